This design comes from an exercise in tuning for small area on the open sky130 flow, not from production work.
At most, simulation tests tie the RTL to the original design; equivalence was not proved.
Order is by start time. A run may have started before the one above it ended, and the first run may already hold edits.
Some runs may be left out. An edit can pass the tests and still lose a function that they never use.
For runs 12 to 16, 31 to 33 and 50, only the layout was checked, not whether the RTL still works.
The clock port is modelled as an ideal driver; clocking choices that lean on that would not hold on a real chip.

File: design.v
module ram_burst_ctrl #(
  parameter int DATA_W = 32,
  parameter int ADDR_W = 9,
  parameter int BURST  = 16
) (
  input  logic                       clk,
  input  logic                       rst,
  input  logic                       cmd_valid,
  output logic                       cmd_ready,
  input  logic                       cmd_we,
  input  logic [ADDR_W-1:0]          cmd_addr,
  input  logic [5:0]                 cmd_len,
  input  logic                       wr_valid,
  output logic                       wr_ready,
  input  logic [DATA_W-1:0]          wr_data,
  output logic                       rd_valid,
  input  logic                       rd_ready,
  output logic [DATA_W-1:0]          rd_data,
  output logic                       rd_last,
  output logic                       busy,
  output logic                       done,
  output logic                       err,
  output logic                       ram_we,
  output logic [ADDR_W-1:0]          ram_addr,
  output logic [$clog2(BURST)-1:0]   ram_cnt,
  output logic [DATA_W*BURST-1:0]    ram_wdata,
  input  logic [DATA_W*BURST-1:0]    ram_rdata
);
  localparam int CNT_W = $clog2(BURST);
  localparam int CW    = CNT_W + 1;
  localparam logic [2:0] S_IDLE   = 3'd0;
  localparam logic [2:0] S_WFILL  = 3'd1;
  localparam logic [2:0] S_WBURST = 3'd2;
  localparam logic [2:0] S_RISSUE = 3'd3;
  localparam logic [2:0] S_RWAIT  = 3'd4;
  localparam logic [2:0] S_RDRAIN = 3'd5;
  logic [2:0]        r_state;
  logic [ADDR_W:0]   r_cur_addr;
  logic [6:0]        r_remaining;
  logic [CNT_W-1:0]  r_idx;
  logic              r_ram_we;
  logic [ADDR_W-1:0] r_ram_addr;
  logic [CNT_W-1:0]  r_ram_cnt;
  logic              r_done;
  logic              r_err;
  logic [DATA_W-1:0] r_buf       [BURST];
  logic [DATA_W-1:0] r_ram_wdata [BURST];
  logic [DATA_W-1:0] w_rdata [BURST];
  logic [CW-1:0]     w_chunk, w_next_chunk, w_cmd_chunk;
  logic [CW-1:0]     w_inrange, w_next_inrange, w_cmd_inrange;
  logic [ADDR_W:0]   w_next_addr;
  logic [6:0]        w_next_rem, w_cmd_rem;
  logic              w_cmd_oor;
  logic              w_chunk_end;
  logic              w_wr_hs, w_wr_last;
  localparam logic [6:0]    BURST_7  = BURST;
  localparam logic [CW-1:0] BURST_CW = BURST;
  function automatic logic [CW-1:0] f_chunk(input logic [6:0] rem);
    f_chunk = (rem > BURST_7) ? BURST_CW : rem[CW-1:0];
  endfunction
  function automatic logic [CNT_W-1:0] f_cnt(input logic [CW-1:0] n);
    logic [CW-1:0] m;
    m = n - 1'b1;
    f_cnt = (n == '0) ? '0 : m[CNT_W-1:0];
  endfunction
  assign w_cmd_rem    = {1'b0, cmd_len} + 7'd1;
  assign w_cmd_chunk  = f_chunk(w_cmd_rem);
  assign w_chunk      = f_chunk(r_remaining);
  assign w_next_addr  = r_cur_addr + {{(ADDR_W+1-CW){1'b0}}, w_chunk};
  assign w_next_rem   = r_remaining - {{(7-CW){1'b0}}, w_chunk};
  assign w_next_chunk = f_chunk(w_next_rem);
  localparam logic [ADDR_W:0] DEPTH = {1'b1, {ADDR_W{1'b0}}};
  function automatic logic [CW-1:0] f_inrange(input logic [ADDR_W:0] addr, input logic [CW-1:0] chunk);
    logic [ADDR_W:0] room;
    room = DEPTH - addr;
    if (addr >= DEPTH) f_inrange = '0;
    else if (room < {{(ADDR_W+1-CW){1'b0}}, chunk}) f_inrange = room[CW-1:0];
    else f_inrange = chunk;
  endfunction
  assign w_inrange      = f_inrange(r_cur_addr, w_chunk);
  assign w_next_inrange = f_inrange(w_next_addr, w_next_chunk);
  assign w_cmd_inrange  = f_inrange({1'b0, cmd_addr}, w_cmd_chunk);
  assign w_cmd_oor      = (({1'b0, cmd_addr} + {{(ADDR_W+1-6){1'b0}}, cmd_len}) > (DEPTH - 1'b1));
  assign w_chunk_end = ({1'b0, r_idx} == w_chunk - 1'b1);
  assign w_wr_hs     = (r_state == S_WFILL) && wr_valid;
  assign w_wr_last   = w_wr_hs && w_chunk_end;
  generate
    for (genvar gi = 0; gi < BURST; gi++) begin : g_word
      localparam logic [CNT_W-1:0] GI_IDX = gi;
      localparam logic [CW-1:0]    GI_CW  = gi;
      assign w_rdata[gi] = ram_rdata[gi*DATA_W +: DATA_W];
      assign ram_wdata[gi*DATA_W +: DATA_W] = r_ram_wdata[gi];
      always_ff @(posedge clk) begin
        if (rst) begin
          r_buf[gi]       <= '0;
          r_ram_wdata[gi] <= '0;
        end else begin
          if (w_wr_hs && (r_idx == GI_IDX))
            r_buf[gi] <= wr_data;
          else if (r_state == S_RWAIT)
            r_buf[gi] <= (GI_CW < w_inrange) ? w_rdata[gi] : '0;
          if (w_wr_last)
            r_ram_wdata[gi] <= (r_idx == GI_IDX) ? wr_data : r_buf[gi];
        end
      end
    end
  endgenerate
  always_ff @(posedge clk) begin
    if (rst) begin
      r_state     <= S_IDLE;
      r_cur_addr  <= '0;
      r_remaining <= '0;
      r_idx       <= '0;
      r_ram_we    <= 1'b0;
      r_ram_addr  <= '0;
      r_ram_cnt   <= '0;
      r_done      <= 1'b0;
      r_err       <= 1'b0;
    end else begin
      r_done   <= 1'b0;
      r_ram_we <= 1'b0;
      case (r_state)
        S_IDLE: begin
          if (cmd_valid) begin
            r_cur_addr  <= {1'b0, cmd_addr};
            r_remaining <= w_cmd_rem;
            r_idx       <= '0;
            r_err       <= w_cmd_oor;
            if (cmd_we) begin
              r_state <= S_WFILL;
            end else begin
              r_state    <= S_RISSUE;
              r_ram_addr <= cmd_addr;
              r_ram_cnt  <= f_cnt(w_cmd_inrange);
            end
          end
        end
        S_WFILL: begin
          if (w_wr_last) begin
            r_state    <= S_WBURST;
            r_ram_we   <= (w_inrange != '0);
            r_ram_addr <= r_cur_addr[ADDR_W-1:0];
            r_ram_cnt  <= f_cnt(w_inrange);
            r_idx      <= '0;
          end else if (w_wr_hs) begin
            r_idx <= r_idx + 1'b1;
          end
        end
        S_WBURST: begin
          r_cur_addr  <= w_next_addr;
          r_remaining <= w_next_rem;
          if (w_next_rem != '0) begin
            r_state <= S_WFILL;
          end else begin
            r_state <= S_IDLE;
            r_done  <= 1'b1;
          end
        end
        S_RISSUE: r_state <= S_RWAIT;
        S_RWAIT: begin
          r_state <= S_RDRAIN;
          r_idx   <= '0;
        end
        S_RDRAIN: begin
          if (rd_ready) begin
            if (w_chunk_end) begin
              r_idx       <= '0;
              r_cur_addr  <= w_next_addr;
              r_remaining <= w_next_rem;
              if (w_next_rem != '0) begin
                r_state    <= S_RISSUE;
                r_ram_addr <= w_next_addr[ADDR_W-1:0];
                r_ram_cnt  <= f_cnt(w_next_inrange);
              end else begin
                r_state <= S_IDLE;
                r_done  <= 1'b1;
              end
            end else begin
              r_idx <= r_idx + 1'b1;
            end
          end
        end
        default: r_state <= S_IDLE;
      endcase
    end
  end
  assign cmd_ready = (r_state == S_IDLE);
  assign busy      = (r_state != S_IDLE);
  assign wr_ready  = (r_state == S_WFILL);
  assign rd_valid  = (r_state == S_RDRAIN);
  assign rd_data   = r_buf[r_idx];
  assign rd_last   = (r_state == S_RDRAIN) && w_chunk_end && (r_remaining == {{(7-CW){1'b0}}, w_chunk});
  assign done      = r_done;
  assign err       = r_err;
  assign ram_we    = r_ram_we;
  assign ram_addr  = r_ram_addr;
  assign ram_cnt   = r_ram_cnt;
endmodule
File: run.sh
#!/bin/bash
# synth_recipe.tcl (not shown) runs the flow's synth.tcl, then flattens the netlist and writes it again
# the make line also repeats each setting of config.mk as NAME=value (left out here)
make -C /OpenROAD-flow-scripts/flow DESIGN_CONFIG=/design/flow/config.mk WORK_HOME=/design/flow/orfs CLKGATE_MAP_FILE= SYNTH_SCRIPT=/design/flow/synth_recipe.tcl finish
File: config.mk
export PLATFORM = sky130hd
export DESIGN_NAME = ram_burst_ctrl
export DESIGN_NICKNAME = ram_burst_ctrl
export VERILOG_FILES = /design/flow/design.v
export SDC_FILE = /design/flow/constraint.sdc
export NUM_CORES = 4
export LEC_CHECK = 0
export CAP_MARGIN = 40
export CORE_AREA = 4 4 416 416
export DIE_AREA = 0 0 420 420
export SLEW_MARGIN = 40
File: constraint.sdc
create_clock -name core_clock -period 7.0 [get_ports {clk}]
set_input_delay 1.4000 -clock core_clock [delete_from_list [all_inputs] [get_ports {clk}]]
set_output_delay 1.4000 -clock core_clock [all_outputs]
set_load 0.01 [all_outputs]
==> results.sh, run 1 <==
export IMPL_cts_max_level=3
export IMPL_hpwl_um=279000
export IMPL_cts_buffers_inserted=120
export IMPL_via_per_inst=6.32
export IMPL_relSlewSlack_pct=32.0
export IMPL_cts_repair_resized=0
export IMPL_cts_sinks=1064
export IMPL_drt_iter0_drc=9680
export IMPL_hold_violations=0
export IMPL_netlist_instances=6536
export IMPL_first_global_vias=54300
export IMPL_r2r_start="r_remaining[4]"
export IMPL_gr_total_overflow=0
export IMPL_synth_flop_cell="dfxtp_1"
export IMPL_ys_warn_count=4
export IMPL_fp_row_count=150
export IMPL_synth_area_top_cells="dfxtp_1, nand2_1, a311oi_1, nor2_1, clkbuf_1"
export IMPL_grt_max_degree=183
export IMPL_critPathSlowestCell="dfxtp_1"
export IMPL_most_common_layout_cells="nand2_1, clkdlybuf4s50_1, dfxtp_1"
export IMPL_portBuffers=1129
export IMPL_gp_congestion=1.00
export IMPL_synth_cell_area_um2=50100
export IMPL_drv_slew=0
export IMPL_grt_antenna_before_repair=110
export IMPL_arrival_ps=5330
export IMPL_worstMarginPinSlew_ps=1020
export IMPL_yosysUniqueCellTypes=80
export IMPL_nets=7806
export IMPL_area_delta_synth_final_pct=34.0
export IMPL_layout_commonest_cell="nand2_1"
export IMPL_ys_ff_latch=1064
export IMPL_hold_class="reg -> reg"
export IMPL_min_period_over_period_pct=96.1
export IMPL_crit_fanout=22
export IMPL_min_from="r_ram_addr[2]"
export IMPL_r2r_slack_ps=1030
export IMPL_drive_gt1_share_pct=5.84
export IMPL_rsz0062_at_grt="false"
export IMPL_holdPathStages=2
export IMPL_fin_worst_skew_ps=53.1
export IMPL_via_count=60500
export IMPL_clockBufferDepth=3
export IMPL_grt_total_usage_pct=40.9
export IMPL_start_kind="flop"
export IMPL_r2r_end="r_ram_cnt[2]"
export IMPL_synth_edf_count=0
export IMPL_fin_crit_ps=6730
export IMPL_yosys_area_top_type="dfxtp_1"
export IMPL_r2r_cells=23
export IMPL_clk_pin_slew_ps=60
export IMPL_maxCapViolCount=0
export IMPL_slowest_delay_ps=860
export IMPL_tns_ps=0
export IMPL_clk_latency_ps=810
export IMPL_wirelength_um=381000
export IMPL_required_ps=5600
export IMPL_cts_setup_buffers=0
export IMPL_path_class="reg -> out"
export IMPL_syn_area_per_cell_um2=7.67
export IMPL_max_freq_ghz=0.149
export IMPL_drt_wirelength_per_cell_um=39.8
export IMPL_drc=0
export IMPL_ios=1130
export IMPL_die_area_um2=176000
export IMPL_crit_chain="nor2b_1 -> and2_2 -> buf_4 -> a221oi_1 -> clkbuf_2 -> and3_1 -> a41oi_1 -> clkdlybuf4s50_1"
export IMPL_antenna_left=0
export IMPL_cts_hold_buf=0
export IMPL_holdPathEnd="r_ram_addr[2]"
export IMPL_yosysTopAreaCellShare_pct=42.5
export IMPL_cp_end_kind="primary output"
export IMPL_initial_core_util_pct=29.8
export IMPL_core_area_um2=168000
export IMPL_cts_root_buffer="clkbuf_16"
export IMPL_setup_violations=0
export IMPL_firstDrtPassIters=6
export IMPL_dieWidth_um=420
export IMPL_tritoncts="done"
export IMPL_die_h_um=420
export IMPL_grt_pass1_wl_um=495000
export IMPL_post_route_util_pct=40.0
export IMPL_async_reset_ff_share_pct=0
export IMPL_synth_seq_area_share_pct=42.5
export IMPL_status="timing/DRC/antenna clean"
cells by family after synthesis:
| family | share of synthesized area, % |
|---|---|
| AOI/OAI and AO/OA | 23.3 |
| other | 0.00748 |
| and+or+nand+nor | 24.1 |
| muxes | 2.98 |
| adders and majority gates | 0.964 |
| xor gates and xnor gates | 0.472 |
| buffers and inverters | 5.69 |
| DFF | 42.5 |
how the worst max path moves through the flow:
stage	start	endpoint	slack (ps)
4_1_cts	r_idx[3]	rd_data[21]	430
2_1_floorplan	r_remaining[6]	r_ram_cnt[2]	2120
3_5_place_dp	r_remaining[4]	r_ram_cnt[2]	1250
6_report	r_idx[3]	rd_data[21]	270
3_3_place_gp	r_remaining[4]	r_ram_cnt[2]	1320
5_1_grt	r_idx[3]	rd_data[21]	200
layer usage:
metal / vias up / global-route usage (%) / share of wire (%)
met5: - / 0 / 0.066
met4: 28 / 33.2 / 9.6
met3: 1174 / 11.7 / 11
met2: 4597 / 59.4 / 42
met1: 29700 / 50.2 / 37
li1: 25000 / - / -
state kept, by name, summed over array words and instances, names as in the netlist:
| name | cells |
|---|---|
| r_ram_addr | 9 |
| r_cur_addr | 10 |
| r_state | 3 |
| r_remaining | 7 |
| r_idx | 4 |
| r_ram_wdata | 512 |
| r_ram_we | 1 |
| r_ram_cnt | 4 |
| r_done | 1 |
| r_buf | 512 |
| r_err | 1 |
metrics by stage:
| step | cells | hold slack (ps) | setup WS (ps) | cell area (um^2) |
|---|---|---|---|---|
| after floorplan | 6536 | 466 | 2120 | 50100 |
| after global placement | 9271 | 460 | 1320 | 62600 |
| after detailed placement | 9281 | 457 | 1250 | 62800 |
| after CTS | 9493 | 473 | 434 | 66900 |
| after global routing | 9540 | 494 | 202 | 67100 |
| final | 9573 | 472 | 274 | 67200 |
cell usage after synthesis (all sizes together) (21+ instances only):
master / n
a222oi: 25
o2bb2ai: 21
a22oi: 135
inv: 33
buf: 78
o22ai: 131
clkbuf: 640
a211oi: 142
o21ai: 39
a21oi: 272
nand3: 298
a311oi: 391
nor4: 67
nand2: 1358
a22o: 36
and3: 40
and2: 25
nor3: 214
nand4: 24
nor2: 831
dfxtp: 1064
mux2i: 142
ha: 37
a221oi: 98
a31oi: 241
area by class of cell:
type	instances	area, um^2
diodes	76	190
clock buffers	168	3410
clock inverters	44	652
fillers	17000	101000
inverters	34	129
multi-input cells	4720	26200
flip-flops and latches	1064	21300
well taps	2204	2760
repair buffers	1263	12600
critical path: cells and delay by family, from the launching register on:
family	cells	cell delay, ps
AO/OA/AOI/OAI	2	880
buffers and inverters	3	1280
flip-flops	1	860
AND/OR/NAND/NOR	3	1490
Power of run 1 is not shown: the default activity estimate is doubtful for this run.
==> run 2: changes to the inputs <==
==> design.v (replaced) <==
module ram_burst_ctrl #(
  parameter int DATA_W = 32,
  parameter int ADDR_W = 9,
  parameter int BURST  = 16
) (
  input  logic                       clk,
  input  logic                       rst,
  input  logic                       cmd_valid,
  output logic                       cmd_ready,
  input  logic                       cmd_we,
  input  logic [ADDR_W-1:0]          cmd_addr,
  input  logic [5:0]                 cmd_len,
  input  logic                       wr_valid,
  output logic                       wr_ready,
  input  logic [DATA_W-1:0]          wr_data,
  output logic                       rd_valid,
  input  logic                       rd_ready,
  output logic [DATA_W-1:0]          rd_data,
  output logic                       rd_last,
  output logic                       busy,
  output logic                       done,
  output logic                       err,
  output logic                       ram_we,
  output logic [ADDR_W-1:0]          ram_addr,
  output logic [$clog2(BURST)-1:0]   ram_cnt,
  output logic [DATA_W*BURST-1:0]    ram_wdata,
  input  logic [DATA_W*BURST-1:0]    ram_rdata
);
  localparam logic [2:0] S_IDLE   = 3'd0;
  localparam logic [2:0] S_WFILL  = 3'd1;
  localparam logic [2:0] S_WBURST = 3'd2;
  localparam logic [2:0] S_RISSUE = 3'd3;
  localparam logic [2:0] S_RWAIT  = 3'd4;
  localparam logic [2:0] S_RDRAIN = 3'd5;
  logic [2:0]        r_state;
  logic [ADDR_W:0]   r_addr;    
  logic [5:0]        r_left;    
  logic [3:0]        r_idx;     
  logic              r_done;
  logic              r_err;
  logic [DATA_W-1:0] r_wbuf [BURST-1];
  logic [DATA_W-1:0] r_wlast;
  logic w_fill, w_drain, w_wburst, w_accept;
  logic w_wr_hs, w_rd_hs, w_last, w_wdone, w_chunk_end;
  logic [ADDR_W:0] w_addr_inc;
  logic [3:0]      w_cnt;
  assign w_fill      = (r_state == S_WFILL);
  assign w_drain     = (r_state == S_RDRAIN);
  assign w_wburst    = (r_state == S_WBURST);
  assign w_accept    = (r_state == S_IDLE) && cmd_valid;
  assign w_wr_hs     = w_fill && wr_valid;
  assign w_rd_hs     = w_drain && rd_ready;
  assign w_last      = (r_left == '0);
  assign w_wdone     = r_left[5] && r_left[4];
  assign w_chunk_end = (r_idx == 4'd15) || w_last;
  assign w_addr_inc  = r_addr + 1'b1;
  always_ff @(posedge clk) begin
    if (rst) begin
      r_state <= S_IDLE;
      r_done  <= 1'b0;
      r_err   <= 1'b0;
    end else begin
      r_done <= 1'b0;
      case (r_state)
        S_IDLE: begin
          if (cmd_valid) begin
            r_err   <= ({1'b0, cmd_addr} + {4'b0, cmd_len}) > 10'd511;
            r_state <= cmd_we ? S_WFILL : S_RISSUE;
          end
        end
        S_WFILL:  if (wr_valid && w_chunk_end) r_state <= S_WBURST;
        S_WBURST: begin
          r_state <= w_wdone ? S_IDLE : S_WFILL;
          r_done  <= w_wdone;
        end
        S_RISSUE: r_state <= S_RWAIT;
        S_RWAIT:  r_state <= S_RDRAIN;
        S_RDRAIN: begin
          if (rd_ready) begin
            if (w_last) begin
              r_state <= S_IDLE;
              r_done  <= 1'b1;
            end else if (r_idx == 4'd15) begin
              r_state <= S_RISSUE;
            end
          end
        end
        default: r_state <= S_IDLE;
      endcase
    end
  end
  always_ff @(posedge clk) begin
    if (w_accept) begin
      r_addr <= {1'b0, cmd_addr};
      r_left <= cmd_len;
      r_idx  <= '0;
    end else begin
      if (w_wr_hs || w_rd_hs) begin
        r_idx  <= r_idx + 1'b1;
        r_left <= r_left - 1'b1;
      end
      if (w_rd_hs) r_addr <= w_addr_inc;
      else if (w_wburst) r_addr <= {r_addr[ADDR_W:4] + 1'b1, r_addr[3:0]};
    end
  end
  generate
    for (genvar gi = 0; gi < BURST - 1; gi++) begin : g_word
      always_ff @(posedge clk)
        if (w_wr_hs && (r_idx == gi)) r_wbuf[gi] <= wr_data;
      assign ram_wdata[gi*DATA_W +: DATA_W] = r_wbuf[gi];
    end
  endgenerate
  always_ff @(posedge clk) r_wlast <= wr_data;
  assign ram_wdata[(BURST-1)*DATA_W +: DATA_W] = r_wlast;
  assign w_cnt = r_idx - 1'b1;
  assign cmd_ready = (r_state == S_IDLE);
  assign busy      = (r_state != S_IDLE);
  assign wr_ready  = w_fill;
  assign rd_valid  = w_drain;
  assign rd_data   = r_addr[ADDR_W] ? '0 : ram_rdata[DATA_W-1:0];
  assign rd_last   = w_last;
  assign done      = r_done;
  assign err       = r_err;
  assign ram_we    = w_wburst && !r_addr[ADDR_W];
  assign ram_addr  = w_rd_hs ? w_addr_inc[ADDR_W-1:0] : r_addr[ADDR_W-1:0];
  assign ram_cnt   = ((r_addr[ADDR_W-1:4] == 5'h1f) && (w_cnt > ~r_addr[3:0])) ? ~r_addr[3:0] : w_cnt;
endmodule
==> results.sh, run 2 <==
export IMPL_setup_violations=0
export IMPL_synth_seq_area_share_pct=90.6
export IMPL_clockBufferDepth=3
export IMPL_largest_reg_flops=480
export IMPL_drt_wirelength_per_cell_um=18.6
export IMPL_yosysTopAreaCellShare_pct=85.7
export IMPL_grt_pass1_wl_um=87900
export IMPL_ys_warn_count=2
export IMPL_grt_max_degree=32
export IMPL_drive_gt1_share_pct=10.6
export IMPL_worstMarginPinSlew_ps=785
export IMPL_path_class="reg -> out"
export IMPL_core_area_um2=168000
export IMPL_die_area_um2=176000
export IMPL_cts_buffers_inserted=55
export IMPL_hpwl_um=53800
export IMPL_fin_crit_ps=5190
export IMPL_clk_pin_slew_ps=60
export IMPL_cp_end_kind="primary output"
export IMPL_most_common_layout_cells="clkdlybuf4s50_1, edfxtp_1, clkbuf_16"
export IMPL_ys_ff_latch=537
export IMPL_via_count=10300
export IMPL_first_global_vias=10100
export IMPL_synth_edf_count=495
export IMPL_fin_worst_skew_ps=48.7
export IMPL_crit_fanout=8
export IMPL_critPathSlowestCell="clkdlybuf4s50_1"
export IMPL_cts_repair_resized=0
export IMPL_grt_total_usage_pct=7.33
export IMPL_start_kind="flop"
export IMPL_synth_area_top_cells="edfxtp_1, dfxtp_1, ha_1, nor2b_1, nand2_1"
export IMPL_layout_commonest_cell="clkdlybuf4s50_1"
export IMPL_dieWidth_um=420
export IMPL_layout_top_registers="r_wbuf: 480 flops, r_wlast: 32 flops, r_addr: 10 flops"
export IMPL_fp_row_count=150
export IMPL_netlist_instances=796
export IMPL_nFillCells=18100
export IMPL_tritoncts="done"
export IMPL_cts_setup_buffers=0
export IMPL_crit_chain="inv_1 -> ha_1 -> inv_1 -> ha_1 -> nor2b_1 -> o211ai_1 -> a21oi_1 -> mux2i_2 -> clkdlybuf4s50_1"
export IMPL_grt_antenna_before_repair=14
export IMPL_cts_max_level=2
export IMPL_drc=0
export IMPL_required_ps=5600
export IMPL_cts_sinks=537
export IMPL_ios=1130
export IMPL_cts_hold_buf=0
export IMPL_largest_register="r_wbuf"
export IMPL_synth_flop_cell="edfxtp_1"
export IMPL_nets=2112
export IMPL_die_h_um=420
export IMPL_crit_family="buffers and inverters"
export IMPL_gr_total_overflow=0
export IMPL_clk_latency_ps=650
export IMPL_via_per_inst=2.73
export IMPL_yosysUniqueCellTypes=44
export IMPL_min_period_over_period_pct=74.1
export IMPL_synth_common_cells="edfxtp_1, dfxtp_1, nand2_1, nor2_1, nor2b_1"
export IMPL_gp_congestion=0.740
export IMPL_hold_class="reg -> reg"
export IMPL_max_freq_ghz=0.193
export IMPL_wirelength_um=70200
export IMPL_r2r_start="r_state[0]"
export IMPL_crit_path_start="r_idx[0]"
export IMPL_min_from="r_err"
export IMPL_portBuffers=649
export IMPL_status="timing/DRC/antenna clean"
export IMPL_drv_slew=0
export IMPL_slowest_delay_ps=650
export IMPL_area_delta_synth_final_pct=66.8
export IMPL_cts_root_buffer="clkbuf_16"
export IMPL_rsz0062_at_grt="false"
export IMPL_arrival_ps=3790
export IMPL_hold_violations=0
export IMPL_synth_most_common_cell="edfxtp_1"
export IMPL_drt_iter0_drc=695
export IMPL_antenna_left=0
export IMPL_initial_core_util_pct=10.3
export IMPL_maxCapViolCount=0
export IMPL_yosys_area_top_type="edfxtp_1"
export IMPL_tns_ps=0
export IMPL_relSlewSlack_pct=47.5
export IMPL_async_reset_ff_share_pct=0
export IMPL_synth_cell_area_um2=17300
export IMPL_crit_buf_inv=3
export IMPL_firstDrtPassIters=4
export IMPL_syn_area_per_cell_um2=21.8
## run 2: cell count changes in the layout (fill, tap and decap cells not counted), moves of 131 or more
cell / change
a211oi_1: -138
a21oi_1: -260
a22oi_1: -134
a311oi_1: -390
a31oi_1: -241
clkdlybuf4s50_1: -460
dfxtp_1: -1022
edfxtp_1: +495
mux2i_1: -139
nand2_1: -1315
nand3_1: -288
nor2_1: -800
nor3_1: -206
o22ai_1: -131
## run 2: cell type report
type	instances	area (um^2)	share of cell area (%)
flip-flops and latches	537	15700	54.3
repair buffers	686	6850	23.7
well taps	2204	2760	9.54
multi-input cells	231	1620	5.60
clock buffers	75	1570	5.43
clock inverters	24	343	1.19
inverters	15	61.3	0.212
diodes	2	5.00	0.0173
## run 2: routing by layer
layer  vias up  GRT usage (%)  part of all wire, %
met2       516           12.7                   51
met1      5178           8.71                   39
met3       101           2.00                  7.1
met4         0           2.47                  3.0
li1       4514              -                    -
met5         -              0                    0
## run 2: stage by stage
step	worst slack [ps]	hold WS [ps]	cell area [um^2]	cells	utilization, %
finish	1810	522	28900	3774	17.2
global route	1520	562	28900	3772	17.2
global placement	2130	498	26800	3660	16.0
CTS	1640	526	28900	3772	17.2
detailed placement	2110	500	27000	3673	16.1
floorplan	2570	512	17300	796	-
## run 2: path summary, 6_finish.rpt
check	to	cells past startpoint	slack, ps
setup / recovery	ram_cnt[0]	9	1810
hold / removal	r_err	1	520
setup reg to reg	r_wbuf[0][1]	5	3670
hold reg to reg	r_err	1	520
## run 2: kinds of logic (layout without fill, tap and decap cells)
kind of cell	after synthesis	after routing	synth area share (%)
AO/OA/AOI/OAI	41	41	1.50
XOR/XNOR	23	23	1.16
buffers and inverters	28	800	0.686
adder cells (fa/ha/maj)	21	21	1.52
other	0	2	0
flip-flops	537	537	90.6
AND/OR/NAND/NOR	141	141	4.24
multiplexers	5	5	0.303
Power of run 2 is not shown: the default activity estimate is doubtful for this run.
==> run 3: changes to the inputs <==
==> flow/run.sh (new file) <==
#!/bin/bash
# Standard layout, with the port buffers made from the smallest buffer cell.
set -e
cp standard.sh standard_sh.txt.log 2>/dev/null || true
export BUFFER_PORTS_ARGS="-buffer_cell sky130_fd_sc_hd__buf_1"
bash standard.sh > standard.log 2>&1
==> standard.sh (new file) <==
#!/bin/bash
# synth_recipe.tcl (not shown) runs the flow's synth.tcl, then flattens the netlist and writes it again
# the make line also repeats each setting of config.mk as NAME=value (left out here)
make -C /OpenROAD-flow-scripts/flow DESIGN_CONFIG=/design/flow/config.mk WORK_HOME=/design/flow/orfs CLKGATE_MAP_FILE= SYNTH_SCRIPT=/design/flow/synth_recipe.tcl "${@:-finish}"
removed: run.sh
==> results.sh, run 3 <==
export IMPL_status="timing/DRC/antenna clean"
export IMPL_hold_violations=0
export IMPL_yosysUniqueCellTypes=44
export IMPL_design_area_um2=25000
export IMPL_dpl_instance_area_um2=23100
export IMPL_synth_seq_area_share_pct=90.6
export IMPL_setup_violations=0
export IMPL_synth_cell_area_um2=17300
export IMPL_antenna_left=0
export IMPL_synth_edf_count=495
export IMPL_nets=2119
export IMPL_layout_commonest_cell="buf_1"
export IMPL_relSlewSlack_pct=38.7
export IMPL_synth_area_top_cells="edfxtp_1, dfxtp_1, ha_1, nor2b_1, nand2_1"
export IMPL_drv_slew=0
export IMPL_portBuffers=649
export IMPL_nFillCells=18500
export IMPL_cts_max_level=2
export IMPL_crit_fanout=8
export IMPL_maxCapViolCount=0
export IMPL_grt_antenna_before_repair=10
export IMPL_path_class="reg -> out"
export IMPL_syn_area_per_cell_um2=21.8
export IMPL_critPathSlowestCell="mux2i_1"
export IMPL_slowest_delay_ps=600
export IMPL_worstMarginPinSlew_ps=919
export IMPL_tritoncts="done"
export IMPL_cts_hold_buf=0
export IMPL_fin_worst_skew_ps=39.0
export IMPL_core_area_um2=168000
export IMPL_required_ps=5600
export IMPL_most_common_layout_cells="buf_1, edfxtp_1, clkbuf_16"
export IMPL_max_freq_ghz=0.205
export IMPL_die_area_um2=176000
export IMPL_wirelength_um=67800
export IMPL_cts_repair_resized=0
export IMPL_grt_total_usage_pct=7.03
export IMPL_min_period_over_period_pct=69.7
export IMPL_cts_setup_buffers=0
export IMPL_tns_ps=0
export IMPL_hold_slack_ps=510
export IMPL_clk_latency_ps=650
export IMPL_synth_common_cells="edfxtp_1, dfxtp_1, nand2_1, nor2_1, nor2b_1"
export IMPL_hold_class="reg -> reg"
export IMPL_fp_row_count=150
export IMPL_synth_flop_cell="edfxtp_1"
export IMPL_cts_buffers_inserted=55
export IMPL_rsz0062_at_grt="false"
export IMPL_arrival_ps=3480
export IMPL_yosys_area_top_type="edfxtp_1"
export IMPL_area_delta_synth_final_pct=44.0
export IMPL_cp_end_kind="primary output"
export IMPL_ys_warn_count=2
export IMPL_largest_register="r_wbuf"
export IMPL_via_per_inst=2.77
export IMPL_drc=0
export IMPL_cts_root_buffer="clkbuf_16"
export IMPL_first_global_vias=9945
export IMPL_gp_congestion=0.761
export IMPL_ios=1130
export IMPL_ys_ff_latch=537
export IMPL_async_reset_ff_share_pct=0
export IMPL_drive_gt1_share_pct=10.8
export IMPL_dieWidth_um=420
export IMPL_fin_crit_ps=4880
export IMPL_initial_core_util_pct=10.3
export IMPL_hpwl_um=51600
export IMPL_drt_iter0_drc=756
export IMPL_yosysTopAreaCellShare_pct=85.7
export IMPL_crit_chain="inv_1 -> ha_1 -> inv_1 -> ha_1 -> nor2b_1 -> o211ai_1 -> a21oi_1 -> mux2i_1 -> buf_1"
export IMPL_netlist_instances=796
export IMPL_synth_most_common_cell="edfxtp_1"
export IMPL_layout_top_registers="r_wbuf: 480 flops, r_wlast: 32 flops, r_addr: 10 flops"
export IMPL_clk_pin_slew_ps=70
export IMPL_via_count=10500
export IMPL_gr_total_overflow=0
export IMPL_largest_reg_flops=480
export IMPL_firstDrtPassIters=5
export IMPL_cts_sinks=537
export IMPL_die_h_um=420
export IMPL_start_kind="flop"
export IMPL_grt_pass1_wl_um=84500
export IMPL_clockBufferDepth=3
export IMPL_post_route_util_pct=14.9
export IMPL_drt_wirelength_per_cell_um=17.9
export IMPL_grt_max_degree=33
-- run 3: changes by cell type in the layout (fill, tap and decap cells not counted), moves of 3 or more --
cell and delta:
buf_1 +635, buf_16 +3, buf_2 -10, buf_4 +8, buf_8 -3, clkbuf_1 +5, clkbuf_2 +8, clkbuf_4 +3
clkbuf_8 -4, clkdlybuf4s50_1 -636, clkinv_1 +3, diode_2 +5, inv_8 +3
-- run 3: through the flow --
| step | worst slack (ps) | std cells |
|---|---|---|
| CTS | 1820 | 3783 |
| finish | 2120 | 3790 |
| floorplan | 2570 | 796 |
| global route | 1760 | 3783 |
| global placement | 2650 | 3667 |
| detailed placement | 2580 | 3680 |
-- run 3: cell type report --
| cell class | count | area [um^2] | share of cell area [%] |
|---|---|---|---|
| Tap cell | 2204 | 2760 | 11.0 |
| Clock buffer | 76 | 1540 | 6.15 |
| Antenna cell | 7 | 17.5 | 0.0702 |
| Multi-Input combinational cell | 231 | 1620 | 6.48 |
| Clock inverter | 27 | 303 | 1.21 |
| Sequential cell | 537 | 15700 | 62.9 |
| Timing Repair Buffer | 693 | 2970 | 11.9 |
| Inverter | 15 | 61.3 | 0.246 |
-- run 3: cells by family (layout without fill, tap and decap cells) --
family	count (synthesis)	after routing	share of synthesized area [%]
flops	537	537	90.6
simple gates	141	141	4.24
compound gates	41	41	1.50
buf+inv	28	811	0.686
xor+xnor	23	23	1.16
fa+ha+maj	21	21	1.52
mux	5	5	0.303
other cells	0	7	0
-- run 3: final timing paths --
kind              start  cells past startpoint  slack (ps)       endpoint
min               r_err                      1         510          r_err
max            r_idx[0]                      9        2120     ram_cnt[0]
max reg2reg  r_state[0]                      5        3540  r_wbuf[11][3]
min reg2reg       r_err                      1         510          r_err
-- run 3: critical path, delay by kind of cell, from the launching register on --
family,cells,cell delay [ps]
adder cells (fa/ha/maj),2,650
multiplexers,1,600
flip-flops,1,530
AO/OA/AOI/OAI,2,500
buffers and inverters,3,410
AND/OR/NAND/NOR,1,130
-- run 3: per-layer routing --
| layer | GRT usage (%) | vias up | wire, um |
|---|---|---|---|
| met3 | 1.58 | 108 | 4720 |
| met5 | 0 | - | 0 |
| met4 | 2.36 | 0 | 2040 |
| li1 | - | 4541 | - |
| met2 | 12.1 | 564 | 34300 |
| met1 | 8.61 | 5298 | 26700 |
Power of run 3 is not shown: the default activity estimate is doubtful for this run.
==> run 4: changes to the inputs <==
==> flow/run.sh (replaced) <==
#!/bin/bash
# Standard layout, with the port buffers made from the smallest buffer cell and a leaner clock tree.
set -e
export BUFFER_PORTS_ARGS="-buffer_cell sky130_fd_sc_hd__buf_1"
export CTS_ARGS="-sink_clustering_enable -repair_clock_nets -dont_use_dummy_load -buf_list sky130_fd_sc_hd__clkbuf_8 -sink_clustering_size 30"
bash standard.sh > standard.log 2>&1
==> results.sh, run 4 <==
export IMPL_ys_ff_latch=537
export IMPL_worstMarginPinSlew_ps=867
export IMPL_drive_gt1_share_pct=10.9
export IMPL_maxCapViolCount=0
export IMPL_start_kind="flop"
export IMPL_gr_total_overflow=0
export IMPL_crit_chain="inv_1 -> ha_1 -> inv_1 -> ha_1 -> nor2b_1 -> o211ai_1 -> a21oi_1 -> mux2i_1 -> buf_1"
export IMPL_initial_core_util_pct=10.3
export IMPL_cts_hold_buf=0
export IMPL_synth_flop_cell="edfxtp_1"
export IMPL_hpwl_um=51600
export IMPL_cts_max_level=3
export IMPL_synth_edf_count=495
export IMPL_hold_violations=0
export IMPL_syn_area_per_cell_um2=21.8
export IMPL_post_place_ws_ps=2580
export IMPL_cts_setup_buffers=0
export IMPL_ys_warn_count=2
export IMPL_async_reset_ff_share_pct=0
export IMPL_crit_buf_inv=3
export IMPL_netlist_instances=796
export IMPL_busiest_layer="met2"
export IMPL_hold_class="reg -> reg"
export IMPL_post_route_util_pct=14.5
export IMPL_cts_root_buffer="clkbuf_8"
export IMPL_cts_buffers_inserted=86
export IMPL_arrival_ps=3520
export IMPL_portBuffers=649
export IMPL_status="timing/DRC/antenna clean"
export IMPL_cts_sinks=537
export IMPL_synth_seq_area_share_pct=90.6
export IMPL_drc=0
export IMPL_slowest_delay_ps=600
export IMPL_nets=2150
export IMPL_wirelength_um=67300
export IMPL_area_delta_synth_final_pct=40.2
export IMPL_fin_worst_skew_ps=72.9
export IMPL_grt_pass1_wl_um=84300
export IMPL_tritoncts="done"
export IMPL_antenna_left=0
export IMPL_max_freq_ghz=0.203
export IMPL_ios=1130
export IMPL_worst_slack_ps=2080
export IMPL_die_area_um2=176000
export IMPL_required_ps=5600
export IMPL_path_class="reg -> out"
export IMPL_first_global_vias=10100
export IMPL_layout_commonest_cell="buf_1"
export IMPL_design_area_um2=24300
export IMPL_layout_top_registers="r_wbuf: 480 flops, r_wlast: 32 flops, r_addr: 10 flops"
export IMPL_tns_ps=0
export IMPL_grt_total_usage_pct=7.06
export IMPL_crit_fanout=8
export IMPL_largest_reg_flops=480
export IMPL_via_per_inst=2.79
export IMPL_grt_antenna_before_repair=9
export IMPL_critPathSlowestCell="mux2i_1"
export IMPL_clk_latency_ps=740
export IMPL_cp_end_kind="primary output"
export IMPL_fp_row_count=150
export IMPL_clk_pin_slew_ps=60
export IMPL_crit_family="adder cells"
export IMPL_most_common_layout_cells="buf_1, edfxtp_1, clkbuf_8"
export IMPL_setup_violations=0
export IMPL_die_h_um=420
export IMPL_fin_crit_ps=4920
export IMPL_grt_max_degree=33
export IMPL_relSlewSlack_pct=42.2
export IMPL_drt_wirelength_per_cell_um=17.9
export IMPL_synth_common_cells="edfxtp_1, dfxtp_1, nand2_1, nor2_1, nor2b_1"
export IMPL_synth_most_common_cell="edfxtp_1"
export IMPL_yosysUniqueCellTypes=44
export IMPL_largest_register="r_wbuf"
export IMPL_min_period_over_period_pct=70.3
export IMPL_cts_repair_resized=0
export IMPL_clockBufferDepth=3
export IMPL_nFillCells=18600
export IMPL_dieWidth_um=420
export IMPL_rsz0062_at_grt="false"
export IMPL_yosysTopAreaCellShare_pct=85.7
export IMPL_dpl_instance_area_um2=23100
export IMPL_drt_iter0_drc=878
export IMPL_yosys_area_top_type="edfxtp_1"
export IMPL_via_count=10500
export IMPL_synth_cell_area_um2=17300
export IMPL_core_area_um2=168000
export IMPL_grt_util_met1_pct=8.48
export IMPL_firstDrtPassIters=5
export IMPL_grt_use_met3_pct=1.97
export IMPL_gp_congestion=0.761
export IMPL_grtUsageMet2_pct=12.0
export IMPL_drv_slew=0
export IMPL_synth_area_top_cells="edfxtp_1, dfxtp_1, ha_1, nor2b_1, nand2_1"
==> run 4: worst paths after layout <==
path | start | endpoint | slack [ps] | cells past startpoint
worst max register to register | r_state[0] | r_wbuf[11][3] | 3590 | 5
worst min-delay path | r_err | r_err | 510 | 1
worst max-delay path | r_idx[0] | ram_cnt[0] | 2080 | 9
worst min register to register | r_err | r_err | 510 | 1
==> run 4: layer usage <==
metal	up-vias	wire length, um
met1	5284	26100
met4	0	2130
met5	-	0
met2	604	34000
met3	116	5140
li1	4529	-
==> run 4: logic make-up (layout without fill, tap and decap cells) <==
family / Yosys count / after routing / share of synthesized area [%]
other: 0 / 4 / 0
AOI/OAI and AO/OA: 41 / 41 / 1.50
and+or+nand+nor: 141 / 141 / 4.24
DFF: 537 / 537 / 90.6
adders and majority gates: 21 / 21 / 1.52
buffers and inverters: 28 / 794 / 0.686
xor gates and xnor gates: 23 / 23 / 1.16
muxes: 5 / 5 / 0.303
==> run 4: final cells by class <==
type	instances	area [um^2]	share of cell area, %
flip-flops and latches	537	15700	64.6
repair buffers	693	2970	12.2
clock buffers	86	1180	4.87
inverters	15	61.3	0.252
diodes	4	10.0	0.0412
multi-input cells	231	1620	6.66
well taps	2204	2760	11.3
==> run 4: metrics by stage <==
step / instances / hold slack [ps]
after floorplan: 796 / 512
after global placement: 3667 / 488
after detailed placement: 3680 / 495
after CTS: 3766 / 510
after global routing: 3766 / 533
final: 3770 / 508
==> run 4: worst register-to-register path, delay by kind of cell (launching register included) <==
kind | cells | cell delay, ps
flops | 1 | 630
simple gates | 4 | 1760
buf+inv | 1 | 590
Power of run 4 is not shown: the default activity estimate is doubtful for this run.
==> run 5: changes to the inputs <==
==> flow/run.sh (replaced) <==
#!/bin/bash
# Standard layout, with the port buffers made from the smallest buffer cell and a leaner clock tree.
set -e
export BUFFER_PORTS_ARGS="-buffer_cell sky130_fd_sc_hd__buf_1"
export CTS_ARGS="-sink_clustering_enable -repair_clock_nets -dont_use_dummy_load -buf_list sky130_fd_sc_hd__clkbuf_4"
bash standard.sh > standard.log 2>&1
==> results.sh, run 5 <==
export IMPL_nets=2203
export IMPL_min_period_over_period_pct=73.7
export IMPL_wirelength_um=67700
export IMPL_cts_setup_buffers=0
export IMPL_hold_class="reg -> reg"
export IMPL_cts_repair_resized=0
export IMPL_gp_congestion=0.761
export IMPL_portBuffers=649
export IMPL_die_h_um=420
export IMPL_cts_sinks=537
export IMPL_layout_commonest_cell="buf_1"
export IMPL_grt_antenna_before_repair=10
export IMPL_hpwl_um=51600
export IMPL_tritoncts="done"
export IMPL_via_per_inst=2.84
export IMPL_multiInputGateArea_um2=1620
export IMPL_yosys_area_top_type="edfxtp_1"
export IMPL_layout_top_registers="r_wbuf: 480 flops, r_wlast: 32 flops, r_addr: 10 flops"
export IMPL_synth_seq_area_share_pct=90.6
export IMPL_fp_row_count=150
export IMPL_r2r_slack_ps=3560
export IMPL_gr_total_overflow=0
export IMPL_hold_violations=0
export IMPL_die_area_um2=176000
export IMPL_placed_cells=3680
export IMPL_largest_reg_flops=480
export IMPL_synth_edf_count=495
export IMPL_most_common_layout_cells="buf_1, edfxtp_1, clkbuf_4"
export IMPL_antenna_left=0
export IMPL_synth_area_top_cells="edfxtp_1, dfxtp_1, ha_1, nor2b_1, nand2_1"
export IMPL_setup_violations=0
export IMPL_seqCellArea_um2=15700
export IMPL_ys_ff_latch=537
export IMPL_crit_fanout=8
export IMPL_relSlewSlack_pct=40.7
export IMPL_grt_max_degree=33
export IMPL_maxCapViolCount=0
export IMPL_synth_flop_cell="edfxtp_1"
export IMPL_required_ps=5600
export IMPL_async_reset_ff_share_pct=0
export IMPL_initial_core_util_pct=10.3
export IMPL_ios=1130
export IMPL_grt_pass1_wl_um=84900
export IMPL_yosysTopAreaCellShare_pct=85.7
export IMPL_clk_latency_ps=1010
export IMPL_grt_total_usage_pct=7.15
export IMPL_largest_register="r_wbuf"
export IMPL_first_global_vias=10500
export IMPL_path_class="reg -> out"
export IMPL_fin_worst_skew_ps=125
export IMPL_worstMarginPinSlew_ps=890
export IMPL_synth_common_cells="edfxtp_1, dfxtp_1, nand2_1, nor2_1, nor2b_1"
export IMPL_ys_warn_count=2
export IMPL_drt_iter0_drc=875
export IMPL_drt_wirelength_per_cell_um=17.7
export IMPL_arrival_ps=3760
export IMPL_rsz0062_at_grt="false"
export IMPL_firstDrtPassIters=5
export IMPL_via_count=10900
export IMPL_drv_slew=0
export IMPL_cts_hold_buf=0
export IMPL_drc=0
export IMPL_core_area_um2=168000
export IMPL_max_freq_ghz=0.194
export IMPL_nFillCells=18600
export IMPL_cts_max_level=4
export IMPL_start_kind="flop"
export IMPL_tns_ps=0
export IMPL_status="timing/DRC/antenna clean"
export IMPL_cts_buffers_inserted=139
export IMPL_clk_pin_slew_ps=60
export IMPL_cp_end_kind="primary output"
export IMPL_layoutNonFillerInstCount=3826
export IMPL_syn_area_per_cell_um2=21.8
export IMPL_cts_root_buffer="clkbuf_4"
export IMPL_fin_crit_ps=5160
export IMPL_dieWidth_um=420
export IMPL_yosysUniqueCellTypes=44
export IMPL_clockBufferDepth=3
export IMPL_drive_gt1_share_pct=13.9
export IMPL_synth_cell_area_um2=17300
export IMPL_synth_most_common_cell="edfxtp_1"
export IMPL_netlist_instances=796
export IMPL_area_delta_synth_final_pct=39.4
## run 5: cell counts after synthesis
No cell type changed its count.
## run 5: path summary, 6_finish.rpt
| check | depth (start not counted) | from | end |
|---|---|---|---|
| worst max register to register | 5 | r_state[0] | r_wbuf[11][27] |
| worst min-delay path | 1 | r_err | r_err |
| worst min register to register | 1 | r_err | r_err |
| worst max-delay path | 9 | r_idx[0] | ram_cnt[0] |
## run 5: logic make-up after synthesis
family | synth area share [%]
buffers and inverters | 0.686
multiplexers | 0.303
flip-flops | 90.6
AO/OA/AOI/OAI | 1.50
adder cells (fa/ha/maj) | 1.52
AND/OR/NAND/NOR | 4.24
XOR/XNOR | 1.16
## run 5: metal layers
layer	vias up	global-route usage, %	part of all wire [%]
li1	4704	-	-
met2	667	12.0	51
met4	0	2.78	2.6
met1	5389	8.42	38
met5	-	0	0
met3	94	2.42	8.5
## run 5: worst max-delay path: stages (launching register included)
cell and delay [ps]:
dfxtp_1 520, inv_1 140, ha_1 380, inv_1 70, ha_1 280, nor2b_1 130
o211ai_1 90, a21oi_1 420, mux2i_1 610, buf_1 210
## run 5: area by class of cell
| type | instances | share of cell area (%) |
|---|---|---|
| Sequential cell | 537 | 65.0 |
| Timing Repair Buffer | 693 | 12.3 |
| Tap cell | 2204 | 11.4 |
| Multi-Input combinational cell | 231 | 6.70 |
| Clock buffer | 139 | 4.32 |
| Inverter | 15 | 0.254 |
| Antenna cell | 7 | 0.0725 |
## run 5: through the flow
stage | area (um^2) | hold WS [ps] | worst slack (ps) | util, %
final | 24200 | 504 | 1840 | 14.4
after global routing | 24200 | 496 | 1380 | 14.4
after CTS | 24100 | 443 | 1430 | 14.4
after detailed placement | 23100 | 495 | 2580 | 13.8
after global placement | 22800 | 488 | 2650 | 13.6
after floorplan | 17300 | 512 | 2570 | -
Power of run 5 is not shown: the default activity estimate is doubtful for this run.
==> run 6: changes to the inputs <==
--- a/flow/run.sh
+++ b/flow/run.sh
@@ -3,4 +3,5 @@
 set -e
 export BUFFER_PORTS_ARGS="-buffer_cell sky130_fd_sc_hd__buf_1"
+export PLACE_PINS_ARGS="-min_distance 1 -min_distance_in_tracks"
 export CTS_ARGS="-sink_clustering_enable -repair_clock_nets -dont_use_dummy_load -buf_list sky130_fd_sc_hd__clkbuf_4"
 bash standard.sh > standard.log 2>&1
--- a/config.mk
+++ b/config.mk
@@ -7,5 +7,5 @@
 export LEC_CHECK = 0
 export CAP_MARGIN = 40
-export CORE_AREA = 4 4 416 416
-export DIE_AREA = 0 0 420 420
+export CORE_AREA = 4 4 246 246
+export DIE_AREA = 0 0 250 250
 export SLEW_MARGIN = 40
==> results.sh, run 6 <==
export IMPL_status="timing/DRC/antenna clean"
export IMPL_yosysUniqueCellTypes=44
export IMPL_netlist_instances=796
export IMPL_rsz0062_at_grt="false"
export IMPL_path_class="reg -> out"
export IMPL_placed_cells=2216
export IMPL_dieWidth_um=250
export IMPL_wirelength_um=56500
export IMPL_ys_ff_latch=537
export IMPL_largest_reg_flops=480
export IMPL_initial_core_util_pct=30.0
export IMPL_tritoncts="done"
export IMPL_ios=1130
export IMPL_cp_end_kind="primary output"
export IMPL_fin_worst_skew_ps=94.1
export IMPL_yosys_area_top_type="edfxtp_1"
export IMPL_synth_seq_area_share_pct=90.6
export IMPL_clk_pin_slew_ps=50
export IMPL_hpwl_um=38500
export IMPL_setup_violations=0
export IMPL_post_place_ws_ps=2970
export IMPL_min_period_over_period_pct=67.3
export IMPL_drive_gt1_share_pct=11.9
export IMPL_drt_iter0_drc=799
export IMPL_drt_wirelength_per_cell_um=23.9
export IMPL_grt_antenna_before_repair=2
export IMPL_worst_slack_ps=2290
export IMPL_drc=0
export IMPL_yosysTopAreaCellShare_pct=85.7
export IMPL_arrival_ps=3310
export IMPL_clk_latency_ps=920
export IMPL_clockBufferDepth=3
export IMPL_relSlewSlack_pct=43.5
export IMPL_area_delta_synth_final_pct=26.8
export IMPL_gr_total_overflow=0
export IMPL_cts_hold_buf=0
export IMPL_start_kind="flop"
export IMPL_via_per_inst=4.62
export IMPL_antenna_left=0
export IMPL_grt_total_usage_pct=17.5
export IMPL_synth_cell_area_um2=17300
export IMPL_tns_ps=0
export IMPL_cts_repair_resized=0
export IMPL_synth_area_top_cells="edfxtp_1, dfxtp_1, ha_1, nor2b_1, nand2_1"
export IMPL_cts_buffers_inserted=138
export IMPL_hold_class="reg -> reg"
export IMPL_first_global_vias=11000
export IMPL_largest_register="r_wbuf"
export IMPL_nets=2178
export IMPL_grt_pass1_wl_um=78000
export IMPL_cts_root_buffer="clkbuf_4"
export IMPL_die_area_um2=62500
export IMPL_hold_violations=0
export IMPL_synth_edf_count=495
export IMPL_synth_most_common_cell="edfxtp_1"
export IMPL_drv_slew=0
export IMPL_firstDrtPassIters=5
export IMPL_cts_setup_buffers=0
export IMPL_post_route_util_pct=38.0
export IMPL_gp_congestion=0.916
export IMPL_synth_common_cells="edfxtp_1, dfxtp_1, nand2_1, nor2_1, nor2b_1"
export IMPL_layoutNonFillerInstCount=2360
export IMPL_ys_warn_count=2
export IMPL_worstMarginPinSlew_ps=848
export IMPL_portBuffers=649
export IMPL_fp_row_count=88
export IMPL_via_count=10900
export IMPL_nFillCells=5449
export IMPL_core_area_um2=57800
export IMPL_maxCapViolCount=0
export IMPL_most_common_layout_cells="buf_1, edfxtp_1, clkbuf_4"
export IMPL_max_freq_ghz=0.212
export IMPL_required_ps=5600
export IMPL_syn_area_per_cell_um2=21.8
export IMPL_grt_max_degree=36
export IMPL_cts_max_level=4
export IMPL_fin_crit_ps=4710
export IMPL_cts_sinks=537
export IMPL_async_reset_ff_share_pct=0
export IMPL_die_h_um=250
export IMPL_layout_commonest_cell="buf_1"
export IMPL_synth_flop_cell="edfxtp_1"
export IMPL_crit_fanout=8
export IMPL_layout_top_registers="r_wbuf: 480 flops, r_wlast: 32 flops, r_addr: 10 flops"
## run 6: cell counts after synthesis
Identical to the previous run, type by type.
## run 6: area by class of cell
cell class | count | area (um^2) | share of cell area (%)
Antenna cell | 5 | 12.5 | 0.0569
Sequential cell | 537 | 15700 | 71.5
Tap cell | 765 | 957 | 4.35
Clock buffer | 138 | 1040 | 4.71
Multi-Input combinational cell | 231 | 1620 | 7.35
Timing Repair Buffer | 669 | 2590 | 11.8
Inverter | 15 | 61.3 | 0.279
## run 6: layer usage
metal  wire (um)  GRT usage, %  up-vias  share of wire, %
li1            -             -     4630                 -
met1       21300          21.5     5114                38
met2       22900          24.4     1012                41
met3        9930          10.5      139                18
met4        2280          8.35        0               4.0
met5           0             0        -                 0
## run 6: path summary, 6_finish.rpt
path / start / endpoint / slack, ps / cells past startpoint
setup / recovery: r_idx[0] / ram_cnt[3] / 2290 / 9
hold / removal: r_err / r_err / 520 / 1
setup reg to reg: r_state[0] / r_wbuf[2][25] / 3560 / 5
hold reg to reg: r_err / r_err / 520 / 1
## run 6: cell families (layout without fill, tap and decap cells)
family / count (synthesis) / after routing / synth area share (%)
flops: 537 / 537 / 90.6
simple gates: 141 / 141 / 4.24
compound gates: 41 / 41 / 1.50
buf+inv: 28 / 822 / 0.686
xor+xnor: 23 / 23 / 1.16
fa+ha+maj: 21 / 21 / 1.52
mux: 5 / 5 / 0.303
other cells: 0 / 5 / 0
## run 6: worst max-delay path, stage by stage, from the launching register on
cell      delay, ps
dfxtp_1         510
inv_1           140
ha_1            350
inv_1            60
ha_1            280
nor2b_1         130
o211ai_1         90
a21oi_1         380
mux2_2          390
buf_1           160
## run 6: stage by stage
step / hold slack (ps) / instance area (um^2)
3_3_place_gp: 481 / 20900
4_1_cts: 515 / 22000
6_report: 520 / 22000
5_1_grt: 548 / 22000
2_1_floorplan: 512 / 17300
3_5_place_dp: 494 / 20900
Power of run 6 is not shown: the default activity estimate is doubtful for this run.
==> run 7: changes to the inputs <==
==> flow/run.sh (replaced) <==
#!/bin/bash
# Standard layout, with the port buffers made from the smallest buffer cell and a leaner clock tree.
set -e
export BUFFER_PORTS_ARGS="-buffer_cell sky130_fd_sc_hd__buf_1"
export PLACE_PINS_ARGS="-min_distance 1 -min_distance_in_tracks"
export CTS_ARGS="-sink_clustering_enable -repair_clock_nets -dont_use_dummy_load -buf_list sky130_fd_sc_hd__clkbuf_16 -sink_clustering_size 30 -sink_clustering_max_diameter 80"
bash standard.sh > standard.log 2>&1
==> results.sh, run 7 <==
export IMPL_fin_crit_ps=4410
export IMPL_die_area_um2=62500
export IMPL_setup_violations=0
export IMPL_yosysUniqueCellTypes=44
export IMPL_drive_gt1_share_pct=5.21
export IMPL_dieWidth_um=250
export IMPL_synth_most_common_cell="edfxtp_1"
export IMPL_critPathSlowestCell="dfxtp_1"
export IMPL_hold_class="reg -> reg"
export IMPL_holdPathEnd="r_err"
export IMPL_synth_seq_area_share_pct=90.6
export IMPL_crit_fanout=8
export IMPL_r2r_cells=5
export IMPL_worstMarginPinSlew_ps=810
export IMPL_grt_pass1_wl_um=75300
export IMPL_required_ps=5600
export IMPL_placed_cells=2216
export IMPL_fp_row_count=88
export IMPL_grt_antenna_before_repair=0
export IMPL_portBuffers=649
export IMPL_drt_wirelength_per_cell_um=24.6
export IMPL_cts_hold_buf=0
export IMPL_ios=1130
export IMPL_start_kind="flop"
export IMPL_clk_latency_ps=590
export IMPL_maxCapViolCount=0
export IMPL_gp_congestion=0.916
export IMPL_max_freq_ghz=0.227
export IMPL_syn_area_per_cell_um2=21.8
export IMPL_seqCellArea_um2=15700
export IMPL_yosys_area_top_type="edfxtp_1"
export IMPL_status="timing/DRC/antenna clean"
export IMPL_grt_max_degree=36
export IMPL_nFillCells=5433
export IMPL_cts_sinks=537
export IMPL_min_from="r_err"
export IMPL_wirelength_um=55100
export IMPL_tritoncts="done"
export IMPL_cts_repair_resized=0
export IMPL_async_reset_ff_share_pct=0
export IMPL_drc=0
export IMPL_clockBufferDepth=3
export IMPL_clk_pin_slew_ps=80
export IMPL_synth_flop_cell="edfxtp_1"
export IMPL_ys_ff_latch=537
export IMPL_area_delta_synth_final_pct=24.5
export IMPL_nets=2066
export IMPL_most_common_layout_cells="buf_1, edfxtp_1, dfxtp_1"
export IMPL_slowest_delay_ps=510
export IMPL_synth_cell_area_um2=17300
export IMPL_synth_area_top_cells="edfxtp_1, dfxtp_1, ha_1, nor2b_1, nand2_1"
export IMPL_r2r_slack_ps=3640
export IMPL_fin_worst_skew_ps=65.0
export IMPL_drt_iter0_drc=839
export IMPL_synth_common_cells="edfxtp_1, dfxtp_1, nand2_1, nor2_1, nor2b_1"
export IMPL_drv_slew=0
export IMPL_cts_setup_buffers=0
export IMPL_layout_top_registers="r_wbuf: 480 flops, r_wlast: 32 flops, r_addr: 10 flops"
export IMPL_yosysTopAreaCellShare_pct=85.7
export IMPL_cts_buffers_inserted=26
export IMPL_antenna_left=0
export IMPL_r2r_end="r_wbuf[2][21]"
export IMPL_holdPathStages=1
export IMPL_largest_register="r_wbuf"
export IMPL_rsz0062_at_grt="false"
export IMPL_firstDrtPassIters=4
export IMPL_ys_warn_count=2
export IMPL_hold_violations=0
export IMPL_crit_chain="inv_1 -> ha_1 -> inv_1 -> ha_1 -> nor2b_1 -> o211ai_1 -> a21oi_1 -> mux2_2 -> buf_1"
export IMPL_netlist_instances=796
export IMPL_relSlewSlack_pct=46.0
export IMPL_min_period_over_period_pct=63.0
export IMPL_core_area_um2=57800
export IMPL_largest_reg_flops=480
export IMPL_grt_total_usage_pct=16.6
export IMPL_initial_core_util_pct=30.0
export IMPL_path_class="reg -> out"
export IMPL_multiInputGateArea_um2=1620
export IMPL_cts_max_level=1
export IMPL_cts_root_buffer="clkbuf_16"
export IMPL_via_per_inst=4.60
export IMPL_r2r_start="r_state[0]"
export IMPL_layout_commonest_cell="buf_1"
export IMPL_first_global_vias=10100
export IMPL_die_h_um=250
export IMPL_hpwl_um=38500
export IMPL_synth_edf_count=495
export IMPL_via_count=10300
export IMPL_tns_ps=0
export IMPL_cp_end_kind="primary output"
export IMPL_layoutNonFillerInstCount=2244
export IMPL_gr_total_overflow=0
export IMPL_arrival_ps=3010
-- run 7: cell counts after synthesis --
Identical to the previous run, type by type.
-- run 7: through the flow --
| step | hold slack [ps] | setup slack [ps] | instance area (um^2) | utilization [%] |
|---|---|---|---|---|
| 6_report | 517 | 2590 | 21600 | 37.3 |
| 5_1_grt | 556 | 2360 | 21600 | 37.3 |
| 4_1_cts | 522 | 2550 | 21600 | 37.3 |
| 3_5_place_dp | 494 | 2970 | 20900 | 36.2 |
| 3_3_place_gp | 481 | 2970 | 20900 | 36.2 |
| 2_1_floorplan | 512 | 2570 | 17300 | - |
-- run 7: cell type report --
class	instances	area share, %
Tap cell	765	4.43
Antenna cell	1	0.0116
Multi-Input combinational cell	231	7.48
Clock buffer	26	3.01
Sequential cell	537	72.8
Inverter	15	0.284
Timing Repair Buffer	669	12.0
-- run 7: cell families after synthesis --
kind of cell / after synthesis / share of synthesized area (%)
AO/OA/AOI/OAI: 41 / 1.50
adder cells (fa/ha/maj): 21 / 1.52
XOR/XNOR: 23 / 1.16
AND/OR/NAND/NOR: 141 / 4.24
flip-flops: 537 / 90.6
multiplexers: 5 / 0.303
buffers and inverters: 28 / 0.686
-- run 7: routing by layer --
metal / global-route usage [%] / vias up / part of all wire [%]
met2: 23.7 / 941 / 40
met3: 8.68 / 123 / 17
li1: - / 4359 / -
met4: 6.01 / 0 / 4.3
met5: 0 / - / 0
met1: 21.5 / 4906 / 38
-- run 7: worst max-delay path by stage --
stage / startpoint / endpoint / slack [ps] / cells past startpoint
4_1_cts: r_idx[0] / ram_cnt[2] / 2550 / 9
2_1_floorplan: wr_valid / r_wbuf[0][0] / 2570 / 3
5_1_grt: r_idx[0] / ram_cnt[2] / 2360 / 9
3_5_place_dp: rd_ready / ram_addr[8] / 2970 / 5
6_report: r_idx[0] / ram_cnt[3] / 2590 / 9
3_3_place_gp: rd_ready / ram_addr[8] / 2970 / 5
-- run 7: worst max-delay path, delay by kind of cell, from the launching register on --
kind	cells	cell delay [ps]
compound gates	2	470
fa+ha+maj	2	630
buf+inv	3	360
flops	1	510
mux	1	390
simple gates	1	130
Power of run 7 is not shown: the default activity estimate is doubtful for this run.
==> run 8: changes to the inputs <==
==> flow/run.sh (replaced) <==
#!/bin/bash
# Standard layout, with the port buffers made from the smallest buffer cell and a leaner clock tree.
set -e
export BUFFER_PORTS_ARGS="-buffer_cell sky130_fd_sc_hd__buf_1"
export PLACE_PINS_ARGS="-min_distance 1 -min_distance_in_tracks"
export CTS_ARGS="-sink_clustering_enable -repair_clock_nets -dont_use_dummy_load -buf_list sky130_fd_sc_hd__clkbuf_8 -sink_clustering_size 20 -sink_clustering_max_diameter 60"
bash standard.sh > standard.log 2>&1
==> results.sh, run 8 <==
export IMPL_grt_pass1_wl_um=75800
export IMPL_placed_cells=2216
export IMPL_yosysUniqueCellTypes=44
export IMPL_busiest_layer="met2"
export IMPL_die_area_um2=62500
export IMPL_grt_total_usage_pct=16.8
export IMPL_via_count=10400
export IMPL_fin_crit_ps=4440
export IMPL_clk_latency_ps=630
export IMPL_cts_repair_resized=0
export IMPL_path_class="reg -> out"
export IMPL_fp_row_count=88
export IMPL_first_global_vias=10200
export IMPL_post_place_ws_ps=2970
export IMPL_start_kind="flop"
export IMPL_hpwl_um=38500
export IMPL_grtUsageMet2_pct=23.9
export IMPL_layout_commonest_cell="buf_1"
export IMPL_holdPathStages=1
export IMPL_status="timing/DRC/antenna clean"
export IMPL_gr_total_overflow=0
export IMPL_cts_root_buffer="clkbuf_8"
export IMPL_drt_iter0_drc=784
export IMPL_cts_buffers_inserted=40
export IMPL_syn_area_per_cell_um2=21.8
export IMPL_portBuffers=649
export IMPL_fin_worst_skew_ps=100
export IMPL_maxCapViolCount=0
export IMPL_r2r_cells=5
export IMPL_netlist_instances=796
export IMPL_r2r_slack_ps=3700
export IMPL_synth_flop_cell="edfxtp_1"
export IMPL_nets=2080
export IMPL_ys_ff_latch=537
export IMPL_holdPathEnd="r_err"
export IMPL_cp_end_kind="primary output"
export IMPL_ys_warn_count=2
export IMPL_layoutNonFillerInstCount=2258
export IMPL_drc=0
export IMPL_ios=1130
export IMPL_layout_top_registers="r_wbuf: 480 flops, r_wlast: 32 flops, r_addr: 10 flops"
export IMPL_r2r_start="r_state[0]"
export IMPL_min_from="r_err"
export IMPL_nFillCells=5449
export IMPL_cts_hold_buf=0
export IMPL_drv_slew=0
export IMPL_clk_pin_slew_ps=80
export IMPL_worstMarginPinSlew_ps=806
export IMPL_antenna_left=0
export IMPL_max_freq_ghz=0.225
export IMPL_synth_cell_area_um2=17300
export IMPL_largest_register="r_wbuf"
export IMPL_largest_reg_flops=480
export IMPL_gp_congestion=0.916
export IMPL_area_delta_synth_final_pct=23.9
export IMPL_grt_util_met1_pct=21.7
export IMPL_async_reset_ff_share_pct=0
export IMPL_min_period_over_period_pct=63.4
export IMPL_firstDrtPassIters=5
export IMPL_relSlewSlack_pct=46.3
export IMPL_r2r_end="r_wbuf[2][7]"
export IMPL_synth_area_top_cells="edfxtp_1, dfxtp_1, ha_1, nor2b_1, nand2_1"
export IMPL_synth_edf_count=495
export IMPL_grt_antenna_before_repair=0
export IMPL_via_per_inst=4.59
export IMPL_wirelength_um=55400
export IMPL_grt_use_met3_pct=8.88
export IMPL_crit_fanout=8
export IMPL_clockBufferDepth=3
export IMPL_yosysTopAreaCellShare_pct=85.7
export IMPL_multiInputGateArea_um2=1620
export IMPL_grt_max_degree=36
export IMPL_most_common_layout_cells="buf_1, edfxtp_1, dfxtp_1"
export IMPL_die_h_um=250
export IMPL_seqCellArea_um2=15700
export IMPL_dieWidth_um=250
export IMPL_initial_core_util_pct=30.0
export IMPL_cts_setup_buffers=0
export IMPL_hold_violations=0
export IMPL_tns_ps=0
export IMPL_cts_sinks=537
export IMPL_drive_gt1_share_pct=6.10
export IMPL_core_area_um2=57800
export IMPL_tritoncts="done"
export IMPL_drt_wirelength_per_cell_um=24.5
export IMPL_setup_violations=0
export IMPL_required_ps=5600
export IMPL_synth_seq_area_share_pct=90.6
export IMPL_rsz0062_at_grt="false"
export IMPL_synth_common_cells="edfxtp_1, dfxtp_1, nand2_1, nor2_1, nor2b_1"
export IMPL_cts_max_level=2
export IMPL_synth_most_common_cell="edfxtp_1"
export IMPL_yosys_area_top_type="edfxtp_1"
export IMPL_worst_slack_ps=2560
export IMPL_hold_class="reg -> reg"
export IMPL_arrival_ps=3040
[run 8: how the worst max path moves through the flow]
stage	slack (ps)	startpoint	to	depth (start not counted)
after floorplan	2570	wr_valid	r_wbuf[0][0]	3
after global placement	2970	rd_ready	ram_addr[8]	5
after detailed placement	2970	rd_ready	ram_addr[8]	5
after CTS	2540	r_idx[0]	ram_cnt[2]	9
after global routing	2350	r_idx[0]	ram_cnt[2]	9
final	2560	r_idx[0]	ram_cnt[2]	9
[run 8: cells by family (layout without fill, tap and decap cells)]
family	Yosys count	in the layout	synth area share, %
simple gates	141	141	4.24
buf+inv	28	724	0.686
compound gates	41	41	1.50
mux	5	5	0.303
fa+ha+maj	21	21	1.52
xor+xnor	23	23	1.16
other cells	0	1	0
flops	537	537	90.6
[run 8: per-stage QoR]
| stage | hold slack [ps] | utilization (%) | area, um^2 |
|---|---|---|---|
| 5_1_grt | 555 | 37.2 | 21500 |
| 6_report | 514 | 37.2 | 21500 |
| 2_1_floorplan | 512 | - | 17300 |
| 4_1_cts | 521 | 37.1 | 21500 |
| 3_3_place_gp | 481 | 36.2 | 20900 |
| 3_5_place_dp | 494 | 36.2 | 20900 |
[run 8: critical path, stage by stage (launching register included)]
cell and delay [ps]:
dfxtp_1 510, inv_1 140, ha_1 350, inv_1 60, ha_1 280, nor2b_1 130, o211ai_1 90, a21oi_1 390
mux2_2 390, buf_1 160
[run 8: routing by layer]
metal	vias to the layer above	routed length [um]
met3	129	9690
met2	947	22400
met4	0	2300
li1	4382	-
met1	4904	21000
met5	-	0
[run 8: final cells by class]
type / count / share of cell area (%)
inverter: 15 / 0.285
tap: 765 / 4.46
antenna: 1 / 0.0116
multi-input combinational: 231 / 7.52
sequential: 537 / 73.1
clock buffer: 40 / 2.56
timing repair buffer: 669 / 12.1
Power of run 8 is not shown: the default activity estimate is doubtful for this run.
==> run 9: changes to the inputs <==
==> flow/run.sh (replaced) <==
#!/bin/bash
# Standard layout, with the port buffers made from the smallest buffer cell and a leaner clock tree.
set -e
export BUFFER_PORTS_ARGS="-buffer_cell sky130_fd_sc_hd__buf_1"
export PLACE_PINS_ARGS="-min_distance 1 -min_distance_in_tracks"
export CTS_ARGS="-sink_clustering_enable -repair_clock_nets -dont_use_dummy_load -buf_list sky130_fd_sc_hd__clkbuf_16 -sink_clustering_size 36 -sink_clustering_max_diameter 70"
bash standard.sh > standard.log 2>&1
==> results.sh, run 9 <==
export IMPL_yosysUniqueCellTypes=44
export IMPL_die_h_um=250
export IMPL_arrival_ps=3000
export IMPL_max_freq_ghz=0.227
export IMPL_cts_root_buffer="clkbuf_16"
export IMPL_cts_max_level=1
export IMPL_maxCapViolCount=0
export IMPL_wirelength_um=55100
export IMPL_synth_area_top_cells="edfxtp_1, dfxtp_1, ha_1, nor2b_1, nand2_1"
export IMPL_hold_class="reg -> reg"
export IMPL_synth_edf_count=495
export IMPL_portBuffers=649
export IMPL_drt_iter0_drc=830
export IMPL_fin_worst_skew_ps=107
export IMPL_synth_flop_cell="edfxtp_1"
export IMPL_rsz0062_at_grt="false"
export IMPL_clk_latency_ps=620
export IMPL_synth_seq_area_share_pct=90.6
export IMPL_syn_area_per_cell_um2=21.8
export IMPL_worstMarginPinSlew_ps=816
export IMPL_path_class="reg -> out"
export IMPL_drc=0
export IMPL_grt_total_usage_pct=16.6
export IMPL_drv_slew=0
export IMPL_synth_most_common_cell="edfxtp_1"
export IMPL_clk_pin_slew_ps=60
export IMPL_grt_pass1_wl_um=75400
export IMPL_min_period_over_period_pct=62.9
export IMPL_tns_ps=0
export IMPL_setup_violations=0
export IMPL_dieWidth_um=250
export IMPL_via_per_inst=4.58
export IMPL_cts_buffers_inserted=27
export IMPL_cp_end_kind="primary output"
export IMPL_hold_violations=0
export IMPL_start_kind="flop"
export IMPL_async_reset_ff_share_pct=0
export IMPL_gr_total_overflow=0
export IMPL_largest_reg_flops=480
export IMPL_grt_max_degree=37
export IMPL_required_ps=5600
export IMPL_yosysTopAreaCellShare_pct=85.7
export IMPL_drt_wirelength_per_cell_um=24.6
export IMPL_firstDrtPassIters=5
export IMPL_relSlewSlack_pct=45.6
export IMPL_hpwl_um=38500
export IMPL_via_count=10300
export IMPL_fp_row_count=88
export IMPL_tritoncts="done"
export IMPL_cts_hold_buf=0
export IMPL_fin_crit_ps=4400
export IMPL_antenna_left=0
export IMPL_initial_core_util_pct=30.0
export IMPL_nets=2067
export IMPL_grt_antenna_before_repair=0
export IMPL_ios=1130
export IMPL_crit_fanout=8
export IMPL_gp_congestion=0.916
export IMPL_min_from="r_err"
export IMPL_area_delta_synth_final_pct=24.6
export IMPL_cts_repair_resized=0
export IMPL_clockBufferDepth=3
export IMPL_layout_commonest_cell="buf_1"
export IMPL_most_common_layout_cells="buf_1, edfxtp_1, dfxtp_1"
export IMPL_cts_sinks=537
export IMPL_status="timing/DRC/antenna clean"
export IMPL_layout_top_registers="r_wbuf: 480 flops, r_wlast: 32 flops, r_addr: 10 flops"
export IMPL_cts_setup_buffers=0
export IMPL_hold_slack_ps=515
export IMPL_first_global_vias=10100
export IMPL_core_area_um2=57800
export IMPL_ys_warn_count=2
export IMPL_synth_cell_area_um2=17300
export IMPL_ys_ff_latch=537
export IMPL_netlist_instances=796
export IMPL_antenna_cells=0
export IMPL_crit_path_start="r_idx[0]"
export IMPL_r2r_start="r_state[0]"
export IMPL_synth_common_cells="edfxtp_1, dfxtp_1, nand2_1, nor2_1, nor2b_1"
export IMPL_drive_gt1_share_pct=5.27
export IMPL_die_area_um2=62500
export IMPL_largest_register="r_wbuf"
export IMPL_yosys_area_top_type="edfxtp_1"
[run 9: stage by stage]
stage | setup WS, ps | util [%] | instances | area [um^2]
2_1_floorplan | 2570 | - | 796 | 17300
3_3_place_gp | 2970 | 36.2 | 2215 | 20900
3_5_place_dp | 2970 | 36.2 | 2216 | 20900
4_1_cts | 2560 | 37.4 | 2243 | 21600
5_1_grt | 2380 | 37.4 | 2244 | 21600
6_report | 2600 | 37.4 | 2244 | 21600
[run 9: worst paths after layout]
check / slack [ps] / end / cells past startpoint
min: 520 / r_err / 1
min reg2reg: 520 / r_err / 1
max reg2reg: 3670 / r_wbuf[2][8] / 5
max: 2600 / ram_cnt[3] / 9
[run 9: layer usage]
layer	track usage, %	part of all wire, %	vias to the layer above
met5	0	0	-
met4	5.56	3.9	0
met3	8.43	17	107
met2	23.8	41	904
met1	21.9	39	4910
li1	-	-	4365
[run 9: worst max-delay path, cell delays in order, from the launching register on]
cell	delay, ps
dfxtp_1	510
inv_1	140
ha_1	350
inv_1	60
ha_1	280
nor2b_1	130
o211ai_1	90
a21oi_1	380
mux2_2	390
buf_1	160
[run 9: cells by family (layout without fill, tap and decap cells)]
kind of cell | count (synthesis) | after routing | synth area share (%)
mux | 5 | 5 | 0.303
buf+inv | 28 | 711 | 0.686
fa+ha+maj | 21 | 21 | 1.52
xor+xnor | 23 | 23 | 1.16
compound gates | 41 | 41 | 1.50
flops | 537 | 537 | 90.6
simple gates | 141 | 141 | 4.24
[run 9: area by class of cell]
cell class	instances	area, um^2
Clock buffer	27	676
Fill cell	5433	36200
Inverter	15	61.3
Multi-Input combinational cell	231	1620
Sequential cell	537	15700
Tap cell	765	957
Timing Repair Buffer	669	2590
Power of run 9 is not shown: the default activity estimate is doubtful for this run.
==> run 10: changes to the inputs <==
==> flow/run.sh (replaced) <==
#!/bin/bash
# Standard layout, with the port buffers made from the smallest buffer cell and a leaner clock tree.
set -e
export BUFFER_PORTS_ARGS="-buffer_cell sky130_fd_sc_hd__buf_1"
export PLACE_PINS_ARGS="-min_distance 1 -min_distance_in_tracks"
export CTS_ARGS="-sink_clustering_enable -repair_clock_nets -dont_use_dummy_load -buf_list sky130_fd_sc_hd__clkbuf_16 -sink_clustering_size 30 -sink_clustering_max_diameter 80"
bash standard.sh > standard.log 2>&1
--- a/config.mk
+++ b/config.mk
@@ -7,5 +7,5 @@
 export LEC_CHECK = 0
 export CAP_MARGIN = 40
-export CORE_AREA = 4 4 246 246
-export DIE_AREA = 0 0 250 250
+export CORE_AREA = 4 4 206 206
+export DIE_AREA = 0 0 210 210
 export SLEW_MARGIN = 40
==> results.sh, run 10 <==
export IMPL_ios=1130
export IMPL_core_area_um2=40000
export IMPL_synth_seq_area_share_pct=90.6
export IMPL_via_count=10600
export IMPL_clk_pin_slew_ps=70
export IMPL_worstMarginPinSlew_ps=789
export IMPL_async_reset_ff_share_pct=0
export IMPL_yosysUniqueCellTypes=44
export IMPL_netlist_instances=796
export IMPL_drv_slew=0
export IMPL_grt_antenna_before_repair=1
export IMPL_drc=0
export IMPL_post_place_ws_ps=3060
export IMPL_hold_class="reg -> reg"
export IMPL_synth_flop_cell="edfxtp_1"
export IMPL_layout_commonest_cell="buf_1"
export IMPL_clockBufferDepth=3
export IMPL_portBuffers=649
export IMPL_synth_common_cells="edfxtp_1, dfxtp_1, nand2_1, nor2_1, nor2b_1"
export IMPL_rsz0062_at_grt="false"
export IMPL_grtUsageMet2_pct=37.0
export IMPL_setup_violations=0
export IMPL_maxCapViolCount=0
export IMPL_holdPathStages=1
export IMPL_fin_crit_ps=4370
export IMPL_status="timing/DRC/antenna clean"
export IMPL_r2r_cells=5
export IMPL_layout_top_registers="r_wbuf: 480 flops, r_wlast: 32 flops, r_addr: 10 flops"
export IMPL_relSlewSlack_pct=47.4
export IMPL_ys_warn_count=2
export IMPL_slowest_delay_ps=510
export IMPL_arrival_ps=2970
export IMPL_hold_violations=0
export IMPL_crit_family="adder cells"
export IMPL_busiest_layer="met2"
export IMPL_tritoncts="done"
export IMPL_nFillCells=3200
export IMPL_seqCellArea_um2=15700
export IMPL_nets=2063
export IMPL_gr_total_overflow=0
export IMPL_multiInputGateArea_um2=1620
export IMPL_die_area_um2=44100
export IMPL_gp_congestion=0.967
export IMPL_cts_buffers_inserted=26
export IMPL_die_h_um=210
export IMPL_synth_most_common_cell="edfxtp_1"
export IMPL_largest_register="r_wbuf"
export IMPL_area_delta_synth_final_pct=22.7
export IMPL_synth_area_top_cells="edfxtp_1, dfxtp_1, ha_1, nor2b_1, nand2_1"
export IMPL_antenna_left=0
export IMPL_dpl_instance_area_um2=20600
export IMPL_grt_pass1_wl_um=78900
export IMPL_grt_use_met3_pct=10.5
export IMPL_synth_cell_area_um2=17300
export IMPL_grt_max_degree=36
export IMPL_min_period_over_period_pct=62.5
export IMPL_drive_gt1_share_pct=5.29
export IMPL_tns_ps=0
export IMPL_min_from="r_err"
export IMPL_yosysTopAreaCellShare_pct=85.7
export IMPL_cts_max_level=1
export IMPL_crit_path_start="r_idx[0]"
export IMPL_dieWidth_um=210
export IMPL_yosys_area_top_type="edfxtp_1"
export IMPL_synth_edf_count=495
export IMPL_r2r_start="r_state[0]"
export IMPL_crit_chain="inv_1 -> ha_1 -> inv_1 -> ha_1 -> nor2b_1 -> o211ai_1 -> a21oi_1 -> mux2_2 -> buf_1"
export IMPL_syn_area_per_cell_um2=21.8
export IMPL_largest_reg_flops=480
export IMPL_cts_setup_buffers=0
export IMPL_grt_util_met1_pct=31.2
export IMPL_design_area_um2=21300
export IMPL_grt_total_usage_pct=25.2
export IMPL_path_class="reg -> out"
export IMPL_via_per_inst=5.30
export IMPL_critPathSlowestCell="dfxtp_1"
export IMPL_cts_root_buffer="clkbuf_16"
export IMPL_required_ps=5600
export IMPL_most_common_layout_cells="buf_1, edfxtp_1, dfxtp_1"
export IMPL_cts_repair_resized=0
export IMPL_initial_core_util_pct=43.3
export IMPL_crit_fanout=8
export IMPL_hpwl_um=42600
export IMPL_clk_latency_ps=590
export IMPL_first_global_vias=10100
export IMPL_ys_ff_latch=537
export IMPL_firstDrtPassIters=5
export IMPL_crit_cells=9
export IMPL_max_freq_ghz=0.229
export IMPL_post_route_util_pct=53.2
export IMPL_fin_worst_skew_ps=83.2
export IMPL_fp_row_count=73
export IMPL_wirelength_um=58500
export IMPL_start_kind="flop"
export IMPL_cp_end_kind="primary output"
export IMPL_crit_buf_inv=3
export IMPL_worst_slack_ps=2630
export IMPL_cts_sinks=537
export IMPL_cts_hold_buf=0
export IMPL_drt_iter0_drc=984
export IMPL_drt_wirelength_per_cell_um=29.2
[run 10: cell counts after synthesis]
Identical to the previous run, type by type.
[run 10: worst reg2reg max path, delay by kind of cell (launching register included)]
kind          cells  cell delay (ps)
simple gates      4             1560
flops             1              650
buf+inv           1              560
[run 10: per-stage QoR]
stage,hold slack [ps],cells
6_report,519,2004
5_1_grt,550,2001
3_5_place_dp,498,1974
4_1_cts,515,2000
2_1_floorplan,512,796
3_3_place_gp,478,1973
[run 10: worst paths after layout]
check / to / slack (ps)
setup reg to reg: r_wbuf[1][9] / 3850
hold / removal: r_err / 520
setup / recovery: ram_cnt[3] / 2630
hold reg to reg: r_err / 520
[run 10: logic make-up after synthesis]
| family | Yosys count | share of synthesized area [%] |
|---|---|---|
| flops | 537 | 90.6 |
| simple gates | 141 | 4.24 |
| compound gates | 41 | 1.50 |
| buf+inv | 28 | 0.686 |
| xor+xnor | 23 | 1.16 |
| fa+ha+maj | 21 | 1.52 |
| mux | 5 | 0.303 |
[run 10: final cells by class]
type / count / area share [%]
Sequential cell: 537 / 73.8
Timing Repair Buffer: 666 / 12.1
Multi-Input combinational cell: 231 / 7.59
Tap cell: 525 / 3.09
Clock buffer: 26 / 3.06
Inverter: 15 / 0.288
Antenna cell: 4 / 0.0471
[run 10: layer usage]
metal | up-vias | share of wire [%]
li1 | 4355 | -
met3 | 175 | 15
met1 | 5208 | 35
met2 | 882 | 42
met4 | 0 | 8.0
met5 | - | 0
Power of run 10 is not shown: the default activity estimate is doubtful for this run.
==> run 11: changes to the inputs <==
--- a/design.v
+++ b/design.v
@@ -54,5 +54,7 @@
   assign w_wdone     = r_left[5] && r_left[4];
   assign w_chunk_end = (r_idx == 4'd15) || w_last;
-  assign w_addr_inc  = r_addr + 1'b1;
+  logic [4:0] w_lo_inc;
+  assign w_lo_inc    = {1'b0, r_addr[3:0]} + {4'b0, w_rd_hs};
+  assign w_addr_inc  = {r_addr[ADDR_W:4] + {5'b0, (w_lo_inc[4] | w_wburst)}, w_lo_inc[3:0]};
   always_ff @(posedge clk) begin
     if (rst) begin
@@ -100,6 +102,5 @@
         r_left <= r_left - 1'b1;
       end
-      if (w_rd_hs) r_addr <= w_addr_inc;
-      else if (w_wburst) r_addr <= {r_addr[ADDR_W:4] + 1'b1, r_addr[3:0]};
+      if (w_rd_hs || w_wburst) r_addr <= w_addr_inc;
     end
   end
@@ -123,5 +124,5 @@
   assign err       = r_err;
   assign ram_we    = w_wburst && !r_addr[ADDR_W];
-  assign ram_addr  = w_rd_hs ? w_addr_inc[ADDR_W-1:0] : r_addr[ADDR_W-1:0];
+  assign ram_addr  = w_wburst ? r_addr[ADDR_W-1:0] : w_addr_inc[ADDR_W-1:0];
   assign ram_cnt   = ((r_addr[ADDR_W-1:4] == 5'h1f) && (w_cnt > ~r_addr[3:0])) ? ~r_addr[3:0] : w_cnt;
 endmodule
--- a/config.mk
+++ b/config.mk
@@ -7,5 +7,5 @@
 export LEC_CHECK = 0
 export CAP_MARGIN = 40
-export CORE_AREA = 4 4 206 206
-export DIE_AREA = 0 0 210 210
+export CORE_AREA = 4 4 246 246
+export DIE_AREA = 0 0 250 250
 export SLEW_MARGIN = 40
==> results.sh, run 11 <==
export IMPL_status="timing/DRC/antenna clean"
export IMPL_tritoncts="done"
export IMPL_synth_flop_cell="edfxtp_1"
export IMPL_drt_iter0_drc=819
export IMPL_r2r_end="r_wbuf[14][12]"
export IMPL_die_h_um=250
export IMPL_crit_path_end="ram_addr[8]"
export IMPL_yosys_area_top_type="edfxtp_1"
export IMPL_via_per_inst=4.58
export IMPL_portBuffers=649
export IMPL_maxCapViolCount=0
export IMPL_yosysUniqueCellTypes=44
export IMPL_wirelength_um=53100
export IMPL_relSlewSlack_pct=41.1
export IMPL_r2r_start="r_state[0]"
export IMPL_setup_violations=0
export IMPL_ys_warn_count=2
export IMPL_gp_congestion=0.890
export IMPL_yosysTopAreaCellShare_pct=86.0
export IMPL_layout_commonest_cell="buf_1"
export IMPL_grt_total_usage_pct=15.9
export IMPL_ys_ff_latch=537
export IMPL_cts_sinks=537
export IMPL_synth_most_common_cell="edfxtp_1"
export IMPL_rsz0062_at_grt="false"
export IMPL_netlist_instances=785
export IMPL_first_global_vias=9879
export IMPL_r2r_slack_ps=3990
export IMPL_drv_slew=0
export IMPL_drive_gt1_share_pct=4.92
export IMPL_path_class="in -> out"
export IMPL_synth_common_cells="edfxtp_1, nand2_1, dfxtp_1, nor2b_1, nor2_1"
export IMPL_r2r_cells=4
export IMPL_synth_area_top_cells="edfxtp_1, dfxtp_1, ha_1, nor2b_1, nand2_1"
export IMPL_synth_edf_count=495
export IMPL_cp_end_kind="primary output"
export IMPL_initial_core_util_pct=29.9
export IMPL_cts_repair_resized=0
export IMPL_required_ps=5600
export IMPL_antenna_cells=0
export IMPL_firstDrtPassIters=5
export IMPL_hold_violations=0
export IMPL_tns_ps=0
export IMPL_fin_crit_ps=5130
export IMPL_arrival_ps=3730
export IMPL_clk_latency_ps=590
export IMPL_crit_path_start="rd_ready"
export IMPL_cts_setup_buffers=0
export IMPL_via_count=10200
export IMPL_synth_seq_area_share_pct=90.8
export IMPL_fp_row_count=88
export IMPL_die_area_um2=62500
export IMPL_fin_worst_skew_ps=74.0
export IMPL_hpwl_um=37200
export IMPL_worstMarginPinSlew_ps=883
export IMPL_antenna_left=0
export IMPL_synth_cell_area_um2=17300
export IMPL_drc=0
export IMPL_cts_hold_buf=0
export IMPL_most_common_layout_cells="buf_1, edfxtp_1, nand2_1"
export IMPL_nets=2052
export IMPL_gr_total_overflow=0
export IMPL_area_delta_synth_final_pct=24.5
export IMPL_cts_max_level=1
export IMPL_grt_antenna_before_repair=1
export IMPL_drt_wirelength_per_cell_um=23.8
export IMPL_dieWidth_um=250
export IMPL_grt_max_degree=35
export IMPL_cts_root_buffer="clkbuf_16"
export IMPL_hold_class="reg -> reg"
export IMPL_syn_area_per_cell_um2=22.0
export IMPL_core_area_um2=57800
export IMPL_cts_buffers_inserted=26
export IMPL_largest_reg_flops=480
export IMPL_ios=1130
export IMPL_start_kind="input port"
export IMPL_max_freq_ghz=0.195
export IMPL_layout_top_registers="r_wbuf: 480 flops, r_wlast: 32 flops, r_addr: 10 flops"
export IMPL_crit_fanout=8
export IMPL_clk_pin_slew_ps=100
export IMPL_grt_pass1_wl_um=72800
export IMPL_min_period_over_period_pct=73.2
export IMPL_async_reset_ff_share_pct=0
export IMPL_clockBufferDepth=3
export IMPL_largest_register="r_wbuf"
## run 11: how the worst min path moves through the flow
stage	start	depth (start not counted)	slack (ps)	to
2_1_floorplan	r_idx[1]	2	490	r_idx[1]
3_3_place_gp	r_err	2	470	r_err
5_1_grt	r_err	2	530	r_err
6_report	r_err	2	490	r_err
4_1_cts	r_err	2	490	r_err
3_5_place_dp	r_err	2	470	r_err
## run 11: stage by stage
stage	worst slack, ps	area (um^2)	std cells	hold slack (ps)	util, %
after floorplan	2500	17300	785	487	-
after global placement	1970	20800	2201	468	36.0
after detailed placement	1940	20900	2202	471	36.1
after CTS	1920	21500	2228	492	37.2
after global routing	1700	21500	2229	526	37.2
final	1870	21500	2229	491	37.2
## run 11: logic make-up (layout without fill, tap and decap cells)
| family | count (synthesis) | count (layout) | synth area share [%] |
|---|---|---|---|
| AOI/OAI and AO/OA | 35 | 35 | 1.22 |
| xor gates and xnor gates | 20 | 20 | 1.01 |
| adders and majority gates | 21 | 21 | 1.52 |
| buffers and inverters | 24 | 703 | 0.767 |
| DFF | 537 | 537 | 90.8 |
| muxes | 5 | 5 | 0.304 |
| and+or+nand+nor | 143 | 143 | 4.36 |
## run 11: cell type report
type | count | area, um^2
Fill cell | 5437 | 36300
Sequential cell | 537 | 15700
Timing Repair Buffer | 667 | 2590
Multi-Input combinational cell | 224 | 1580
Tap cell | 765 | 957
Clock buffer | 26 | 651
Inverter | 10 | 37.5
## run 11: metal layers
metal | vias to the layer above | track usage, % | wire length (um)
met3 | 113 | 7.36 | 8510
met5 | - | 0 | 0
met4 | 0 | 6.12 | 2360
li1 | 4312 | - | -
met2 | 867 | 22.6 | 21500
met1 | 4907 | 21.2 | 20700
## run 11: worst max-delay path, cell delays in order
cell and delay (ps):
buf_1 120, and4b_1 470, ha_1 260, ha_1 230
nand3_1 90, nand2_1 90, ha_1 170, ha_1 220
nand3_1 160, nor2_1 150, xor2_1 160, buf_1 210
Power of run 11 is not shown: the default activity estimate is doubtful for this run.
==> run 12: changes to the inputs <==
--- a/design.v
+++ b/design.v
@@ -41,20 +41,55 @@
   logic [DATA_W-1:0] r_wbuf [BURST-1];
   logic [DATA_W-1:0] r_wlast;
-  logic w_fill, w_drain, w_wburst, w_accept;
-  logic w_wr_hs, w_rd_hs, w_last, w_wdone, w_chunk_end;
+  function automatic logic [4:0] f_inc4(input logic [3:0] x, input logic ci);
+    logic c;
+    c = ci;
+    for (int i = 0; i < 4; i++) begin
+      f_inc4[i] = x[i] ^ c;
+      c = c & x[i];
+    end
+    f_inc4[4] = c;
+  endfunction
+  function automatic logic [5:0] f_inc6(input logic [5:0] x, input logic ci);
+    logic c;
+    c = ci;
+    for (int i = 0; i < 6; i++) begin
+      f_inc6[i] = x[i] ^ c;
+      c = c & x[i];
+    end
+  endfunction
+  function automatic logic [5:0] f_dec6(input logic [5:0] x, input logic bi);
+    logic b;
+    b = bi;
+    for (int i = 0; i < 6; i++) begin
+      f_dec6[i] = x[i] ^ b;
+      b = b & ~x[i];
+    end
+  endfunction
+  logic w_idle, w_fill, w_drain, w_wburst, w_accept;
+  logic w_wr_hs, w_rd_hs, w_hs, w_last, w_wdone, w_idx15, w_chunk_end;
+  logic w_cmd_oor, w_cnt_clamp;
+  logic [4:0]      w_lo_inc;
   logic [ADDR_W:0] w_addr_inc;
   logic [3:0]      w_cnt;
+  assign w_idle      = (r_state == S_IDLE);
   assign w_fill      = (r_state == S_WFILL);
   assign w_drain     = (r_state == S_RDRAIN);
   assign w_wburst    = (r_state == S_WBURST);
-  assign w_accept    = (r_state == S_IDLE) && cmd_valid;
+  assign w_accept    = w_idle && cmd_valid;
   assign w_wr_hs     = w_fill && wr_valid;
   assign w_rd_hs     = w_drain && rd_ready;
+  assign w_hs        = w_wr_hs || w_rd_hs;
   assign w_last      = (r_left == '0);
   assign w_wdone     = r_left[5] && r_left[4];
-  assign w_chunk_end = (r_idx == 4'd15) || w_last;
-  logic [4:0] w_lo_inc;
-  assign w_lo_inc    = {1'b0, r_addr[3:0]} + {4'b0, w_rd_hs};
-  assign w_addr_inc  = {r_addr[ADDR_W:4] + {5'b0, (w_lo_inc[4] | w_wburst)}, w_lo_inc[3:0]};
+  assign w_idx15     = (r_idx == 4'd15);
+  assign w_chunk_end = w_idx15 || w_last;
+  assign w_lo_inc   = f_inc4(r_addr[3:0], w_rd_hs);
+  assign w_addr_inc = {f_inc6(r_addr[ADDR_W:4], w_lo_inc[4] | w_wburst), w_lo_inc[3:0]};
+  always_comb begin
+    logic c;
+    c = 1'b0;
+    for (int i = 0; i < 6; i++) c = (cmd_addr[i] & cmd_len[i]) | (c & (cmd_addr[i] | cmd_len[i]));
+    w_cmd_oor = c & (&cmd_addr[8:6]);
+  end
   always_ff @(posedge clk) begin
     if (rst) begin
@@ -67,5 +102,5 @@
         S_IDLE: begin
           if (cmd_valid) begin
-            r_err   <= ({1'b0, cmd_addr} + {4'b0, cmd_len}) > 10'd511;
+            r_err   <= w_cmd_oor;
             r_state <= cmd_we ? S_WFILL : S_RISSUE;
           end
@@ -83,5 +118,5 @@
               r_state <= S_IDLE;
               r_done  <= 1'b1;
-            end else if (r_idx == 4'd15) begin
+            end else if (w_idx15) begin
               r_state <= S_RISSUE;
             end
@@ -93,15 +128,7 @@
   end
   always_ff @(posedge clk) begin
-    if (w_accept) begin
-      r_addr <= {1'b0, cmd_addr};
-      r_left <= cmd_len;
-      r_idx  <= '0;
-    end else begin
-      if (w_wr_hs || w_rd_hs) begin
-        r_idx  <= r_idx + 1'b1;
-        r_left <= r_left - 1'b1;
-      end
-      if (w_rd_hs || w_wburst) r_addr <= w_addr_inc;
-    end
+    r_addr <= w_accept ? {1'b0, cmd_addr} : w_addr_inc;
+    r_left <= w_accept ? cmd_len : f_dec6(r_left, w_hs);
+    r_idx  <= w_accept ? 4'd0 : f_inc4(r_idx, w_hs);
   end
   generate
@@ -115,6 +142,12 @@
   assign ram_wdata[(BURST-1)*DATA_W +: DATA_W] = r_wlast;
   assign w_cnt = r_idx - 1'b1;
-  assign cmd_ready = (r_state == S_IDLE);
-  assign busy      = (r_state != S_IDLE);
+  always_comb begin
+    logic c;
+    c = 1'b0;
+    for (int i = 0; i < 4; i++) c = (r_addr[i] & w_cnt[i]) | (c & (r_addr[i] | w_cnt[i]));
+    w_cnt_clamp = c & (&r_addr[ADDR_W-1:4]);
+  end
+  assign cmd_ready = w_idle;
+  assign busy      = !w_idle;
   assign wr_ready  = w_fill;
   assign rd_valid  = w_drain;
@@ -125,4 +158,4 @@
   assign ram_we    = w_wburst && !r_addr[ADDR_W];
   assign ram_addr  = w_wburst ? r_addr[ADDR_W-1:0] : w_addr_inc[ADDR_W-1:0];
-  assign ram_cnt   = ((r_addr[ADDR_W-1:4] == 5'h1f) && (w_cnt > ~r_addr[3:0])) ? ~r_addr[3:0] : w_cnt;
+  assign ram_cnt   = w_cnt_clamp ? ~r_addr[3:0] : w_cnt;
 endmodule
==> results.sh, run 12 <==
export IMPL_status="timing/DRC/antenna clean"
export IMPL_fin_crit_ps=5570
export IMPL_busiest_layer="met2"
export IMPL_yosysUniqueCellTypes=44
export IMPL_setup_violations=0
export IMPL_gp_congestion=0.893
export IMPL_hold_violations=0
export IMPL_post_place_ws_ps=1420
export IMPL_drive_gt1_share_pct=6.32
export IMPL_worst_slack_ps=1430
export IMPL_dpl_instance_area_um2=20600
export IMPL_grt_util_met1_pct=20.8
export IMPL_cts_root_buffer="clkbuf_16"
export IMPL_hold_class="reg -> reg"
export IMPL_cp_end_kind="primary output"
export IMPL_crit_fanout=4
export IMPL_grt_pass1_wl_um=70900
export IMPL_min_period_over_period_pct=79.5
export IMPL_cts_hold_buf=0
export IMPL_portBuffers=649
export IMPL_largest_register="r_wbuf"
export IMPL_grt_antenna_before_repair=1
export IMPL_drt_wirelength_per_cell_um=23.8
export IMPL_most_common_layout_cells="buf_1, edfxtp_1, dfxtp_1"
export IMPL_ios=1130
export IMPL_synth_area_top_cells="edfxtp_1, dfxtp_1, ha_1, nor2b_1, mux2_2"
export IMPL_yosysTopAreaCellShare_pct=84.9
export IMPL_start_kind="input port"
export IMPL_via_count=9859
export IMPL_clk_pin_slew_ps=110
export IMPL_synth_cell_area_um2=17000
export IMPL_core_area_um2=57800
export IMPL_cts_repair_resized=0
export IMPL_via_per_inst=4.50
export IMPL_die_area_um2=62500
export IMPL_clk_latency_ps=600
export IMPL_cts_max_level=1
export IMPL_netlist_instances=739
export IMPL_min_from="r_err"
export IMPL_ys_warn_count=2
export IMPL_wirelength_um=52000
export IMPL_synth_flop_cell="edfxtp_1"
export IMPL_initial_core_util_pct=29.4
export IMPL_design_area_um2=21300
export IMPL_layout_commonest_cell="buf_1"
export IMPL_grt_total_usage_pct=15.5
export IMPL_async_reset_ff_share_pct=0
export IMPL_maxCapViolCount=0
export IMPL_clockBufferDepth=3
export IMPL_synth_edf_count=480
export IMPL_max_freq_ghz=0.180
export IMPL_synth_seq_area_share_pct=91.6
export IMPL_die_h_um=250
export IMPL_grtUsageMet2_pct=21.7
export IMPL_antenna_left=0
export IMPL_worstMarginPinSlew_ps=842
export IMPL_r2r_start="r_state[1]"
export IMPL_placed_cells=2161
export IMPL_cts_sinks=537
export IMPL_drc=0
export IMPL_syn_area_per_cell_um2=23.0
export IMPL_relSlewSlack_pct=43.6
export IMPL_path_class="in -> out"
export IMPL_tns_ps=0
export IMPL_grt_use_met3_pct=7.70
export IMPL_synth_common_cells="edfxtp_1, dfxtp_1, nor2b_1, nor2_1, ha_1"
export IMPL_cp_common_cell="ha_1"
export IMPL_hpwl_um=36500
export IMPL_layout_top_registers="r_wbuf: 480 flops, r_wlast: 32 flops, r_addr: 10 flops"
export IMPL_firstDrtPassIters=5
export IMPL_rsz0062_at_grt="false"
export IMPL_critPathSlowestCell="or2_2"
export IMPL_area_delta_synth_final_pct=25.3
export IMPL_layoutNonFillerInstCount=2190
export IMPL_gr_total_overflow=0
export IMPL_nets=2013
export IMPL_crit_chain="buf_1 -> and2_1 -> ha_1 -> ha_1 -> ha_1 -> ha_1 -> or2_2 -> ha_1 -> ha_1 -> ha_1 -> ha_1 -> ha_1 -> mux2_2 -> buf_1"
export IMPL_dieWidth_um=250
export IMPL_fp_row_count=88
export IMPL_tritoncts="done"
export IMPL_cts_buffers_inserted=26
export IMPL_drv_slew=0
export IMPL_arrival_ps=4170
export IMPL_drt_iter0_drc=833
export IMPL_first_global_vias=9532
export IMPL_slowest_delay_ps=290
export IMPL_grt_max_degree=35
export IMPL_required_ps=5600
export IMPL_largest_reg_flops=480
export IMPL_crit_path_start="rd_ready"
export IMPL_synth_most_common_cell="edfxtp_1"
export IMPL_ys_ff_latch=537
export IMPL_fin_worst_skew_ps=68.7
export IMPL_cts_setup_buffers=0
export IMPL_yosys_area_top_type="edfxtp_1"
export IMPL_r2r_slack_ps=3600
## run 12: changes by cell type after synthesis, moves of 9 or more
cell,previous run,this run
nand2_1,47,9
mux2_2,0,18
dfxtp_1,42,57
edfxtp_1,495,480
xnor2_1,12,3
## run 12: worst paths after layout
path | to | cells past startpoint
worst max-delay path | ram_addr[8] | 14
worst min-delay path | r_err | 2
worst max register to register | r_addr[8] | 13
worst min register to register | r_err | 2
## run 12: cell families after synthesis
logic type	share of synthesized area (%)
adders and majority gates	1.68
and+or+nand+nor	3.43
buffers and inverters	0.479
DFF	91.6
muxes	1.31
AOI/OAI and AO/OA	1.30
xor gates and xnor gates	0.206
## run 12: area by class of cell
type / count / area [um^2]
Inverter: 10 / 37.5
Sequential cell: 537 / 15600
Multi-Input combinational cell: 184 / 1460
Clock buffer: 26 / 651
Tap cell: 765 / 957
Fill cell: 5410 / 36500
Timing Repair Buffer: 667 / 2610
Antenna cell: 1 / 2.50
## run 12: stage by stage
stage                     utilization [%]  hold slack [ps]
after floorplan                         -              535
after global placement               35.6              531
after detailed placement             35.6              539
after CTS                            36.7              564
after global routing                 36.8              614
final                                36.8              580
## run 12: critical path: cells and delay by family
family,cells,cell delay (ps)
adders and majority gates,9,1760
muxes,1,260
buffers and inverters,2,260
and+or+nand+nor,2,480
## run 12: metal layers
| metal | routed length, um | vias up | share of wire, % |
|---|---|---|---|
| li1 | - | 4193 | - |
| met3 | 8510 | 111 | 16 |
| met4 | 2290 | 0 | 4.4 |
| met2 | 20800 | 877 | 40 |
| met1 | 20500 | 4678 | 39 |
| met5 | 0 | - | 0 |
Power of run 12 is not shown: the default activity estimate is doubtful for this run.
==> run 13: changes to the inputs <==
==> flow/run.sh (replaced) <==
#!/bin/bash
# Standard layout, with the port buffers made from the smallest buffer cell and a leaner clock tree.
set -e
export BUFFER_PORTS_ARGS="-buffer_cell sky130_fd_sc_hd__buf_1"
export PLACE_PINS_ARGS="-min_distance 1 -min_distance_in_tracks"
export CTS_ARGS="-sink_clustering_enable -repair_clock_nets -dont_use_dummy_load -buf_list sky130_fd_sc_hd__clkbuf_16 -sink_clustering_size 40 -sink_clustering_max_diameter 60"
bash standard.sh > standard.log 2>&1
==> results.sh, run 13 <==
export IMPL_min_from="r_err"
export IMPL_ys_warn_count=2
export IMPL_drv_slew=0
export IMPL_wirelength_um=52300
export IMPL_via_count=9905
export IMPL_hpwl_um=36500
export IMPL_clockBufferDepth=3
export IMPL_clk_latency_ps=570
export IMPL_die_area_um2=62500
export IMPL_cts_buffers_inserted=36
export IMPL_cts_max_level=2
export IMPL_min_period_over_period_pct=79.6
export IMPL_cts_setup_buffers=0
export IMPL_die_h_um=250
export IMPL_design_area_um2=21500
export IMPL_drc=0
export IMPL_synth_most_common_cell="edfxtp_1"
export IMPL_first_global_vias=9694
export IMPL_synth_seq_area_share_pct=91.6
export IMPL_portBuffers=649
export IMPL_antenna_left=0
export IMPL_synth_area_top_cells="edfxtp_1, dfxtp_1, ha_1, nor2b_1, mux2_2"
export IMPL_grt_antenna_before_repair=1
export IMPL_synth_common_cells="edfxtp_1, dfxtp_1, nor2b_1, nor2_1, ha_1"
export IMPL_yosysUniqueCellTypes=44
export IMPL_drt_wirelength_per_cell_um=23.8
export IMPL_firstDrtPassIters=5
export IMPL_setup_violations=0
export IMPL_gr_total_overflow=0
export IMPL_arrival_ps=4170
export IMPL_hold_violations=0
export IMPL_ys_ff_latch=537
export IMPL_fin_crit_ps=5570
export IMPL_crit_fanout=4
export IMPL_initial_core_util_pct=29.4
export IMPL_async_reset_ff_share_pct=0
export IMPL_clk_pin_slew_ps=60
export IMPL_layout_top_registers="r_wbuf: 480 flops, r_wlast: 32 flops, r_addr: 10 flops"
export IMPL_cp_common_cell="ha_1"
export IMPL_synth_edf_count=480
export IMPL_tns_ps=0
export IMPL_syn_area_per_cell_um2=23.0
export IMPL_tritoncts="done"
export IMPL_worst_slack_ps=1430
export IMPL_placed_cells=2161
export IMPL_grt_total_usage_pct=15.7
export IMPL_area_delta_synth_final_pct=26.8
export IMPL_core_area_um2=57800
export IMPL_cts_hold_buf=0
export IMPL_nets=2023
export IMPL_required_ps=5600
export IMPL_nFillCells=5366
export IMPL_ios=1130
export IMPL_cp_end_kind="primary output"
export IMPL_layout_commonest_cell="buf_1"
export IMPL_drt_iter0_drc=768
export IMPL_most_common_layout_cells="buf_1, edfxtp_1, dfxtp_1"
export IMPL_r2r_start="r_state[1]"
export IMPL_cts_sinks=537
export IMPL_critPathSlowestCell="or2_2"
export IMPL_worstMarginPinSlew_ps=813
export IMPL_fin_worst_skew_ps=64.7
export IMPL_slowest_delay_ps=290
export IMPL_dpl_instance_area_um2=20600
export IMPL_largest_register="r_wbuf"
export IMPL_maxCapViolCount=0
export IMPL_path_class="in -> out"
export IMPL_gp_congestion=0.893
export IMPL_status="timing/DRC/antenna clean"
export IMPL_yosys_area_top_type="edfxtp_1"
export IMPL_synth_flop_cell="edfxtp_1"
export IMPL_max_freq_ghz=0.180
export IMPL_post_place_ws_ps=1420
export IMPL_relSlewSlack_pct=45.5
export IMPL_rsz0062_at_grt="false"
export IMPL_hold_class="reg -> reg"
export IMPL_cts_repair_resized=0
export IMPL_dieWidth_um=250
export IMPL_crit_path_start="rd_ready"
export IMPL_drive_gt1_share_pct=6.97
export IMPL_largest_reg_flops=480
export IMPL_yosysTopAreaCellShare_pct=84.9
export IMPL_netlist_instances=739
export IMPL_start_kind="input port"
export IMPL_grt_max_degree=35
export IMPL_synth_cell_area_um2=17000
export IMPL_via_per_inst=4.50
export IMPL_crit_chain="buf_1 -> and2_1 -> ha_1 -> ha_1 -> ha_1 -> ha_1 -> or2_2 -> ha_1 -> ha_1 -> ha_1 -> ha_1 -> ha_1 -> mux2_2 -> buf_1"
export IMPL_cts_root_buffer="clkbuf_16"
export IMPL_grt_pass1_wl_um=71400
export IMPL_fp_row_count=88
export IMPL_layoutNonFillerInstCount=2201
## run 13: cell count changes in the layout (fill, tap and decap cells not counted)
cell,before,now
clkbuf_16,27,37
diode_2,1,2
## run 13: layout make-up
cell class	instances	area (um^2)	area share, %
tap	765	957	4.45
timing repair buffer	667	2610	12.1
sequential	537	15600	72.2
multi-input combinational	184	1460	6.79
inverter	10	37.5	0.174
clock buffer	36	901	4.18
antenna	2	5.00	0.0232
## run 13: routing by layer
layer / routed length [um] / up-vias / GRT usage (%) / share of wire [%]
met2: 20700 / 862 / 21.7 / 40
li1: - / 4214 / - / -
met4: 2440 / 0 / 6.91 / 4.7
met1: 20900 / 4709 / 20.9 / 40
met3: 8290 / 120 / 7.86 / 16
met5: 0 / - / 0 / 0
## run 13: path summary, 6_finish.rpt
path / to / slack, ps / depth (start not counted)
setup / recovery: ram_addr[8] / 1430 / 14
setup reg to reg: r_addr[8] / 3600 / 13
hold reg to reg: r_err / 560 / 2
hold / removal: r_err / 560 / 2
## run 13: cell families (layout without fill, tap and decap cells)
family | count (synthesis) | in the layout | share of synthesized area, %
flip-flops | 537 | 537 | 91.6
AND/OR/NAND/NOR | 103 | 103 | 3.43
AO/OA/AOI/OAI | 34 | 34 | 1.30
adder cells (fa/ha/maj) | 23 | 23 | 1.68
multiplexers | 20 | 20 | 1.31
buffers and inverters | 18 | 713 | 0.479
XOR/XNOR | 4 | 4 | 0.206
other | 0 | 2 | 0
## run 13: metrics by stage
stage | util [%] | hold slack [ps]
floorplan | - | 535
global placement | 35.6 | 531
detailed placement | 35.6 | 539
CTS | 37.1 | 557
global route | 37.2 | 614
finish | 37.2 | 556
## run 13: critical path, delay by kind of cell
kind,cells,cell delay (ps)
AND/OR/NAND/NOR,2,480
adder cells (fa/ha/maj),9,1760
buffers and inverters,2,260
multiplexers,1,260
Power of run 13 is not shown: the default activity estimate is doubtful for this run.
==> run 14: changes to the inputs <==
==> flow/run.sh (replaced) <==
#!/bin/bash
# Standard layout, with the port buffers made from the smallest buffer cell and a leaner clock tree.
set -e
export BUFFER_PORTS_ARGS="-buffer_cell sky130_fd_sc_hd__buf_1"
export PLACE_PINS_ARGS="-min_distance 1 -min_distance_in_tracks"
export CTS_ARGS="-sink_clustering_enable -repair_clock_nets -dont_use_dummy_load -buf_list sky130_fd_sc_hd__clkbuf_16 -sink_clustering_size 30 -sink_clustering_max_diameter 80"
bash standard.sh > standard.log 2>&1
--- a/config.mk
+++ b/config.mk
@@ -6,6 +6,6 @@
 export NUM_CORES = 4
 export LEC_CHECK = 0
-export CAP_MARGIN = 40
+export CAP_MARGIN = 10
 export CORE_AREA = 4 4 246 246
 export DIE_AREA = 0 0 250 250
-export SLEW_MARGIN = 40
+export SLEW_MARGIN = 10
==> results.sh, run 14 <==
export IMPL_status="timing/DRC/antenna clean"
export IMPL_setup_violations=0
export IMPL_cts_max_level=1
export IMPL_cts_sinks=537
export IMPL_gr_total_overflow=0
export IMPL_min_period_over_period_pct=79.8
export IMPL_cts_hold_buf=0
export IMPL_layout_top_registers="r_wbuf: 480 flops, r_wlast: 32 flops, r_addr: 10 flops"
export IMPL_antenna_left=0
export IMPL_clk_pin_slew_ps=110
export IMPL_maxCapViolCount=0
export IMPL_synth_edf_count=480
export IMPL_max_freq_ghz=0.179
export IMPL_r2r_cells=13
export IMPL_die_h_um=250
export IMPL_yosys_area_top_type="edfxtp_1"
export IMPL_grt_antenna_before_repair=1
export IMPL_drc=0
export IMPL_rsz0062_at_grt="false"
export IMPL_largest_reg_flops=480
export IMPL_clockBufferDepth=3
export IMPL_placed_cells=2162
export IMPL_post_place_ws_ps=1430
export IMPL_synth_area_top_cells="edfxtp_1, dfxtp_1, ha_1, nor2b_1, mux2_2"
export IMPL_drt_wirelength_per_cell_um=23.9
export IMPL_area_delta_synth_final_pct=25.0
export IMPL_netlist_instances=739
export IMPL_worstMarginPinSlew_ps=1050
export IMPL_ios=1130
export IMPL_grt_pass1_wl_um=71600
export IMPL_layout_commonest_cell="buf_1"
export IMPL_synth_cell_area_um2=17000
export IMPL_nets=2012
export IMPL_tritoncts="done"
export IMPL_worst_slack_ps=1420
export IMPL_cts_setup_buffers=0
export IMPL_cp_end_kind="primary output"
export IMPL_first_global_vias=9624
export IMPL_ys_warn_count=2
export IMPL_fp_row_count=88
export IMPL_syn_area_per_cell_um2=23.0
export IMPL_clk_latency_ps=600
export IMPL_cts_buffers_inserted=26
export IMPL_cts_root_buffer="clkbuf_16"
export IMPL_start_kind="input port"
export IMPL_multiInputGateArea_um2=1450
export IMPL_die_area_um2=62500
export IMPL_via_per_inst=4.50
export IMPL_portBuffers=649
export IMPL_via_count=9856
export IMPL_path_class="in -> out"
export IMPL_fin_crit_ps=5580
export IMPL_yosysUniqueCellTypes=44
export IMPL_required_ps=5600
export IMPL_nFillCells=5421
export IMPL_largest_register="r_wbuf"
export IMPL_ys_ff_latch=537
export IMPL_arrival_ps=4180
export IMPL_hpwl_um=36700
export IMPL_cts_repair_resized=0
export IMPL_dieWidth_um=250
export IMPL_drt_iter0_drc=821
export IMPL_wirelength_um=52400
export IMPL_grt_max_degree=35
export IMPL_async_reset_ff_share_pct=0
export IMPL_seqCellArea_um2=15600
export IMPL_yosysTopAreaCellShare_pct=84.9
export IMPL_core_area_um2=57800
export IMPL_grt_total_usage_pct=15.7
export IMPL_holdPathStages=2
export IMPL_relSlewSlack_pct=29.9
export IMPL_most_common_layout_cells="buf_1, edfxtp_1, dfxtp_1"
export IMPL_fin_worst_skew_ps=68.6
export IMPL_drive_gt1_share_pct=5.90
export IMPL_tns_ps=0
export IMPL_initial_core_util_pct=29.4
export IMPL_gp_congestion=0.893
export IMPL_layoutNonFillerInstCount=2190
export IMPL_hold_class="reg -> reg"
export IMPL_hold_violations=0
export IMPL_synth_flop_cell="edfxtp_1"
export IMPL_drv_slew=0
export IMPL_synth_seq_area_share_pct=91.6
export IMPL_synth_common_cells="edfxtp_1, dfxtp_1, nor2b_1, nor2_1, ha_1"
export IMPL_firstDrtPassIters=5
export IMPL_crit_fanout=4
export IMPL_synth_most_common_cell="edfxtp_1"
[run 14: cell counts after synthesis]
Identical to the previous run, type by type.
[run 14: through the flow]
step                      cell area, um^2  hold WS (ps)  utilization [%]
after detailed placement            20600           538             35.6
final                               21200           560             36.7
after global placement              20600           531             35.6
after global routing                21200           581             36.7
after CTS                           21200           553             36.7
after floorplan                     17000           535                -
[run 14: worst paths after layout]
path	from	end	slack [ps]
setup / recovery	rd_ready	ram_addr[8]	1420
hold / removal	r_err	r_err	560
setup reg to reg	r_state[1]	r_addr[8]	3600
hold reg to reg	r_err	r_err	560
[run 14: cell type report]
cell class | count | area share, %
inverter | 10 | 0.177
clock buffer | 26 | 3.07
antenna | 2 | 0.0236
timing repair buffer | 666 | 12.1
sequential | 537 | 73.3
multi-input combinational | 184 | 6.83
tap | 765 | 4.51
[run 14: logic make-up after synthesis]
kind of cell,Yosys count,share of synthesized area [%]
flip-flops,537,91.6
multiplexers,20,1.31
AND/OR/NAND/NOR,103,3.43
adder cells (fa/ha/maj),23,1.68
XOR/XNOR,4,0.206
AO/OA/AOI/OAI,34,1.30
buffers and inverters,18,0.479
[run 14: routing by layer]
layer | GRT usage, % | share of wire [%] | up-vias
met2 | 22.4 | 40 | 828
met4 | 5.14 | 3.7 | 0
met3 | 7.79 | 16 | 103
met5 | 0 | 0 | -
li1 | - | - | 4191
met1 | 20.9 | 40 | 4734
[run 14: critical path, stage by stage]
cell    delay, ps
buf_1         120
and2_1        190
ha_1          210
ha_1          190
ha_1          180
ha_1          180
or2_2         290
ha_1          190
ha_1          190
ha_1          180
ha_1          180
ha_1          280
mux2_2        270
buf_1         140
Power of run 14 is not shown: the default activity estimate is doubtful for this run.
==> run 15: changes to the inputs <==
--- a/design.v
+++ b/design.v
@@ -38,4 +38,5 @@
   logic [3:0]        r_idx;     
   logic              r_done;
+  logic              r_wnext;
   logic              r_err;
   logic [DATA_W-1:0] r_wbuf [BURST-1];
@@ -85,5 +86,5 @@
   assign w_chunk_end = w_idx15 || w_last;
   assign w_lo_inc   = f_inc4(r_addr[3:0], w_rd_hs);
-  assign w_addr_inc = {f_inc6(r_addr[ADDR_W:4], w_lo_inc[4] | w_wburst), w_lo_inc[3:0]};
+  assign w_addr_inc = {f_inc6(r_addr[ADDR_W:4], w_lo_inc[4] | r_wnext), w_lo_inc[3:0]};
   always_comb begin
     logic c;
@@ -131,4 +132,5 @@
     r_left <= w_accept ? cmd_len : f_dec6(r_left, w_hs);
     r_idx  <= w_accept ? 4'd0 : f_inc4(r_idx, w_hs);
+    r_wnext <= w_wburst;
   end
   generate
@@ -157,5 +159,5 @@
   assign err       = r_err;
   assign ram_we    = w_wburst && !r_addr[ADDR_W];
-  assign ram_addr  = w_wburst ? r_addr[ADDR_W-1:0] : w_addr_inc[ADDR_W-1:0];
+  assign ram_addr  = w_addr_inc[ADDR_W-1:0];
   assign ram_cnt   = w_cnt_clamp ? ~r_addr[3:0] : w_cnt;
 endmodule
==> flow/run.sh (replaced) <==
#!/bin/bash
# Standard layout, with the port buffers made from the smallest buffer cell and a leaner clock tree.
set -e
export BUFFER_PORTS_ARGS="-buffer_cell sky130_fd_sc_hd__buf_1"
export PLACE_PINS_ARGS="-min_distance 1 -min_distance_in_tracks"
export REMOVE_ABC_BUFFERS=1
export CTS_ARGS="-sink_clustering_enable -repair_clock_nets -dont_use_dummy_load -buf_list sky130_fd_sc_hd__clkbuf_16 -sink_clustering_size 30 -sink_clustering_max_diameter 110"
bash standard.sh > standard.log 2>&1
==> results.sh, run 15 <==
export IMPL_status="timing/DRC/antenna clean"
export IMPL_yosysTopAreaCellShare_pct=84.9
export IMPL_nets=1995
export IMPL_setup_violations=0
export IMPL_clockBufferDepth=3
export IMPL_hold_violations=0
export IMPL_path_class="in -> out"
export IMPL_yosys_area_top_type="edfxtp_1"
export IMPL_gr_total_overflow=0
export IMPL_fin_crit_ps=5370
export IMPL_grt_total_usage_pct=15.5
export IMPL_worst_slack_ps=1630
export IMPL_min_from="r_err"
export IMPL_synth_most_common_cell="edfxtp_1"
export IMPL_firstDrtPassIters=5
export IMPL_crit_fanout=3
export IMPL_fp_row_count=88
export IMPL_synth_cell_area_um2=17000
export IMPL_first_global_vias=9652
export IMPL_r2r_end="r_addr[8]"
export IMPL_area_delta_synth_final_pct=23.8
export IMPL_required_ps=5600
export IMPL_synth_edf_count=480
export IMPL_cts_root_buffer="clkbuf_16"
export IMPL_cts_hold_buf=0
export IMPL_relSlewSlack_pct=27.1
export IMPL_antenna_cells=0
export IMPL_post_place_ws_ps=1620
export IMPL_start_kind="input port"
export IMPL_drive_gt1_share_pct=5.12
export IMPL_yosysUniqueCellTypes=50
export IMPL_hold_class="reg -> reg"
export IMPL_maxCapViolCount=0
export IMPL_largest_register="r_wbuf"
export IMPL_grt_pass1_wl_um=71000
export IMPL_drv_slew=0
export IMPL_synth_area_top_cells="edfxtp_1, dfxtp_1, ha_1, nor2b_1, mux2_2"
export IMPL_die_area_um2=62500
export IMPL_dieWidth_um=250
export IMPL_min_period_over_period_pct=76.7
export IMPL_netlist_instances=737
export IMPL_ios=1130
export IMPL_synth_seq_area_share_pct=91.8
export IMPL_ys_ff_latch=538
export IMPL_synth_common_cells="edfxtp_1, dfxtp_1, nor2b_1, nor2_1, ha_1"
export IMPL_seqCellArea_um2=15600
export IMPL_rsz0062_at_grt="false"
export IMPL_drt_wirelength_per_cell_um=23.8
export IMPL_most_common_layout_cells="buf_1, edfxtp_1, dfxtp_1"
export IMPL_grt_max_degree=35
export IMPL_portBuffers=649
export IMPL_cts_buffers_inserted=22
export IMPL_drc=0
export IMPL_worstMarginPinSlew_ps=1090
export IMPL_cp_end_kind="primary output"
export IMPL_max_freq_ghz=0.186
export IMPL_r2r_cells=13
export IMPL_antenna_left=0
export IMPL_cts_repair_resized=0
export IMPL_cts_setup_buffers=0
export IMPL_gp_congestion=0.899
export IMPL_die_h_um=250
export IMPL_clk_pin_slew_ps=110
export IMPL_multiInputGateArea_um2=1340
export IMPL_layout_top_registers="r_wbuf: 480 flops, r_wlast: 32 flops, r_addr: 10 flops"
export IMPL_async_reset_ff_share_pct=0
export IMPL_core_area_um2=57800
export IMPL_r2r_start="r_state[1]"
export IMPL_largest_reg_flops=480
export IMPL_clk_latency_ps=550
export IMPL_grt_antenna_before_repair=0
export IMPL_hpwl_um=36500
export IMPL_syn_area_per_cell_um2=23.0
export IMPL_tritoncts="done"
export IMPL_holdPathEnd="r_err"
export IMPL_layout_commonest_cell="buf_1"
export IMPL_fin_worst_skew_ps=39.6
export IMPL_crit_path_start="rd_ready"
export IMPL_holdPathStages=2
export IMPL_initial_core_util_pct=29.4
export IMPL_synth_flop_cell="edfxtp_1"
export IMPL_nFillCells=5432
export IMPL_cts_max_level=1
export IMPL_arrival_ps=3970
export IMPL_wirelength_um=51800
export IMPL_via_count=9802
export IMPL_via_per_inst=4.51
export IMPL_ys_warn_count=2
export IMPL_cts_sinks=538
export IMPL_r2r_slack_ps=3630
export IMPL_drt_iter0_drc=893
export IMPL_tns_ps=0
[run 15: changes by cell type after synthesis, sizes merged, moves of 2 or more]
cell and change:
nand3 -2, nor3 -5, nand3b +2, and2b +2
mux2 -9, nor3b -2, buf +8
[run 15: cell families (layout without fill, tap and decap cells)]
| family | count (synthesis) | after routing | synth area share [%] |
|---|---|---|---|
| buffers and inverters | 27 | 696 | 0.951 |
| multiplexers | 12 | 12 | 0.774 |
| AO/OA/AOI/OAI | 34 | 34 | 1.28 |
| AND/OR/NAND/NOR | 99 | 99 | 3.35 |
| flip-flops | 538 | 538 | 91.8 |
| adder cells (fa/ha/maj) | 23 | 23 | 1.68 |
| XOR/XNOR | 4 | 4 | 0.206 |
[run 15: critical path, cell delays in order]
cell and delay (ps):
buf_1 100, and3_1 210, ha_1 200, ha_1 170, ha_1 180, ha_1 190, or2_2 300, ha_1 200
ha_1 190, ha_1 180, ha_1 180, ha_1 280, buf_1 200
[run 15: metal layers]
| metal | share of wire (%) | track usage, % | vias to the layer above |
|---|---|---|---|
| met3 | 15 | 7.17 | 116 |
| met2 | 41 | 22.2 | 838 |
| met1 | 39 | 20.4 | 4722 |
| met4 | 4.6 | 6.13 | 0 |
| met5 | 0 | 0 | - |
| li1 | - | - | 4126 |
[run 15: stage by stage]
stage / cells / hold slack, ps / area, um^2 / util [%]
2_1_floorplan: 720 / 492 / 16800 / -
3_3_place_gp: 2149 / 472 / 20500 / 35.4
3_5_place_dp: 2149 / 491 / 20500 / 35.4
4_1_cts: 2171 / 511 / 21000 / 36.3
5_1_grt: 2171 / 544 / 21000 / 36.3
6_report: 2171 / 515 / 21000 / 36.3
[run 15: cell type report]
type	instances	area share, %
flip-flops and latches	538	74.1
multi-input cells	172	6.38
repair buffers	664	12.1
well taps	765	4.56
clock buffers	22	2.62
inverters	10	0.179
[run 15: how the worst max path moves through the flow]
| stage | slack (ps) | end | cells after the start |
|---|---|---|---|
| 2_1_floorplan | 2060 | ram_addr[8] | 11 |
| 3_3_place_gp | 1620 | ram_addr[8] | 13 |
| 3_5_place_dp | 1620 | ram_addr[8] | 13 |
| 4_1_cts | 1620 | ram_addr[8] | 13 |
| 5_1_grt | 1480 | ram_addr[8] | 13 |
| 6_report | 1630 | ram_addr[8] | 13 |
Power of run 15 is not shown: the default activity estimate is doubtful for this run.
==> run 16: changes to the inputs <==
==> flow/run.sh (replaced) <==
#!/bin/bash
# Standard layout, with the port buffers made from the smallest buffer cell and a leaner clock tree.
set -e
export BUFFER_PORTS_ARGS="-buffer_cell sky130_fd_sc_hd__buf_1"
export PLACE_PINS_ARGS="-min_distance 1 -min_distance_in_tracks"
export CTS_ARGS="-sink_clustering_enable -repair_clock_nets -dont_use_dummy_load -buf_list sky130_fd_sc_hd__clkbuf_16 -sink_clustering_size 30 -sink_clustering_max_diameter 80"
bash standard.sh > standard.log 2>&1
--- a/config.mk
+++ b/config.mk
@@ -6,4 +6,5 @@
 export NUM_CORES = 4
 export LEC_CHECK = 0
+export ABC_AREA = 1
 export CAP_MARGIN = 10
 export CORE_AREA = 4 4 246 246
==> results.sh, run 16 <==
export IMPL_synth_most_common_cell="edfxtp_1"
export IMPL_drt_wirelength_per_cell_um=23.2
export IMPL_clockBufferDepth=3
export IMPL_synth_cell_area_um2=17100
export IMPL_async_reset_ff_share_pct=0
export IMPL_grt_max_degree=35
export IMPL_relSlewSlack_pct=19.5
export IMPL_yosysUniqueCellTypes=32
export IMPL_firstDrtPassIters=5
export IMPL_layout_commonest_cell="buf_1"
export IMPL_rsz0062_at_grt="false"
export IMPL_placed_cells=2252
export IMPL_required_ps=5600
export IMPL_grt_pass1_wl_um=72000
export IMPL_fin_worst_skew_ps=63.9
export IMPL_portBuffers=649
export IMPL_dieWidth_um=250
export IMPL_nFillCells=5516
export IMPL_hold_class="reg -> reg"
export IMPL_wirelength_um=52800
export IMPL_status="timing/DRC/antenna clean"
export IMPL_drc=0
export IMPL_largest_reg_flops=480
export IMPL_tritoncts="done"
export IMPL_cts_hold_buf=0
export IMPL_path_class="in -> out"
export IMPL_nets=2102
export IMPL_fp_row_count=88
export IMPL_largest_register="r_wbuf"
export IMPL_initial_core_util_pct=29.6
export IMPL_hold_slack_ps=480
export IMPL_antenna_cells=0
export IMPL_syn_area_per_cell_um2=20.5
export IMPL_core_area_um2=57800
export IMPL_gp_congestion=0.847
export IMPL_drive_gt1_share_pct=5.68
export IMPL_via_per_inst=4.44
export IMPL_synth_common_cells="edfxtp_1, nand2_1, inv_1, dfxtp_1, nor2_1"
export IMPL_cts_root_buffer="clkbuf_16"
export IMPL_layoutNonFillerInstCount=2278
export IMPL_r2r_slack_ps=4100
export IMPL_maxCapViolCount=0
export IMPL_via_count=10100
export IMPL_drv_slew=0
export IMPL_min_period_over_period_pct=75.7
export IMPL_area_delta_synth_final_pct=24.4
export IMPL_die_area_um2=62500
export IMPL_synth_seq_area_share_pct=91.0
export IMPL_hpwl_um=36500
export IMPL_most_common_layout_cells="buf_1, edfxtp_1, nand2_1"
export IMPL_drt_iter0_drc=744
export IMPL_antenna_left=0
export IMPL_synth_flop_cell="edfxtp_1"
export IMPL_hold_violations=0
export IMPL_arrival_ps=3900
export IMPL_grt_antenna_before_repair=1
export IMPL_cts_setup_buffers=0
export IMPL_cts_buffers_inserted=26
export IMPL_ys_warn_count=2
export IMPL_yosys_area_top_type="edfxtp_1"
export IMPL_ys_ff_latch=538
export IMPL_cp_end_kind="primary output"
export IMPL_cts_sinks=538
export IMPL_ios=1130
export IMPL_synth_edf_count=480
export IMPL_max_freq_ghz=0.189
export IMPL_cts_max_level=1
export IMPL_worstMarginPinSlew_ps=1210
export IMPL_yosysTopAreaCellShare_pct=84.2
export IMPL_clk_pin_slew_ps=60
export IMPL_start_kind="input port"
export IMPL_cts_repair_resized=0
export IMPL_tns_ps=0
export IMPL_worst_slack_ps=1700
export IMPL_layout_top_registers="r_wbuf: 480 flops, r_wlast: 32 flops, r_addr: 10 flops"
export IMPL_die_h_um=250
export IMPL_synth_area_top_cells="edfxtp_1, dfxtp_1, nand2_1, ha_1, inv_1"
export IMPL_crit_fanout=3
export IMPL_grt_total_usage_pct=15.7
export IMPL_post_place_ws_ps=1690
export IMPL_netlist_instances=836
export IMPL_fin_crit_ps=5300
export IMPL_setup_violations=0
export IMPL_first_global_vias=9970
export IMPL_gr_total_overflow=0
export IMPL_clk_latency_ps=600
## run 16: layout make-up
class	instances	area [um^2]	area share [%]
Sequential cell	538	15600	73.2
Tap cell	765	957	4.50
Multi-Input combinational cell	211	1270	5.95
Clock buffer	26	651	3.06
Inverter	71	269	1.26
Timing Repair Buffer	667	2570	12.1
## run 16: path summary, 6_finish.rpt
| kind | startpoint | endpoint | depth (start not counted) |
|---|---|---|---|
| setup / recovery | rd_ready | ram_addr[8] | 14 |
| hold / removal | r_err | r_err | 2 |
| setup reg to reg | r_state[1] | r_addr[9] | 14 |
| hold reg to reg | r_err | r_err | 2 |
## run 16: worst max-delay path, stage by stage
cell and delay (ps):
buf_1 80, inv_1 90, nor4_2 70, ha_1 200, ha_1 180, ha_1 180
ha_1 160, or2_2 290, ha_1 190, ha_1 180, ha_1 180, ha_1 180
ha_1 300, buf_1 200
## run 16: kinds of logic (layout without fill, tap and decap cells)
kind of cell    count (synthesis)  after routing  synth area share [%]
xor+xnor                        4              4                 0.205
flops                         538            538                  91.0
simple gates                  163            163                  4.17
compound gates                 22             22                 0.804
buf+inv                        87            764                  2.21
fa+ha+maj                      22             22                  1.61
## run 16: metal layers
metal	part of all wire, %	GRT usage, %
met1	39	20.3
met2	40	22.6
met3	17	8.60
met4	3.9	5.34
met5	0	0
## run 16: per-stage QoR
step	area, um^2	utilization [%]
3_5_place_dp	20600	35.7
4_1_cts	21300	36.8
6_report	21300	36.8
5_1_grt	21300	36.8
2_1_floorplan	17100	-
3_3_place_gp	20600	35.7
Power of run 16 is not shown: the default activity estimate is doubtful for this run.
==> run 17: changes to the inputs <==
--- a/design.v
+++ b/design.v
@@ -37,6 +37,5 @@
   logic [5:0]        r_left;    
   logic [3:0]        r_idx;     
-  logic              r_done;
-  logic              r_wnext;
+  logic              r_ended;   
   logic              r_err;
   logic [DATA_W-1:0] r_wbuf [BURST-1];
@@ -86,5 +85,5 @@
   assign w_chunk_end = w_idx15 || w_last;
   assign w_lo_inc   = f_inc4(r_addr[3:0], w_rd_hs);
-  assign w_addr_inc = {f_inc6(r_addr[ADDR_W:4], w_lo_inc[4] | r_wnext), w_lo_inc[3:0]};
+  assign w_addr_inc = {f_inc6(r_addr[ADDR_W:4], w_lo_inc[4] | r_ended), w_lo_inc[3:0]};
   always_comb begin
     logic c;
@@ -96,8 +95,8 @@
     if (rst) begin
       r_state <= S_IDLE;
-      r_done  <= 1'b0;
+      r_ended <= 1'b0;
       r_err   <= 1'b0;
     end else begin
-      r_done <= 1'b0;
+      r_ended <= w_wburst || (w_rd_hs && w_last);
       case (r_state)
         S_IDLE: begin
@@ -110,5 +109,4 @@
         S_WBURST: begin
           r_state <= w_wdone ? S_IDLE : S_WFILL;
-          r_done  <= w_wdone;
         end
         S_RISSUE: r_state <= S_RWAIT;
@@ -118,5 +116,4 @@
             if (w_last) begin
               r_state <= S_IDLE;
-              r_done  <= 1'b1;
             end else if (w_idx15) begin
               r_state <= S_RISSUE;
@@ -132,5 +129,4 @@
     r_left <= w_accept ? cmd_len : f_dec6(r_left, w_hs);
     r_idx  <= w_accept ? 4'd0 : f_inc4(r_idx, w_hs);
-    r_wnext <= w_wburst;
   end
   generate
@@ -156,5 +152,5 @@
   assign rd_data   = r_addr[ADDR_W] ? '0 : ram_rdata[DATA_W-1:0];
   assign rd_last   = w_last;
-  assign done      = r_done;
+  assign done      = w_idle && r_ended;
   assign err       = r_err;
   assign ram_we    = w_wburst && !r_addr[ADDR_W];
==> flow/run.sh (replaced) <==
#!/bin/bash
# Standard layout, with the port buffers made from the smallest buffer cell and a leaner clock tree.
set -e
export BUFFER_PORTS_ARGS="-buffer_cell sky130_fd_sc_hd__buf_1"
export PLACE_PINS_ARGS="-min_distance 1 -min_distance_in_tracks"
export REMOVE_ABC_BUFFERS=1
export CTS_ARGS="-sink_clustering_enable -repair_clock_nets -dont_use_dummy_load -buf_list sky130_fd_sc_hd__clkbuf_16 -sink_clustering_size 30 -sink_clustering_max_diameter 110"
bash standard.sh > standard.log 2>&1
--- a/config.mk
+++ b/config.mk
@@ -6,5 +6,4 @@
 export NUM_CORES = 4
 export LEC_CHECK = 0
-export ABC_AREA = 1
 export CAP_MARGIN = 10
 export CORE_AREA = 4 4 246 246
==> results.sh, run 17 <==
export IMPL_status="timing/DRC/antenna clean"
export IMPL_ios=1130
export IMPL_crit_fanout=3
export IMPL_grt_antenna_before_repair=0
export IMPL_cts_sinks=537
export IMPL_ys_warn_count=2
export IMPL_cts_buffers_inserted=23
export IMPL_core_area_um2=57800
export IMPL_cts_root_buffer="clkbuf_16"
export IMPL_cp_common_cell="ha_1"
export IMPL_drive_gt1_share_pct=4.30
export IMPL_crit_path_start="rd_ready"
export IMPL_min_period_over_period_pct=76.6
export IMPL_path_class="in -> out"
export IMPL_clk_latency_ps=580
export IMPL_clk_pin_slew_ps=110
export IMPL_fin_crit_ps=5360
export IMPL_required_ps=5600
export IMPL_r2r_end="r_wbuf[2][31]"
export IMPL_setup_violations=0
export IMPL_cts_max_level=1
export IMPL_yosys_area_top_type="edfxtp_1"
export IMPL_holdPathEnd="r_err"
export IMPL_hpwl_um=37100
export IMPL_via_per_inst=4.53
export IMPL_wirelength_um=52900
export IMPL_most_common_layout_cells="buf_1, edfxtp_1, dfxtp_1"
export IMPL_maxCapViolCount=0
export IMPL_max_freq_ghz=0.187
export IMPL_via_count=10000
export IMPL_initial_core_util_pct=29.4
export IMPL_clockBufferDepth=3
export IMPL_largest_reg_flops=480
export IMPL_relSlewSlack_pct=18.9
export IMPL_grt_max_degree=35
export IMPL_dieWidth_um=250
export IMPL_start_kind="input port"
export IMPL_synth_most_common_cell="edfxtp_1"
export IMPL_r2r_start="r_state[0]"
export IMPL_r2r_cells=5
export IMPL_gr_total_overflow=0
export IMPL_synth_edf_count=480
export IMPL_critPathSlowestCell="or2_2"
export IMPL_holdPathStages=3
export IMPL_slowest_delay_ps=310
export IMPL_netlist_instances=773
export IMPL_portBuffers=649
export IMPL_die_area_um2=62500
export IMPL_async_reset_ff_share_pct=0
export IMPL_drt_iter0_drc=1014
export IMPL_syn_area_per_cell_um2=22.0
export IMPL_layout_top_registers="r_wbuf: 480 flops, r_wlast: 32 flops, r_addr: 10 flops"
export IMPL_tns_ps=0
export IMPL_drc=0
export IMPL_cts_setup_buffers=0
export IMPL_grt_total_usage_pct=15.8
export IMPL_die_h_um=250
export IMPL_worstMarginPinSlew_ps=1210
export IMPL_antenna_left=0
export IMPL_cts_repair_resized=0
export IMPL_cts_hold_buf=0
export IMPL_firstDrtPassIters=6
export IMPL_nFillCells=5484
export IMPL_yosysTopAreaCellShare_pct=84.9
export IMPL_antenna_cells=0
export IMPL_hold_class="reg -> reg"
export IMPL_hold_violations=0
export IMPL_min_from="r_err"
export IMPL_area_delta_synth_final_pct=24.0
export IMPL_gp_congestion=0.894
export IMPL_r2r_slack_ps=3530
export IMPL_tritoncts="done"
export IMPL_ys_ff_latch=537
export IMPL_first_global_vias=9630
export IMPL_yosysUniqueCellTypes=45
export IMPL_synth_flop_cell="edfxtp_1"
export IMPL_arrival_ps=3960
export IMPL_layout_commonest_cell="buf_1"
export IMPL_drt_wirelength_per_cell_um=24.0
export IMPL_synth_common_cells="edfxtp_1, dfxtp_1, nand2_1, nor2_1, nor2b_1"
export IMPL_synth_seq_area_share_pct=91.6
export IMPL_crit_chain="buf_1 -> and2_1 -> ha_1 -> ha_1 -> ha_1 -> ha_1 -> or2_2 -> ha_1 -> ha_1 -> ha_1 -> ha_1 -> ha_1 -> buf_1"
export IMPL_rsz0062_at_grt="false"
export IMPL_fin_worst_skew_ps=46.3
export IMPL_drv_slew=0
export IMPL_nets=2031
export IMPL_synth_cell_area_um2=17000
export IMPL_grt_pass1_wl_um=72300
export IMPL_cp_end_kind="primary output"
export IMPL_fp_row_count=88
export IMPL_synth_area_top_cells="edfxtp_1, dfxtp_1, ha_1, nor2b_1, nand2_1"
export IMPL_largest_register="r_wbuf"
==> run 17: how the worst max path moves through the flow <==
stage / to / cells after the start
floorplan: ram_addr[8] / 11
global placement: ram_addr[8] / 13
detailed placement: ram_addr[8] / 13
CTS: ram_addr[8] / 13
global route: ram_addr[8] / 13
finish: ram_addr[8] / 13
==> run 17: layout make-up <==
class / count / area (um^2) / share of cell area, %
inverter: 15 / 57.6 / 0.273
clock buffer: 23 / 576 / 2.73
multi-input combinational: 202 / 1350 / 6.41
tap: 765 / 957 / 4.55
timing repair buffer: 665 / 2560 / 12.1
sequential: 537 / 15600 / 73.9
==> run 17: critical path, delay by kind of cell <==
kind	cells	cell delay (ps)
adders and majority gates	9	1760
buffers and inverters	2	340
and+or+nand+nor	2	490
==> run 17: through the flow <==
stage	cells	cell area, um^2	utilization (%)	hold WS (ps)	setup slack (ps)
after floorplan	754	16900	-	503	2090
after global placement	2184	20500	35.4	540	1650
after detailed placement	2184	20500	35.4	547	1620
after CTS	2207	21100	36.4	567	1620
after global routing	2207	21100	36.4	604	1480
final	2207	21100	36.4	573	1640
==> run 17: routing by layer <==
layer  global-route usage [%]  vias up  share of wire, %
met2                     22.6      888                41
met3                     7.88       99                17
met5                        0        -                 0
li1                         -     4226                 -
met4                     5.04        0               3.7
met1                     21.1     4790                39
==> run 17: kinds of logic after synthesis <==
logic type | share of synthesized area [%]
muxes | 0.118
and+or+nand+nor | 4.00
xor gates and xnor gates | 0.206
buffers and inverters | 1.02
DFF | 91.6
adders and majority gates | 1.68
AOI/OAI and AO/OA | 1.34
Power of run 17 is not shown: the default activity estimate is doubtful for this run.
==> run 18: changes to the inputs <==
--- a/config.mk
+++ b/config.mk
@@ -9,3 +9,4 @@
 export CORE_AREA = 4 4 246 246
 export DIE_AREA = 0 0 250 250
+export PLACE_DENSITY = 0.8
 export SLEW_MARGIN = 10
==> results.sh, run 18 <==
export IMPL_status="timing/DRC/antenna clean"
export IMPL_nets=2031
export IMPL_synth_flop_cell="edfxtp_1"
export IMPL_cts_repair_resized=0
export IMPL_max_freq_ghz=0.185
export IMPL_tritoncts="done"
export IMPL_min_period_over_period_pct=77.1
export IMPL_maxCapViolCount=0
export IMPL_relSlewSlack_pct=34.5
export IMPL_hpwl_um=35700
export IMPL_synth_most_common_cell="edfxtp_1"
export IMPL_cts_buffers_inserted=23
export IMPL_fin_worst_skew_ps=64.0
export IMPL_rsz0062_at_grt="false"
export IMPL_crit_fanout=3
export IMPL_largest_register="r_wbuf"
export IMPL_required_ps=5600
export IMPL_dpl_instance_area_um2=20500
export IMPL_path_class="in -> out"
export IMPL_cts_setup_buffers=0
export IMPL_ys_ff_latch=537
export IMPL_via_per_inst=4.71
export IMPL_drt_iter0_drc=1079
export IMPL_gp_congestion=0.948
export IMPL_drc=0
export IMPL_grt_antenna_before_repair=0
export IMPL_hold_violations=0
export IMPL_netlist_instances=773
export IMPL_cts_sinks=537
export IMPL_cts_root_buffer="clkbuf_16"
export IMPL_die_h_um=250
export IMPL_synth_cell_area_um2=17000
export IMPL_clockBufferDepth=3
export IMPL_design_area_um2=21100
export IMPL_layout_commonest_cell="buf_1"
export IMPL_yosysTopAreaCellShare_pct=84.9
export IMPL_yosys_area_top_type="edfxtp_1"
export IMPL_fp_row_count=88
export IMPL_drt_wirelength_per_cell_um=24.2
export IMPL_drive_gt1_share_pct=4.30
export IMPL_layoutNonFillerInstCount=2208
export IMPL_grt_total_usage_pct=16.0
export IMPL_tns_ps=0
export IMPL_fin_crit_ps=5400
export IMPL_cp_end_kind="primary output"
export IMPL_firstDrtPassIters=5
export IMPL_placed_cells=2184
export IMPL_antenna_left=0
export IMPL_largest_reg_flops=480
export IMPL_ys_warn_count=2
export IMPL_via_count=10400
export IMPL_first_global_vias=10000
export IMPL_initial_core_util_pct=29.4
export IMPL_clk_pin_slew_ps=120
export IMPL_wirelength_um=53500
export IMPL_synth_edf_count=480
export IMPL_layout_top_registers="r_wbuf: 480 flops, r_wlast: 32 flops, r_addr: 10 flops"
export IMPL_synth_common_cells="edfxtp_1, dfxtp_1, nand2_1, nor2_1, nor2b_1"
export IMPL_grt_pass1_wl_um=73700
export IMPL_syn_area_per_cell_um2=22.0
export IMPL_arrival_ps=4000
export IMPL_area_delta_synth_final_pct=24.0
export IMPL_portBuffers=649
export IMPL_drv_slew=0
export IMPL_ios=1130
export IMPL_core_area_um2=57800
export IMPL_synth_area_top_cells="edfxtp_1, dfxtp_1, ha_1, nor2b_1, nand2_1"
export IMPL_clk_latency_ps=580
export IMPL_gr_total_overflow=0
export IMPL_dieWidth_um=250
export IMPL_async_reset_ff_share_pct=0
export IMPL_grt_max_degree=35
export IMPL_cts_hold_buf=0
export IMPL_worstMarginPinSlew_ps=983
export IMPL_synth_seq_area_share_pct=91.6
export IMPL_hold_class="reg -> reg"
export IMPL_setup_violations=0
export IMPL_yosysUniqueCellTypes=45
export IMPL_start_kind="input port"
export IMPL_most_common_layout_cells="buf_1, edfxtp_1, dfxtp_1"
export IMPL_cts_max_level=1
export IMPL_die_area_um2=62500
export IMPL_hold_slack_ps=569
run 18: changes by cell type in the layout (fill, tap and decap cells not counted):
cell,previous run,this run
diode_2,0,1
run 18: cell families (layout without fill, tap and decap cells):
| group | count (synthesis) | in the layout | synth area share [%] |
|---|---|---|---|
| DFF | 537 | 537 | 91.6 |
| and+or+nand+nor | 138 | 138 | 4.00 |
| AOI/OAI and AO/OA | 35 | 35 | 1.34 |
| buffers and inverters | 34 | 703 | 1.02 |
| adders and majority gates | 23 | 23 | 1.68 |
| xor gates and xnor gates | 4 | 4 | 0.206 |
| muxes | 2 | 2 | 0.118 |
| other | 0 | 1 | 0 |
run 18: path summary, 6_finish.rpt:
| check | cells past startpoint | start | to | slack [ps] |
|---|---|---|---|---|
| worst min register to register | 3 | r_err | r_err | 570 |
| worst max-delay path | 13 | rd_ready | ram_addr[8] | 1600 |
| worst min-delay path | 3 | r_err | r_err | 570 |
| worst max register to register | 15 | r_state[1] | r_addr[8] | 3710 |
run 18: area by class of cell:
| type | instances | area, um^2 |
|---|---|---|
| timing repair buffer | 665 | 2560 |
| tap | 765 | 957 |
| fill | 5292 | 36800 |
| clock buffer | 23 | 576 |
| inverter | 15 | 57.6 |
| multi-input combinational | 202 | 1350 |
| sequential | 537 | 15600 |
| antenna | 1 | 2.50 |
run 18: critical path: stages:
cell	delay, ps
buf_1	120
and2_1	180
ha_1	180
ha_1	180
ha_1	180
ha_1	160
or2_2	300
ha_1	180
ha_1	180
ha_1	190
ha_1	190
ha_1	320
buf_1	230
run 18: per-stage QoR:
step	utilization, %	setup WS (ps)
floorplan	-	2090
global placement	35.4	1670
detailed placement	35.4	1610
CTS	36.4	1610
global route	36.4	1540
finish	36.4	1600
run 18: per-layer routing:
metal  global-route usage, %  share of wire, %  vias to the layer above
li1                        -                 -                     4230
met1                    20.6                36                     4902
met2                    24.4                43                     1101
met3                    6.34                16                      157
met4                    6.42               4.6                        0
met5                       0                 0                        -
Power of run 18 is not shown: the default activity estimate is doubtful for this run.
==> run 19: changes to the inputs <==
--- a/config.mk
+++ b/config.mk
@@ -7,6 +7,5 @@
 export LEC_CHECK = 0
 export CAP_MARGIN = 10
-export CORE_AREA = 4 4 246 246
-export DIE_AREA = 0 0 250 250
-export PLACE_DENSITY = 0.8
+export CORE_AREA = 4 4 216 216
+export DIE_AREA = 0 0 220 220
 export SLEW_MARGIN = 10
==> results.sh, run 19 <==
export IMPL_status="timing/DRC/antenna clean"
export IMPL_cts_hold_buf=0
export IMPL_via_count=10100
export IMPL_cts_setup_buffers=0
export IMPL_synth_flop_cell="edfxtp_1"
export IMPL_initial_core_util_pct=38.3
export IMPL_post_place_ws_ps=1610
export IMPL_syn_area_per_cell_um2=22.0
export IMPL_clk_latency_ps=570
export IMPL_antenna_left=0
export IMPL_max_freq_ghz=0.185
export IMPL_critPathSlowestCell="or2_2"
export IMPL_yosysTopAreaCellShare_pct=84.9
export IMPL_clk_pin_slew_ps=110
export IMPL_crit_family="adder cells"
export IMPL_cp_end_kind="primary output"
export IMPL_die_area_um2=48400
export IMPL_portBuffers=649
export IMPL_setup_violations=0
export IMPL_fp_row_count=77
export IMPL_largest_reg_flops=480
export IMPL_yosysUniqueCellTypes=45
export IMPL_nets=2031
export IMPL_synth_area_top_cells="edfxtp_1, dfxtp_1, ha_1, nor2b_1, nand2_1"
export IMPL_dieWidth_um=220
export IMPL_post_route_util_pct=47.0
export IMPL_rsz0062_at_grt="false"
export IMPL_synth_seq_area_share_pct=91.6
export IMPL_largest_register="r_wbuf"
export IMPL_layout_top_registers="r_wbuf: 480 flops, r_wlast: 32 flops, r_addr: 10 flops"
export IMPL_hold_violations=0
export IMPL_area_delta_synth_final_pct=22.7
export IMPL_synth_common_cells="edfxtp_1, dfxtp_1, nand2_1, nor2_1, nor2b_1"
export IMPL_wirelength_um=56400
export IMPL_gr_total_overflow=0
export IMPL_hold_class="reg -> reg"
export IMPL_cts_root_buffer="clkbuf_16"
export IMPL_arrival_ps=4010
export IMPL_slowest_delay_ps=300
export IMPL_crit_chain="buf_1 -> and2_1 -> ha_1 -> ha_1 -> ha_1 -> ha_1 -> or2_2 -> ha_1 -> ha_1 -> ha_1 -> ha_1 -> ha_1 -> buf_1"
export IMPL_clockBufferDepth=3
export IMPL_grt_antenna_before_repair=7
export IMPL_fin_crit_ps=5410
export IMPL_worst_slack_ps=1590
export IMPL_grt_max_degree=35
export IMPL_firstDrtPassIters=5
export IMPL_tritoncts="done"
export IMPL_drive_gt1_share_pct=4.23
export IMPL_via_per_inst=4.95
export IMPL_dpl_instance_area_um2=20300
export IMPL_first_global_vias=9497
export IMPL_nFillCells=3929
export IMPL_ys_ff_latch=537
export IMPL_drt_iter0_drc=858
export IMPL_hpwl_um=40000
export IMPL_tns_ps=0
export IMPL_fin_worst_skew_ps=71.6
export IMPL_synth_cell_area_um2=17000
export IMPL_drv_slew=0
export IMPL_most_common_layout_cells="buf_1, edfxtp_1, dfxtp_1"
export IMPL_cts_repair_resized=0
export IMPL_crit_fanout=3
export IMPL_cts_buffers_inserted=22
export IMPL_die_h_um=220
export IMPL_cp_common_cell="ha_1"
export IMPL_ios=1130
export IMPL_async_reset_ff_share_pct=0
export IMPL_grt_pass1_wl_um=73400
export IMPL_core_area_um2=44300
export IMPL_relSlewSlack_pct=29.5
export IMPL_start_kind="input port"
export IMPL_grt_total_usage_pct=21.7
export IMPL_cts_max_level=1
export IMPL_layout_commonest_cell="buf_1"
export IMPL_crit_buf_inv=2
export IMPL_ys_warn_count=2
export IMPL_yosys_area_top_type="edfxtp_1"
export IMPL_path_class="in -> out"
export IMPL_drt_wirelength_per_cell_um=27.6
export IMPL_drc=0
export IMPL_min_period_over_period_pct=77.2
export IMPL_synth_most_common_cell="edfxtp_1"
export IMPL_cts_sinks=537
export IMPL_required_ps=5600
export IMPL_maxCapViolCount=0
export IMPL_gp_congestion=0.941
export IMPL_design_area_um2=20800
export IMPL_synth_edf_count=480
export IMPL_netlist_instances=773
export IMPL_worstMarginPinSlew_ps=1060
[run 19: cells by family after synthesis]
group / synth area share (%)
fa+ha+maj: 1.68
simple gates: 4.00
buf+inv: 1.02
mux: 0.118
compound gates: 1.34
flops: 91.6
xor+xnor: 0.206
[run 19: layout make-up]
type	count	area, um^2	share of cell area [%]
diodes	6	15.0	0.0721
clock buffers	22	551	2.64
inverters	15	57.6	0.276
multi-input cells	202	1350	6.48
flip-flops and latches	537	15600	74.7
well taps	592	741	3.56
repair buffers	666	2560	12.3
[run 19: worst register-to-register path: cells and delay by family (launching register included)]
family / cells / cell delay (ps)
adders and majority gates: 9 / 1750
buffers and inverters: 1 / 150
DFF: 1 / 470
and+or+nand+nor: 5 / 900
[run 19: path summary, 6_finish.rpt]
path                    from          end  slack [ps]  cells past startpoint
setup / recovery    rd_ready  ram_addr[8]        1590                     13
hold / removal         r_err        r_err         570                      3
setup reg to reg  r_state[1]    r_addr[8]        3590                     15
hold reg to reg        r_err        r_err         570                      3
[run 19: through the flow]
step	hold slack (ps)	instances
after floorplan	503	754
after global placement	535	2012
after detailed placement	544	2012
after CTS	563	2034
after global routing	601	2040
final	565	2040
[run 19: layer usage]
layer  wire length (um)  global-route usage (%)  vias to the layer above
li1                   -                       -                     4238
met1              20000                    25.9                     4876
met2              24200                    32.2                      840
met3               8530                    10.6                      134
met4               3630                    11.9                        0
met5                  0                       0                        -
Power of run 19 is not shown: the default activity estimate is doubtful for this run.
==> run 20: changes to the inputs <==
--- a/config.mk
+++ b/config.mk
@@ -6,6 +6,6 @@
 export NUM_CORES = 4
 export LEC_CHECK = 0
-export CAP_MARGIN = 10
+export CAP_MARGIN = 0
 export CORE_AREA = 4 4 216 216
 export DIE_AREA = 0 0 220 220
-export SLEW_MARGIN = 10
+export SLEW_MARGIN = 0
==> results.sh, run 20 <==
export IMPL_slowest_delay_ps=300
export IMPL_placed_cells=2012
export IMPL_start_kind="input port"
export IMPL_drive_gt1_share_pct=4.23
export IMPL_async_reset_ff_share_pct=0
export IMPL_synth_most_common_cell="edfxtp_1"
export IMPL_cts_buffers_inserted=22
export IMPL_critPathSlowestCell="or2_2"
export IMPL_layoutNonFillerInstCount=2040
export IMPL_synth_common_cells="edfxtp_1, dfxtp_1, nand2_1, nor2_1, nor2b_1"
export IMPL_drt_wirelength_per_cell_um=27.6
export IMPL_die_h_um=220
export IMPL_crit_family="adder cells"
export IMPL_required_ps=5600
export IMPL_maxCapViolCount=0
export IMPL_worst_slack_ps=1590
export IMPL_drt_iter0_drc=858
export IMPL_yosysUniqueCellTypes=45
export IMPL_wirelength_um=56400
export IMPL_hold_violations=0
export IMPL_tns_ps=0
export IMPL_grt_max_degree=35
export IMPL_synth_flop_cell="edfxtp_1"
export IMPL_ys_ff_latch=537
export IMPL_min_period_over_period_pct=77.2
export IMPL_r2r_slack_ps=3590
export IMPL_post_place_ws_ps=1610
export IMPL_portBuffers=649
export IMPL_gp_congestion=0.941
export IMPL_first_global_vias=9497
export IMPL_yosys_area_top_type="edfxtp_1"
export IMPL_tritoncts="done"
export IMPL_yosysTopAreaCellShare_pct=84.9
export IMPL_crit_cells=13
export IMPL_seqCellArea_um2=15600
export IMPL_nFillCells=3929
export IMPL_grt_antenna_before_repair=7
export IMPL_clk_pin_slew_ps=110
export IMPL_synth_seq_area_share_pct=91.6
export IMPL_hold_class="reg -> reg"
export IMPL_holdPathStages=3
export IMPL_cts_sinks=537
export IMPL_r2r_start="r_state[1]"
export IMPL_cts_repair_resized=0
export IMPL_crit_fanout=3
export IMPL_syn_area_per_cell_um2=22.0
export IMPL_synth_edf_count=480
export IMPL_grt_total_usage_pct=21.7
export IMPL_initial_core_util_pct=38.3
export IMPL_path_class="in -> out"
export IMPL_gr_total_overflow=0
export IMPL_cts_hold_buf=0
export IMPL_clockBufferDepth=3
export IMPL_cp_end_kind="primary output"
export IMPL_grt_pass1_wl_um=73400
export IMPL_largest_reg_flops=480
export IMPL_relSlewSlack_pct=29.5
export IMPL_multiInputGateArea_um2=1350
export IMPL_largest_register="r_wbuf"
export IMPL_core_area_um2=44300
export IMPL_min_from="r_err"
export IMPL_cts_root_buffer="clkbuf_16"
export IMPL_hpwl_um=40000
export IMPL_antenna_left=0
export IMPL_setup_violations=0
export IMPL_via_per_inst=4.95
export IMPL_cp_common_cell="ha_1"
export IMPL_most_common_layout_cells="buf_1, edfxtp_1, dfxtp_1"
export IMPL_crit_buf_inv=2
export IMPL_status="timing/DRC/antenna clean"
export IMPL_holdPathEnd="r_err"
export IMPL_max_freq_ghz=0.185
export IMPL_r2r_cells=15
export IMPL_r2r_end="r_addr[8]"
export IMPL_crit_chain="buf_1 -> and2_1 -> ha_1 -> ha_1 -> ha_1 -> ha_1 -> or2_2 -> ha_1 -> ha_1 -> ha_1 -> ha_1 -> ha_1 -> buf_1"
export IMPL_rsz0062_at_grt="false"
export IMPL_firstDrtPassIters=5
export IMPL_layout_commonest_cell="buf_1"
export IMPL_netlist_instances=773
export IMPL_drv_slew=0
export IMPL_drc=0
export IMPL_arrival_ps=4010
export IMPL_fp_row_count=77
export IMPL_layout_top_registers="r_wbuf: 480 flops, r_wlast: 32 flops, r_addr: 10 flops"
export IMPL_via_count=10100
export IMPL_clk_latency_ps=570
export IMPL_synth_area_top_cells="edfxtp_1, dfxtp_1, ha_1, nor2b_1, nand2_1"
export IMPL_cts_max_level=1
export IMPL_ys_warn_count=2
export IMPL_worstMarginPinSlew_ps=1060
export IMPL_die_area_um2=48400
export IMPL_ios=1130
export IMPL_nets=2031
export IMPL_fin_worst_skew_ps=71.6
export IMPL_synth_cell_area_um2=17000
export IMPL_cts_setup_buffers=0
export IMPL_area_delta_synth_final_pct=22.7
export IMPL_dieWidth_um=220
export IMPL_fin_crit_ps=5410
run 20: cell counts in the layout (fill, tap and decap cells not counted):
No cell type changed its count.
run 20: worst max-delay path by stage:
stage / start / to
after floorplan: rd_ready / ram_addr[8]
after global placement: rd_ready / ram_addr[8]
after detailed placement: rd_ready / ram_addr[8]
after CTS: rd_ready / ram_addr[8]
after global routing: r_state[1] / ram_addr[8]
final: rd_ready / ram_addr[8]
run 20: through the flow:
step	util, %	cell area, um^2	hold WS (ps)
3_3_place_gp	45.7	20300	535
4_1_cts	47.0	20800	563
5_1_grt	47.0	20800	601
2_1_floorplan	-	16900	503
3_5_place_dp	45.7	20300	544
6_report	47.0	20800	565
run 20: kinds of logic (layout without fill, tap and decap cells):
family,count (synthesis),after routing,synth area share [%]
AO/OA/AOI/OAI,35,35,1.34
XOR/XNOR,4,4,0.206
adder cells (fa/ha/maj),23,23,1.68
buffers and inverters,34,703,1.02
flip-flops,537,537,91.6
multiplexers,2,2,0.118
other,0,6,0
AND/OR/NAND/NOR,138,138,4.00
run 20: final cells by class:
class	instances	area share, %
clock buffers	22	2.64
inverters	15	0.276
diodes	6	0.0721
well taps	592	3.56
flip-flops and latches	537	74.7
repair buffers	666	12.3
multi-input cells	202	6.48
run 20: per-layer routing:
metal / up-vias / share of wire (%) / GRT usage, %
li1: 4238 / - / -
met1: 4876 / 35 / 25.9
met2: 840 / 43 / 32.2
met3: 134 / 15 / 10.6
met4: 0 / 6.4 / 11.9
met5: - / 0 / 0
run 20: worst register-to-register path: stages (launching register included):
cell and delay [ps]:
dfxtp_1 470, inv_1 150, and3_1 240, and2_1 220
ha_1 200, ha_1 180, ha_1 180, ha_1 170
or2_2 300, ha_1 180, ha_1 190, ha_1 180
ha_1 180, ha_1 290, nand2_1 70, nand2_1 70
Power of run 20 is not shown: the default activity estimate is doubtful for this run.
==> run 21: changes to the inputs <==
--- a/config.mk
+++ b/config.mk
@@ -9,3 +9,4 @@
 export CORE_AREA = 4 4 216 216
 export DIE_AREA = 0 0 220 220
+export GPL_TIMING_DRIVEN = 0
 export SLEW_MARGIN = 0
==> results.sh, run 21 <==
export IMPL_status="timing/DRC/antenna clean"
export IMPL_cts_sinks=537
export IMPL_nets=2043
export IMPL_grt_max_degree=35
export IMPL_wirelength_um=55500
export IMPL_cts_buffers_inserted=22
export IMPL_portBuffers=649
export IMPL_post_place_ws_ps=1620
export IMPL_setup_violations=0
export IMPL_die_area_um2=48400
export IMPL_hold_slack_ps=573
export IMPL_fp_row_count=77
export IMPL_relSlewSlack_pct=19.1
export IMPL_gr_total_overflow=0
export IMPL_drv_slew=0
export IMPL_layout_top_registers="r_wbuf: 480 flops, r_wlast: 32 flops, r_addr: 10 flops"
export IMPL_min_period_over_period_pct=76.9
export IMPL_design_area_um2=21200
export IMPL_grt_antenna_before_repair=6
export IMPL_synth_edf_count=480
export IMPL_yosysTopAreaCellShare_pct=84.9
export IMPL_synth_area_top_cells="edfxtp_1, dfxtp_1, ha_1, nor2b_1, nand2_1"
export IMPL_cp_end_kind="primary output"
export IMPL_worstMarginPinSlew_ps=1210
export IMPL_clk_latency_ps=540
export IMPL_hold_violations=0
export IMPL_min_from="r_err"
export IMPL_clk_pin_slew_ps=120
export IMPL_cts_root_buffer="clkbuf_16"
export IMPL_fin_worst_skew_ps=32.9
export IMPL_via_per_inst=4.99
export IMPL_synth_seq_area_share_pct=91.6
export IMPL_synth_most_common_cell="edfxtp_1"
export IMPL_start_kind="input port"
export IMPL_hold_class="reg -> reg"
export IMPL_max_freq_ghz=0.186
export IMPL_dieWidth_um=220
export IMPL_arrival_ps=3980
export IMPL_gp_congestion=0.978
export IMPL_dpl_instance_area_um2=20600
export IMPL_most_common_layout_cells="buf_1, edfxtp_1, dfxtp_1"
export IMPL_required_ps=5600
export IMPL_synth_cell_area_um2=17000
export IMPL_largest_reg_flops=480
export IMPL_initial_core_util_pct=38.3
export IMPL_drive_gt1_share_pct=5.02
export IMPL_cts_repair_resized=0
export IMPL_cts_setup_buffers=0
export IMPL_hpwl_um=42000
export IMPL_async_reset_ff_share_pct=0
export IMPL_antenna_left=0
export IMPL_syn_area_per_cell_um2=22.0
export IMPL_first_global_vias=9394
export IMPL_rsz0062_at_grt="false"
export IMPL_r2r_cells=15
export IMPL_core_area_um2=44300
export IMPL_fin_crit_ps=5380
export IMPL_ios=1130
export IMPL_synth_common_cells="edfxtp_1, dfxtp_1, nand2_1, nor2_1, nor2b_1"
export IMPL_netlist_instances=773
export IMPL_grt_total_usage_pct=21.3
export IMPL_ys_warn_count=2
export IMPL_crit_fanout=3
export IMPL_layout_commonest_cell="buf_1"
export IMPL_maxCapViolCount=0
export IMPL_r2r_start="r_state[1]"
export IMPL_yosysUniqueCellTypes=45
export IMPL_drt_wirelength_per_cell_um=27.0
export IMPL_crit_path_start="rd_ready"
export IMPL_area_delta_synth_final_pct=24.7
export IMPL_path_class="in -> out"
export IMPL_grt_pass1_wl_um=72300
export IMPL_largest_register="r_wbuf"
export IMPL_post_route_util_pct=47.8
export IMPL_die_h_um=220
export IMPL_yosys_area_top_type="edfxtp_1"
export IMPL_drt_iter0_drc=1037
export IMPL_cts_max_level=1
export IMPL_tritoncts="done"
export IMPL_synth_flop_cell="edfxtp_1"
export IMPL_holdPathStages=3
export IMPL_clockBufferDepth=3
export IMPL_cts_hold_buf=0
export IMPL_firstDrtPassIters=6
export IMPL_via_count=10200
export IMPL_drc=0
export IMPL_worst_slack_ps=1620
export IMPL_ys_ff_latch=537
run 21: changes by cell type in the layout (fill, tap and decap cells not counted):
| cell | change |
|---|---|
| buf_4 | -16 |
| buf_6 | +15 |
| buf_12 | +8 |
| buf_16 | +4 |
| buf_8 | +1 |
run 21: cells by family after synthesis:
kind of cell | count (synthesis) | share of synthesized area (%)
xor gates and xnor gates | 4 | 0.206
adders and majority gates | 23 | 1.68
and+or+nand+nor | 138 | 4.00
DFF | 537 | 91.6
AOI/OAI and AO/OA | 35 | 1.34
muxes | 2 | 0.118
buffers and inverters | 34 | 1.02
run 21: metrics by stage:
step	setup TNS [ps]	instances
after floorplan	0	754
after global placement	-126350	1995
after detailed placement	0	2024
after CTS	0	2046
after global routing	0	2052
final	0	2052
run 21: worst paths after layout:
check	to	slack [ps]
max reg2reg	r_addr[8]	3680
max	ram_addr[8]	1620
min	r_err	570
min reg2reg	r_err	570
run 21: cell type report:
class	count	area, um^2
flip-flops and latches	537	15600
inverters	15	57.6
clock buffers	22	551
repair buffers	678	2900
multi-input cells	202	1350
fillers	3826	23200
diodes	6	15.0
well taps	592	741
run 21: layer usage:
metal  vias up  routed length (um)  track usage, %
met4         2                3770            11.7
li1       4261                   -               -
met5         -                  68            1.04
met2       815               23800            31.2
met3       155                7860            9.24
met1      5007               20000            26.5
run 21: critical path: stages:
cell,delay [ps]
buf_1,110
and2_1,200
ha_1,190
ha_1,170
ha_1,180
ha_1,180
or2_2,300
ha_1,190
ha_1,180
ha_1,190
ha_1,180
ha_1,310
buf_1,210
Power of run 21 is not shown: the default activity estimate is doubtful for this run.
==> run 22: changes to the inputs <==
==> flow/run.sh (replaced) <==
#!/bin/bash
# Standard layout, with the port buffers made from the smallest buffer cell, each RAM write
# word's pins kept together, and a leaner clock tree.
set -e
export BUFFER_PORTS_ARGS="-buffer_cell sky130_fd_sc_hd__buf_1"
export PLACE_PINS_ARGS="-min_distance 1 -min_distance_in_tracks"
export PRE_IO_PLACEMENT_TCL="$(pwd)/flow/pins.tcl"
export REMOVE_ABC_BUFFERS=1
export CTS_ARGS="-sink_clustering_enable -repair_clock_nets -dont_use_dummy_load -buf_list sky130_fd_sc_hd__clkbuf_16 -sink_clustering_size 30 -sink_clustering_max_diameter 110"
bash standard.sh > standard.log 2>&1
==> flow/pins.tcl (new file) <==
# Keep each ram_wdata word's 32 pins together, so each word's registers (which share one
# load enable) sit together near their pins.
for {set w 0} {$w < 16} {incr w} {
  set names {}
  for {set b 0} {$b < 32} {incr b} {
    lappend names "ram_wdata\[[expr {$w * 32 + $b}]\]"
  }
  set_io_pin_constraint -group -order -pin_names $names
}
--- a/config.mk
+++ b/config.mk
@@ -6,7 +6,6 @@
 export NUM_CORES = 4
 export LEC_CHECK = 0
-export CAP_MARGIN = 0
+export CAP_MARGIN = 10
 export CORE_AREA = 4 4 216 216
 export DIE_AREA = 0 0 220 220
-export GPL_TIMING_DRIVEN = 0
-export SLEW_MARGIN = 0
+export SLEW_MARGIN = 10
==> results.sh, run 22 <==
export IMPL_clk_pin_slew_ps=90
export IMPL_dieWidth_um=220
export IMPL_cp_end_kind="primary output"
export IMPL_fin_crit_ps=5300
export IMPL_cts_max_level=1
export IMPL_drc=0
export IMPL_drt_wirelength_per_cell_um=31.6
export IMPL_die_h_um=220
export IMPL_cts_hold_buf=0
export IMPL_synth_edf_count=480
export IMPL_grt_pass1_wl_um=83000
export IMPL_r2r_cells=15
export IMPL_clockBufferDepth=3
export IMPL_largest_register="r_wbuf"
export IMPL_crit_fanout=3
export IMPL_ios=1130
export IMPL_layout_top_registers="r_wbuf: 480 flops, r_wlast: 32 flops, r_addr: 10 flops"
export IMPL_async_reset_ff_share_pct=0
export IMPL_worstMarginPinSlew_ps=1400
export IMPL_wirelength_um=64800
export IMPL_drive_gt1_share_pct=5.36
export IMPL_grt_max_degree=35
export IMPL_synth_area_top_cells="edfxtp_1, dfxtp_1, ha_1, nor2b_1, nand2_1"
export IMPL_fp_row_count=77
export IMPL_slowest_delay_ps=310
export IMPL_synth_seq_area_share_pct=91.6
export IMPL_crit_path_end="ram_addr[8]"
export IMPL_yosysUniqueCellTypes=45
export IMPL_cts_setup_buffers=0
export IMPL_crit_cells=13
export IMPL_crit_family="adder cells"
export IMPL_hpwl_um=49000
export IMPL_grt_util_met1_pct=31.5
export IMPL_drv_slew=0
export IMPL_nets=2045
export IMPL_crit_chain="buf_1 -> and2_1 -> ha_1 -> ha_1 -> ha_1 -> ha_1 -> or2_2 -> ha_1 -> ha_1 -> ha_1 -> ha_1 -> ha_1 -> buf_1"
export IMPL_ys_ff_latch=537
export IMPL_status="timing/DRC/antenna clean"
export IMPL_clk_latency_ps=540
export IMPL_cts_root_buffer="clkbuf_16"
export IMPL_relSlewSlack_pct=6.77
export IMPL_initial_core_util_pct=38.3
export IMPL_core_area_um2=44300
export IMPL_r2r_end="r_addr[8]"
export IMPL_hold_class="reg -> reg"
export IMPL_arrival_ps=3900
export IMPL_cp_common_cell="ha_1"
export IMPL_via_per_inst=5.32
export IMPL_first_global_vias=9479
export IMPL_min_period_over_period_pct=75.7
export IMPL_yosys_area_top_type="edfxtp_1"
export IMPL_portBuffers=649
export IMPL_synth_flop_cell="edfxtp_1"
export IMPL_yosysTopAreaCellShare_pct=84.9
export IMPL_critPathSlowestCell="ha_1"
export IMPL_start_kind="input port"
export IMPL_drt_iter0_drc=1613
export IMPL_cts_sinks=537
export IMPL_syn_area_per_cell_um2=22.0
export IMPL_fin_worst_skew_ps=47.3
export IMPL_tritoncts="done"
export IMPL_gr_total_overflow=0
export IMPL_antenna_left=0
export IMPL_gp_congestion=1.07
export IMPL_most_common_layout_cells="buf_1, edfxtp_1, dfxtp_1"
export IMPL_grt_use_met3_pct=17.0
export IMPL_grtUsageMet2_pct=33.7
export IMPL_r2r_slack_ps=3700
export IMPL_layout_commonest_cell="buf_1"
export IMPL_grt_antenna_before_repair=3
export IMPL_max_freq_ghz=0.189
export IMPL_largest_reg_flops=480
export IMPL_die_area_um2=48400
export IMPL_synth_most_common_cell="edfxtp_1"
export IMPL_cts_buffers_inserted=22
export IMPL_cts_repair_resized=0
export IMPL_via_count=10900
export IMPL_area_delta_synth_final_pct=23.0
export IMPL_grt_total_usage_pct=25.2
export IMPL_maxCapViolCount=0
export IMPL_crit_buf_inv=2
export IMPL_netlist_instances=773
export IMPL_rsz0062_at_grt="false"
export IMPL_required_ps=5600
export IMPL_path_class="in -> out"
export IMPL_tns_ps=0
export IMPL_synth_cell_area_um2=17000
export IMPL_crit_path_start="rd_ready"
export IMPL_synth_common_cells="edfxtp_1, dfxtp_1, nand2_1, nor2_1, nor2b_1"
export IMPL_busiest_layer="met2"
export IMPL_firstDrtPassIters=8
export IMPL_ys_warn_count=2
export IMPL_setup_violations=0
export IMPL_r2r_start="r_state[1]"
export IMPL_hold_violations=0
[run 22: cell counts after synthesis]
Identical to the previous run, type by type.
[run 22: per-stage QoR]
stage	area, um^2	hold WS (ps)	cells	setup slack [ps]	util, %
floorplan	16900	503	754	2090	-
global placement	20300	538	2026	1710	45.8
detailed placement	20300	545	2026	1690	45.8
CTS	20900	560	2048	1680	47.1
global route	20900	609	2048	1590	47.1
finish	20900	561	2050	1700	47.1
[run 22: how the worst min path moves through the flow]
stage	from	endpoint	slack [ps]	depth (start not counted)
2_1_floorplan	r_state[1]	r_state[1]	500	1
3_3_place_gp	r_err	r_err	540	3
3_5_place_dp	r_err	r_err	540	3
4_1_cts	r_err	r_err	560	3
5_1_grt	r_left[1]	r_left[1]	610	3
6_report	r_err	r_err	560	3
[run 22: cell families (layout without fill, tap and decap cells)]
logic type      after synthesis  in the layout  synth area share, %
other cells                   0              2                    0
mux                           2              2                0.118
buf+inv                      34            717                 1.02
flops                       537            537                 91.6
simple gates                138            138                 4.00
compound gates               35             35                 1.34
fa+ha+maj                    23             23                 1.68
xor+xnor                      4              4                0.206
[run 22: area by class of cell]
type,instances,area (um^2)
inverter,15,57.6
sequential,537,15600
timing repair buffer,680,2670
antenna,2,5.00
clock buffer,22,551
multi-input combinational,202,1290
fill,3841,23400
tap,592,741
[run 22: layer usage]
layer,routed length (um),vias up
li1,-,4260
met1,22600,5339
met2,25800,1093
met3,13300,217
met4,2990,6
met5,170,-
[run 22: worst reg2reg max path: cells and delay by family, from the launching register on]
| family | cells | cell delay, ps |
|---|---|---|
| fa+ha+maj | 9 | 1750 |
| simple gates | 5 | 870 |
| flops | 1 | 450 |
| buf+inv | 1 | 140 |
Power of run 22 is not shown: the default activity estimate is doubtful for this run.
==> run 23: changes to the inputs <==
==> flow/pins.tcl (replaced) <==
# Keep each data bit's pins together (that bit of every RAM write word, of wr_data, rd_data
# and ram_rdata word 0), so each bit slice's registers sit together near their pins.
for {set b 0} {$b < 32} {incr b} {
  set names [list "wr_data\[$b\]" "ram_rdata\[$b\]" "rd_data\[$b\]"]
  for {set w 0} {$w < 16} {incr w} {
    lappend names "ram_wdata\[[expr {$w * 32 + $b}]\]"
  }
  set_io_pin_constraint -group -order -pin_names $names
}
==> results.sh, run 23 <==
export IMPL_status="timing/DRC/antenna clean"
export IMPL_r2r_start="r_state[1]"
export IMPL_gr_total_overflow=0
export IMPL_tns_ps=0
export IMPL_relSlewSlack_pct=31.6
export IMPL_drv_slew=0
export IMPL_grt_pass1_wl_um=65100
export IMPL_synth_common_cells="edfxtp_1, dfxtp_1, nand2_1, nor2_1, nor2b_1"
export IMPL_yosysTopAreaCellShare_pct=84.9
export IMPL_drt_wirelength_per_cell_um=23.9
export IMPL_core_area_um2=44300
export IMPL_netlist_instances=773
export IMPL_fin_worst_skew_ps=37.9
export IMPL_cts_hold_buf=0
export IMPL_cts_max_level=1
export IMPL_synth_area_top_cells="edfxtp_1, dfxtp_1, ha_1, nor2b_1, nand2_1"
export IMPL_grt_antenna_before_repair=0
export IMPL_setup_violations=0
export IMPL_slowest_delay_ps=300
export IMPL_hold_class="reg -> reg"
export IMPL_ys_warn_count=2
export IMPL_antenna_left=0
export IMPL_synth_seq_area_share_pct=91.6
export IMPL_clockBufferDepth=3
export IMPL_cts_setup_buffers=0
export IMPL_initial_core_util_pct=38.3
export IMPL_die_area_um2=48400
export IMPL_min_from="r_err"
export IMPL_drc=0
export IMPL_yosys_area_top_type="edfxtp_1"
export IMPL_cts_buffers_inserted=21
export IMPL_worstMarginPinSlew_ps=1030
export IMPL_drt_iter0_drc=927
export IMPL_synth_most_common_cell="edfxtp_1"
export IMPL_cp_common_cell="ha_1"
export IMPL_path_class="in -> out"
export IMPL_cts_repair_resized=0
export IMPL_via_per_inst=4.95
export IMPL_firstDrtPassIters=4
export IMPL_start_kind="input port"
export IMPL_synth_cell_area_um2=17000
export IMPL_cts_root_buffer="clkbuf_16"
export IMPL_hold_violations=0
export IMPL_portBuffers=649
export IMPL_ios=1130
export IMPL_multiInputGateArea_um2=1350
export IMPL_required_ps=5600
export IMPL_clk_pin_slew_ps=110
export IMPL_min_period_over_period_pct=75.9
export IMPL_r2r_cells=15
export IMPL_rsz0062_at_grt="false"
export IMPL_first_global_vias=9293
export IMPL_r2r_slack_ps=3630
export IMPL_fin_crit_ps=5310
export IMPL_fp_row_count=77
export IMPL_crit_fanout=3
export IMPL_clk_latency_ps=560
export IMPL_die_h_um=220
export IMPL_seqCellArea_um2=15600
export IMPL_via_count=10100
export IMPL_maxCapViolCount=0
export IMPL_wirelength_um=48600
export IMPL_area_delta_synth_final_pct=22.6
export IMPL_largest_register="r_wbuf"
export IMPL_cp_end_kind="primary output"
export IMPL_grt_max_degree=35
export IMPL_async_reset_ff_share_pct=0
export IMPL_layout_commonest_cell="buf_1"
export IMPL_nets=2032
export IMPL_synth_edf_count=480
export IMPL_cts_sinks=537
export IMPL_most_common_layout_cells="buf_1, edfxtp_1, dfxtp_1"
export IMPL_antenna_cells=0
export IMPL_dieWidth_um=220
export IMPL_critPathSlowestCell="or2_2"
export IMPL_hpwl_um=34100
export IMPL_tritoncts="done"
export IMPL_holdPathEnd="r_err"
export IMPL_syn_area_per_cell_um2=22.0
export IMPL_largest_reg_flops=480
export IMPL_holdPathStages=3
export IMPL_yosysUniqueCellTypes=45
export IMPL_nFillCells=3843
export IMPL_drive_gt1_share_pct=4.37
export IMPL_grt_total_usage_pct=18.5
export IMPL_r2r_end="r_addr[8]"
export IMPL_synth_flop_cell="edfxtp_1"
export IMPL_layout_top_registers="r_wbuf: 480 flops, r_wlast: 32 flops, r_addr: 10 flops"
export IMPL_arrival_ps=3910
export IMPL_max_freq_ghz=0.188
export IMPL_gp_congestion=0.880
export IMPL_ys_ff_latch=537
export IMPL_crit_chain="buf_1 -> and2_1 -> ha_1 -> ha_1 -> ha_1 -> ha_1 -> or2_2 -> ha_1 -> ha_1 -> ha_1 -> ha_1 -> ha_1 -> buf_1"
==> run 23: worst max path at each step <==
stage	start	end	slack [ps]	cells after the start
after floorplan	rd_ready	ram_addr[8]	2090	11
after detailed placement	rd_ready	ram_addr[8]	1660	13
final	rd_ready	ram_addr[8]	1690	13
after global routing	rd_ready	ram_addr[8]	1530	13
after global placement	rd_ready	ram_addr[8]	1690	13
after CTS	rd_ready	ram_addr[8]	1650	13
==> run 23: final cells by class <==
class | count | area share, %
sequential | 537 | 74.8
timing repair buffer | 668 | 12.4
multi-input combinational | 202 | 6.49
tap | 592 | 3.56
clock buffer | 21 | 2.53
inverter | 15 | 0.277
==> run 23: logic make-up (layout without fill, tap and decap cells) <==
kind of cell	after synthesis	count (layout)	share of synthesized area (%)
buf+inv	34	704	1.02
mux	2	2	0.118
fa+ha+maj	23	23	1.68
compound gates	35	35	1.34
xor+xnor	4	4	0.206
simple gates	138	138	4.00
flops	537	537	91.6
==> run 23: worst max-delay path, delay by kind of cell <==
kind | cells | cell delay (ps)
fa+ha+maj | 9 | 1770
simple gates | 2 | 490
buf+inv | 2 | 260
==> run 23: layer usage <==
metal | track usage, % | routed length [um] | up-vias
li1 | - | - | 4230
met1 | 22.8 | 18200 | 4995
met2 | 30.2 | 23100 | 671
met3 | 4.61 | 4340 | 169
met4 | 9.92 | 2970 | 0
met5 | 0 | 0 | -
==> run 23: through the flow <==
step / worst slack, ps / util (%) / instances / hold WS (ps) / area [um^2]
floorplan: 2090 / - / 754 / 503 / 16900
finish: 1690 / 47.0 / 2035 / 557 / 20800
global placement: 1690 / 45.8 / 2014 / 537 / 20300
global route: 1530 / 47.0 / 2035 / 585 / 20800
detailed placement: 1660 / 45.8 / 2014 / 544 / 20300
CTS: 1650 / 47.0 / 2035 / 562 / 20800
Power of run 23 is not shown: the default activity estimate is doubtful for this run.
==> run 24: changes to the inputs <==
--- a/design.v
+++ b/design.v
@@ -89,5 +89,5 @@
     logic c;
     c = 1'b0;
-    for (int i = 0; i < 6; i++) c = (cmd_addr[i] & cmd_len[i]) | (c & (cmd_addr[i] | cmd_len[i]));
+    for (int i = 0; i < 6; i++) c = (cmd_addr[i] & cmd_len[i]) | (c & cmd_addr[i]) | (c & cmd_len[i]);
     w_cmd_oor = c & (&cmd_addr[8:6]);
   end
@@ -139,5 +139,6 @@
   always_ff @(posedge clk) r_wlast <= wr_data;
   assign ram_wdata[(BURST-1)*DATA_W +: DATA_W] = r_wlast;
-  assign w_cnt = r_idx - 1'b1;
+  assign w_cnt = {r_idx[3] ^ ~(r_idx[2] | r_idx[1] | r_idx[0]), r_idx[2] ^ ~(r_idx[1] | r_idx[0]),
+                  ~(r_idx[1] ^ r_idx[0]), ~r_idx[0]};
   always_comb begin
     logic c;
==> flow/run.sh (replaced) <==
#!/bin/bash
# Standard layout, with the port buffers made from the smallest buffer cell and a leaner clock tree.
set -e
export BUFFER_PORTS_ARGS="-buffer_cell sky130_fd_sc_hd__buf_1"
export PLACE_PINS_ARGS="-min_distance 1 -min_distance_in_tracks"
export REMOVE_ABC_BUFFERS=1
export CTS_ARGS="-sink_clustering_enable -repair_clock_nets -dont_use_dummy_load -buf_list sky130_fd_sc_hd__clkbuf_16 -sink_clustering_size 30 -sink_clustering_max_diameter 110"
bash standard.sh > standard.log 2>&1
removed: flow/pins.tcl
==> results.sh, run 24 <==
export IMPL_die_area_um2=48400
export IMPL_clockBufferDepth=3
export IMPL_cts_sinks=537
export IMPL_netlist_instances=732
export IMPL_largest_reg_flops=480
export IMPL_ys_ff_latch=537
export IMPL_cts_root_buffer="clkbuf_16"
export IMPL_synth_most_common_cell="edfxtp_1"
export IMPL_die_h_um=220
export IMPL_setup_violations=0
export IMPL_drv_slew=0
export IMPL_synth_seq_area_share_pct=92.0
export IMPL_gr_total_overflow=0
export IMPL_multiInputGateArea_um2=1290
export IMPL_layout_top_registers="r_wbuf: 480 flops, r_wlast: 32 flops, r_addr: 10 flops"
export IMPL_grt_pass1_wl_um=71300
export IMPL_ys_warn_count=2
export IMPL_synth_area_top_cells="edfxtp_1, dfxtp_1, ha_1, nor2b_1, mux2_2"
export IMPL_tritoncts="done"
export IMPL_drive_gt1_share_pct=5.07
export IMPL_fp_row_count=77
export IMPL_tns_ps=0
export IMPL_drt_wirelength_per_cell_um=27.3
export IMPL_fin_worst_skew_ps=81.7
export IMPL_ios=1130
export IMPL_required_ps=5600
export IMPL_yosysTopAreaCellShare_pct=85.3
export IMPL_start_kind="input port"
export IMPL_clk_latency_ps=580
export IMPL_cts_max_level=1
export IMPL_cts_buffers_inserted=22
export IMPL_crit_fanout=5
export IMPL_core_area_um2=44300
export IMPL_synth_flop_cell="edfxtp_1"
export IMPL_fin_crit_ps=5340
export IMPL_nets=1989
export IMPL_largest_register="r_wbuf"
export IMPL_yosys_area_top_type="edfxtp_1"
export IMPL_arrival_ps=3940
export IMPL_firstDrtPassIters=5
export IMPL_initial_core_util_pct=38.1
export IMPL_cts_setup_buffers=0
export IMPL_grt_antenna_before_repair=6
export IMPL_synth_edf_count=480
export IMPL_status="timing/DRC/antenna clean"
export IMPL_seqCellArea_um2=15600
export IMPL_synth_common_cells="edfxtp_1, dfxtp_1, nor2b_1, nor2_1, ha_1"
export IMPL_cp_end_kind="primary output"
export IMPL_drt_iter0_drc=1072
export IMPL_relSlewSlack_pct=21.5
export IMPL_hold_class="reg -> reg"
export IMPL_hold_violations=0
export IMPL_max_freq_ghz=0.187
export IMPL_most_common_layout_cells="buf_1, edfxtp_1, dfxtp_1"
export IMPL_cts_hold_buf=0
export IMPL_drc=0
export IMPL_hpwl_um=37800
export IMPL_grt_total_usage_pct=20.9
export IMPL_min_period_over_period_pct=76.3
export IMPL_syn_area_per_cell_um2=23.1
export IMPL_first_global_vias=9381
export IMPL_synth_cell_area_um2=16900
export IMPL_clk_pin_slew_ps=90
export IMPL_dieWidth_um=220
export IMPL_portBuffers=649
export IMPL_via_per_inst=4.95
export IMPL_layout_commonest_cell="buf_1"
export IMPL_wirelength_um=54600
export IMPL_nFillCells=3810
export IMPL_cts_repair_resized=0
export IMPL_maxCapViolCount=0
export IMPL_async_reset_ff_share_pct=0
export IMPL_path_class="in -> out"
export IMPL_grt_max_degree=35
export IMPL_yosysUniqueCellTypes=42
export IMPL_via_count=9885
export IMPL_rsz0062_at_grt="false"
export IMPL_worstMarginPinSlew_ps=1180
export IMPL_area_delta_synth_final_pct=22.8
export IMPL_antenna_left=0
export IMPL_gp_congestion=0.911
-- run 24: cell count changes in the layout (fill, tap and decap cells not counted), moves of 2 or more --
cell      before  now
nor2_1        22   12
nor3_4         0    2
mux2_2         0    9
nor4_1         2    0
o31ai_1        0    2
nand4_1        2    0
buf_4         19   16
diode_2        0    5
a31oi_1        4    2
a211oi_1       2    0
nand2_1       42    7
a21oi_1       12   14
-- run 24: path summary, 6_finish.rpt --
check | start | to | slack [ps] | cells after the start
max | rd_ready | ram_addr[8] | 1660 | 13
max reg2reg | r_state[1] | r_addr[8] | 3620 | 14
min reg2reg | r_err | r_err | 520 | 2
min | r_err | r_err | 520 | 2
-- run 24: logic make-up (layout without fill, tap and decap cells) --
family                     count (synthesis)  in the layout  synth area share, %
adders and majority gates                 22             22                 1.61
and+or+nand+nor                           91             91                 3.06
other                                      0              5                    0
AOI/OAI and AO/OA                         34             34                 1.35
xor gates and xnor gates                   5              5                0.259
muxes                                     12             12                0.777
buffers and inverters                     31            700                0.940
DFF                                      537            537                 92.0
-- run 24: worst max-delay path, stage by stage --
cell    delay, ps
buf_1         130
and2_1        190
ha_1          190
ha_1          180
ha_1          180
ha_1          180
or2_2         280
ha_1          180
ha_1          190
ha_1          180
ha_1          180
ha_1          290
buf_1         200
-- run 24: area by class of cell --
cell class | count | share of cell area [%]
clock buffer | 22 | 2.65
antenna | 5 | 0.0603
sequential | 537 | 74.9
timing repair buffer | 665 | 12.3
multi-input combinational | 164 | 6.24
inverter | 13 | 0.235
tap | 592 | 3.57
-- run 24: metal layers --
layer / up-vias / GRT usage (%) / part of all wire, %
met2: 813 / 29.8 / 41
met4: 0 / 13.5 / 7.8
li1: 4110 / - / -
met3: 181 / 9.27 / 15
met1: 4781 / 25.9 / 36
met5: - / 0 / 0
-- run 24: stage by stage --
step / hold WS (ps) / worst slack, ps / utilization, % / cell area, um^2 / instances
after floorplan: 505 / 2130 / - / 16800 / 714
after global placement: 474 / 1680 / 45.6 / 20200 / 1971
after detailed placement: 501 / 1650 / 45.6 / 20200 / 1971
after CTS: 515 / 1640 / 46.8 / 20700 / 1993
after global routing: 547 / 1540 / 46.8 / 20800 / 1998
final: 520 / 1660 / 46.8 / 20800 / 1998
Power of run 24 is not shown: the default activity estimate is doubtful for this run.
==> run 25: changes to the inputs <==
--- a/flow/run.sh
+++ b/flow/run.sh
@@ -5,4 +5,5 @@
 export PLACE_PINS_ARGS="-min_distance 1 -min_distance_in_tracks"
 export REMOVE_ABC_BUFFERS=1
+export RECOVER_POWER=100
 export CTS_ARGS="-sink_clustering_enable -repair_clock_nets -dont_use_dummy_load -buf_list sky130_fd_sc_hd__clkbuf_16 -sink_clustering_size 30 -sink_clustering_max_diameter 110"
 bash standard.sh > standard.log 2>&1
==> results.sh, run 25 <==
export IMPL_cts_hold_buf=0
export IMPL_synth_compound_area_share_pct=1.35
export IMPL_hold_slack_ps=522
export IMPL_yosysTopAreaCellShare_pct=85.3
export IMPL_path_class="in -> out"
export IMPL_clk_pin_slew_ps=90
export IMPL_tritoncts="done"
export IMPL_max_freq_ghz=0.187
export IMPL_fp_row_count=77
export IMPL_yosys_area_top_type="edfxtp_1"
export IMPL_async_reset_ff_share_pct=0
export IMPL_r2r_slack_ps=2420
export IMPL_grt_max_degree=35
export IMPL_post_route_util_pct=46.4
export IMPL_relSlewSlack_pct=-98.1
export IMPL_grt_total_usage_pct=20.9
export IMPL_cts_repair_resized=0
export IMPL_critPathSlowestCell="ha_1"
export IMPL_via_count=9912
export IMPL_setup_violations=0
export IMPL_cts_sinks=537
export IMPL_clockBufferDepth=3
export IMPL_syn_area_per_cell_um2=23.1
export IMPL_worstMarginPinSlew_ps=2970
export IMPL_ys_warn_count=2
export IMPL_status="complete, but fails checks"
export IMPL_fin_crit_ps=5350
export IMPL_yosysUniqueCellTypes=42
export IMPL_cts_setup_buffers=0
export IMPL_synth_common_cells="edfxtp_1, dfxtp_1, nor2b_1, nor2_1, ha_1"
export IMPL_hpwl_um=37800
export IMPL_arrival_ps=3950
export IMPL_initial_core_util_pct=38.1
export IMPL_largest_register="r_wbuf"
export IMPL_drt_wirelength_per_cell_um=27.4
export IMPL_synthAdderAreaFrac_pct=1.61
export IMPL_crit_chain="buf_1 -> and2_0 -> ha_1 -> ha_1 -> ha_1 -> ha_1 -> or2_2 -> ha_1 -> ha_1 -> ha_1 -> ha_1 -> ha_1 -> buf_1"
export IMPL_gp_congestion=0.911
export IMPL_seqCellArea_um2=15600
export IMPL_antenna_left=0
export IMPL_synth_mux_area_fraction_pct=0.777
export IMPL_core_area_um2=44300
export IMPL_portBuffers=649
export IMPL_synth_most_common_cell="edfxtp_1"
export IMPL_ios=1130
export IMPL_die_h_um=220
export IMPL_tns_ps=0
export IMPL_cts_root_buffer="clkbuf_16"
export IMPL_grt_antenna_before_repair=6
export IMPL_gr_total_overflow=0
export IMPL_die_area_um2=48400
export IMPL_hold_violations=0
export IMPL_largest_reg_flops=480
export IMPL_crit_fanout=5
export IMPL_r2r_cells=5
export IMPL_violations="max-capacitance violations, max-slew violations"
export IMPL_ys_ff_latch=537
export IMPL_drv_slew=442
export IMPL_synth_cell_area_um2=16900
export IMPL_netlist_instances=732
export IMPL_via_per_inst=4.96
export IMPL_most_common_layout_cells="buf_1, edfxtp_1, clkbuf_1"
export IMPL_firstDrtPassIters=5
export IMPL_holdPathStages=2
export IMPL_required_ps=5600
export IMPL_synth_comb_area_leader="simple AND/OR/NAND/NOR gates"
export IMPL_synth_simple_gate_area_share_pct=3.06
export IMPL_drt_iter0_drc=958
export IMPL_nFillCells=3851
export IMPL_synth_area_top_cells="edfxtp_1, dfxtp_1, ha_1, nor2b_1, mux2_2"
export IMPL_clk_latency_ps=580
export IMPL_synth_flop_cell="edfxtp_1"
export IMPL_slowest_delay_ps=290
export IMPL_min_period_over_period_pct=76.5
export IMPL_nets=1989
export IMPL_grt_pass1_wl_um=71300
export IMPL_yosys_area_share_xor_xnor_pct=0.259
export IMPL_area_delta_synth_final_pct=21.7
export IMPL_synth_seq_area_share_pct=92.0
export IMPL_layout_top_registers="r_wbuf: 480 flops, r_wlast: 32 flops, r_addr: 10 flops"
export IMPL_multiInputGateArea_um2=1170
export IMPL_maxCapViolCount=18
export IMPL_cp_end_kind="primary output"
export IMPL_first_global_vias=9381
export IMPL_fin_worst_skew_ps=76.0
export IMPL_cts_max_level=1
export IMPL_hold_class="reg -> reg"
export IMPL_dieWidth_um=220
export IMPL_drive_gt1_share_pct=2.64
export IMPL_synth_edf_count=480
export IMPL_start_kind="input port"
export IMPL_layout_commonest_cell="buf_1"
export IMPL_rsz0062_at_grt="false"
export IMPL_drc=0
export IMPL_cts_buffers_inserted=22
export IMPL_wirelength_um=54800
export IMPL_cp_common_cell="ha_1"
[run 25: changes by cell type in the layout (fill, tap and decap cells not counted), moves of 2 or more]
cell / previous run / this run
nor2_4: 11 / 1
nor3_4: 2 / 0
nor3_1: 1 / 7
clkbuf_1: 0 / 63
and2_0: 0 / 5
buf_4: 16 / 0
and2_1: 6 / 1
buf_1: 649 / 602
nor3_2: 4 / 0
nor2_1: 12 / 22
[run 25: per-layer routing]
metal | GRT usage [%] | vias to the layer above | routed length, um
met5 | 0 | - | 0
met4 | 13.5 | 0 | 4180
met3 | 9.27 | 174 | 8110
met2 | 29.8 | 849 | 22700
met1 | 25.9 | 4788 | 19800
li1 | - | 4101 | -
[run 25: logic make-up (layout without fill, tap and decap cells)]
group,count (synthesis),after routing
AOI/OAI and AO/OA,34,34
xor gates and xnor gates,5,5
adders and majority gates,22,22
buffers and inverters,31,700
DFF,537,537
muxes,12,12
other,0,5
and+or+nand+nor,91,91
[run 25: area by class of cell]
class | count | area share, %
sequential | 537 | 75.6
timing repair buffer | 665 | 12.1
multi-input combinational | 164 | 5.68
tap | 592 | 3.60
clock buffer | 22 | 2.68
inverter | 13 | 0.237
antenna | 5 | 0.0608
[run 25: path summary, 6_finish.rpt]
path | startpoint | endpoint
min | r_err | r_err
min reg2reg | r_err | r_err
max reg2reg | r_state[0] | r_wbuf[0][21]
max | rd_ready | ram_addr[8]
[run 25: per-stage QoR]
step	cells	setup WS (ps)	instance area (um^2)
final	1998	1650	20600
after global routing	1998	1510	20600
after CTS	1993	1640	20700
after detailed placement	1971	1650	20200
after global placement	1971	1680	20200
after floorplan	714	2130	16800
[run 25: worst max-delay path: cells and delay by family]
family | cells | cell delay [ps]
adders and majority gates | 9 | 1770
buffers and inverters | 2 | 320
and+or+nand+nor | 2 | 470
Power of run 25 is not shown: the default activity estimate is doubtful for this run.
==> run 26: changes to the inputs <==
--- a/flow/run.sh
+++ b/flow/run.sh
@@ -5,5 +5,5 @@
 export PLACE_PINS_ARGS="-min_distance 1 -min_distance_in_tracks"
 export REMOVE_ABC_BUFFERS=1
-export RECOVER_POWER=100
+export POST_CTS_TCL="$(pwd)/flow/recover.tcl"
 export CTS_ARGS="-sink_clustering_enable -repair_clock_nets -dont_use_dummy_load -buf_list sky130_fd_sc_hd__clkbuf_16 -sink_clustering_size 30 -sink_clustering_max_diameter 110"
 bash standard.sh > standard.log 2>&1
==> flow/recover.tcl (new file) <==
# After clock tree synthesis: downsize gates that have timing slack to spare; the global
# route step's repair_design then fixes any slew or capacitance limit this breaks.
log_cmd estimate_parasitics -placement
log_cmd repair_timing -recover_power 100 -verbose
log_cmd detailed_placement
==> results.sh, run 26 <==
export IMPL_nets=2004
export IMPL_max_freq_ghz=0.187
export IMPL_critPathSlowestCell="ha_1"
export IMPL_synth_common_cells="edfxtp_1, dfxtp_1, nor2b_1, nor2_1, ha_1"
export IMPL_via_count=9936
export IMPL_layout_top_registers="r_wbuf: 480 flops, r_wlast: 32 flops, r_addr: 10 flops"
export IMPL_firstDrtPassIters=4
export IMPL_drive_gt1_share_pct=4.94
export IMPL_grt_total_usage_pct=20.9
export IMPL_wirelength_um=54700
export IMPL_status="timing/DRC/antenna clean"
export IMPL_ios=1130
export IMPL_fin_crit_ps=5360
export IMPL_largest_reg_flops=480
export IMPL_area_delta_synth_final_pct=23.7
export IMPL_antenna_left=0
export IMPL_drc=0
export IMPL_syn_area_per_cell_um2=23.1
export IMPL_cp_end_kind="primary output"
export IMPL_netlist_instances=732
export IMPL_synth_cell_area_um2=16900
export IMPL_gr_total_overflow=0
export IMPL_slowest_delay_ps=290
export IMPL_grt_pass1_wl_um=71300
export IMPL_fin_worst_skew_ps=84.2
export IMPL_synth_edf_count=480
export IMPL_yosysTopAreaCellShare_pct=85.3
export IMPL_most_common_layout_cells="buf_1, edfxtp_1, dfxtp_1"
export IMPL_largest_register="r_wbuf"
export IMPL_tritoncts="done"
export IMPL_tns_ps=0
export IMPL_cp_common_cell="ha_1"
export IMPL_worstMarginPinSlew_ps=1170
export IMPL_arrival_ps=3960
export IMPL_fp_row_count=77
export IMPL_min_period_over_period_pct=76.5
export IMPL_rsz0062_at_grt="false"
export IMPL_grt_antenna_before_repair=6
export IMPL_path_class="in -> out"
export IMPL_async_reset_ff_share_pct=0
export IMPL_synth_seq_area_share_pct=92.0
export IMPL_crit_chain="buf_1 -> and2_0 -> ha_1 -> ha_1 -> ha_1 -> ha_1 -> or2_2 -> ha_1 -> ha_1 -> ha_1 -> ha_1 -> ha_1 -> buf_1"
export IMPL_setup_violations=0
export IMPL_drt_wirelength_per_cell_um=27.2
export IMPL_gp_congestion=0.911
export IMPL_dieWidth_um=220
export IMPL_hold_class="reg -> reg"
export IMPL_die_area_um2=48400
export IMPL_clk_latency_ps=580
export IMPL_drt_iter0_drc=1040
export IMPL_drv_slew=0
export IMPL_required_ps=5600
export IMPL_first_global_vias=9398
export IMPL_crit_fanout=5
export IMPL_crit_family="adder cells"
export IMPL_synth_most_common_cell="edfxtp_1"
export IMPL_layout_commonest_cell="buf_1"
export IMPL_yosys_area_top_type="edfxtp_1"
export IMPL_portBuffers=649
export IMPL_hold_violations=0
export IMPL_grt_max_degree=35
export IMPL_crit_buf_inv=2
export IMPL_hpwl_um=37800
export IMPL_ys_warn_count=2
export IMPL_start_kind="input port"
export IMPL_core_area_um2=44300
export IMPL_clk_pin_slew_ps=90
export IMPL_ys_ff_latch=537
export IMPL_synth_area_top_cells="edfxtp_1, dfxtp_1, ha_1, nor2b_1, mux2_2"
export IMPL_synth_flop_cell="edfxtp_1"
export IMPL_via_per_inst=4.94
export IMPL_yosysUniqueCellTypes=42
export IMPL_relSlewSlack_pct=21.8
export IMPL_die_h_um=220
export IMPL_initial_core_util_pct=38.1
export IMPL_maxCapViolCount=0
export IMPL_cts_sinks=537
run 26: cell counts after synthesis:
Identical to the previous run, type by type.
run 26: worst paths after layout:
path	start	to	slack, ps	cells past startpoint
min	r_err	r_err	520	2
min reg2reg	r_err	r_err	520	2
max	rd_ready	ram_addr[8]	1640	13
max reg2reg	r_state[1]	r_addr[8]	3680	14
run 26: worst register-to-register path: cells and delay by family, from the launching register on:
family                     cells  cell delay (ps)
adders and majority gates      9             1760
buffers and inverters          1              110
DFF                            1              410
muxes                          1              270
and+or+nand+nor                3              700
run 26: final cells by class:
cell class                 count  area, um^2
timing repair buffer         680        2830
sequential                   537       15600
clock buffer                  22         551
multi-input combinational    164        1190
antenna                        5        12.5
fill                        3804       23400
tap                          592         741
inverter                      13        48.8
run 26: kinds of logic (layout without fill, tap and decap cells):
kind of cell	Yosys count	count (layout)	share of synthesized area [%]
flip-flops	537	537	92.0
AND/OR/NAND/NOR	91	91	3.06
AO/OA/AOI/OAI	34	34	1.35
buffers and inverters	31	715	0.940
adder cells (fa/ha/maj)	22	22	1.61
multiplexers	12	12	0.777
XOR/XNOR	5	5	0.259
other	0	5	0
run 26: per-layer routing:
layer  part of all wire (%)  track usage, %  vias to the layer above  wire, um
met5                      0               0                        -         0
met1                     36            25.9                     4805     19500
met4                    7.6            13.5                        0      4140
li1                       -               -                     4138         -
met3                     15            9.25                      170      8400
met2                     41            29.8                      823     22600
run 26: per-stage QoR:
stage | worst slack [ps] | instance area (um^2) | instances | hold slack (ps) | utilization (%)
5_1_grt | 1510 | 20900 | 2013 | 547 | 47.2
2_1_floorplan | 2130 | 16800 | 714 | 505 | -
3_5_place_dp | 1650 | 20200 | 1971 | 501 | 45.6
6_report | 1640 | 20900 | 2013 | 520 | 47.2
3_3_place_gp | 1680 | 20200 | 1971 | 474 | 45.6
Power of run 26 is not shown: the default activity estimate is doubtful for this run.
==> run 27: changes to the inputs <==
--- a/flow/run.sh
+++ b/flow/run.sh
@@ -5,5 +5,6 @@
 export PLACE_PINS_ARGS="-min_distance 1 -min_distance_in_tracks"
 export REMOVE_ABC_BUFFERS=1
-export POST_CTS_TCL="$(pwd)/flow/recover.tcl"
+export RECOVER_POWER=100
+export POST_GLOBAL_ROUTE_TCL="$(pwd)/flow/repair.tcl"
 export CTS_ARGS="-sink_clustering_enable -repair_clock_nets -dont_use_dummy_load -buf_list sky130_fd_sc_hd__clkbuf_16 -sink_clustering_size 30 -sink_clustering_max_diameter 110"
 bash standard.sh > standard.log 2>&1
==> flow/repair.tcl (new file) <==
# After the global route step's power recovery (which downsizes gates with slack to
# spare): repair the slew and capacitance limits that downsizing broke, then legalize and
# reroute the changed nets and rewrite the route guides for detailed routing.
log_cmd global_route -start_incremental
repair_design_helper
log_cmd detailed_placement
log_cmd global_route -end_incremental
log_cmd estimate_parasitics -global_routing
write_guides $::env(RESULTS_DIR)/route.guide
removed: flow/recover.tcl
==> results.sh, run 27 <==
export IMPL_synth_mux_area_fraction_pct=0.777
export IMPL_drv_slew=0
export IMPL_post_place_ws_ps=1650
export IMPL_synth_cell_area_um2=16900
export IMPL_clk_latency_ps=580
export IMPL_synth_seq_area_share_pct=92.0
export IMPL_dieWidth_um=220
export IMPL_clockBufferDepth=3
export IMPL_yosysTopAreaCellShare_pct=85.3
export IMPL_cts_hold_buf=0
export IMPL_cts_buffers_inserted=22
export IMPL_synth_edf_count=480
export IMPL_tns_ps=0
export IMPL_drc=0
export IMPL_hpwl_um=37800
export IMPL_drive_gt1_share_pct=4.94
export IMPL_synth_flop_cell="edfxtp_1"
export IMPL_synth_comb_area_leader="simple AND/OR/NAND/NOR gates"
export IMPL_grt_max_degree=35
export IMPL_path_class="in -> out"
export IMPL_synth_simple_gate_area_share_pct=3.06
export IMPL_largest_reg_flops=480
export IMPL_area_delta_synth_final_pct=23.7
export IMPL_drt_iter0_drc=932
export IMPL_die_h_um=220
export IMPL_fin_worst_skew_ps=79.8
export IMPL_fp_row_count=77
export IMPL_gr_total_overflow=0
export IMPL_yosys_area_share_xor_xnor_pct=0.259
export IMPL_post_route_util_pct=47.2
export IMPL_portBuffers=649
export IMPL_firstDrtPassIters=5
export IMPL_ys_ff_latch=537
export IMPL_yosysUniqueCellTypes=42
export IMPL_most_common_layout_cells="buf_1, edfxtp_1, dfxtp_1"
export IMPL_via_per_inst=4.96
export IMPL_synth_area_top_cells="edfxtp_1, dfxtp_1, ha_1, nor2b_1, mux2_2"
export IMPL_gp_congestion=0.911
export IMPL_nets=2004
export IMPL_cts_max_level=1
export IMPL_netlist_instances=732
export IMPL_start_kind="input port"
export IMPL_design_area_um2=20900
export IMPL_maxCapViolCount=0
export IMPL_wirelength_um=54700
export IMPL_ys_warn_count=2
export IMPL_r2r_slack_ps=3690
export IMPL_grt_pass1_wl_um=71300
export IMPL_layout_commonest_cell="buf_1"
export IMPL_synthAdderAreaFrac_pct=1.61
export IMPL_drt_wirelength_per_cell_um=27.2
export IMPL_arrival_ps=3950
export IMPL_cts_sinks=537
export IMPL_min_period_over_period_pct=76.4
export IMPL_worst_slack_ps=1650
export IMPL_fin_crit_ps=5350
export IMPL_crit_fanout=5
export IMPL_setup_violations=0
export IMPL_max_freq_ghz=0.187
export IMPL_hold_violations=0
export IMPL_synth_compound_area_share_pct=1.35
export IMPL_worstMarginPinSlew_ps=1200
export IMPL_grt_antenna_before_repair=6
export IMPL_hold_class="reg -> reg"
export IMPL_synth_most_common_cell="edfxtp_1"
export IMPL_cp_end_kind="primary output"
export IMPL_antenna_left=0
export IMPL_dpl_instance_area_um2=20200
export IMPL_cts_root_buffer="clkbuf_16"
export IMPL_layout_top_registers="r_wbuf: 480 flops, r_wlast: 32 flops, r_addr: 10 flops"
export IMPL_required_ps=5600
export IMPL_relSlewSlack_pct=19.7
export IMPL_grt_total_usage_pct=20.9
export IMPL_status="timing/DRC/antenna clean"
export IMPL_clk_pin_slew_ps=80
export IMPL_first_global_vias=9381
export IMPL_core_area_um2=44300
export IMPL_async_reset_ff_share_pct=0
export IMPL_synth_common_cells="edfxtp_1, dfxtp_1, nor2b_1, nor2_1, ha_1"
export IMPL_cts_repair_resized=0
export IMPL_initial_core_util_pct=38.1
export IMPL_tritoncts="done"
export IMPL_cts_setup_buffers=0
export IMPL_syn_area_per_cell_um2=23.1
export IMPL_largest_register="r_wbuf"
export IMPL_yosys_area_top_type="edfxtp_1"
export IMPL_ios=1130
export IMPL_die_area_um2=48400
export IMPL_via_count=9992
[run 27: critical path, cell delays in order]
cell and delay (ps):
buf_1 130, and2_0 190, ha_1 200, ha_1 180
ha_1 180, ha_1 190, or2_2 280, ha_1 180
ha_1 180, ha_1 180, ha_1 180, ha_1 290
buf_1 190
[run 27: kinds of logic after synthesis]
kind of cell	count (synthesis)
DFF	537
adders and majority gates	22
buffers and inverters	31
xor gates and xnor gates	5
muxes	12
AOI/OAI and AO/OA	34
and+or+nand+nor	91
[run 27: worst paths after layout]
path                 endpoint  cells after the start        from
setup / recovery  ram_addr[8]                     13    rd_ready
hold / removal          r_err                      2       r_err
setup reg to reg    r_addr[8]                     14  r_state[1]
hold reg to reg         r_err                      2       r_err
[run 27: final cells by class]
class,count,area (um^2)
clock buffer,22,551
fill,3804,23400
timing repair buffer,680,2830
sequential,537,15600
antenna,5,12.5
multi-input combinational,164,1190
tap,592,741
inverter,13,48.8
[run 27: stage by stage]
stage	hold WS, ps	std cells
final	521	2013
after CTS	515	1993
after detailed placement	501	1971
after global placement	474	1971
after floorplan	505	714
[run 27: layer usage]
metal  GRT usage, %  wire length [um]
met5              0                 0
met4           13.5              4320
met3           9.27              8260
met2           29.8             22500
met1           25.9             19700
Power of run 27 is not shown: the default activity estimate is doubtful for this run.
==> run 28: changes to the inputs <==
--- a/flow/run.sh
+++ b/flow/run.sh
@@ -5,6 +5,4 @@
 export PLACE_PINS_ARGS="-min_distance 1 -min_distance_in_tracks"
 export REMOVE_ABC_BUFFERS=1
-export RECOVER_POWER=100
-export POST_GLOBAL_ROUTE_TCL="$(pwd)/flow/repair.tcl"
 export CTS_ARGS="-sink_clustering_enable -repair_clock_nets -dont_use_dummy_load -buf_list sky130_fd_sc_hd__clkbuf_16 -sink_clustering_size 30 -sink_clustering_max_diameter 110"
 bash standard.sh > standard.log 2>&1
--- a/config.mk
+++ b/config.mk
@@ -7,5 +7,5 @@
 export LEC_CHECK = 0
 export CAP_MARGIN = 10
-export CORE_AREA = 4 4 216 216
-export DIE_AREA = 0 0 220 220
+export CORE_AREA = 4 4 196 196
+export DIE_AREA = 0 0 200 200
 export SLEW_MARGIN = 10
removed: flow/repair.tcl
==> results.sh, run 28 <==
export IMPL_min_period_over_period_pct=77.8
export IMPL_critPathSlowestCell="ha_1"
export IMPL_setup_violations=0
export IMPL_cp_common_cell="ha_1"
export IMPL_cts_sinks=537
export IMPL_cts_hold_buf=0
export IMPL_synth_flop_cell="edfxtp_1"
export IMPL_grt_total_usage_pct=28.1
export IMPL_core_area_um2=36500
export IMPL_hold_class="reg -> reg"
export IMPL_tns_ps=0
export IMPL_syn_area_per_cell_um2=23.1
export IMPL_hpwl_um=45100
export IMPL_worstMarginPinSlew_ps=1090
export IMPL_rsz0062_at_grt="false"
export IMPL_ys_ff_latch=537
export IMPL_crit_family="adder cells"
export IMPL_wirelength_um=59800
export IMPL_drv_slew=0
export IMPL_post_route_util_pct=56.4
export IMPL_fin_crit_ps=5450
export IMPL_grt_antenna_before_repair=9
export IMPL_most_common_layout_cells="buf_1, edfxtp_1, dfxtp_1"
export IMPL_synth_most_common_cell="edfxtp_1"
export IMPL_crit_chain="buf_1 -> and2_1 -> ha_1 -> ha_1 -> ha_1 -> ha_1 -> or2_2 -> ha_1 -> ha_1 -> ha_1 -> ha_1 -> ha_1 -> buf_1"
export IMPL_die_area_um2=40000
export IMPL_drc=0
export IMPL_crit_buf_inv=2
export IMPL_cts_root_buffer="clkbuf_16"
export IMPL_yosys_area_top_type="edfxtp_1"
export IMPL_r2r_end="r_addr[8]"
export IMPL_antenna_left=0
export IMPL_cts_max_level=1
export IMPL_grt_max_degree=31
export IMPL_grt_pass1_wl_um=78300
export IMPL_ios=1130
export IMPL_dieWidth_um=200
export IMPL_cp_end_kind="primary output"
export IMPL_via_count=10200
export IMPL_largest_reg_flops=480
export IMPL_via_per_inst=5.47
export IMPL_start_kind="input port"
export IMPL_yosysTopAreaCellShare_pct=85.3
export IMPL_initial_core_util_pct=46.3
export IMPL_netlist_instances=732
export IMPL_path_class="in -> out"
export IMPL_ys_warn_count=2
export IMPL_nFillCells=2930
export IMPL_hold_violations=0
export IMPL_gr_total_overflow=0
export IMPL_drt_iter0_drc=977
export IMPL_crit_fanout=5
export IMPL_area_delta_synth_final_pct=21.8
export IMPL_holdPathEnd="r_err"
export IMPL_clk_pin_slew_ps=120
export IMPL_synth_area_top_cells="edfxtp_1, dfxtp_1, ha_1, nor2b_1, mux2_2"
export IMPL_r2r_start="r_state[1]"
export IMPL_status="timing/DRC/antenna clean"
export IMPL_cts_buffers_inserted=21
export IMPL_clockBufferDepth=3
export IMPL_synth_seq_area_share_pct=92.0
export IMPL_layout_top_registers="r_wbuf: 480 flops, r_wlast: 32 flops, r_addr: 10 flops"
export IMPL_min_from="r_err"
export IMPL_multiInputGateArea_um2=1290
export IMPL_cts_repair_resized=0
export IMPL_clk_latency_ps=560
export IMPL_seqCellArea_um2=15600
export IMPL_portBuffers=649
export IMPL_max_freq_ghz=0.184
export IMPL_yosysUniqueCellTypes=42
export IMPL_arrival_ps=4050
export IMPL_nets=1990
export IMPL_async_reset_ff_share_pct=0
export IMPL_synth_common_cells="edfxtp_1, dfxtp_1, nor2b_1, nor2_1, ha_1"
export IMPL_holdPathStages=2
export IMPL_synth_cell_area_um2=16900
export IMPL_drt_wirelength_per_cell_um=32.0
export IMPL_layout_commonest_cell="buf_1"
export IMPL_die_h_um=200
export IMPL_fin_worst_skew_ps=38.9
export IMPL_drive_gt1_share_pct=5.14
export IMPL_synth_edf_count=480
export IMPL_tritoncts="done"
export IMPL_gp_congestion=1.03
export IMPL_largest_register="r_wbuf"
export IMPL_slowest_delay_ps=300
export IMPL_first_global_vias=9647
export IMPL_maxCapViolCount=0
export IMPL_firstDrtPassIters=4
export IMPL_r2r_slack_ps=3560
export IMPL_cts_setup_buffers=0
export IMPL_fp_row_count=70
export IMPL_relSlewSlack_pct=26.8
export IMPL_required_ps=5600
export IMPL_r2r_cells=14
export IMPL_crit_path_start="rd_ready"
-- run 28: worst reg2reg max path, cell delays in order, from the launching register on --
cell and delay (ps):
dfxtp_1 480, inv_1 130, and3_1 220, and2_1 210, ha_1 190, ha_1 180, ha_1 180, ha_1 200
or2_2 280, ha_1 180, ha_1 180, ha_1 180, ha_1 180, ha_1 290, mux2_2 260
-- run 28: cells by family after synthesis --
group,synth area share [%]
mux,0.777
compound gates,1.35
xor+xnor,0.259
buf+inv,0.940
simple gates,3.06
flops,92.0
fa+ha+maj,1.61
-- run 28: worst max-delay path by stage --
stage	endpoint	slack (ps)	depth (start not counted)
final	ram_addr[8]	1550	13
after detailed placement	ram_addr[8]	1540	13
after CTS	ram_addr[8]	1540	13
after floorplan	ram_addr[8]	2130	11
after global placement	ram_addr[8]	1580	13
after global routing	ram_addr[8]	1450	13
-- run 28: cell type report --
cell class,count,area share [%]
Antenna cell,2,0.0243
Clock buffer,21,2.55
Inverter,13,0.237
Multi-Input combinational cell,164,6.29
Sequential cell,537,75.6
Tap cell,468,2.84
Timing Repair Buffer,667,12.5
-- run 28: stage by stage --
stage | cells | hold slack, ps | instance area (um^2) | worst slack, ps
2_1_floorplan | 714 | 505 | 16800 | 2130
3_3_place_gp | 1849 | 474 | 20100 | 1580
3_5_place_dp | 1849 | 496 | 20100 | 1540
4_1_cts | 1870 | 523 | 20600 | 1540
5_1_grt | 1871 | 552 | 20600 | 1450
6_report | 1872 | 525 | 20600 | 1550
-- run 28: per-layer routing --
metal  wire length [um]  track usage [%]  up-vias
li1                   -                -     4107
met1              21700             36.5     5058
met2              24700             40.1      898
met3              10500             15.9      159
met4               2840             9.61       12
met5                102            0.358        -
Power of run 28 is not shown: the default activity estimate is doubtful for this run.
==> run 29: changes to the inputs <==
--- a/config.mk
+++ b/config.mk
@@ -7,5 +7,5 @@
 export LEC_CHECK = 0
 export CAP_MARGIN = 10
-export CORE_AREA = 4 4 196 196
-export DIE_AREA = 0 0 200 200
+export CORE_AREA = 4 4 168 168
+export DIE_AREA = 0 0 172 172
 export SLEW_MARGIN = 10
==> results.sh, run 29 <==
export IMPL_synth_cell_area_um2=16900
export IMPL_yosysUniqueCellTypes=42
export IMPL_synth_most_common_cell="edfxtp_1"
export IMPL_grt_pass1_wl_um=95800
export IMPL_cts_root_buffer="clkbuf_16"
export IMPL_cts_max_level=1
export IMPL_cts_setup_buffers=0
export IMPL_status="did not finish"
export IMPL_synth_seq_area_share_pct=92.0
export IMPL_fp_row_count=59
export IMPL_yosys_area_top_type="edfxtp_1"
export IMPL_cts_hold_buf=0
export IMPL_gp_congestion=0.998
export IMPL_gr_total_overflow=12
export IMPL_synth_edf_count=480
export IMPL_clockBufferDepth=3
export IMPL_hpwl_um=47400
export IMPL_synth_area_top_cells="edfxtp_1, dfxtp_1, ha_1, nor2b_1, mux2_2"
export IMPL_ys_ff_latch=537
export IMPL_grt_max_degree=35
export IMPL_cts_buffers_inserted=21
export IMPL_ios=1130
export IMPL_portBuffers=649
export IMPL_dieWidth_um=172
export IMPL_die_h_um=172
export IMPL_synth_common_cells="edfxtp_1, dfxtp_1, nor2b_1, nor2_1, ha_1"
export IMPL_tool_error="[ERROR GRT-0116] Global routing finished with congestion. Check the congestion regions in the DRC Viewer."
export IMPL_cts_repair_resized=0
export IMPL_first_global_vias=11200
export IMPL_grt_total_usage_pct=49.3
export IMPL_initial_core_util_pct=64.3
export IMPL_failing_step="global routing"
export IMPL_cts_sinks=537
export IMPL_netlist_instances=732
export IMPL_dpl_instance_area_um2=19900
export IMPL_ys_warn_count=2
export IMPL_yosysTopAreaCellShare_pct=85.3
export IMPL_syn_area_per_cell_um2=23.1
export IMPL_synth_flop_cell="edfxtp_1"
export IMPL_async_reset_ff_share_pct=0
-- run 29: cell counts after synthesis --
Identical to the previous run, type by type.
-- run 29: worst min path at each step --
| stage | from | endpoint | slack, ps |
|---|---|---|---|
| 2_1_floorplan | r_err | r_err | 510 |
| 3_3_place_gp | r_err | r_err | 480 |
| 3_5_place_dp | r_err | r_err | 490 |
| 4_1_cts | r_err | r_err | 510 |
-- run 29: logic make-up after synthesis --
family	share of synthesized area (%)
multiplexers	0.777
AND/OR/NAND/NOR	3.06
AO/OA/AOI/OAI	1.35
flip-flops	92.0
XOR/XNOR	0.259
adder cells (fa/ha/maj)	1.61
buffers and inverters	0.940
-- run 29: through the flow --
step	instances	setup slack (ps)	utilization [%]	hold WS, ps
floorplan	714	2130	-	505
global placement	1713	1750	75.6	478
detailed placement	1713	1700	75.6	494
CTS	1734	1680	77.6	513
-- run 29: metal layers --
layer  GRT overflow  track usage (%)
met3              1             34.8
met2              9             68.1
met4              2             31.2
met5              0             6.19
met1              0             54.5
==> run 30: changes to the inputs <==
--- a/config.mk
+++ b/config.mk
@@ -7,5 +7,5 @@
 export LEC_CHECK = 0
 export CAP_MARGIN = 10
-export CORE_AREA = 4 4 168 168
-export DIE_AREA = 0 0 172 172
+export CORE_AREA = 4 4 181 181
+export DIE_AREA = 0 0 185 185
 export SLEW_MARGIN = 10
==> results.sh, run 30 <==
export IMPL_layout_top_registers="r_wbuf: 480 flops, r_wlast: 32 flops, r_addr: 10 flops"
export IMPL_r2r_cells=14
export IMPL_setup_violations=0
export IMPL_antenna_left=0
export IMPL_path_class="in -> out"
export IMPL_initial_core_util_pct=55.0
export IMPL_hpwl_um=44500
export IMPL_hold_violations=0
export IMPL_placed_cells=1774
export IMPL_gp_congestion=0.994
export IMPL_firstDrtPassIters=5
export IMPL_cts_sinks=537
export IMPL_layout_commonest_cell="buf_1"
export IMPL_worstMarginPinSlew_ps=1010
export IMPL_holdPathEnd="r_err"
export IMPL_syn_area_per_cell_um2=23.1
export IMPL_grt_max_degree=35
export IMPL_ys_ff_latch=537
export IMPL_synth_common_cells="edfxtp_1, dfxtp_1, nor2b_1, nor2_1, ha_1"
export IMPL_via_per_inst=5.70
export IMPL_cts_hold_buf=0
export IMPL_cp_end_kind="primary output"
export IMPL_top_layer="met4"
export IMPL_crit_buf_inv=2
export IMPL_synthAdderAreaFrac_pct=1.61
export IMPL_status="timing/DRC/antenna clean"
export IMPL_r2r_slack_ps=3630
export IMPL_cts_setup_buffers=0
export IMPL_largest_register="r_wbuf"
export IMPL_drt_iter0_drc=1071
export IMPL_synth_compound_area_share_pct=1.35
export IMPL_crit_family="adder cells"
export IMPL_clockBufferDepth=3
export IMPL_min_period_over_period_pct=75.0
export IMPL_max_freq_ghz=0.190
export IMPL_area_delta_synth_final_pct=21.1
export IMPL_relSlewSlack_pct=32.9
export IMPL_netlist_instances=732
export IMPL_grt_antenna_before_repair=4
export IMPL_core_area_um2=30700
export IMPL_first_global_vias=9879
export IMPL_synth_area_top_cells="edfxtp_1, dfxtp_1, ha_1, nor2b_1, mux2_2"
export IMPL_nFillCells=2220
export IMPL_rsz0062_at_grt="false"
export IMPL_die_area_um2=34200
export IMPL_synth_edf_count=480
export IMPL_cts_root_buffer="clkbuf_16"
export IMPL_drv_slew=0
export IMPL_largest_reg_flops=480
export IMPL_fin_worst_skew_ps=31.8
export IMPL_hold_slack_ps=498
export IMPL_cts_repair_resized=0
export IMPL_synth_flop_cell="edfxtp_1"
export IMPL_yosysUniqueCellTypes=42
export IMPL_cts_buffers_inserted=21
export IMPL_fp_row_count=64
export IMPL_drt_wirelength_per_cell_um=33.9
export IMPL_yosys_area_share_xor_xnor_pct=0.259
export IMPL_tritoncts="done"
export IMPL_min_from="r_err"
export IMPL_grt_pass1_wl_um=80900
export IMPL_drc=0
export IMPL_portBuffers=649
export IMPL_holdPathStages=2
export IMPL_cp_common_cell="ha_1"
export IMPL_via_count=10300
export IMPL_synth_most_common_cell="edfxtp_1"
export IMPL_clk_latency_ps=560
export IMPL_die_h_um=185
export IMPL_r2r_start="r_state[1]"
export IMPL_post_route_util_pct=66.6
export IMPL_dieWidth_um=185
export IMPL_layoutNonFillerInstCount=1799
export IMPL_wirelength_um=61100
export IMPL_wl_met1_um=20100
export IMPL_nets=1987
export IMPL_ios=1130
export IMPL_arrival_ps=3850
export IMPL_wl_met2_um=25500
export IMPL_ys_warn_count=2
export IMPL_fin_crit_ps=5250
export IMPL_required_ps=5600
export IMPL_grt_total_usage_pct=34.8
export IMPL_start_kind="input port"
export IMPL_critPathSlowestCell="ha_1"
export IMPL_yosys_area_top_type="edfxtp_1"
export IMPL_async_reset_ff_share_pct=0
export IMPL_synth_mux_area_fraction_pct=0.777
export IMPL_most_common_layout_cells="buf_1, edfxtp_1, dfxtp_1"
export IMPL_synth_simple_gate_area_share_pct=3.06
export IMPL_synth_seq_area_share_pct=92.0
export IMPL_synth_cell_area_um2=16900
export IMPL_met3_length_um=9370
export IMPL_hold_class="reg -> reg"
export IMPL_gr_total_overflow=0
export IMPL_clk_pin_slew_ps=100
export IMPL_slowest_delay_ps=290
export IMPL_r2r_end="r_addr[8]"
export IMPL_drive_gt1_share_pct=5.00
export IMPL_tns_ps=0
export IMPL_yosysTopAreaCellShare_pct=85.3
export IMPL_crit_fanout=5
export IMPL_synth_comb_area_leader="simple AND/OR/NAND/NOR gates"
export IMPL_crit_chain="buf_1 -> and2_1 -> ha_1 -> ha_1 -> ha_1 -> ha_1 -> or2_2 -> ha_1 -> ha_1 -> ha_1 -> ha_1 -> ha_1 -> buf_1"
export IMPL_maxCapViolCount=0
export IMPL_cts_max_level=1
-- run 30: cells by family after synthesis --
group                    count (synthesis)
adder cells (fa/ha/maj)                 22
AND/OR/NAND/NOR                         91
buffers and inverters                   31
flip-flops                             537
AO/OA/AOI/OAI                           34
XOR/XNOR                                 5
multiplexers                            12
-- run 30: worst max-delay path by stage --
| stage | from | to | slack (ps) | cells past startpoint |
|---|---|---|---|---|
| 6_report | rd_ready | ram_addr[8] | 1750 | 13 |
| 5_1_grt | rd_ready | ram_addr[8] | 1640 | 13 |
| 4_1_cts | rd_ready | ram_addr[8] | 1740 | 13 |
| 3_5_place_dp | rd_ready | ram_addr[8] | 1740 | 13 |
| 3_3_place_gp | rd_ready | ram_addr[8] | 1750 | 13 |
| 2_1_floorplan | rd_ready | ram_addr[8] | 2130 | 11 |
-- run 30: layer usage --
metal | up-vias | track usage (%)
met2 | 836 | 48.3
met3 | 201 | 18.7
met4 | 0 | 25.6
li1 | 4110 | -
met1 | 5114 | 41.0
met5 | - | 0
-- run 30: final cells by class --
class	count	area (um^2)	share of cell area, %
inverter	13	48.8	0.238
tap	396	495	2.42
timing repair buffer	664	2550	12.4
multi-input combinational	164	1290	6.32
sequential	537	15600	76.0
antenna	4	10.0	0.0489
clock buffer	21	526	2.57
-- run 30: worst min-delay path: cells and delay by family, from the launching register on --
kind	cells	cell delay, ps
AO/OA/AOI/OAI	1	60
flip-flops	1	320
AND/OR/NAND/NOR	1	80
-- run 30: stage by stage --
stage | worst slack, ps | cell area [um^2]
floorplan | 2130 | 16800
global placement | 1750 | 19900
detailed placement | 1740 | 19900
CTS | 1740 | 20500
global route | 1640 | 20500
finish | 1750 | 20500
Power of run 30 is not shown: the default activity estimate is doubtful for this run.
==> run 31: changes to the inputs <==
--- a/design.v
+++ b/design.v
@@ -28,8 +28,8 @@
 );
   localparam logic [2:0] S_IDLE   = 3'd0;
-  localparam logic [2:0] S_WFILL  = 3'd1;
-  localparam logic [2:0] S_WBURST = 3'd2;
-  localparam logic [2:0] S_RISSUE = 3'd3;
-  localparam logic [2:0] S_RWAIT  = 3'd4;
+  localparam logic [2:0] S_WFILL  = 3'd2;
+  localparam logic [2:0] S_WBURST = 3'd6;
+  localparam logic [2:0] S_RISSUE = 3'd1;
+  localparam logic [2:0] S_RWAIT  = 3'd3;
   localparam logic [2:0] S_RDRAIN = 3'd5;
   logic [2:0]        r_state;
==> results.sh, run 31 <==
export IMPL_status="timing/DRC/antenna clean"
export IMPL_clk_pin_slew_ps=100
export IMPL_dieWidth_um=185
export IMPL_yosys_area_top_type="edfxtp_1"
export IMPL_maxCapViolCount=0
export IMPL_cts_root_buffer="clkbuf_16"
export IMPL_portBuffers=649
export IMPL_nFillCells=2192
export IMPL_cts_sinks=537
export IMPL_cts_hold_buf=0
export IMPL_crit_fanout=3
export IMPL_async_reset_ff_share_pct=0
export IMPL_grt_total_usage_pct=35.4
export IMPL_via_count=10300
export IMPL_path_class="in -> out"
export IMPL_tns_ps=0
export IMPL_ios=1130
export IMPL_gp_congestion=0.961
export IMPL_via_per_inst=5.75
export IMPL_drive_gt1_share_pct=4.72
export IMPL_layout_commonest_cell="buf_1"
export IMPL_start_kind="input port"
export IMPL_rsz0062_at_grt="false"
export IMPL_grt_util_met1_pct=39.2
export IMPL_synth_flop_cell="edfxtp_1"
export IMPL_layout_top_registers="r_wbuf: 480 flops, r_wlast: 32 flops, r_addr: 10 flops"
export IMPL_synth_seq_area_share_pct=92.3
export IMPL_firstDrtPassIters=5
export IMPL_synth_common_cells="edfxtp_1, dfxtp_1, nor2b_1, nor2_1, ha_1"
export IMPL_grt_antenna_before_repair=4
export IMPL_synth_edf_count=480
export IMPL_fin_worst_skew_ps=18.3
export IMPL_setup_violations=0
export IMPL_largest_register="r_wbuf"
export IMPL_tritoncts="done"
export IMPL_hold_class="reg -> reg"
export IMPL_first_global_vias=9883
export IMPL_arrival_ps=3870
export IMPL_required_ps=5600
export IMPL_drt_iter0_drc=1048
export IMPL_fin_crit_ps=5270
export IMPL_ys_warn_count=2
export IMPL_drc=0
export IMPL_cts_repair_resized=0
export IMPL_syn_area_per_cell_um2=23.2
export IMPL_drv_slew=0
export IMPL_yosysUniqueCellTypes=41
export IMPL_busiest_layer="met2"
export IMPL_grt_use_met3_pct=22.0
export IMPL_area_delta_synth_final_pct=21.2
export IMPL_min_period_over_period_pct=75.3
export IMPL_largest_reg_flops=480
export IMPL_cts_max_level=1
export IMPL_cts_buffers_inserted=21
export IMPL_relSlewSlack_pct=32.7
export IMPL_synth_cell_area_um2=16900
export IMPL_drt_wirelength_per_cell_um=34.6
export IMPL_core_area_um2=30700
export IMPL_synth_most_common_cell="edfxtp_1"
export IMPL_synth_area_top_cells="edfxtp_1, dfxtp_1, ha_1, nor2b_1, mux2_2"
export IMPL_max_freq_ghz=0.190
export IMPL_gr_total_overflow=0
export IMPL_cts_setup_buffers=0
export IMPL_grtUsageMet2_pct=51.0
export IMPL_worstMarginPinSlew_ps=1000
export IMPL_netlist_instances=728
export IMPL_clockBufferDepth=3
export IMPL_grt_max_degree=35
export IMPL_nets=1985
export IMPL_clk_latency_ps=550
export IMPL_ys_ff_latch=537
export IMPL_cp_end_kind="primary output"
export IMPL_yosysTopAreaCellShare_pct=85.5
export IMPL_fp_row_count=64
export IMPL_die_area_um2=34200
export IMPL_die_h_um=185
export IMPL_hpwl_um=45300
export IMPL_antenna_left=0
export IMPL_grt_pass1_wl_um=82100
export IMPL_hold_violations=0
export IMPL_initial_core_util_pct=54.8
export IMPL_wirelength_um=62000
export IMPL_most_common_layout_cells="buf_1, edfxtp_1, dfxtp_1"
==> run 31: changes by cell type in the layout (fill, tap and decap cells not counted), moves of 2 or more <==
cell	change
diode_2	-2
inv_1	-3
nand2b_1	+3
nand3_1	-2
o21ai_0	+2
==> run 31: worst paths after layout <==
path / to / slack, ps / startpoint / cells past startpoint
worst max-delay path: ram_addr[8] / 1730 / rd_ready / 13
worst min-delay path: r_err / 500 / r_err / 2
worst max register to register: r_addr[8] / 3700 / r_state[1] / 13
worst min register to register: r_err / 500 / r_err / 2
==> run 31: per-layer routing <==
metal / vias to the layer above / share of wire, %
met2: 890 / 43
met1: 5126 / 31
met4: 2 / 9.2
met3: 199 / 17
li1: 4096 / -
met5: - / 0.018
==> run 31: kinds of logic after synthesis <==
logic type	share of synthesized area, %
and+or+nand+nor	3.19
muxes	0.779
DFF	92.3
AOI/OAI and AO/OA	1.08
buffers and inverters	0.794
xor gates and xnor gates	0.260
adders and majority gates	1.62
==> run 31: critical path: stages <==
cell and delay, ps:
buf_1 100, and2_1 200, ha_1 200, ha_1 180
ha_1 180, ha_1 160, or2_2 270, ha_1 190
ha_1 180, ha_1 180, ha_1 180, ha_1 290
buf_1 180
==> run 31: area by class of cell <==
| class | count | area (um^2) | area share, % |
|---|---|---|---|
| Sequential cell | 537 | 15600 | 76.1 |
| Timing Repair Buffer | 664 | 2550 | 12.5 |
| Multi-Input combinational cell | 165 | 1270 | 6.22 |
| Clock buffer | 21 | 526 | 2.57 |
| Tap cell | 396 | 495 | 2.42 |
| Inverter | 10 | 37.5 | 0.184 |
| Antenna cell | 2 | 5.00 | 0.0245 |
==> run 31: metrics by stage <==
step | std cells | instance area (um^2) | setup slack, ps | hold slack, ps | util (%)
floorplan | 712 | 16800 | 2130 | 487 | -
global placement | 1772 | 19900 | 1750 | 473 | 64.7
detailed placement | 1772 | 19900 | 1730 | 478 | 64.7
CTS | 1793 | 20400 | 1730 | 496 | 66.5
global route | 1794 | 20400 | 1660 | 535 | 66.5
finish | 1795 | 20400 | 1730 | 498 | 66.5
Power of run 31 is not shown: the default activity estimate is doubtful for this run.
==> run 32: changes to the inputs <==
--- a/config.mk
+++ b/config.mk
@@ -9,3 +9,4 @@
 export CORE_AREA = 4 4 181 181
 export DIE_AREA = 0 0 185 185
+export GPL_ROUTABILITY_DRIVEN = 0
 export SLEW_MARGIN = 10
==> results.sh, run 32 <==
export IMPL_start_kind="input port"
export IMPL_hpwl_um=45200
export IMPL_status="timing/DRC/antenna clean"
export IMPL_cts_hold_buf=0
export IMPL_ys_ff_latch=537
export IMPL_drv_slew=0
export IMPL_layout_commonest_cell="buf_1"
export IMPL_r2r_end="r_addr[8]"
export IMPL_initial_core_util_pct=54.8
export IMPL_yosysTopAreaCellShare_pct=85.5
export IMPL_hold_violations=0
export IMPL_crit_path_end="ram_addr[8]"
export IMPL_dieWidth_um=185
export IMPL_cts_buffers_inserted=21
export IMPL_first_global_vias=9877
export IMPL_hold_class="reg -> reg"
export IMPL_required_ps=5600
export IMPL_cts_root_buffer="clkbuf_16"
export IMPL_ys_warn_count=2
export IMPL_core_area_um2=30700
export IMPL_drt_iter0_drc=1080
export IMPL_crit_fanout=3
export IMPL_grt_max_degree=35
export IMPL_cts_sinks=537
export IMPL_clk_latency_ps=550
export IMPL_fp_row_count=64
export IMPL_netlist_instances=728
export IMPL_async_reset_ff_share_pct=0
export IMPL_firstDrtPassIters=5
export IMPL_layout_top_registers="r_wbuf: 480 flops, r_wlast: 32 flops, r_addr: 10 flops"
export IMPL_synth_common_cells="edfxtp_1, dfxtp_1, nor2b_1, nor2_1, ha_1"
export IMPL_path_class="in -> out"
export IMPL_grt_pass1_wl_um=81500
export IMPL_portBuffers=649
export IMPL_antenna_left=0
export IMPL_clk_pin_slew_ps=100
export IMPL_nets=1985
export IMPL_drt_wirelength_per_cell_um=34.3
export IMPL_largest_register="r_wbuf"
export IMPL_gr_total_overflow=0
export IMPL_synth_cell_area_um2=16900
export IMPL_crit_path_start="rd_ready"
export IMPL_min_period_over_period_pct=74.8
export IMPL_worstMarginPinSlew_ps=956
export IMPL_hold_slack_ps=501
export IMPL_via_count=10300
export IMPL_cts_repair_resized=0
export IMPL_synth_area_top_cells="edfxtp_1, dfxtp_1, ha_1, nor2b_1, mux2_2"
export IMPL_dpl_instance_area_um2=19900
export IMPL_die_h_um=185
export IMPL_drc=0
export IMPL_area_delta_synth_final_pct=21.2
export IMPL_most_common_layout_cells="buf_1, edfxtp_1, dfxtp_1"
export IMPL_via_per_inst=5.73
export IMPL_arrival_ps=3830
export IMPL_worst_slack_ps=1770
export IMPL_cts_max_level=1
export IMPL_yosysUniqueCellTypes=41
export IMPL_r2r_cells=13
export IMPL_grt_total_usage_pct=35.0
export IMPL_die_area_um2=34200
export IMPL_clockBufferDepth=3
export IMPL_r2r_slack_ps=3770
export IMPL_setup_violations=0
export IMPL_yosys_area_top_type="edfxtp_1"
export IMPL_fin_crit_ps=5230
export IMPL_post_place_ws_ps=1770
export IMPL_tns_ps=0
export IMPL_fin_worst_skew_ps=20.4
export IMPL_rsz0062_at_grt="false"
export IMPL_min_from="r_err"
export IMPL_ios=1130
export IMPL_drive_gt1_share_pct=4.72
export IMPL_grt_antenna_before_repair=5
export IMPL_tritoncts="done"
export IMPL_design_area_um2=20400
export IMPL_max_freq_ghz=0.191
export IMPL_synth_flop_cell="edfxtp_1"
export IMPL_synth_edf_count=480
export IMPL_cts_setup_buffers=0
export IMPL_r2r_start="r_state[1]"
export IMPL_wirelength_um=61600
export IMPL_synth_seq_area_share_pct=92.3
export IMPL_cp_end_kind="primary output"
export IMPL_largest_reg_flops=480
export IMPL_relSlewSlack_pct=35.9
export IMPL_synth_most_common_cell="edfxtp_1"
export IMPL_maxCapViolCount=0
export IMPL_syn_area_per_cell_um2=23.2
==> run 32: cell counts after synthesis <==
Identical to the previous run, type by type.
==> run 32: worst min path at each step <==
stage,endpoint,slack (ps),depth (start not counted)
6_report,r_err,500,2
3_3_place_gp,r_err,470,2
4_1_cts,r_err,500,2
2_1_floorplan,r_state[0],490,2
5_1_grt,r_err,540,2
3_5_place_dp,r_err,480,2
==> run 32: per-layer routing <==
metal  routed length (um)  track usage [%]
met4                 5240             21.5
met1                19600             39.0
met2                26900             51.6
met3                 9780             20.7
met5                  148             2.14
==> run 32: metrics by stage <==
step | util, % | cells
floorplan | - | 712
global placement | 64.7 | 1772
detailed placement | 64.7 | 1772
CTS | 66.5 | 1793
global route | 66.5 | 1795
finish | 66.5 | 1795
==> run 32: kinds of logic (layout without fill, tap and decap cells) <==
group,after synthesis,in the layout,share of synthesized area (%)
xor+xnor,5,5,0.260
flops,537,537,92.3
compound gates,31,31,1.08
other cells,0,2,0
buf+inv,26,695,0.794
mux,12,12,0.779
fa+ha+maj,22,22,1.62
simple gates,95,95,3.19
==> run 32: critical path, stage by stage <==
cell    delay, ps
buf_1         100
and2_1        170
ha_1          190
ha_1          180
ha_1          180
ha_1          160
or2_2         270
ha_1          180
ha_1          180
ha_1          180
ha_1          180
ha_1          290
buf_1         180
==> run 32: layout make-up <==
class	count	area [um^2]
antenna	2	5.00
clock buffer	21	526
fill	2220	10300
inverter	10	37.5
multi-input combinational	165	1270
sequential	537	15600
tap	396	495
timing repair buffer	664	2550
Power of run 32 is not shown: the default activity estimate is doubtful for this run.
==> run 33: changes to the inputs <==
==> flow/run.sh (replaced) <==
#!/bin/bash
# Standard layout, with the port buffers made from the smallest buffer cell and a leaner clock tree.
set -e
export BUFFER_PORTS_ARGS="-buffer_cell sky130_fd_sc_hd__buf_1"
export PLACE_PINS_ARGS="-min_distance 1 -min_distance_in_tracks"
export REMOVE_ABC_BUFFERS=1
export CTS_ARGS="-sink_clustering_enable -repair_clock_nets -dont_use_dummy_load -buf_list sky130_fd_sc_hd__clkbuf_16 -sink_clustering_size 30 -sink_clustering_max_diameter 140"
bash standard.sh > standard.log 2>&1
--- a/config.mk
+++ b/config.mk
@@ -9,4 +9,3 @@
 export CORE_AREA = 4 4 181 181
 export DIE_AREA = 0 0 185 185
-export GPL_ROUTABILITY_DRIVEN = 0
 export SLEW_MARGIN = 10
==> results.sh, run 33 <==
export IMPL_layoutNonFillerInstCount=1795
export IMPL_cts_sinks=537
export IMPL_synth_area_top_cells="edfxtp_1, dfxtp_1, ha_1, nor2b_1, mux2_2"
export IMPL_seqCellArea_um2=15600
export IMPL_worstMarginPinSlew_ps=1000
export IMPL_synth_seq_area_share_pct=92.3
export IMPL_drv_slew=0
export IMPL_post_place_ws_ps=1730
export IMPL_min_from="r_err"
export IMPL_die_h_um=185
export IMPL_async_reset_ff_share_pct=0
export IMPL_r2r_cells=13
export IMPL_crit_chain="buf_1 -> and2_1 -> ha_1 -> ha_1 -> ha_1 -> ha_1 -> or2_2 -> ha_1 -> ha_1 -> ha_1 -> ha_1 -> ha_1 -> buf_1"
export IMPL_holdPathEnd="r_err"
export IMPL_clk_latency_ps=550
export IMPL_dieWidth_um=185
export IMPL_cts_max_level=1
export IMPL_cts_root_buffer="clkbuf_16"
export IMPL_status="timing/DRC/antenna clean"
export IMPL_max_freq_ghz=0.190
export IMPL_grt_total_usage_pct=35.4
export IMPL_path_class="in -> out"
export IMPL_ios=1130
export IMPL_syn_area_per_cell_um2=23.2
export IMPL_synth_flop_cell="edfxtp_1"
export IMPL_wirelength_um=62000
export IMPL_drt_iter0_drc=1048
export IMPL_placed_cells=1772
export IMPL_gp_congestion=0.961
export IMPL_initial_core_util_pct=54.8
export IMPL_drt_wirelength_per_cell_um=34.6
export IMPL_slowest_delay_ps=290
export IMPL_grt_max_degree=35
export IMPL_hpwl_um=45300
export IMPL_r2r_slack_ps=3700
export IMPL_fp_row_count=64
export IMPL_via_count=10300
export IMPL_netlist_instances=728
export IMPL_layout_commonest_cell="buf_1"
export IMPL_hold_violations=0
export IMPL_drc=0
export IMPL_gr_total_overflow=0
export IMPL_crit_family="adder cells"
export IMPL_clockBufferDepth=3
export IMPL_rsz0062_at_grt="false"
export IMPL_crit_fanout=3
export IMPL_area_delta_synth_final_pct=21.2
export IMPL_portBuffers=649
export IMPL_ys_ff_latch=537
export IMPL_die_area_um2=34200
export IMPL_setup_violations=0
export IMPL_holdPathStages=2
export IMPL_core_area_um2=30700
export IMPL_synth_most_common_cell="edfxtp_1"
export IMPL_cts_repair_resized=0
export IMPL_worst_slack_ps=1730
export IMPL_antenna_left=0
export IMPL_cts_hold_buf=0
export IMPL_nFillCells=2192
export IMPL_cts_setup_buffers=0
export IMPL_grt_antenna_before_repair=4
export IMPL_tritoncts="done"
export IMPL_maxCapViolCount=0
export IMPL_drive_gt1_share_pct=4.72
export IMPL_grt_pass1_wl_um=82100
export IMPL_met3_length_um=10500
export IMPL_start_kind="input port"
export IMPL_firstDrtPassIters=5
export IMPL_top_layer="met5"
export IMPL_critPathSlowestCell="ha_1"
export IMPL_cts_buffers_inserted=21
export IMPL_min_period_over_period_pct=75.3
export IMPL_largest_register="r_wbuf"
export IMPL_r2r_start="r_state[1]"
export IMPL_crit_buf_inv=2
export IMPL_synth_edf_count=480
export IMPL_layout_top_registers="r_wbuf: 480 flops, r_wlast: 32 flops, r_addr: 10 flops"
export IMPL_r2r_end="r_addr[8]"
export IMPL_most_common_layout_cells="buf_1, edfxtp_1, dfxtp_1"
export IMPL_cp_common_cell="ha_1"
export IMPL_multiInputGateArea_um2=1270
export IMPL_fin_worst_skew_ps=18.3
export IMPL_synth_cell_area_um2=16900
export IMPL_yosysTopAreaCellShare_pct=85.5
export IMPL_wl_met2_um=26400
export IMPL_via_per_inst=5.75
export IMPL_yosysUniqueCellTypes=41
export IMPL_fin_crit_ps=5270
export IMPL_wl_met1_um=19500
export IMPL_ys_warn_count=2
export IMPL_nets=1985
export IMPL_first_global_vias=9883
export IMPL_cp_end_kind="primary output"
export IMPL_clk_pin_slew_ps=100
export IMPL_relSlewSlack_pct=32.7
export IMPL_hold_class="reg -> reg"
export IMPL_yosys_area_top_type="edfxtp_1"
export IMPL_arrival_ps=3870
export IMPL_required_ps=5600
export IMPL_tns_ps=0
export IMPL_synth_common_cells="edfxtp_1, dfxtp_1, nor2b_1, nor2_1, ha_1"
export IMPL_largest_reg_flops=480
[run 33: cell counts in the layout (fill, tap and decap cells not counted)]
No cell type changed its count.
[run 33: worst min-delay path: cells and delay by family, from the launching register on]
kind             cells  cell delay [ps]
AO/OA/AOI/OAI        1               60
flip-flops           1              330
AND/OR/NAND/NOR      1               80
[run 33: cells by family after synthesis]
kind of cell               share of synthesized area [%]
AOI/OAI and AO/OA                                   1.08
xor gates and xnor gates                           0.260
DFF                                                 92.3
muxes                                              0.779
and+or+nand+nor                                     3.19
buffers and inverters                              0.794
adders and majority gates                           1.62
[run 33: area by class of cell]
cell class                 count  area share (%)
tap                          396            2.42
inverter                      10           0.184
antenna                        2          0.0245
clock buffer                  21            2.57
multi-input combinational    165            6.22
timing repair buffer         664            12.5
sequential                   537            76.1
[run 33: worst max-delay path by stage]
| stage | startpoint | to | slack [ps] | cells after the start |
|---|---|---|---|---|
| after detailed placement | rd_ready | ram_addr[8] | 1730 | 13 |
| after global placement | rd_ready | ram_addr[8] | 1750 | 13 |
| after CTS | rd_ready | ram_addr[8] | 1730 | 13 |
| after floorplan | rd_ready | ram_addr[8] | 2130 | 11 |
| after global routing | rd_ready | ram_addr[8] | 1660 | 13 |
| final | rd_ready | ram_addr[8] | 1730 | 13 |
[run 33: through the flow]
stage | instance area (um^2) | util (%) | hold slack (ps)
floorplan | 16800 | - | 487
global placement | 19900 | 64.7 | 473
detailed placement | 19900 | 64.7 | 478
CTS | 20400 | 66.5 | 496
global route | 20400 | 66.5 | 535
finish | 20400 | 66.5 | 498
[run 33: metal layers]
metal / global-route usage, % / vias to the layer above
li1: - / 4096
met1: 39.2 / 5126
met2: 51.0 / 890
met3: 22.0 / 199
met4: 23.4 / 2
met5: 0.571 / -
Power of run 33 is not shown: the default activity estimate is doubtful for this run.
==> run 34: changes to the inputs <==
--- a/design.v
+++ b/design.v
@@ -145,5 +145,5 @@
     c = 1'b0;
     for (int i = 0; i < 4; i++) c = (r_addr[i] & w_cnt[i]) | (c & (r_addr[i] | w_cnt[i]));
-    w_cnt_clamp = c & (&r_addr[ADDR_W-1:4]);
+    w_cnt_clamp = c & (&r_addr[ADDR_W-1:4]) & w_wburst;
   end
   assign cmd_ready = w_idle;
@@ -157,4 +157,4 @@
   assign ram_we    = w_wburst && !r_addr[ADDR_W];
   assign ram_addr  = w_addr_inc[ADDR_W-1:0];
-  assign ram_cnt   = w_cnt_clamp ? ~r_addr[3:0] : w_cnt;
+  assign ram_cnt   = w_cnt_clamp ? ~r_addr[3:0] : (w_cnt & {4{w_wburst}});
 endmodule
==> flow/run.sh (replaced) <==
#!/bin/bash
# Standard layout, with the port buffers made from the smallest buffer cell and a leaner clock tree.
set -e
export BUFFER_PORTS_ARGS="-buffer_cell sky130_fd_sc_hd__buf_1"
export PLACE_PINS_ARGS="-min_distance 1 -min_distance_in_tracks"
export REMOVE_ABC_BUFFERS=1
export CTS_ARGS="-sink_clustering_enable -repair_clock_nets -dont_use_dummy_load -buf_list sky130_fd_sc_hd__clkbuf_16 -sink_clustering_size 30 -sink_clustering_max_diameter 110"
bash standard.sh > standard.log 2>&1
==> results.sh, run 34 <==
export IMPL_die_area_um2=34200
export IMPL_min_period_over_period_pct=74.7
export IMPL_grt_total_usage_pct=38.6
export IMPL_cts_buffers_inserted=21
export IMPL_nets=2009
export IMPL_area_delta_synth_final_pct=21.1
export IMPL_via_count=10900
export IMPL_worstMarginPinSlew_ps=1070
export IMPL_layout_top_registers="r_wbuf: 480 flops, r_wlast: 32 flops, r_addr: 10 flops"
export IMPL_synth_flop_cell="edfxtp_1"
export IMPL_r2r_slack_ps=3870
export IMPL_wirelength_um=67800
export IMPL_gr_total_overflow=0
export IMPL_synth_mux_area_fraction_pct=0
export IMPL_drc=0
export IMPL_clk_pin_slew_ps=120
export IMPL_cp_common_cell="ha_1"
export IMPL_dieWidth_um=185
export IMPL_fp_row_count=64
export IMPL_relSlewSlack_pct=28.8
export IMPL_cts_repair_resized=0
export IMPL_synth_simple_gate_area_share_pct=3.93
export IMPL_r2r_cells=14
export IMPL_required_ps=5600
export IMPL_status="timing/DRC/antenna clean"
export IMPL_drt_iter0_drc=1377
export IMPL_antenna_left=0
export IMPL_yosysUniqueCellTypes=40
export IMPL_synth_comb_area_leader="simple AND/OR/NAND/NOR gates"
export IMPL_slowest_delay_ps=290
export IMPL_start_kind="input port"
export IMPL_path_class="in -> out"
export IMPL_core_area_um2=30700
export IMPL_clk_latency_ps=560
export IMPL_portBuffers=649
export IMPL_gp_congestion=0.996
export IMPL_via_per_inst=5.96
export IMPL_grt_max_degree=35
export IMPL_initial_core_util_pct=54.9
export IMPL_synthAdderAreaFrac_pct=1.56
export IMPL_nFillCells=2217
export IMPL_drt_wirelength_per_cell_um=37.2
export IMPL_cts_setup_buffers=0
export IMPL_ios=1130
export IMPL_die_h_um=185
export IMPL_hpwl_um=47700
export IMPL_synth_area_top_cells="edfxtp_1, dfxtp_1, ha_1, nor2b_1, nand2_1"
export IMPL_ys_ff_latch=537
export IMPL_setup_violations=0
export IMPL_tritoncts="done"
export IMPL_fin_worst_skew_ps=34.4
export IMPL_netlist_instances=752
export IMPL_yosys_area_share_xor_xnor_pct=0.259
export IMPL_crit_path_end="ram_addr[8]"
export IMPL_tns_ps=0
export IMPL_largest_register="r_wbuf"
export IMPL_first_global_vias=10200
export IMPL_yosys_area_top_type="edfxtp_1"
export IMPL_firstDrtPassIters=5
export IMPL_clockBufferDepth=3
export IMPL_synth_most_common_cell="edfxtp_1"
export IMPL_r2r_start="r_state[1]"
export IMPL_grt_pass1_wl_um=88400
export IMPL_cts_hold_buf=0
export IMPL_yosysTopAreaCellShare_pct=85.3
export IMPL_synth_edf_count=480
export IMPL_critPathSlowestCell="ha_1"
export IMPL_fin_crit_ps=5230
export IMPL_drive_gt1_share_pct=3.94
export IMPL_async_reset_ff_share_pct=0
export IMPL_syn_area_per_cell_um2=22.5
export IMPL_most_common_layout_cells="buf_1, edfxtp_1, dfxtp_1"
export IMPL_drv_slew=0
export IMPL_grt_antenna_before_repair=7
export IMPL_synth_compound_area_share_pct=1.27
export IMPL_cts_root_buffer="clkbuf_16"
export IMPL_maxCapViolCount=0
export IMPL_max_freq_ghz=0.191
export IMPL_hold_violations=0
export IMPL_hold_class="reg -> reg"
export IMPL_crit_chain="buf_1 -> and2_1 -> ha_1 -> ha_1 -> ha_1 -> ha_1 -> or2_2 -> ha_1 -> ha_1 -> ha_1 -> ha_1 -> ha_1 -> buf_1"
export IMPL_cp_end_kind="primary output"
export IMPL_crit_path_start="rd_ready"
export IMPL_layout_commonest_cell="buf_1"
export IMPL_rsz0062_at_grt="false"
export IMPL_arrival_ps=3830
export IMPL_crit_fanout=3
export IMPL_synth_common_cells="edfxtp_1, dfxtp_1, nand2_1, nor2b_1, nor2_1"
export IMPL_cts_sinks=537
export IMPL_r2r_end="r_addr[8]"
export IMPL_largest_reg_flops=480
export IMPL_ys_warn_count=2
export IMPL_synth_cell_area_um2=16900
export IMPL_synth_seq_area_share_pct=92.1
export IMPL_cts_max_level=1
[run 34: cell types whose count changed in the layout (fill, tap and decap cells not counted), moves of 2 or more]
cell       change
o21ai_1        +2
nand2b_1       -2
nor2_1         +5
a21oi_1        -3
o2bb2ai_1      +3
diode_2        +3
a22oi_1        -2
mux2i_1        -3
nand2_1       +29
nor3_1         +2
mux2_2         -9
[run 34: worst max-delay path: cells and delay by family]
kind | cells | cell delay (ps)
fa+ha+maj | 9 | 1720
buf+inv | 2 | 270
simple gates | 2 | 440
[run 34: routing by layer]
| layer | vias to the layer above | wire (um) | track usage (%) |
|---|---|---|---|
| met5 | - | 126 | 2.00 |
| li1 | 4167 | - | - |
| met4 | 6 | 6760 | 27.2 |
| met2 | 981 | 28500 | 54.4 |
| met1 | 5463 | 21400 | 43.9 |
| met3 | 244 | 11000 | 22.4 |
[run 34: layout make-up]
cell class / count / area, um^2 / area share, %
Sequential cell: 537 / 15600 / 76.0
Timing Repair Buffer: 665 / 2560 / 12.5
Multi-Input combinational cell: 188 / 1290 / 6.29
Clock buffer: 21 / 526 / 2.57
Tap cell: 396 / 495 / 2.42
Inverter: 10 / 37.5 / 0.183
Antenna cell: 5 / 12.5 / 0.0611
[run 34: kinds of logic (layout without fill, tap and decap cells)]
family / after synthesis / after routing
AOI/OAI and AO/OA: 33 / 33
buffers and inverters: 27 / 696
DFF: 537 / 537
other: 0 / 5
xor gates and xnor gates: 5 / 5
adders and majority gates: 21 / 21
and+or+nand+nor: 129 / 129
[run 34: worst min-delay path by stage]
stage / from / to / slack (ps) / cells after the start
global route: r_err / r_err / 540 / 2
floorplan: r_err / r_err / 510 / 2
finish: r_err / r_err / 510 / 2
global placement: r_err / r_err / 470 / 2
detailed placement: r_err / r_err / 480 / 2
CTS: r_err / r_err / 500 / 2
[run 34: through the flow]
stage	setup WS, ps	cell area (um^2)	hold slack, ps	cells	util, %
2_1_floorplan	2110	16800	508	735	-
3_3_place_gp	1780	19900	473	1796	64.8
3_5_place_dp	1760	19900	481	1796	64.8
4_1_cts	1760	20500	503	1817	66.5
5_1_grt	1640	20500	539	1818	66.5
6_report	1770	20500	515	1822	66.6
Power of run 34 is not shown: the default activity estimate is doubtful for this run.
==> run 35: changes to the inputs <==
==> flow/run.sh (replaced) <==
#!/bin/bash
# Standard layout, with the port buffers made from the smallest buffer cell and a leaner clock tree.
set -e
export BUFFER_PORTS_ARGS="-buffer_cell sky130_fd_sc_hd__buf_1"
export PLACE_PINS_ARGS="-min_distance 1 -min_distance_in_tracks"
export REMOVE_ABC_BUFFERS=1
export CTS_ARGS="-sink_clustering_enable -repair_clock_nets -dont_use_dummy_load -buf_list sky130_fd_sc_hd__clkbuf_16 -sink_clustering_size 28 -sink_clustering_max_diameter 110"
bash standard.sh > standard.log 2>&1
==> results.sh, run 35 <==
export IMPL_status="timing/DRC/antenna clean"
export IMPL_portBuffers=649
export IMPL_clk_latency_ps=570
export IMPL_r2r_slack_ps=3860
export IMPL_wirelength_um=68200
export IMPL_drive_gt1_share_pct=4.08
export IMPL_worstMarginPinSlew_ps=1060
export IMPL_drc=0
export IMPL_tns_ps=0
export IMPL_start_kind="input port"
export IMPL_cts_buffers_inserted=23
export IMPL_dieWidth_um=185
export IMPL_arrival_ps=3830
export IMPL_synth_common_cells="edfxtp_1, dfxtp_1, nand2_1, nor2b_1, nor2_1"
export IMPL_nets=2011
export IMPL_first_global_vias=10200
export IMPL_layout_commonest_cell="buf_1"
export IMPL_antenna_left=0
export IMPL_most_common_layout_cells="buf_1, edfxtp_1, dfxtp_1"
export IMPL_cts_root_buffer="clkbuf_16"
export IMPL_fin_crit_ps=5230
export IMPL_via_count=10800
export IMPL_die_area_um2=34200
export IMPL_die_h_um=185
export IMPL_drv_slew=0
export IMPL_gp_congestion=0.996
export IMPL_synth_edf_count=480
export IMPL_cp_end_kind="primary output"
export IMPL_grt_total_usage_pct=39.0
export IMPL_path_class="in -> out"
export IMPL_yosysTopAreaCellShare_pct=85.3
export IMPL_min_period_over_period_pct=74.8
export IMPL_yosys_area_top_type="edfxtp_1"
export IMPL_drt_iter0_drc=1301
export IMPL_netlist_instances=752
export IMPL_synth_most_common_cell="edfxtp_1"
export IMPL_tritoncts="done"
export IMPL_synth_area_top_cells="edfxtp_1, dfxtp_1, ha_1, nor2b_1, nand2_1"
export IMPL_hold_class="reg -> reg"
export IMPL_maxCapViolCount=0
export IMPL_required_ps=5600
export IMPL_relSlewSlack_pct=29.3
export IMPL_cts_setup_buffers=0
export IMPL_hold_violations=0
export IMPL_post_place_ws_ps=1760
export IMPL_fin_worst_skew_ps=54.8
export IMPL_area_delta_synth_final_pct=21.4
export IMPL_ys_ff_latch=537
export IMPL_syn_area_per_cell_um2=22.5
export IMPL_grt_pass1_wl_um=88900
export IMPL_hpwl_um=47700
export IMPL_ys_warn_count=2
export IMPL_synth_cell_area_um2=16900
export IMPL_rsz0062_at_grt="false"
export IMPL_worst_slack_ps=1770
export IMPL_crit_fanout=3
export IMPL_yosysUniqueCellTypes=40
export IMPL_gr_total_overflow=0
export IMPL_largest_reg_flops=480
export IMPL_firstDrtPassIters=5
export IMPL_max_freq_ghz=0.191
export IMPL_cts_max_level=1
export IMPL_core_area_um2=30700
export IMPL_layout_top_registers="r_wbuf: 480 flops, r_wlast: 32 flops, r_addr: 10 flops"
export IMPL_ios=1130
export IMPL_cts_sinks=537
export IMPL_largest_register="r_wbuf"
export IMPL_cts_repair_resized=0
export IMPL_synth_seq_area_share_pct=92.1
export IMPL_async_reset_ff_share_pct=0
export IMPL_setup_violations=0
export IMPL_grt_antenna_before_repair=7
export IMPL_grt_max_degree=35
export IMPL_fp_row_count=64
export IMPL_clk_pin_slew_ps=110
export IMPL_clockBufferDepth=3
export IMPL_via_per_inst=5.93
export IMPL_synth_flop_cell="edfxtp_1"
export IMPL_cts_hold_buf=0
export IMPL_initial_core_util_pct=54.9
export IMPL_drt_wirelength_per_cell_um=37.4
-- run 35: changes by cell type in the layout (fill, tap and decap cells not counted), sizes merged --
cell	change
diode	-2
clkbuf	+2
-- run 35: kinds of logic (layout without fill, tap and decap cells) --
group                    Yosys count  count (layout)  share of synthesized area (%)
adder cells (fa/ha/maj)           21              21                           1.56
AND/OR/NAND/NOR                  129             129                           3.93
AO/OA/AOI/OAI                     33              33                           1.27
other                              0               3                              0
flip-flops                       537             537                           92.1
XOR/XNOR                           5               5                          0.259
buffers and inverters             27             698                          0.926
-- run 35: critical path, cell delays in order --
cell    delay [ps]
buf_1           80
and2_1         170
ha_1           190
ha_1           180
ha_1           180
ha_1           160
or2_2          270
ha_1           180
ha_1           180
ha_1           180
ha_1           180
ha_1           290
buf_1          190
-- run 35: worst paths after layout --
kind,from,end,cells after the start
max,rd_ready,ram_addr[8],13
max reg2reg,r_state[1],r_addr[8],14
min reg2reg,r_err,r_err,2
min,r_err,r_err,2
-- run 35: cell type report --
cell class	count	area (um^2)
diodes	3	7.51
repair buffers	665	2560
multi-input cells	188	1290
flip-flops and latches	537	15600
fillers	2207	10200
well taps	396	495
clock buffers	23	576
inverters	10	37.5
-- run 35: through the flow --
step           utilization (%)  hold WS, ps  instances  area [um^2]
3_5_place_dp              64.8          481       1796        19900
6_report                  66.7          507       1822        20500
3_3_place_gp              64.8          473       1796        19900
2_1_floorplan                -          508        735        16800
5_1_grt                   66.7          538       1820        20500
4_1_cts                   66.7          501       1819        20500
-- run 35: per-layer routing --
layer	track usage [%]	part of all wire [%]	up-vias	wire, um
met5	3.43	0.23	-	157
met4	29.4	11	8	7230
met3	22.7	16	273	11100
met2	53.4	41	960	28000
met1	45.0	32	5391	21700
li1	-	-	4176	-
Power of run 35 is not shown: the default activity estimate is doubtful for this run.
==> run 36: changes to the inputs <==
==> flow/run.sh (replaced) <==
#!/bin/bash
# Standard layout, with the port buffers made from the smallest buffer cell and a leaner clock tree.
set -e
export BUFFER_PORTS_ARGS="-buffer_cell sky130_fd_sc_hd__buf_1"
export PLACE_PINS_ARGS="-min_distance 1 -min_distance_in_tracks"
export REMOVE_ABC_BUFFERS=1
export CTS_ARGS="-sink_clustering_enable -repair_clock_nets -dont_use_dummy_load -buf_list sky130_fd_sc_hd__clkbuf_16 -sink_clustering_size 30 -sink_clustering_max_diameter 95"
bash standard.sh > standard.log 2>&1
==> results.sh, run 36 <==
export IMPL_status="timing/DRC/antenna clean"
export IMPL_nFillCells=2214
export IMPL_syn_area_per_cell_um2=22.5
export IMPL_fp_row_count=64
export IMPL_tritoncts="done"
export IMPL_required_ps=5600
export IMPL_fin_worst_skew_ps=34.6
export IMPL_wirelength_um=68000
export IMPL_fin_crit_ps=5240
export IMPL_grt_antenna_before_repair=7
export IMPL_cts_setup_buffers=0
export IMPL_gr_total_overflow=0
export IMPL_synth_simple_gate_area_share_pct=3.93
export IMPL_clockBufferDepth=3
export IMPL_synthAdderAreaFrac_pct=1.56
export IMPL_min_from="r_err"
export IMPL_nets=2009
export IMPL_die_area_um2=34200
export IMPL_clk_latency_ps=560
export IMPL_relSlewSlack_pct=28.7
export IMPL_synth_common_cells="edfxtp_1, dfxtp_1, nand2_1, nor2b_1, nor2_1"
export IMPL_synth_comb_area_leader="simple AND/OR/NAND/NOR gates"
export IMPL_cp_common_cell="ha_1"
export IMPL_ys_ff_latch=537
export IMPL_tns_ps=0
export IMPL_cts_buffers_inserted=21
export IMPL_layout_commonest_cell="buf_1"
export IMPL_drc=0
export IMPL_grt_pass1_wl_um=88600
export IMPL_arrival_ps=3840
export IMPL_yosys_area_share_xor_xnor_pct=0.259
export IMPL_cts_repair_resized=0
export IMPL_synth_edf_count=480
export IMPL_synth_flop_cell="edfxtp_1"
export IMPL_initial_core_util_pct=54.9
export IMPL_holdPathStages=2
export IMPL_worstMarginPinSlew_ps=1070
export IMPL_setup_violations=0
export IMPL_cp_end_kind="primary output"
export IMPL_yosysUniqueCellTypes=40
export IMPL_most_common_layout_cells="buf_1, edfxtp_1, dfxtp_1"
export IMPL_slowest_delay_ps=290
export IMPL_placed_cells=1796
export IMPL_drv_slew=0
export IMPL_r2r_end="r_addr[8]"
export IMPL_ios=1130
export IMPL_antenna_left=0
export IMPL_cts_hold_buf=0
export IMPL_via_per_inst=5.94
export IMPL_maxCapViolCount=0
export IMPL_cts_sinks=537
export IMPL_synth_most_common_cell="edfxtp_1"
export IMPL_synth_compound_area_share_pct=1.27
export IMPL_crit_family="adder cells"
export IMPL_crit_fanout=3
export IMPL_layout_top_registers="r_wbuf: 480 flops, r_wlast: 32 flops, r_addr: 10 flops"
export IMPL_synth_mux_area_fraction_pct=0
export IMPL_crit_buf_inv=2
export IMPL_post_route_util_pct=66.6
export IMPL_clk_pin_slew_ps=110
export IMPL_netlist_instances=752
export IMPL_drt_wirelength_per_cell_um=37.4
export IMPL_r2r_start="r_state[1]"
export IMPL_dieWidth_um=185
export IMPL_firstDrtPassIters=5
export IMPL_first_global_vias=10200
export IMPL_drive_gt1_share_pct=3.94
export IMPL_yosysTopAreaCellShare_pct=85.3
export IMPL_seqCellArea_um2=15600
export IMPL_synth_seq_area_share_pct=92.1
export IMPL_yosys_area_top_type="edfxtp_1"
export IMPL_synth_cell_area_um2=16900
export IMPL_async_reset_ff_share_pct=0
export IMPL_cts_max_level=1
export IMPL_largest_register="r_wbuf"
export IMPL_grt_max_degree=35
export IMPL_gp_congestion=0.996
export IMPL_crit_chain="buf_1 -> and2_1 -> ha_1 -> ha_1 -> ha_1 -> ha_1 -> or2_2 -> ha_1 -> ha_1 -> ha_1 -> ha_1 -> ha_1 -> buf_1"
export IMPL_area_delta_synth_final_pct=21.1
export IMPL_via_count=10800
export IMPL_path_class="in -> out"
export IMPL_largest_reg_flops=480
export IMPL_critPathSlowestCell="ha_1"
export IMPL_die_h_um=185
export IMPL_holdPathEnd="r_err"
export IMPL_max_freq_ghz=0.191
export IMPL_ys_warn_count=2
export IMPL_hold_class="reg -> reg"
export IMPL_synth_area_top_cells="edfxtp_1, dfxtp_1, ha_1, nor2b_1, nand2_1"
export IMPL_r2r_cells=14
export IMPL_drt_iter0_drc=1197
export IMPL_hpwl_um=47700
export IMPL_r2r_slack_ps=3880
export IMPL_portBuffers=649
export IMPL_hold_violations=0
export IMPL_cts_root_buffer="clkbuf_16"
export IMPL_min_period_over_period_pct=74.8
export IMPL_multiInputGateArea_um2=1290
export IMPL_rsz0062_at_grt="false"
export IMPL_grt_total_usage_pct=38.7
export IMPL_core_area_um2=30700
export IMPL_start_kind="input port"
export IMPL_layoutNonFillerInstCount=1821
## run 36: cell type report
type | count | share of cell area, %
multi-input combinational | 188 | 6.29
tap | 396 | 2.42
inverter | 10 | 0.183
clock buffer | 21 | 2.57
timing repair buffer | 665 | 12.5
sequential | 537 | 76.0
antenna | 4 | 0.0489
## run 36: worst max path at each step
stage / end / slack (ps) / depth (start not counted) / from
global route: ram_addr[8] / 1640 / 13 / rd_ready
global placement: ram_addr[8] / 1780 / 13 / rd_ready
floorplan: ram_addr[8] / 2110 / 11 / rd_ready
CTS: ram_addr[8] / 1760 / 13 / rd_ready
detailed placement: ram_addr[8] / 1760 / 13 / rd_ready
finish: ram_addr[8] / 1760 / 13 / rd_ready
## run 36: logic make-up (layout without fill, tap and decap cells)
family	count (synthesis)	in the layout
DFF	537	537
xor gates and xnor gates	5	5
AOI/OAI and AO/OA	33	33
other	0	4
buffers and inverters	27	696
and+or+nand+nor	129	129
adders and majority gates	21	21
## run 36: metal layers
layer / vias to the layer above / track usage (%) / wire [um]
met3: 259 / 22.7 / 11400
met5: - / 1.86 / 81
met2: 957 / 53.8 / 28200
met1: 5428 / 44.2 / 21300
met4: 6 / 28.7 / 7120
li1: 4161 / - / -
## run 36: through the flow
| step | setup WS, ps | hold slack [ps] | area, um^2 |
|---|---|---|---|
| 6_report | 1760 | 503 | 20500 |
| 3_5_place_dp | 1760 | 481 | 19900 |
| 4_1_cts | 1760 | 503 | 20500 |
| 5_1_grt | 1640 | 539 | 20500 |
| 3_3_place_gp | 1780 | 473 | 19900 |
| 2_1_floorplan | 2110 | 508 | 16800 |
## run 36: worst register-to-register path, stage by stage, from the launching register on
cell and delay, ps:
dfxtp_1 460, and3b_1 240, and2_1 200, ha_1 190, ha_1 180, ha_1 180, ha_1 160, or2_2 270
ha_1 180, ha_1 180, ha_1 180, ha_1 180, ha_1 290, nand2_1 60, nand2_1 60
Power of run 36 is not shown: the default activity estimate is doubtful for this run.
==> run 37: changes to the inputs <==
--- a/config.mk
+++ b/config.mk
@@ -7,5 +7,5 @@
 export LEC_CHECK = 0
 export CAP_MARGIN = 10
-export CORE_AREA = 4 4 181 181
-export DIE_AREA = 0 0 185 185
+export CORE_AREA = 4 4 174 174
+export DIE_AREA = 0 0 178 178
 export SLEW_MARGIN = 10
==> results.sh, run 37 <==
export IMPL_status="did not finish"
export IMPL_failing_step="global routing"
export IMPL_tool_error="[ERROR GRT-0116] Global routing finished with congestion. Check the congestion regions in the DRC Viewer."
export IMPL_netlist_instances=752
export IMPL_fp_row_count=61
export IMPL_clockBufferDepth=3
export IMPL_ys_ff_latch=537
export IMPL_synth_area_top_cells="edfxtp_1, dfxtp_1, ha_1, nor2b_1, nand2_1"
export IMPL_portBuffers=649
export IMPL_dpl_instance_area_um2=19900
export IMPL_synth_most_common_cell="edfxtp_1"
export IMPL_synth_seq_area_share_pct=92.1
export IMPL_syn_area_per_cell_um2=22.5
export IMPL_ys_warn_count=2
export IMPL_cts_root_buffer="clkbuf_16"
export IMPL_placed_cells=1778
export IMPL_gr_total_overflow=6
export IMPL_dieWidth_um=178
export IMPL_gp_congestion=1.03
export IMPL_initial_core_util_pct=60.0
export IMPL_cts_hold_buf=0
export IMPL_ios=1130
export IMPL_cts_setup_buffers=0
export IMPL_cts_sinks=537
export IMPL_synth_edf_count=480
export IMPL_grt_max_degree=35
export IMPL_yosys_area_top_type="edfxtp_1"
export IMPL_grt_total_usage_pct=47.6
export IMPL_cts_max_level=1
export IMPL_grt_pass1_wl_um=98000
export IMPL_die_h_um=178
export IMPL_yosysTopAreaCellShare_pct=85.3
export IMPL_synth_common_cells="edfxtp_1, dfxtp_1, nand2_1, nor2b_1, nor2_1"
export IMPL_first_global_vias=11100
export IMPL_synth_cell_area_um2=16900
export IMPL_cts_buffers_inserted=21
export IMPL_async_reset_ff_share_pct=0
export IMPL_synth_flop_cell="edfxtp_1"
export IMPL_hpwl_um=47900
export IMPL_yosysUniqueCellTypes=40
export IMPL_cts_repair_resized=0
==> run 37: worst max path at each step <==
stage / start / to / slack (ps) / cells past startpoint
after CTS: rd_ready / ram_addr[8] / 1730 / 13
after global placement: rd_ready / ram_addr[8] / 1780 / 13
after floorplan: rd_ready / ram_addr[8] / 2110 / 11
after detailed placement: rd_ready / ram_addr[8] / 1750 / 13
==> run 37: per-stage QoR <==
stage | setup WS (ps) | utilization [%]
after floorplan | 2110 | -
after global placement | 1780 | 70.7
after detailed placement | 1750 | 70.7
after CTS | 1730 | 72.6
==> run 37: kinds of logic after synthesis <==
group	synth area share, %
flops	92.1
simple gates	3.93
compound gates	1.27
buf+inv	0.926
fa+ha+maj	1.56
xor+xnor	0.259
==> run 37: metal layers <==
layer	overflow	GRT usage, %
met1	0	52.5
met2	3	59.8
met3	0	38.0
met4	3	34.5
met5	0	10.4
==> run 38: changes to the inputs <==
--- a/config.mk
+++ b/config.mk
@@ -7,5 +7,5 @@
 export LEC_CHECK = 0
 export CAP_MARGIN = 10
-export CORE_AREA = 4 4 174 174
-export DIE_AREA = 0 0 178 178
+export CORE_AREA = 4 4 188 188
+export DIE_AREA = 0 0 192 192
 export SLEW_MARGIN = 10
==> results.sh, run 38 <==
export IMPL_min_period_over_period_pct=75.7
export IMPL_required_ps=5600
export IMPL_fin_worst_skew_ps=26.1
export IMPL_yosys_area_top_type="edfxtp_1"
export IMPL_drt_iter0_drc=945
export IMPL_clockBufferDepth=3
export IMPL_ys_ff_latch=537
export IMPL_nets=2008
export IMPL_ys_warn_count=2
export IMPL_core_area_um2=33400
export IMPL_wl_met2_um=25200
export IMPL_syn_area_per_cell_um2=22.5
export IMPL_multiInputGateArea_um2=1290
export IMPL_grt_pass1_wl_um=75900
export IMPL_first_global_vias=9615
export IMPL_hold_violations=0
export IMPL_path_class="in -> out"
export IMPL_cts_buffers_inserted=21
export IMPL_top_layer="met5"
export IMPL_initial_core_util_pct=50.5
export IMPL_most_common_layout_cells="buf_1, edfxtp_1, dfxtp_1"
export IMPL_synth_seq_area_share_pct=92.1
export IMPL_tns_ps=0
export IMPL_dieWidth_um=192
export IMPL_nFillCells=2578
export IMPL_worstMarginPinSlew_ps=1180
export IMPL_grt_total_usage_pct=30.0
export IMPL_maxCapViolCount=0
export IMPL_async_reset_ff_share_pct=0
export IMPL_wirelength_um=57700
export IMPL_drt_wirelength_per_cell_um=30.8
export IMPL_hold_class="reg -> reg"
export IMPL_max_freq_ghz=0.189
export IMPL_status="timing/DRC/antenna clean"
export IMPL_drc=0
export IMPL_synth_common_cells="edfxtp_1, dfxtp_1, nand2_1, nor2b_1, nor2_1"
export IMPL_grt_antenna_before_repair=3
export IMPL_drv_slew=0
export IMPL_largest_reg_flops=480
export IMPL_wl_met1_um=19200
export IMPL_fin_crit_ps=5300
export IMPL_via_per_inst=5.45
export IMPL_arrival_ps=3900
export IMPL_synth_edf_count=480
export IMPL_crit_fanout=3
export IMPL_setup_violations=0
export IMPL_largest_register="r_wbuf"
export IMPL_cts_setup_buffers=0
export IMPL_met3_length_um=8950
export IMPL_portBuffers=649
export IMPL_ios=1130
export IMPL_clk_pin_slew_ps=110
export IMPL_seqCellArea_um2=15600
export IMPL_hpwl_um=42100
export IMPL_yosysUniqueCellTypes=40
export IMPL_cts_root_buffer="clkbuf_16"
export IMPL_start_kind="input port"
export IMPL_synth_cell_area_um2=16900
export IMPL_via_count=10200
export IMPL_synth_most_common_cell="edfxtp_1"
export IMPL_cts_sinks=537
export IMPL_gr_total_overflow=0
export IMPL_layout_top_registers="r_wbuf: 480 flops, r_wlast: 32 flops, r_addr: 10 flops"
export IMPL_gp_congestion=0.969
export IMPL_cts_repair_resized=0
export IMPL_cts_max_level=1
export IMPL_tritoncts="done"
export IMPL_rsz0062_at_grt="false"
export IMPL_firstDrtPassIters=5
export IMPL_synth_area_top_cells="edfxtp_1, dfxtp_1, ha_1, nor2b_1, nand2_1"
export IMPL_fp_row_count=67
export IMPL_synth_flop_cell="edfxtp_1"
export IMPL_cp_end_kind="primary output"
export IMPL_yosysTopAreaCellShare_pct=85.3
export IMPL_layout_commonest_cell="buf_1"
export IMPL_area_delta_synth_final_pct=21.5
export IMPL_cts_hold_buf=0
export IMPL_die_area_um2=36900
export IMPL_grt_max_degree=35
export IMPL_clk_latency_ps=550
export IMPL_die_h_um=192
export IMPL_antenna_left=0
export IMPL_drive_gt1_share_pct=3.87
export IMPL_netlist_instances=752
export IMPL_relSlewSlack_pct=21.2
[run 38: cell counts after synthesis]
No cell type changed its count.
[run 38: stage by stage]
stage / area [um^2] / std cells / hold WS [ps] / utilization [%] / worst slack, ps
after floorplan: 16800 / 735 / 508 / - / 2110
after global placement: 20000 / 1847 / 479 / 59.8 / 1740
after detailed placement: 20000 / 1847 / 480 / 59.8 / 1700
after CTS: 20500 / 1868 / 507 / 61.3 / 1690
after global routing: 20500 / 1870 / 543 / 61.3 / 1570
final: 20500 / 1871 / 505 / 61.4 / 1700
[run 38: kinds of logic (layout without fill, tap and decap cells)]
| family | count (synthesis) | after routing | share of synthesized area (%) |
|---|---|---|---|
| buf+inv | 27 | 695 | 0.926 |
| compound gates | 33 | 33 | 1.27 |
| fa+ha+maj | 21 | 21 | 1.56 |
| other cells | 0 | 3 | 0 |
| xor+xnor | 5 | 5 | 0.259 |
| flops | 537 | 537 | 92.1 |
| simple gates | 129 | 129 | 3.93 |
[run 38: per-layer routing]
layer  up-vias  track usage (%)
met5         -             3.16
met4         6             16.4
met3       177             15.6
met1      5015             35.3
met2       847             44.5
li1       4160                -
[run 38: worst paths after layout]
check	startpoint	end	slack, ps	cells past startpoint
max	rd_ready	ram_addr[8]	1700	13
min	r_err	r_err	500	2
max reg2reg	r_state[1]	r_addr[9]	3790	14
min reg2reg	r_err	r_err	500	2
[run 38: critical path, stage by stage]
cell	delay, ps
buf_1	80
and2_1	190
ha_1	200
ha_1	180
ha_1	180
ha_1	200
or2_2	280
ha_1	190
ha_1	180
ha_1	190
ha_1	190
ha_1	290
buf_1	150
[run 38: layout make-up]
| class | count | area share, % |
|---|---|---|
| antenna | 3 | 0.0366 |
| tap | 448 | 2.73 |
| multi-input combinational | 188 | 6.27 |
| sequential | 537 | 75.8 |
| inverter | 10 | 0.183 |
| timing repair buffer | 664 | 12.4 |
| clock buffer | 21 | 2.56 |
Power of run 38 is not shown: the default activity estimate is doubtful for this run.
==> run 39: changes to the inputs <==
==> flow/run.sh (replaced) <==
#!/bin/bash
# Layout flow: the standard ORFS flow (standard.sh) with these changes, none of which
# touches the registers, the constraints or the measurement:
#  - synthesis maps the logic with an area-oriented ABC script (flow/abc_area.script, used
#    through a copy of the ORFS scripts folder); registers are mapped before ABC runs, so
#    they are exactly the standard synthesis's;
#  - the buffers ABC inserted are removed before placement;
#  - every port still gets a buffer, made from the smallest buffer cell (buf_1);
#  - pins may sit one routing track apart, so a small die holds all 1132 ports;
#  - the clock tree uses clkbuf_16 leaves driving up to 30 registers each, with no dummy loads.
# Each tool's full output goes to ORFS's per-step logs under orfs/logs/ and to the *.log
# files written here.
set -e
rm -rf scripts_abc
cp -r "$FLOW_HOME/scripts" scripts_abc
cp flow/abc_area.script scripts_abc/abc_area.script
export BUFFER_PORTS_ARGS="-buffer_cell sky130_fd_sc_hd__buf_1"
export PLACE_PINS_ARGS="-min_distance 1 -min_distance_in_tracks"
export REMOVE_ABC_BUFFERS=1
export CTS_ARGS="-sink_clustering_enable -repair_clock_nets -dont_use_dummy_load -buf_list sky130_fd_sc_hd__clkbuf_16 -sink_clustering_size 30 -sink_clustering_max_diameter 95"
bash standard.sh ABC_AREA=1 SCRIPTS_DIR="$(pwd)/scripts_abc" synth > standard_synth.log 2>&1
bash standard.sh > standard.log 2>&1
==> flow/abc_area.script (new file) <==
&get -n
&st
&dch
&nf -a
&st
&syn2
&dch
&nf -a
&put
--- a/config.mk
+++ b/config.mk
@@ -7,5 +7,5 @@
 export LEC_CHECK = 0
 export CAP_MARGIN = 10
-export CORE_AREA = 4 4 188 188
-export DIE_AREA = 0 0 192 192
+export CORE_AREA = 4 4 181 181
+export DIE_AREA = 0 0 185 185
 export SLEW_MARGIN = 10
==> results.sh, run 39 <==
export IMPL_status="timing/DRC/antenna clean"
export IMPL_cts_root_buffer="clkbuf_16"
export IMPL_synth_most_common_cell="edfxtp_1"
export IMPL_grt_antenna_before_repair=3
export IMPL_first_global_vias=9930
export IMPL_required_ps=5600
export IMPL_drc=0
export IMPL_syn_area_per_cell_um2=23.2
export IMPL_area_delta_synth_final_pct=21.5
export IMPL_die_area_um2=34200
export IMPL_fp_row_count=64
export IMPL_clk_pin_slew_ps=110
export IMPL_core_area_um2=30700
export IMPL_rsz0062_at_grt="false"
export IMPL_largest_register="r_wbuf"
export IMPL_grt_util_met1_pct=39.7
export IMPL_cts_hold_buf=0
export IMPL_layout_top_registers="r_wbuf: 480 flops, r_wlast: 32 flops, r_addr: 10 flops"
export IMPL_clockBufferDepth=3
export IMPL_relSlewSlack_pct=32.9
export IMPL_ys_warn_count=2
export IMPL_cts_repair_resized=0
export IMPL_busiest_layer="met2"
export IMPL_largest_reg_flops=480
export IMPL_nets=1991
export IMPL_tritoncts="done"
export IMPL_yosysUniqueCellTypes=38
export IMPL_via_count=10200
export IMPL_cts_max_level=1
export IMPL_drt_iter0_drc=961
export IMPL_ios=1130
export IMPL_cts_buffers_inserted=21
export IMPL_arrival_ps=3830
export IMPL_cts_setup_buffers=0
export IMPL_yosys_area_top_type="edfxtp_1"
export IMPL_most_common_layout_cells="buf_1, edfxtp_1, dfxtp_1"
export IMPL_firstDrtPassIters=5
export IMPL_synth_flop_cell="edfxtp_1"
export IMPL_grt_use_met3_pct=18.4
export IMPL_grt_pass1_wl_um=80800
export IMPL_tns_ps=0
export IMPL_nFillCells=2219
export IMPL_ys_ff_latch=537
export IMPL_path_class="in -> out"
export IMPL_gr_total_overflow=0
export IMPL_drv_slew=0
export IMPL_setup_violations=0
export IMPL_netlist_instances=726
export IMPL_synth_edf_count=480
export IMPL_synth_common_cells="edfxtp_1, dfxtp_1, nor2b_1, ha_1, nand2_1"
export IMPL_hold_violations=0
export IMPL_fin_worst_skew_ps=19.2
export IMPL_wirelength_um=60600
export IMPL_clk_latency_ps=550
export IMPL_yosysTopAreaCellShare_pct=85.6
export IMPL_start_kind="input port"
export IMPL_grt_total_usage_pct=34.5
export IMPL_synth_cell_area_um2=16800
export IMPL_layout_commonest_cell="buf_1"
export IMPL_min_period_over_period_pct=74.8
export IMPL_worstMarginPinSlew_ps=1010
export IMPL_drt_wirelength_per_cell_um=33.6
export IMPL_maxCapViolCount=0
export IMPL_max_freq_ghz=0.191
export IMPL_drive_gt1_share_pct=3.78
export IMPL_hold_class="reg -> reg"
export IMPL_portBuffers=649
export IMPL_die_h_um=185
export IMPL_grt_max_degree=35
export IMPL_grtUsageMet2_pct=50.8
export IMPL_synth_area_top_cells="edfxtp_1, dfxtp_1, ha_1, nor2b_1, mux2_1"
export IMPL_gp_congestion=1.00
export IMPL_fin_crit_ps=5230
export IMPL_cts_sinks=537
export IMPL_via_per_inst=5.64
export IMPL_initial_core_util_pct=54.7
export IMPL_hpwl_um=44300
export IMPL_dieWidth_um=185
export IMPL_crit_fanout=3
export IMPL_antenna_left=0
export IMPL_async_reset_ff_share_pct=0
export IMPL_cp_end_kind="primary output"
export IMPL_synth_seq_area_share_pct=92.4
[run 39: cell count changes in the layout (fill, tap and decap cells not counted), sizes merged, moves of 4 or more]
| cell | previous run | this run |
|---|---|---|
| nand2 | 37 | 19 |
| inv | 10 | 0 |
| mux2 | 0 | 9 |
| nor2 | 27 | 18 |
| clkinv | 0 | 8 |
| a21oi | 10 | 4 |
| nand2b | 3 | 7 |
[run 39: area by class of cell]
cell class	instances	area, um^2	share of cell area (%)
Tap cell	396	495	2.42
Sequential cell	537	15600	76.0
Timing Repair Buffer	665	2560	12.5
Inverter	8	30.0	0.147
Antenna cell	4	10.0	0.0489
Multi-Input combinational cell	172	1280	6.27
Clock buffer	21	526	2.57
[run 39: per-stage QoR]
stage               util [%]  std cells  hold slack [ps]  cell area [um^2]  worst slack [ps]
floorplan                  -        717              485             16800              2170
global placement        64.8       1778              462             19900              1780
detailed placement      64.8       1778              473             19900              1770
CTS                     66.5       1799              489             20400              1770
global route            66.5       1800              540             20400              1650
finish                  66.5       1803              485             20500              1770
[run 39: path summary, 6_finish.rpt]
| path | end | cells after the start | slack, ps | startpoint |
|---|---|---|---|---|
| min | r_err | 2 | 480 | r_err |
| max | ram_addr[8] | 13 | 1770 | rd_ready |
| min reg2reg | r_err | 2 | 480 | r_err |
| max reg2reg | r_addr[8] | 13 | 3790 | r_state[1] |
[run 39: routing by layer]
| layer | routed length, um | part of all wire (%) |
|---|---|---|
| met1 | 19800 | 33 |
| met2 | 26600 | 44 |
| met3 | 8930 | 15 |
| met4 | 5210 | 8.6 |
| met5 | 32 | 0.053 |
[run 39: kinds of logic (layout without fill, tap and decap cells)]
| kind of cell | Yosys count | count (layout) | synth area share, % |
|---|---|---|---|
| AO/OA/AOI/OAI | 29 | 29 | 1.12 |
| XOR/XNOR | 4 | 4 | 0.208 |
| adder cells (fa/ha/maj) | 21 | 21 | 1.56 |
| buffers and inverters | 17 | 694 | 0.580 |
| flip-flops | 537 | 537 | 92.4 |
| multiplexers | 12 | 12 | 0.781 |
| other | 0 | 4 | 0 |
| AND/OR/NAND/NOR | 106 | 106 | 3.34 |
[run 39: worst max-delay path, stage by stage]
cell	delay, ps
buf_1	80
and2_0	220
ha_1	220
ha_1	180
ha_1	180
ha_1	160
or2_0	200
ha_1	190
ha_1	180
ha_1	170
ha_1	170
ha_1	290
buf_1	190
Power of run 39 is not shown: the default activity estimate is doubtful for this run.
==> run 40: changes to the inputs <==
==> flow/abc_area.script (replaced) <==
&get -n
&st
&dch -f
&nf -a -R 1000
&put
==> results.sh, run 40 <==
export IMPL_cts_max_level=1
export IMPL_crit_chain="buf_1 -> and3_1 -> ha_1 -> ha_1 -> ha_1 -> ha_1 -> or2_0 -> ha_1 -> ha_1 -> ha_1 -> ha_1 -> ha_1 -> buf_1"
export IMPL_worstMarginPinSlew_ps=1280
export IMPL_nets=1990
export IMPL_grt_antenna_before_repair=1
export IMPL_min_from="r_err"
export IMPL_antenna_left=0
export IMPL_synth_area_top_cells="edfxtp_1, dfxtp_1, ha_1, nor2b_1, mux2_1"
export IMPL_netlist_instances=724
export IMPL_die_area_um2=34200
export IMPL_cts_buffers_inserted=21
export IMPL_relSlewSlack_pct=14.6
export IMPL_min_period_over_period_pct=74.6
export IMPL_area_delta_synth_final_pct=21.6
export IMPL_wirelength_um=61000
export IMPL_wl_met1_um=19500
export IMPL_fin_crit_ps=5220
export IMPL_required_ps=5600
export IMPL_core_area_um2=30700
export IMPL_initial_core_util_pct=54.6
export IMPL_async_reset_ff_share_pct=0
export IMPL_grt_max_degree=35
export IMPL_wl_met2_um=26600
export IMPL_die_h_um=185
export IMPL_largest_reg_flops=480
export IMPL_firstDrtPassIters=5
export IMPL_crit_cells=13
export IMPL_max_freq_ghz=0.191
export IMPL_drive_gt1_share_pct=3.78
export IMPL_critPathSlowestCell="ha_1"
export IMPL_syn_area_per_cell_um2=23.2
export IMPL_r2r_start="r_state[0]"
export IMPL_dieWidth_um=185
export IMPL_clk_pin_slew_ps=100
export IMPL_synth_edf_count=480
export IMPL_nFillCells=2196
export IMPL_ios=1130
export IMPL_crit_fanout=3
export IMPL_synth_most_common_cell="edfxtp_1"
export IMPL_path_class="in -> out"
export IMPL_drt_iter0_drc=962
export IMPL_crit_family="adder cells"
export IMPL_gr_total_overflow=0
export IMPL_arrival_ps=3820
export IMPL_cp_common_cell="ha_1"
export IMPL_cts_repair_resized=0
export IMPL_via_count=10300
export IMPL_cp_end_kind="primary output"
export IMPL_fin_worst_skew_ps=24.2
export IMPL_setup_violations=0
export IMPL_hold_violations=0
export IMPL_layout_top_registers="r_wbuf: 480 flops, r_wlast: 32 flops, r_addr: 10 flops"
export IMPL_hold_class="reg -> reg"
export IMPL_rsz0062_at_grt="false"
export IMPL_tns_ps=0
export IMPL_via_per_inst=5.72
export IMPL_cts_setup_buffers=0
export IMPL_synth_seq_area_share_pct=92.6
export IMPL_met3_length_um=9270
export IMPL_largest_register="r_wbuf"
export IMPL_fp_row_count=64
export IMPL_cts_sinks=537
export IMPL_drc=0
export IMPL_crit_buf_inv=2
export IMPL_status="timing/DRC/antenna clean"
export IMPL_yosysTopAreaCellShare_pct=85.8
export IMPL_r2r_cells=13
export IMPL_hpwl_um=44800
export IMPL_portBuffers=649
export IMPL_synth_flop_cell="edfxtp_1"
export IMPL_drt_wirelength_per_cell_um=33.9
export IMPL_synth_common_cells="edfxtp_1, dfxtp_1, nor2b_1, ha_1, nor2_1"
export IMPL_yosysUniqueCellTypes=31
export IMPL_ys_warn_count=2
export IMPL_first_global_vias=9830
export IMPL_start_kind="input port"
export IMPL_drv_slew=0
export IMPL_clk_latency_ps=550
export IMPL_gp_congestion=0.941
export IMPL_yosys_area_top_type="edfxtp_1"
export IMPL_top_layer="met4"
export IMPL_crit_path_start="rd_ready"
export IMPL_grt_pass1_wl_um=80100
export IMPL_most_common_layout_cells="buf_1, edfxtp_1, dfxtp_1"
export IMPL_layout_commonest_cell="buf_1"
export IMPL_cts_hold_buf=0
export IMPL_holdPathStages=2
export IMPL_tritoncts="done"
export IMPL_ys_ff_latch=537
export IMPL_maxCapViolCount=0
export IMPL_grt_total_usage_pct=34.5
export IMPL_clockBufferDepth=3
export IMPL_cts_root_buffer="clkbuf_16"
export IMPL_synth_cell_area_um2=16800
export IMPL_slowest_delay_ps=280
run 40: cell count changes after synthesis, moves of 2 or more:
cell      before  now
o21ai_0       11   16
mux2i_1        3    0
nand4_1        1    4
nor3_1         9    6
a22oi_1        1    3
maj3_1         0    2
nand2_1       19   17
nand2b_1       7    5
or2_0          4    2
run 40: path summary, 6_finish.rpt:
kind / end / slack, ps
setup / recovery: ram_addr[8] / 1780
hold / removal: r_err / 500
setup reg to reg: r_addr[8] / 3920
hold reg to reg: r_err / 500
run 40: cell families (layout without fill, tap and decap cells):
kind of cell / after synthesis / count (layout) / synth area share [%]
AO/OA/AOI/OAI: 31 / 31 / 1.08
flip-flops: 537 / 537 / 92.6
multiplexers: 9 / 9 / 0.603
XOR/XNOR: 5 / 5 / 0.261
AND/OR/NAND/NOR: 101 / 101 / 3.19
adder cells (fa/ha/maj): 23 / 23 / 1.68
buffers and inverters: 18 / 696 / 0.603
other: 0 / 2 / 0
run 40: stage by stage:
stage / hold slack (ps) / instance area, um^2 / util, % / std cells / setup WS, ps
5_1_grt: 505 / 20400 / 66.4 / 1798 / 1660
6_report: 496 / 20400 / 66.4 / 1800 / 1780
3_3_place_gp: 456 / 19900 / 64.7 / 1777 / 1810
2_1_floorplan: 485 / 16700 / - / 715 / 2160
4_1_cts: 500 / 20400 / 66.4 / 1798 / 1780
3_5_place_dp: 484 / 19900 / 64.7 / 1777 / 1780
run 40: layer usage:
| metal | vias up | GRT usage (%) |
|---|---|---|
| li1 | 4121 | - |
| met4 | 0 | 23.8 |
| met3 | 171 | 18.2 |
| met1 | 5159 | 38.9 |
| met2 | 851 | 51.0 |
| met5 | - | 0 |
run 40: area by class of cell:
class	count	area, um^2	area share (%)
Sequential cell	537	15600	76.1
Clock buffer	21	526	2.57
Inverter	9	33.8	0.165
Multi-Input combinational cell	169	1250	6.11
Timing Repair Buffer	666	2560	12.6
Tap cell	396	495	2.43
Antenna cell	2	5.00	0.0245
run 40: worst reg2reg max path, delay by kind of cell, from the launching register on:
kind	cells	cell delay, ps
flip-flops	1	360
multiplexers	1	280
AND/OR/NAND/NOR	3	600
adder cells (fa/ha/maj)	9	1730
Power of run 40 is not shown: the default activity estimate is doubtful for this run.
==> run 41: changes to the inputs <==
==> flow/abc_area.script (replaced) <==
strash
dch
amap
topo
==> results.sh, run 41 <==
export IMPL_status="timing/DRC/antenna clean"
export IMPL_cts_buffers_inserted=21
export IMPL_grt_antenna_before_repair=4
export IMPL_maxCapViolCount=0
export IMPL_synth_most_common_cell="edfxtp_1"
export IMPL_fp_row_count=64
export IMPL_arrival_ps=3800
export IMPL_die_area_um2=34200
export IMPL_worstMarginPinSlew_ps=990
export IMPL_ys_ff_latch=537
export IMPL_die_h_um=185
export IMPL_core_area_um2=30700
export IMPL_tritoncts="done"
export IMPL_drive_gt1_share_pct=3.67
export IMPL_antenna_left=0
export IMPL_layoutNonFillerInstCount=1814
export IMPL_via_per_inst=5.73
export IMPL_netlist_instances=738
export IMPL_gr_total_overflow=0
export IMPL_r2r_cells=5
export IMPL_cts_sinks=537
export IMPL_synth_area_top_cells="edfxtp_1, dfxtp_1, ha_1, nor2b_1, nor2_1"
export IMPL_syn_area_per_cell_um2=22.7
export IMPL_cts_max_level=1
export IMPL_drv_slew=0
export IMPL_cts_root_buffer="clkbuf_16"
export IMPL_path_class="reg -> out"
export IMPL_firstDrtPassIters=5
export IMPL_yosysUniqueCellTypes=25
export IMPL_crit_path_start="r_idx[0]"
export IMPL_cts_setup_buffers=0
export IMPL_cp_end_kind="primary output"
export IMPL_hold_violations=0
export IMPL_first_global_vias=9864
export IMPL_rsz0062_at_grt="false"
export IMPL_via_count=10400
export IMPL_synth_flop_cell="edfxtp_1"
export IMPL_holdPathEnd="r_err"
export IMPL_dieWidth_um=185
export IMPL_r2r_slack_ps=3790
export IMPL_wirelength_um=62300
export IMPL_hpwl_um=46300
export IMPL_gp_congestion=0.985
export IMPL_ios=1130
export IMPL_setup_violations=0
export IMPL_yosys_area_top_type="edfxtp_1"
export IMPL_ys_warn_count=2
export IMPL_placed_cells=1790
export IMPL_synth_cell_area_um2=16800
export IMPL_min_from="r_err"
export IMPL_drt_wirelength_per_cell_um=34.3
export IMPL_portBuffers=649
export IMPL_clk_pin_slew_ps=100
export IMPL_grt_pass1_wl_um=82100
export IMPL_most_common_layout_cells="buf_1, edfxtp_1, dfxtp_1"
export IMPL_clockBufferDepth=3
export IMPL_largest_register="r_wbuf"
export IMPL_layout_top_registers="r_wbuf: 480 flops, r_wlast: 32 flops, r_addr: 10 flops"
export IMPL_grt_max_degree=36
export IMPL_nets=2003
export IMPL_start_kind="flop"
export IMPL_synth_edf_count=480
export IMPL_synth_common_cells="edfxtp_1, dfxtp_1, nor2b_1, nor2_1, clkinv_1"
export IMPL_cts_repair_resized=0
export IMPL_drt_iter0_drc=1083
export IMPL_async_reset_ff_share_pct=0
export IMPL_drc=0
export IMPL_r2r_end="r_wbuf[8][14]"
export IMPL_tns_ps=0
export IMPL_layout_commonest_cell="buf_1"
export IMPL_crit_fanout=6
export IMPL_yosysTopAreaCellShare_pct=85.9
export IMPL_relSlewSlack_pct=34.0
export IMPL_min_period_over_period_pct=74.2
export IMPL_clk_latency_ps=560
export IMPL_max_freq_ghz=0.192
export IMPL_hold_class="reg -> reg"
export IMPL_area_delta_synth_final_pct=21.6
export IMPL_required_ps=5600
export IMPL_initial_core_util_pct=54.6
export IMPL_r2r_start="r_state[1]"
export IMPL_fin_worst_skew_ps=33.8
export IMPL_grt_total_usage_pct=35.4
export IMPL_synth_seq_area_share_pct=92.7
export IMPL_fin_crit_ps=5200
export IMPL_cts_hold_buf=0
export IMPL_largest_reg_flops=480
export IMPL_holdPathStages=2
==> run 41: cell types whose count changed after synthesis, moves of 6 or more <==
cell      delta
nor2_1      +12
nand3_1      +6
a22o_1       +8
clkinv_1    +15
mux2_1       -9
==> run 41: metrics by stage <==
stage | area (um^2) | util (%) | setup WS (ps) | hold slack, ps
after floorplan | 16700 | - | 2230 | 490
after global placement | 19900 | 64.7 | 1810 | 480
after detailed placement | 19900 | 64.7 | 1800 | 497
after CTS | 20400 | 66.4 | 1590 | 523
after global routing | 20400 | 66.4 | 1410 | 563
final | 20400 | 66.4 | 1800 | 523
==> run 41: worst max path at each step <==
stage	slack, ps	cells after the start	end
final	1800	9	ram_cnt[2]
after global routing	1410	9	ram_cnt[1]
after CTS	1590	9	ram_cnt[1]
after detailed placement	1800	14	ram_addr[8]
after global placement	1810	14	ram_addr[8]
after floorplan	2230	12	ram_addr[8]
==> run 41: cell type report <==
cell class / count / area, um^2
repair buffers: 665 / 2560
flip-flops and latches: 537 / 15600
fillers: 2207 / 10300
well taps: 396 / 495
inverters: 24 / 90.1
diodes: 3 / 7.51
clock buffers: 21 / 526
multi-input cells: 168 / 1190
==> run 41: layer usage <==
metal	up-vias	GRT usage, %	wire (um)
met1	5187	41.4	20400
met2	855	51.7	27000
met5	-	0	20
li1	4162	-	-
met4	2	23.1	5400
met3	185	18.3	9390
==> run 41: cell families (layout without fill, tap and decap cells) <==
group / count (synthesis) / count (layout) / share of synthesized area [%]
simple gates: 103 / 103 / 2.99
other cells: 0 / 3 / 0
compound gates: 44 / 44 / 1.84
fa+ha+maj: 21 / 21 / 1.57
buf+inv: 33 / 710 / 0.939
flops: 537 / 537 / 92.7
==> run 41: critical path, cell delays in order, from the launching register on <==
cell	delay, ps
dfxtp_1	480
clkinv_1	170
ha_1	350
or2_0	200
a222oi_1	280
o22ai_1	110
a2111oi_1	840
clkinv_1	270
o32ai_1	330
buf_1	240
Power of run 41 is not shown: the default activity estimate is doubtful for this run.
==> run 42: changes to the inputs <==
--- a/flow/run.sh
+++ b/flow/run.sh
@@ -18,5 +18,5 @@
 export PLACE_PINS_ARGS="-min_distance 1 -min_distance_in_tracks"
 export REMOVE_ABC_BUFFERS=1
-export CTS_ARGS="-sink_clustering_enable -repair_clock_nets -dont_use_dummy_load -buf_list sky130_fd_sc_hd__clkbuf_16 -sink_clustering_size 30 -sink_clustering_max_diameter 95"
+export CTS_ARGS="-sink_clustering_enable -repair_clock_nets -dont_use_dummy_load -buf_list sky130_fd_sc_hd__clkbuf_16 -sink_clustering_size 30 -sink_clustering_max_diameter 100"
 bash standard.sh ABC_AREA=1 SCRIPTS_DIR="$(pwd)/scripts_abc" synth > standard_synth.log 2>&1
 bash standard.sh > standard.log 2>&1
==> results.sh, run 42 <==
export IMPL_start_kind="flop"
export IMPL_max_freq_ghz=0.192
export IMPL_area_delta_synth_final_pct=21.6
export IMPL_design_area_um2=20400
export IMPL_first_global_vias=9864
export IMPL_r2r_start="r_state[1]"
export IMPL_ys_warn_count=2
export IMPL_cts_sinks=537
export IMPL_path_class="reg -> out"
export IMPL_nFillCells=2207
export IMPL_yosysUniqueCellTypes=25
export IMPL_worstMarginPinSlew_ps=990
export IMPL_yosys_area_top_type="edfxtp_1"
export IMPL_synth_area_top_cells="edfxtp_1, dfxtp_1, ha_1, nor2b_1, nor2_1"
export IMPL_cts_max_level=1
export IMPL_most_common_layout_cells="buf_1, edfxtp_1, dfxtp_1"
export IMPL_r2r_slack_ps=3790
export IMPL_critPathSlowestCell="a2111oi_1"
export IMPL_cp_end_kind="primary output"
export IMPL_crit_chain="clkinv_1 -> ha_1 -> or2_0 -> a222oi_1 -> o22ai_1 -> a2111oi_1 -> clkinv_1 -> o32ai_1 -> buf_1"
export IMPL_hpwl_um=46300
export IMPL_synth_common_cells="edfxtp_1, dfxtp_1, nor2b_1, nor2_1, clkinv_1"
export IMPL_cts_hold_buf=0
export IMPL_arrival_ps=3800
export IMPL_largest_reg_flops=480
export IMPL_portBuffers=649
export IMPL_gp_congestion=0.985
export IMPL_layout_commonest_cell="buf_1"
export IMPL_grt_pass1_wl_um=82100
export IMPL_r2r_end="r_wbuf[8][14]"
export IMPL_yosysTopAreaCellShare_pct=85.9
export IMPL_wirelength_um=62300
export IMPL_fp_row_count=64
export IMPL_required_ps=5600
export IMPL_synth_cell_area_um2=16800
export IMPL_via_per_inst=5.73
export IMPL_cts_setup_buffers=0
export IMPL_ys_ff_latch=537
export IMPL_netlist_instances=738
export IMPL_grt_antenna_before_repair=4
export IMPL_drc=0
export IMPL_core_area_um2=30700
export IMPL_grt_total_usage_pct=35.4
export IMPL_dieWidth_um=185
export IMPL_dpl_instance_area_um2=19900
export IMPL_hold_violations=0
export IMPL_holdPathStages=2
export IMPL_ios=1130
export IMPL_holdPathEnd="r_err"
export IMPL_cts_repair_resized=0
export IMPL_clk_latency_ps=560
export IMPL_cts_root_buffer="clkbuf_16"
export IMPL_die_h_um=185
export IMPL_via_count=10400
export IMPL_firstDrtPassIters=5
export IMPL_seqCellArea_um2=15600
export IMPL_cp_common_cell="clkinv_1"
export IMPL_syn_area_per_cell_um2=22.7
export IMPL_gr_total_overflow=0
export IMPL_hold_class="reg -> reg"
export IMPL_grt_max_degree=36
export IMPL_crit_fanout=6
export IMPL_min_from="r_err"
export IMPL_tritoncts="done"
export IMPL_synth_most_common_cell="edfxtp_1"
export IMPL_drv_slew=0
export IMPL_multiInputGateArea_um2=1190
export IMPL_crit_family="compound AO/OA/AOI/OAI gates"
export IMPL_largest_register="r_wbuf"
export IMPL_relSlewSlack_pct=34.0
export IMPL_drt_wirelength_per_cell_um=34.3
export IMPL_async_reset_ff_share_pct=0
export IMPL_die_area_um2=34200
export IMPL_nets=2003
export IMPL_clockBufferDepth=3
export IMPL_rsz0062_at_grt="false"
export IMPL_antenna_left=0
export IMPL_layout_top_registers="r_wbuf: 480 flops, r_wlast: 32 flops, r_addr: 10 flops"
export IMPL_synth_flop_cell="edfxtp_1"
export IMPL_crit_buf_inv=3
export IMPL_fin_crit_ps=5200
export IMPL_drt_iter0_drc=1083
export IMPL_crit_cells=9
export IMPL_cts_buffers_inserted=21
export IMPL_drive_gt1_share_pct=3.67
export IMPL_clk_pin_slew_ps=100
export IMPL_tns_ps=0
export IMPL_synth_edf_count=480
export IMPL_slowest_delay_ps=840
export IMPL_status="timing/DRC/antenna clean"
export IMPL_fin_worst_skew_ps=33.8
export IMPL_r2r_cells=5
export IMPL_maxCapViolCount=0
export IMPL_synth_seq_area_share_pct=92.7
export IMPL_min_period_over_period_pct=74.2
export IMPL_initial_core_util_pct=54.6
export IMPL_setup_violations=0
run 42: cell counts after synthesis:
No cell type changed its count.
run 42: kinds of logic (layout without fill, tap and decap cells):
logic type / after synthesis / count (layout) / share of synthesized area, %
other: 0 / 3 / 0
DFF: 537 / 537 / 92.7
adders and majority gates: 21 / 21 / 1.57
and+or+nand+nor: 103 / 103 / 2.99
buffers and inverters: 33 / 710 / 0.939
AOI/OAI and AO/OA: 44 / 44 / 1.84
run 42: final cells by class:
class | count | area share (%)
diodes | 3 | 0.0368
well taps | 396 | 2.43
inverters | 24 | 0.441
flip-flops and latches | 537 | 76.2
clock buffers | 21 | 2.57
repair buffers | 665 | 12.5
multi-input cells | 168 | 5.82
run 42: how the worst max path moves through the flow:
stage,startpoint,to,slack [ps]
2_1_floorplan,rd_ready,ram_addr[8],2230
3_3_place_gp,rd_ready,ram_addr[8],1810
3_5_place_dp,rd_ready,ram_addr[8],1800
4_1_cts,r_idx[0],ram_cnt[1],1590
5_1_grt,r_idx[0],ram_cnt[1],1410
6_report,r_idx[0],ram_cnt[2],1800
run 42: stage by stage:
| stage | instances | utilization, % | hold WS (ps) | setup slack [ps] |
|---|---|---|---|---|
| floorplan | 729 | - | 490 | 2230 |
| global placement | 1790 | 64.7 | 480 | 1810 |
| detailed placement | 1790 | 64.7 | 497 | 1800 |
| CTS | 1811 | 66.4 | 523 | 1590 |
| global route | 1814 | 66.4 | 563 | 1410 |
| finish | 1814 | 66.4 | 523 | 1800 |
run 42: worst reg2reg max path, delay by kind of cell (launching register included):
kind	cells	cell delay (ps)
and+or+nand+nor	3	1870
DFF	1	380
buffers and inverters	2	600
run 42: metal layers:
metal  share of wire (%)  global-route usage [%]  routed length (um)
met1                  33                    41.4               20400
met2                  43                    51.7               27000
met3                  15                    18.3                9390
met4                 8.7                    23.1                5400
met5               0.032                       0                  20
Power of run 42 is not shown: the default activity estimate is doubtful for this run.
==> run 43: changes to the inputs <==
--- a/flow/run.sh
+++ b/flow/run.sh
@@ -18,5 +18,5 @@
 export PLACE_PINS_ARGS="-min_distance 1 -min_distance_in_tracks"
 export REMOVE_ABC_BUFFERS=1
-export CTS_ARGS="-sink_clustering_enable -repair_clock_nets -dont_use_dummy_load -buf_list sky130_fd_sc_hd__clkbuf_16 -sink_clustering_size 30 -sink_clustering_max_diameter 100"
+export CTS_ARGS="-sink_clustering_enable -repair_clock_nets -dont_use_dummy_load -buf_list sky130_fd_sc_hd__clkbuf_16 -sink_clustering_size 30 -sink_clustering_max_diameter 85"
 bash standard.sh ABC_AREA=1 SCRIPTS_DIR="$(pwd)/scripts_abc" synth > standard_synth.log 2>&1
 bash standard.sh > standard.log 2>&1
==> results.sh, run 43 <==
export IMPL_status="timing/DRC/antenna clean"
export IMPL_synth_seq_area_share_pct=92.7
export IMPL_layoutNonFillerInstCount=1814
export IMPL_synth_area_top_cells="edfxtp_1, dfxtp_1, ha_1, nor2b_1, nor2_1"
export IMPL_worstMarginPinSlew_ps=1010
export IMPL_initial_core_util_pct=54.6
export IMPL_wirelength_um=62300
export IMPL_tritoncts="done"
export IMPL_required_ps=5600
export IMPL_setup_violations=0
export IMPL_cts_max_level=1
export IMPL_cts_buffers_inserted=21
export IMPL_nFillCells=2199
export IMPL_clk_pin_slew_ps=110
export IMPL_layout_top_registers="r_wbuf: 480 flops, r_wlast: 32 flops, r_addr: 10 flops"
export IMPL_drt_iter0_drc=1109
export IMPL_synth_most_common_cell="edfxtp_1"
export IMPL_yosys_area_top_type="edfxtp_1"
export IMPL_async_reset_ff_share_pct=0
export IMPL_first_global_vias=9843
export IMPL_grt_antenna_before_repair=3
export IMPL_grt_use_met3_pct=18.3
export IMPL_tns_ps=0
export IMPL_core_area_um2=30700
export IMPL_fin_crit_ps=5180
export IMPL_cts_setup_buffers=0
export IMPL_area_delta_synth_final_pct=21.6
export IMPL_critPathSlowestCell="a2111oi_1"
export IMPL_cts_root_buffer="clkbuf_16"
export IMPL_clockBufferDepth=3
export IMPL_path_class="reg -> out"
export IMPL_grt_total_usage_pct=35.5
export IMPL_relSlewSlack_pct=32.4
export IMPL_dieWidth_um=185
export IMPL_synth_edf_count=480
export IMPL_synth_flop_cell="edfxtp_1"
export IMPL_drive_gt1_share_pct=3.67
export IMPL_grt_util_met1_pct=41.5
export IMPL_largest_register="r_wbuf"
export IMPL_ios=1130
export IMPL_maxCapViolCount=0
export IMPL_drc=0
export IMPL_most_common_layout_cells="buf_1, edfxtp_1, dfxtp_1"
export IMPL_post_place_ws_ps=1800
export IMPL_syn_area_per_cell_um2=22.7
export IMPL_cts_hold_buf=0
export IMPL_fp_row_count=64
export IMPL_ys_warn_count=2
export IMPL_crit_fanout=6
export IMPL_portBuffers=649
export IMPL_nets=2003
export IMPL_crit_chain="clkinv_1 -> ha_1 -> or2_0 -> a222oi_1 -> o22ai_1 -> a2111oi_1 -> clkinv_1 -> o32ai_1 -> buf_1"
export IMPL_gr_total_overflow=0
export IMPL_via_count=10300
export IMPL_worst_slack_ps=1820
export IMPL_ys_ff_latch=537
export IMPL_busiest_layer="met2"
export IMPL_largest_reg_flops=480
export IMPL_drv_slew=0
export IMPL_grtUsageMet2_pct=52.1
export IMPL_synth_cell_area_um2=16800
export IMPL_antenna_left=0
export IMPL_hpwl_um=46300
export IMPL_cp_end_kind="primary output"
export IMPL_die_h_um=185
export IMPL_yosysTopAreaCellShare_pct=85.9
export IMPL_hold_class="reg -> reg"
export IMPL_cp_common_cell="clkinv_1"
export IMPL_hold_violations=0
export IMPL_firstDrtPassIters=5
export IMPL_synth_common_cells="edfxtp_1, dfxtp_1, nor2b_1, nor2_1, clkinv_1"
export IMPL_cts_repair_resized=0
export IMPL_max_freq_ghz=0.193
export IMPL_yosysUniqueCellTypes=25
export IMPL_min_period_over_period_pct=74.0
export IMPL_drt_wirelength_per_cell_um=34.4
export IMPL_fin_worst_skew_ps=50.9
export IMPL_grt_pass1_wl_um=82200
export IMPL_clk_latency_ps=570
export IMPL_via_per_inst=5.66
export IMPL_layout_commonest_cell="buf_1"
export IMPL_placed_cells=1790
export IMPL_rsz0062_at_grt="false"
export IMPL_gp_congestion=0.985
export IMPL_start_kind="flop"
export IMPL_netlist_instances=738
export IMPL_arrival_ps=3780
export IMPL_cts_sinks=537
export IMPL_die_area_um2=34200
export IMPL_grt_max_degree=36
export IMPL_slowest_delay_ps=830
==> run 43: cell counts in the layout (fill, tap and decap cells not counted) <==
No cell type changed its count.
==> run 43: final timing paths <==
check / from / to / slack (ps) / depth (start not counted)
worst max-delay path: r_idx[0] / ram_cnt[1] / 1820 / 9
worst min-delay path: r_err / r_err / 520 / 2
worst max register to register: r_state[1] / r_wbuf[8][22] / 3840 / 5
worst min register to register: r_err / r_err / 520 / 2
==> run 43: layout make-up <==
class,count,area [um^2],area share [%]
Sequential cell,537,15600,76.2
Timing Repair Buffer,665,2560,12.5
Multi-Input combinational cell,168,1190,5.82
Clock buffer,21,526,2.57
Tap cell,396,495,2.43
Inverter,24,90.1,0.441
Antenna cell,3,7.51,0.0368
==> run 43: routing by layer <==
layer | vias up | part of all wire (%)
met1 | 5074 | 32
met4 | 0 | 8.6
met2 | 851 | 43
met5 | - | 0
met3 | 190 | 16
li1 | 4160 | -
==> run 43: critical path: cells and delay by family, from the launching register on <==
kind            cells  cell delay [ps]
fa+ha+maj           1              350
simple gates        1              200
compound gates      4             1560
flops               1              470
buf+inv             3              660
==> run 43: kinds of logic after synthesis <==
| kind of cell | after synthesis | share of synthesized area [%] |
|---|---|---|
| buf+inv | 33 | 0.939 |
| compound gates | 44 | 1.84 |
| simple gates | 103 | 2.99 |
| fa+ha+maj | 21 | 1.57 |
| flops | 537 | 92.7 |
==> run 43: metrics by stage <==
stage	util [%]	area [um^2]	hold WS [ps]
after floorplan	-	16700	490
after global placement	64.7	19900	480
after detailed placement	64.7	19900	497
after CTS	66.4	20400	524
after global routing	66.4	20400	565
final	66.4	20400	525
Power of run 43 is not shown: the default activity estimate is doubtful for this run.
==> run 44: changes to the inputs <==
--- a/flow/run.sh
+++ b/flow/run.sh
@@ -18,4 +18,5 @@
 export PLACE_PINS_ARGS="-min_distance 1 -min_distance_in_tracks"
 export REMOVE_ABC_BUFFERS=1
+export POST_RESIZE_TCL="$(pwd)/flow/downsize.tcl"
 export CTS_ARGS="-sink_clustering_enable -repair_clock_nets -dont_use_dummy_load -buf_list sky130_fd_sc_hd__clkbuf_16 -sink_clustering_size 30 -sink_clustering_max_diameter 85"
 bash standard.sh ABC_AREA=1 SCRIPTS_DIR="$(pwd)/scripts_abc" synth > standard_synth.log 2>&1
==> flow/downsize.tcl (new file) <==
# After repair_design: a gate that repair_design upsized and then buffered anyway may end
# up driving a single load. Give such gates their smallest drive strength back when that
# keeps every slew and capacitance limit met (with margin) under placement parasitics.
proc ds_counts {} {
  estimate_parasitics -placement
  return [list [sta::max_slew_violation_count] [sta::max_capacitance_violation_count] \
            [sta::max_slew_check_slack_limit]]
}
set ds_base [ds_counts]
puts "downsize: before slew/cap violations and worst slew slack ratio: $ds_base"
set ds_saved 0.0
foreach inst [get_cells *] {
  set master [get_property $inst ref_name]
  if {![regexp {^(sky130_fd_sc_hd__[a-z0-9]+)_([0-9]+)$} $master -> base size]} { continue }
  if {$size <= 1} { continue }
  if {[regexp {df|dl|clk|buf|conb|tap|fill|decap|diode} $base]} { continue }
  set small "${base}_1"
  if {[get_lib_cells -quiet */$small] == ""} { continue }
  set outs [get_pins -of_objects $inst -filter "direction == output"]
  set single 1
  foreach o $outs {
    set loads [get_pins -quiet -of_objects [get_nets -of_objects $o] -filter "direction == input"]
    if {[llength $loads] != 1} { set single 0 }
  }
  if {!$single} { continue }
  set name [get_full_name $inst]
  replace_cell $inst [get_lib_cells */$small]
  set now [ds_counts]
  if {[lindex $now 0] > [lindex $ds_base 0] || [lindex $now 1] > [lindex $ds_base 1] ||
      [lindex $now 2] < 0.1} {
    replace_cell [get_cells $name] [get_lib_cells */$master]
    puts "downsize: kept $name $master"
  } else {
    puts "downsize: $name $master -> $small"
  }
}
puts "downsize: after [ds_counts]"
==> results.sh, run 44 <==
export IMPL_status="timing/DRC/antenna clean"
export IMPL_placed_cells=1790
export IMPL_worst_slack_ps=1810
export IMPL_crit_fanout=6
export IMPL_synth_edf_count=480
export IMPL_hpwl_um=46200
export IMPL_via_per_inst=5.73
export IMPL_post_place_ws_ps=1820
export IMPL_core_area_um2=30700
export IMPL_r2r_cells=5
export IMPL_drive_gt1_share_pct=3.04
export IMPL_r2r_slack_ps=3890
export IMPL_top_layer="met5"
export IMPL_hold_class="reg -> reg"
export IMPL_wl_met2_um=26900
export IMPL_cts_hold_buf=0
export IMPL_start_kind="flop"
export IMPL_clk_latency_ps=560
export IMPL_fin_worst_skew_ps=34.0
export IMPL_cts_repair_resized=0
export IMPL_netlist_instances=738
export IMPL_drv_slew=0
export IMPL_yosysUniqueCellTypes=25
export IMPL_r2r_end="r_wbuf[11][19]"
export IMPL_grt_total_usage_pct=35.4
export IMPL_largest_reg_flops=480
export IMPL_die_area_um2=34200
export IMPL_design_area_um2=20400
export IMPL_fp_row_count=64
export IMPL_die_h_um=185
export IMPL_holdPathEnd="r_err"
export IMPL_syn_area_per_cell_um2=22.7
export IMPL_yosys_area_top_type="edfxtp_1"
export IMPL_synth_seq_area_share_pct=92.7
export IMPL_largest_register="r_wbuf"
export IMPL_hold_violations=0
export IMPL_setup_violations=0
export IMPL_worstMarginPinSlew_ps=1000
export IMPL_nets=2003
export IMPL_synth_most_common_cell="edfxtp_1"
export IMPL_layout_commonest_cell="buf_1"
export IMPL_cp_end_kind="primary output"
export IMPL_firstDrtPassIters=5
export IMPL_fin_crit_ps=5190
export IMPL_layout_top_registers="r_wbuf: 480 flops, r_wlast: 32 flops, r_addr: 10 flops"
export IMPL_cts_max_level=1
export IMPL_clockBufferDepth=3
export IMPL_cts_sinks=537
export IMPL_cts_setup_buffers=0
export IMPL_grt_pass1_wl_um=81900
export IMPL_synth_area_top_cells="edfxtp_1, dfxtp_1, ha_1, nor2b_1, nor2_1"
export IMPL_cts_root_buffer="clkbuf_16"
export IMPL_cts_buffers_inserted=21
export IMPL_dpl_instance_area_um2=19800
export IMPL_tritoncts="done"
export IMPL_wl_met1_um=20200
export IMPL_rsz0062_at_grt="false"
export IMPL_tns_ps=0
export IMPL_initial_core_util_pct=54.6
export IMPL_gp_congestion=0.985
export IMPL_min_from="r_err"
export IMPL_drt_iter0_drc=1176
export IMPL_grt_antenna_before_repair=7
export IMPL_ys_warn_count=2
export IMPL_arrival_ps=3790
export IMPL_ys_ff_latch=537
export IMPL_drt_wirelength_per_cell_um=34.5
export IMPL_required_ps=5600
export IMPL_synth_cell_area_um2=16800
export IMPL_gr_total_overflow=0
export IMPL_synth_flop_cell="edfxtp_1"
export IMPL_antenna_left=0
export IMPL_dieWidth_um=185
export IMPL_area_delta_synth_final_pct=21.3
export IMPL_path_class="reg -> out"
export IMPL_max_freq_ghz=0.193
export IMPL_ios=1130
export IMPL_clk_pin_slew_ps=100
export IMPL_holdPathStages=2
export IMPL_yosysTopAreaCellShare_pct=85.9
export IMPL_r2r_start="r_state[1]"
export IMPL_drc=0
export IMPL_layoutNonFillerInstCount=1816
export IMPL_async_reset_ff_share_pct=0
export IMPL_met3_length_um=9790
export IMPL_portBuffers=649
export IMPL_wirelength_um=62600
export IMPL_synth_common_cells="edfxtp_1, dfxtp_1, nor2b_1, nor2_1, clkinv_1"
export IMPL_via_count=10400
export IMPL_min_period_over_period_pct=74.1
export IMPL_relSlewSlack_pct=33.1
export IMPL_maxCapViolCount=0
export IMPL_most_common_layout_cells="buf_1, edfxtp_1, dfxtp_1"
export IMPL_first_global_vias=9812
export IMPL_grt_max_degree=36
[run 44: metal layers]
metal / vias up / GRT usage [%]
met5: - / 1.71
met4: 8 / 22.7
met3: 230 / 19.7
met2: 886 / 52.0
met1: 5113 / 40.1
li1: 4168 / -
[run 44: cell families (layout without fill, tap and decap cells)]
| family | after synthesis | after routing | synth area share, % |
|---|---|---|---|
| fa+ha+maj | 21 | 21 | 1.57 |
| simple gates | 103 | 103 | 2.99 |
| other cells | 0 | 5 | 0 |
| buf+inv | 33 | 710 | 0.939 |
| compound gates | 44 | 44 | 1.84 |
| flops | 537 | 537 | 92.7 |
[run 44: worst max path at each step]
stage	from	slack [ps]	to	cells after the start
after global placement	rd_ready	1810	ram_addr[8]	14
after detailed placement	rd_ready	1820	ram_addr[8]	14
after CTS	r_idx[0]	1590	ram_cnt[1]	9
after floorplan	rd_ready	2230	ram_addr[8]	12
final	r_idx[0]	1810	ram_cnt[1]	9
after global routing	r_idx[0]	1510	ram_cnt[1]	9
[run 44: layout make-up]
type,instances,area [um^2]
antenna,5,12.5
clock buffer,21,526
fill,2209,10400
inverter,24,90.1
multi-input combinational,168,1120
sequential,537,15600
tap,396,495
timing repair buffer,665,2560
[run 44: through the flow]
step                      hold slack [ps]  util (%)
after global placement                480      64.7
final                                 507      66.2
after global routing                  545      66.2
after floorplan                       490         -
after CTS                             510      66.1
after detailed placement              485      64.4
[run 44: worst max-delay path, stage by stage, from the launching register on]
cell,delay [ps]
dfxtp_1,480
clkinv_1,170
ha_1,340
or2_0,200
a222oi_1,290
o22ai_1,110
a2111oi_1,840
clkinv_1,270
o32ai_1,340
buf_1,220
Power of run 44 is not shown: the default activity estimate is doubtful for this run.
==> run 45: changes to the inputs <==
==> flow/downsize.tcl (replaced) <==
# After repair_design: gates and buffers that repair_design (or ABC) sized up may not need
# it once buffers sit on their long nets. Give each the smallest drive strength that keeps
# every slew and capacitance limit met with margin, and setup slack ample, under placement
# parasitics. Registers and clock cells are left alone.
proc ds_state {} {
  estimate_parasitics -placement
  return [list [sta::max_slew_violation_count] [sta::max_capacitance_violation_count] \
            [sta::max_slew_check_slack_limit] [sta::worst_slack -max]]
}
proc ds_ok {now base} {
  return [expr {[lindex $now 0] <= [lindex $base 0] && [lindex $now 1] <= [lindex $base 1] &&
                [lindex $now 2] >= min([lindex $base 2], 0.1) && [lindex $now 3] >= 1.0}]
}
set ds_base [ds_state]
puts "downsize: before (slew viol, cap viol, worst slew slack ratio, setup wns): $ds_base"
foreach inst [get_cells *] {
  set master [get_property $inst ref_name]
  if {![regexp {^(sky130_fd_sc_hd__[a-z0-9]+)_([0-9]+)$} $master -> base size]} { continue }
  if {$size <= 1} { continue }
  if {[regexp {df|dl|clk|conb|tap|fill|decap|diode} $base]} { continue }
  set name [get_full_name $inst]
  foreach s {1 2} {
    if {$s >= $size} { break }
    set small "${base}_$s"
    if {[get_lib_cells -quiet */$small] == ""} { continue }
    replace_cell [get_cells $name] [get_lib_cells */$small]
    if {[ds_ok [ds_state] $ds_base]} {
      puts "downsize: $name $master -> $small"
      break
    }
    replace_cell [get_cells $name] [get_lib_cells */$master]
  }
}
puts "downsize: after [ds_state]"
==> results.sh, run 45 <==
export IMPL_ios=1130
export IMPL_fin_worst_skew_ps=18.5
export IMPL_most_common_layout_cells="buf_1, edfxtp_1, dfxtp_1"
export IMPL_hpwl_um=46100
export IMPL_clk_latency_ps=560
export IMPL_drt_iter0_drc=1131
export IMPL_rsz0062_at_grt="false"
export IMPL_first_global_vias=9808
export IMPL_clk_pin_slew_ps=110
export IMPL_arrival_ps=3840
export IMPL_cts_max_level=1
export IMPL_synth_cell_area_um2=16800
export IMPL_cp_end_kind="primary output"
export IMPL_nFillCells=2219
export IMPL_async_reset_ff_share_pct=0
export IMPL_drv_slew=0
export IMPL_setup_violations=0
export IMPL_wirelength_um=62700
export IMPL_maxCapViolCount=0
export IMPL_max_freq_ghz=0.191
export IMPL_hold_class="reg -> reg"
export IMPL_status="timing/DRC/antenna clean"
export IMPL_fp_row_count=64
export IMPL_core_area_um2=30700
export IMPL_portBuffers=649
export IMPL_die_area_um2=34200
export IMPL_synth_common_cells="edfxtp_1, dfxtp_1, nor2b_1, nor2_1, clkinv_1"
export IMPL_worstMarginPinSlew_ps=1120
export IMPL_grt_total_usage_pct=35.7
export IMPL_syn_area_per_cell_um2=22.7
export IMPL_tritoncts="done"
export IMPL_synth_edf_count=480
export IMPL_yosys_area_top_type="edfxtp_1"
export IMPL_hold_violations=0
export IMPL_yosysUniqueCellTypes=25
export IMPL_crit_fanout=6
export IMPL_holdPathStages=2
export IMPL_dieWidth_um=185
export IMPL_layout_commonest_cell="buf_1"
export IMPL_start_kind="flop"
export IMPL_ys_ff_latch=537
export IMPL_ys_warn_count=2
export IMPL_synth_most_common_cell="edfxtp_1"
export IMPL_path_class="reg -> out"
export IMPL_r2r_cells=5
export IMPL_netlist_instances=738
export IMPL_drt_wirelength_per_cell_um=34.6
export IMPL_required_ps=5600
export IMPL_drc=0
export IMPL_largest_reg_flops=480
export IMPL_relSlewSlack_pct=25.2
export IMPL_firstDrtPassIters=7
export IMPL_layout_top_registers="r_wbuf: 480 flops, r_wlast: 32 flops, r_addr: 10 flops"
export IMPL_via_count=10300
export IMPL_via_per_inst=5.68
export IMPL_synth_flop_cell="edfxtp_1"
export IMPL_cts_sinks=537
export IMPL_cts_repair_resized=0
export IMPL_cts_hold_buf=0
export IMPL_cts_setup_buffers=0
export IMPL_area_delta_synth_final_pct=20.8
export IMPL_synth_area_top_cells="edfxtp_1, dfxtp_1, ha_1, nor2b_1, nor2_1"
export IMPL_grt_max_degree=36
export IMPL_yosysTopAreaCellShare_pct=85.9
export IMPL_antenna_left=0
export IMPL_synth_seq_area_share_pct=92.7
export IMPL_gr_total_overflow=0
export IMPL_cts_buffers_inserted=21
export IMPL_grt_pass1_wl_um=82600
export IMPL_gp_congestion=0.985
export IMPL_fin_crit_ps=5240
export IMPL_cts_root_buffer="clkbuf_16"
export IMPL_die_h_um=185
export IMPL_r2r_slack_ps=3550
export IMPL_drive_gt1_share_pct=2.83
export IMPL_clockBufferDepth=3
export IMPL_grt_antenna_before_repair=2
export IMPL_largest_register="r_wbuf"
export IMPL_nets=2003
export IMPL_initial_core_util_pct=54.6
export IMPL_tns_ps=0
export IMPL_min_period_over_period_pct=74.9
-- run 45: cell counts after synthesis --
Identical to the previous run, type by type.
-- run 45: final timing paths --
kind | startpoint | to
max reg2reg | r_state[1] | r_wbuf[9][23]
max | r_idx[0] | ram_cnt[1]
min | r_err | r_err
min reg2reg | r_err | r_err
-- run 45: cell type report --
type	instances	area (um^2)	area share, %
multi-input cells	168	1080	5.34
flip-flops and latches	537	15600	76.7
diodes	3	7.51	0.0370
inverters	24	90.1	0.444
well taps	396	495	2.44
clock buffers	21	526	2.59
repair buffers	665	2520	12.4
-- run 45: cell families after synthesis --
logic type / Yosys count / synth area share [%]
buf+inv: 33 / 0.939
compound gates: 44 / 1.84
flops: 537 / 92.7
simple gates: 103 / 2.99
fa+ha+maj: 21 / 1.57
-- run 45: critical path, stage by stage, from the launching register on --
cell and delay [ps]:
dfxtp_1 470, clkinv_1 170, ha_1 350, or2_0 210, a222oi_1 320, o22ai_1 110
a2111oi_1 830, clkinv_1 260, o32ai_1 330, buf_1 250
-- run 45: per-layer routing --
layer  GRT usage (%)  up-vias  wire length (um)
met5            1.43        -                40
met4            22.0        2              5510
li1                -     4165                 -
met1            41.1     5101             20600
met2            52.5      850             27000
met3            19.4      187              9530
-- run 45: per-stage QoR --
stage | utilization (%) | setup slack (ps) | cell area, um^2 | hold slack, ps | instances
after floorplan | - | 2230 | 16700 | 490 | 729
after global placement | 64.7 | 1810 | 19900 | 480 | 1790
after detailed placement | 64.2 | 1810 | 19700 | 491 | 1790
after CTS | 65.9 | 1590 | 20300 | 518 | 1811
after global routing | 65.9 | 1420 | 20300 | 556 | 1812
final | 65.9 | 1760 | 20300 | 524 | 1814
Power of run 45 is not shown: the default activity estimate is doubtful for this run.
==> run 46: changes to the inputs <==
--- a/flow/run.sh
+++ b/flow/run.sh
@@ -6,4 +6,7 @@
 #    they are exactly the standard synthesis's;
 #  - the buffers ABC inserted are removed before placement;
+#  - after placement's repair_design, flow/downsize.tcl gives each gate and buffer it (or ABC)
+#    sized up the smallest drive strength that still meets every slew and capacitance limit
+#    with margin (registers and clock cells untouched);
 #  - every port still gets a buffer, made from the smallest buffer cell (buf_1);
 #  - pins may sit one routing track apart, so a small die holds all 1132 ports;
==> results.sh, run 46 <==
export IMPL_status="timing/DRC/antenna clean"
export IMPL_largest_reg_flops=480
export IMPL_crit_chain="clkinv_1 -> ha_1 -> or2_0 -> a222oi_1 -> o22ai_1 -> a2111oi_1 -> clkinv_1 -> o32ai_1 -> buf_1"
export IMPL_cts_setup_buffers=0
export IMPL_worst_slack_ps=1760
export IMPL_path_class="reg -> out"
export IMPL_firstDrtPassIters=7
export IMPL_initial_core_util_pct=54.6
export IMPL_post_route_util_pct=65.9
export IMPL_synth_cell_area_um2=16800
export IMPL_relSlewSlack_pct=25.2
export IMPL_cts_buffers_inserted=21
export IMPL_gp_congestion=0.985
export IMPL_drt_wirelength_per_cell_um=34.6
export IMPL_crit_fanout=6
export IMPL_grt_pass1_wl_um=82600
export IMPL_cp_end_kind="primary output"
export IMPL_rsz0062_at_grt="false"
export IMPL_slowest_delay_ps=830
export IMPL_hold_violations=0
export IMPL_clk_latency_ps=560
export IMPL_core_area_um2=30700
export IMPL_ios=1130
export IMPL_yosys_area_top_type="edfxtp_1"
export IMPL_area_delta_synth_final_pct=20.8
export IMPL_maxCapViolCount=0
export IMPL_via_per_inst=5.68
export IMPL_die_h_um=185
export IMPL_min_period_over_period_pct=74.9
export IMPL_cp_common_cell="clkinv_1"
export IMPL_antenna_left=0
export IMPL_synth_most_common_cell="edfxtp_1"
export IMPL_required_ps=5600
export IMPL_portBuffers=649
export IMPL_crit_family="compound AO/OA/AOI/OAI gates"
export IMPL_synth_edf_count=480
export IMPL_die_area_um2=34200
export IMPL_post_place_ws_ps=1810
export IMPL_drt_iter0_drc=1131
export IMPL_most_common_layout_cells="buf_1, edfxtp_1, dfxtp_1"
export IMPL_r2r_slack_ps=3550
export IMPL_netlist_instances=738
export IMPL_start_kind="flop"
export IMPL_hpwl_um=46100
export IMPL_hold_class="reg -> reg"
export IMPL_synth_flop_cell="edfxtp_1"
export IMPL_yosysTopAreaCellShare_pct=85.9
export IMPL_clk_pin_slew_ps=110
export IMPL_tns_ps=0
export IMPL_grt_max_degree=36
export IMPL_design_area_um2=20300
export IMPL_cts_sinks=537
export IMPL_ys_ff_latch=537
export IMPL_dieWidth_um=185
export IMPL_synth_seq_area_share_pct=92.7
export IMPL_cts_root_buffer="clkbuf_16"
export IMPL_yosysUniqueCellTypes=25
export IMPL_via_count=10300
export IMPL_cts_max_level=1
export IMPL_layout_commonest_cell="buf_1"
export IMPL_nFillCells=2219
export IMPL_setup_violations=0
export IMPL_gr_total_overflow=0
export IMPL_ys_warn_count=2
export IMPL_worstMarginPinSlew_ps=1120
export IMPL_wirelength_um=62700
export IMPL_largest_register="r_wbuf"
export IMPL_max_freq_ghz=0.191
export IMPL_drv_slew=0
export IMPL_cts_hold_buf=0
export IMPL_fp_row_count=64
export IMPL_dpl_instance_area_um2=19700
export IMPL_cts_repair_resized=0
export IMPL_layout_top_registers="r_wbuf: 480 flops, r_wlast: 32 flops, r_addr: 10 flops"
export IMPL_synth_area_top_cells="edfxtp_1, dfxtp_1, ha_1, nor2b_1, nor2_1"
export IMPL_tritoncts="done"
export IMPL_drive_gt1_share_pct=2.83
export IMPL_nets=2003
export IMPL_fin_crit_ps=5240
export IMPL_synth_common_cells="edfxtp_1, dfxtp_1, nor2b_1, nor2_1, clkinv_1"
export IMPL_async_reset_ff_share_pct=0
export IMPL_grt_total_usage_pct=35.7
export IMPL_critPathSlowestCell="a2111oi_1"
export IMPL_clockBufferDepth=3
export IMPL_drc=0
export IMPL_crit_buf_inv=3
export IMPL_arrival_ps=3840
export IMPL_grt_antenna_before_repair=2
export IMPL_first_global_vias=9808
export IMPL_fin_worst_skew_ps=18.5
export IMPL_syn_area_per_cell_um2=22.7
==> run 46: cell counts in the layout (fill, tap and decap cells not counted) <==
Identical to the previous run, type by type.
==> run 46: final cells by class <==
cell class	instances	area [um^2]	area share (%)
tap	396	495	2.44
antenna	3	7.51	0.0370
clock buffer	21	526	2.59
sequential	537	15600	76.7
inverter	24	90.1	0.444
timing repair buffer	665	2520	12.4
multi-input combinational	168	1080	5.34
==> run 46: path summary, 6_finish.rpt <==
path	startpoint	endpoint	cells past startpoint
max	r_idx[0]	ram_cnt[1]	9
min	r_err	r_err	2
max reg2reg	r_state[1]	r_wbuf[9][23]	5
min reg2reg	r_err	r_err	2
==> run 46: tightest hold or removal path, stage by stage (launching register included) <==
cell and delay, ps:
dfxtp_1 350, a21oi_1 60, nor2_1 80
==> run 46: cell families (layout without fill, tap and decap cells) <==
kind of cell	count (synthesis)	after routing	synth area share, %
AOI/OAI and AO/OA	44	44	1.84
adders and majority gates	21	21	1.57
buffers and inverters	33	710	0.939
DFF	537	537	92.7
other	0	3	0
and+or+nand+nor	103	103	2.99
==> run 46: stage by stage <==
| stage | hold WS, ps | cells |
|---|---|---|
| global route | 556 | 1812 |
| CTS | 518 | 1811 |
| finish | 524 | 1814 |
| global placement | 480 | 1790 |
| floorplan | 490 | 729 |
| detailed placement | 491 | 1790 |
==> run 46: metal layers <==
layer  up-vias  wire length, um  share of wire [%]  global-route usage, %
met5         -               40              0.064                   1.43
met4         2             5510                8.8                   22.0
met3       187             9530                 15                   19.4
met2       850            27000                 43                   52.5
met1      5101            20600                 33                   41.1
li1       4165                -                  -                      -
Power of run 46 is not shown: the default activity estimate is doubtful for this run.
==> run 47: changes to the inputs <==
--- a/flow/run.sh
+++ b/flow/run.sh
@@ -23,4 +23,4 @@
 export POST_RESIZE_TCL="$(pwd)/flow/downsize.tcl"
 export CTS_ARGS="-sink_clustering_enable -repair_clock_nets -dont_use_dummy_load -buf_list sky130_fd_sc_hd__clkbuf_16 -sink_clustering_size 30 -sink_clustering_max_diameter 85"
-bash standard.sh ABC_AREA=1 SCRIPTS_DIR="$(pwd)/scripts_abc" synth > standard_synth.log 2>&1
+bash standard.sh ABC_AREA=1 SCRIPTS_DIR="$(pwd)/scripts_abc" ADDER_MAP_FILE= synth > standard_synth.log 2>&1
 bash standard.sh > standard.log 2>&1
==> results.sh, run 47 <==
export IMPL_nets=2014
export IMPL_ys_warn_count=2
export IMPL_tns_ps=0
export IMPL_cts_buffers_inserted=21
export IMPL_grt_antenna_before_repair=2
export IMPL_cts_hold_buf=0
export IMPL_drive_gt1_share_pct=2.76
export IMPL_crit_family="simple AND/OR/NAND/NOR gates"
export IMPL_clockBufferDepth=3
export IMPL_async_reset_ff_share_pct=0
export IMPL_cts_setup_buffers=0
export IMPL_gr_total_overflow=0
export IMPL_hpwl_um=47400
export IMPL_crit_fanout=4
export IMPL_grt_max_degree=36
export IMPL_synth_area_top_cells="edfxtp_1, dfxtp_1, nor2b_1, nor2_1, clkinv_1"
export IMPL_firstDrtPassIters=5
export IMPL_hold_violations=0
export IMPL_holdPathEnd="r_err"
export IMPL_worstMarginPinSlew_ps=1250
export IMPL_design_area_um2=20200
export IMPL_min_period_over_period_pct=72.0
export IMPL_grt_total_usage_pct=35.2
export IMPL_critPathSlowestCell="nor2_1"
export IMPL_drt_iter0_drc=1319
export IMPL_status="timing/DRC/antenna clean"
export IMPL_antenna_left=0
export IMPL_drc=0
export IMPL_cts_repair_resized=0
export IMPL_yosysUniqueCellTypes=25
export IMPL_portBuffers=649
export IMPL_die_h_um=185
export IMPL_setup_violations=0
export IMPL_tritoncts="done"
export IMPL_grt_pass1_wl_um=81500
export IMPL_drv_slew=0
export IMPL_drt_wirelength_per_cell_um=33.8
export IMPL_crit_chain="buf_1 -> clkinv_1 -> nor2_1 -> nand2_1 -> clkinv_1 -> nand2_1 -> nor2_1 -> clkinv_1 -> o21ai_0 -> nand2_1 -> clkinv_1 -> nand2_1 -> nor2_1 -> nand2_1 -> clkinv_1 -> nand2_1 -> o21ai_0 -> clkinv_1 -> buf_1"
export IMPL_core_area_um2=30700
export IMPL_ys_ff_latch=537
export IMPL_most_common_layout_cells="buf_1, edfxtp_1, dfxtp_1"
export IMPL_r2r_slack_ps=2910
export IMPL_cts_sinks=537
export IMPL_start_kind="input port"
export IMPL_synth_most_common_cell="edfxtp_1"
export IMPL_area_delta_synth_final_pct=20.8
export IMPL_synth_flop_cell="edfxtp_1"
export IMPL_first_global_vias=9885
export IMPL_cts_max_level=1
export IMPL_largest_register="r_wbuf"
export IMPL_relSlewSlack_pct=16.9
export IMPL_r2r_end="r_wbuf[11][31]"
export IMPL_dpl_instance_area_um2=19700
export IMPL_cp_end_kind="primary output"
export IMPL_fin_crit_ps=5040
export IMPL_min_from="r_err"
export IMPL_r2r_cells=5
export IMPL_antenna_cells=0
export IMPL_path_class="in -> out"
export IMPL_holdPathStages=2
export IMPL_yosysTopAreaCellShare_pct=86.2
export IMPL_fin_worst_skew_ps=19.6
export IMPL_crit_buf_inv=8
export IMPL_arrival_ps=3640
export IMPL_layout_commonest_cell="buf_1"
export IMPL_multiInputGateArea_um2=977
export IMPL_maxCapViolCount=0
export IMPL_rsz0062_at_grt="false"
export IMPL_layout_top_registers="r_wbuf: 480 flops, r_wlast: 32 flops, r_addr: 10 flops"
export IMPL_busiest_layer="met2"
export IMPL_synth_edf_count=480
export IMPL_initial_core_util_pct=54.4
export IMPL_grt_util_met1_pct=39.0
export IMPL_hold_class="reg -> reg"
export IMPL_yosys_area_top_type="edfxtp_1"
export IMPL_largest_reg_flops=480
export IMPL_die_area_um2=34200
export IMPL_r2r_start="r_state[1]"
export IMPL_via_count=10500
export IMPL_netlist_instances=770
export IMPL_dieWidth_um=185
export IMPL_wirelength_um=62300
export IMPL_gp_congestion=1.19
export IMPL_fp_row_count=64
export IMPL_synth_seq_area_share_pct=93.0
export IMPL_cts_root_buffer="clkbuf_16"
export IMPL_grt_use_met3_pct=17.9
export IMPL_seqCellArea_um2=15600
export IMPL_synth_common_cells="edfxtp_1, dfxtp_1, nor2_1, clkinv_1, nor2b_1"
export IMPL_via_per_inst=5.69
export IMPL_required_ps=5600
export IMPL_ios=1130
export IMPL_syn_area_per_cell_um2=21.7
export IMPL_synth_cell_area_um2=16700
export IMPL_slowest_delay_ps=250
export IMPL_grtUsageMet2_pct=52.8
export IMPL_worst_slack_ps=1960
export IMPL_max_freq_ghz=0.198
export IMPL_post_place_ws_ps=2020
export IMPL_nFillCells=2223
export IMPL_clk_pin_slew_ps=110
export IMPL_clk_latency_ps=550
[run 47: cell count changes in the layout (fill, tap and decap cells not counted), sizes merged, moves of 6 or more]
| cell | change |
|---|---|
| a22o | -6 |
| a21oi | +8 |
| clkinv | +13 |
| nor2 | +17 |
| nand2 | +9 |
| ha | -21 |
| o21ai | +9 |
[run 47: worst max path at each step]
stage	cells past startpoint	from	to	slack, ps
finish	19	rd_ready	ram_addr[8]	1960
global route	19	rd_ready	ram_addr[8]	1620
CTS	19	rd_ready	ram_addr[8]	2010
detailed placement	19	rd_ready	ram_addr[8]	2020
global placement	19	rd_ready	ram_addr[8]	2060
floorplan	17	rd_ready	ram_addr[8]	2570
[run 47: area by class of cell]
class	instances	area share (%)
Multi-Input combinational cell	187	4.84
Tap cell	396	2.45
Sequential cell	537	77.0
Clock buffer	21	2.60
Timing Repair Buffer	665	12.5
Inverter	37	0.687
[run 47: cells by family after synthesis]
kind of cell,Yosys count,share of synthesized area [%]
AO/OA/AOI/OAI,59,2.25
buffers and inverters,46,1.23
flip-flops,537,93.0
AND/OR/NAND/NOR,128,3.52
[run 47: per-stage QoR]
step,hold WS (ps),instances,util [%]
final,513,1843,65.7
after global routing,533,1843,65.7
after CTS,507,1842,65.7
after detailed placement,480,1821,64.0
after global placement,465,1821,64.4
after floorplan,482,761,-
[run 47: per-layer routing]
layer,vias to the layer above,wire (um)
met3,191,9580
met2,915,27100
li1,4246,-
met4,4,6010
met1,5123,19500
met5,-,34
[run 47: worst reg2reg max path: cells and delay by family, from the launching register on]
kind,cells,cell delay (ps)
buf+inv,2,1140
flops,1,380
simple gates,3,2180
Power of run 47 is not shown: the default activity estimate is doubtful for this run.
==> run 48: changes to the inputs <==
--- a/flow/run.sh
+++ b/flow/run.sh
@@ -22,5 +22,5 @@
 export REMOVE_ABC_BUFFERS=1
 export POST_RESIZE_TCL="$(pwd)/flow/downsize.tcl"
-export CTS_ARGS="-sink_clustering_enable -repair_clock_nets -dont_use_dummy_load -buf_list sky130_fd_sc_hd__clkbuf_16 -sink_clustering_size 30 -sink_clustering_max_diameter 85"
+export CTS_ARGS="-sink_clustering_enable -repair_clock_nets -dont_use_dummy_load -buf_list sky130_fd_sc_hd__clkbuf_16 -sink_clustering_size 30 -sink_clustering_max_diameter 75"
 bash standard.sh ABC_AREA=1 SCRIPTS_DIR="$(pwd)/scripts_abc" ADDER_MAP_FILE= synth > standard_synth.log 2>&1
 bash standard.sh > standard.log 2>&1
==> results.sh, run 48 <==
export IMPL_cts_sinks=537
export IMPL_arrival_ps=3640
export IMPL_most_common_layout_cells="buf_1, edfxtp_1, dfxtp_1"
export IMPL_hold_class="reg -> reg"
export IMPL_cts_hold_buf=0
export IMPL_r2r_slack_ps=2820
export IMPL_critPathSlowestCell="nor2_1"
export IMPL_dieWidth_um=185
export IMPL_hold_violations=0
export IMPL_max_freq_ghz=0.198
export IMPL_synth_area_top_cells="edfxtp_1, dfxtp_1, nor2b_1, nor2_1, clkinv_1"
export IMPL_crit_buf_inv=8
export IMPL_yosysUniqueCellTypes=25
export IMPL_worstMarginPinSlew_ps=1260
export IMPL_synth_cell_area_um2=16700
export IMPL_clk_latency_ps=580
export IMPL_maxCapViolCount=0
export IMPL_drc=0
export IMPL_layout_top_registers="r_wbuf: 480 flops, r_wlast: 32 flops, r_addr: 10 flops"
export IMPL_holdPathStages=2
export IMPL_r2r_end="r_wbuf[11][19]"
export IMPL_min_period_over_period_pct=72.0
export IMPL_yosysTopAreaCellShare_pct=86.2
export IMPL_largest_reg_flops=480
export IMPL_status="timing/DRC/antenna clean"
export IMPL_crit_family="simple AND/OR/NAND/NOR gates"
export IMPL_start_kind="input port"
export IMPL_holdPathEnd="r_err"
export IMPL_r2r_start="r_state[1]"
export IMPL_cts_root_buffer="clkbuf_16"
export IMPL_cts_repair_resized=0
export IMPL_grt_total_usage_pct=35.3
export IMPL_tns_ps=0
export IMPL_yosys_area_top_type="edfxtp_1"
export IMPL_portBuffers=649
export IMPL_drt_iter0_drc=1172
export IMPL_path_class="in -> out"
export IMPL_required_ps=5600
export IMPL_gr_total_overflow=0
export IMPL_hpwl_um=47400
export IMPL_crit_fanout=4
export IMPL_post_route_util_pct=65.9
export IMPL_tritoncts="done"
export IMPL_design_area_um2=20300
export IMPL_ys_warn_count=2
export IMPL_synth_flop_cell="edfxtp_1"
export IMPL_dpl_instance_area_um2=19700
export IMPL_drt_wirelength_per_cell_um=33.9
export IMPL_die_area_um2=34200
export IMPL_grt_max_degree=36
export IMPL_wirelength_um=62500
export IMPL_setup_violations=0
export IMPL_initial_core_util_pct=54.4
export IMPL_nets=2016
export IMPL_synth_edf_count=480
export IMPL_grt_pass1_wl_um=81900
export IMPL_r2r_cells=5
export IMPL_ios=1130
export IMPL_syn_area_per_cell_um2=21.7
export IMPL_grt_antenna_before_repair=2
export IMPL_drive_gt1_share_pct=2.90
export IMPL_synth_seq_area_share_pct=93.0
export IMPL_ys_ff_latch=537
export IMPL_via_per_inst=5.72
export IMPL_gp_congestion=1.19
export IMPL_antenna_cells=0
export IMPL_clk_pin_slew_ps=110
export IMPL_fp_row_count=64
export IMPL_synth_most_common_cell="edfxtp_1"
export IMPL_antenna_left=0
export IMPL_via_count=10600
export IMPL_fin_crit_ps=5040
export IMPL_nFillCells=2214
export IMPL_synth_common_cells="edfxtp_1, dfxtp_1, nor2_1, clkinv_1, nor2b_1"
export IMPL_area_delta_synth_final_pct=21.1
export IMPL_die_h_um=185
export IMPL_crit_chain="buf_1 -> clkinv_1 -> nor2_1 -> nand2_1 -> clkinv_1 -> nand2_1 -> nor2_1 -> clkinv_1 -> o21ai_0 -> nand2_1 -> clkinv_1 -> nand2_1 -> nor2_1 -> nand2_1 -> clkinv_1 -> nand2_1 -> o21ai_0 -> clkinv_1 -> buf_1"
export IMPL_core_area_um2=30700
export IMPL_largest_register="r_wbuf"
export IMPL_cts_max_level=1
export IMPL_fin_worst_skew_ps=86.5
export IMPL_cts_buffers_inserted=23
export IMPL_cts_setup_buffers=0
export IMPL_relSlewSlack_pct=16.1
export IMPL_cp_end_kind="primary output"
export IMPL_netlist_instances=770
export IMPL_min_from="r_err"
export IMPL_drv_slew=0
export IMPL_async_reset_ff_share_pct=0
export IMPL_rsz0062_at_grt="false"
export IMPL_layout_commonest_cell="buf_1"
export IMPL_first_global_vias=9891
export IMPL_clockBufferDepth=3
export IMPL_firstDrtPassIters=5
export IMPL_slowest_delay_ps=250
[run 48: worst max-delay path by stage]
stage / cells after the start / end / start
floorplan: 17 / ram_addr[8] / rd_ready
global placement: 19 / ram_addr[8] / rd_ready
detailed placement: 19 / ram_addr[8] / rd_ready
CTS: 19 / ram_addr[8] / rd_ready
global route: 19 / ram_addr[8] / rd_ready
finish: 19 / ram_addr[8] / rd_ready
[run 48: kinds of logic after synthesis]
group                  synth area share, %
buffers and inverters                 1.23
and+or+nand+nor                       3.52
DFF                                   93.0
AOI/OAI and AO/OA                     2.25
[run 48: through the flow]
step,std cells,worst slack [ps],hold slack (ps)
after floorplan,761,2570,482
after global placement,1821,2060,465
after detailed placement,1821,2020,480
after CTS,1844,2010,507
after global routing,1845,1610,533
final,1845,1960,515
[run 48: worst reg2reg max path: stages (launching register included)]
cell and delay (ps):
dfxtp_1 390, clkinv_1 150, nor3_1 910, nand4_1 370, nor2_2 980, buf_1 980
[run 48: layer usage]
layer / up-vias / share of wire [%] / global-route usage [%]
met5: - / 0.054 / 0
met2: 924 / 43 / 52.4
li1: 4252 / - / -
met4: 4 / 9.9 / 26.2
met1: 5182 / 31 / 38.8
met3: 191 / 15 / 18.5
[run 48: area by class of cell]
type | instances | area (um^2) | share of cell area (%)
timing repair buffer | 665 | 2520 | 12.4
clock buffer | 23 | 576 | 2.84
multi-input combinational | 187 | 977 | 4.82
tap | 396 | 495 | 2.45
sequential | 537 | 15600 | 76.8
inverter | 37 | 139 | 0.686
Power of run 48 is not shown: the default activity estimate is doubtful for this run.
==> run 49: changes to the inputs <==
--- a/flow/run.sh
+++ b/flow/run.sh
@@ -2,7 +2,8 @@
 # Layout flow: the standard ORFS flow (standard.sh) with these changes, none of which
 # touches the registers, the constraints or the measurement:
-#  - synthesis maps the logic with an area-oriented ABC script (flow/abc_area.script, used
-#    through a copy of the ORFS scripts folder); registers are mapped before ABC runs, so
-#    they are exactly the standard synthesis's;
+#  - synthesis maps all the logic, adders included, with an area-oriented ABC script
+#    (flow/abc_area.script, used through a copy of the ORFS scripts folder) instead of
+#    extracting half adders first; registers are mapped before ABC runs, so they are exactly
+#    the standard synthesis's;
 #  - the buffers ABC inserted are removed before placement;
 #  - after placement's repair_design, flow/downsize.tcl gives each gate and buffer it (or ABC)
@@ -22,5 +23,5 @@
 export REMOVE_ABC_BUFFERS=1
 export POST_RESIZE_TCL="$(pwd)/flow/downsize.tcl"
-export CTS_ARGS="-sink_clustering_enable -repair_clock_nets -dont_use_dummy_load -buf_list sky130_fd_sc_hd__clkbuf_16 -sink_clustering_size 30 -sink_clustering_max_diameter 75"
+export CTS_ARGS="-sink_clustering_enable -repair_clock_nets -dont_use_dummy_load -buf_list sky130_fd_sc_hd__clkbuf_16 -sink_clustering_size 30 -sink_clustering_max_diameter 85"
 bash standard.sh ABC_AREA=1 SCRIPTS_DIR="$(pwd)/scripts_abc" ADDER_MAP_FILE= synth > standard_synth.log 2>&1
 bash standard.sh > standard.log 2>&1
==> results.sh, run 49 <==
export IMPL_drt_iter0_drc=1319
export IMPL_die_h_um=185
export IMPL_cts_max_level=1
export IMPL_firstDrtPassIters=5
export IMPL_r2r_start="r_state[1]"
export IMPL_synth_edf_count=480
export IMPL_yosys_area_top_type="edfxtp_1"
export IMPL_drv_slew=0
export IMPL_antenna_left=0
export IMPL_synth_area_top_cells="edfxtp_1, dfxtp_1, nor2b_1, nor2_1, clkinv_1"
export IMPL_drc=0
export IMPL_synth_cell_area_um2=16700
export IMPL_first_global_vias=9885
export IMPL_nets=2014
export IMPL_drive_gt1_share_pct=2.76
export IMPL_rsz0062_at_grt="false"
export IMPL_netlist_instances=770
export IMPL_cts_setup_buffers=0
export IMPL_layout_top_registers="r_wbuf: 480 flops, r_wlast: 32 flops, r_addr: 10 flops"
export IMPL_cts_sinks=537
export IMPL_portBuffers=649
export IMPL_cts_buffers_inserted=21
export IMPL_crit_path_end="ram_addr[8]"
export IMPL_synth_most_common_cell="edfxtp_1"
export IMPL_start_kind="input port"
export IMPL_layout_commonest_cell="buf_1"
export IMPL_synth_flop_cell="edfxtp_1"
export IMPL_tns_ps=0
export IMPL_antenna_cells=0
export IMPL_area_delta_synth_final_pct=20.8
export IMPL_gr_total_overflow=0
export IMPL_grt_antenna_before_repair=2
export IMPL_max_freq_ghz=0.198
export IMPL_fin_crit_ps=5040
export IMPL_arrival_ps=3640
export IMPL_cts_repair_resized=0
export IMPL_setup_violations=0
export IMPL_hold_violations=0
export IMPL_ys_warn_count=2
export IMPL_fin_worst_skew_ps=19.6
export IMPL_cp_end_kind="primary output"
export IMPL_yosysTopAreaCellShare_pct=86.2
export IMPL_synth_common_cells="edfxtp_1, dfxtp_1, nor2_1, clkinv_1, nor2b_1"
export IMPL_crit_path_start="rd_ready"
export IMPL_die_area_um2=34200
export IMPL_ys_ff_latch=537
export IMPL_gp_congestion=1.19
export IMPL_clockBufferDepth=3
export IMPL_grt_pass1_wl_um=81500
export IMPL_grt_total_usage_pct=35.2
export IMPL_hold_class="reg -> reg"
export IMPL_via_per_inst=5.69
export IMPL_via_count=10500
export IMPL_initial_core_util_pct=54.4
export IMPL_grt_max_degree=36
export IMPL_r2r_slack_ps=2910
export IMPL_cts_root_buffer="clkbuf_16"
export IMPL_path_class="in -> out"
export IMPL_worstMarginPinSlew_ps=1250
export IMPL_fp_row_count=64
export IMPL_status="timing/DRC/antenna clean"
export IMPL_yosysUniqueCellTypes=25
export IMPL_dieWidth_um=185
export IMPL_cts_hold_buf=0
export IMPL_r2r_cells=5
export IMPL_tritoncts="done"
export IMPL_nFillCells=2223
export IMPL_maxCapViolCount=0
export IMPL_hpwl_um=47400
export IMPL_min_period_over_period_pct=72.0
export IMPL_relSlewSlack_pct=16.9
export IMPL_required_ps=5600
export IMPL_r2r_end="r_wbuf[11][31]"
export IMPL_largest_reg_flops=480
export IMPL_syn_area_per_cell_um2=21.7
export IMPL_largest_register="r_wbuf"
export IMPL_synth_seq_area_share_pct=93.0
export IMPL_core_area_um2=30700
export IMPL_clk_latency_ps=550
export IMPL_clk_pin_slew_ps=110
export IMPL_drt_wirelength_per_cell_um=33.8
export IMPL_ios=1130
export IMPL_most_common_layout_cells="buf_1, edfxtp_1, dfxtp_1"
export IMPL_async_reset_ff_share_pct=0
export IMPL_wirelength_um=62300
export IMPL_crit_fanout=4
export IMPL_hold_slack_ps=513
[run 49: layer usage]
metal | routed length (um) | up-vias | GRT usage (%)
li1 | - | 4246 | -
met1 | 19500 | 5123 | 39.0
met2 | 27100 | 915 | 52.8
met3 | 9580 | 191 | 17.9
met4 | 6010 | 4 | 25.1
met5 | 34 | - | 0
[run 49: metrics by stage]
step | utilization (%) | std cells | area (um^2) | worst slack, ps
CTS | 65.7 | 1842 | 20200 | 2010
global placement | 64.4 | 1821 | 19800 | 2060
finish | 65.7 | 1843 | 20200 | 1960
detailed placement | 64.0 | 1821 | 19700 | 2020
floorplan | - | 761 | 16700 | 2570
global route | 65.7 | 1843 | 20200 | 1620
[run 49: cell families after synthesis]
logic type             synth area share [%]
flip-flops                             93.0
buffers and inverters                  1.23
AO/OA/AOI/OAI                          2.25
AND/OR/NAND/NOR                        3.52
[run 49: final cells by class]
cell class / instances / area (um^2) / area share [%]
timing repair buffer: 665 / 2520 / 12.5
multi-input combinational: 187 / 977 / 4.84
sequential: 537 / 15600 / 77.0
tap: 396 / 495 / 2.45
clock buffer: 21 / 526 / 2.60
inverter: 37 / 139 / 0.687
[run 49: worst min path at each step]
stage / start / to / slack [ps] / cells after the start
after global routing: r_err / r_err / 530 / 2
after global placement: r_err / r_err / 460 / 2
after floorplan: r_idx[1] / r_idx[1] / 480 / 1
final: r_err / r_err / 510 / 2
after CTS: r_err / r_err / 510 / 2
after detailed placement: r_err / r_err / 480 / 2
[run 49: worst max-delay path: stages]
cell and delay (ps):
buf_1 110, clkinv_1 90, nor2_1 250, nand2_1 110, clkinv_1 60, nand2_1 70, nor2_1 180, clkinv_1 110
o21ai_0 220, nand2_1 100, clkinv_1 60, nand2_1 80, nor2_1 160, nand2_1 90, clkinv_1 60, nand2_1 70
o21ai_0 130, clkinv_1 120, buf_1 170
Power of run 49 is not shown: the default activity estimate is doubtful for this run.
==> run 50: changes to the inputs <==
--- a/design.v
+++ b/design.v
@@ -71,5 +71,5 @@
   logic [4:0]      w_lo_inc;
   logic [ADDR_W:0] w_addr_inc;
-  logic [3:0]      w_cnt;
+  logic            w_idx_step;
   assign w_idle      = (r_state == S_IDLE);
   assign w_fill      = (r_state == S_WFILL);
@@ -128,5 +128,5 @@
     r_addr <= w_accept ? {1'b0, cmd_addr} : w_addr_inc;
     r_left <= w_accept ? cmd_len : f_dec6(r_left, w_hs);
-    r_idx  <= w_accept ? 4'd0 : f_inc4(r_idx, w_hs);
+    r_idx  <= (w_accept || w_wburst) ? 4'd0 : f_inc4(r_idx, w_idx_step);
   end
   generate
@@ -139,10 +139,9 @@
   always_ff @(posedge clk) r_wlast <= wr_data;
   assign ram_wdata[(BURST-1)*DATA_W +: DATA_W] = r_wlast;
-  assign w_cnt = {r_idx[3] ^ ~(r_idx[2] | r_idx[1] | r_idx[0]), r_idx[2] ^ ~(r_idx[1] | r_idx[0]),
-                  ~(r_idx[1] ^ r_idx[0]), ~r_idx[0]};
+  assign w_idx_step = w_rd_hs || (w_wr_hs && !w_chunk_end);
   always_comb begin
     logic c;
     c = 1'b0;
-    for (int i = 0; i < 4; i++) c = (r_addr[i] & w_cnt[i]) | (c & (r_addr[i] | w_cnt[i]));
+    for (int i = 0; i < 4; i++) c = (r_addr[i] & r_idx[i]) | (c & (r_addr[i] | r_idx[i]));
     w_cnt_clamp = c & (&r_addr[ADDR_W-1:4]) & w_wburst;
   end
@@ -157,4 +156,4 @@
   assign ram_we    = w_wburst && !r_addr[ADDR_W];
   assign ram_addr  = w_addr_inc[ADDR_W-1:0];
-  assign ram_cnt   = w_cnt_clamp ? ~r_addr[3:0] : (w_cnt & {4{w_wburst}});
+  assign ram_cnt   = w_cnt_clamp ? ~r_addr[3:0] : (r_idx & {4{w_wburst}});
 endmodule
--- a/config.mk
+++ b/config.mk
@@ -7,5 +7,5 @@
 export LEC_CHECK = 0
 export CAP_MARGIN = 10
-export CORE_AREA = 4 4 181 181
-export DIE_AREA = 0 0 185 185
+export CORE_AREA = 4 4 188 188
+export DIE_AREA = 0 0 192 192
 export SLEW_MARGIN = 10
==> results.sh, run 50 <==
export IMPL_status="timing/DRC/antenna clean"
export IMPL_placed_cells=1868
export IMPL_via_count=10200
export IMPL_rsz0062_at_grt="false"
export IMPL_seqCellArea_um2=15600
export IMPL_syn_area_per_cell_um2=21.9
export IMPL_worstMarginPinSlew_ps=1180
export IMPL_first_global_vias=9746
export IMPL_die_h_um=192
export IMPL_relSlewSlack_pct=21.1
export IMPL_ios=1130
export IMPL_tritoncts="done"
export IMPL_setup_violations=0
export IMPL_gr_total_overflow=0
export IMPL_layout_top_registers="r_wbuf: 480 flops, r_wlast: 32 flops, r_addr: 10 flops"
export IMPL_layout_commonest_cell="buf_1"
export IMPL_nets=2009
export IMPL_cts_buffers_inserted=22
export IMPL_antenna_left=0
export IMPL_required_ps=5600
export IMPL_maxCapViolCount=0
export IMPL_synth_most_common_cell="edfxtp_1"
export IMPL_path_class="in -> out"
export IMPL_layoutNonFillerInstCount=1892
export IMPL_yosysTopAreaCellShare_pct=86.3
export IMPL_crit_fanout=4
export IMPL_via_per_inst=5.39
export IMPL_ys_warn_count=2
export IMPL_holdPathEnd="r_err"
export IMPL_cts_max_level=1
export IMPL_r2r_cells=6
export IMPL_gp_congestion=0.930
export IMPL_synth_edf_count=480
export IMPL_synth_flop_cell="edfxtp_1"
export IMPL_cts_setup_buffers=0
export IMPL_yosysUniqueCellTypes=27
export IMPL_initial_core_util_pct=49.9
export IMPL_holdPathStages=2
export IMPL_min_period_over_period_pct=67.6
export IMPL_tns_ps=0
export IMPL_async_reset_ff_share_pct=0
export IMPL_arrival_ps=3330
export IMPL_hpwl_um=42400
export IMPL_synth_seq_area_share_pct=93.1
export IMPL_most_common_layout_cells="buf_1, edfxtp_1, dfxtp_1"
export IMPL_firstDrtPassIters=5
export IMPL_ys_ff_latch=537
export IMPL_drive_gt1_share_pct=3.05
export IMPL_cts_sinks=537
export IMPL_fin_worst_skew_ps=47.1
export IMPL_clk_latency_ps=570
export IMPL_netlist_instances=764
export IMPL_synth_area_top_cells="edfxtp_1, dfxtp_1, nor2b_1, nor2_1, nand2_1"
export IMPL_yosys_area_top_type="edfxtp_1"
export IMPL_r2r_slack_ps=3330
export IMPL_drt_iter0_drc=884
export IMPL_drt_wirelength_per_cell_um=30.4
export IMPL_largest_reg_flops=480
export IMPL_cts_hold_buf=0
export IMPL_drc=0
export IMPL_portBuffers=649
export IMPL_drv_slew=0
export IMPL_cp_end_kind="primary output"
export IMPL_grt_total_usage_pct=30.0
export IMPL_grt_pass1_wl_um=76300
export IMPL_largest_register="r_wbuf"
export IMPL_clockBufferDepth=3
export IMPL_fin_crit_ps=4730
export IMPL_nFillCells=2547
export IMPL_max_freq_ghz=0.211
export IMPL_grt_max_degree=36
export IMPL_grt_antenna_before_repair=11
export IMPL_area_delta_synth_final_pct=21.4
export IMPL_dieWidth_um=192
export IMPL_r2r_end="r_wbuf[6][15]"
export IMPL_fp_row_count=67
export IMPL_r2r_start="r_state[1]"
export IMPL_synth_cell_area_um2=16700
export IMPL_clk_pin_slew_ps=80
export IMPL_start_kind="input port"
export IMPL_die_area_um2=36900
export IMPL_synth_common_cells="edfxtp_1, dfxtp_1, nor2_1, nand2_1, clkinv_1"
export IMPL_hold_class="reg -> reg"
export IMPL_min_from="r_err"
export IMPL_multiInputGateArea_um2=965
export IMPL_cts_root_buffer="clkbuf_16"
export IMPL_core_area_um2=33400
export IMPL_wirelength_um=57600
export IMPL_cts_repair_resized=0
export IMPL_hold_violations=0
-- run 50: critical path, stage by stage --
cell      delay [ps]
buf_1            110
nand2_1          120
clkinv_1         100
nand2_1           90
clkinv_1          70
nand2_1           80
clkinv_1          70
nand2_1          110
o21ai_0          100
nand2_1          100
clkinv_1          70
nand2_1          100
nor2_1            70
nand2_1           80
clkinv_1          70
o21ai_0          310
clkinv_1         110
buf_1            190
-- run 50: how the worst max path moves through the flow --
stage,start,to,slack [ps],depth (start not counted)
6_report,rd_ready,ram_addr[8],2270,18
5_1_grt,rd_ready,ram_addr[8],1950,19
4_1_cts,rd_ready,ram_addr[8],2300,18
3_5_place_dp,rd_ready,ram_addr[8],2310,18
3_3_place_gp,rd_ready,ram_addr[8],2330,19
2_1_floorplan,rd_ready,ram_addr[8],2800,16
-- run 50: area by class of cell --
| type | instances | area share [%] |
|---|---|---|
| antenna | 2 | 0.0247 |
| clock buffer | 22 | 2.71 |
| inverter | 35 | 0.648 |
| multi-input combinational | 183 | 4.76 |
| timing repair buffer | 665 | 12.4 |
| tap | 448 | 2.76 |
| sequential | 537 | 76.7 |
-- run 50: cell families (layout without fill, tap and decap cells) --
logic type             Yosys count  count (layout)  share of synthesized area [%]
DFF                            537             537                           93.1
and+or+nand+nor                127             127                           3.49
AOI/OAI and AO/OA               56              56                           2.19
other                            0               2                              0
buffers and inverters           44             722                           1.19
-- run 50: metal layers --
layer / routed length (um) / vias up / GRT usage, %
met5: 312 / - / 4.12
met4: 3220 / 24 / 13.7
met2: 24300 / 830 / 43.9
met3: 9880 / 157 / 16.4
li1: - / 4225 / -
met1: 19800 / 4953 / 36.6
-- run 50: metrics by stage --
stage | hold slack (ps) | util [%] | cell area (um^2) | worst slack (ps)
after global placement | 475 | 59.4 | 19900 | 2330
after global routing | 558 | 60.6 | 20300 | 1950
after CTS | 522 | 60.6 | 20300 | 2300
final | 527 | 60.6 | 20300 | 2270
after detailed placement | 495 | 59.0 | 19700 | 2310
after floorplan | 490 | - | 16600 | 2800
Power of run 50 is not shown: the default activity estimate is doubtful for this run.
==> run 51: changes to the inputs <==
--- a/design.v
+++ b/design.v
@@ -71,5 +71,5 @@
   logic [4:0]      w_lo_inc;
   logic [ADDR_W:0] w_addr_inc;
-  logic            w_idx_step;
+  logic [3:0]      w_cnt;
   assign w_idle      = (r_state == S_IDLE);
   assign w_fill      = (r_state == S_WFILL);
@@ -128,5 +128,5 @@
     r_addr <= w_accept ? {1'b0, cmd_addr} : w_addr_inc;
     r_left <= w_accept ? cmd_len : f_dec6(r_left, w_hs);
-    r_idx  <= (w_accept || w_wburst) ? 4'd0 : f_inc4(r_idx, w_idx_step);
+    r_idx  <= w_accept ? 4'd0 : f_inc4(r_idx, w_hs);
   end
   generate
@@ -139,9 +139,10 @@
   always_ff @(posedge clk) r_wlast <= wr_data;
   assign ram_wdata[(BURST-1)*DATA_W +: DATA_W] = r_wlast;
-  assign w_idx_step = w_rd_hs || (w_wr_hs && !w_chunk_end);
+  assign w_cnt = {r_idx[3] ^ ~(r_idx[2] | r_idx[1] | r_idx[0]), r_idx[2] ^ ~(r_idx[1] | r_idx[0]),
+                  ~(r_idx[1] ^ r_idx[0]), ~r_idx[0]};
   always_comb begin
     logic c;
     c = 1'b0;
-    for (int i = 0; i < 4; i++) c = (r_addr[i] & r_idx[i]) | (c & (r_addr[i] | r_idx[i]));
+    for (int i = 0; i < 4; i++) c = (r_addr[i] & w_cnt[i]) | (c & (r_addr[i] | w_cnt[i]));
     w_cnt_clamp = c & (&r_addr[ADDR_W-1:4]) & w_wburst;
   end
@@ -156,4 +157,4 @@
   assign ram_we    = w_wburst && !r_addr[ADDR_W];
   assign ram_addr  = w_addr_inc[ADDR_W-1:0];
-  assign ram_cnt   = w_cnt_clamp ? ~r_addr[3:0] : (r_idx & {4{w_wburst}});
+  assign ram_cnt   = w_cnt_clamp ? ~r_addr[3:0] : (w_cnt & {4{w_wburst}});
 endmodule
--- a/flow/run.sh
+++ b/flow/run.sh
@@ -23,5 +23,5 @@
 export REMOVE_ABC_BUFFERS=1
 export POST_RESIZE_TCL="$(pwd)/flow/downsize.tcl"
-export CTS_ARGS="-sink_clustering_enable -repair_clock_nets -dont_use_dummy_load -buf_list sky130_fd_sc_hd__clkbuf_16 -sink_clustering_size 30 -sink_clustering_max_diameter 85"
+export CTS_ARGS="-sink_clustering_enable -repair_clock_nets -dont_use_dummy_load -buf_list {sky130_fd_sc_hd__clkbuf_8 sky130_fd_sc_hd__clkbuf_16} -sink_clustering_size 30 -sink_clustering_max_diameter 85"
 bash standard.sh ABC_AREA=1 SCRIPTS_DIR="$(pwd)/scripts_abc" ADDER_MAP_FILE= synth > standard_synth.log 2>&1
 bash standard.sh > standard.log 2>&1
--- a/config.mk
+++ b/config.mk
@@ -7,5 +7,5 @@
 export LEC_CHECK = 0
 export CAP_MARGIN = 10
-export CORE_AREA = 4 4 188 188
-export DIE_AREA = 0 0 192 192
+export CORE_AREA = 4 4 181 181
+export DIE_AREA = 0 0 185 185
 export SLEW_MARGIN = 10
==> results.sh, run 51 <==
export IMPL_gr_total_overflow=0
export IMPL_crit_fanout=4
export IMPL_setup_violations=0
export IMPL_synth_area_top_cells="edfxtp_1, dfxtp_1, nor2b_1, nor2_1, clkinv_1"
export IMPL_yosys_area_share_xor_xnor_pct=0
export IMPL_largest_register="r_wbuf"
export IMPL_arrival_ps=3640
export IMPL_yosys_area_top_type="edfxtp_1"
export IMPL_tns_ps=0
export IMPL_r2r_start="r_state[1]"
export IMPL_fp_row_count=64
export IMPL_nets=2014
export IMPL_crit_family="simple AND/OR/NAND/NOR gates"
export IMPL_relSlewSlack_pct=16.9
export IMPL_clk_latency_ps=550
export IMPL_area_delta_synth_final_pct=20.8
export IMPL_initial_core_util_pct=54.4
export IMPL_grt_pass1_wl_um=81500
export IMPL_ys_ff_latch=537
export IMPL_ys_warn_count=2
export IMPL_grt_total_usage_pct=35.2
export IMPL_gp_congestion=1.19
export IMPL_cts_hold_buf=0
export IMPL_synth_mux_area_fraction_pct=0
export IMPL_ios=1130
export IMPL_critPathSlowestCell="nor2_1"
export IMPL_async_reset_ff_share_pct=0
export IMPL_core_area_um2=30700
export IMPL_fin_worst_skew_ps=19.6
export IMPL_synth_flop_cell="edfxtp_1"
export IMPL_via_per_inst=5.69
export IMPL_synth_common_cells="edfxtp_1, dfxtp_1, nor2_1, clkinv_1, nor2b_1"
export IMPL_min_period_over_period_pct=72.0
export IMPL_portBuffers=649
export IMPL_max_freq_ghz=0.198
export IMPL_nFillCells=2223
export IMPL_worstMarginPinSlew_ps=1250
export IMPL_layout_top_registers="r_wbuf: 480 flops, r_wlast: 32 flops, r_addr: 10 flops"
export IMPL_via_count=10500
export IMPL_drv_slew=0
export IMPL_synth_most_common_cell="edfxtp_1"
export IMPL_cp_end_kind="primary output"
export IMPL_netlist_instances=770
export IMPL_yosysTopAreaCellShare_pct=86.2
export IMPL_slowest_delay_ps=250
export IMPL_layout_commonest_cell="buf_1"
export IMPL_cts_max_level=1
export IMPL_synth_cell_area_um2=16700
export IMPL_drt_iter0_drc=1319
export IMPL_path_class="in -> out"
export IMPL_yosysUniqueCellTypes=25
export IMPL_hpwl_um=47400
export IMPL_die_area_um2=34200
export IMPL_crit_path_start="rd_ready"
export IMPL_tritoncts="done"
export IMPL_maxCapViolCount=0
export IMPL_clockBufferDepth=3
export IMPL_required_ps=5600
export IMPL_antenna_left=0
export IMPL_synth_edf_count=480
export IMPL_cts_repair_resized=0
export IMPL_most_common_layout_cells="buf_1, edfxtp_1, dfxtp_1"
export IMPL_rsz0062_at_grt="false"
export IMPL_antenna_cells=0
export IMPL_min_from="r_err"
export IMPL_syn_area_per_cell_um2=21.7
export IMPL_cts_buffers_inserted=21
export IMPL_cts_sinks=537
export IMPL_largest_reg_flops=480
export IMPL_synth_compound_area_share_pct=2.25
export IMPL_crit_chain="buf_1 -> clkinv_1 -> nor2_1 -> nand2_1 -> clkinv_1 -> nand2_1 -> nor2_1 -> clkinv_1 -> o21ai_0 -> nand2_1 -> clkinv_1 -> nand2_1 -> nor2_1 -> nand2_1 -> clkinv_1 -> nand2_1 -> o21ai_0 -> clkinv_1 -> buf_1"
export IMPL_die_h_um=185
export IMPL_crit_buf_inv=8
export IMPL_synth_simple_gate_area_share_pct=3.52
export IMPL_synthAdderAreaFrac_pct=0
export IMPL_grt_max_degree=36
export IMPL_start_kind="input port"
export IMPL_clk_pin_slew_ps=110
export IMPL_fin_crit_ps=5040
export IMPL_synth_comb_area_leader="simple AND/OR/NAND/NOR gates"
export IMPL_status="timing/DRC/antenna clean"
export IMPL_firstDrtPassIters=5
export IMPL_drc=0
export IMPL_grt_antenna_before_repair=2
export IMPL_drt_wirelength_per_cell_um=33.8
export IMPL_synth_seq_area_share_pct=93.0
export IMPL_hold_class="reg -> reg"
export IMPL_first_global_vias=9885
export IMPL_drive_gt1_share_pct=2.76
export IMPL_hold_violations=0
export IMPL_cts_setup_buffers=0
export IMPL_cts_root_buffer="clkbuf_16"
export IMPL_wirelength_um=62300
export IMPL_dieWidth_um=185
-- run 51: cell count changes in the layout (fill, tap and decap cells not counted), sizes merged, moves of 3 or more --
cell,before,now
a211oi,2,5
a21oi,10,13
nand2,39,30
nand3,5,8
nor2,40,47
o21a,3,0
or3,4,0
-- run 51: path summary, 6_finish.rpt --
check	to	slack [ps]	cells after the start
worst max-delay path	ram_addr[8]	1960	19
worst min-delay path	r_err	510	2
worst max register to register	r_wbuf[11][31]	2910	5
worst min register to register	r_err	510	2
-- run 51: cell type report --
class | count | area [um^2] | area share [%]
tap | 396 | 495 | 2.45
sequential | 537 | 15600 | 77.0
multi-input combinational | 187 | 977 | 4.84
inverter | 37 | 139 | 0.687
clock buffer | 21 | 526 | 2.60
timing repair buffer | 665 | 2520 | 12.5
-- run 51: metal layers --
layer / part of all wire (%) / track usage, % / vias up
met2: 44 / 52.8 / 915
met1: 31 / 39.0 / 5123
li1: - / - / 4246
met3: 15 / 17.9 / 191
met4: 9.6 / 25.1 / 4
met5: 0.055 / 0 / -
-- run 51: stage by stage --
step	cells	setup WS (ps)	hold slack [ps]	utilization [%]	cell area, um^2
after floorplan	761	2570	482	-	16700
after global placement	1821	2060	465	64.4	19800
after detailed placement	1821	2020	480	64.0	19700
after CTS	1842	2010	507	65.7	20200
after global routing	1843	1620	533	65.7	20200
final	1843	1960	513	65.7	20200
-- run 51: worst min-delay path, cell delays in order (launching register included) --
cell and delay [ps]:
dfxtp_1 350, a32oi_1 50, nor2_1 80
-- run 51: cell families (layout without fill, tap and decap cells) --
| family | Yosys count | after routing |
|---|---|---|
| AOI/OAI and AO/OA | 59 | 59 |
| buffers and inverters | 46 | 723 |
| DFF | 537 | 537 |
| and+or+nand+nor | 128 | 128 |
Power of run 51 is not shown: the default activity estimate is doubtful for this run.
==> run 52: changes to the inputs <==
--- a/flow/run.sh
+++ b/flow/run.sh
@@ -23,5 +23,5 @@
 export REMOVE_ABC_BUFFERS=1
 export POST_RESIZE_TCL="$(pwd)/flow/downsize.tcl"
-export CTS_ARGS="-sink_clustering_enable -repair_clock_nets -dont_use_dummy_load -buf_list {sky130_fd_sc_hd__clkbuf_8 sky130_fd_sc_hd__clkbuf_16} -sink_clustering_size 30 -sink_clustering_max_diameter 85"
+export CTS_ARGS="-sink_clustering_enable -repair_clock_nets -dont_use_dummy_load -buf_list sky130_fd_sc_hd__clkbuf_16 -tree_buf sky130_fd_sc_hd__clkbuf_8 -root_buf sky130_fd_sc_hd__clkbuf_8 -sink_clustering_size 30 -sink_clustering_max_diameter 85"
 bash standard.sh ABC_AREA=1 SCRIPTS_DIR="$(pwd)/scripts_abc" ADDER_MAP_FILE= synth > standard_synth.log 2>&1
 bash standard.sh > standard.log 2>&1
==> results.sh, run 52 <==
export IMPL_tritoncts="done"
export IMPL_synth_common_cells="edfxtp_1, dfxtp_1, nor2_1, clkinv_1, nor2b_1"
export IMPL_yosys_area_top_type="edfxtp_1"
export IMPL_min_period_over_period_pct=72.3
export IMPL_synth_compound_area_share_pct=2.25
export IMPL_relSlewSlack_pct=16.3
export IMPL_synth_simple_gate_area_share_pct=3.52
export IMPL_ios=1130
export IMPL_synth_cell_area_um2=16700
export IMPL_portBuffers=649
export IMPL_area_delta_synth_final_pct=20.6
export IMPL_r2r_end="r_wbuf[11][31]"
export IMPL_r2r_start="r_state[1]"
export IMPL_drive_gt1_share_pct=2.76
export IMPL_synth_edf_count=480
export IMPL_status="timing/DRC/antenna clean"
export IMPL_crit_family="compound AO/OA/AOI/OAI gates"
export IMPL_cts_repair_resized=0
export IMPL_yosysUniqueCellTypes=25
export IMPL_gp_congestion=1.19
export IMPL_required_ps=5600
export IMPL_most_common_layout_cells="buf_1, edfxtp_1, dfxtp_1"
export IMPL_async_reset_ff_share_pct=0
export IMPL_die_area_um2=34200
export IMPL_synth_comb_area_leader="simple AND/OR/NAND/NOR gates"
export IMPL_grt_max_degree=36
export IMPL_cts_setup_buffers=0
export IMPL_largest_reg_flops=480
export IMPL_start_kind="flop"
export IMPL_grt_antenna_before_repair=2
export IMPL_ys_ff_latch=537
export IMPL_core_area_um2=30700
export IMPL_r2r_cells=5
export IMPL_holdPathStages=2
export IMPL_arrival_ps=3660
export IMPL_cts_root_buffer="clkbuf_8"
export IMPL_yosysTopAreaCellShare_pct=86.2
export IMPL_largest_register="r_wbuf"
export IMPL_die_h_um=185
export IMPL_drv_slew=0
export IMPL_via_count=10500
export IMPL_firstDrtPassIters=5
export IMPL_syn_area_per_cell_um2=21.7
export IMPL_initial_core_util_pct=54.4
export IMPL_crit_chain="nor2_1 -> clkinv_1 -> nor2_1 -> a21oi_1 -> a211oi_1 -> nor3_1 -> a2111oi_0 -> clkinv_1 -> o32ai_1 -> buf_1"
export IMPL_fin_worst_skew_ps=19.3
export IMPL_yosys_area_share_xor_xnor_pct=0
export IMPL_antenna_left=0
export IMPL_gr_total_overflow=0
export IMPL_min_from="r_err"
export IMPL_fin_crit_ps=5060
export IMPL_nFillCells=2226
export IMPL_synth_area_top_cells="edfxtp_1, dfxtp_1, nor2b_1, nor2_1, clkinv_1"
export IMPL_holdPathEnd="r_err"
export IMPL_cts_hold_buf=0
export IMPL_antenna_cells=0
export IMPL_synth_most_common_cell="edfxtp_1"
export IMPL_crit_buf_inv=3
export IMPL_grt_util_met1_pct=39.0
export IMPL_hpwl_um=47400
export IMPL_synthAdderAreaFrac_pct=0
export IMPL_rsz0062_at_grt="false"
export IMPL_setup_violations=0
export IMPL_crit_fanout=5
export IMPL_grt_pass1_wl_um=81500
export IMPL_synth_flop_cell="edfxtp_1"
export IMPL_worstMarginPinSlew_ps=1260
export IMPL_netlist_instances=770
export IMPL_nets=2014
export IMPL_r2r_slack_ps=2830
export IMPL_grt_total_usage_pct=35.2
export IMPL_clk_latency_ps=620
export IMPL_cp_end_kind="primary output"
export IMPL_critPathSlowestCell="a2111oi_0"
export IMPL_synth_seq_area_share_pct=93.0
export IMPL_wirelength_um=62400
export IMPL_hold_class="reg -> reg"
export IMPL_clockBufferDepth=3
export IMPL_first_global_vias=9883
export IMPL_drc=0
export IMPL_cts_max_level=1
export IMPL_path_class="reg -> out"
export IMPL_drt_iter0_drc=1202
export IMPL_grtUsageMet2_pct=52.8
export IMPL_hold_violations=0
export IMPL_synth_mux_area_fraction_pct=0
export IMPL_fp_row_count=64
export IMPL_drt_wirelength_per_cell_um=33.8
export IMPL_clk_pin_slew_ps=110
export IMPL_cts_buffers_inserted=21
export IMPL_layout_commonest_cell="buf_1"
export IMPL_crit_path_start="r_idx[0]"
export IMPL_slowest_delay_ps=910
export IMPL_maxCapViolCount=0
export IMPL_dieWidth_um=185
export IMPL_max_freq_ghz=0.198
export IMPL_busiest_layer="met2"
export IMPL_tns_ps=0
export IMPL_ys_warn_count=2
export IMPL_grt_use_met3_pct=17.9
export IMPL_layout_top_registers="r_wbuf: 480 flops, r_wlast: 32 flops, r_addr: 10 flops"
export IMPL_cts_sinks=537
export IMPL_via_per_inst=5.70
## run 52: cell counts after synthesis
No cell type changed its count.
## run 52: cell type report
class,instances,area (um^2),area share [%]
timing repair buffer,665,2520,12.5
tap,396,495,2.46
inverter,37,139,0.688
multi-input combinational,187,977,4.84
sequential,537,15600,77.1
clock buffer,21,492,2.44
## run 52: layer usage
layer | part of all wire, % | wire, um
met1 | 32 | 20000
met2 | 43 | 27000
met3 | 15 | 9150
met4 | 9.8 | 6110
met5 | 0.055 | 34
## run 52: through the flow
| step | utilization [%] | area [um^2] | hold WS, ps | std cells | worst slack, ps |
|---|---|---|---|---|---|
| floorplan | - | 16700 | 482 | 761 | 2570 |
| CTS | 65.6 | 20200 | 507 | 1842 | 2010 |
| global route | 65.6 | 20200 | 533 | 1843 | 1610 |
| global placement | 64.4 | 19800 | 465 | 1821 | 2060 |
| finish | 65.6 | 20200 | 516 | 1843 | 1940 |
| detailed placement | 64.0 | 19700 | 480 | 1821 | 2020 |
## run 52: how the worst max path moves through the flow
stage                              to  cells after the start
final                      ram_cnt[2]                     10
after global routing       ram_cnt[2]                     10
after floorplan           ram_addr[8]                     17
after detailed placement  ram_addr[8]                     19
after CTS                 ram_addr[8]                     19
after global placement    ram_addr[8]                     19
## run 52: kinds of logic after synthesis
kind of cell           after synthesis
buffers and inverters               46
flip-flops                         537
AO/OA/AOI/OAI                       59
AND/OR/NAND/NOR                    128
## run 52: worst reg2reg max path, stage by stage (launching register included)
cell      delay, ps
dfxtp_1         390
clkinv_1        150
nor3_1          910
nand4_1         370
nor2_2          960
buf_1           990
Power of run 52 is not shown: the default activity estimate is doubtful for this run.
==> run 53: changes to the inputs <==
--- a/flow/run.sh
+++ b/flow/run.sh
@@ -12,5 +12,6 @@
 #  - every port still gets a buffer, made from the smallest buffer cell (buf_1);
 #  - pins may sit one routing track apart, so a small die holds all 1132 ports;
-#  - the clock tree uses clkbuf_16 leaves driving up to 30 registers each, with no dummy loads.
+#  - the clock tree uses clkbuf_16 leaves driving up to 30 registers each, clkbuf_8 above
+#    them, and no dummy loads.
 # Each tool's full output goes to ORFS's per-step logs under orfs/logs/ and to the *.log
 # files written here.
==> results.sh, run 53 <==
export IMPL_required_ps=5600
export IMPL_antenna_cells=0
export IMPL_min_period_over_period_pct=72.3
export IMPL_antenna_left=0
export IMPL_cts_hold_buf=0
export IMPL_core_area_um2=30700
export IMPL_nFillCells=2226
export IMPL_drt_wirelength_per_cell_um=33.8
export IMPL_via_count=10500
export IMPL_yosysTopAreaCellShare_pct=86.2
export IMPL_cts_setup_buffers=0
export IMPL_drt_iter0_drc=1202
export IMPL_synth_common_cells="edfxtp_1, dfxtp_1, nor2_1, clkinv_1, nor2b_1"
export IMPL_clockBufferDepth=3
export IMPL_hold_class="reg -> reg"
export IMPL_max_freq_ghz=0.198
export IMPL_tritoncts="done"
export IMPL_largest_register="r_wbuf"
export IMPL_synth_edf_count=480
export IMPL_drv_slew=0
export IMPL_maxCapViolCount=0
export IMPL_synth_cell_area_um2=16700
export IMPL_wirelength_um=62400
export IMPL_synth_most_common_cell="edfxtp_1"
export IMPL_netlist_instances=770
export IMPL_dieWidth_um=185
export IMPL_relSlewSlack_pct=16.3
export IMPL_ys_warn_count=2
export IMPL_cts_root_buffer="clkbuf_8"
export IMPL_via_per_inst=5.70
export IMPL_cts_sinks=537
export IMPL_layout_top_registers="r_wbuf: 480 flops, r_wlast: 32 flops, r_addr: 10 flops"
export IMPL_crit_fanout=5
export IMPL_cts_repair_resized=0
export IMPL_tns_ps=0
export IMPL_grt_pass1_wl_um=81500
export IMPL_largest_reg_flops=480
export IMPL_portBuffers=649
export IMPL_ys_ff_latch=537
export IMPL_synth_seq_area_share_pct=93.0
export IMPL_first_global_vias=9883
export IMPL_async_reset_ff_share_pct=0
export IMPL_yosys_area_top_type="edfxtp_1"
export IMPL_cp_end_kind="primary output"
export IMPL_area_delta_synth_final_pct=20.6
export IMPL_rsz0062_at_grt="false"
export IMPL_path_class="reg -> out"
export IMPL_fin_crit_ps=5060
export IMPL_firstDrtPassIters=5
export IMPL_die_h_um=185
export IMPL_fp_row_count=64
export IMPL_cts_max_level=1
export IMPL_nets=2014
export IMPL_grt_total_usage_pct=35.2
export IMPL_clk_latency_ps=620
export IMPL_hpwl_um=47400
export IMPL_layout_commonest_cell="buf_1"
export IMPL_drc=0
export IMPL_grt_max_degree=36
export IMPL_syn_area_per_cell_um2=21.7
export IMPL_ios=1130
export IMPL_synth_area_top_cells="edfxtp_1, dfxtp_1, nor2b_1, nor2_1, clkinv_1"
export IMPL_start_kind="flop"
export IMPL_hold_violations=0
export IMPL_arrival_ps=3660
export IMPL_worstMarginPinSlew_ps=1260
export IMPL_die_area_um2=34200
export IMPL_initial_core_util_pct=54.4
export IMPL_most_common_layout_cells="buf_1, edfxtp_1, dfxtp_1"
export IMPL_cts_buffers_inserted=21
export IMPL_yosysUniqueCellTypes=25
export IMPL_status="timing/DRC/antenna clean"
export IMPL_drive_gt1_share_pct=2.76
export IMPL_fin_worst_skew_ps=19.3
export IMPL_gp_congestion=1.19
export IMPL_gr_total_overflow=0
export IMPL_setup_violations=0
export IMPL_synth_flop_cell="edfxtp_1"
export IMPL_clk_pin_slew_ps=110
export IMPL_grt_antenna_before_repair=2
==> run 53: critical path: stages (launching register included) <==
cell	delay [ps]
dfxtp_1	380
nor2_1	170
clkinv_1	110
nor2_1	130
a21oi_1	90
a211oi_1	280
nor3_1	70
a2111oi_0	910
clkinv_1	340
o32ai_1	240
buf_1	310
==> run 53: cell families after synthesis <==
group                  Yosys count  share of synthesized area, %
AOI/OAI and AO/OA               59                          2.25
DFF                            537                          93.0
buffers and inverters           46                          1.23
and+or+nand+nor                128                          3.52
==> run 53: per-layer routing <==
metal	track usage, %	vias to the layer above	routed length, um
li1	-	4247	-
met1	39.0	5184	20000
met2	52.8	880	27000
met3	17.9	198	9150
met4	25.1	4	6110
met5	0	-	34
==> run 53: metrics by stage <==
step	setup WS (ps)	instances	hold WS (ps)	cell area [um^2]	utilization, %
5_1_grt	1610	1843	533	20200	65.6
6_report	1940	1843	516	20200	65.6
4_1_cts	2010	1842	507	20200	65.6
2_1_floorplan	2570	761	482	16700	-
3_3_place_gp	2060	1821	465	19800	64.4
3_5_place_dp	2020	1821	480	19700	64.0
==> run 53: worst paths after layout <==
check        slack [ps]  depth (start not counted)  startpoint             end
max                1940                         10    r_idx[0]      ram_cnt[2]
min                 520                          2       r_err           r_err
max reg2reg        2830                          5  r_state[1]  r_wbuf[11][31]
min reg2reg         520                          2       r_err           r_err
==> run 53: cell type report <==
cell class                      count  area, um^2  share of cell area, %
Sequential cell                   537       15600                   77.1
Timing Repair Buffer              665        2520                   12.5
Multi-Input combinational cell    187         977                   4.84
Tap cell                          396         495                   2.46
Clock buffer                       21         492                   2.44
Inverter                           37         139                  0.688
Power of run 53 is not shown: the default activity estimate is doubtful for this run.
==> run 54: changes to the inputs <==
--- a/flow/run.sh
+++ b/flow/run.sh
@@ -24,5 +24,5 @@
 export REMOVE_ABC_BUFFERS=1
 export POST_RESIZE_TCL="$(pwd)/flow/downsize.tcl"
-export CTS_ARGS="-sink_clustering_enable -repair_clock_nets -dont_use_dummy_load -buf_list sky130_fd_sc_hd__clkbuf_16 -tree_buf sky130_fd_sc_hd__clkbuf_8 -root_buf sky130_fd_sc_hd__clkbuf_8 -sink_clustering_size 30 -sink_clustering_max_diameter 85"
+export CTS_ARGS="-sink_clustering_enable -repair_clock_nets -dont_use_dummy_load -buf_list sky130_fd_sc_hd__clkbuf_16 -tree_buf sky130_fd_sc_hd__clkbuf_4 -root_buf sky130_fd_sc_hd__clkbuf_4 -sink_clustering_size 30 -sink_clustering_max_diameter 85"
 bash standard.sh ABC_AREA=1 SCRIPTS_DIR="$(pwd)/scripts_abc" ADDER_MAP_FILE= synth > standard_synth.log 2>&1
 bash standard.sh > standard.log 2>&1
==> results.sh, run 54 <==
export IMPL_status="timing/DRC/antenna clean"
export IMPL_area_delta_synth_final_pct=20.5
export IMPL_grt_total_usage_pct=35.2
export IMPL_via_per_inst=5.67
export IMPL_drv_slew=0
export IMPL_cts_repair_resized=0
export IMPL_synth_edf_count=480
export IMPL_relSlewSlack_pct=17.1
export IMPL_synth_most_common_cell="edfxtp_1"
export IMPL_cts_sinks=537
export IMPL_drt_iter0_drc=1243
export IMPL_start_kind="flop"
export IMPL_wirelength_um=62300
export IMPL_hold_violations=0
export IMPL_met3_length_um=9350
export IMPL_wl_met2_um=27100
export IMPL_synth_area_top_cells="edfxtp_1, dfxtp_1, nor2b_1, nor2_1, clkinv_1"
export IMPL_slowest_delay_ps=910
export IMPL_grt_max_degree=36
export IMPL_yosysUniqueCellTypes=25
export IMPL_rsz0062_at_grt="false"
export IMPL_fp_row_count=64
export IMPL_crit_fanout=7
export IMPL_drc=0
export IMPL_min_period_over_period_pct=74.5
export IMPL_cts_setup_buffers=0
export IMPL_clockBufferDepth=3
export IMPL_tritoncts="done"
export IMPL_netlist_instances=770
export IMPL_tns_ps=0
export IMPL_synth_common_cells="edfxtp_1, dfxtp_1, nor2_1, clkinv_1, nor2b_1"
export IMPL_drt_wirelength_per_cell_um=33.8
export IMPL_largest_register="r_wbuf"
export IMPL_fin_worst_skew_ps=19.4
export IMPL_hold_class="reg -> reg"
export IMPL_firstDrtPassIters=5
export IMPL_die_area_um2=34200
export IMPL_cts_buffers_inserted=21
export IMPL_fin_crit_ps=5210
export IMPL_antenna_left=0
export IMPL_path_class="reg -> out"
export IMPL_synth_seq_area_share_pct=93.0
export IMPL_ys_ff_latch=537
export IMPL_ys_warn_count=2
export IMPL_via_count=10500
export IMPL_hpwl_um=47400
export IMPL_initial_core_util_pct=54.4
export IMPL_ios=1130
export IMPL_layout_commonest_cell="buf_1"
export IMPL_gp_congestion=1.19
export IMPL_clk_pin_slew_ps=120
export IMPL_crit_chain="nor2_1 -> clkinv_1 -> nor2_1 -> a21oi_1 -> a211oi_1 -> nor3_1 -> a2111oi_0 -> clkinv_1 -> o32ai_1 -> buf_1"
export IMPL_crit_buf_inv=3
export IMPL_grt_pass1_wl_um=81500
export IMPL_wl_met1_um=19800
export IMPL_grt_antenna_before_repair=3
export IMPL_cts_hold_buf=0
export IMPL_dieWidth_um=185
export IMPL_async_reset_ff_share_pct=0
export IMPL_core_area_um2=30700
export IMPL_synth_flop_cell="edfxtp_1"
export IMPL_worstMarginPinSlew_ps=1240
export IMPL_yosysTopAreaCellShare_pct=86.2
export IMPL_cts_root_buffer="clkbuf_4"
export IMPL_setup_violations=0
export IMPL_min_from="r_err"
export IMPL_syn_area_per_cell_um2=21.7
export IMPL_die_h_um=185
export IMPL_r2r_start="r_state[1]"
export IMPL_drive_gt1_share_pct=2.76
export IMPL_cp_end_kind="primary output"
export IMPL_top_layer="met5"
export IMPL_arrival_ps=3810
export IMPL_largest_reg_flops=480
export IMPL_max_freq_ghz=0.192
export IMPL_layout_top_registers="r_wbuf: 480 flops, r_wlast: 32 flops, r_addr: 10 flops"
export IMPL_crit_family="compound AO/OA/AOI/OAI gates"
export IMPL_synth_cell_area_um2=16700
export IMPL_first_global_vias=9887
export IMPL_maxCapViolCount=0
export IMPL_cts_max_level=1
export IMPL_most_common_layout_cells="buf_1, edfxtp_1, dfxtp_1"
export IMPL_clk_latency_ps=790
export IMPL_yosys_area_top_type="edfxtp_1"
export IMPL_crit_path_start="r_idx[1]"
export IMPL_gr_total_overflow=0
export IMPL_nets=2014
export IMPL_critPathSlowestCell="a2111oi_0"
export IMPL_portBuffers=649
export IMPL_required_ps=5600
-- run 54: cell counts after synthesis --
Identical to the previous run, type by type.
-- run 54: stage by stage --
step	hold slack [ps]	instances	util (%)	worst slack (ps)	cell area, um^2
detailed placement	480	1821	64.0	2020	19700
global route	534	1844	65.6	1430	20200
finish	514	1844	65.6	1790	20200
global placement	465	1821	64.4	2060	19800
floorplan	482	761	-	2570	16700
CTS	508	1842	65.5	1830	20100
-- run 54: path summary, 6_finish.rpt --
kind	slack (ps)	cells past startpoint	end
max	1790	10	ram_cnt[2]
min	510	2	r_err
max reg2reg	2810	5	r_wbuf[11][28]
min reg2reg	510	2	r_err
-- run 54: per-layer routing --
layer | vias to the layer above | GRT usage [%]
li1 | 4249 | -
met1 | 5112 | 39.0
met2 | 889 | 52.8
met3 | 207 | 17.9
met4 | 4 | 25.0
met5 | - | 0
-- run 54: worst reg2reg max path: stages, from the launching register on --
cell and delay, ps:
dfxtp_1 390, clkinv_1 160, nor3_1 930, nand4_1 370, nor2_2 970, buf_1 970
-- run 54: cell families (layout without fill, tap and decap cells) --
| kind of cell | count (synthesis) | after routing | share of synthesized area, % |
|---|---|---|---|
| simple gates | 128 | 128 | 3.52 |
| flops | 537 | 537 | 93.0 |
| compound gates | 59 | 59 | 2.25 |
| other cells | 0 | 1 | 0 |
| buf+inv | 46 | 723 | 1.23 |
-- run 54: final cells by class --
| type | instances | area (um^2) |
|---|---|---|
| Multi-Input combinational cell | 187 | 977 |
| Antenna cell | 1 | 2.50 |
| Sequential cell | 537 | 15600 |
| Fill cell | 2228 | 10600 |
| Tap cell | 396 | 495 |
| Inverter | 37 | 139 |
| Timing Repair Buffer | 665 | 2520 |
| Clock buffer | 21 | 473 |
Power of run 54 is not shown: the default activity estimate is doubtful for this run.
==> run 55: changes to the inputs <==
--- a/flow/run.sh
+++ b/flow/run.sh
@@ -12,5 +12,5 @@
 #  - every port still gets a buffer, made from the smallest buffer cell (buf_1);
 #  - pins may sit one routing track apart, so a small die holds all 1132 ports;
-#  - the clock tree uses clkbuf_16 leaves driving up to 30 registers each, clkbuf_8 above
+#  - the clock tree uses clkbuf_16 leaves driving up to 30 registers each, clkbuf_4 above
 #    them, and no dummy loads.
 # Each tool's full output goes to ORFS's per-step logs under orfs/logs/ and to the *.log
==> results.sh, run 55 <==
export IMPL_crit_fanout=7
export IMPL_cts_sinks=537
export IMPL_antenna_left=0
export IMPL_crit_family="compound AO/OA/AOI/OAI gates"
export IMPL_r2r_cells=5
export IMPL_cts_hold_buf=0
export IMPL_synth_flop_cell="edfxtp_1"
export IMPL_synth_edf_count=480
export IMPL_via_per_inst=5.67
export IMPL_start_kind="flop"
export IMPL_drive_gt1_share_pct=2.76
export IMPL_r2r_end="r_wbuf[11][28]"
export IMPL_maxCapViolCount=0
export IMPL_synth_common_cells="edfxtp_1, dfxtp_1, nor2_1, clkinv_1, nor2b_1"
export IMPL_synth_area_top_cells="edfxtp_1, dfxtp_1, nor2b_1, nor2_1, clkinv_1"
export IMPL_die_area_um2=34200
export IMPL_most_common_layout_cells="buf_1, edfxtp_1, dfxtp_1"
export IMPL_ys_ff_latch=537
export IMPL_drc=0
export IMPL_core_area_um2=30700
export IMPL_yosys_area_top_type="edfxtp_1"
export IMPL_via_count=10500
export IMPL_holdPathEnd="r_err"
export IMPL_max_freq_ghz=0.192
export IMPL_clk_pin_slew_ps=120
export IMPL_grt_total_usage_pct=35.2
export IMPL_hpwl_um=47400
export IMPL_portBuffers=649
export IMPL_critPathSlowestCell="a2111oi_0"
export IMPL_firstDrtPassIters=5
export IMPL_synth_most_common_cell="edfxtp_1"
export IMPL_status="timing/DRC/antenna clean"
export IMPL_syn_area_per_cell_um2=21.7
export IMPL_area_delta_synth_final_pct=20.5
export IMPL_post_place_ws_ps=2020
export IMPL_hold_class="reg -> reg"
export IMPL_grt_pass1_wl_um=81500
export IMPL_cts_repair_resized=0
export IMPL_drt_wirelength_per_cell_um=33.8
export IMPL_relSlewSlack_pct=17.1
export IMPL_holdPathStages=2
export IMPL_nets=2014
export IMPL_fin_worst_skew_ps=19.4
export IMPL_drv_slew=0
export IMPL_layout_top_registers="r_wbuf: 480 flops, r_wlast: 32 flops, r_addr: 10 flops"
export IMPL_cts_root_buffer="clkbuf_4"
export IMPL_slowest_delay_ps=910
export IMPL_netlist_instances=770
export IMPL_async_reset_ff_share_pct=0
export IMPL_largest_reg_flops=480
export IMPL_wirelength_um=62300
export IMPL_die_h_um=185
export IMPL_r2r_start="r_state[1]"
export IMPL_drt_iter0_drc=1243
export IMPL_fin_crit_ps=5210
export IMPL_gp_congestion=1.19
export IMPL_first_global_vias=9887
export IMPL_gr_total_overflow=0
export IMPL_cp_end_kind="primary output"
export IMPL_cts_max_level=1
export IMPL_yosysUniqueCellTypes=25
export IMPL_arrival_ps=3810
export IMPL_fp_row_count=64
export IMPL_synth_seq_area_share_pct=93.0
export IMPL_synth_cell_area_um2=16700
export IMPL_clk_latency_ps=790
export IMPL_path_class="reg -> out"
export IMPL_crit_chain="nor2_1 -> clkinv_1 -> nor2_1 -> a21oi_1 -> a211oi_1 -> nor3_1 -> a2111oi_0 -> clkinv_1 -> o32ai_1 -> buf_1"
export IMPL_largest_register="r_wbuf"
export IMPL_crit_buf_inv=3
export IMPL_yosysTopAreaCellShare_pct=86.2
export IMPL_worstMarginPinSlew_ps=1240
export IMPL_initial_core_util_pct=54.4
export IMPL_clockBufferDepth=3
export IMPL_grt_antenna_before_repair=3
export IMPL_r2r_slack_ps=2810
export IMPL_cts_setup_buffers=0
export IMPL_worst_slack_ps=1790
export IMPL_min_from="r_err"
export IMPL_ys_warn_count=2
export IMPL_dieWidth_um=185
export IMPL_tritoncts="done"
export IMPL_required_ps=5600
export IMPL_layout_commonest_cell="buf_1"
export IMPL_cts_buffers_inserted=21
export IMPL_setup_violations=0
export IMPL_tns_ps=0
export IMPL_ios=1130
export IMPL_min_period_over_period_pct=74.5
export IMPL_grt_max_degree=36
export IMPL_rsz0062_at_grt="false"
export IMPL_hold_violations=0
## run 55: cell families after synthesis
| kind of cell | after synthesis | synth area share [%] |
|---|---|---|
| and+or+nand+nor | 128 | 3.52 |
| AOI/OAI and AO/OA | 59 | 2.25 |
| buffers and inverters | 46 | 1.23 |
| DFF | 537 | 93.0 |
## run 55: cell type report
cell class / instances / area, um^2
well taps: 396 / 495
flip-flops and latches: 537 / 15600
clock buffers: 21 / 473
repair buffers: 665 / 2520
diodes: 1 / 2.50
inverters: 37 / 139
fillers: 2228 / 10600
multi-input cells: 187 / 977
## run 55: worst max path at each step
stage,startpoint,cells past startpoint,slack (ps),endpoint
6_report,r_idx[1],10,1790,ram_cnt[2]
5_1_grt,r_idx[1],10,1430,ram_cnt[2]
4_1_cts,r_idx[1],10,1830,ram_cnt[2]
3_5_place_dp,rd_ready,19,2020,ram_addr[8]
3_3_place_gp,rd_ready,19,2060,ram_addr[8]
2_1_floorplan,rd_ready,17,2570,ram_addr[8]
## run 55: tightest hold or removal path, stage by stage (launching register included)
cell,delay [ps]
dfxtp_1,350
a32oi_1,50
nor2_1,80
## run 55: through the flow
step	utilization, %	std cells	instance area (um^2)	hold slack, ps
2_1_floorplan	-	761	16700	482
3_3_place_gp	64.4	1821	19800	465
3_5_place_dp	64.0	1821	19700	480
4_1_cts	65.5	1842	20100	508
5_1_grt	65.6	1844	20200	534
6_report	65.6	1844	20200	514
## run 55: routing by layer
metal / part of all wire, % / up-vias / GRT usage (%) / wire, um
li1: - / 4249 / - / -
met1: 32 / 5112 / 39.0 / 19800
met2: 43 / 889 / 52.8 / 27100
met3: 15 / 207 / 17.9 / 9350
met4: 9.7 / 4 / 25.0 / 6070
met5: 0.034 / - / 0 / 21
Power of run 55 is not shown: the default activity estimate is doubtful for this run.

re-timing with driven ports:
In the flow no input, the clock included, has a driving cell. The finished layouts below were timed again as built, in two steps. Step 1 sets driving cells, clkbuf_16 on the clock port and buf_2 on the other inputs (assumed; they add their load-dependent delay and slew). Step 2 times the ports against the registers' clock, not the clock port: input delays grow and output delays shrink by t, the midpoint of the rising clock arrivals with the driver on. Slacks: ideal / step 1 / step 2; pairs: ideal / step 1.
| run | t, ns | slack for setup (ns) | worst data-port slew with drivers (ns) |
|---|---|---|---|
| run 1 | 0.867 | 0.274 / 0.186 / 1.029 | 0.28 |
| run 2 | 0.675 | 1.811 / 1.757 / 2.159 | 0.12 |
| run 3 | 0.684 | 2.123 / 2.069 / 2.753 | 0.12 |
| run 4 | 0.744 | 2.080 / 2.028 / 2.772 | 0.12 |
| run 5 | 0.996 | 1.843 / 1.792 / 2.788 | 0.12 |
| run 6 | 0.908 | 2.286 / 2.236 / 2.966 | 0.06 |
| run 7 | 0.605 | 2.587 / 2.535 / 2.969 | 0.07 |
| run 8 | 0.620 | 2.561 / 2.511 / 2.967 | 0.07 |
| run 9 | 0.609 | 2.598 / 2.548 / 2.977 | 0.07 |
| run 10 | 0.605 | 2.627 / 2.574 / 2.954 | 0.14 |
| run 11 | 0.600 | 1.874 / 1.842 / 1.842 | 0.06 |
| run 12 | 0.601 | 1.432 / 1.389 / 1.389 | 0.07 |
| run 13 | 0.575 | 1.429 / 1.384 / 1.384 | 0.08 |
| run 14 | 0.604 | 1.416 / 1.369 / 1.369 | 0.07 |
| run 15 | 0.586 | 1.633 / 1.580 / 1.580 | 0.07 |
| run 16 | 0.603 | 1.704 / 1.673 / 1.673 | 0.07 |
| run 17 | 0.596 | 1.639 / 1.604 / 1.604 | 0.06 |
| run 18 | 0.582 | 1.600 / 1.568 / 1.568 | 0.08 |
| run 19 | 0.590 | 1.593 / 1.563 / 1.563 | 0.14 |
| run 20 | 0.590 | 1.593 / 1.563 / 1.563 | 0.14 |
| run 21 | 0.589 | 1.617 / 1.581 / 1.581 | 0.15 |
| run 22 | 0.586 | 1.703 / 1.680 / 1.680 | 0.07 |
| run 23 | 0.595 | 1.688 / 1.637 / 1.637 | 0.08 |
| run 24 | 0.591 | 1.660 / 1.623 / 1.623 | 0.14 |
| run 25 | 0.590 | 1.646 / 1.609 / 1.555 | 0.14 |
| run 26 | 0.592 | 1.642 / 1.605 / 1.605 | 0.13 |
| run 27 | 0.590 | 1.651 / 1.613 / 1.613 | 0.14 |
| run 28 | 0.593 | 1.555 / 1.498 / 1.498 | 0.13 |
| run 30 | 0.591 | 1.747 / 1.677 / 1.677 | 0.11 |
| run 31 | 0.591 | 1.727 / 1.660 / 1.660 | 0.12 |
| run 32 | 0.591 | 1.767 / 1.694 / 1.694 | 0.11 |
| run 33 | 0.591 | 1.727 / 1.660 / 1.660 | 0.12 |
| run 34 | 0.593 | 1.768 / 1.698 / 1.698 | 0.15 |
| run 35 | 0.596 | 1.767 / 1.706 / 1.706 | 0.15 |
| run 36 | 0.595 | 1.761 / 1.693 / 1.693 | 0.15 |
| run 38 | 0.587 | 1.699 / 1.648 / 1.648 | 0.11 |
| run 39 | 0.591 | 1.766 / 1.687 / 1.687 | 0.12 |
| run 40 | 0.589 | 1.778 / 1.658 / 1.658 | 0.18 |
| run 41 | 0.589 | 1.803 / 1.733 / 1.733 | 0.15 |
| run 42 | 0.589 | 1.803 / 1.733 / 1.733 | 0.15 |
| run 43 | 0.593 | 1.822 / 1.736 / 1.736 | 0.15 |
| run 44 | 0.591 | 1.814 / 1.737 / 1.737 | 0.15 |
| run 45 | 0.603 | 1.757 / 1.705 / 1.717 | 0.15 |
| run 46 | 0.603 | 1.757 / 1.705 / 1.717 | 0.15 |
| run 47 | 0.591 | 1.959 / 1.892 / 1.892 | 0.08 |
| run 48 | 0.587 | 1.958 / 1.896 / 1.896 | 0.08 |
| run 49 | 0.591 | 1.959 / 1.892 / 1.892 | 0.08 |
| run 50 | 0.593 | 2.268 / 2.197 / 2.197 | 0.10 |
| run 51 | 0.591 | 1.959 / 1.892 / 1.892 | 0.08 |
| run 52 | 0.663 | 1.940 / 1.893 / 1.904 | 0.08 |
| run 53 | 0.663 | 1.940 / 1.893 / 1.904 | 0.08 |
| run 54 | 0.823 | 1.786 / 1.739 / 1.922 | 0.09 |
| run 55 | 0.823 | 1.786 / 1.739 / 1.922 | 0.09 |
For run 40, which loses most, drivers alone change the setup slack by -0.120 ns; drivers and shift together by -0.120 ns.
